Background: an optimization exercise with open tools, aiming at small area, a short achievable clock period and few clock cycles per item. Do not read the settings as production practice.
In this exercise RTL edits were held to simulation tests only and were not proved equivalent to the original.
Order is by start time. A run may have started before the one above it ended, and the first run may already hold edits.
The series may have gaps, and a smaller design here may also do less where the tests do not look.

===== run.sh =====
#!/bin/bash
# synth_recipe.tcl (not shown) runs the flow's synth.tcl, then flattens the netlist and writes it again
# the make line also repeats each setting of config.mk as NAME=value (left out here)
make -C /OpenROAD-flow-scripts/flow DESIGN_CONFIG=/design/flow/config.mk WORK_HOME=/design/flow/orfs CLKGATE_MAP_FILE= SYNTH_SCRIPT=/design/flow/synth_recipe.tcl finish

===== config.mk =====
export PLATFORM = sky130hd
export DESIGN_NAME = mult_div_unit
export DESIGN_NICKNAME = mult_div_unit
export VERILOG_FILES = /design/flow/design.v
export SDC_FILE = /design/flow/constraint.sdc
export NUM_CORES = 4
export LEC_CHECK = 0
export CAP_MARGIN = 20
export CORE_MARGIN = 2
export CORE_UTILIZATION = 40
export SLEW_MARGIN = 20

===== constraint.sdc =====
create_clock -name core_clock -period 150.0 [get_ports {clk}]
set_input_delay 30.0000 -clock core_clock [delete_from_list [all_inputs] [get_ports {clk}]]
set_output_delay 30.0000 -clock core_clock [all_outputs]
set_load 0.01 [all_outputs]

===== design.v =====
package mult_div_unit_pkg;
  typedef enum logic [3:0] {
    ALU_ADD, ALU_SUB, ALU_AND, ALU_OR,
    ALU_XOR, ALU_NOR, ALU_SLT, ALU_SLTU,
    ALU_SLL, ALU_SRL, ALU_SRA, ALU_LUI
  } alu_op_e;
  typedef enum logic [3:0] {
    MD_NONE = 4'd0,
    MULT    = 4'd1,
    MULTU   = 4'd2,
    DIV     = 4'd3,
    DIVU    = 4'd4,
    MTHI    = 4'd5,
    MTLO    = 4'd6,
    MADD    = 4'd7,
    MADDU   = 4'd8,
    MSUB    = 4'd9,
    MSUBU   = 4'd10
  } md_op_e;
  typedef enum logic [1:0] {
    IDLE,
    MUL_RUN,
    DIV_RUN
  } md_state_e;
  localparam int MD_MULT_CYCLES_DEF = 5;
  localparam int MD_DIV_CYCLES_DEF  = 10;
  localparam int MD_CNT_W           = 5;
endpackage
import mult_div_unit_pkg::*;
module md_datapath (
  input  logic        first_i,    
  input  logic        sgn_i,      
  input  logic        sub_i,      
  input  logic        mac_i,      
  input  logic [1:0]  j_i,        
  input  logic        sa_q_i,     
  input  logic        sb_q_i,     
  input  logic [35:0] a_i,        
  input  logic [35:0] b_i,        
  input  logic [31:0] hi_i,
  input  logic [31:0] lo_i,
  output logic [35:0] m_a_o,      
  output logic [31:0] m_lo_o,     
  output logic [31:0] m_hi_o,     
  output logic        d_sa_o,
  output logic        d_sb_o,
  output logic        d_bz_o,     
  output logic [4:0]  d_m_o,      
  output logic [35:0] d_a_o,      
  output logic [35:0] d_b_o,      
  output logic [1:0]  d_q_o       
);
  logic [7:0]         chunk;
  logic               ext;
  logic signed [9:0]  cval;
  logic signed [32:0] mcand;
  logic signed [35:0] ph_in;
  logic [7:0]         feed;
  logic signed [43:0] msum;
  always_comb begin
    chunk = first_i ? a_i[7:0] : lo_i[7:0];
    ext   = sgn_i && (j_i == 2'd3) && chunk[7];
    cval  = sub_i ? -$signed({ext, ext, chunk}) : $signed({ext, ext, chunk});
    mcand = $signed({sgn_i & b_i[31], b_i[31:0]});
    ph_in = first_i ? (mac_i ? $signed({4'b0, lo_i}) : 36'sd0) : $signed(a_i);
    case (j_i)
      2'd0: feed = hi_i[7:0];
      2'd1: feed = hi_i[15:8];
      2'd2: feed = hi_i[23:16];
      default: feed = hi_i[31:24];
    endcase
    if (!mac_i) feed = 8'd0;
    msum = 44'(ph_in) + mcand * cval + $signed({4'b0, feed, 32'b0});
    m_a_o  = msum[43:8];
    m_lo_o = {msum[7:0], first_i ? a_i[31:8] : lo_i[31:8]};
    m_hi_o = msum[39:8];
  end
  logic        sa, sb;
  logic [31:0] av, bv;
  logic [5:0]  bits_a, bits_b;
  logic signed [6:0] s;
  logic [4:0]  m;
  logic [5:0]  sh;
  logic signed [35:0] d0, d1, r0, r1, r2, c1, c2;
  logic        addm, q1, q2;
  function automatic logic [5:0] bitlen(input logic [31:0] v);
    bitlen = 6'd0;
    for (int i = 0; i < 32; i++) if (v[i]) bitlen = 6'(i + 1);
  endfunction
  always_comb begin
    sa = first_i ? (sgn_i & a_i[31]) : sa_q_i;
    sb = first_i ? (sgn_i & b_i[31]) : sb_q_i;
    av = (sgn_i & a_i[31]) ? ~a_i[31:0] : a_i[31:0];
    bv = (sgn_i & b_i[31]) ? ~b_i[31:0] : b_i[31:0];
    bits_a = bitlen(av) + {5'd0, sgn_i & a_i[31]};
    bits_b = bitlen(bv);
    s  = $signed({1'b0, bits_a}) - $signed({1'b0, bits_b}) + 7'sd1;
    m  = (s <= 7'sd2) ? 5'd1 : 5'((7'(s) + 7'd1) >> 1);
    sh = {m, 1'b0} - 6'd1;
    d_sa_o = sa;
    d_sb_o = sb;
    d_bz_o = (b_i[31:0] == 32'd0);
    d_m_o  = m;
    r0 = first_i ? (sgn_i ? 36'(signed'(a_i[31:0])) : $signed({4'b0, a_i[31:0]}))
                 : $signed(a_i);
    d0 = first_i ? ((sgn_i ? 36'(signed'(b_i[31:0])) : $signed({4'b0, b_i[31:0]})) <<< sh)
                 : $signed(b_i);
    d1 = d0 >>> 1;
    addm = sa ^ sb;
    c1 = addm ? r0 + d0 : r0 - d0;
    q1 = sa ? (c1[35] || c1 == 36'sd0) : !c1[35];
    r1 = q1 ? c1 : r0;
    c2 = addm ? r1 + d1 : r1 - d1;
    q2 = sa ? (c2[35] || c2 == 36'sd0) : !c2[35];
    r2 = q2 ? c2 : r1;
    d_a_o = r2;
    d_b_o = d0 >>> 2;
    d_q_o = {q1, q2};
  end
endmodule
import mult_div_unit_pkg::*;
module mult_div_unit (
  input  logic        clk,
  input  logic        reset,
  input  logic        md_start,
  input  logic [3:0]  md_op,
  input  logic [31:0] md_rs_data,
  input  logic [31:0] md_rt_data,
  output logic        md_busy,
  output logic [31:0] md_hi,
  output logic [31:0] md_lo
);
  logic        busy_q, first_q;
  logic [3:0]  op_q;
  logic [4:0]  cnt_q;
  logic        sa_q, sb_q;
  logic [35:0] a_q, b_q;
  logic [31:0] hi_q, lo_q;
  logic        is_start;
  logic        sgn, sub, mac, isdiv, last;
  logic [35:0] m_a, d_a, d_b;
  logic [31:0] m_lo, m_hi;
  logic        d_sa, d_sb, d_bz;
  logic [4:0]  d_m;
  logic [1:0]  d_q;
  logic [31:0] q_full, q_neg;
  logic        negq;
  always_comb begin
    is_start = (md_op == MULT) || (md_op == MULTU) ||
               (md_op == DIV)  || (md_op == DIVU);
    is_start = is_start ||
               (md_op == MADD) || (md_op == MADDU) ||
               (md_op == MSUB) || (md_op == MSUBU);
    sgn   = (op_q == MULT) || (op_q == DIV) || (op_q == MADD) || (op_q == MSUB);
    sub   = (op_q == MSUB) || (op_q == MSUBU);
    mac   = (op_q == MADD) || (op_q == MADDU) || sub;
    isdiv = (op_q == DIV) || (op_q == DIVU);
  end
  md_datapath u_dp (
    .first_i (first_q),
    .sgn_i   (sgn),
    .sub_i   (sub),
    .mac_i   (mac),
    .j_i     (cnt_q[1:0]),
    .sa_q_i  (sa_q),
    .sb_q_i  (sb_q),
    .a_i     (a_q),
    .b_i     (b_q),
    .hi_i    (hi_q),
    .lo_i    (lo_q),
    .m_a_o   (m_a),
    .m_lo_o  (m_lo),
    .m_hi_o  (m_hi),
    .d_sa_o  (d_sa),
    .d_sb_o  (d_sb),
    .d_bz_o  (d_bz),
    .d_m_o   (d_m),
    .d_a_o   (d_a),
    .d_b_o   (d_b),
    .d_q_o   (d_q)
  );
  always_comb begin
    if (isdiv) last = first_q ? (d_bz || d_m == 5'd1) : (cnt_q == 5'd1);
    else       last = (cnt_q[1:0] == 2'd3);
    q_full = {(first_q ? 30'd0 : lo_q[29:0]), d_q};
    negq   = d_sa ^ d_sb;
    q_neg[1:0]  = 2'(-d_q);
    q_neg[31:2] = (d_q == 2'd0) ? (~q_full[31:2] + 30'd1) : ~q_full[31:2];
  end
  always_ff @(posedge clk) begin
    if (reset) begin
      busy_q <= 1'b0;
      hi_q   <= '0;
      lo_q   <= '0;
    end else if (!busy_q) begin
      busy_q <= md_start && is_start;
      if (!md_start && md_op == MTHI) hi_q <= md_rs_data;
      if (!md_start && md_op == MTLO) lo_q <= md_rs_data;
    end else if (isdiv) begin
      if (last) busy_q <= 1'b0;
      if (!d_bz || !first_q) begin
        lo_q <= (last && negq) ? q_neg : q_full;
        if (last) hi_q <= d_a[31:0];
      end
    end else begin
      if (last) begin
        busy_q <= 1'b0;
        hi_q   <= m_hi;
      end
      lo_q <= m_lo;
    end
  end
  always_ff @(posedge clk) begin
    if (!busy_q) begin
      op_q    <= md_op;
      a_q     <= {4'b0, md_rs_data};
      b_q     <= {4'b0, md_rt_data};
      first_q <= 1'b1;
      cnt_q   <= '0;
    end else begin
      first_q <= 1'b0;
      if (isdiv) begin
        a_q   <= d_a;
        b_q   <= d_b;
        cnt_q <= first_q ? d_m - 5'd1 : cnt_q - 5'd1;
        if (first_q) begin
          sa_q <= d_sa;
          sb_q <= d_sb;
        end
      end else begin
        a_q   <= m_a;
        cnt_q <= cnt_q + 5'd1;
      end
    end
  end
  assign md_busy = busy_q;
  assign md_hi   = hi_q;
  assign md_lo   = lo_q;
endmodule

==> results.json, run 1 <==
{
  "drt.antenna.violating_nets": 0,
  "cp_max_fo": 60,
  "crit_slowest_cell": "clkdlybuf4s50_1",
  "fill_cells": 8007,
  "grt_start_max_net_pins": 74,
  "grt_pass1_vias": 30500,
  "h-tree-depth": 4,
  "post_cts_resized": 0,
  "synth_top_cell_by_area": "fa_1",
  "crit_type": "in2reg",
  "r2r-start": "a_q[31]$_DFF_P_",
  "crit_chain": "clkdlybuf4s50_1 -> inv_1 -> nand4_1 -> o22ai_1 -> nand2_2 -> buf_4 -> inv_1 -> and3_1 -> a31oi_1 -> a21bo_2",
  "ios": 136,
  "drtPass1Iterations": 6,
  "gp_congestion": 1.01,
  "routed_wl_mm": 135,
  "dp_hpwl_mm": 105,
  "cts_buffer_depth": 2,
  "ctsHoldBuffers": 0,
  "cts_setup_buffers": 0,
  "post-route-drc-count": 0,
  "crit_family": "buffers and inverters",
  "cp.required_ps": 150360,
  "coreArea_mm2": 0.0793,
  "wl_per_cell_um": 26.1,
  "slew-limit-headroom": 0.189,
  "final_nets": 4691,
  "ys.flop_type": "dfxtp_1",
  "final_common_cell": "nand2_1",
  "fin_worst_skew_ps": 18.7,
  "synthTopCellsByArea": "fa_1 21%, ha_1 7.4%, dfxtp_1 6.8%",
  "setup_viol": 0,
  "drive_gt1_frac": 0.0613,
  "yosysTopAreaCellShare": 0.206,
  "die_w_um": 287,
  "cp-end-kind": "register",
  "drt_iter0_drc": 4203,
  "ys_seq_elements": 147,
  "grtUsageTotal": 0.323,
  "grt_pass1_wl_mm": 200,
  "initial_core_util": 0.405,
  "yosysUniqueCellTypes": 116,
  "max_stage_delay_ps": 570,
  "clkTransAtPathRegs_ps": 70,
  "clk_latency_ps": 460,
  "clockRootBuffer": "clkbuf_16",
  "area_delta_synth_final_pct": 9.00,
  "rows": 103,
  "antenna_found_initial": 3,
  "final-hold-violation-count": 0,
  "drv_cap": 0,
  "fin_tns_setup_ps": 0,
  "cp.arrival_ps": 32300,
  "final_cell_mix": "481 x nand2_1, 389 x nor2_1, 380 x inv_1",
  "ys_seq_area_frac": 0.104,
  "synth_area_mm2": 0.0321,
  "cp_num_buf_inv": 4,
  "holdCritStartpoint": "b_q[32]$_SDFFE_PN0N_",
  "gr-total-overflow": 0,
  "die-area_mm2": 0.0825,
  "worstSetupStartpointType": "input port",
  "cp-startpoint": "md_op[1]",
  "vias_per_cell": 6.29,
  "syn_area_per_cell_um2": 7.74,
  "cts_tree": "built",
  "yosys_warnings": 2,
  "numCtsBuffers": 17,
  "via_count": 32500,
  "die_y_um": 287,
  "seq_area_mm2": 0.00333,
  "outcome": "finished clean",
  "tightest_slew_ps": 1210,
  "synth-edff-count": 38,
  "rsz0062_at_grt": "no",
  "min_period_over_period": 0.213,
  "async_flop_share": 0,
  "min_period_ps": 31940,
  "max_freq_mhz": 31.3,
  "min_path_type": "reg2reg",
  "synth_cells": 4145,
  "synth_nets": 4736,
  "port_buffers": 135,
  "slew_violations": 0,
  "cts.sinks": 147,
  "cpMostUsedCell": "inv_1",
  "multi_input_area_mm2": 0.0263
}
kinds of logic after synthesis:
group	after synthesis	synth area share
simple gates	1476	0.216
flops	147	0.104
compound gates	1001	0.214
mux	130	0.0495
fa+ha+maj	520	0.280
buf+inv	673	0.0814
xor+xnor	198	0.0554
cell type report:
class / count / area share
multi-input cells: 3325 / 0.751
well taps: 1050 / 0.0376
clock inverters: 15 / 0.00486
flip-flops and latches: 147 / 0.0952
repair buffers: 222 / 0.0572
clock buffers: 17 / 0.0122
inverters: 387 / 0.0416
diodes: 2 / 0.000143
stage by stage:
stage,area [µm²],std cells,setup WS [ps],utilization,hold slack (ps)
global route,35000,5163,117880,0.441,530
finish,35000,5165,118060,0.441,497
detailed placement,34400,5131,117630,0.434,485
global placement,34400,5131,117620,0.434,474
CTS,35000,5163,118120,0.441,498
floorplan,32100,4145,118770,-,455
per-layer routing:
layer,part of all wire,GRT usage,vias up
met5,0,0,-
met2,0.43,0.494,2035
li1,-,-,14300
met3,0.10,0.0610,426
met4,0.066,0.171,0
met1,0.40,0.431,15700
registers in the layout (all words and copies together) (netlist names):
name     count
busy_q       1
lo_q        32
b_q         34
cnt_q        5
first_q      1
sb_q         1
sa_q         1
op_q         4
a_q         36
hi_q        32
final timing paths:
path                      endpoint  slack [ps]  cells past startpoint
max          hi_q[16]$_SDFFE_PP0P_      118060                     10
min           b_q[32]$_SDFFE_PN0N_         500                      2
max reg2reg  lo_q[30]$_SDFFE_PP0P_      123700                     87
min reg2reg   b_q[32]$_SDFFE_PN0N_         500                      2
Yosys cell counts (24+ instances only):
library cell and n:
inv_1 381, mux2i_1 74, nand2b_1 36, o21a_1 37, o22ai_1 46, a31oi_1 58, fa_1 331, clkbuf_1 231
nand2_1 482, and3_1 51, edfxtp_1 38, a211oi_1 58, xnor2_1 141, nor2b_1 54, a21oi_1 262, buf_1 26
dfxtp_1 109, or3_1 24, nor3_1 119, xor2_1 52, a21o_1 43, mux2_2 30, and2_1 120, o211ai_1 40
ha_1 189, o21ai_0 150, nand3_1 94, nor2_1 390
worst reg2reg max path, delay by kind of cell (launching register included):
| family | cells | cell delay, ps |
|---|---|---|
| AO/OA/AOI/OAI | 43 | 11920 |
| AND/OR/NAND/NOR | 23 | 5740 |
| adder cells (fa/ha/maj) | 9 | 3430 |
| buffers and inverters | 6 | 2180 |
| XOR/XNOR | 3 | 1410 |
| multiplexers | 3 | 880 |
| flip-flops | 1 | 660 |
Testbench counts, summed over its fixed seeds: cycles 13,752, ops 3,200.
Power of run 1 is left out: the tool's default activity adds up to more than one toggle a clock period on the data nets, which glitch-free logic cannot reach.
==> run 2, diff against run 1 <==
==> design.v (replaced) <==
package mult_div_unit_pkg;
  typedef enum logic [3:0] {
    ALU_ADD, ALU_SUB, ALU_AND, ALU_OR,
    ALU_XOR, ALU_NOR, ALU_SLT, ALU_SLTU,
    ALU_SLL, ALU_SRL, ALU_SRA, ALU_LUI
  } alu_op_e;
  typedef enum logic [3:0] {
    MD_NONE = 4'd0,
    MULT    = 4'd1,
    MULTU   = 4'd2,
    DIV     = 4'd3,
    DIVU    = 4'd4,
    MTHI    = 4'd5,
    MTLO    = 4'd6,
    MADD    = 4'd7,
    MADDU   = 4'd8,
    MSUB    = 4'd9,
    MSUBU   = 4'd10
  } md_op_e;
  typedef enum logic [1:0] {
    IDLE,
    MUL_RUN,
    DIV_RUN
  } md_state_e;
  localparam int MD_MULT_CYCLES_DEF = 5;
  localparam int MD_DIV_CYCLES_DEF  = 10;
  localparam int MD_CNT_W           = 5;
endpackage
import mult_div_unit_pkg::*;
module md_datapath (
  input  logic        first_i,    
  input  logic        sgn_i,      
  input  logic        sub_i,      
  input  logic        mac_i,      
  input  logic        j_i,        
  input  logic        sa_q_i,     
  input  logic        sb_q_i,     
  input  logic [35:0] a_i,        
  input  logic [35:0] b_i,        
  input  logic [31:0] hi_i,
  input  logic [31:0] lo_i,
  output logic [35:0] m_a_o,      
  output logic [31:0] m_lo_o,     
  output logic [31:0] m_hi_o,     
  output logic        d_sa_o,
  output logic        d_sb_o,
  output logic        d_bz_o,     
  output logic [3:0]  d_m_o,      
  output logic [35:0] d_a_o,      
  output logic [35:0] d_b_o,      
  output logic [2:0]  d_q_o       
);
  logic [15:0] chunk;
  logic        ext;
  logic [35:0] ph_in;
  logic [15:0] feed;
  logic [51:0] msum;
  always_comb begin
    chunk = first_i ? a_i[15:0] : lo_i[15:0];
    ext   = sgn_i && j_i && chunk[15];
    ph_in = first_i ? (mac_i ? {4'b0, lo_i} : 36'd0) : a_i;
    feed  = !mac_i ? 16'd0 : (j_i ? hi_i[31:16] : hi_i[15:0]);
  end
  md_mul16 u_mul (
    .chunk (chunk),
    .ext   (ext),
    .sub   (sub_i),
    .m     ({sgn_i & b_i[31], b_i[31:0]}),
    .ph    (ph_in),
    .feed  (feed),
    .sum   (msum)
  );
  assign m_a_o  = msum[51:16];
  assign m_lo_o = {msum[15:0], first_i ? a_i[31:16] : lo_i[31:16]};
  assign m_hi_o = msum[47:16];
  logic        sa, sb, na, nb, addm;
  logic [31:0] av, bv;
  logic [5:0]  bits_a, bits_b;
  logic [6:0]  s;
  logic [3:0]  m, mm;
  logic [35:0] bx, d0, r0, r1, r2, r3, c1, c2, c3;
  logic        q1, q2, q3;
  function automatic logic [5:0] bitlen(input logic [31:0] v);
    bitlen = 6'd0;
    for (int i = 0; i < 32; i++) if (v[i]) bitlen = 6'(i + 1);
  endfunction
  function automatic logic [3:0] ncyc(input logic [6:0] sv);
    if (sv[6] || sv <= 7'd2) ncyc = 4'd1;
    else                     ncyc = 4'((sv + 7'd3) / 7'd3);
  endfunction
  always_comb begin
    na = sgn_i & a_i[31];
    nb = sgn_i & b_i[31];
    sa = first_i ? na : sa_q_i;
    sb = first_i ? nb : sb_q_i;
    addm = sa ^ sb;
    av = na ? ~a_i[31:0] : a_i[31:0];
    bv = nb ? ~b_i[31:0] : b_i[31:0];
    bits_a = bitlen(av) + {5'd0, na};
    bits_b = bitlen(bv);
    s  = {1'b0, bits_a} - {1'b0, bits_b} + 7'd1;
    m  = ncyc(s);
    bx = {{2{nb}}, b_i[31:0], 2'b00};
    mm = m - 4'd1;
    d0 = bx;
    if (mm[0]) d0 = d0 << 3;
    if (mm[1]) d0 = d0 << 6;
    if (mm[2]) d0 = d0 << 12;
    if (mm[3]) d0 = d0 << 24;
    if (!addm) d0 = ~d0;
    if (!first_i) d0 = b_i;
    r0 = first_i ? {{4{na}}, a_i[31:0]} : a_i;
    c1 = r0 + b_i + 36'(!addm);
    q1 = !first_i && (sa ? (c1[35] || c1 == 36'd0) : !c1[35]);
    r1 = q1 ? c1 : r0;
    c2 = r1 + 36'($signed(d0) >>> 1) + 36'(!addm);
    q2 = sa ? (c2[35] || c2 == 36'd0) : !c2[35];
    r2 = q2 ? c2 : r1;
    c3 = r2 + 36'($signed(d0) >>> 2) + 36'(!addm);
    q3 = sa ? (c3[35] || c3 == 36'd0) : !c3[35];
    r3 = q3 ? c3 : r2;
    d_sa_o = sa;
    d_sb_o = sb;
    d_bz_o = (b_i[31:0] == 32'd0);
    d_m_o  = m;
    d_a_o  = r3;
    d_b_o  = 36'($signed(d0) >>> 3);
    d_q_o  = {q1, q2, q3};
  end
endmodule
module md_mul16 (
  input  logic [15:0] chunk,
  input  logic        ext,
  input  logic        sub,
  input  logic [32:0] m,
  input  logic [35:0] ph,
  input  logic [15:0] feed,
  output logic [51:0] sum
);
  logic [17:0] cx;
  logic [34:0] ms;
  logic [8:0]  one, two, neg;
  logic [34:0] r0;
  logic [34:0] r1;
  logic [34:0] r2;
  logic [34:0] r3;
  logic [34:0] r4;
  logic [34:0] r5;
  logic [34:0] r6;
  logic [34:0] r7;
  logic [34:0] r8;
  logic [51:0] xa, xb;
  logic nr1;
  logic nr2;
  logic nr3;
  logic nr4;
  logic nr5;
  logic nr6;
  logic nr7;
  logic nr8;
  logic nr9;
  logic nph10;
  logic s11;
  logic c12;
  logic s13;
  logic c14;
  logic s15;
  logic c16;
  logic s17;
  logic c18;
  logic s19;
  logic c20;
  logic s21;
  logic c22;
  logic s23;
  logic c24;
  logic s25;
  logic c26;
  logic s27;
  logic c28;
  logic s29;
  logic c30;
  logic s31;
  logic c32;
  logic s33;
  logic c34;
  logic s35;
  logic c36;
  logic s37;
  logic c38;
  logic s39;
  logic c40;
  logic s41;
  logic c42;
  logic s43;
  logic c44;
  logic s45;
  logic c46;
  logic s47;
  logic c48;
  logic s49;
  logic c50;
  logic s51;
  logic c52;
  logic s53;
  logic c54;
  logic s55;
  logic c56;
  logic s57;
  logic c58;
  logic s59;
  logic c60;
  logic s61;
  logic c62;
  logic s63;
  logic c64;
  logic s65;
  logic c66;
  logic s67;
  logic c68;
  logic s69;
  logic c70;
  logic s71;
  logic c72;
  logic s73;
  logic c74;
  logic s75;
  logic c76;
  logic s77;
  logic c78;
  logic s79;
  logic c80;
  logic s81;
  logic c82;
  logic s83;
  logic c84;
  logic s85;
  logic c86;
  logic s87;
  logic c88;
  logic s89;
  logic c90;
  logic s91;
  logic c92;
  logic s93;
  logic c94;
  logic s95;
  logic c96;
  logic s97;
  logic c98;
  logic s99;
  logic c100;
  logic s101;
  logic c102;
  logic s103;
  logic c104;
  logic s105;
  logic c106;
  logic s107;
  logic c108;
  logic s109;
  logic c110;
  logic s111;
  logic c112;
  logic s113;
  logic c114;
  logic s115;
  logic c116;
  logic s117;
  logic c118;
  logic s119;
  logic c120;
  logic s121;
  logic c122;
  logic s123;
  logic c124;
  logic s125;
  logic c126;
  logic s127;
  logic c128;
  logic s129;
  logic c130;
  logic s131;
  logic c132;
  logic s133;
  logic c134;
  logic s135;
  logic c136;
  logic s137;
  logic c138;
  logic s139;
  logic c140;
  logic s141;
  logic c142;
  logic s143;
  logic c144;
  logic s145;
  logic c146;
  logic s147;
  logic c148;
  logic s149;
  logic c150;
  logic s151;
  logic c152;
  logic s153;
  logic c154;
  logic s155;
  logic c156;
  logic s157;
  logic c158;
  logic s159;
  logic c160;
  logic s161;
  logic c162;
  logic s163;
  logic c164;
  logic s165;
  logic c166;
  logic s167;
  logic c168;
  logic s169;
  logic c170;
  logic s171;
  logic c172;
  logic s173;
  logic c174;
  logic s175;
  logic c176;
  logic s177;
  logic c178;
  logic s179;
  logic c180;
  logic s181;
  logic c182;
  logic s183;
  logic c184;
  logic s185;
  logic c186;
  logic s187;
  logic c188;
  logic s189;
  logic c190;
  logic s191;
  logic c192;
  logic s193;
  logic c194;
  logic s195;
  logic c196;
  logic s197;
  logic c198;
  logic s199;
  logic c200;
  logic s201;
  logic c202;
  logic s203;
  logic c204;
  logic s205;
  logic c206;
  logic s207;
  logic c208;
  logic s209;
  logic c210;
  logic s211;
  logic c212;
  logic s213;
  logic c214;
  logic s215;
  logic c216;
  logic s217;
  logic c218;
  logic s219;
  logic c220;
  logic s221;
  logic c222;
  logic s223;
  logic c224;
  logic s225;
  logic c226;
  logic s227;
  logic c228;
  logic s229;
  logic c230;
  logic s231;
  logic c232;
  logic s233;
  logic c234;
  logic s235;
  logic c236;
  logic s237;
  logic c238;
  logic s239;
  logic c240;
  logic s241;
  logic c242;
  logic s243;
  logic c244;
  logic s245;
  logic c246;
  logic s247;
  logic c248;
  logic s249;
  logic c250;
  logic s251;
  logic c252;
  logic s253;
  logic c254;
  logic s255;
  logic c256;
  logic s257;
  logic c258;
  logic s259;
  logic c260;
  logic s261;
  logic c262;
  logic s263;
  logic c264;
  logic s265;
  logic c266;
  logic s267;
  logic c268;
  logic s269;
  logic c270;
  logic s271;
  logic c272;
  logic s273;
  logic c274;
  logic s275;
  logic c276;
  logic s277;
  logic c278;
  logic s279;
  logic c280;
  logic s281;
  logic c282;
  logic s283;
  logic c284;
  logic s285;
  logic c286;
  logic s287;
  logic c288;
  logic s289;
  logic c290;
  logic s291;
  logic c292;
  logic s293;
  logic c294;
  logic s295;
  logic c296;
  logic s297;
  logic c298;
  logic s299;
  logic c300;
  logic s301;
  logic c302;
  logic s303;
  logic c304;
  logic s305;
  logic c306;
  logic s307;
  logic c308;
  logic s309;
  logic c310;
  logic s311;
  logic c312;
  logic s313;
  logic c314;
  logic s315;
  logic c316;
  logic s317;
  logic c318;
  logic s319;
  logic c320;
  logic s321;
  logic c322;
  logic s323;
  logic c324;
  logic s325;
  logic c326;
  logic s327;
  logic c328;
  logic s329;
  logic c330;
  logic s331;
  logic c332;
  logic s333;
  logic c334;
  logic s335;
  logic c336;
  logic s337;
  logic c338;
  logic s339;
  logic c340;
  logic s341;
  logic c342;
  logic s343;
  logic c344;
  logic s345;
  logic c346;
  logic s347;
  logic c348;
  logic s349;
  logic c350;
  logic s351;
  logic c352;
  logic s353;
  logic c354;
  logic s355;
  logic c356;
  logic s357;
  logic c358;
  logic s359;
  logic c360;
  logic s361;
  logic c362;
  logic s363;
  logic c364;
  logic s365;
  logic c366;
  logic s367;
  logic c368;
  logic s369;
  logic c370;
  logic s371;
  logic c372;
  logic s373;
  logic c374;
  logic s375;
  logic c376;
  logic s377;
  logic c378;
  logic s379;
  logic c380;
  logic s381;
  logic c382;
  logic s383;
  logic c384;
  logic s385;
  logic c386;
  logic s387;
  logic c388;
  logic s389;
  logic c390;
  logic s391;
  logic c392;
  logic s393;
  logic c394;
  logic s395;
  logic c396;
  logic s397;
  logic c398;
  logic s399;
  logic c400;
  logic s401;
  logic c402;
  logic s403;
  logic c404;
  logic s405;
  logic c406;
  logic s407;
  logic c408;
  logic s409;
  logic c410;
  logic s411;
  logic c412;
  logic s413;
  logic c414;
  logic s415;
  logic c416;
  logic s417;
  logic c418;
  logic s419;
  logic c420;
  logic s421;
  logic c422;
  logic s423;
  logic c424;
  logic s425;
  logic c426;
  logic s427;
  logic c428;
  logic s429;
  logic c430;
  logic s431;
  logic c432;
  logic s433;
  logic c434;
  logic s435;
  logic c436;
  logic s437;
  logic c438;
  logic s439;
  logic c440;
  logic s441;
  logic c442;
  logic s443;
  logic c444;
  logic s445;
  logic c446;
  logic s447;
  logic c448;
  logic s449;
  logic c450;
  logic s451;
  logic c452;
  logic s453;
  logic c454;
  logic s455;
  logic c456;
  logic s457;
  logic c458;
  logic s459;
  logic c460;
  logic s461;
  logic c462;
  logic s463;
  logic c464;
  logic s465;
  logic c466;
  logic s467;
  logic c468;
  logic s469;
  logic c470;
  logic s471;
  logic c472;
  logic s473;
  logic c474;
  logic s475;
  logic c476;
  logic s477;
  logic c478;
  logic s479;
  logic c480;
  logic s481;
  logic c482;
  logic s483;
  logic c484;
  logic s485;
  logic c486;
  logic s487;
  logic c488;
  logic s489;
  logic c490;
  logic s491;
  logic c492;
  logic s493;
  logic c494;
  logic s495;
  logic c496;
  logic s497;
  logic c498;
  logic s499;
  logic c500;
  logic s501;
  logic c502;
  logic s503;
  logic c504;
  logic s505;
  logic c506;
  logic s507;
  logic c508;
  logic s509;
  logic c510;
  logic s511;
  logic c512;
  logic s513;
  logic c514;
  logic s515;
  logic c516;
  logic s517;
  logic c518;
  logic s519;
  logic c520;
  logic s521;
  logic c522;
  logic s523;
  logic c524;
  logic s525;
  logic c526;
  logic s527;
  logic c528;
  logic s529;
  logic c530;
  logic s531;
  logic c532;
  logic s533;
  logic c534;
  logic s535;
  logic c536;
  logic s537;
  logic c538;
  logic s539;
  logic c540;
  logic s541;
  logic c542;
  logic s543;
  logic c544;
  logic s545;
  logic c546;
  logic s547;
  logic c548;
  logic s549;
  logic c550;
  logic s551;
  logic c552;
  logic s553;
  logic c554;
  logic s555;
  logic c556;
  logic s557;
  logic c558;
  logic s559;
  logic c560;
  logic s561;
  logic c562;
  logic s563;
  logic c564;
  logic s565;
  logic c566;
  logic s567;
  logic c568;
  logic s569;
  logic c570;
  logic s571;
  logic c572;
  logic s573;
  logic c574;
  logic s575;
  logic c576;
  logic s577;
  logic c578;
  logic s579;
  logic c580;
  logic s581;
  logic c582;
  logic s583;
  logic c584;
  logic s585;
  logic c586;
  logic s587;
  logic c588;
  logic s589;
  logic c590;
  logic s591;
  logic c592;
  logic s593;
  logic c594;
  logic s595;
  logic c596;
  logic s597;
  logic c598;
  logic s599;
  logic c600;
  logic s601;
  logic c602;
  logic s603;
  logic c604;
  logic s605;
  logic c606;
  logic s607;
  logic c608;
  logic s609;
  logic c610;
  logic s611;
  logic c612;
  logic s613;
  logic c614;
  logic s615;
  logic c616;
  logic s617;
  logic c618;
  logic s619;
  logic c620;
  logic s621;
  logic c622;
  logic s623;
  logic c624;
  logic s625;
  logic c626;
  logic s627;
  logic c628;
  logic s629;
  logic c630;
  logic s631;
  logic c632;
  logic s633;
  logic c634;
  logic s635;
  logic c636;
  logic s637;
  logic c638;
  logic s639;
  logic c640;
  logic s641;
  logic c642;
  logic s643;
  logic c644;
  logic s645;
  logic c646;
  logic s647;
  logic c648;
  logic s649;
  logic c650;
  logic s651;
  logic c652;
  logic s653;
  logic c654;
  logic rc655;
  logic rc656;
  logic rc657;
  logic rc658;
  logic rc659;
  logic rc660;
  logic rc661;
  logic rc662;
  logic rc663;
  logic rc664;
  logic rc665;
  logic rc666;
  logic rc667;
  logic rc668;
  logic rc669;
  logic rc670;
  logic rc671;
  logic rc672;
  logic rc673;
  logic rc674;
  logic k0_675;
  logic v0_676;
  logic k0_677;
  logic v0_678;
  logic k0_679;
  logic v0_680;
  logic k0_681;
  logic v0_682;
  logic k0_683;
  logic v0_684;
  logic k0_685;
  logic v0_686;
  logic k0_687;
  logic v0_688;
  logic k0_689;
  logic v0_690;
  logic k0_691;
  logic v0_692;
  logic k0_693;
  logic v0_694;
  logic k0_695;
  logic v0_696;
  logic k0_697;
  logic v0_698;
  logic k0_699;
  logic v0_700;
  logic k0_701;
  logic v0_702;
  logic k0_703;
  logic v0_704;
  logic k0_705;
  logic v0_706;
  logic k1_707;
  logic v1_708;
  logic k1_709;
  logic v1_710;
  logic k1_711;
  logic v1_712;
  logic k1_713;
  logic v1_714;
  logic k1_715;
  logic v1_716;
  logic k1_717;
  logic v1_718;
  logic k1_719;
  logic v1_720;
  logic k1_721;
  logic v1_722;
  logic k1_723;
  logic v1_724;
  logic k1_725;
  logic v1_726;
  logic k1_727;
  logic v1_728;
  logic k1_729;
  logic v1_730;
  logic k1_731;
  logic v1_732;
  logic k1_733;
  logic v1_734;
  logic k1_735;
  logic v1_736;
  logic k1_737;
  logic v1_738;
  logic bc739;
  logic k0_740;
  logic v0_741;
  logic k0_742;
  logic v0_743;
  logic k0_744;
  logic v0_745;
  logic k0_746;
  logic v0_747;
  logic k0_748;
  logic v0_749;
  logic k0_750;
  logic v0_751;
  logic k0_752;
  logic v0_753;
  logic k0_754;
  logic v0_755;
  logic k0_756;
  logic v0_757;
  logic k0_758;
  logic v0_759;
  logic k0_760;
  logic v0_761;
  logic k0_762;
  logic v0_763;
  logic k0_764;
  logic v0_765;
  logic k0_766;
  logic v0_767;
  logic k0_768;
  logic v0_769;
  logic k0_770;
  logic v0_771;
  logic k1_772;
  logic v1_773;
  logic k1_774;
  logic v1_775;
  logic k1_776;
  logic v1_777;
  logic k1_778;
  logic v1_779;
  logic k1_780;
  logic v1_781;
  logic k1_782;
  logic v1_783;
  logic k1_784;
  logic v1_785;
  logic k1_786;
  logic v1_787;
  logic k1_788;
  logic v1_789;
  logic k1_790;
  logic v1_791;
  logic k1_792;
  logic v1_793;
  logic k1_794;
  logic v1_795;
  logic k1_796;
  logic v1_797;
  logic k1_798;
  logic v1_799;
  logic k1_800;
  logic v1_801;
  logic k1_802;
  logic v1_803;
  logic bc804;
  assign cx = {ext, ext, chunk};
  assign ms = {m[32], m[32], m};
  assign one[0] = cx[0] ^ 1'b0;
  assign two[0] = (cx[1] & ~cx[0] & ~1'b0) | (~cx[1] & cx[0] & 1'b0);
  assign neg[0] = cx[1] ^ sub;
  assign r0[0] = ((one[0] & ms[0]) | (two[0] & 1'b0)) ^ neg[0];
  assign r0[1] = ((one[0] & ms[1]) | (two[0] & ms[0])) ^ neg[0];
  assign r0[2] = ((one[0] & ms[2]) | (two[0] & ms[1])) ^ neg[0];
  assign r0[3] = ((one[0] & ms[3]) | (two[0] & ms[2])) ^ neg[0];
  assign r0[4] = ((one[0] & ms[4]) | (two[0] & ms[3])) ^ neg[0];
  assign r0[5] = ((one[0] & ms[5]) | (two[0] & ms[4])) ^ neg[0];
  assign r0[6] = ((one[0] & ms[6]) | (two[0] & ms[5])) ^ neg[0];
  assign r0[7] = ((one[0] & ms[7]) | (two[0] & ms[6])) ^ neg[0];
  assign r0[8] = ((one[0] & ms[8]) | (two[0] & ms[7])) ^ neg[0];
  assign r0[9] = ((one[0] & ms[9]) | (two[0] & ms[8])) ^ neg[0];
  assign r0[10] = ((one[0] & ms[10]) | (two[0] & ms[9])) ^ neg[0];
  assign r0[11] = ((one[0] & ms[11]) | (two[0] & ms[10])) ^ neg[0];
  assign r0[12] = ((one[0] & ms[12]) | (two[0] & ms[11])) ^ neg[0];
  assign r0[13] = ((one[0] & ms[13]) | (two[0] & ms[12])) ^ neg[0];
  assign r0[14] = ((one[0] & ms[14]) | (two[0] & ms[13])) ^ neg[0];
  assign r0[15] = ((one[0] & ms[15]) | (two[0] & ms[14])) ^ neg[0];
  assign r0[16] = ((one[0] & ms[16]) | (two[0] & ms[15])) ^ neg[0];
  assign r0[17] = ((one[0] & ms[17]) | (two[0] & ms[16])) ^ neg[0];
  assign r0[18] = ((one[0] & ms[18]) | (two[0] & ms[17])) ^ neg[0];
  assign r0[19] = ((one[0] & ms[19]) | (two[0] & ms[18])) ^ neg[0];
  assign r0[20] = ((one[0] & ms[20]) | (two[0] & ms[19])) ^ neg[0];
  assign r0[21] = ((one[0] & ms[21]) | (two[0] & ms[20])) ^ neg[0];
  assign r0[22] = ((one[0] & ms[22]) | (two[0] & ms[21])) ^ neg[0];
  assign r0[23] = ((one[0] & ms[23]) | (two[0] & ms[22])) ^ neg[0];
  assign r0[24] = ((one[0] & ms[24]) | (two[0] & ms[23])) ^ neg[0];
  assign r0[25] = ((one[0] & ms[25]) | (two[0] & ms[24])) ^ neg[0];
  assign r0[26] = ((one[0] & ms[26]) | (two[0] & ms[25])) ^ neg[0];
  assign r0[27] = ((one[0] & ms[27]) | (two[0] & ms[26])) ^ neg[0];
  assign r0[28] = ((one[0] & ms[28]) | (two[0] & ms[27])) ^ neg[0];
  assign r0[29] = ((one[0] & ms[29]) | (two[0] & ms[28])) ^ neg[0];
  assign r0[30] = ((one[0] & ms[30]) | (two[0] & ms[29])) ^ neg[0];
  assign r0[31] = ((one[0] & ms[31]) | (two[0] & ms[30])) ^ neg[0];
  assign r0[32] = ((one[0] & ms[32]) | (two[0] & ms[31])) ^ neg[0];
  assign r0[33] = ((one[0] & ms[33]) | (two[0] & ms[32])) ^ neg[0];
  assign r0[34] = ((one[0] & ms[34]) | (two[0] & ms[33])) ^ neg[0];
  assign nr1 = ~r0[34];
  assign one[1] = cx[2] ^ cx[1];
  assign two[1] = (cx[3] & ~cx[2] & ~cx[1]) | (~cx[3] & cx[2] & cx[1]);
  assign neg[1] = cx[3] ^ sub;
  assign r1[0] = ((one[1] & ms[0]) | (two[1] & 1'b0)) ^ neg[1];
  assign r1[1] = ((one[1] & ms[1]) | (two[1] & ms[0])) ^ neg[1];
  assign r1[2] = ((one[1] & ms[2]) | (two[1] & ms[1])) ^ neg[1];
  assign r1[3] = ((one[1] & ms[3]) | (two[1] & ms[2])) ^ neg[1];
  assign r1[4] = ((one[1] & ms[4]) | (two[1] & ms[3])) ^ neg[1];
  assign r1[5] = ((one[1] & ms[5]) | (two[1] & ms[4])) ^ neg[1];
  assign r1[6] = ((one[1] & ms[6]) | (two[1] & ms[5])) ^ neg[1];
  assign r1[7] = ((one[1] & ms[7]) | (two[1] & ms[6])) ^ neg[1];
  assign r1[8] = ((one[1] & ms[8]) | (two[1] & ms[7])) ^ neg[1];
  assign r1[9] = ((one[1] & ms[9]) | (two[1] & ms[8])) ^ neg[1];
  assign r1[10] = ((one[1] & ms[10]) | (two[1] & ms[9])) ^ neg[1];
  assign r1[11] = ((one[1] & ms[11]) | (two[1] & ms[10])) ^ neg[1];
  assign r1[12] = ((one[1] & ms[12]) | (two[1] & ms[11])) ^ neg[1];
  assign r1[13] = ((one[1] & ms[13]) | (two[1] & ms[12])) ^ neg[1];
  assign r1[14] = ((one[1] & ms[14]) | (two[1] & ms[13])) ^ neg[1];
  assign r1[15] = ((one[1] & ms[15]) | (two[1] & ms[14])) ^ neg[1];
  assign r1[16] = ((one[1] & ms[16]) | (two[1] & ms[15])) ^ neg[1];
  assign r1[17] = ((one[1] & ms[17]) | (two[1] & ms[16])) ^ neg[1];
  assign r1[18] = ((one[1] & ms[18]) | (two[1] & ms[17])) ^ neg[1];
  assign r1[19] = ((one[1] & ms[19]) | (two[1] & ms[18])) ^ neg[1];
  assign r1[20] = ((one[1] & ms[20]) | (two[1] & ms[19])) ^ neg[1];
  assign r1[21] = ((one[1] & ms[21]) | (two[1] & ms[20])) ^ neg[1];
  assign r1[22] = ((one[1] & ms[22]) | (two[1] & ms[21])) ^ neg[1];
  assign r1[23] = ((one[1] & ms[23]) | (two[1] & ms[22])) ^ neg[1];
  assign r1[24] = ((one[1] & ms[24]) | (two[1] & ms[23])) ^ neg[1];
  assign r1[25] = ((one[1] & ms[25]) | (two[1] & ms[24])) ^ neg[1];
  assign r1[26] = ((one[1] & ms[26]) | (two[1] & ms[25])) ^ neg[1];
  assign r1[27] = ((one[1] & ms[27]) | (two[1] & ms[26])) ^ neg[1];
  assign r1[28] = ((one[1] & ms[28]) | (two[1] & ms[27])) ^ neg[1];
  assign r1[29] = ((one[1] & ms[29]) | (two[1] & ms[28])) ^ neg[1];
  assign r1[30] = ((one[1] & ms[30]) | (two[1] & ms[29])) ^ neg[1];
  assign r1[31] = ((one[1] & ms[31]) | (two[1] & ms[30])) ^ neg[1];
  assign r1[32] = ((one[1] & ms[32]) | (two[1] & ms[31])) ^ neg[1];
  assign r1[33] = ((one[1] & ms[33]) | (two[1] & ms[32])) ^ neg[1];
  assign r1[34] = ((one[1] & ms[34]) | (two[1] & ms[33])) ^ neg[1];
  assign nr2 = ~r1[34];
  assign one[2] = cx[4] ^ cx[3];
  assign two[2] = (cx[5] & ~cx[4] & ~cx[3]) | (~cx[5] & cx[4] & cx[3]);
  assign neg[2] = cx[5] ^ sub;
  assign r2[0] = ((one[2] & ms[0]) | (two[2] & 1'b0)) ^ neg[2];
  assign r2[1] = ((one[2] & ms[1]) | (two[2] & ms[0])) ^ neg[2];
  assign r2[2] = ((one[2] & ms[2]) | (two[2] & ms[1])) ^ neg[2];
  assign r2[3] = ((one[2] & ms[3]) | (two[2] & ms[2])) ^ neg[2];
  assign r2[4] = ((one[2] & ms[4]) | (two[2] & ms[3])) ^ neg[2];
  assign r2[5] = ((one[2] & ms[5]) | (two[2] & ms[4])) ^ neg[2];
  assign r2[6] = ((one[2] & ms[6]) | (two[2] & ms[5])) ^ neg[2];
  assign r2[7] = ((one[2] & ms[7]) | (two[2] & ms[6])) ^ neg[2];
  assign r2[8] = ((one[2] & ms[8]) | (two[2] & ms[7])) ^ neg[2];
  assign r2[9] = ((one[2] & ms[9]) | (two[2] & ms[8])) ^ neg[2];
  assign r2[10] = ((one[2] & ms[10]) | (two[2] & ms[9])) ^ neg[2];
  assign r2[11] = ((one[2] & ms[11]) | (two[2] & ms[10])) ^ neg[2];
  assign r2[12] = ((one[2] & ms[12]) | (two[2] & ms[11])) ^ neg[2];
  assign r2[13] = ((one[2] & ms[13]) | (two[2] & ms[12])) ^ neg[2];
  assign r2[14] = ((one[2] & ms[14]) | (two[2] & ms[13])) ^ neg[2];
  assign r2[15] = ((one[2] & ms[15]) | (two[2] & ms[14])) ^ neg[2];
  assign r2[16] = ((one[2] & ms[16]) | (two[2] & ms[15])) ^ neg[2];
  assign r2[17] = ((one[2] & ms[17]) | (two[2] & ms[16])) ^ neg[2];
  assign r2[18] = ((one[2] & ms[18]) | (two[2] & ms[17])) ^ neg[2];
  assign r2[19] = ((one[2] & ms[19]) | (two[2] & ms[18])) ^ neg[2];
  assign r2[20] = ((one[2] & ms[20]) | (two[2] & ms[19])) ^ neg[2];
  assign r2[21] = ((one[2] & ms[21]) | (two[2] & ms[20])) ^ neg[2];
  assign r2[22] = ((one[2] & ms[22]) | (two[2] & ms[21])) ^ neg[2];
  assign r2[23] = ((one[2] & ms[23]) | (two[2] & ms[22])) ^ neg[2];
  assign r2[24] = ((one[2] & ms[24]) | (two[2] & ms[23])) ^ neg[2];
  assign r2[25] = ((one[2] & ms[25]) | (two[2] & ms[24])) ^ neg[2];
  assign r2[26] = ((one[2] & ms[26]) | (two[2] & ms[25])) ^ neg[2];
  assign r2[27] = ((one[2] & ms[27]) | (two[2] & ms[26])) ^ neg[2];
  assign r2[28] = ((one[2] & ms[28]) | (two[2] & ms[27])) ^ neg[2];
  assign r2[29] = ((one[2] & ms[29]) | (two[2] & ms[28])) ^ neg[2];
  assign r2[30] = ((one[2] & ms[30]) | (two[2] & ms[29])) ^ neg[2];
  assign r2[31] = ((one[2] & ms[31]) | (two[2] & ms[30])) ^ neg[2];
  assign r2[32] = ((one[2] & ms[32]) | (two[2] & ms[31])) ^ neg[2];
  assign r2[33] = ((one[2] & ms[33]) | (two[2] & ms[32])) ^ neg[2];
  assign r2[34] = ((one[2] & ms[34]) | (two[2] & ms[33])) ^ neg[2];
  assign nr3 = ~r2[34];
  assign one[3] = cx[6] ^ cx[5];
  assign two[3] = (cx[7] & ~cx[6] & ~cx[5]) | (~cx[7] & cx[6] & cx[5]);
  assign neg[3] = cx[7] ^ sub;
  assign r3[0] = ((one[3] & ms[0]) | (two[3] & 1'b0)) ^ neg[3];
  assign r3[1] = ((one[3] & ms[1]) | (two[3] & ms[0])) ^ neg[3];
  assign r3[2] = ((one[3] & ms[2]) | (two[3] & ms[1])) ^ neg[3];
  assign r3[3] = ((one[3] & ms[3]) | (two[3] & ms[2])) ^ neg[3];
  assign r3[4] = ((one[3] & ms[4]) | (two[3] & ms[3])) ^ neg[3];
  assign r3[5] = ((one[3] & ms[5]) | (two[3] & ms[4])) ^ neg[3];
  assign r3[6] = ((one[3] & ms[6]) | (two[3] & ms[5])) ^ neg[3];
  assign r3[7] = ((one[3] & ms[7]) | (two[3] & ms[6])) ^ neg[3];
  assign r3[8] = ((one[3] & ms[8]) | (two[3] & ms[7])) ^ neg[3];
  assign r3[9] = ((one[3] & ms[9]) | (two[3] & ms[8])) ^ neg[3];
  assign r3[10] = ((one[3] & ms[10]) | (two[3] & ms[9])) ^ neg[3];
  assign r3[11] = ((one[3] & ms[11]) | (two[3] & ms[10])) ^ neg[3];
  assign r3[12] = ((one[3] & ms[12]) | (two[3] & ms[11])) ^ neg[3];
  assign r3[13] = ((one[3] & ms[13]) | (two[3] & ms[12])) ^ neg[3];
  assign r3[14] = ((one[3] & ms[14]) | (two[3] & ms[13])) ^ neg[3];
  assign r3[15] = ((one[3] & ms[15]) | (two[3] & ms[14])) ^ neg[3];
  assign r3[16] = ((one[3] & ms[16]) | (two[3] & ms[15])) ^ neg[3];
  assign r3[17] = ((one[3] & ms[17]) | (two[3] & ms[16])) ^ neg[3];
  assign r3[18] = ((one[3] & ms[18]) | (two[3] & ms[17])) ^ neg[3];
  assign r3[19] = ((one[3] & ms[19]) | (two[3] & ms[18])) ^ neg[3];
  assign r3[20] = ((one[3] & ms[20]) | (two[3] & ms[19])) ^ neg[3];
  assign r3[21] = ((one[3] & ms[21]) | (two[3] & ms[20])) ^ neg[3];
  assign r3[22] = ((one[3] & ms[22]) | (two[3] & ms[21])) ^ neg[3];
  assign r3[23] = ((one[3] & ms[23]) | (two[3] & ms[22])) ^ neg[3];
  assign r3[24] = ((one[3] & ms[24]) | (two[3] & ms[23])) ^ neg[3];
  assign r3[25] = ((one[3] & ms[25]) | (two[3] & ms[24])) ^ neg[3];
  assign r3[26] = ((one[3] & ms[26]) | (two[3] & ms[25])) ^ neg[3];
  assign r3[27] = ((one[3] & ms[27]) | (two[3] & ms[26])) ^ neg[3];
  assign r3[28] = ((one[3] & ms[28]) | (two[3] & ms[27])) ^ neg[3];
  assign r3[29] = ((one[3] & ms[29]) | (two[3] & ms[28])) ^ neg[3];
  assign r3[30] = ((one[3] & ms[30]) | (two[3] & ms[29])) ^ neg[3];
  assign r3[31] = ((one[3] & ms[31]) | (two[3] & ms[30])) ^ neg[3];
  assign r3[32] = ((one[3] & ms[32]) | (two[3] & ms[31])) ^ neg[3];
  assign r3[33] = ((one[3] & ms[33]) | (two[3] & ms[32])) ^ neg[3];
  assign r3[34] = ((one[3] & ms[34]) | (two[3] & ms[33])) ^ neg[3];
  assign nr4 = ~r3[34];
  assign one[4] = cx[8] ^ cx[7];
  assign two[4] = (cx[9] & ~cx[8] & ~cx[7]) | (~cx[9] & cx[8] & cx[7]);
  assign neg[4] = cx[9] ^ sub;
  assign r4[0] = ((one[4] & ms[0]) | (two[4] & 1'b0)) ^ neg[4];
  assign r4[1] = ((one[4] & ms[1]) | (two[4] & ms[0])) ^ neg[4];
  assign r4[2] = ((one[4] & ms[2]) | (two[4] & ms[1])) ^ neg[4];
  assign r4[3] = ((one[4] & ms[3]) | (two[4] & ms[2])) ^ neg[4];
  assign r4[4] = ((one[4] & ms[4]) | (two[4] & ms[3])) ^ neg[4];
  assign r4[5] = ((one[4] & ms[5]) | (two[4] & ms[4])) ^ neg[4];
  assign r4[6] = ((one[4] & ms[6]) | (two[4] & ms[5])) ^ neg[4];
  assign r4[7] = ((one[4] & ms[7]) | (two[4] & ms[6])) ^ neg[4];
  assign r4[8] = ((one[4] & ms[8]) | (two[4] & ms[7])) ^ neg[4];
  assign r4[9] = ((one[4] & ms[9]) | (two[4] & ms[8])) ^ neg[4];
  assign r4[10] = ((one[4] & ms[10]) | (two[4] & ms[9])) ^ neg[4];
  assign r4[11] = ((one[4] & ms[11]) | (two[4] & ms[10])) ^ neg[4];
  assign r4[12] = ((one[4] & ms[12]) | (two[4] & ms[11])) ^ neg[4];
  assign r4[13] = ((one[4] & ms[13]) | (two[4] & ms[12])) ^ neg[4];
  assign r4[14] = ((one[4] & ms[14]) | (two[4] & ms[13])) ^ neg[4];
  assign r4[15] = ((one[4] & ms[15]) | (two[4] & ms[14])) ^ neg[4];
  assign r4[16] = ((one[4] & ms[16]) | (two[4] & ms[15])) ^ neg[4];
  assign r4[17] = ((one[4] & ms[17]) | (two[4] & ms[16])) ^ neg[4];
  assign r4[18] = ((one[4] & ms[18]) | (two[4] & ms[17])) ^ neg[4];
  assign r4[19] = ((one[4] & ms[19]) | (two[4] & ms[18])) ^ neg[4];
  assign r4[20] = ((one[4] & ms[20]) | (two[4] & ms[19])) ^ neg[4];
  assign r4[21] = ((one[4] & ms[21]) | (two[4] & ms[20])) ^ neg[4];
  assign r4[22] = ((one[4] & ms[22]) | (two[4] & ms[21])) ^ neg[4];
  assign r4[23] = ((one[4] & ms[23]) | (two[4] & ms[22])) ^ neg[4];
  assign r4[24] = ((one[4] & ms[24]) | (two[4] & ms[23])) ^ neg[4];
  assign r4[25] = ((one[4] & ms[25]) | (two[4] & ms[24])) ^ neg[4];
  assign r4[26] = ((one[4] & ms[26]) | (two[4] & ms[25])) ^ neg[4];
  assign r4[27] = ((one[4] & ms[27]) | (two[4] & ms[26])) ^ neg[4];
  assign r4[28] = ((one[4] & ms[28]) | (two[4] & ms[27])) ^ neg[4];
  assign r4[29] = ((one[4] & ms[29]) | (two[4] & ms[28])) ^ neg[4];
  assign r4[30] = ((one[4] & ms[30]) | (two[4] & ms[29])) ^ neg[4];
  assign r4[31] = ((one[4] & ms[31]) | (two[4] & ms[30])) ^ neg[4];
  assign r4[32] = ((one[4] & ms[32]) | (two[4] & ms[31])) ^ neg[4];
  assign r4[33] = ((one[4] & ms[33]) | (two[4] & ms[32])) ^ neg[4];
  assign r4[34] = ((one[4] & ms[34]) | (two[4] & ms[33])) ^ neg[4];
  assign nr5 = ~r4[34];
  assign one[5] = cx[10] ^ cx[9];
  assign two[5] = (cx[11] & ~cx[10] & ~cx[9]) | (~cx[11] & cx[10] & cx[9]);
  assign neg[5] = cx[11] ^ sub;
  assign r5[0] = ((one[5] & ms[0]) | (two[5] & 1'b0)) ^ neg[5];
  assign r5[1] = ((one[5] & ms[1]) | (two[5] & ms[0])) ^ neg[5];
  assign r5[2] = ((one[5] & ms[2]) | (two[5] & ms[1])) ^ neg[5];
  assign r5[3] = ((one[5] & ms[3]) | (two[5] & ms[2])) ^ neg[5];
  assign r5[4] = ((one[5] & ms[4]) | (two[5] & ms[3])) ^ neg[5];
  assign r5[5] = ((one[5] & ms[5]) | (two[5] & ms[4])) ^ neg[5];
  assign r5[6] = ((one[5] & ms[6]) | (two[5] & ms[5])) ^ neg[5];
  assign r5[7] = ((one[5] & ms[7]) | (two[5] & ms[6])) ^ neg[5];
  assign r5[8] = ((one[5] & ms[8]) | (two[5] & ms[7])) ^ neg[5];
  assign r5[9] = ((one[5] & ms[9]) | (two[5] & ms[8])) ^ neg[5];
  assign r5[10] = ((one[5] & ms[10]) | (two[5] & ms[9])) ^ neg[5];
  assign r5[11] = ((one[5] & ms[11]) | (two[5] & ms[10])) ^ neg[5];
  assign r5[12] = ((one[5] & ms[12]) | (two[5] & ms[11])) ^ neg[5];
  assign r5[13] = ((one[5] & ms[13]) | (two[5] & ms[12])) ^ neg[5];
  assign r5[14] = ((one[5] & ms[14]) | (two[5] & ms[13])) ^ neg[5];
  assign r5[15] = ((one[5] & ms[15]) | (two[5] & ms[14])) ^ neg[5];
  assign r5[16] = ((one[5] & ms[16]) | (two[5] & ms[15])) ^ neg[5];
  assign r5[17] = ((one[5] & ms[17]) | (two[5] & ms[16])) ^ neg[5];
  assign r5[18] = ((one[5] & ms[18]) | (two[5] & ms[17])) ^ neg[5];
  assign r5[19] = ((one[5] & ms[19]) | (two[5] & ms[18])) ^ neg[5];
  assign r5[20] = ((one[5] & ms[20]) | (two[5] & ms[19])) ^ neg[5];
  assign r5[21] = ((one[5] & ms[21]) | (two[5] & ms[20])) ^ neg[5];
  assign r5[22] = ((one[5] & ms[22]) | (two[5] & ms[21])) ^ neg[5];
  assign r5[23] = ((one[5] & ms[23]) | (two[5] & ms[22])) ^ neg[5];
  assign r5[24] = ((one[5] & ms[24]) | (two[5] & ms[23])) ^ neg[5];
  assign r5[25] = ((one[5] & ms[25]) | (two[5] & ms[24])) ^ neg[5];
  assign r5[26] = ((one[5] & ms[26]) | (two[5] & ms[25])) ^ neg[5];
  assign r5[27] = ((one[5] & ms[27]) | (two[5] & ms[26])) ^ neg[5];
  assign r5[28] = ((one[5] & ms[28]) | (two[5] & ms[27])) ^ neg[5];
  assign r5[29] = ((one[5] & ms[29]) | (two[5] & ms[28])) ^ neg[5];
  assign r5[30] = ((one[5] & ms[30]) | (two[5] & ms[29])) ^ neg[5];
  assign r5[31] = ((one[5] & ms[31]) | (two[5] & ms[30])) ^ neg[5];
  assign r5[32] = ((one[5] & ms[32]) | (two[5] & ms[31])) ^ neg[5];
  assign r5[33] = ((one[5] & ms[33]) | (two[5] & ms[32])) ^ neg[5];
  assign r5[34] = ((one[5] & ms[34]) | (two[5] & ms[33])) ^ neg[5];
  assign nr6 = ~r5[34];
  assign one[6] = cx[12] ^ cx[11];
  assign two[6] = (cx[13] & ~cx[12] & ~cx[11]) | (~cx[13] & cx[12] & cx[11]);
  assign neg[6] = cx[13] ^ sub;
  assign r6[0] = ((one[6] & ms[0]) | (two[6] & 1'b0)) ^ neg[6];
  assign r6[1] = ((one[6] & ms[1]) | (two[6] & ms[0])) ^ neg[6];
  assign r6[2] = ((one[6] & ms[2]) | (two[6] & ms[1])) ^ neg[6];
  assign r6[3] = ((one[6] & ms[3]) | (two[6] & ms[2])) ^ neg[6];
  assign r6[4] = ((one[6] & ms[4]) | (two[6] & ms[3])) ^ neg[6];
  assign r6[5] = ((one[6] & ms[5]) | (two[6] & ms[4])) ^ neg[6];
  assign r6[6] = ((one[6] & ms[6]) | (two[6] & ms[5])) ^ neg[6];
  assign r6[7] = ((one[6] & ms[7]) | (two[6] & ms[6])) ^ neg[6];
  assign r6[8] = ((one[6] & ms[8]) | (two[6] & ms[7])) ^ neg[6];
  assign r6[9] = ((one[6] & ms[9]) | (two[6] & ms[8])) ^ neg[6];
  assign r6[10] = ((one[6] & ms[10]) | (two[6] & ms[9])) ^ neg[6];
  assign r6[11] = ((one[6] & ms[11]) | (two[6] & ms[10])) ^ neg[6];
  assign r6[12] = ((one[6] & ms[12]) | (two[6] & ms[11])) ^ neg[6];
  assign r6[13] = ((one[6] & ms[13]) | (two[6] & ms[12])) ^ neg[6];
  assign r6[14] = ((one[6] & ms[14]) | (two[6] & ms[13])) ^ neg[6];
  assign r6[15] = ((one[6] & ms[15]) | (two[6] & ms[14])) ^ neg[6];
  assign r6[16] = ((one[6] & ms[16]) | (two[6] & ms[15])) ^ neg[6];
  assign r6[17] = ((one[6] & ms[17]) | (two[6] & ms[16])) ^ neg[6];
  assign r6[18] = ((one[6] & ms[18]) | (two[6] & ms[17])) ^ neg[6];
  assign r6[19] = ((one[6] & ms[19]) | (two[6] & ms[18])) ^ neg[6];
  assign r6[20] = ((one[6] & ms[20]) | (two[6] & ms[19])) ^ neg[6];
  assign r6[21] = ((one[6] & ms[21]) | (two[6] & ms[20])) ^ neg[6];
  assign r6[22] = ((one[6] & ms[22]) | (two[6] & ms[21])) ^ neg[6];
  assign r6[23] = ((one[6] & ms[23]) | (two[6] & ms[22])) ^ neg[6];
  assign r6[24] = ((one[6] & ms[24]) | (two[6] & ms[23])) ^ neg[6];
  assign r6[25] = ((one[6] & ms[25]) | (two[6] & ms[24])) ^ neg[6];
  assign r6[26] = ((one[6] & ms[26]) | (two[6] & ms[25])) ^ neg[6];
  assign r6[27] = ((one[6] & ms[27]) | (two[6] & ms[26])) ^ neg[6];
  assign r6[28] = ((one[6] & ms[28]) | (two[6] & ms[27])) ^ neg[6];
  assign r6[29] = ((one[6] & ms[29]) | (two[6] & ms[28])) ^ neg[6];
  assign r6[30] = ((one[6] & ms[30]) | (two[6] & ms[29])) ^ neg[6];
  assign r6[31] = ((one[6] & ms[31]) | (two[6] & ms[30])) ^ neg[6];
  assign r6[32] = ((one[6] & ms[32]) | (two[6] & ms[31])) ^ neg[6];
  assign r6[33] = ((one[6] & ms[33]) | (two[6] & ms[32])) ^ neg[6];
  assign r6[34] = ((one[6] & ms[34]) | (two[6] & ms[33])) ^ neg[6];
  assign nr7 = ~r6[34];
  assign one[7] = cx[14] ^ cx[13];
  assign two[7] = (cx[15] & ~cx[14] & ~cx[13]) | (~cx[15] & cx[14] & cx[13]);
  assign neg[7] = cx[15] ^ sub;
  assign r7[0] = ((one[7] & ms[0]) | (two[7] & 1'b0)) ^ neg[7];
  assign r7[1] = ((one[7] & ms[1]) | (two[7] & ms[0])) ^ neg[7];
  assign r7[2] = ((one[7] & ms[2]) | (two[7] & ms[1])) ^ neg[7];
  assign r7[3] = ((one[7] & ms[3]) | (two[7] & ms[2])) ^ neg[7];
  assign r7[4] = ((one[7] & ms[4]) | (two[7] & ms[3])) ^ neg[7];
  assign r7[5] = ((one[7] & ms[5]) | (two[7] & ms[4])) ^ neg[7];
  assign r7[6] = ((one[7] & ms[6]) | (two[7] & ms[5])) ^ neg[7];
  assign r7[7] = ((one[7] & ms[7]) | (two[7] & ms[6])) ^ neg[7];
  assign r7[8] = ((one[7] & ms[8]) | (two[7] & ms[7])) ^ neg[7];
  assign r7[9] = ((one[7] & ms[9]) | (two[7] & ms[8])) ^ neg[7];
  assign r7[10] = ((one[7] & ms[10]) | (two[7] & ms[9])) ^ neg[7];
  assign r7[11] = ((one[7] & ms[11]) | (two[7] & ms[10])) ^ neg[7];
  assign r7[12] = ((one[7] & ms[12]) | (two[7] & ms[11])) ^ neg[7];
  assign r7[13] = ((one[7] & ms[13]) | (two[7] & ms[12])) ^ neg[7];
  assign r7[14] = ((one[7] & ms[14]) | (two[7] & ms[13])) ^ neg[7];
  assign r7[15] = ((one[7] & ms[15]) | (two[7] & ms[14])) ^ neg[7];
  assign r7[16] = ((one[7] & ms[16]) | (two[7] & ms[15])) ^ neg[7];
  assign r7[17] = ((one[7] & ms[17]) | (two[7] & ms[16])) ^ neg[7];
  assign r7[18] = ((one[7] & ms[18]) | (two[7] & ms[17])) ^ neg[7];
  assign r7[19] = ((one[7] & ms[19]) | (two[7] & ms[18])) ^ neg[7];
  assign r7[20] = ((one[7] & ms[20]) | (two[7] & ms[19])) ^ neg[7];
  assign r7[21] = ((one[7] & ms[21]) | (two[7] & ms[20])) ^ neg[7];
  assign r7[22] = ((one[7] & ms[22]) | (two[7] & ms[21])) ^ neg[7];
  assign r7[23] = ((one[7] & ms[23]) | (two[7] & ms[22])) ^ neg[7];
  assign r7[24] = ((one[7] & ms[24]) | (two[7] & ms[23])) ^ neg[7];
  assign r7[25] = ((one[7] & ms[25]) | (two[7] & ms[24])) ^ neg[7];
  assign r7[26] = ((one[7] & ms[26]) | (two[7] & ms[25])) ^ neg[7];
  assign r7[27] = ((one[7] & ms[27]) | (two[7] & ms[26])) ^ neg[7];
  assign r7[28] = ((one[7] & ms[28]) | (two[7] & ms[27])) ^ neg[7];
  assign r7[29] = ((one[7] & ms[29]) | (two[7] & ms[28])) ^ neg[7];
  assign r7[30] = ((one[7] & ms[30]) | (two[7] & ms[29])) ^ neg[7];
  assign r7[31] = ((one[7] & ms[31]) | (two[7] & ms[30])) ^ neg[7];
  assign r7[32] = ((one[7] & ms[32]) | (two[7] & ms[31])) ^ neg[7];
  assign r7[33] = ((one[7] & ms[33]) | (two[7] & ms[32])) ^ neg[7];
  assign r7[34] = ((one[7] & ms[34]) | (two[7] & ms[33])) ^ neg[7];
  assign nr8 = ~r7[34];
  assign one[8] = cx[16] ^ cx[15];
  assign two[8] = (cx[17] & ~cx[16] & ~cx[15]) | (~cx[17] & cx[16] & cx[15]);
  assign neg[8] = cx[17] ^ sub;
  assign r8[0] = ((one[8] & ms[0]) | (two[8] & 1'b0)) ^ neg[8];
  assign r8[1] = ((one[8] & ms[1]) | (two[8] & ms[0])) ^ neg[8];
  assign r8[2] = ((one[8] & ms[2]) | (two[8] & ms[1])) ^ neg[8];
  assign r8[3] = ((one[8] & ms[3]) | (two[8] & ms[2])) ^ neg[8];
  assign r8[4] = ((one[8] & ms[4]) | (two[8] & ms[3])) ^ neg[8];
  assign r8[5] = ((one[8] & ms[5]) | (two[8] & ms[4])) ^ neg[8];
  assign r8[6] = ((one[8] & ms[6]) | (two[8] & ms[5])) ^ neg[8];
  assign r8[7] = ((one[8] & ms[7]) | (two[8] & ms[6])) ^ neg[8];
  assign r8[8] = ((one[8] & ms[8]) | (two[8] & ms[7])) ^ neg[8];
  assign r8[9] = ((one[8] & ms[9]) | (two[8] & ms[8])) ^ neg[8];
  assign r8[10] = ((one[8] & ms[10]) | (two[8] & ms[9])) ^ neg[8];
  assign r8[11] = ((one[8] & ms[11]) | (two[8] & ms[10])) ^ neg[8];
  assign r8[12] = ((one[8] & ms[12]) | (two[8] & ms[11])) ^ neg[8];
  assign r8[13] = ((one[8] & ms[13]) | (two[8] & ms[12])) ^ neg[8];
  assign r8[14] = ((one[8] & ms[14]) | (two[8] & ms[13])) ^ neg[8];
  assign r8[15] = ((one[8] & ms[15]) | (two[8] & ms[14])) ^ neg[8];
  assign r8[16] = ((one[8] & ms[16]) | (two[8] & ms[15])) ^ neg[8];
  assign r8[17] = ((one[8] & ms[17]) | (two[8] & ms[16])) ^ neg[8];
  assign r8[18] = ((one[8] & ms[18]) | (two[8] & ms[17])) ^ neg[8];
  assign r8[19] = ((one[8] & ms[19]) | (two[8] & ms[18])) ^ neg[8];
  assign r8[20] = ((one[8] & ms[20]) | (two[8] & ms[19])) ^ neg[8];
  assign r8[21] = ((one[8] & ms[21]) | (two[8] & ms[20])) ^ neg[8];
  assign r8[22] = ((one[8] & ms[22]) | (two[8] & ms[21])) ^ neg[8];
  assign r8[23] = ((one[8] & ms[23]) | (two[8] & ms[22])) ^ neg[8];
  assign r8[24] = ((one[8] & ms[24]) | (two[8] & ms[23])) ^ neg[8];
  assign r8[25] = ((one[8] & ms[25]) | (two[8] & ms[24])) ^ neg[8];
  assign r8[26] = ((one[8] & ms[26]) | (two[8] & ms[25])) ^ neg[8];
  assign r8[27] = ((one[8] & ms[27]) | (two[8] & ms[26])) ^ neg[8];
  assign r8[28] = ((one[8] & ms[28]) | (two[8] & ms[27])) ^ neg[8];
  assign r8[29] = ((one[8] & ms[29]) | (two[8] & ms[28])) ^ neg[8];
  assign r8[30] = ((one[8] & ms[30]) | (two[8] & ms[29])) ^ neg[8];
  assign r8[31] = ((one[8] & ms[31]) | (two[8] & ms[30])) ^ neg[8];
  assign r8[32] = ((one[8] & ms[32]) | (two[8] & ms[31])) ^ neg[8];
  assign r8[33] = ((one[8] & ms[33]) | (two[8] & ms[32])) ^ neg[8];
  assign r8[34] = ((one[8] & ms[34]) | (two[8] & ms[33])) ^ neg[8];
  assign nr9 = ~r8[34];
  assign nph10 = ~ph[35];
  assign {c12, s11} = r0[14] + r1[12];
  assign {c14, s13} = r0[15] + r1[13];
  assign {c16, s15} = r0[16] + r1[14] + r2[12];
  assign {c18, s17} = r3[10] + r4[8];
  assign {c20, s19} = r0[17] + r1[15] + r2[13];
  assign {c22, s21} = r3[11] + r4[9];
  assign {c24, s23} = r0[18] + r1[16] + r2[14];
  assign {c26, s25} = r3[12] + r4[10];
  assign {c28, s27} = r0[19] + r1[17] + r2[15];
  assign {c30, s29} = r3[13] + r4[11];
  assign {c32, s31} = r0[20] + r1[18] + r2[16];
  assign {c34, s33} = r3[14] + r4[12];
  assign {c36, s35} = r0[21] + r1[19] + r2[17];
  assign {c38, s37} = r3[15] + r4[13];
  assign {c40, s39} = r0[22] + r1[20] + r2[18];
  assign {c42, s41} = r3[16] + r4[14];
  assign {c44, s43} = r0[23] + r1[21] + r2[19];
  assign {c46, s45} = r3[17] + r4[15];
  assign {c48, s47} = r0[24] + r1[22] + r2[20];
  assign {c50, s49} = r3[18] + r4[16];
  assign {c52, s51} = r0[25] + r1[23] + r2[21];
  assign {c54, s53} = r3[19] + r4[17];
  assign {c56, s55} = r0[26] + r1[24] + r2[22];
  assign {c58, s57} = r3[20] + r4[18];
  assign {c60, s59} = r0[27] + r1[25] + r2[23];
  assign {c62, s61} = r3[21] + r4[19];
  assign {c64, s63} = r0[28] + r1[26] + r2[24];
  assign {c66, s65} = r3[22] + r4[20];
  assign {c68, s67} = r0[29] + r1[27] + r2[25];
  assign {c70, s69} = r3[23] + r4[21];
  assign {c72, s71} = r0[30] + r1[28] + r2[26];
  assign {c74, s73} = r3[24] + r4[22];
  assign {c76, s75} = r0[31] + r1[29] + r2[27];
  assign {c78, s77} = r3[25] + r4[23];
  assign {c80, s79} = r0[32] + r1[30] + r2[28];
  assign {c82, s81} = r3[26] + r4[24] + r5[22];
  assign {c84, s83} = r0[33] + r1[31] + r2[29];
  assign {c86, s85} = r3[27] + r4[25] + r5[23];
  assign {c88, s87} = nr1 + r1[32] + r2[30];
  assign {c90, s89} = r3[28] + r4[26] + r5[24];
  assign {c92, s91} = r6[22] + r7[20];
  assign {c94, s93} = r1[33] + r2[31] + r3[29];
  assign {c96, s95} = r4[27] + r5[25] + r6[23];
  assign {c98, s97} = nr2 + r2[32] + r3[30];
  assign {c100, s99} = r2[33] + r3[31];
  assign {c102, s101} = r0[8] + r1[6];
  assign {c104, s103} = r0[9] + r1[7];
  assign {c106, s105} = r0[10] + r1[8] + r2[6];
  assign {c108, s107} = r3[4] + r4[2];
  assign {c110, s109} = r0[11] + r1[9] + r2[7];
  assign {c112, s111} = r3[5] + r4[3];
  assign {c114, s113} = r0[12] + r1[10] + r2[8];
  assign {c116, s115} = r3[6] + r4[4] + r5[2];
  assign {c118, s117} = r6[0] + neg[6];
  assign {c120, s119} = r0[13] + r1[11] + r2[9];
  assign {c122, s121} = r3[7] + r4[5] + r5[3];
  assign {c124, s123} = r6[1] + ph[13];
  assign {c126, s125} = s11 + r2[10] + r3[8];
  assign {c128, s127} = r4[6] + r5[4] + r6[2];
  assign {c130, s129} = r7[0] + neg[7] + ph[14];
  assign {c132, s131} = c12 + s13 + r2[11];
  assign {c134, s133} = r3[9] + r4[7] + r5[5];
  assign {c136, s135} = r6[3] + r7[1] + ph[15];
  assign {c138, s137} = c14 + s15 + s17;
  assign {c140, s139} = r5[6] + r6[4] + r7[2];
  assign {c142, s141} = r8[0] + neg[8] + ph[16];
  assign {c144, s143} = c16 + c18 + s19;
  assign {c146, s145} = s21 + r5[7] + r6[5];
  assign {c148, s147} = r7[3] + r8[1] + ph[17];
  assign {c150, s149} = c20 + c22 + s23;
  assign {c152, s151} = s25 + r5[8] + r6[6];
  assign {c154, s153} = r7[4] + r8[2] + ph[18];
  assign {c156, s155} = c24 + c26 + s27;
  assign {c158, s157} = s29 + r5[9] + r6[7];
  assign {c160, s159} = r7[5] + r8[3] + ph[19];
  assign {c162, s161} = c28 + c30 + s31;
  assign {c164, s163} = s33 + r5[10] + r6[8];
  assign {c166, s165} = r7[6] + r8[4] + ph[20];
  assign {c168, s167} = c32 + c34 + s35;
  assign {c170, s169} = s37 + r5[11] + r6[9];
  assign {c172, s171} = r7[7] + r8[5] + ph[21];
  assign {c174, s173} = c36 + c38 + s39;
  assign {c176, s175} = s41 + r5[12] + r6[10];
  assign {c178, s177} = r7[8] + r8[6] + ph[22];
  assign {c180, s179} = c40 + c42 + s43;
  assign {c182, s181} = s45 + r5[13] + r6[11];
  assign {c184, s183} = r7[9] + r8[7] + ph[23];
  assign {c186, s185} = c44 + c46 + s47;
  assign {c188, s187} = s49 + r5[14] + r6[12];
  assign {c190, s189} = r7[10] + r8[8] + ph[24];
  assign {c192, s191} = c48 + c50 + s51;
  assign {c194, s193} = s53 + r5[15] + r6[13];
  assign {c196, s195} = r7[11] + r8[9] + ph[25];
  assign {c198, s197} = c52 + c54 + s55;
  assign {c200, s199} = s57 + r5[16] + r6[14];
  assign {c202, s201} = r7[12] + r8[10] + ph[26];
  assign {c204, s203} = c56 + c58 + s59;
  assign {c206, s205} = s61 + r5[17] + r6[15];
  assign {c208, s207} = r7[13] + r8[11] + ph[27];
  assign {c210, s209} = c60 + c62 + s63;
  assign {c212, s211} = s65 + r5[18] + r6[16];
  assign {c214, s213} = r7[14] + r8[12] + ph[28];
  assign {c216, s215} = c64 + c66 + s67;
  assign {c218, s217} = s69 + r5[19] + r6[17];
  assign {c220, s219} = r7[15] + r8[13] + ph[29];
  assign {c222, s221} = c68 + c70 + s71;
  assign {c224, s223} = s73 + r5[20] + r6[18];
  assign {c226, s225} = r7[16] + r8[14] + ph[30];
  assign {c228, s227} = c72 + c74 + s75;
  assign {c230, s229} = s77 + r5[21] + r6[19];
  assign {c232, s231} = r7[17] + r8[15] + ph[31];
  assign {c234, s233} = c76 + c78 + s79;
  assign {c236, s235} = s81 + r6[20] + r7[18];
  assign {c238, s237} = r8[16] + ph[32] + feed[0];
  assign {c240, s239} = c80 + c82 + s83;
  assign {c242, s241} = s85 + r6[21] + r7[19];
  assign {c244, s243} = r8[17] + ph[33] + feed[1];
  assign {c246, s245} = c84 + c86 + s87;
  assign {c248, s247} = s89 + s91 + r8[18];
  assign {c250, s249} = ph[34] + feed[2] + 1'b1;
  assign {c252, s251} = c88 + c90 + c92;
  assign {c254, s253} = s93 + s95 + r7[21];
  assign {c256, s255} = r8[19] + nph10 + feed[3];
  assign {c258, s257} = c94 + c96 + s97;
  assign {c260, s259} = r4[28] + r5[26] + r6[24];
  assign {c262, s261} = r7[22] + r8[20] + feed[4];
  assign {c264, s263} = c98 + s99 + r4[29];
  assign {c266, s265} = r5[27] + r6[25] + r7[23];
  assign {c268, s267} = r8[21] + feed[5] + 1'b1;
  assign {c270, s269} = c100 + nr3 + r3[32];
  assign {c272, s271} = r4[30] + r5[28] + r6[26];
  assign {c274, s273} = r7[24] + r8[22] + feed[6];
  assign {c276, s275} = r3[33] + r4[31] + r5[29];
  assign {c278, s277} = r6[27] + r7[25] + r8[23];
  assign {c280, s279} = feed[7] + 1'b1;
  assign {c282, s281} = nr4 + r4[32] + r5[30];
  assign {c284, s283} = r6[28] + r7[26] + r8[24];
  assign {c286, s285} = r4[33] + r5[31] + r6[29];
  assign {c288, s287} = r7[27] + r8[25];
  assign {c290, s289} = nr5 + r5[32] + r6[30];
  assign {c292, s291} = r5[33] + r6[31];
  assign {c294, s293} = r0[4] + r1[2];
  assign {c296, s295} = r0[5] + r1[3];
  assign {c298, s297} = r0[6] + r1[4] + r2[2];
  assign {c300, s299} = r3[0] + neg[3];
  assign {c302, s301} = r0[7] + r1[5] + r2[3];
  assign {c304, s303} = r3[1] + ph[7];
  assign {c306, s305} = s101 + r2[4] + r3[2];
  assign {c308, s307} = r4[0] + neg[4] + ph[8];
  assign {c310, s309} = c102 + s103 + r2[5];
  assign {c312, s311} = r3[3] + r4[1] + ph[9];
  assign {c314, s313} = c104 + s105 + s107;
  assign {c316, s315} = r5[0] + neg[5] + ph[10];
  assign {c318, s317} = c106 + c108 + s109;
  assign {c320, s319} = s111 + r5[1] + ph[11];
  assign {c322, s321} = c110 + c112 + s113;
  assign {c324, s323} = s115 + s117 + ph[12];
  assign {c326, s325} = c114 + c116 + c118;
  assign {c328, s327} = s119 + s121 + s123;
  assign {c330, s329} = c120 + c122 + c124;
  assign {c332, s331} = s125 + s127 + s129;
  assign {c334, s333} = c126 + c128 + c130;
  assign {c336, s335} = s131 + s133 + s135;
  assign {c338, s337} = c132 + c134 + c136;
  assign {c340, s339} = s137 + s139 + s141;
  assign {c342, s341} = c138 + c140 + c142;
  assign {c344, s343} = s143 + s145 + s147;
  assign {c346, s345} = c144 + c146 + c148;
  assign {c348, s347} = s149 + s151 + s153;
  assign {c350, s349} = c150 + c152 + c154;
  assign {c352, s351} = s155 + s157 + s159;
  assign {c354, s353} = c156 + c158 + c160;
  assign {c356, s355} = s161 + s163 + s165;
  assign {c358, s357} = c162 + c164 + c166;
  assign {c360, s359} = s167 + s169 + s171;
  assign {c362, s361} = c168 + c170 + c172;
  assign {c364, s363} = s173 + s175 + s177;
  assign {c366, s365} = c174 + c176 + c178;
  assign {c368, s367} = s179 + s181 + s183;
  assign {c370, s369} = c180 + c182 + c184;
  assign {c372, s371} = s185 + s187 + s189;
  assign {c374, s373} = c186 + c188 + c190;
  assign {c376, s375} = s191 + s193 + s195;
  assign {c378, s377} = c192 + c194 + c196;
  assign {c380, s379} = s197 + s199 + s201;
  assign {c382, s381} = c198 + c200 + c202;
  assign {c384, s383} = s203 + s205 + s207;
  assign {c386, s385} = c204 + c206 + c208;
  assign {c388, s387} = s209 + s211 + s213;
  assign {c390, s389} = c210 + c212 + c214;
  assign {c392, s391} = s215 + s217 + s219;
  assign {c394, s393} = c216 + c218 + c220;
  assign {c396, s395} = s221 + s223 + s225;
  assign {c398, s397} = c222 + c224 + c226;
  assign {c400, s399} = s227 + s229 + s231;
  assign {c402, s401} = c228 + c230 + c232;
  assign {c404, s403} = s233 + s235 + s237;
  assign {c406, s405} = c234 + c236 + c238;
  assign {c408, s407} = s239 + s241 + s243;
  assign {c410, s409} = c240 + c242 + c244;
  assign {c412, s411} = s245 + s247 + s249;
  assign {c414, s413} = c246 + c248 + c250;
  assign {c416, s415} = s251 + s253 + s255;
  assign {c418, s417} = c252 + c254 + c256;
  assign {c420, s419} = s257 + s259 + s261;
  assign {c422, s421} = c258 + c260 + c262;
  assign {c424, s423} = s263 + s265 + s267;
  assign {c426, s425} = c264 + c266 + c268;
  assign {c428, s427} = s269 + s271 + s273;
  assign {c430, s429} = c270 + c272 + c274;
  assign {c432, s431} = s275 + s277 + s279;
  assign {c434, s433} = c276 + c278 + c280;
  assign {c436, s435} = s281 + s283 + feed[8];
  assign {c438, s437} = c282 + c284 + s285;
  assign {c440, s439} = s287 + feed[9] + 1'b1;
  assign {c442, s441} = c286 + c288 + s289;
  assign {c444, s443} = r7[28] + r8[26] + feed[10];
  assign {c446, s445} = c290 + s291 + r7[29];
  assign {c448, s447} = r8[27] + feed[11] + 1'b1;
  assign {c450, s449} = c292 + nr6 + r6[32];
  assign {c452, s451} = r7[30] + r8[28] + feed[12];
  assign {c454, s453} = r6[33] + r7[31] + r8[29];
  assign {c456, s455} = feed[13] + 1'b1;
  assign {c458, s457} = nr7 + r7[32] + r8[30];
  assign {c460, s459} = r7[33] + r8[31];
  assign {c462, s461} = r0[2] + r1[0];
  assign {c464, s463} = r0[3] + r1[1];
  assign {c466, s465} = s293 + r2[0] + neg[2];
  assign {c468, s467} = c294 + s295 + r2[1];
  assign {c470, s469} = c296 + s297 + s299;
  assign {c472, s471} = c298 + c300 + s301;
  assign {c474, s473} = c302 + c304 + s305;
  assign {c476, s475} = c306 + c308 + s309;
  assign {c478, s477} = c310 + c312 + s313;
  assign {c480, s479} = c314 + c316 + s317;
  assign {c482, s481} = c318 + c320 + s321;
  assign {c484, s483} = c322 + c324 + s325;
  assign {c486, s485} = c326 + c328 + s329;
  assign {c488, s487} = c330 + c332 + s333;
  assign {c490, s489} = c334 + c336 + s337;
  assign {c492, s491} = c338 + c340 + s341;
  assign {c494, s493} = c342 + c344 + s345;
  assign {c496, s495} = c346 + c348 + s349;
  assign {c498, s497} = c350 + c352 + s353;
  assign {c500, s499} = c354 + c356 + s357;
  assign {c502, s501} = c358 + c360 + s361;
  assign {c504, s503} = c362 + c364 + s365;
  assign {c506, s505} = c366 + c368 + s369;
  assign {c508, s507} = c370 + c372 + s373;
  assign {c510, s509} = c374 + c376 + s377;
  assign {c512, s511} = c378 + c380 + s381;
  assign {c514, s513} = c382 + c384 + s385;
  assign {c516, s515} = c386 + c388 + s389;
  assign {c518, s517} = c390 + c392 + s393;
  assign {c520, s519} = c394 + c396 + s397;
  assign {c522, s521} = c398 + c400 + s401;
  assign {c524, s523} = c402 + c404 + s405;
  assign {c526, s525} = c406 + c408 + s409;
  assign {c528, s527} = c410 + c412 + s413;
  assign {c530, s529} = c414 + c416 + s417;
  assign {c532, s531} = c418 + c420 + s421;
  assign {c534, s533} = c422 + c424 + s425;
  assign {c536, s535} = c426 + c428 + s429;
  assign {c538, s537} = c430 + c432 + s433;
  assign {c540, s539} = c434 + c436 + s437;
  assign {c542, s541} = c438 + c440 + s441;
  assign {c544, s543} = c442 + c444 + s445;
  assign {c546, s545} = c446 + c448 + s449;
  assign {c548, s547} = c450 + c452 + s453;
  assign {c550, s549} = c454 + c456 + s457;
  assign {c552, s551} = c458 + s459 + feed[15];
  assign {c554, s553} = c460 + nr8;
  assign {c556, s555} = r0[0] + neg[0];
  assign {c558, s557} = r0[1] + ph[1];
  assign {c560, s559} = s461 + neg[1] + ph[2];
  assign {c562, s561} = c462 + s463 + ph[3];
  assign {c564, s563} = c464 + s465 + ph[4];
  assign {c566, s565} = c466 + s467 + ph[5];
  assign {c568, s567} = c468 + s469 + ph[6];
  assign {c570, s569} = c470 + s471 + s303;
  assign {c572, s571} = c472 + s473 + s307;
  assign {c574, s573} = c474 + s475 + s311;
  assign {c576, s575} = c476 + s477 + s315;
  assign {c578, s577} = c478 + s479 + s319;
  assign {c580, s579} = c480 + s481 + s323;
  assign {c582, s581} = c482 + s483 + s327;
  assign {c584, s583} = c484 + s485 + s331;
  assign {c586, s585} = c486 + s487 + s335;
  assign {c588, s587} = c488 + s489 + s339;
  assign {c590, s589} = c490 + s491 + s343;
  assign {c592, s591} = c492 + s493 + s347;
  assign {c594, s593} = c494 + s495 + s351;
  assign {c596, s595} = c496 + s497 + s355;
  assign {c598, s597} = c498 + s499 + s359;
  assign {c600, s599} = c500 + s501 + s363;
  assign {c602, s601} = c502 + s503 + s367;
  assign {c604, s603} = c504 + s505 + s371;
  assign {c606, s605} = c506 + s507 + s375;
  assign {c608, s607} = c508 + s509 + s379;
  assign {c610, s609} = c510 + s511 + s383;
  assign {c612, s611} = c512 + s513 + s387;
  assign {c614, s613} = c514 + s515 + s391;
  assign {c616, s615} = c516 + s517 + s395;
  assign {c618, s617} = c518 + s519 + s399;
  assign {c620, s619} = c520 + s521 + s403;
  assign {c622, s621} = c522 + s523 + s407;
  assign {c624, s623} = c524 + s525 + s411;
  assign {c626, s625} = c526 + s527 + s415;
  assign {c628, s627} = c528 + s529 + s419;
  assign {c630, s629} = c530 + s531 + s423;
  assign {c632, s631} = c532 + s533 + s427;
  assign {c634, s633} = c534 + s535 + s431;
  assign {c636, s635} = c536 + s537 + s435;
  assign {c638, s637} = c538 + s539 + s439;
  assign {c640, s639} = c540 + s541 + s443;
  assign {c642, s641} = c542 + s543 + s447;
  assign {c644, s643} = c544 + s545 + s451;
  assign {c646, s645} = c546 + s547 + s455;
  assign {c648, s647} = c548 + s549 + feed[14];
  assign {c650, s649} = c550 + s551 + 1'b1;
  assign {c652, s651} = c552 + s553 + r8[32];
  assign {c654, s653} = c554 + r8[33] + 1'b1;
  assign xa = {1'b1, c654, c652, c650, c648, c646, c644, c642, c640, c638, c636, c634, c632, c630, c628, c626, c624, c622, c620, c618, c616, c614, c612, c610, c608, c606, c604, c602, c600, c598, c596, c594, c592, c590, c588, c586, c584, c582, c580, c578, c576, c574, c572, c570, c568, c566, c564, c562, c560, c558, c556, s555};
  assign xb = {1'b0, nr9, s653, s651, s649, s647, s645, s643, s641, s639, s637, s635, s633, s631, s629, s627, s625, s623, s621, s619, s617, s615, s613, s611, s609, s607, s605, s603, s601, s599, s597, s595, s593, s591, s589, s587, s585, s583, s581, s579, s577, s575, s573, s571, s569, s567, s565, s563, s561, s559, s557, ph[0]};
  assign {rc655, sum[0]} = xa[0] + xb[0] + 1'b0;
  assign {rc656, sum[1]} = xa[1] + xb[1] + rc655;
  assign {rc657, sum[2]} = xa[2] + xb[2] + rc656;
  assign {rc658, sum[3]} = xa[3] + xb[3] + rc657;
  assign {rc659, sum[4]} = xa[4] + xb[4] + rc658;
  assign {rc660, sum[5]} = xa[5] + xb[5] + rc659;
  assign {rc661, sum[6]} = xa[6] + xb[6] + rc660;
  assign {rc662, sum[7]} = xa[7] + xb[7] + rc661;
  assign {rc663, sum[8]} = xa[8] + xb[8] + rc662;
  assign {rc664, sum[9]} = xa[9] + xb[9] + rc663;
  assign {rc665, sum[10]} = xa[10] + xb[10] + rc664;
  assign {rc666, sum[11]} = xa[11] + xb[11] + rc665;
  assign {rc667, sum[12]} = xa[12] + xb[12] + rc666;
  assign {rc668, sum[13]} = xa[13] + xb[13] + rc667;
  assign {rc669, sum[14]} = xa[14] + xb[14] + rc668;
  assign {rc670, sum[15]} = xa[15] + xb[15] + rc669;
  assign {rc671, sum[16]} = xa[16] + xb[16] + rc670;
  assign {rc672, sum[17]} = xa[17] + xb[17] + rc671;
  assign {rc673, sum[18]} = xa[18] + xb[18] + rc672;
  assign {rc674, sum[19]} = xa[19] + xb[19] + rc673;
  assign {k0_675, v0_676} = xa[20] + xb[20] + 1'b0;
  assign {k0_677, v0_678} = xa[21] + xb[21] + k0_675;
  assign {k0_679, v0_680} = xa[22] + xb[22] + k0_677;
  assign {k0_681, v0_682} = xa[23] + xb[23] + k0_679;
  assign {k0_683, v0_684} = xa[24] + xb[24] + k0_681;
  assign {k0_685, v0_686} = xa[25] + xb[25] + k0_683;
  assign {k0_687, v0_688} = xa[26] + xb[26] + k0_685;
  assign {k0_689, v0_690} = xa[27] + xb[27] + k0_687;
  assign {k0_691, v0_692} = xa[28] + xb[28] + k0_689;
  assign {k0_693, v0_694} = xa[29] + xb[29] + k0_691;
  assign {k0_695, v0_696} = xa[30] + xb[30] + k0_693;
  assign {k0_697, v0_698} = xa[31] + xb[31] + k0_695;
  assign {k0_699, v0_700} = xa[32] + xb[32] + k0_697;
  assign {k0_701, v0_702} = xa[33] + xb[33] + k0_699;
  assign {k0_703, v0_704} = xa[34] + xb[34] + k0_701;
  assign {k0_705, v0_706} = xa[35] + xb[35] + k0_703;
  assign {k1_707, v1_708} = xa[20] + xb[20] + 1'b1;
  assign {k1_709, v1_710} = xa[21] + xb[21] + k1_707;
  assign {k1_711, v1_712} = xa[22] + xb[22] + k1_709;
  assign {k1_713, v1_714} = xa[23] + xb[23] + k1_711;
  assign {k1_715, v1_716} = xa[24] + xb[24] + k1_713;
  assign {k1_717, v1_718} = xa[25] + xb[25] + k1_715;
  assign {k1_719, v1_720} = xa[26] + xb[26] + k1_717;
  assign {k1_721, v1_722} = xa[27] + xb[27] + k1_719;
  assign {k1_723, v1_724} = xa[28] + xb[28] + k1_721;
  assign {k1_725, v1_726} = xa[29] + xb[29] + k1_723;
  assign {k1_727, v1_728} = xa[30] + xb[30] + k1_725;
  assign {k1_729, v1_730} = xa[31] + xb[31] + k1_727;
  assign {k1_731, v1_732} = xa[32] + xb[32] + k1_729;
  assign {k1_733, v1_734} = xa[33] + xb[33] + k1_731;
  assign {k1_735, v1_736} = xa[34] + xb[34] + k1_733;
  assign {k1_737, v1_738} = xa[35] + xb[35] + k1_735;
  assign sum[20] = rc674 ? v1_708 : v0_676;
  assign sum[21] = rc674 ? v1_710 : v0_678;
  assign sum[22] = rc674 ? v1_712 : v0_680;
  assign sum[23] = rc674 ? v1_714 : v0_682;
  assign sum[24] = rc674 ? v1_716 : v0_684;
  assign sum[25] = rc674 ? v1_718 : v0_686;
  assign sum[26] = rc674 ? v1_720 : v0_688;
  assign sum[27] = rc674 ? v1_722 : v0_690;
  assign sum[28] = rc674 ? v1_724 : v0_692;
  assign sum[29] = rc674 ? v1_726 : v0_694;
  assign sum[30] = rc674 ? v1_728 : v0_696;
  assign sum[31] = rc674 ? v1_730 : v0_698;
  assign sum[32] = rc674 ? v1_732 : v0_700;
  assign sum[33] = rc674 ? v1_734 : v0_702;
  assign sum[34] = rc674 ? v1_736 : v0_704;
  assign sum[35] = rc674 ? v1_738 : v0_706;
  assign bc739 = rc674 ? k1_737 : k0_705;
  assign {k0_740, v0_741} = xa[36] + xb[36] + 1'b0;
  assign {k0_742, v0_743} = xa[37] + xb[37] + k0_740;
  assign {k0_744, v0_745} = xa[38] + xb[38] + k0_742;
  assign {k0_746, v0_747} = xa[39] + xb[39] + k0_744;
  assign {k0_748, v0_749} = xa[40] + xb[40] + k0_746;
  assign {k0_750, v0_751} = xa[41] + xb[41] + k0_748;
  assign {k0_752, v0_753} = xa[42] + xb[42] + k0_750;
  assign {k0_754, v0_755} = xa[43] + xb[43] + k0_752;
  assign {k0_756, v0_757} = xa[44] + xb[44] + k0_754;
  assign {k0_758, v0_759} = xa[45] + xb[45] + k0_756;
  assign {k0_760, v0_761} = xa[46] + xb[46] + k0_758;
  assign {k0_762, v0_763} = xa[47] + xb[47] + k0_760;
  assign {k0_764, v0_765} = xa[48] + xb[48] + k0_762;
  assign {k0_766, v0_767} = xa[49] + xb[49] + k0_764;
  assign {k0_768, v0_769} = xa[50] + xb[50] + k0_766;
  assign {k0_770, v0_771} = xa[51] + xb[51] + k0_768;
  assign {k1_772, v1_773} = xa[36] + xb[36] + 1'b1;
  assign {k1_774, v1_775} = xa[37] + xb[37] + k1_772;
  assign {k1_776, v1_777} = xa[38] + xb[38] + k1_774;
  assign {k1_778, v1_779} = xa[39] + xb[39] + k1_776;
  assign {k1_780, v1_781} = xa[40] + xb[40] + k1_778;
  assign {k1_782, v1_783} = xa[41] + xb[41] + k1_780;
  assign {k1_784, v1_785} = xa[42] + xb[42] + k1_782;
  assign {k1_786, v1_787} = xa[43] + xb[43] + k1_784;
  assign {k1_788, v1_789} = xa[44] + xb[44] + k1_786;
  assign {k1_790, v1_791} = xa[45] + xb[45] + k1_788;
  assign {k1_792, v1_793} = xa[46] + xb[46] + k1_790;
  assign {k1_794, v1_795} = xa[47] + xb[47] + k1_792;
  assign {k1_796, v1_797} = xa[48] + xb[48] + k1_794;
  assign {k1_798, v1_799} = xa[49] + xb[49] + k1_796;
  assign {k1_800, v1_801} = xa[50] + xb[50] + k1_798;
  assign {k1_802, v1_803} = xa[51] + xb[51] + k1_800;
  assign sum[36] = bc739 ? v1_773 : v0_741;
  assign sum[37] = bc739 ? v1_775 : v0_743;
  assign sum[38] = bc739 ? v1_777 : v0_745;
  assign sum[39] = bc739 ? v1_779 : v0_747;
  assign sum[40] = bc739 ? v1_781 : v0_749;
  assign sum[41] = bc739 ? v1_783 : v0_751;
  assign sum[42] = bc739 ? v1_785 : v0_753;
  assign sum[43] = bc739 ? v1_787 : v0_755;
  assign sum[44] = bc739 ? v1_789 : v0_757;
  assign sum[45] = bc739 ? v1_791 : v0_759;
  assign sum[46] = bc739 ? v1_793 : v0_761;
  assign sum[47] = bc739 ? v1_795 : v0_763;
  assign sum[48] = bc739 ? v1_797 : v0_765;
  assign sum[49] = bc739 ? v1_799 : v0_767;
  assign sum[50] = bc739 ? v1_801 : v0_769;
  assign sum[51] = bc739 ? v1_803 : v0_771;
  assign bc804 = bc739 ? k1_802 : k0_770;
endmodule
import mult_div_unit_pkg::*;
module mult_div_unit (
  input  logic        clk,
  input  logic        reset,
  input  logic        md_start,
  input  logic [3:0]  md_op,
  input  logic [31:0] md_rs_data,
  input  logic [31:0] md_rt_data,
  output logic        md_busy,
  output logic [31:0] md_hi,
  output logic [31:0] md_lo
);
  logic        busy_q, first_q;
  logic [3:0]  op_q;
  logic [3:0]  cnt_q;
  logic        sa_q, sb_q;
  logic [35:0] a_q, b_q;
  logic [31:0] hi_q, lo_q;
  logic        is_start;
  logic        sgn, sub, mac, isdiv, last;
  logic [35:0] m_a, d_a, d_b;
  logic [31:0] m_lo, m_hi;
  logic        d_sa, d_sb, d_bz;
  logic [3:0]  d_m;
  logic [2:0]  d_q;
  logic [31:0] q_full, q_neg;
  logic        negq;
  always_comb begin
    is_start = (md_op == MULT) || (md_op == MULTU) ||
               (md_op == DIV)  || (md_op == DIVU);
    is_start = is_start ||
               (md_op == MADD) || (md_op == MADDU) ||
               (md_op == MSUB) || (md_op == MSUBU);
    sgn   = (op_q == MULT) || (op_q == DIV) || (op_q == MADD) || (op_q == MSUB);
    sub   = (op_q == MSUB) || (op_q == MSUBU);
    mac   = (op_q == MADD) || (op_q == MADDU) || sub;
    isdiv = (op_q == DIV) || (op_q == DIVU);
  end
  md_datapath u_dp (
    .first_i (first_q),
    .sgn_i   (sgn),
    .sub_i   (sub),
    .mac_i   (mac),
    .j_i     (cnt_q[0]),
    .sa_q_i  (sa_q),
    .sb_q_i  (sb_q),
    .a_i     (a_q),
    .b_i     (b_q),
    .hi_i    (hi_q),
    .lo_i    (lo_q),
    .m_a_o   (m_a),
    .m_lo_o  (m_lo),
    .m_hi_o  (m_hi),
    .d_sa_o  (d_sa),
    .d_sb_o  (d_sb),
    .d_bz_o  (d_bz),
    .d_m_o   (d_m),
    .d_a_o   (d_a),
    .d_b_o   (d_b),
    .d_q_o   (d_q)
  );
  always_comb begin
    if (isdiv) last = first_q ? (d_bz || d_m == 4'd1) : (cnt_q == 4'd1);
    else       last = cnt_q[0];
    q_full = {(first_q ? 29'd0 : lo_q[28:0]), d_q};
    negq   = d_sa ^ d_sb;
    q_neg[2:0]  = 3'(-d_q);
    q_neg[31:3] = (d_q == 3'd0) ? (~q_full[31:3] + 29'd1) : ~q_full[31:3];
  end
  always_ff @(posedge clk) begin
    if (reset) begin
      busy_q <= 1'b0;
      hi_q   <= '0;
      lo_q   <= '0;
    end else if (!busy_q) begin
      busy_q <= md_start && is_start;
      if (!md_start && md_op == MTHI) hi_q <= md_rs_data;
      if (!md_start && md_op == MTLO) lo_q <= md_rs_data;
    end else if (isdiv) begin
      if (last) busy_q <= 1'b0;
      if (!d_bz || !first_q) begin
        lo_q <= (last && negq) ? q_neg : q_full;
        if (last) hi_q <= d_a[31:0];
      end
    end else begin
      if (last) begin
        busy_q <= 1'b0;
        hi_q   <= m_hi;
      end
      lo_q <= m_lo;
    end
  end
  always_ff @(posedge clk) begin
    if (!busy_q) begin
      op_q    <= md_op;
      a_q     <= {4'b0, md_rs_data};
      b_q     <= {4'b0, md_rt_data};
      first_q <= 1'b1;
      cnt_q   <= '0;
    end else begin
      first_q <= 1'b0;
      if (isdiv) begin
        a_q   <= d_a;
        b_q   <= d_b;
        cnt_q <= first_q ? d_m - 4'd1 : cnt_q - 4'd1;
        if (first_q) begin
          sa_q <= d_sa;
          sb_q <= d_sb;
        end
      end else begin
        a_q   <= m_a;
        cnt_q <= cnt_q + 4'd1;
      end
    end
  end
  assign md_busy = busy_q;
  assign md_hi   = hi_q;
  assign md_lo   = lo_q;
endmodule
==> run 2 against run 1 <==
Effect of this change: wire length grew 22%; fmax shrank 2.2%; non-clock buffer count grew 47; via count grew 18%; first-iteration DRC count grew 24%; utilization shrank 0.50 points; worst setup slack lost 700 ps; final area grew 16%; critical path depth shrank 2.
==> results.json, run 2 <==
{
  "outcome": "finished clean",
  "cp.arrival_ps": 33010,
  "post_cts_resized": 0,
  "cp.required_ps": 150370,
  "setup_viol": 0,
  "synthTopCellsByCount": "408 x inv_1, 368 x xnor2_1, 352 x fa_1, 327 x clkbuf_1, 327 x nor2_1",
  "final_nets": 5236,
  "final_common_cell": "inv_1",
  "crit_type": "in2reg",
  "async_flop_share": 0,
  "gr-total-overflow": 0,
  "numCtsBuffers": 17,
  "ctsHoldBuffers": 0,
  "clk_latency_ps": 490,
  "ys_seq_area_frac": 0.0875,
  "cts_setup_buffers": 0,
  "ios": 136,
  "dp_hpwl_mm": 125,
  "tightest_slew_ps": 1300,
  "die_y_um": 310,
  "synth_nets": 5345,
  "cts_buffer_depth": 2,
  "cpMostUsedCell": "nor3_1",
  "die-area_mm2": 0.0963,
  "rows": 112,
  "fin_util": 0.436,
  "cp-end-kind": "register",
  "via_count": 38300,
  "fin_worst_skew_ps": 18.7,
  "cp-endpoint": "hi_q[31]$_SDFFE_PP0P_",
  "vias_per_cell": 6.48,
  "post-route-drc-count": 0,
  "antenna_found_initial": 11,
  "rsz0062_at_grt": "no",
  "yosysTopAreaCellShare": 0.188,
  "drv_cap": 0,
  "r2r_slack_ps": 123880,
  "worstSetupStartpointType": "input port",
  "clockRootBuffer": "clkbuf_16",
  "min_period_ps": 32640,
  "port_buffers": 135,
  "final_cell_mix": "406 x inv_1, 358 x xnor2_1, 352 x fa_1",
  "routed_wl_mm": 165,
  "grt_start_max_net_pins": 133,
  "r2r-start": "op_q[1]$_DFFE_PN_",
  "grt_pass1_vias": 35300,
  "crit_chain": "clkdlybuf4s50_1 -> nor3_1 -> a21oi_1 -> a211o_1 -> buf_4 -> nor3_1 -> and2_1 -> a221o_1",
  "largest_register_ffs": 36,
  "slew_violations": 0,
  "drive_gt1_frac": 0.0798,
  "min_path_type": "reg2reg",
  "max_freq_mhz": 30.6,
  "grt_pass1_wl_mm": 240,
  "fin_tns_setup_ps": 0,
  "initial_core_util": 0.403,
  "ys_seq_elements": 145,
  "drt_iter0_drc": 5201,
  "cts.sinks": 145,
  "synth_cells": 4747,
  "fill_cells": 9386,
  "synth_area_mm2": 0.0375,
  "r2r-end": "lo_q[31]$_SDFFE_PP0P_",
  "coreArea_mm2": 0.0932,
  "area_delta_synth_final_pct": 8.35,
  "ys.flop_type": "dfxtp_1",
  "post-synth-top-count-cell": "inv_1",
  "grtUsageTotal": 0.337,
  "max_stage_delay_ps": 700,
  "yosys_warnings": 2,
  "synth_top_cell_by_area": "fa_1",
  "syn_area_per_cell_um2": 7.91,
  "cp_max_fo": 58,
  "die_w_um": 310,
  "h-tree-depth": 4,
  "drt.antenna.violating_nets": 0,
  "clkTransAtPathRegs_ps": 70,
  "drtPass1Iterations": 8,
  "reg.largest.list": "a_q x36, b_q x33",
  "wl_per_cell_um": 27.9,
  "cts_tree": "built",
  "cp-startpoint": "md_op[1]",
  "min_period_over_period": 0.218,
  "final-hold-violation-count": 0,
  "synthTopCellsByArea": "fa_1 19%, xnor2_1 8.6%, ha_1 5.8%",
  "synth-edff-count": 38,
  "gp_congestion": 1.03,
  "largest-register": "a_q",
  "ff2ff_path_depth": 92,
  "slew-limit-headroom": 0.131,
  "yosysUniqueCellTypes": 117,
  "crit_slowest_cell": "a21oi_1"
}
run 2: how the worst min path moves through the flow:
stage                     startpoint                    end  slack (ps)  cells after the start
3_3_place_gp   hi_q[20]$_SDFFE_PP0P_  hi_q[20]$_SDFFE_PP0P_         520                      2
4_1_cts        hi_q[24]$_SDFFE_PP0P_  hi_q[24]$_SDFFE_PP0P_         530                      2
6_report       hi_q[24]$_SDFFE_PP0P_  hi_q[24]$_SDFFE_PP0P_         540                      2
2_1_floorplan  hi_q[20]$_SDFFE_PP0P_  hi_q[20]$_SDFFE_PP0P_         520                      2
5_1_grt        hi_q[20]$_SDFFE_PP0P_  hi_q[20]$_SDFFE_PP0P_         550                      2
3_5_place_dp   hi_q[17]$_SDFFE_PP0P_  hi_q[17]$_SDFFE_PP0P_         520                      2
run 2: cells by family after synthesis:
kind of cell    share of synthesized area
simple gates                        0.163
compound gates                      0.250
flops                              0.0875
fa+ha+maj                           0.246
xor+xnor                            0.109
buf+inv                            0.0839
mux                                0.0593
run 2: cell type report:
type / instances / area, µm² / area share
inverters: 413 / 1550 / 0.0382
clock inverters: 10 / 76.3 / 0.00188
multi-input cells: 3792 / 31300 / 0.771
well taps: 1254 / 1570 / 0.0386
flip-flops and latches: 145 / 3290 / 0.0809
diodes: 4 / 10.0 / 0.000246
repair buffers: 269 / 2360 / 0.0581
clock buffers: 20 / 468 / 0.0115
run 2: metal layers:
metal | wire length [µm] | up-vias | global-route usage
met5 | 7 | - | 0
met3 | 20000 | 457 | 0.0886
met4 | 11000 | 2 | 0.195
met2 | 68800 | 2377 | 0.489
met1 | 65200 | 18700 | 0.450
li1 | - | 16700 | -
run 2: stage by stage:
stage	area, µm²	hold slack (ps)	worst slack, ps	std cells
after CTS	40700	526	117480	5903
after global placement	40100	517	117070	5873
final	40700	537	117360	5907
after global routing	40700	546	117240	5903
after detailed placement	40100	516	117000	5873
after floorplan	37500	525	118230	4747
run 2: critical path: cells and delay by family:
family / cells / cell delay (ps)
buffers and inverters: 2 / 1100
AND/OR/NAND/NOR: 3 / 590
AO/OA/AOI/OAI: 3 / 1280
Testbench counts for the RTL of run 2, summed over its fixed seeds: cycles 9,480, ops 3,200.
Power of run 2 is left out for the same reason.
==> run 3, diff against run 2 <==
--- a/design.v
+++ b/design.v
@@ -1771,2 +1771,3 @@
   logic [31:0] hi_q, lo_q;
+  logic        hsel_q, lsel_q;    
   logic        is_start;
@@ -1827,6 +1828,10 @@
       lo_q   <= '0;
+      hsel_q <= 1'b0;
+      lsel_q <= 1'b0;
     end else if (!busy_q) begin
       busy_q <= md_start && is_start;
-      if (!md_start && md_op == MTHI) hi_q <= md_rs_data;
-      if (!md_start && md_op == MTLO) lo_q <= md_rs_data;
+      hsel_q <= !md_start && md_op == MTHI;
+      lsel_q <= !md_start && md_op == MTLO;
+      if (hsel_q) hi_q <= a_q[31:0];
+      if (lsel_q) lo_q <= a_q[31:0];
     end else if (isdiv) begin
@@ -1869,4 +1874,4 @@
   assign md_busy = busy_q;
-  assign md_hi   = hi_q;
-  assign md_lo   = lo_q;
+  assign md_hi   = hsel_q ? a_q[31:0] : hi_q;
+  assign md_lo   = lsel_q ? a_q[31:0] : lo_q;
 endmodule
--- a/config.mk
+++ b/config.mk
@@ -7,2 +7,3 @@
 export LEC_CHECK = 0
+export ABC_AREA = 1
 export CAP_MARGIN = 20
@@ -10,2 +11,3 @@
 export CORE_UTILIZATION = 40
+export CTS_BUF_LIST = sky130_fd_sc_hd__clkbuf_4 sky130_fd_sc_hd__clkbuf_8
 export SLEW_MARGIN = 20
==> run 3 against run 2 <==
Effect of this change: synthesized cell count grew 1.4%; global-route usage shrank 0.80 points; first-iteration DRC count shrank 19%; cell count grew 1.1%; critical path type is now reg2out; clock skew grew 15 ps; critical path depth shrank 6.
==> results.json, run 3 <==
{
  "fin_worst_skew_ps": 33.5,
  "slew-limit-headroom": 0.218,
  "ys.flop_type": "dfxtp_1",
  "fin_util": 0.442,
  "cts_setup_buffers": 0,
  "h-tree-depth": 4,
  "ys_seq_area_frac": 0.0984,
  "grt_start_max_net_pins": 78,
  "vias_per_cell": 5.76,
  "placed_cell_area_mm2": 0.0365,
  "synth-edff-count": 38,
  "clk_latency_ps": 610,
  "ctsHoldBuffers": 0,
  "synth_nets": 5415,
  "cp_max_fo": 65,
  "die_w_um": 295,
  "crit_type": "reg2out",
  "syn_area_per_cell_um2": 7.02,
  "async_flop_share": 0,
  "ios": 136,
  "final_common_cell": "nand2_1",
  "fin_cells": 5974,
  "via_count": 34400,
  "grtUsageTotal": 0.329,
  "post-route-drc-count": 0,
  "yosysUniqueCellTypes": 58,
  "post_cts_resized": 0,
  "port_buffers": 135,
  "cts_tree": "built",
  "min_path_type": "reg2reg",
  "rows": 106,
  "drive_gt1_frac": 0.0558,
  "final_nets": 5426,
  "yosys_warnings": 2,
  "synth_area_mm2": 0.0338,
  "ys_seq_elements": 147,
  "clkTransAtPathRegs_ps": 110,
  "synthTopCellsByArea": "fa_1 21%, xor2_1 11%, nand2_1 9.9%",
  "final_cell_area_mm2": 0.0370,
  "synthTopCellsByCount": "889 x nand2_1, 707 x inv_1, 437 x xor2_1, 352 x fa_1, 336 x o21ai_0",
  "crit_chain": "o21ai_0 -> clkdlybuf4s50_1",
  "die_y_um": 295,
  "placed_cells": 5940,
  "gp_congestion": 1.03,
  "final_cell_mix": "886 x nand2_1, 705 x inv_1, 437 x xor2_1",
  "antenna_found_initial": 7,
  "post-synth-top-count-cell": "nand2_1",
  "yosysTopAreaCellShare": 0.209,
  "numCtsBuffers": 17,
  "initial_core_util": 0.404,
  "worstSetupStartpointType": "register",
  "area_delta_synth_final_pct": 9.47,
  "clockRootBuffer": "clkbuf_8",
  "cts.sinks": 147,
  "rsz0062_at_grt": "no",
  "coreArea_mm2": 0.0837,
  "drtPass1Iterations": 8,
  "grt_pass1_vias": 32400,
  "cp.required_ps": 120000,
  "min_period_over_period": 0.218,
  "max_freq_mhz": 30.5,
  "synth_cells": 4815,
  "largest_register_ffs": 36,
  "reg.largest.list": "a_q x36, b_q x33",
  "synth_top_cell_by_area": "fa_1",
  "tightest_slew_ps": 1170,
  "cts_buffer_depth": 2,
  "drt_iter0_drc": 4233,
  "setup_viol": 0,
  "routed_wl_mm": 142,
  "cp.arrival_ps": 2750,
  "max_stage_delay_ps": 1040,
  "drt.antenna.violating_nets": 0,
  "cp-end-kind": "primary output",
  "crit_slowest_cell": "dfxtp_2",
  "dp_hpwl_mm": 110,
  "gr-total-overflow": 0,
  "drv_cap": 0,
  "die-area_mm2": 0.0868,
  "outcome": "finished clean",
  "grt_pass1_wl_mm": 212,
  "min_period_ps": 32750,
  "largest-register": "a_q",
  "fin_tns_setup_ps": 0,
  "slew_violations": 0,
  "wl_per_cell_um": 23.8,
  "final-hold-violation-count": 0
}
==> run 3: final cells by class <==
type | count | area [µm²]
Sequential cell | 147 | 3330
Inverter | 739 | 2780
Multi-Input combinational cell | 3655 | 26700
Clock buffer | 17 | 234
Tap cell | 1134 | 1420
Clock inverter | 15 | 200
Timing Repair Buffer | 266 | 2350
Fill cell | 8607 | 46700
Antenna cell | 1 | 2.50
==> run 3: per-stage QoR <==
stage	setup WS, ps	hold slack [ps]
2_1_floorplan	118870	494
3_3_place_gp	117970	523
3_5_place_dp	117910	520
4_1_cts	117270	549
5_1_grt	117120	569
6_report	117250	545
==> run 3: per-layer routing <==
layer,share of wire,up-vias,global-route usage
met2,0.41,1986,0.474
met4,0.052,10,0.152
li1,-,15700,-
met5,0.00045,-,0
met1,0.42,16400,0.463
met3,0.12,325,0.0765
==> run 3: worst max-delay path, delay by kind of cell, from the launching register on <==
kind | cells | cell delay [ps]
buffers and inverters | 1 | 590
DFF | 1 | 1040
AOI/OAI and AO/OA | 1 | 490
==> run 3: cell families after synthesis <==
family                   share of synthesized area
XOR/XNOR                                     0.129
adder cells (fa/ha/maj)                      0.274
buffers and inverters                        0.114
multiplexers                                0.0115
flip-flops                                  0.0984
AND/OR/NAND/NOR                              0.186
AO/OA/AOI/OAI                                0.186
==> run 3: worst paths after layout <==
check,endpoint,cells after the start,slack (ps),startpoint
worst max-delay path,md_lo[15],2,117250,lsel_q$_SDFFE_PP0N_
worst min-delay path,lo_q[11]$_SDFFE_PP0P_,2,550,lo_q[11]$_SDFFE_PP0P_
worst max register to register,lo_q[31]$_SDFFE_PP0P_,139,124850,a_q[31]$_DFF_P_
worst min register to register,lo_q[11]$_SDFFE_PP0P_,2,550,lo_q[11]$_SDFFE_PP0P_
Testbench counts for the RTL of run 3, summed over its fixed seeds: cycles 9,480, ops 3,200.
Power of run 3 is left out for the same reason.
==> run 4, diff against run 3 <==
--- a/design.v
+++ b/design.v
@@ -44,2 +44,3 @@
   output logic [31:0] m_hi_o,     
+  output logic        m_early_o,  
   output logic        d_sa_o,
@@ -54,2 +55,3 @@
   logic        ext;
+  logic [31:0] mop;
   logic [35:0] ph_in;
@@ -57,5 +59,12 @@
   logic [51:0] msum;
+  logic        small_a, small_b, early, swap;
   always_comb begin
-    chunk = first_i ? a_i[15:0] : lo_i[15:0];
-    ext   = sgn_i && j_i && chunk[15];
+    small_a = (a_i[31:16] == 16'h0) || (sgn_i && a_i[31:16] == 16'hffff);
+    small_b = (b_i[31:16] == 16'h0) || (sgn_i && b_i[31:16] == 16'hffff);
+    early   = first_i && !mac_i && (small_a || small_b);
+    swap    = first_i && !mac_i && !small_a && small_b;
+    chunk = swap ? b_i[15:0] : (first_i ? a_i[15:0] : lo_i[15:0]);
+    ext   = early ? (sgn_i && (swap ? b_i[31] : a_i[31]))
+                  : (sgn_i && j_i && chunk[15]);
+    mop   = swap ? a_i[31:0] : b_i[31:0];
     ph_in = first_i ? (mac_i ? {4'b0, lo_i} : 36'd0) : a_i;
@@ -67,3 +76,3 @@
     .sub   (sub_i),
-    .m     ({sgn_i & b_i[31], b_i[31:0]}),
+    .m     ({sgn_i & mop[31], mop}),
     .ph    (ph_in),
@@ -72,5 +81,7 @@
   );
-  assign m_a_o  = msum[51:16];
-  assign m_lo_o = {msum[15:0], first_i ? a_i[31:16] : lo_i[31:16]};
-  assign m_hi_o = msum[47:16];
+  assign m_a_o     = msum[51:16];
+  assign m_lo_o    = early ? msum[31:0]
+                           : {msum[15:0], first_i ? a_i[31:16] : lo_i[31:16]};
+  assign m_hi_o    = early ? {{12{msum[51]}}, msum[51:32]} : msum[47:16];
+  assign m_early_o = early;
   logic        sa, sb, na, nb, addm;
@@ -87,4 +98,19 @@
   function automatic logic [3:0] ncyc(input logic [6:0] sv);
-    if (sv[6] || sv <= 7'd2) ncyc = 4'd1;
-    else                     ncyc = 4'((sv + 7'd3) / 7'd3);
+    if (sv[6]) ncyc = 4'd1;
+    else begin
+      case (sv[5:0])
+        6'd0, 6'd1, 6'd2:    ncyc = 4'd1;
+        6'd3, 6'd4, 6'd5:    ncyc = 4'd2;
+        6'd6, 6'd7, 6'd8:    ncyc = 4'd3;
+        6'd9, 6'd10, 6'd11:  ncyc = 4'd4;
+        6'd12, 6'd13, 6'd14: ncyc = 4'd5;
+        6'd15, 6'd16, 6'd17: ncyc = 4'd6;
+        6'd18, 6'd19, 6'd20: ncyc = 4'd7;
+        6'd21, 6'd22, 6'd23: ncyc = 4'd8;
+        6'd24, 6'd25, 6'd26: ncyc = 4'd9;
+        6'd27, 6'd28, 6'd29: ncyc = 4'd10;
+        6'd30, 6'd31, 6'd32: ncyc = 4'd11;
+        default:             ncyc = 4'd12;
+      endcase
+    end
   endfunction
@@ -112,11 +138,2 @@
     r0 = first_i ? {{4{na}}, a_i[31:0]} : a_i;
-    c1 = r0 + b_i + 36'(!addm);
-    q1 = !first_i && (sa ? (c1[35] || c1 == 36'd0) : !c1[35]);
-    r1 = q1 ? c1 : r0;
-    c2 = r1 + 36'($signed(d0) >>> 1) + 36'(!addm);
-    q2 = sa ? (c2[35] || c2 == 36'd0) : !c2[35];
-    r2 = q2 ? c2 : r1;
-    c3 = r2 + 36'($signed(d0) >>> 2) + 36'(!addm);
-    q3 = sa ? (c3[35] || c3 == 36'd0) : !c3[35];
-    r3 = q3 ? c3 : r2;
     d_sa_o = sa;
@@ -125,6 +142,253 @@
     d_m_o  = m;
-    d_a_o  = r3;
     d_b_o  = 36'($signed(d0) >>> 3);
-    d_q_o  = {q1, q2, q3};
   end
+  md_bk36 u_s1 (.a(r0), .b(b_i), .ci(!addm), .s(c1));
+  assign q1 = !first_i && (sa ? (c1[35] || c1 == 36'd0) : !c1[35]);
+  assign r1 = q1 ? c1 : r0;
+  md_bk36 u_s2 (.a(r1), .b(36'($signed(d0) >>> 1)), .ci(!addm), .s(c2));
+  assign q2 = sa ? (c2[35] || c2 == 36'd0) : !c2[35];
+  assign r2 = q2 ? c2 : r1;
+  md_bk36 u_s3 (.a(r2), .b(36'($signed(d0) >>> 2)), .ci(!addm), .s(c3));
+  assign q3 = sa ? (c3[35] || c3 == 36'd0) : !c3[35];
+  assign r3 = q3 ? c3 : r2;
+  assign d_a_o = r3;
+  assign d_q_o = {q1, q2, q3};
+endmodule
+module md_bk36 (
+  input  logic [35:0] a,
+  input  logic [35:0] b,
+  input  logic        ci,
+  output logic [35:0] s
+);
+  logic [35:0] p, g;
+  logic gn1, pn1;
+  logic gn2, pn2;
+  logic gn3, pn3;
+  logic gn4, pn4;
+  logic gn5, pn5;
+  logic gn6, pn6;
+  logic gn7, pn7;
+  logic gn8, pn8;
+  logic gn9, pn9;
+  logic gn10, pn10;
+  logic gn11, pn11;
+  logic gn12, pn12;
+  logic gn13, pn13;
+  logic gn14, pn14;
+  logic gn15, pn15;
+  logic gn16, pn16;
+  logic gn17, pn17;
+  logic gn18, pn18;
+  logic gn19, pn19;
+  logic gn20, pn20;
+  logic gn21, pn21;
+  logic gn22, pn22;
+  logic gn23, pn23;
+  logic gn24, pn24;
+  logic gn25, pn25;
+  logic gn26, pn26;
+  logic gn27, pn27;
+  logic gn28, pn28;
+  logic gn29, pn29;
+  logic gn30, pn30;
+  logic gn31, pn31;
+  logic gn32, pn32;
+  logic gn33, pn33;
+  logic gn34, pn34;
+  logic gn35, pn35;
+  logic gn36, pn36;
+  logic gn37, pn37;
+  logic gn38, pn38;
+  logic gn39, pn39;
+  logic gn40, pn40;
+  logic gn41, pn41;
+  logic gn42, pn42;
+  logic gn43, pn43;
+  logic gn44, pn44;
+  logic gn45, pn45;
+  logic gn46, pn46;
+  logic gn47, pn47;
+  logic gn48, pn48;
+  logic gn49, pn49;
+  logic gn50, pn50;
+  logic gn51, pn51;
+  logic gn52, pn52;
+  logic gn53, pn53;
+  logic gn54, pn54;
+  logic gn55, pn55;
+  logic gn56, pn56;
+  logic gn57, pn57;
+  logic gn58, pn58;
+  logic gn59, pn59;
+  logic gn60, pn60;
+  logic gn61, pn61;
+  logic gn62, pn62;
+  logic gn63, pn63;
+  logic gn64, pn64;
+  assign p = a ^ b;
+  assign g = {a[35:1] & b[35:1], (a[0] & b[0]) | (p[0] & ci)};
+  assign gn1 = g[1] | (p[1] & g[0]);
+  assign pn1 = p[1] & p[0];
+  assign gn2 = g[3] | (p[3] & g[2]);
+  assign pn2 = p[3] & p[2];
+  assign gn3 = g[5] | (p[5] & g[4]);
+  assign pn3 = p[5] & p[4];
+  assign gn4 = g[7] | (p[7] & g[6]);
+  assign pn4 = p[7] & p[6];
+  assign gn5 = g[9] | (p[9] & g[8]);
+  assign pn5 = p[9] & p[8];
+  assign gn6 = g[11] | (p[11] & g[10]);
+  assign pn6 = p[11] & p[10];
+  assign gn7 = g[13] | (p[13] & g[12]);
+  assign pn7 = p[13] & p[12];
+  assign gn8 = g[15] | (p[15] & g[14]);
+  assign pn8 = p[15] & p[14];
+  assign gn9 = g[17] | (p[17] & g[16]);
+  assign pn9 = p[17] & p[16];
+  assign gn10 = g[19] | (p[19] & g[18]);
+  assign pn10 = p[19] & p[18];
+  assign gn11 = g[21] | (p[21] & g[20]);
+  assign pn11 = p[21] & p[20];
+  assign gn12 = g[23] | (p[23] & g[22]);
+  assign pn12 = p[23] & p[22];
+  assign gn13 = g[25] | (p[25] & g[24]);
+  assign pn13 = p[25] & p[24];
+  assign gn14 = g[27] | (p[27] & g[26]);
+  assign pn14 = p[27] & p[26];
+  assign gn15 = g[29] | (p[29] & g[28]);
+  assign pn15 = p[29] & p[28];
+  assign gn16 = g[31] | (p[31] & g[30]);
+  assign pn16 = p[31] & p[30];
+  assign gn17 = g[33] | (p[33] & g[32]);
+  assign pn17 = p[33] & p[32];
+  assign gn18 = g[35] | (p[35] & g[34]);
+  assign pn18 = p[35] & p[34];
+  assign gn19 = gn2 | (pn2 & gn1);
+  assign pn19 = pn2 & pn1;
+  assign gn20 = gn4 | (pn4 & gn3);
+  assign pn20 = pn4 & pn3;
+  assign gn21 = gn6 | (pn6 & gn5);
+  assign pn21 = pn6 & pn5;
+  assign gn22 = gn8 | (pn8 & gn7);
+  assign pn22 = pn8 & pn7;
+  assign gn23 = gn10 | (pn10 & gn9);
+  assign pn23 = pn10 & pn9;
+  assign gn24 = gn12 | (pn12 & gn11);
+  assign pn24 = pn12 & pn11;
+  assign gn25 = gn14 | (pn14 & gn13);
+  assign pn25 = pn14 & pn13;
+  assign gn26 = gn16 | (pn16 & gn15);
+  assign pn26 = pn16 & pn15;
+  assign gn27 = gn18 | (pn18 & gn17);
+  assign pn27 = pn18 & pn17;
+  assign gn28 = gn20 | (pn20 & gn19);
+  assign pn28 = pn20 & pn19;
+  assign gn29 = gn22 | (pn22 & gn21);
+  assign pn29 = pn22 & pn21;
+  assign gn30 = gn24 | (pn24 & gn23);
+  assign pn30 = pn24 & pn23;
+  assign gn31 = gn26 | (pn26 & gn25);
+  assign pn31 = pn26 & pn25;
+  assign gn32 = gn29 | (pn29 & gn28);
+  assign pn32 = pn29 & pn28;
+  assign gn33 = gn31 | (pn31 & gn30);
+  assign pn33 = pn31 & pn30;
+  assign gn34 = gn33 | (pn33 & gn32);
+  assign pn34 = pn33 & pn32;
+  assign gn35 = gn30 | (pn30 & gn32);
+  assign pn35 = pn30 & pn32;
+  assign gn36 = gn21 | (pn21 & gn28);
+  assign pn36 = pn21 & pn28;
+  assign gn37 = gn23 | (pn23 & gn32);
+  assign pn37 = pn23 & pn32;
+  assign gn38 = gn25 | (pn25 & gn35);
+  assign pn38 = pn25 & pn35;
+  assign gn39 = gn27 | (pn27 & gn34);
+  assign pn39 = pn27 & pn34;
+  assign gn40 = gn3 | (pn3 & gn19);
+  assign pn40 = pn3 & pn19;
+  assign gn41 = gn5 | (pn5 & gn28);
+  assign pn41 = pn5 & pn28;
+  assign gn42 = gn7 | (pn7 & gn36);
+  assign pn42 = pn7 & pn36;
+  assign gn43 = gn9 | (pn9 & gn32);
+  assign pn43 = pn9 & pn32;
+  assign gn44 = gn11 | (pn11 & gn37);
+  assign pn44 = pn11 & pn37;
+  assign gn45 = gn13 | (pn13 & gn35);
+  assign pn45 = pn13 & pn35;
+  assign gn46 = gn15 | (pn15 & gn38);
+  assign pn46 = pn15 & pn38;
+  assign gn47 = gn17 | (pn17 & gn34);
+  assign pn47 = pn17 & pn34;
+  assign gn48 = g[2] | (p[2] & gn1);
+  assign pn48 = p[2] & pn1;
+  assign gn49 = g[4] | (p[4] & gn19);
+  assign pn49 = p[4] & pn19;
+  assign gn50 = g[6] | (p[6] & gn40);
+  assign pn50 = p[6] & pn40;
+  assign gn51 = g[8] | (p[8] & gn28);
+  assign pn51 = p[8] & pn28;
+  assign gn52 = g[10] | (p[10] & gn41);
+  assign pn52 = p[10] & pn41;
+  assign gn53 = g[12] | (p[12] & gn36);
+  assign pn53 = p[12] & pn36;
+  assign gn54 = g[14] | (p[14] & gn42);
+  assign pn54 = p[14] & pn42;
+  assign gn55 = g[16] | (p[16] & gn32);
+  assign pn55 = p[16] & pn32;
+  assign gn56 = g[18] | (p[18] & gn43);
+  assign pn56 = p[18] & pn43;
+  assign gn57 = g[20] | (p[20] & gn37);
+  assign pn57 = p[20] & pn37;
+  assign gn58 = g[22] | (p[22] & gn44);
+  assign pn58 = p[22] & pn44;
+  assign gn59 = g[24] | (p[24] & gn35);
+  assign pn59 = p[24] & pn35;
+  assign gn60 = g[26] | (p[26] & gn45);
+  assign pn60 = p[26] & pn45;
+  assign gn61 = g[28] | (p[28] & gn38);
+  assign pn61 = p[28] & pn38;
+  assign gn62 = g[30] | (p[30] & gn46);
+  assign pn62 = p[30] & pn46;
+  assign gn63 = g[32] | (p[32] & gn34);
+  assign pn63 = p[32] & pn34;
+  assign gn64 = g[34] | (p[34] & gn47);
+  assign pn64 = p[34] & pn47;
+  assign s[0] = p[0] ^ ci;
+  assign s[1] = p[1] ^ g[0];
+  assign s[2] = p[2] ^ gn1;
+  assign s[3] = p[3] ^ gn48;
+  assign s[4] = p[4] ^ gn19;
+  assign s[5] = p[5] ^ gn49;
+  assign s[6] = p[6] ^ gn40;
+  assign s[7] = p[7] ^ gn50;
+  assign s[8] = p[8] ^ gn28;
+  assign s[9] = p[9] ^ gn51;
+  assign s[10] = p[10] ^ gn41;
+  assign s[11] = p[11] ^ gn52;
+  assign s[12] = p[12] ^ gn36;
+  assign s[13] = p[13] ^ gn53;
+  assign s[14] = p[14] ^ gn42;
+  assign s[15] = p[15] ^ gn54;
+  assign s[16] = p[16] ^ gn32;
+  assign s[17] = p[17] ^ gn55;
+  assign s[18] = p[18] ^ gn43;
+  assign s[19] = p[19] ^ gn56;
+  assign s[20] = p[20] ^ gn37;
+  assign s[21] = p[21] ^ gn57;
+  assign s[22] = p[22] ^ gn44;
+  assign s[23] = p[23] ^ gn58;
+  assign s[24] = p[24] ^ gn35;
+  assign s[25] = p[25] ^ gn59;
+  assign s[26] = p[26] ^ gn45;
+  assign s[27] = p[27] ^ gn60;
+  assign s[28] = p[28] ^ gn38;
+  assign s[29] = p[29] ^ gn61;
+  assign s[30] = p[30] ^ gn46;
+  assign s[31] = p[31] ^ gn62;
+  assign s[32] = p[32] ^ gn34;
+  assign s[33] = p[33] ^ gn63;
+  assign s[34] = p[34] ^ gn47;
+  assign s[35] = p[35] ^ gn64;
 endmodule
@@ -1776,2 +2040,3 @@
   logic [31:0] m_lo, m_hi;
+  logic        m_early;
   logic        d_sa, d_sb, d_bz;
@@ -1807,2 +2072,3 @@
     .m_hi_o  (m_hi),
+    .m_early_o (m_early),
     .d_sa_o  (d_sa),
@@ -1817,3 +2083,3 @@
     if (isdiv) last = first_q ? (d_bz || d_m == 4'd1) : (cnt_q == 4'd1);
-    else       last = cnt_q[0];
+    else       last = cnt_q[0] || m_early;
     q_full = {(first_q ? 29'd0 : lo_q[28:0]), d_q};
==> flow/run.sh (new file) <==
#!/bin/bash
# Layout flow: the standard flow (standard.sh: the standard synthesis,
# floorplan, placement, CTS, routing), with one change: the buffers that
# global placement puts on every input and output port are
# sky130_fd_sc_hd__buf_2 cells instead of the cell buffer_ports picks by
# itself (clkdlybuf4s50_1, a slow delay buffer twice the size).
# make's full output goes to flow_make.log here; ORFS keeps each step's
# tool log under orfs/logs/.
set -euo pipefail
export BUFFER_PORTS_ARGS="-buffer_cell sky130_fd_sc_hd__buf_2"
bash standard.sh finish > flow_make.log 2>&1
==> standard.sh (new file) <==
#!/bin/bash
# synth_recipe.tcl (not shown) runs the flow's synth.tcl, then flattens the netlist and writes it again
# the make line also repeats each setting of config.mk as NAME=value (left out here)
make -C /OpenROAD-flow-scripts/flow DESIGN_CONFIG=/design/flow/config.mk WORK_HOME=/design/flow/orfs CLKGATE_MAP_FILE= SYNTH_SCRIPT=/design/flow/synth_recipe.tcl "${@:-finish}"
removed: run.sh
==> run 4 against run 3 <==
Effect of this change: still clean; register-to-register slack better by 530 ps; fmax is 0.14% lower; global-route usage is 1.8 points higher; die area is 1.4% higher; count of clock-buffer cells in the layout is 1 higher; sequential share of layout area is 0.12 points higher; cell count is 1.2% lower; hold slack worse by 70 ps; utilization is 1.3 points lower; non-clock buffer count is 18 lower; final area is 1.4% lower; via count is 2.7% higher; critical path type unchanged; critical endpoint is now md_hi[16].
==> results.json, run 4 <==
{
  "drt.antenna.violating_nets": 0,
  "yosysTopAreaCellShare": 0.235,
  "die-area_mm2": 0.0881,
  "final_nets": 5383,
  "async_flop_share": 0,
  "initial_core_util": 0.403,
  "final.setup.worst_slack_ps": 117210,
  "clk_latency_ps": 610,
  "cts_buffer_depth": 2,
  "fill_cells": 8825,
  "synthTopCellsByCount": "812 x nand2_1, 649 x inv_1, 489 x o21ai_0, 402 x fa_1, 362 x xor2_1",
  "post_cts_resized": 0,
  "cts_tree": "built",
  "h-tree-depth": 4,
  "cp.required_ps": 120000,
  "cts.sinks": 147,
  "slew-limit-headroom": 0.184,
  "dp_hpwl_mm": 122,
  "die_y_um": 297,
  "final_common_cell": "nand2_1",
  "multi_input_area_mm2": 0.0271,
  "grtUsageTotal": 0.347,
  "min_period_over_period": 0.219,
  "tightest_slew_ps": 1210,
  "coreArea_mm2": 0.0850,
  "largest-register": "a_q",
  "outcome": "finished clean",
  "syn_area_per_cell_um2": 7.18,
  "drive_gt1_frac": 0.0804,
  "max_freq_mhz": 30.5,
  "synth_top_cell_by_area": "fa_1",
  "ys.flop_type": "dfxtp_1",
  "drt_iter0_drc": 4434,
  "ys_seq_area_frac": 0.0969,
  "min_path_type": "reg2reg",
  "gp_congestion": 1.07,
  "drv_cap": 0,
  "clockRootBuffer": "clkbuf_8",
  "fin_worst_skew_ps": 27.4,
  "min_period_ps": 32790,
  "ios": 136,
  "post-route-drc-count": 0,
  "cp_max_fo": 16,
  "area_delta_synth_final_pct": 6.39,
  "synth_area_mm2": 0.0343,
  "cts_setup_buffers": 0,
  "via_count": 35400,
  "grt_pass1_vias": 33300,
  "reg.largest.list": "a_q x36, b_q x33",
  "rows": 107,
  "ctsHoldBuffers": 0,
  "wl_per_cell_um": 26.3,
  "yosys_warnings": 2,
  "synth_nets": 5419,
  "worstSetupStartpointType": "register",
  "final_cell_mix": "809 x nand2_1, 647 x inv_1, 487 x o21ai_0",
  "antenna_found_initial": 8,
  "grt_start_max_net_pins": 78,
  "clkTransAtPathRegs_ps": 110,
  "cp-end-kind": "primary output",
  "gr-total-overflow": 0,
  "post-synth-top-count-cell": "nand2_1",
  "slew_violations": 0,
  "ys_seq_elements": 147,
  "largest_register_ffs": 36,
  "cp.arrival_ps": 2790,
  "rsz0062_at_grt": "no",
  "hold_slack_ps": 476,
  "seq_area_mm2": 0.00333,
  "grt_pass1_wl_mm": 226,
  "synthTopCellsByArea": "fa_1 23%, xor2_1 9.2%, nand2_1 8.9%",
  "setup_viol": 0,
  "pre_cts_slack_ps": 118070,
  "crit_type": "reg2out",
  "routed_wl_mm": 155,
  "synth_cells": 4777,
  "port_buffers": 135,
  "final-hold-violation-count": 0,
  "fin_tns_setup_ps": 0,
  "numCtsBuffers": 17,
  "drtPass1Iterations": 23,
  "synth-edff-count": 38,
  "vias_per_cell": 5.99,
  "yosysUniqueCellTypes": 64,
  "die_w_um": 297
}
-- run 4: metal layers --
layer,GRT usage,vias to the layer above,share of wire
li1,-,15700,-
met5,0,-,0.00019
met3,0.0824,460,0.11
met1,0.443,17100,0.38
met4,0.225,4,0.077
met2,0.525,2177,0.43
-- run 4: worst max-delay path, stage by stage (launching register included) --
cell	delay, ps
dfxtp_1	640
inv_1	320
o21ai_0	950
buf_2	290
-- run 4: path summary, 6_finish.rpt --
path	start	end	slack, ps	cells past startpoint
min reg2reg	hi_q[6]$_SDFFE_PP0P_	hi_q[6]$_SDFFE_PP0P_	480	2
max	hsel_q$_SDFFE_PP0N_	md_hi[16]	117210	3
min	hi_q[6]$_SDFFE_PP0P_	hi_q[6]$_SDFFE_PP0P_	480	2
max reg2reg	op_q[2]$_DFFE_PN_	lo_q[31]$_SDFFE_PP0P_	125380	136
-- run 4: through the flow --
| step | cells | area [µm²] | util |
|---|---|---|---|
| after floorplan | 4777 | 34300 | - |
| after global placement | 5866 | 36100 | 0.424 |
| after detailed placement | 5866 | 36100 | 0.424 |
| after CTS | 5898 | 36500 | 0.429 |
| after global routing | 5900 | 36500 | 0.429 |
| final | 5900 | 36500 | 0.429 |
-- run 4: cell families (layout without fill, tap and decap cells) --
logic type,count (synthesis),in the layout,synth area share
buffers and inverters,1008,985,0.114
XOR/XNOR,426,426,0.110
flip-flops,147,147,0.0969
adder cells (fa/ha/maj),571,571,0.296
multiplexers,20,20,0.00588
other,0,2,0
AO/OA/AOI/OAI,1213,1213,0.206
AND/OR/NAND/NOR,1392,1392,0.171
-- run 4: cell type report --
class                           instances  share of cell area
Multi-Input combinational cell       3622               0.744
Antenna cell                            2            0.000137
Clock buffer                           18             0.00679
Sequential cell                       147              0.0914
Inverter                              705              0.0726
Timing Repair Buffer                  248              0.0418
Clock inverter                         14             0.00374
Tap cell                             1144              0.0392
Testbench counts for the RTL of run 4, summed over its fixed seeds: cycles 8,810, ops 3,200.
Power of run 4 is left out for the same reason.
==> run 5, diff against run 4 <==
--- a/design.v
+++ b/design.v
@@ -2035,3 +2035,2 @@
   logic [31:0] hi_q, lo_q;
-  logic        hsel_q, lsel_q;    
   logic        is_start;
@@ -2094,10 +2093,6 @@
       lo_q   <= '0;
-      hsel_q <= 1'b0;
-      lsel_q <= 1'b0;
     end else if (!busy_q) begin
       busy_q <= md_start && is_start;
-      hsel_q <= !md_start && md_op == MTHI;
-      lsel_q <= !md_start && md_op == MTLO;
-      if (hsel_q) hi_q <= a_q[31:0];
-      if (lsel_q) lo_q <= a_q[31:0];
+      if (!md_start && md_op == MTHI) hi_q <= md_rs_data;
+      if (!md_start && md_op == MTLO) lo_q <= md_rs_data;
     end else if (isdiv) begin
@@ -2140,4 +2135,4 @@
   assign md_busy = busy_q;
-  assign md_hi   = hsel_q ? a_q[31:0] : hi_q;
-  assign md_lo   = lsel_q ? a_q[31:0] : lo_q;
+  assign md_hi   = hi_q;
+  assign md_lo   = lo_q;
 endmodule
==> flow/run.sh (replaced) <==
#!/bin/bash
# Layout flow: the standard flow (standard.sh), in two parts.
#  1. synth and floorplan exactly as standard.sh makes them.
#  2. place, cts, route and finish, with two changes:
#     - the buffers that global placement puts on every input and output
#       port are sky130_fd_sc_hd__buf_2 cells instead of the cell
#       buffer_ports picks by itself (clkdlybuf4s50_1, a slow delay buffer
#       twice the size);
#     - repair_timing (after CTS and after global routing) is asked for a
#       setup margin of 118.5 ns, so that it works on the paths that set
#       the achieved period (150 ns less the setup slack) instead of
#       stopping as soon as the 150 ns clock is met. The SDC is unchanged.
# make's full output goes to flow_make_*.log here; ORFS keeps each step's
# tool log under orfs/logs/.
set -euo pipefail
bash standard.sh synth floorplan > flow_make_1.log 2>&1
export BUFFER_PORTS_ARGS="-buffer_cell sky130_fd_sc_hd__buf_2"
export SETUP_SLACK_MARGIN=118.5
bash standard.sh finish > flow_make_2.log 2>&1
--- a/config.mk
+++ b/config.mk
@@ -11,3 +11,2 @@
 export CORE_UTILIZATION = 40
-export CTS_BUF_LIST = sky130_fd_sc_hd__clkbuf_4 sky130_fd_sc_hd__clkbuf_8
 export SLEW_MARGIN = 20
==> run 5 against run 4 <==
Effect of this change: count of clock-buffer cells in the layout rose by 1; still clean; fmax rose by 4.1%; die area fell by 3.4%; utilization rose by 0.54 points; area after synthesis fell by 3.5%; critical path type is now in2reg; sequential cell count fell by 2; largest cell class unchanged; hold slack improved by 110 ps; via count fell by 4.7%; critical path depth rose by 10; sequential share of layout area rose by 0.093 points; highest routed layer is now met4; first-iteration DRC count barely moved; clock skew fell by 10 ps.
==> results.json, run 5 <==
{
  "grt_pass1_wl_mm": 223,
  "async_flop_share": 0,
  "ctsHoldBuffers": 0,
  "ios": 136,
  "post-synth-top-count-cell": "nand2_1",
  "die-area_mm2": 0.0850,
  "crit_type": "in2reg",
  "reg.largest.list": "a_q x36, b_q x33",
  "met2_usage": 0.544,
  "grt_start_max_net_pins": 75,
  "clockRootBuffer": "clkbuf_16",
  "tightest_slew_ps": 1120,
  "grt_pass1_vias": 32300,
  "ff2ff_path_depth": 134,
  "final-hold-violation-count": 0,
  "r2r_slack_ps": 125430,
  "antenna_found_initial": 4,
  "holdCritStartpoint": "hi_q[25]$_SDFFE_PP0P_",
  "port_buffers": 135,
  "gr-total-overflow": 0,
  "yosysUniqueCellTypes": 63,
  "fin_tns_setup_ps": 0,
  "max_freq_mhz": 31.8,
  "die_w_um": 292,
  "max_stage_delay_ps": 230,
  "crit_chain": "buf_2 -> inv_1 -> nor2_1 -> inv_1 -> nor3_4 -> o221ai_1 -> inv_1 -> nand2_4 -> inv_1 -> buf_12 -> nand2_4 -> nor2_1 -> a21oi_1",
  "die_y_um": 292,
  "grt_use_met3": 0.0753,
  "largest_register_ffs": 36,
  "cp.arrival_ps": 31850,
  "clkTransAtPathRegs_ps": 70,
  "slew-limit-headroom": 0.229,
  "fin_worst_skew_ps": 17.3,
  "cts.sinks": 145,
  "crit_slowest_cell": "nor3_4",
  "cp_num_buf_inv": 6,
  "yosysTopAreaCellShare": 0.243,
  "synthTopCellsByArea": "fa_1 24%, xor2_1 10%, nand2_1 8.9%",
  "fin_cells": 5597,
  "initial_core_util": 0.404,
  "ys.flop_type": "dfxtp_1",
  "final_cell_mix": "777 x nand2_1, 611 x inv_1, 402 x fa_1",
  "pre_cts_slack_ps": 117400,
  "syn_area_per_cell_um2": 7.32,
  "largest-register": "a_q",
  "numCtsBuffers": 17,
  "cts_setup_buffers": 0,
  "min_period_over_period": 0.210,
  "cp.required_ps": 150360,
  "placed_cell_area_mm2": 0.0349,
  "synthTopCellsByCount": "781 x nand2_1, 614 x inv_1, 402 x fa_1, 396 x xor2_1, 379 x o21ai_0",
  "synth_area_mm2": 0.0331,
  "vias_per_cell": 6.02,
  "rows": 105,
  "r2r-end": "lo_q[31]$_SDFFE_PP0P_",
  "cp_max_fo": 37,
  "crit_family": "simple AND/OR/NAND/NOR gates",
  "synth_cells": 4518,
  "post-route-drc-count": 0,
  "final.setup.worst_slack_ps": 118510,
  "cp-end-kind": "register",
  "grtUsageTotal": 0.357,
  "ys_seq_area_frac": 0.0992,
  "drt_iter0_drc": 4436,
  "hold_path_depth": 2,
  "yosys_warnings": 2,
  "area_delta_synth_final_pct": 7.63,
  "worstSetupStartpointType": "input port",
  "drt.antenna.violating_nets": 0,
  "final_cell_area_mm2": 0.0356,
  "final_nets": 5154,
  "met1_usage": 0.465,
  "ys_seq_elements": 145,
  "synth_top_cell_by_area": "fa_1",
  "min_period_ps": 31490,
  "cpMostUsedCell": "inv_1",
  "drtPass1Iterations": 6,
  "cp-startpoint": "md_op[2]",
  "cts_tree": "built",
  "synth-edff-count": 38,
  "gp_congestion": 1.04,
  "placed_cells": 5560,
  "dp_hpwl_mm": 120,
  "cts_buffer_depth": 2,
  "wl_per_cell_um": 27.6,
  "rsz0062_at_grt": "no",
  "via_count": 33700,
  "min_to": "hi_q[25]$_SDFFE_PP0P_",
  "coreArea_mm2": 0.0820,
  "min_path_type": "reg2reg",
  "synth_nets": 5160,
  "h-tree-depth": 4,
  "final_common_cell": "nand2_1",
  "grt-busiest-layer": "met2",
  "setup_viol": 0,
  "clk_latency_ps": 480,
  "slew_violations": 0,
  "drive_gt1_frac": 0.0882,
  "outcome": "finished clean",
  "routed_wl_mm": 154,
  "r2r-start": "op_q[1]$_DFFE_PN_",
  "drv_cap": 0
}
==> run 5: cell types whose count changed after synthesis, sizes merged, moves of 21 or more <==
cell and change:
nor2 -21, inv -37, nand2 -33, o21ai -90, xor2 +38, xnor2 -33, clkinv -30, a21oi -40
==> run 5: worst max path at each step <==
stage | to | depth (start not counted)
final | hi_q[29]$_SDFFE_PP0P_ | 13
after detailed placement | hi_q[22]$_SDFFE_PP0P_ | 12
after global placement | hi_q[20]$_SDFFE_PP0P_ | 13
after floorplan | hi_q[10]$_SDFFE_PP0P_ | 12
after global routing | hi_q[25]$_SDFFE_PP0P_ | 13
after CTS | lo_q[29]$_SDFFE_PP0P_ | 7
==> run 5: tightest hold or removal path: cells and delay by family, from the launching register on <==
family / cells / cell delay, ps
AOI/OAI and AO/OA: 2 / 200
DFF: 1 / 330
==> run 5: cells by family (layout without fill, tap and decap cells) <==
group / count (synthesis) / in the layout / share of synthesized area
buffers and inverters: 921 / 926 / 0.108
and+or+nand+nor: 1361 / 1363 / 0.174
adders and majority gates: 571 / 571 / 0.307
AOI/OAI and AO/OA: 1059 / 1059 / 0.187
DFF: 145 / 145 / 0.0992
other: 0 / 2 / 0
muxes: 30 / 30 / 0.00957
xor gates and xnor gates: 431 / 431 / 0.115
==> run 5: what timing repair did <==
action / in CTS / in global routing
setup endpoints to repair: 32 / 14
gates resized for setup: 7 / 3
gates cloned: 1 / 1
hold endpoints to repair: 0 / 0
pin swaps: 1 / 1
==> run 5: cell type report <==
cell class	instances	area (µm²)
Antenna cell	2	5.00
Clock buffer	19	464
Clock inverter	13	166
Fill cell	8627	46400
Inverter	638	2400
Multi-Input combinational cell	3454	26300
Sequential cell	145	3290
Tap cell	1070	1340
Timing Repair Buffer	256	1610
==> run 5: stage by stage <==
step / hold slack, ps / util
after floorplan: 568 / -
after global placement: 561 / 0.426
after detailed placement: 562 / 0.426
after CTS: 577 / 0.434
after global routing: 595 / 0.434
final: 584 / 0.434
==> run 5: routing by layer <==
layer  part of all wire  wire length (µm)
met1               0.38             59300
met2               0.43             67100
met3               0.11             16800
met4              0.073             11200
met5                  0                 0
Testbench counts for the RTL of run 5, summed over its fixed seeds: cycles 8,810, ops 3,200.
Power of run 5 is left out for the same reason.
==> run 6, diff against run 5 <==
--- a/design.v
+++ b/design.v
@@ -1090,132 +1090,34 @@
   logic rc674;
-  logic k0_675;
-  logic v0_676;
-  logic k0_677;
-  logic v0_678;
-  logic k0_679;
-  logic v0_680;
-  logic k0_681;
-  logic v0_682;
-  logic k0_683;
-  logic v0_684;
-  logic k0_685;
-  logic v0_686;
-  logic k0_687;
-  logic v0_688;
-  logic k0_689;
-  logic v0_690;
-  logic k0_691;
-  logic v0_692;
-  logic k0_693;
-  logic v0_694;
-  logic k0_695;
-  logic v0_696;
-  logic k0_697;
-  logic v0_698;
-  logic k0_699;
-  logic v0_700;
-  logic k0_701;
-  logic v0_702;
-  logic k0_703;
-  logic v0_704;
-  logic k0_705;
-  logic v0_706;
-  logic k1_707;
-  logic v1_708;
-  logic k1_709;
-  logic v1_710;
-  logic k1_711;
-  logic v1_712;
-  logic k1_713;
-  logic v1_714;
-  logic k1_715;
-  logic v1_716;
-  logic k1_717;
-  logic v1_718;
-  logic k1_719;
-  logic v1_720;
-  logic k1_721;
-  logic v1_722;
-  logic k1_723;
-  logic v1_724;
-  logic k1_725;
-  logic v1_726;
-  logic k1_727;
-  logic v1_728;
-  logic k1_729;
-  logic v1_730;
-  logic k1_731;
-  logic v1_732;
-  logic k1_733;
-  logic v1_734;
-  logic k1_735;
-  logic v1_736;
-  logic k1_737;
-  logic v1_738;
-  logic bc739;
-  logic k0_740;
-  logic v0_741;
-  logic k0_742;
-  logic v0_743;
-  logic k0_744;
-  logic v0_745;
-  logic k0_746;
-  logic v0_747;
-  logic k0_748;
-  logic v0_749;
-  logic k0_750;
-  logic v0_751;
-  logic k0_752;
-  logic v0_753;
-  logic k0_754;
-  logic v0_755;
-  logic k0_756;
-  logic v0_757;
-  logic k0_758;
-  logic v0_759;
-  logic k0_760;
-  logic v0_761;
-  logic k0_762;
-  logic v0_763;
-  logic k0_764;
-  logic v0_765;
-  logic k0_766;
-  logic v0_767;
-  logic k0_768;
-  logic v0_769;
-  logic k0_770;
-  logic v0_771;
-  logic k1_772;
-  logic v1_773;
-  logic k1_774;
-  logic v1_775;
-  logic k1_776;
-  logic v1_777;
-  logic k1_778;
-  logic v1_779;
-  logic k1_780;
-  logic v1_781;
-  logic k1_782;
-  logic v1_783;
-  logic k1_784;
-  logic v1_785;
-  logic k1_786;
-  logic v1_787;
-  logic k1_788;
-  logic v1_789;
-  logic k1_790;
-  logic v1_791;
-  logic k1_792;
-  logic v1_793;
-  logic k1_794;
-  logic v1_795;
-  logic k1_796;
-  logic v1_797;
-  logic k1_798;
-  logic v1_799;
-  logic k1_800;
-  logic v1_801;
-  logic k1_802;
-  logic v1_803;
-  logic bc804;
+  logic rc675;
+  logic rc676;
+  logic rc677;
+  logic rc678;
+  logic rc679;
+  logic rc680;
+  logic rc681;
+  logic rc682;
+  logic rc683;
+  logic rc684;
+  logic rc685;
+  logic rc686;
+  logic rc687;
+  logic rc688;
+  logic rc689;
+  logic rc690;
+  logic rc691;
+  logic rc692;
+  logic rc693;
+  logic rc694;
+  logic rc695;
+  logic rc696;
+  logic rc697;
+  logic rc698;
+  logic rc699;
+  logic rc700;
+  logic rc701;
+  logic rc702;
+  logic rc703;
+  logic rc704;
+  logic rc705;
+  logic rc706;
   assign cx = {ext, ext, chunk};
@@ -1918,100 +1820,34 @@
   assign {rc674, sum[19]} = xa[19] + xb[19] + rc673;
-  assign {k0_675, v0_676} = xa[20] + xb[20] + 1'b0;
-  assign {k0_677, v0_678} = xa[21] + xb[21] + k0_675;
-  assign {k0_679, v0_680} = xa[22] + xb[22] + k0_677;
-  assign {k0_681, v0_682} = xa[23] + xb[23] + k0_679;
-  assign {k0_683, v0_684} = xa[24] + xb[24] + k0_681;
-  assign {k0_685, v0_686} = xa[25] + xb[25] + k0_683;
-  assign {k0_687, v0_688} = xa[26] + xb[26] + k0_685;
-  assign {k0_689, v0_690} = xa[27] + xb[27] + k0_687;
-  assign {k0_691, v0_692} = xa[28] + xb[28] + k0_689;
-  assign {k0_693, v0_694} = xa[29] + xb[29] + k0_691;
-  assign {k0_695, v0_696} = xa[30] + xb[30] + k0_693;
-  assign {k0_697, v0_698} = xa[31] + xb[31] + k0_695;
-  assign {k0_699, v0_700} = xa[32] + xb[32] + k0_697;
-  assign {k0_701, v0_702} = xa[33] + xb[33] + k0_699;
-  assign {k0_703, v0_704} = xa[34] + xb[34] + k0_701;
-  assign {k0_705, v0_706} = xa[35] + xb[35] + k0_703;
-  assign {k1_707, v1_708} = xa[20] + xb[20] + 1'b1;
-  assign {k1_709, v1_710} = xa[21] + xb[21] + k1_707;
-  assign {k1_711, v1_712} = xa[22] + xb[22] + k1_709;
-  assign {k1_713, v1_714} = xa[23] + xb[23] + k1_711;
-  assign {k1_715, v1_716} = xa[24] + xb[24] + k1_713;
-  assign {k1_717, v1_718} = xa[25] + xb[25] + k1_715;
-  assign {k1_719, v1_720} = xa[26] + xb[26] + k1_717;
-  assign {k1_721, v1_722} = xa[27] + xb[27] + k1_719;
-  assign {k1_723, v1_724} = xa[28] + xb[28] + k1_721;
-  assign {k1_725, v1_726} = xa[29] + xb[29] + k1_723;
-  assign {k1_727, v1_728} = xa[30] + xb[30] + k1_725;
-  assign {k1_729, v1_730} = xa[31] + xb[31] + k1_727;
-  assign {k1_731, v1_732} = xa[32] + xb[32] + k1_729;
-  assign {k1_733, v1_734} = xa[33] + xb[33] + k1_731;
-  assign {k1_735, v1_736} = xa[34] + xb[34] + k1_733;
-  assign {k1_737, v1_738} = xa[35] + xb[35] + k1_735;
-  assign sum[20] = rc674 ? v1_708 : v0_676;
-  assign sum[21] = rc674 ? v1_710 : v0_678;
-  assign sum[22] = rc674 ? v1_712 : v0_680;
-  assign sum[23] = rc674 ? v1_714 : v0_682;
-  assign sum[24] = rc674 ? v1_716 : v0_684;
-  assign sum[25] = rc674 ? v1_718 : v0_686;
-  assign sum[26] = rc674 ? v1_720 : v0_688;
-  assign sum[27] = rc674 ? v1_722 : v0_690;
-  assign sum[28] = rc674 ? v1_724 : v0_692;
-  assign sum[29] = rc674 ? v1_726 : v0_694;
-  assign sum[30] = rc674 ? v1_728 : v0_696;
-  assign sum[31] = rc674 ? v1_730 : v0_698;
-  assign sum[32] = rc674 ? v1_732 : v0_700;
-  assign sum[33] = rc674 ? v1_734 : v0_702;
-  assign sum[34] = rc674 ? v1_736 : v0_704;
-  assign sum[35] = rc674 ? v1_738 : v0_706;
-  assign bc739 = rc674 ? k1_737 : k0_705;
-  assign {k0_740, v0_741} = xa[36] + xb[36] + 1'b0;
-  assign {k0_742, v0_743} = xa[37] + xb[37] + k0_740;
-  assign {k0_744, v0_745} = xa[38] + xb[38] + k0_742;
-  assign {k0_746, v0_747} = xa[39] + xb[39] + k0_744;
-  assign {k0_748, v0_749} = xa[40] + xb[40] + k0_746;
-  assign {k0_750, v0_751} = xa[41] + xb[41] + k0_748;
-  assign {k0_752, v0_753} = xa[42] + xb[42] + k0_750;
-  assign {k0_754, v0_755} = xa[43] + xb[43] + k0_752;
-  assign {k0_756, v0_757} = xa[44] + xb[44] + k0_754;
-  assign {k0_758, v0_759} = xa[45] + xb[45] + k0_756;
-  assign {k0_760, v0_761} = xa[46] + xb[46] + k0_758;
-  assign {k0_762, v0_763} = xa[47] + xb[47] + k0_760;
-  assign {k0_764, v0_765} = xa[48] + xb[48] + k0_762;
-  assign {k0_766, v0_767} = xa[49] + xb[49] + k0_764;
-  assign {k0_768, v0_769} = xa[50] + xb[50] + k0_766;
-  assign {k0_770, v0_771} = xa[51] + xb[51] + k0_768;
-  assign {k1_772, v1_773} = xa[36] + xb[36] + 1'b1;
-  assign {k1_774, v1_775} = xa[37] + xb[37] + k1_772;
-  assign {k1_776, v1_777} = xa[38] + xb[38] + k1_774;
-  assign {k1_778, v1_779} = xa[39] + xb[39] + k1_776;
-  assign {k1_780, v1_781} = xa[40] + xb[40] + k1_778;
-  assign {k1_782, v1_783} = xa[41] + xb[41] + k1_780;
-  assign {k1_784, v1_785} = xa[42] + xb[42] + k1_782;
-  assign {k1_786, v1_787} = xa[43] + xb[43] + k1_784;
-  assign {k1_788, v1_789} = xa[44] + xb[44] + k1_786;
-  assign {k1_790, v1_791} = xa[45] + xb[45] + k1_788;
-  assign {k1_792, v1_793} = xa[46] + xb[46] + k1_790;
-  assign {k1_794, v1_795} = xa[47] + xb[47] + k1_792;
-  assign {k1_796, v1_797} = xa[48] + xb[48] + k1_794;
-  assign {k1_798, v1_799} = xa[49] + xb[49] + k1_796;
-  assign {k1_800, v1_801} = xa[50] + xb[50] + k1_798;
-  assign {k1_802, v1_803} = xa[51] + xb[51] + k1_800;
-  assign sum[36] = bc739 ? v1_773 : v0_741;
-  assign sum[37] = bc739 ? v1_775 : v0_743;
-  assign sum[38] = bc739 ? v1_777 : v0_745;
-  assign sum[39] = bc739 ? v1_779 : v0_747;
-  assign sum[40] = bc739 ? v1_781 : v0_749;
-  assign sum[41] = bc739 ? v1_783 : v0_751;
-  assign sum[42] = bc739 ? v1_785 : v0_753;
-  assign sum[43] = bc739 ? v1_787 : v0_755;
-  assign sum[44] = bc739 ? v1_789 : v0_757;
-  assign sum[45] = bc739 ? v1_791 : v0_759;
-  assign sum[46] = bc739 ? v1_793 : v0_761;
-  assign sum[47] = bc739 ? v1_795 : v0_763;
-  assign sum[48] = bc739 ? v1_797 : v0_765;
-  assign sum[49] = bc739 ? v1_799 : v0_767;
-  assign sum[50] = bc739 ? v1_801 : v0_769;
-  assign sum[51] = bc739 ? v1_803 : v0_771;
-  assign bc804 = bc739 ? k1_802 : k0_770;
+  assign {rc675, sum[20]} = xa[20] + xb[20] + rc674;
+  assign {rc676, sum[21]} = xa[21] + xb[21] + rc675;
+  assign {rc677, sum[22]} = xa[22] + xb[22] + rc676;
+  assign {rc678, sum[23]} = xa[23] + xb[23] + rc677;
+  assign {rc679, sum[24]} = xa[24] + xb[24] + rc678;
+  assign {rc680, sum[25]} = xa[25] + xb[25] + rc679;
+  assign {rc681, sum[26]} = xa[26] + xb[26] + rc680;
+  assign {rc682, sum[27]} = xa[27] + xb[27] + rc681;
+  assign {rc683, sum[28]} = xa[28] + xb[28] + rc682;
+  assign {rc684, sum[29]} = xa[29] + xb[29] + rc683;
+  assign {rc685, sum[30]} = xa[30] + xb[30] + rc684;
+  assign {rc686, sum[31]} = xa[31] + xb[31] + rc685;
+  assign {rc687, sum[32]} = xa[32] + xb[32] + rc686;
+  assign {rc688, sum[33]} = xa[33] + xb[33] + rc687;
+  assign {rc689, sum[34]} = xa[34] + xb[34] + rc688;
+  assign {rc690, sum[35]} = xa[35] + xb[35] + rc689;
+  assign {rc691, sum[36]} = xa[36] + xb[36] + rc690;
+  assign {rc692, sum[37]} = xa[37] + xb[37] + rc691;
+  assign {rc693, sum[38]} = xa[38] + xb[38] + rc692;
+  assign {rc694, sum[39]} = xa[39] + xb[39] + rc693;
+  assign {rc695, sum[40]} = xa[40] + xb[40] + rc694;
+  assign {rc696, sum[41]} = xa[41] + xb[41] + rc695;
+  assign {rc697, sum[42]} = xa[42] + xb[42] + rc696;
+  assign {rc698, sum[43]} = xa[43] + xb[43] + rc697;
+  assign {rc699, sum[44]} = xa[44] + xb[44] + rc698;
+  assign {rc700, sum[45]} = xa[45] + xb[45] + rc699;
+  assign {rc701, sum[46]} = xa[46] + xb[46] + rc700;
+  assign {rc702, sum[47]} = xa[47] + xb[47] + rc701;
+  assign {rc703, sum[48]} = xa[48] + xb[48] + rc702;
+  assign {rc704, sum[49]} = xa[49] + xb[49] + rc703;
+  assign {rc705, sum[50]} = xa[50] + xb[50] + rc704;
+  assign {rc706, sum[51]} = xa[51] + xb[51] + rc705;
 endmodule
==> run 6 against run 5 <==
Effect of this change: worst setup slack improved by 72 ps; sequential cell count unchanged; clock skew rose by 2.1 ps; critical endpoint is now md_lo[9]; die area shrank 2.3%; highest routed layer is now met5; area after synthesis decreased by 2.3%; utilization decreased by 0.18 points; first-iteration DRC count shrank 5.4%; sequential share of layout area rose by 0.24 points; final area down 2.5%; synthesized cell count down 1.3%.
==> results.json, run 6 <==
{
  "yosysUniqueCellTypes": 64,
  "initial_core_util": 0.403,
  "max_stage_delay_ps": 710,
  "gr-total-overflow": 0,
  "drv_cap": 0,
  "setup_viol": 0,
  "via_count": 33300,
  "post-synth-top-count-cell": "nand2_1",
  "area_delta_synth_final_pct": 7.45,
  "drive_gt1_frac": 0.0807,
  "die-area_mm2": 0.0831,
  "synth_nets": 5071,
  "placed_cell_area_mm2": 0.0341,
  "synth_area_mm2": 0.0323,
  "drt_iter0_drc": 4197,
  "synthTopCellsByArea": "fa_1 23%, xor2_1 9.8%, nand2_1 8.9%",
  "wl_per_cell_um": 27.6,
  "cp.arrival_ps": 1420,
  "max_freq_mhz": 31.8,
  "grt_start_max_net_pins": 80,
  "numCtsBuffers": 17,
  "synth_cells": 4459,
  "clkTransAtPathRegs_ps": 80,
  "reg.largest.list": "a_q x36, b_q x33",
  "dp_hpwl_mm": 120,
  "synth_top_cell_by_area": "fa_1",
  "ys_seq_area_frac": 0.102,
  "crit_chain": "buf_2",
  "clk_latency_ps": 480,
  "min_path_type": "reg2reg",
  "grt_pass1_wl_mm": 220,
  "drtPass1Iterations": 6,
  "min_period_ps": 31420,
  "final-hold-violation-count": 0,
  "syn_area_per_cell_um2": 7.25,
  "synth-edff-count": 38,
  "cts.sinks": 145,
  "rows": 104,
  "async_flop_share": 0,
  "rsz0062_at_grt": "no",
  "crit_family": "flip-flops",
  "ios": 136,
  "final_cell_mix": "760 x nand2_1, 649 x inv_1, 377 x fa_1",
  "vias_per_cell": 6.04,
  "ys.flop_type": "dfxtp_1",
  "post-route-drc-count": 0,
  "drt.antenna.violating_nets": 0,
  "final_common_cell": "nand2_1",
  "clockRootBuffer": "clkbuf_16",
  "crit_slowest_cell": "dfxtp_1",
  "ff2ff_path_depth": 78,
  "largest-register": "a_q",
  "cp.required_ps": 120000,
  "fin_tns_setup_ps": 0,
  "cp_max_fo": 4,
  "port_buffers": 135,
  "antennaDiodeCount": 0,
  "fin_worst_skew_ps": 19.4,
  "gp_congestion": 1.06,
  "tightest_slew_ps": 1230,
  "h-tree-depth": 4,
  "final_cell_area_mm2": 0.0347,
  "die_y_um": 288,
  "outcome": "finished clean",
  "grtUsageTotal": 0.363,
  "cts_buffer_depth": 2,
  "ys_seq_elements": 145,
  "cp_num_buf_inv": 1,
  "final_nets": 5059,
  "cts_tree": "built",
  "coreArea_mm2": 0.0803,
  "slew_violations": 0,
  "slew-limit-headroom": 0.181,
  "yosys_warnings": 2,
  "cp_num_cells": 1,
  "largest_register_ffs": 36,
  "yosysTopAreaCellShare": 0.233,
  "crit_type": "reg2out",
  "worstSetupStartpointType": "register",
  "routed_wl_mm": 152,
  "die_w_um": 288,
  "antenna_found_initial": 5,
  "cp-end-kind": "primary output",
  "min_period_over_period": 0.209,
  "hold_path_depth": 2,
  "synthTopCellsByCount": "763 x nand2_1, 651 x inv_1, 377 x fa_1, 365 x o21ai_0, 363 x xor2_1",
  "grt_pass1_vias": 31300
}
==> run 6: cell count changes in the layout (fill, tap and decap cells not counted), sizes merged, moves of 18 or more <==
cell    change
fa         -25
o21a       -19
xor2       -35
o21ai      -22
a221oi     +18
clkinv     +25
xnor2      +41
inv        +30
==> run 6: final cells by class <==
| cell class | count | area (µm²) |
|---|---|---|
| Fill cell | 8428 | 45600 |
| Multi-Input combinational cell | 3345 | 25400 |
| Sequential cell | 145 | 3290 |
| Inverter | 695 | 2610 |
| Timing Repair Buffer | 241 | 1490 |
| Tap cell | 1060 | 1330 |
| Clock buffer | 22 | 507 |
| Clock inverter | 10 | 83.8 |
| Timing Repair inverter | 2 | 15.0 |
==> run 6: path summary, 6_finish.rpt <==
check / slack (ps) / to / startpoint
worst max register to register: 121840 / hi_q[30]$_SDFFE_PP0P_ / op_q[3]$_DFFE_PN_
worst min register to register: 590 / hi_q[19]$_SDFFE_PP0P_ / hi_q[19]$_SDFFE_PP0P_
worst max-delay path: 118580 / md_lo[9] / lo_q[9]$_SDFFE_PP0P_
worst min-delay path: 590 / hi_q[19]$_SDFFE_PP0P_ / hi_q[19]$_SDFFE_PP0P_
==> run 6: repair_timing <==
item / CTS / global route
setup buffers: 0 / 1
gates resized for setup: 2 / 4
hold buffers: 0 / 0
cloned: 1 / 1
setup endpoints to repair: 32 / 33
==> run 6: cells by family after synthesis <==
kind of cell | share of synthesized area
simple gates | 0.172
fa+ha+maj | 0.297
mux | 0.000619
compound gates | 0.192
buf+inv | 0.116
flops | 0.102
xor+xnor | 0.121
==> run 6: metal layers <==
layer / wire length, µm / track usage / vias to the layer above
met2: 65400 / 0.553 / 2063
met5: 13 / 0 / -
met3: 16600 / 0.0687 / 506
met1: 59700 / 0.483 / 16100
met4: 10700 / 0.204 / 2
li1: - / - / 14600
==> run 6: through the flow <==
step,cells,hold WS [ps],util,setup WS [ps]
3_3_place_gp,5485,561,0.425,117560
3_5_place_dp,5485,562,0.425,117550
5_1_grt,5520,621,0.433,118470
2_1_floorplan,4459,515,-,118810
6_report,5520,585,0.433,118580
4_1_cts,5518,571,0.432,118540
Testbench counts for the RTL of run 6, summed over its fixed seeds: cycles 8,810, ops 3,200.
Power of run 6 is left out for the same reason.
==> run 7, diff against run 6 <==
--- a/design.v
+++ b/design.v
@@ -1880,2 +1880,3 @@
   logic [31:0] q_full, q_neg;
+  logic [29:0] q_zc;                
   logic        negq;
@@ -1922,3 +1923,7 @@
     q_neg[2:0]  = 3'(-d_q);
-    q_neg[31:3] = (d_q == 3'd0) ? (~q_full[31:3] + 29'd1) : ~q_full[31:3];
+    q_zc[0] = 1'b1;
+    for (int i = 0; i < 29; i++) begin
+      q_neg[i+3] = ~q_full[i+3] ^ (q_zc[i] && d_q == 3'd0);
+      q_zc[i+1]  = q_zc[i] & ~q_full[i+3];
+    end
   end
--- a/flow/run.sh
+++ b/flow/run.sh
@@ -9,3 +9,3 @@
 #     - repair_timing (after CTS and after global routing) is asked for a
-#       setup margin of 118.5 ns, so that it works on the paths that set
+#       setup margin of 119.5 ns, so that it works on the paths that set
 #       the achieved period (150 ns less the setup slack) instead of
@@ -17,3 +17,3 @@
 export BUFFER_PORTS_ARGS="-buffer_cell sky130_fd_sc_hd__buf_2"
-export SETUP_SLACK_MARGIN=118.5
+export SETUP_SLACK_MARGIN=119.5
 bash standard.sh finish > flow_make_2.log 2>&1
==> run 7 against run 6 <==
Effect of this change: utilization increased by 2.5 points; area after synthesis decreased by 0.39%; wire length increased by 0.36%; largest cell class unchanged.
==> results.json, run 7 <==
{
  "outcome": "finished clean",
  "antenna_found_initial": 5,
  "rsz0062_at_grt": "yes",
  "post-route-drc-count": 0,
  "synth_top_cell_by_area": "fa_1",
  "crit_slowest_cell": "buf_4",
  "final-hold-violation-count": 0,
  "yosysTopAreaCellShare": 0.234,
  "gr-total-overflow": 0,
  "slew-limit-headroom": 0.198,
  "synthTopCellsByCount": "745 x nand2_1, 649 x inv_1, 377 x fa_1, 368 x xor2_1, 348 x o21ai_0",
  "antennaDiodeCount": 0,
  "cp_num_buf_inv": 7,
  "final_common_cell": "nand2_1",
  "ys_seq_elements": 145,
  "crit_type": "in2reg",
  "synth-edff-count": 38,
  "grt_start_max_net_pins": 85,
  "clkTransAtPathRegs_ps": 80,
  "worstSetupStartpointType": "input port",
  "fin_worst_skew_ps": 16.7,
  "area_delta_synth_final_pct": 13.9,
  "synth_cells": 4402,
  "cp.required_ps": 150350,
  "ios": 136,
  "slew_violations": 0,
  "cp.arrival_ps": 31460,
  "clockRootBuffer": "clkbuf_16",
  "post-synth-top-count-cell": "nand2_1",
  "min_period_over_period": 0.207,
  "cp-end-kind": "register",
  "syn_area_per_cell_um2": 7.31,
  "h-tree-depth": 4,
  "reg.largest.list": "a_q x36, b_q x33",
  "ys.flop_type": "dfxtp_1",
  "synth_nets": 5014,
  "fill_cells": 8315,
  "drtPass1Iterations": 9,
  "routed_wl_mm": 153,
  "dp_hpwl_mm": 115,
  "ys_seq_area_frac": 0.102,
  "grtUsageTotal": 0.364,
  "crit_chain": "buf_8 -> inv_4 -> nor2_4 -> nand3_4 -> nand2_4 -> nand3_4 -> buf_12 -> clkinvlp_4 -> buf_4 -> buf_6 -> buf_8 -> o21ai_0 -> a21oi_1",
  "cp_max_fo": 5,
  "synth_area_mm2": 0.0322,
  "yosys_warnings": 2,
  "numCtsBuffers": 17,
  "cts_tree": "built",
  "vias_per_cell": 6.07,
  "grt_pass1_vias": 31800,
  "fin_tns_setup_ps": 0,
  "synthTopCellsByArea": "fa_1 23%, xor2_1 10%, nand2_1 8.7%",
  "drt.antenna.violating_nets": 0,
  "coreArea_mm2": 0.0802,
  "crit_family": "buffers and inverters",
  "max_stage_delay_ps": 190,
  "die_y_um": 288,
  "wl_per_cell_um": 27.5,
  "clk_latency_ps": 470,
  "cts.sinks": 145,
  "setup_viol": 0,
  "async_flop_share": 0,
  "tightest_slew_ps": 1190,
  "rows": 104,
  "die-area_mm2": 0.0828,
  "final_nets": 5105,
  "final_cell_mix": "738 x nand2_1, 643 x inv_1, 377 x fa_1",
  "largest-register": "a_q",
  "via_count": 33800,
  "cts_buffer_depth": 2,
  "min_path_type": "reg2reg",
  "initial_core_util": 0.402,
  "drt_iter0_drc": 4710,
  "gp_congestion": 1.04,
  "grt_pass1_wl_mm": 220,
  "port_buffers": 135,
  "drive_gt1_frac": 0.133,
  "fin_cells": 5566,
  "max_freq_mhz": 32.1,
  "drv_cap": 0,
  "die_w_um": 288,
  "placed_cells": 5436,
  "yosysUniqueCellTypes": 65,
  "largest_register_ffs": 36,
  "min_period_ps": 31110
}
run 7: cell count changes after synthesis, moves of 6 or more:
cell	delta
o21ai_1	-19
nand2_2	+8
o211ai_1	-7
a41oi_1	+10
clkinv_1	+6
nand2_1	-18
a31oi_1	-17
nand3_1	-6
o21ai_0	-17
nor4_1	-10
buf_2	-15
nor2_1	-15
o21a_1	+13
a211oi_1	+13
run 7: area by class of cell:
class / count / area [µm²] / area share
Multi-Input combinational cell: 3294 / 25800 / 0.703
Sequential cell: 145 / 3480 / 0.0948
Timing Repair Buffer: 325 / 2750 / 0.0749
Inverter: 704 / 2670 / 0.0727
Tap cell: 1060 / 1330 / 0.0362
Clock buffer: 18 / 439 / 0.0120
Clock inverter: 14 / 160 / 0.00437
Timing Repair inverter: 6 / 68.8 / 0.00188
run 7: final timing paths:
| path | startpoint | cells past startpoint | end | slack [ps] |
|---|---|---|---|---|
| min reg2reg | hi_q[25]$_SDFFE_PP0P_ | 2 | hi_q[25]$_SDFFE_PP0P_ | 570 |
| max reg2reg | op_q[3]$_DFFE_PN_ | 77 | hi_q[20]$_SDFFE_PP0P_ | 122360 |
| min | hi_q[25]$_SDFFE_PP0P_ | 2 | hi_q[25]$_SDFFE_PP0P_ | 570 |
| max | md_op[2] | 13 | hi_q[28]$_SDFFE_PP0P_ | 118890 |
run 7: per-layer routing:
layer	vias to the layer above	wire length (µm)	GRT usage
met5	-	171	0.00640
met4	11	10500	0.196
met3	530	18600	0.0832
met2	2303	65700	0.552
met1	16300	58000	0.479
li1	14600	-	-
run 7: tightest hold or removal path: stages (launching register included):
cell and delay [ps]:
dfxtp_2 350, o21ai_1 130, a21oi_1 50
run 7: cells by family after synthesis:
kind of cell / after synthesis / share of synthesized area
buffers and inverters: 966 / 0.117
and+or+nand+nor: 1273 / 0.169
muxes: 1 / 0.000311
adders and majority gates: 541 / 0.298
xor gates and xnor gates: 447 / 0.124
AOI/OAI and AO/OA: 1029 / 0.190
DFF: 145 / 0.102
run 7: timing repair:
item / in CTS / in global routing
resized for setup: 288 / 55
pin swaps: 21 / 20
setup buffers: 66 / 19
hold buffers: 0 / 0
endpoints found under the setup margin: 130 / 130
cloned: 9 / 4
run 7: through the flow:
step            util  hold slack, ps  worst slack (ps)  area (µm²)
2_1_floorplan      -             511            118840       32200
3_3_place_gp   0.424             557            117070       34000
3_5_place_dp   0.424             549            117020       34000
4_1_cts        0.452             574            118940       36200
5_1_grt        0.458             583            118860       36700
6_report       0.458             568            118890       36700
Testbench counts for the RTL of run 7, summed over its fixed seeds: cycles 8,810, ops 3,200.
Power of run 7 is left out for the same reason.
==> run 8, diff against run 7 <==
==> flow/run.sh (replaced) <==
#!/bin/bash
# Layout flow: the standard flow (standard.sh) in three parts.
#  1. The standard synthesis, unchanged, up to its netlist 1_2_yosys.v.
#  2. flow/invpush.py rewrites that netlist: it picks the polarity of each
#     sky130_fd_sc_hd__fa_1 full adder (a full adder with all inputs
#     complemented gives both outputs complemented) so that fewer
#     inverters are needed around the adders, and rebuilds the inverters.
#     Registers and every other cell are kept as they are; the original
#     netlist is kept as 1_2_yosys.orig.v here.
#  3. The rest of the standard flow from that netlist, with two changes:
#     - the buffers that global placement puts on every input and output
#       port are sky130_fd_sc_hd__buf_2 cells instead of the cell
#       buffer_ports picks by itself (clkdlybuf4s50_1, a slow delay buffer
#       twice the size);
#     - repair_timing (after CTS and after global routing) is asked for a
#       setup margin of 119.5 ns, so that it works on the paths that set
#       the achieved period (150 ns less the setup slack) instead of
#       stopping as soon as the 150 ns clock is met. The SDC is unchanged.
# make's full output goes to flow_make_*.log and invpush's to
# flow_invpush.log here; ORFS keeps each step's tool log under orfs/logs/.
set -euo pipefail
RES="$PWD/orfs/results/sky130hd/mult_div_unit/base"
bash standard.sh "$RES/1_2_yosys.v" > flow_make_1.log 2>&1
cp "$RES/1_2_yosys.v" 1_2_yosys.orig.v
python3 flow/invpush.py 1_2_yosys.orig.v "$RES/1_2_yosys.v" > flow_invpush.log 2>&1
bash standard.sh synth floorplan > flow_make_2.log 2>&1
export BUFFER_PORTS_ARGS="-buffer_cell sky130_fd_sc_hd__buf_2"
export SETUP_SLACK_MARGIN=119.5
bash standard.sh finish > flow_make_3.log 2>&1
==> flow/invpush.py (new file) <==
#!/usr/bin/env python3
"""Removes inverters around full adders in a mapped Yosys netlist.

A full adder is self-dual: FA(~a, ~b, ~c) = (~cout, ~sum). Yosys's
extract_fa often picks the inverted form of an adder, which leaves
inverters between sky130_fd_sc_hd__fa_1 cells that ABC cannot remove (the
adders are already cells when ABC runs). This script chooses, for every
fa_1 cell, whether to use it as it is or flipped (all inputs and both
outputs complemented), so that as few inverters as possible are needed,
and rebuilds the inverters the chosen polarities need. Every net that
keeps its name keeps its value, and registers are not touched.

Usage: invpush.py IN.v OUT.v
"""
import random
import re
import sys

src = open(sys.argv[1]).read()
inst_re = re.compile(r'^[ \t]*(sky130_fd_sc_hd__\w+)\s+(\\\S+\s|\S+)\s*\((.*?)\);[ \t]*\n', re.S | re.M)
pin_re = re.compile(r'\.(\w+)\(([^()]*)\)')
OUTP = {'Y', 'X', 'SUM', 'COUT', 'Q', 'Q_N', 'HI', 'LO'}
CONST = {"1'h0": "1'h1", "1'h1": "1'h0", "1'b0": "1'b1", "1'b1": "1'b0"}

cells = {}
order = []
for m in inst_re.finditer(src):
    typ, name, body = m.group(1), m.group(2).strip(), m.group(3)
    cells[name] = (typ, {p: n.strip() for p, n in pin_re.findall(body)})
    order.append(name)

out_ports = set()
for m in re.finditer(r'^\s*output\s+(?:\[[^\]]*\]\s*)?(\S+)\s*;', src, re.M):
    out_ports.add(m.group(1))

def is_out_port(net):
    return net.split('[')[0].strip() in out_ports or net in out_ports

def is_inv(typ):
    return typ.startswith('sky130_fd_sc_hd__inv_')

drv = {}
for name, (typ, pins) in cells.items():
    for p, n in pins.items():
        if p in OUTP:
            drv[n] = name

# logical signals: root net and parity of every net
root, par = {}, {}
def resolve(n):
    if n in root:
        return root[n], par[n]
    d = drv.get(n)
    if d is not None and is_inv(cells[d][0]):
        r, q = resolve(cells[d][1]['A'])
        root[n], par[n] = r, q ^ 1
    else:
        root[n], par[n] = n, 0
    return root[n], par[n]

sys.setrecursionlimit(100000)
loads = {}     # root -> list of (cell, pin, parity)
for name, (typ, pins) in cells.items():
    if is_inv(typ):
        continue
    for p, n in pins.items():
        if p in OUTP:
            continue
        r, q = resolve(n)
        loads.setdefault(r, []).append((name, p, q))
classes = {}   # root -> {parity: [net names]}
for n in list(root):
    classes.setdefault(root[n], {0: [], 1: []})[par[n]].append(n)
for name, (typ, pins) in cells.items():
    for p, n in pins.items():
        r, q = resolve(n)
        classes.setdefault(r, {0: [], 1: []})
        if n not in classes[r][q]:
            classes[r][q].append(n)

fas = [n for n in order if cells[n][0] == 'sky130_fd_sc_hd__fa_1']
flip = {f: 0 for f in fas}
fa_in = {f: [resolve(cells[f][1][p])[0] for p in ('A', 'B', 'CIN')] for f in fas}
fa_out = {f: [cells[f][1][p] for p in ('COUT', 'SUM')] for f in fas}
drv_fa = {}
for f in fas:
    for z in fa_out[f]:
        drv_fa[z] = f
port_req = {}  # root -> set of parities needed by output ports
for r, cl in classes.items():
    for q in (0, 1):
        for n in cl[q]:
            if is_out_port(n):
                port_req.setdefault(r, set()).add(q)

def sig_cost(r):
    if r in CONST:
        return 0
    a = flip[drv_fa[r]] if r in drv_fa else 0
    need = set(port_req.get(r, ()))
    for (c, p, q) in loads.get(r, []):
        need.add(q ^ flip.get(c, 0) if c in flip else q)
    return 1 if (need - {a}) else 0

def local_sigs(f):
    return set(fa_in[f]) | set(fa_out[f])

def total():
    return sum(sig_cost(r) for r in loads.keys() | set(drv_fa))

before = sum(1 for t, _ in cells.values() if is_inv(t))
cur = total()
pass
best, best_flip = cur, dict(flip)
rng = random.Random(1)
steps = 400 * len(fas)
for k in range(steps):
    temp = 0.6 * (1 - k / steps) + 0.02
    f = fas[rng.randrange(len(fas))]
    sigs = local_sigs(f)
    c0 = sum(sig_cost(r) for r in sigs)
    flip[f] ^= 1
    c1 = sum(sig_cost(r) for r in sigs)
    d = c1 - c0
    if d <= 0 or rng.random() < pow(2.718, -d / temp):
        cur += d
        if cur < best:
            best, best_flip = cur, dict(flip)
    else:
        flip[f] ^= 1
flip = best_flip
pass

# rebuild: every signal gets a net for each parity it needs
cnt = [0]
def fresh(prefix):
    cnt[0] += 1
    return f'_{prefix}{cnt[0]}_'
netname = {}
def net_of(r, q):
    if r in CONST:
        return r if q == 0 else CONST[r]
    key = (r, q)
    if key not in netname:
        names = classes.get(r, {0: [], 1: []})[q]
        ports = [n for n in names if is_out_port(n)]
        if ports:
            netname[key] = ports[0]
        elif q == 0:
            netname[key] = r
        elif names:
            netname[key] = names[0]
        else:
            netname[key] = fresh('ipn')
    return netname[key]

new_cells = {}
new_order = []
needed = {}    # root -> set of parities needed
for name in order:
    typ, pins = cells[name]
    if is_inv(typ):
        continue
    np = {}
    for p, n in pins.items():
        if p in OUTP:
            np[p] = n
            continue
        r, q = resolve(n)
        if name in flip and flip[name]:
            q ^= 1
        np[p] = net_of(r, q)
        needed.setdefault(r, set()).add(q)
    new_cells[name] = (typ, np)
    new_order.append(name)
for r, qs in port_req.items():
    needed.setdefault(r, set()).update(qs)
# drivers: flipped adders drive the complement of their root signal
for f in fas:
    if flip[f]:
        typ, np = new_cells[f]
        for p in ('COUT', 'SUM'):
            np[p] = net_of(np[p], 1)
avail = {}
for name in new_order:
    typ, np = new_cells[name]
    for p, n in np.items():
        if p in OUTP:
            if name in flip and flip[name]:
                # n is net_of(root, 1)
                r = [k[0] for k, v in netname.items() if v == n and k[1] == 1][0]
                avail[r] = 1
            else:
                avail[n] = 0
for r, qs in needed.items():
    if r in CONST:
        continue
    a = avail.get(r, 0)
    for q in qs:
        if q != a:
            i = fresh('ipc')
            new_cells[i] = ('sky130_fd_sc_hd__inv_1', {'A': net_of(r, a), 'Y': net_of(r, q)})
            new_order.append(i)
after = sum(1 for t, _ in new_cells.values() if is_inv(t))

declared = set(re.findall(r'^\s*(?:wire|input|output|inout)\s+(?:\[[^\]]*\]\s*)?(\S+)\s*;', src, re.M))
used = {n for _, np in new_cells.values() for n in np.values()}
newwires = sorted(n for n in used if n.startswith('_ipn') and n not in declared)

ms = list(inst_re.finditer(src))
head, tail = src[:ms[0].start()], src[ms[-1].end():]
def q(n):
    return n + ' ' if n.startswith('\\') else n
out = [head]
for w in newwires:
    out.append(f'  wire {w};\n')
for name in new_order:
    typ, np = new_cells[name]
    conn = ',\n'.join(f'    .{p}({q(v)})' for p, v in np.items())
    out.append(f'  {typ} {q(name)} (\n{conn}\n  );\n')
out.append(tail)
open(sys.argv[2], 'w').write(''.join(out))
print(f'invpush: {len(fas)} adders, {sum(flip.values())} flipped; inverters {before} -> {after}',
      file=sys.stderr)
==> run 8 against run 7 <==
Effect of this change: synthesized cell count decreased by 4.0%; die area fell by 2.0%; via count shrank 0.91%; register-to-register slack better by 2200 ps; critical path depth shrank 1; sequential share of layout area up 0.23 points; critical path type unchanged; critical endpoint is now hi_q[20]$_SDFFE_PP0P_; highest routed layer is now met4.
==> results.json, run 8 <==
{
  "outcome": "finished clean",
  "max_freq_mhz": 32.2,
  "post-route-drc-count": 0,
  "min_period_ps": 31060,
  "crit_type": "in2reg",
  "min_period_over_period": 0.207,
  "syn_area_per_cell_um2": 7.46,
  "final_common_cell": "nand2_1",
  "synth_nets": 4839,
  "min_path_type": "reg2reg",
  "setup_viol": 0,
  "rsz0062_at_grt": "yes",
  "wl_per_cell_um": 28.0,
  "final_cell_mix": "738 x nand2_1, 483 x inv_1, 377 x fa_1",
  "cp_max_fo": 6,
  "final_nets": 4928,
  "dp_hpwl_mm": 112,
  "clk_latency_ps": 480,
  "cts_tree": "built",
  "area_delta_synth_final_pct": 14.9,
  "clockRootBuffer": "clkbuf_16",
  "antenna_found_initial": 2,
  "cts.sinks": 145,
  "routed_wl_mm": 150,
  "drive_gt1_frac": 0.139,
  "cts_buffer_depth": 2,
  "cp.arrival_ps": 31400,
  "numCtsBuffers": 17,
  "ios": 136,
  "rows": 102,
  "largest_register_ffs": 36,
  "fin_tns_setup_ps": 0,
  "die_w_um": 285,
  "ctsHoldBuffers": 0,
  "grt_pass1_vias": 31100,
  "reg.largest.list": "a_q x36, b_q x33",
  "largest-register": "a_q",
  "slew-limit-headroom": 0.278,
  "grt_pass1_wl_mm": 216,
  "coreArea_mm2": 0.0777,
  "gp_congestion": 1.03,
  "drtPass1Iterations": 9,
  "synth_area_mm2": 0.0315,
  "port_buffers": 135,
  "via_count": 33500,
  "final-hold-violation-count": 0,
  "cp-end-kind": "register",
  "die_y_um": 285,
  "synth_cells": 4227,
  "tightest_slew_ps": 1080,
  "yosys_warnings": 2,
  "drt.antenna.violating_nets": 0,
  "drt_iter0_drc": 4886,
  "grtUsageTotal": 0.362,
  "gr-total-overflow": 0,
  "die-area_mm2": 0.0811,
  "vias_per_cell": 6.24,
  "grt_start_max_net_pins": 94,
  "h-tree-depth": 4,
  "cp.required_ps": 150340,
  "worstSetupStartpointType": "input port",
  "initial_core_util": 0.406,
  "slew_violations": 0,
  "clkTransAtPathRegs_ps": 60,
  "fill_cells": 7748,
  "fin_worst_skew_ps": 20.7,
  "drv_cap": 0
}
## run 8: cell types whose count changed in the layout (fill, tap and decap cells not counted), sizes merged, moves of 2 or more
cell / before / now
clkbuf: 18 / 20
clkinv: 42 / 45
clkinvlp: 2 / 5
diode: 0 / 3
inv: 679 / 497
nand2: 767 / 765
## run 8: repair_timing
item	4_1_cts	5_1_grt
endpoints found under the setup margin	130	130
gates cloned	14	2
setup buffers	67	7
resized for setup	351	58
pin swaps	44	13
## run 8: final timing paths
path	cells after the start	slack, ps	to	from
worst max register to register	73	124560	hi_q[20]$_SDFFE_PP0P_	a_q[20]$_DFF_P_
worst max-delay path	12	118950	hi_q[20]$_SDFFE_PP0P_	md_op[0]
worst min register to register	2	580	hi_q[20]$_SDFFE_PP0P_	hi_q[20]$_SDFFE_PP0P_
worst min-delay path	2	580	hi_q[20]$_SDFFE_PP0P_	hi_q[20]$_SDFFE_PP0P_
## run 8: through the flow
| step | std cells | setup WS [ps] | utilization | hold WS, ps | area, µm² |
|---|---|---|---|---|---|
| global route | 5367 | 118870 | 0.466 | 588 | 36200 |
| global placement | 5247 | 117510 | 0.429 | 587 | 33300 |
| detailed placement | 5247 | 117480 | 0.429 | 566 | 33300 |
| floorplan | 4227 | 118840 | - | 511 | 31500 |
| finish | 5370 | 118950 | 0.466 | 581 | 36200 |
| CTS | 5358 | 118950 | 0.462 | 572 | 35900 |
## run 8: cell type report
class                      instances  area (µm²)  area share
antenna                            3        7.51    0.000207
inverter                         529        2030      0.0560
clock buffer                      20         457      0.0126
tap                             1040        1300      0.0359
timing repair buffer             324        2860      0.0790
clock inverter                    10        73.8     0.00204
multi-input combinational       3291       25800       0.713
timing repair inverter             8         135     0.00373
sequential                       145        3520      0.0971
## run 8: metal layers
layer	vias to the layer above	part of all wire	track usage
li1	14300	-	-
met1	16000	0.39	0.504
met2	2658	0.40	0.509
met3	525	0.15	0.104
met4	0	0.062	0.180
met5	-	0	0
## run 8: worst max-delay path: stages
cell and delay, ps:
buf_8 90, inv_6 30, nor2_4 100, nand3_2 110, nand2_2 100, nand3_4 110
buf_12 170, clkinvlp_4 110, o31ai_4 100, buf_6 190, a211oi_2 190, a21oi_1 90
Power of run 8 is left out for the same reason.
==> run 9, diff against run 8 <==
--- a/flow/run.sh
+++ b/flow/run.sh
@@ -15,3 +15,3 @@
 #     - repair_timing (after CTS and after global routing) is asked for a
-#       setup margin of 119.5 ns, so that it works on the paths that set
+#       setup margin of 118.5 ns, so that it works on the paths that set
 #       the achieved period (150 ns less the setup slack) instead of
@@ -27,3 +27,3 @@
 export BUFFER_PORTS_ARGS="-buffer_cell sky130_fd_sc_hd__buf_2"
-export SETUP_SLACK_MARGIN=119.5
+export SETUP_SLACK_MARGIN=118.5
 bash standard.sh finish > flow_make_3.log 2>&1
==> run 9 against run 8 <==
Effect of this change: still clean on timing, DRC and antenna; synthesized cell count is the same; hold slack gained 6.9 ps; critical path depth shrank 10; sequential cell count is the same; global-route usage shrank 1.2 points; die area is the same; final area shrank 6.5%; sequential share of layout area is essentially flat; non-clock buffer count shrank 81; critical path type is now reg2out; largest cell class unchanged.
==> results.json, run 9 <==
{
  "crit_type": "reg2out",
  "max_freq_mhz": 31.8,
  "cp.required_ps": 120000,
  "grtUsageTotal": 0.350,
  "syn_area_per_cell_um2": 7.46,
  "die_y_um": 285,
  "die_w_um": 285,
  "min_path_type": "reg2reg",
  "final_nets": 4840,
  "dp_hpwl_mm": 112,
  "rsz0062_at_grt": "no",
  "drt_iter0_drc": 4927,
  "drtPass1Iterations": 6,
  "min_period_ps": 31420,
  "final_common_cell": "nand2_1",
  "drv_cap": 0,
  "synth_cells": 4227,
  "largest_register_ffs": 36,
  "synth_area_mm2": 0.0315,
  "min_period_over_period": 0.209,
  "post-route-drc-count": 0,
  "wl_per_cell_um": 27.4,
  "fin_worst_skew_ps": 20.8,
  "cts_tree": "built",
  "area_delta_synth_final_pct": 7.38,
  "initial_core_util": 0.406,
  "grt_start_max_net_pins": 94,
  "ios": 136,
  "cp_max_fo": 31,
  "grt_pass1_wl_mm": 208,
  "clockRootBuffer": "clkbuf_16",
  "synth_nets": 4839,
  "drt.antenna.violating_nets": 0,
  "gr-total-overflow": 0,
  "clk_latency_ps": 470,
  "rows": 102,
  "final-hold-violation-count": 0,
  "port_buffers": 135,
  "outcome": "finished clean",
  "largest-register": "a_q",
  "cts_buffer_depth": 2,
  "coreArea_mm2": 0.0777,
  "h-tree-depth": 4,
  "yosys_warnings": 2,
  "slew-limit-headroom": 0.295,
  "cp.arrival_ps": 1420,
  "cp-end-kind": "primary output",
  "fin_tns_setup_ps": 0,
  "via_count": 32400,
  "fin_cells": 5280,
  "antenna_found_initial": 5,
  "vias_per_cell": 6.14,
  "gp_congestion": 1.03,
  "die-area_mm2": 0.0811,
  "drive_gt1_frac": 0.0830,
  "ctsHoldBuffers": 0,
  "reg.largest.list": "a_q x36, b_q x33",
  "routed_wl_mm": 145,
  "final_cell_mix": "741 x nand2_1, 488 x inv_1, 377 x fa_1",
  "numCtsBuffers": 17,
  "worstSetupStartpointType": "register",
  "slew_violations": 0,
  "setup_viol": 0,
  "tightest_slew_ps": 1050,
  "placed_cells": 5247,
  "cts.sinks": 145,
  "clkTransAtPathRegs_ps": 70,
  "grt_pass1_vias": 30000
}
run 9: worst paths after layout:
| path | end | slack [ps] | cells after the start | startpoint |
|---|---|---|---|---|
| setup reg to reg | hi_q[20]$_SDFFE_PP0P_ | 124570 | 73 | a_q[20]$_DFF_P_ |
| hold / removal | hi_q[27]$_SDFFE_PP0P_ | 590 | 2 | hi_q[27]$_SDFFE_PP0P_ |
| setup / recovery | md_busy | 118580 | 2 | busy_q$_SDFF_PP0_ |
| hold reg to reg | hi_q[27]$_SDFFE_PP0P_ | 590 | 2 | hi_q[27]$_SDFFE_PP0P_ |
run 9: layout make-up:
| cell class | count | area [µm²] |
|---|---|---|
| timing repair inverter | 1 | 7.51 |
| sequential | 145 | 3290 |
| inverter | 529 | 1990 |
| fill | 8023 | 43900 |
| multi-input combinational | 3291 | 25300 |
| clock buffer | 20 | 457 |
| antenna | 1 | 2.50 |
| timing repair buffer | 243 | 1490 |
| clock inverter | 10 | 73.8 |
| tap | 1040 | 1300 |
run 9: worst max-delay path, stage by stage, from the launching register on:
cell	delay, ps
dfxtp_1	310
buf_4	410
buf_2	230
run 9: layer usage:
metal | vias to the layer above | track usage | share of wire
li1 | 14100 | - | -
met1 | 15600 | 0.496 | 0.40
met2 | 2371 | 0.495 | 0.41
met3 | 402 | 0.0868 | 0.14
met4 | 2 | 0.164 | 0.056
met5 | - | 0 | 0.000083
run 9: what timing repair did:
item	4_1_cts	5_1_grt
setup buffers	1	0
endpoints found under the hold margin	0	0
setup endpoints to repair	56	32
gates cloned	1	0
pin swaps	0	0
resized for setup	3	2
run 9: through the flow:
step                hold WS (ps)   util  area (µm²)  setup slack [ps]
finish                       588  0.436       33900            118580
global route                 629  0.436       33900            118520
CTS                          582  0.436       33900            118570
detailed placement           566  0.429       33300            117480
global placement             587  0.429       33300            117510
floorplan                    511      -       31500            118840
Power of run 9 is left out for the same reason.
==> run 10, diff against run 9 <==
--- a/design.v
+++ b/design.v
@@ -37,3 +37,3 @@
   input  logic        sb_q_i,     
-  input  logic [35:0] a_i,        
+  input  logic [33:0] a_i,        
   input  logic [35:0] b_i,        
@@ -41,3 +41,3 @@
   input  logic [31:0] lo_i,
-  output logic [35:0] m_a_o,      
+  output logic [33:0] m_a_o,      
   output logic [31:0] m_lo_o,     
@@ -49,3 +49,3 @@
   output logic [3:0]  d_m_o,      
-  output logic [35:0] d_a_o,      
+  output logic [33:0] d_a_o,      
   output logic [35:0] d_b_o,      
@@ -56,5 +56,5 @@
   logic [31:0] mop;
-  logic [35:0] ph_in;
+  logic [33:0] ph_in;
   logic [15:0] feed;
-  logic [51:0] msum;
+  logic [49:0] msum;
   logic        small_a, small_b, early, swap;
@@ -63,4 +63,4 @@
     small_b = (b_i[31:16] == 16'h0) || (sgn_i && b_i[31:16] == 16'hffff);
-    early   = first_i && !mac_i && (small_a || small_b);
-    swap    = first_i && !mac_i && !small_a && small_b;
+    early   = first_i && (small_a || small_b) && (!mac_i || hi_i[31:16] == 16'h0);
+    swap    = early && !small_a;
     chunk = swap ? b_i[15:0] : (first_i ? a_i[15:0] : lo_i[15:0]);
@@ -69,3 +69,3 @@
     mop   = swap ? a_i[31:0] : b_i[31:0];
-    ph_in = first_i ? (mac_i ? {4'b0, lo_i} : 36'd0) : a_i;
+    ph_in = first_i ? (mac_i ? {2'b0, lo_i} : 34'd0) : a_i;
     feed  = !mac_i ? 16'd0 : (j_i ? hi_i[31:16] : hi_i[15:0]);
@@ -81,6 +81,6 @@
   );
-  assign m_a_o     = msum[51:16];
+  assign m_a_o     = msum[49:16];
   assign m_lo_o    = early ? msum[31:0]
                            : {msum[15:0], first_i ? a_i[31:16] : lo_i[31:16]};
-  assign m_hi_o    = early ? {{12{msum[51]}}, msum[51:32]} : msum[47:16];
+  assign m_hi_o    = early ? {{14{msum[49]}}, msum[49:32]} : msum[47:16];
   assign m_early_o = early;
@@ -92,2 +92,3 @@
   logic [35:0] bx, d0, r0, r1, r2, r3, c1, c2, c3;
+  logic [32:0] r1s, r2s, r3s;    
   logic        q1, q2, q3;
@@ -137,3 +138,3 @@
     if (!first_i) d0 = b_i;
-    r0 = first_i ? {{4{na}}, a_i[31:0]} : a_i;
+    r0 = first_i ? {{4{na}}, a_i[31:0]} : {{2{a_i[33]}}, a_i};
     d_sa_o = sa;
@@ -146,10 +147,13 @@
   assign q1 = !first_i && (sa ? (c1[35] || c1 == 36'd0) : !c1[35]);
-  assign r1 = q1 ? c1 : r0;
+  assign r1 = {{3{r1s[32]}}, r1s};
+  assign r1s = q1 ? c1[32:0] : r0[32:0];
   md_bk36 u_s2 (.a(r1), .b(36'($signed(d0) >>> 1)), .ci(!addm), .s(c2));
   assign q2 = sa ? (c2[35] || c2 == 36'd0) : !c2[35];
-  assign r2 = q2 ? c2 : r1;
+  assign r2 = {{3{r2s[32]}}, r2s};
+  assign r2s = q2 ? c2[32:0] : r1[32:0];
   md_bk36 u_s3 (.a(r2), .b(36'($signed(d0) >>> 2)), .ci(!addm), .s(c3));
   assign q3 = sa ? (c3[35] || c3 == 36'd0) : !c3[35];
-  assign r3 = q3 ? c3 : r2;
-  assign d_a_o = r3;
+  assign r3 = {{3{r3s[32]}}, r3s};
+  assign r3s = q3 ? c3[32:0] : r2[32:0];
+  assign d_a_o = r3[33:0];
   assign d_q_o = {q1, q2, q3};
@@ -399,5 +403,5 @@
   input  logic [32:0] m,
-  input  logic [35:0] ph,
+  input  logic [33:0] ph,
   input  logic [15:0] feed,
-  output logic [51:0] sum
+  output logic [49:0] sum
 );
@@ -415,3 +419,3 @@
   logic [34:0] r8;
-  logic [51:0] xa, xb;
+  logic [49:0] xa, xb;
   logic nr1;
@@ -424,648 +428,648 @@
   logic nr8;
-  logic nr9;
-  logic nph10;
-  logic s11;
-  logic c12;
-  logic s13;
-  logic c14;
-  logic s15;
-  logic c16;
-  logic s17;
-  logic c18;
-  logic s19;
-  logic c20;
-  logic s21;
-  logic c22;
-  logic s23;
-  logic c24;
-  logic s25;
-  logic c26;
-  logic s27;
-  logic c28;
-  logic s29;
-  logic c30;
-  logic s31;
-  logic c32;
-  logic s33;
-  logic c34;
-  logic s35;
-  logic c36;
-  logic s37;
-  logic c38;
-  logic s39;
-  logic c40;
-  logic s41;
-  logic c42;
-  logic s43;
-  logic c44;
-  logic s45;
-  logic c46;
-  logic s47;
-  logic c48;
-  logic s49;
-  logic c50;
-  logic s51;
-  logic c52;
-  logic s53;
-  logic c54;
-  logic s55;
-  logic c56;
-  logic s57;
-  logic c58;
-  logic s59;
-  logic c60;
-  logic s61;
-  logic c62;
-  logic s63;
-  logic c64;
-  logic s65;
-  logic c66;
-  logic s67;
-  logic c68;
-  logic s69;
-  logic c70;
-  logic s71;
-  logic c72;
-  logic s73;
-  logic c74;
-  logic s75;
-  logic c76;
-  logic s77;
-  logic c78;
-  logic s79;
-  logic c80;
-  logic s81;
-  logic c82;
-  logic s83;
-  logic c84;
-  logic s85;
-  logic c86;
-  logic s87;
-  logic c88;
-  logic s89;
-  logic c90;
-  logic s91;
-  logic c92;
-  logic s93;
-  logic c94;
-  logic s95;
-  logic c96;
-  logic s97;
-  logic c98;
-  logic s99;
-  logic c100;
-  logic s101;
-  logic c102;
-  logic s103;
-  logic c104;
-  logic s105;
-  logic c106;
-  logic s107;
-  logic c108;
-  logic s109;
-  logic c110;
-  logic s111;
-  logic c112;
-  logic s113;
-  logic c114;
-  logic s115;
-  logic c116;
-  logic s117;
-  logic c118;
-  logic s119;
-  logic c120;
-  logic s121;
-  logic c122;
-  logic s123;
-  logic c124;
-  logic s125;
-  logic c126;
-  logic s127;
-  logic c128;
-  logic s129;
-  logic c130;
-  logic s131;
-  logic c132;
-  logic s133;
-  logic c134;
-  logic s135;
-  logic c136;
-  logic s137;
-  logic c138;
-  logic s139;
-  logic c140;
-  logic s141;
-  logic c142;
-  logic s143;
-  logic c144;
-  logic s145;
-  logic c146;
-  logic s147;
-  logic c148;
-  logic s149;
-  logic c150;
-  logic s151;
-  logic c152;
-  logic s153;
-  logic c154;
-  logic s155;
-  logic c156;
-  logic s157;
-  logic c158;
-  logic s159;
-  logic c160;
-  logic s161;
-  logic c162;
-  logic s163;
-  logic c164;
-  logic s165;
-  logic c166;
-  logic s167;
-  logic c168;
-  logic s169;
-  logic c170;
-  logic s171;
-  logic c172;
-  logic s173;
-  logic c174;
-  logic s175;
-  logic c176;
-  logic s177;
-  logic c178;
-  logic s179;
-  logic c180;
-  logic s181;
-  logic c182;
-  logic s183;
-  logic c184;
-  logic s185;
-  logic c186;
-  logic s187;
-  logic c188;
-  logic s189;
-  logic c190;
-  logic s191;
-  logic c192;
-  logic s193;
-  logic c194;
-  logic s195;
-  logic c196;
-  logic s197;
-  logic c198;
-  logic s199;
-  logic c200;
-  logic s201;
-  logic c202;
-  logic s203;
-  logic c204;
-  logic s205;
-  logic c206;
-  logic s207;
-  logic c208;
-  logic s209;
-  logic c210;
-  logic s211;
-  logic c212;
-  logic s213;
-  logic c214;
-  logic s215;
-  logic c216;
-  logic s217;
-  logic c218;
-  logic s219;
-  logic c220;
-  logic s221;
-  logic c222;
-  logic s223;
-  logic c224;
-  logic s225;
-  logic c226;
-  logic s227;
-  logic c228;
-  logic s229;
-  logic c230;
-  logic s231;
-  logic c232;
-  logic s233;
-  logic c234;
-  logic s235;
-  logic c236;
-  logic s237;
-  logic c238;
-  logic s239;
-  logic c240;
-  logic s241;
-  logic c242;
-  logic s243;
-  logic c244;
-  logic s245;
-  logic c246;
-  logic s247;
-  logic c248;
-  logic s249;
-  logic c250;
-  logic s251;
-  logic c252;
-  logic s253;
-  logic c254;
-  logic s255;
-  logic c256;
-  logic s257;
-  logic c258;
-  logic s259;
-  logic c260;
-  logic s261;
-  logic c262;
-  logic s263;
-  logic c264;
-  logic s265;
-  logic c266;
-  logic s267;
-  logic c268;
-  logic s269;
-  logic c270;
-  logic s271;
-  logic c272;
-  logic s273;
-  logic c274;
-  logic s275;
-  logic c276;
-  logic s277;
-  logic c278;
-  logic s279;
-  logic c280;
-  logic s281;
-  logic c282;
-  logic s283;
-  logic c284;
-  logic s285;
-  logic c286;
-  logic s287;
-  logic c288;
-  logic s289;
-  logic c290;
-  logic s291;
-  logic c292;
-  logic s293;
-  logic c294;
-  logic s295;
-  logic c296;
-  logic s297;
-  logic c298;
-  logic s299;
-  logic c300;
-  logic s301;
-  logic c302;
-  logic s303;
-  logic c304;
-  logic s305;
-  logic c306;
-  logic s307;
-  logic c308;
-  logic s309;
-  logic c310;
-  logic s311;
-  logic c312;
-  logic s313;
-  logic c314;
-  logic s315;
-  logic c316;
-  logic s317;
-  logic c318;
-  logic s319;
-  logic c320;
-  logic s321;
-  logic c322;
-  logic s323;
-  logic c324;
-  logic s325;
-  logic c326;
-  logic s327;
-  logic c328;
-  logic s329;
-  logic c330;
-  logic s331;
-  logic c332;
-  logic s333;
-  logic c334;
-  logic s335;
-  logic c336;
-  logic s337;
-  logic c338;
-  logic s339;
-  logic c340;
-  logic s341;
-  logic c342;
-  logic s343;
-  logic c344;
-  logic s345;
-  logic c346;
-  logic s347;
-  logic c348;
-  logic s349;
-  logic c350;
-  logic s351;
-  logic c352;
-  logic s353;
-  logic c354;
-  logic s355;
-  logic c356;
-  logic s357;
-  logic c358;
-  logic s359;
-  logic c360;
-  logic s361;
-  logic c362;
-  logic s363;
-  logic c364;
-  logic s365;
-  logic c366;
-  logic s367;
-  logic c368;
-  logic s369;
-  logic c370;
-  logic s371;
-  logic c372;
-  logic s373;
-  logic c374;
-  logic s375;
-  logic c376;
-  logic s377;
-  logic c378;
-  logic s379;
-  logic c380;
-  logic s381;
-  logic c382;
-  logic s383;
-  logic c384;
-  logic s385;
-  logic c386;
-  logic s387;
-  logic c388;
-  logic s389;
-  logic c390;
-  logic s391;
-  logic c392;
-  logic s393;
-  logic c394;
-  logic s395;
-  logic c396;
-  logic s397;
-  logic c398;
-  logic s399;
-  logic c400;
-  logic s401;
-  logic c402;
-  logic s403;
-  logic c404;
-  logic s405;
-  logic c406;
-  logic s407;
-  logic c408;
-  logic s409;
-  logic c410;
-  logic s411;
-  logic c412;
-  logic s413;
-  logic c414;
-  logic s415;
-  logic c416;
-  logic s417;
-  logic c418;
-  logic s419;
-  logic c420;
-  logic s421;
-  logic c422;
-  logic s423;
-  logic c424;
-  logic s425;
-  logic c426;
-  logic s427;
-  logic c428;
-  logic s429;
-  logic c430;
-  logic s431;
-  logic c432;
-  logic s433;
-  logic c434;
-  logic s435;
-  logic c436;
-  logic s437;
-  logic c438;
-  logic s439;
-  logic c440;
-  logic s441;
-  logic c442;
-  logic s443;
-  logic c444;
-  logic s445;
-  logic c446;
-  logic s447;
-  logic c448;
-  logic s449;
-  logic c450;
-  logic s451;
-  logic c452;
-  logic s453;
-  logic c454;
-  logic s455;
-  logic c456;
-  logic s457;
-  logic c458;
-  logic s459;
-  logic c460;
-  logic s461;
-  logic c462;
-  logic s463;
-  logic c464;
-  logic s465;
-  logic c466;
-  logic s467;
-  logic c468;
-  logic s469;
-  logic c470;
-  logic s471;
-  logic c472;
-  logic s473;
-  logic c474;
-  logic s475;
-  logic c476;
-  logic s477;
-  logic c478;
-  logic s479;
-  logic c480;
-  logic s481;
-  logic c482;
-  logic s483;
-  logic c484;
-  logic s485;
-  logic c486;
-  logic s487;
-  logic c488;
-  logic s489;
-  logic c490;
-  logic s491;
-  logic c492;
-  logic s493;
-  logic c494;
-  logic s495;
-  logic c496;
-  logic s497;
-  logic c498;
-  logic s499;
-  logic c500;
-  logic s501;
-  logic c502;
-  logic s503;
-  logic c504;
-  logic s505;
-  logic c506;
-  logic s507;
-  logic c508;
-  logic s509;
-  logic c510;
-  logic s511;
-  logic c512;
-  logic s513;
-  logic c514;
-  logic s515;
-  logic c516;
-  logic s517;
-  logic c518;
-  logic s519;
-  logic c520;
-  logic s521;
-  logic c522;
-  logic s523;
-  logic c524;
-  logic s525;
-  logic c526;
-  logic s527;
-  logic c528;
-  logic s529;
-  logic c530;
-  logic s531;
-  logic c532;
-  logic s533;
-  logic c534;
-  logic s535;
-  logic c536;
-  logic s537;
-  logic c538;
-  logic s539;
-  logic c540;
-  logic s541;
-  logic c542;
-  logic s543;
-  logic c544;
-  logic s545;
-  logic c546;
-  logic s547;
-  logic c548;
-  logic s549;
-  logic c550;
-  logic s551;
-  logic c552;
-  logic s553;
-  logic c554;
-  logic s555;
-  logic c556;
-  logic s557;
-  logic c558;
-  logic s559;
-  logic c560;
-  logic s561;
-  logic c562;
-  logic s563;
-  logic c564;
-  logic s565;
-  logic c566;
-  logic s567;
-  logic c568;
-  logic s569;
-  logic c570;
-  logic s571;
-  logic c572;
-  logic s573;
-  logic c574;
-  logic s575;
-  logic c576;
-  logic s577;
-  logic c578;
-  logic s579;
-  logic c580;
-  logic s581;
-  logic c582;
-  logic s583;
-  logic c584;
-  logic s585;
-  logic c586;
-  logic s587;
-  logic c588;
-  logic s589;
-  logic c590;
-  logic s591;
-  logic c592;
-  logic s593;
-  logic c594;
-  logic s595;
-  logic c596;
-  logic s597;
-  logic c598;
-  logic s599;
-  logic c600;
-  logic s601;
-  logic c602;
-  logic s603;
-  logic c604;
-  logic s605;
-  logic c606;
-  logic s607;
-  logic c608;
-  logic s609;
-  logic c610;
-  logic s611;
-  logic c612;
-  logic s613;
-  logic c614;
-  logic s615;
-  logic c616;
-  logic s617;
-  logic c618;
-  logic s619;
-  logic c620;
-  logic s621;
-  logic c622;
-  logic s623;
-  logic c624;
-  logic s625;
-  logic c626;
-  logic s627;
-  logic c628;
-  logic s629;
-  logic c630;
-  logic s631;
-  logic c632;
-  logic s633;
-  logic c634;
-  logic s635;
-  logic c636;
-  logic s637;
-  logic c638;
-  logic s639;
-  logic c640;
-  logic s641;
-  logic c642;
-  logic s643;
-  logic c644;
-  logic s645;
-  logic c646;
-  logic s647;
-  logic c648;
-  logic s649;
-  logic c650;
-  logic s651;
-  logic c652;
-  logic s653;
-  logic c654;
+  logic nph9;
+  logic s10;
+  logic c11;
+  logic s12;
+  logic c13;
+  logic s14;
+  logic c15;
+  logic s16;
+  logic c17;
+  logic s18;
+  logic c19;
+  logic s20;
+  logic c21;
+  logic s22;
+  logic c23;
+  logic s24;
+  logic c25;
+  logic s26;
+  logic c27;
+  logic s28;
+  logic c29;
+  logic s30;
+  logic c31;
+  logic s32;
+  logic c33;
+  logic s34;
+  logic c35;
+  logic s36;
+  logic c37;
+  logic s38;
+  logic c39;
+  logic s40;
+  logic c41;
+  logic s42;
+  logic c43;
+  logic s44;
+  logic c45;
+  logic s46;
+  logic c47;
+  logic s48;
+  logic c49;
+  logic s50;
+  logic c51;
+  logic s52;
+  logic c53;
+  logic s54;
+  logic c55;
+  logic s56;
+  logic c57;
+  logic s58;
+  logic c59;
+  logic s60;
+  logic c61;
+  logic s62;
+  logic c63;
+  logic s64;
+  logic c65;
+  logic s66;
+  logic c67;
+  logic s68;
+  logic c69;
+  logic s70;
+  logic c71;
+  logic s72;
+  logic c73;
+  logic s74;
+  logic c75;
+  logic s76;
+  logic c77;
+  logic s78;
+  logic c79;
+  logic s80;
+  logic c81;
+  logic s82;
+  logic c83;
+  logic s84;
+  logic c85;
+  logic s86;
+  logic c87;
+  logic s88;
+  logic c89;
+  logic s90;
+  logic c91;
+  logic s92;
+  logic c93;
+  logic s94;
+  logic c95;
+  logic s96;
+  logic c97;
+  logic s98;
+  logic c99;
+  logic s100;
+  logic c101;
+  logic s102;
+  logic c103;
+  logic s104;
+  logic c105;
+  logic s106;
+  logic c107;
+  logic s108;
+  logic c109;
+  logic s110;
+  logic c111;
+  logic s112;
+  logic c113;
+  logic s114;
+  logic c115;
+  logic s116;
+  logic c117;
+  logic s118;
+  logic c119;
+  logic s120;
+  logic c121;
+  logic s122;
+  logic c123;
+  logic s124;
+  logic c125;
+  logic s126;
+  logic c127;
+  logic s128;
+  logic c129;
+  logic s130;
+  logic c131;
+  logic s132;
+  logic c133;
+  logic s134;
+  logic c135;
+  logic s136;
+  logic c137;
+  logic s138;
+  logic c139;
+  logic s140;
+  logic c141;
+  logic s142;
+  logic c143;
+  logic s144;
+  logic c145;
+  logic s146;
+  logic c147;
+  logic s148;
+  logic c149;
+  logic s150;
+  logic c151;
+  logic s152;
+  logic c153;
+  logic s154;
+  logic c155;
+  logic s156;
+  logic c157;
+  logic s158;
+  logic c159;
+  logic s160;
+  logic c161;
+  logic s162;
+  logic c163;
+  logic s164;
+  logic c165;
+  logic s166;
+  logic c167;
+  logic s168;
+  logic c169;
+  logic s170;
+  logic c171;
+  logic s172;
+  logic c173;
+  logic s174;
+  logic c175;
+  logic s176;
+  logic c177;
+  logic s178;
+  logic c179;
+  logic s180;
+  logic c181;
+  logic s182;
+  logic c183;
+  logic s184;
+  logic c185;
+  logic s186;
+  logic c187;
+  logic s188;
+  logic c189;
+  logic s190;
+  logic c191;
+  logic s192;
+  logic c193;
+  logic s194;
+  logic c195;
+  logic s196;
+  logic c197;
+  logic s198;
+  logic c199;
+  logic s200;
+  logic c201;
+  logic s202;
+  logic c203;
+  logic s204;
+  logic c205;
+  logic s206;
+  logic c207;
+  logic s208;
+  logic c209;
+  logic s210;
+  logic c211;
+  logic s212;
+  logic c213;
+  logic s214;
+  logic c215;
+  logic s216;
+  logic c217;
+  logic s218;
+  logic c219;
+  logic s220;
+  logic c221;
+  logic s222;
+  logic c223;
+  logic s224;
+  logic c225;
+  logic s226;
+  logic c227;
+  logic s228;
+  logic c229;
+  logic s230;
+  logic c231;
+  logic s232;
+  logic c233;
+  logic s234;
+  logic c235;
+  logic s236;
+  logic c237;
+  logic s238;
+  logic c239;
+  logic s240;
+  logic c241;
+  logic s242;
+  logic c243;
+  logic s244;
+  logic c245;
+  logic s246;
+  logic c247;
+  logic s248;
+  logic c249;
+  logic s250;
+  logic c251;
+  logic s252;
+  logic c253;
+  logic s254;
+  logic c255;
+  logic s256;
+  logic c257;
+  logic s258;
+  logic c259;
+  logic s260;
+  logic c261;
+  logic s262;
+  logic c263;
+  logic s264;
+  logic c265;
+  logic s266;
+  logic c267;
+  logic s268;
+  logic c269;
+  logic s270;
+  logic c271;
+  logic s272;
+  logic c273;
+  logic s274;
+  logic c275;
+  logic s276;
+  logic c277;
+  logic s278;
+  logic c279;
+  logic s280;
+  logic c281;
+  logic s282;
+  logic c283;
+  logic s284;
+  logic c285;
+  logic s286;
+  logic c287;
+  logic s288;
+  logic c289;
+  logic s290;
+  logic c291;
+  logic s292;
+  logic c293;
+  logic s294;
+  logic c295;
+  logic s296;
+  logic c297;
+  logic s298;
+  logic c299;
+  logic s300;
+  logic c301;
+  logic s302;
+  logic c303;
+  logic s304;
+  logic c305;
+  logic s306;
+  logic c307;
+  logic s308;
+  logic c309;
+  logic s310;
+  logic c311;
+  logic s312;
+  logic c313;
+  logic s314;
+  logic c315;
+  logic s316;
+  logic c317;
+  logic s318;
+  logic c319;
+  logic s320;
+  logic c321;
+  logic s322;
+  logic c323;
+  logic s324;
+  logic c325;
+  logic s326;
+  logic c327;
+  logic s328;
+  logic c329;
+  logic s330;
+  logic c331;
+  logic s332;
+  logic c333;
+  logic s334;
+  logic c335;
+  logic s336;
+  logic c337;
+  logic s338;
+  logic c339;
+  logic s340;
+  logic c341;
+  logic s342;
+  logic c343;
+  logic s344;
+  logic c345;
+  logic s346;
+  logic c347;
+  logic s348;
+  logic c349;
+  logic s350;
+  logic c351;
+  logic s352;
+  logic c353;
+  logic s354;
+  logic c355;
+  logic s356;
+  logic c357;
+  logic s358;
+  logic c359;
+  logic s360;
+  logic c361;
+  logic s362;
+  logic c363;
+  logic s364;
+  logic c365;
+  logic s366;
+  logic c367;
+  logic s368;
+  logic c369;
+  logic s370;
+  logic c371;
+  logic s372;
+  logic c373;
+  logic s374;
+  logic c375;
+  logic s376;
+  logic c377;
+  logic s378;
+  logic c379;
+  logic s380;
+  logic c381;
+  logic s382;
+  logic c383;
+  logic s384;
+  logic c385;
+  logic s386;
+  logic c387;
+  logic s388;
+  logic c389;
+  logic s390;
+  logic c391;
+  logic s392;
+  logic c393;
+  logic s394;
+  logic c395;
+  logic s396;
+  logic c397;
+  logic s398;
+  logic c399;
+  logic s400;
+  logic c401;
+  logic s402;
+  logic c403;
+  logic s404;
+  logic c405;
+  logic s406;
+  logic c407;
+  logic s408;
+  logic c409;
+  logic s410;
+  logic c411;
+  logic s412;
+  logic c413;
+  logic s414;
+  logic c415;
+  logic s416;
+  logic c417;
+  logic s418;
+  logic c419;
+  logic s420;
+  logic c421;
+  logic s422;
+  logic c423;
+  logic s424;
+  logic c425;
+  logic s426;
+  logic c427;
+  logic s428;
+  logic c429;
+  logic s430;
+  logic c431;
+  logic s432;
+  logic c433;
+  logic s434;
+  logic c435;
+  logic s436;
+  logic c437;
+  logic s438;
+  logic c439;
+  logic s440;
+  logic c441;
+  logic s442;
+  logic c443;
+  logic s444;
+  logic c445;
+  logic s446;
+  logic c447;
+  logic s448;
+  logic c449;
+  logic s450;
+  logic c451;
+  logic s452;
+  logic c453;
+  logic s454;
+  logic c455;
+  logic s456;
+  logic c457;
+  logic s458;
+  logic c459;
+  logic s460;
+  logic c461;
+  logic s462;
+  logic c463;
+  logic s464;
+  logic c465;
+  logic s466;
+  logic c467;
+  logic s468;
+  logic c469;
+  logic s470;
+  logic c471;
+  logic s472;
+  logic c473;
+  logic s474;
+  logic c475;
+  logic s476;
+  logic c477;
+  logic s478;
+  logic c479;
+  logic s480;
+  logic c481;
+  logic s482;
+  logic c483;
+  logic s484;
+  logic c485;
+  logic s486;
+  logic c487;
+  logic s488;
+  logic c489;
+  logic s490;
+  logic c491;
+  logic s492;
+  logic c493;
+  logic s494;
+  logic c495;
+  logic s496;
+  logic c497;
+  logic s498;
+  logic c499;
+  logic s500;
+  logic c501;
+  logic s502;
+  logic c503;
+  logic s504;
+  logic c505;
+  logic s506;
+  logic c507;
+  logic s508;
+  logic c509;
+  logic s510;
+  logic c511;
+  logic s512;
+  logic c513;
+  logic s514;
+  logic c515;
+  logic s516;
+  logic c517;
+  logic s518;
+  logic c519;
+  logic s520;
+  logic c521;
+  logic s522;
+  logic c523;
+  logic s524;
+  logic c525;
+  logic s526;
+  logic c527;
+  logic s528;
+  logic c529;
+  logic s530;
+  logic c531;
+  logic s532;
+  logic c533;
+  logic s534;
+  logic c535;
+  logic s536;
+  logic c537;
+  logic s538;
+  logic c539;
+  logic s540;
+  logic c541;
+  logic s542;
+  logic c543;
+  logic s544;
+  logic c545;
+  logic s546;
+  logic c547;
+  logic s548;
+  logic c549;
+  logic s550;
+  logic c551;
+  logic s552;
+  logic c553;
+  logic s554;
+  logic c555;
+  logic s556;
+  logic c557;
+  logic s558;
+  logic c559;
+  logic s560;
+  logic c561;
+  logic s562;
+  logic c563;
+  logic s564;
+  logic c565;
+  logic s566;
+  logic c567;
+  logic s568;
+  logic c569;
+  logic s570;
+  logic c571;
+  logic s572;
+  logic c573;
+  logic s574;
+  logic c575;
+  logic s576;
+  logic c577;
+  logic s578;
+  logic c579;
+  logic s580;
+  logic c581;
+  logic s582;
+  logic c583;
+  logic s584;
+  logic c585;
+  logic s586;
+  logic c587;
+  logic s588;
+  logic c589;
+  logic s590;
+  logic c591;
+  logic s592;
+  logic c593;
+  logic s594;
+  logic c595;
+  logic s596;
+  logic c597;
+  logic s598;
+  logic c599;
+  logic s600;
+  logic c601;
+  logic s602;
+  logic c603;
+  logic s604;
+  logic c605;
+  logic s606;
+  logic c607;
+  logic s608;
+  logic c609;
+  logic s610;
+  logic c611;
+  logic s612;
+  logic c613;
+  logic s614;
+  logic c615;
+  logic s616;
+  logic c617;
+  logic s618;
+  logic c619;
+  logic s620;
+  logic c621;
+  logic s622;
+  logic c623;
+  logic s624;
+  logic c625;
+  logic s626;
+  logic c627;
+  logic s628;
+  logic c629;
+  logic s630;
+  logic c631;
+  logic s632;
+  logic c633;
+  logic s634;
+  logic c635;
+  logic s636;
+  logic c637;
+  logic s638;
+  logic c639;
+  logic s640;
+  logic c641;
+  logic s642;
+  logic c643;
+  logic s644;
+  logic c645;
+  logic s646;
+  logic c647;
+  logic s648;
+  logic c649;
+  logic s650;
+  logic c651;
+  logic s652;
+  logic c653;
+  logic rc654;
   logic rc655;
@@ -1119,5 +1123,2 @@
   logic rc703;
-  logic rc704;
-  logic rc705;
-  logic rc706;
   assign cx = {ext, ext, chunk};
@@ -1474,380 +1475,377 @@
   assign r8[34] = ((one[8] & ms[34]) | (two[8] & ms[33])) ^ neg[8];
-  assign nr9 = ~r8[34];
-  assign nph10 = ~ph[35];
-  assign {c12, s11} = r0[14] + r1[12];
-  assign {c14, s13} = r0[15] + r1[13];
-  assign {c16, s15} = r0[16] + r1[14] + r2[12];
-  assign {c18, s17} = r3[10] + r4[8];
-  assign {c20, s19} = r0[17] + r1[15] + r2[13];
-  assign {c22, s21} = r3[11] + r4[9];
-  assign {c24, s23} = r0[18] + r1[16] + r2[14];
-  assign {c26, s25} = r3[12] + r4[10];
-  assign {c28, s27} = r0[19] + r1[17] + r2[15];
-  assign {c30, s29} = r3[13] + r4[11];
-  assign {c32, s31} = r0[20] + r1[18] + r2[16];
-  assign {c34, s33} = r3[14] + r4[12];
-  assign {c36, s35} = r0[21] + r1[19] + r2[17];
-  assign {c38, s37} = r3[15] + r4[13];
-  assign {c40, s39} = r0[22] + r1[20] + r2[18];
-  assign {c42, s41} = r3[16] + r4[14];
-  assign {c44, s43} = r0[23] + r1[21] + r2[19];
-  assign {c46, s45} = r3[17] + r4[15];
-  assign {c48, s47} = r0[24] + r1[22] + r2[20];
-  assign {c50, s49} = r3[18] + r4[16];
-  assign {c52, s51} = r0[25] + r1[23] + r2[21];
-  assign {c54, s53} = r3[19] + r4[17];
-  assign {c56, s55} = r0[26] + r1[24] + r2[22];
-  assign {c58, s57} = r3[20] + r4[18];
-  assign {c60, s59} = r0[27] + r1[25] + r2[23];
-  assign {c62, s61} = r3[21] + r4[19];
-  assign {c64, s63} = r0[28] + r1[26] + r2[24];
-  assign {c66, s65} = r3[22] + r4[20];
-  assign {c68, s67} = r0[29] + r1[27] + r2[25];
-  assign {c70, s69} = r3[23] + r4[21];
-  assign {c72, s71} = r0[30] + r1[28] + r2[26];
-  assign {c74, s73} = r3[24] + r4[22];
-  assign {c76, s75} = r0[31] + r1[29] + r2[27];
-  assign {c78, s77} = r3[25] + r4[23];
-  assign {c80, s79} = r0[32] + r1[30] + r2[28];
-  assign {c82, s81} = r3[26] + r4[24] + r5[22];
-  assign {c84, s83} = r0[33] + r1[31] + r2[29];
-  assign {c86, s85} = r3[27] + r4[25] + r5[23];
-  assign {c88, s87} = nr1 + r1[32] + r2[30];
-  assign {c90, s89} = r3[28] + r4[26] + r5[24];
-  assign {c92, s91} = r6[22] + r7[20];
-  assign {c94, s93} = r1[33] + r2[31] + r3[29];
-  assign {c96, s95} = r4[27] + r5[25] + r6[23];
-  assign {c98, s97} = nr2 + r2[32] + r3[30];
-  assign {c100, s99} = r2[33] + r3[31];
-  assign {c102, s101} = r0[8] + r1[6];
-  assign {c104, s103} = r0[9] + r1[7];
-  assign {c106, s105} = r0[10] + r1[8] + r2[6];
-  assign {c108, s107} = r3[4] + r4[2];
-  assign {c110, s109} = r0[11] + r1[9] + r2[7];
-  assign {c112, s111} = r3[5] + r4[3];
-  assign {c114, s113} = r0[12] + r1[10] + r2[8];
-  assign {c116, s115} = r3[6] + r4[4] + r5[2];
-  assign {c118, s117} = r6[0] + neg[6];
-  assign {c120, s119} = r0[13] + r1[11] + r2[9];
-  assign {c122, s121} = r3[7] + r4[5] + r5[3];
-  assign {c124, s123} = r6[1] + ph[13];
-  assign {c126, s125} = s11 + r2[10] + r3[8];
-  assign {c128, s127} = r4[6] + r5[4] + r6[2];
-  assign {c130, s129} = r7[0] + neg[7] + ph[14];
-  assign {c132, s131} = c12 + s13 + r2[11];
-  assign {c134, s133} = r3[9] + r4[7] + r5[5];
-  assign {c136, s135} = r6[3] + r7[1] + ph[15];
-  assign {c138, s137} = c14 + s15 + s17;
-  assign {c140, s139} = r5[6] + r6[4] + r7[2];
-  assign {c142, s141} = r8[0] + neg[8] + ph[16];
-  assign {c144, s143} = c16 + c18 + s19;
-  assign {c146, s145} = s21 + r5[7] + r6[5];
-  assign {c148, s147} = r7[3] + r8[1] + ph[17];
-  assign {c150, s149} = c20 + c22 + s23;
-  assign {c152, s151} = s25 + r5[8] + r6[6];
-  assign {c154, s153} = r7[4] + r8[2] + ph[18];
-  assign {c156, s155} = c24 + c26 + s27;
-  assign {c158, s157} = s29 + r5[9] + r6[7];
-  assign {c160, s159} = r7[5] + r8[3] + ph[19];
-  assign {c162, s161} = c28 + c30 + s31;
-  assign {c164, s163} = s33 + r5[10] + r6[8];
-  assign {c166, s165} = r7[6] + r8[4] + ph[20];
-  assign {c168, s167} = c32 + c34 + s35;
-  assign {c170, s169} = s37 + r5[11] + r6[9];
-  assign {c172, s171} = r7[7] + r8[5] + ph[21];
-  assign {c174, s173} = c36 + c38 + s39;
-  assign {c176, s175} = s41 + r5[12] + r6[10];
-  assign {c178, s177} = r7[8] + r8[6] + ph[22];
-  assign {c180, s179} = c40 + c42 + s43;
-  assign {c182, s181} = s45 + r5[13] + r6[11];
-  assign {c184, s183} = r7[9] + r8[7] + ph[23];
-  assign {c186, s185} = c44 + c46 + s47;
-  assign {c188, s187} = s49 + r5[14] + r6[12];
-  assign {c190, s189} = r7[10] + r8[8] + ph[24];
-  assign {c192, s191} = c48 + c50 + s51;
-  assign {c194, s193} = s53 + r5[15] + r6[13];
-  assign {c196, s195} = r7[11] + r8[9] + ph[25];
-  assign {c198, s197} = c52 + c54 + s55;
-  assign {c200, s199} = s57 + r5[16] + r6[14];
-  assign {c202, s201} = r7[12] + r8[10] + ph[26];
-  assign {c204, s203} = c56 + c58 + s59;
-  assign {c206, s205} = s61 + r5[17] + r6[15];
-  assign {c208, s207} = r7[13] + r8[11] + ph[27];
-  assign {c210, s209} = c60 + c62 + s63;
-  assign {c212, s211} = s65 + r5[18] + r6[16];
-  assign {c214, s213} = r7[14] + r8[12] + ph[28];
-  assign {c216, s215} = c64 + c66 + s67;
-  assign {c218, s217} = s69 + r5[19] + r6[17];
-  assign {c220, s219} = r7[15] + r8[13] + ph[29];
-  assign {c222, s221} = c68 + c70 + s71;
-  assign {c224, s223} = s73 + r5[20] + r6[18];
-  assign {c226, s225} = r7[16] + r8[14] + ph[30];
-  assign {c228, s227} = c72 + c74 + s75;
-  assign {c230, s229} = s77 + r5[21] + r6[19];
-  assign {c232, s231} = r7[17] + r8[15] + ph[31];
-  assign {c234, s233} = c76 + c78 + s79;
-  assign {c236, s235} = s81 + r6[20] + r7[18];
-  assign {c238, s237} = r8[16] + ph[32] + feed[0];
-  assign {c240, s239} = c80 + c82 + s83;
-  assign {c242, s241} = s85 + r6[21] + r7[19];
-  assign {c244, s243} = r8[17] + ph[33] + feed[1];
-  assign {c246, s245} = c84 + c86 + s87;
-  assign {c248, s247} = s89 + s91 + r8[18];
-  assign {c250, s249} = ph[34] + feed[2] + 1'b1;
-  assign {c252, s251} = c88 + c90 + c92;
-  assign {c254, s253} = s93 + s95 + r7[21];
-  assign {c256, s255} = r8[19] + nph10 + feed[3];
-  assign {c258, s257} = c94 + c96 + s97;
-  assign {c260, s259} = r4[28] + r5[26] + r6[24];
-  assign {c262, s261} = r7[22] + r8[20] + feed[4];
-  assign {c264, s263} = c98 + s99 + r4[29];
-  assign {c266, s265} = r5[27] + r6[25] + r7[23];
-  assign {c268, s267} = r8[21] + feed[5] + 1'b1;
-  assign {c270, s269} = c100 + nr3 + r3[32];
-  assign {c272, s271} = r4[30] + r5[28] + r6[26];
-  assign {c274, s273} = r7[24] + r8[22] + feed[6];
-  assign {c276, s275} = r3[33] + r4[31] + r5[29];
-  assign {c278, s277} = r6[27] + r7[25] + r8[23];
-  assign {c280, s279} = feed[7] + 1'b1;
-  assign {c282, s281} = nr4 + r4[32] + r5[30];
-  assign {c284, s283} = r6[28] + r7[26] + r8[24];
-  assign {c286, s285} = r4[33] + r5[31] + r6[29];
-  assign {c288, s287} = r7[27] + r8[25];
-  assign {c290, s289} = nr5 + r5[32] + r6[30];
-  assign {c292, s291} = r5[33] + r6[31];
-  assign {c294, s293} = r0[4] + r1[2];
-  assign {c296, s295} = r0[5] + r1[3];
-  assign {c298, s297} = r0[6] + r1[4] + r2[2];
-  assign {c300, s299} = r3[0] + neg[3];
-  assign {c302, s301} = r0[7] + r1[5] + r2[3];
-  assign {c304, s303} = r3[1] + ph[7];
-  assign {c306, s305} = s101 + r2[4] + r3[2];
-  assign {c308, s307} = r4[0] + neg[4] + ph[8];
-  assign {c310, s309} = c102 + s103 + r2[5];
-  assign {c312, s311} = r3[3] + r4[1] + ph[9];
-  assign {c314, s313} = c104 + s105 + s107;
-  assign {c316, s315} = r5[0] + neg[5] + ph[10];
-  assign {c318, s317} = c106 + c108 + s109;
-  assign {c320, s319} = s111 + r5[1] + ph[11];
-  assign {c322, s321} = c110 + c112 + s113;
-  assign {c324, s323} = s115 + s117 + ph[12];
-  assign {c326, s325} = c114 + c116 + c118;
-  assign {c328, s327} = s119 + s121 + s123;
-  assign {c330, s329} = c120 + c122 + c124;
-  assign {c332, s331} = s125 + s127 + s129;
-  assign {c334, s333} = c126 + c128 + c130;
-  assign {c336, s335} = s131 + s133 + s135;
-  assign {c338, s337} = c132 + c134 + c136;
-  assign {c340, s339} = s137 + s139 + s141;
-  assign {c342, s341} = c138 + c140 + c142;
-  assign {c344, s343} = s143 + s145 + s147;
-  assign {c346, s345} = c144 + c146 + c148;
-  assign {c348, s347} = s149 + s151 + s153;
-  assign {c350, s349} = c150 + c152 + c154;
-  assign {c352, s351} = s155 + s157 + s159;
-  assign {c354, s353} = c156 + c158 + c160;
-  assign {c356, s355} = s161 + s163 + s165;
-  assign {c358, s357} = c162 + c164 + c166;
-  assign {c360, s359} = s167 + s169 + s171;
-  assign {c362, s361} = c168 + c170 + c172;
-  assign {c364, s363} = s173 + s175 + s177;
-  assign {c366, s365} = c174 + c176 + c178;
-  assign {c368, s367} = s179 + s181 + s183;
-  assign {c370, s369} = c180 + c182 + c184;
-  assign {c372, s371} = s185 + s187 + s189;
-  assign {c374, s373} = c186 + c188 + c190;
-  assign {c376, s375} = s191 + s193 + s195;
-  assign {c378, s377} = c192 + c194 + c196;
-  assign {c380, s379} = s197 + s199 + s201;
-  assign {c382, s381} = c198 + c200 + c202;
-  assign {c384, s383} = s203 + s205 + s207;
-  assign {c386, s385} = c204 + c206 + c208;
-  assign {c388, s387} = s209 + s211 + s213;
-  assign {c390, s389} = c210 + c212 + c214;
-  assign {c392, s391} = s215 + s217 + s219;
-  assign {c394, s393} = c216 + c218 + c220;
-  assign {c396, s395} = s221 + s223 + s225;
-  assign {c398, s397} = c222 + c224 + c226;
-  assign {c400, s399} = s227 + s229 + s231;
-  assign {c402, s401} = c228 + c230 + c232;
-  assign {c404, s403} = s233 + s235 + s237;
-  assign {c406, s405} = c234 + c236 + c238;
-  assign {c408, s407} = s239 + s241 + s243;
-  assign {c410, s409} = c240 + c242 + c244;
-  assign {c412, s411} = s245 + s247 + s249;
-  assign {c414, s413} = c246 + c248 + c250;
-  assign {c416, s415} = s251 + s253 + s255;
-  assign {c418, s417} = c252 + c254 + c256;
-  assign {c420, s419} = s257 + s259 + s261;
-  assign {c422, s421} = c258 + c260 + c262;
-  assign {c424, s423} = s263 + s265 + s267;
-  assign {c426, s425} = c264 + c266 + c268;
-  assign {c428, s427} = s269 + s271 + s273;
-  assign {c430, s429} = c270 + c272 + c274;
-  assign {c432, s431} = s275 + s277 + s279;
-  assign {c434, s433} = c276 + c278 + c280;
-  assign {c436, s435} = s281 + s283 + feed[8];
-  assign {c438, s437} = c282 + c284 + s285;
-  assign {c440, s439} = s287 + feed[9] + 1'b1;
-  assign {c442, s441} = c286 + c288 + s289;
-  assign {c444, s443} = r7[28] + r8[26] + feed[10];
-  assign {c446, s445} = c290 + s291 + r7[29];
-  assign {c448, s447} = r8[27] + feed[11] + 1'b1;
-  assign {c450, s449} = c292 + nr6 + r6[32];
-  assign {c452, s451} = r7[30] + r8[28] + feed[12];
-  assign {c454, s453} = r6[33] + r7[31] + r8[29];
-  assign {c456, s455} = feed[13] + 1'b1;
-  assign {c458, s457} = nr7 + r7[32] + r8[30];
-  assign {c460, s459} = r7[33] + r8[31];
-  assign {c462, s461} = r0[2] + r1[0];
-  assign {c464, s463} = r0[3] + r1[1];
-  assign {c466, s465} = s293 + r2[0] + neg[2];
-  assign {c468, s467} = c294 + s295 + r2[1];
-  assign {c470, s469} = c296 + s297 + s299;
-  assign {c472, s471} = c298 + c300 + s301;
-  assign {c474, s473} = c302 + c304 + s305;
-  assign {c476, s475} = c306 + c308 + s309;
-  assign {c478, s477} = c310 + c312 + s313;
-  assign {c480, s479} = c314 + c316 + s317;
-  assign {c482, s481} = c318 + c320 + s321;
-  assign {c484, s483} = c322 + c324 + s325;
-  assign {c486, s485} = c326 + c328 + s329;
-  assign {c488, s487} = c330 + c332 + s333;
-  assign {c490, s489} = c334 + c336 + s337;
-  assign {c492, s491} = c338 + c340 + s341;
-  assign {c494, s493} = c342 + c344 + s345;
-  assign {c496, s495} = c346 + c348 + s349;
-  assign {c498, s497} = c350 + c352 + s353;
-  assign {c500, s499} = c354 + c356 + s357;
-  assign {c502, s501} = c358 + c360 + s361;
-  assign {c504, s503} = c362 + c364 + s365;
-  assign {c506, s505} = c366 + c368 + s369;
-  assign {c508, s507} = c370 + c372 + s373;
-  assign {c510, s509} = c374 + c376 + s377;
-  assign {c512, s511} = c378 + c380 + s381;
-  assign {c514, s513} = c382 + c384 + s385;
-  assign {c516, s515} = c386 + c388 + s389;
-  assign {c518, s517} = c390 + c392 + s393;
-  assign {c520, s519} = c394 + c396 + s397;
-  assign {c522, s521} = c398 + c400 + s401;
-  assign {c524, s523} = c402 + c404 + s405;
-  assign {c526, s525} = c406 + c408 + s409;
-  assign {c528, s527} = c410 + c412 + s413;
-  assign {c530, s529} = c414 + c416 + s417;
-  assign {c532, s531} = c418 + c420 + s421;
-  assign {c534, s533} = c422 + c424 + s425;
-  assign {c536, s535} = c426 + c428 + s429;
-  assign {c538, s537} = c430 + c432 + s433;
-  assign {c540, s539} = c434 + c436 + s437;
-  assign {c542, s541} = c438 + c440 + s441;
-  assign {c544, s543} = c442 + c444 + s445;
-  assign {c546, s545} = c446 + c448 + s449;
-  assign {c548, s547} = c450 + c452 + s453;
-  assign {c550, s549} = c454 + c456 + s457;
-  assign {c552, s551} = c458 + s459 + feed[15];
-  assign {c554, s553} = c460 + nr8;
-  assign {c556, s555} = r0[0] + neg[0];
-  assign {c558, s557} = r0[1] + ph[1];
-  assign {c560, s559} = s461 + neg[1] + ph[2];
-  assign {c562, s561} = c462 + s463 + ph[3];
-  assign {c564, s563} = c464 + s465 + ph[4];
-  assign {c566, s565} = c466 + s467 + ph[5];
-  assign {c568, s567} = c468 + s469 + ph[6];
-  assign {c570, s569} = c470 + s471 + s303;
-  assign {c572, s571} = c472 + s473 + s307;
-  assign {c574, s573} = c474 + s475 + s311;
-  assign {c576, s575} = c476 + s477 + s315;
-  assign {c578, s577} = c478 + s479 + s319;
-  assign {c580, s579} = c480 + s481 + s323;
-  assign {c582, s581} = c482 + s483 + s327;
-  assign {c584, s583} = c484 + s485 + s331;
-  assign {c586, s585} = c486 + s487 + s335;
-  assign {c588, s587} = c488 + s489 + s339;
-  assign {c590, s589} = c490 + s491 + s343;
-  assign {c592, s591} = c492 + s493 + s347;
-  assign {c594, s593} = c494 + s495 + s351;
-  assign {c596, s595} = c496 + s497 + s355;
-  assign {c598, s597} = c498 + s499 + s359;
-  assign {c600, s599} = c500 + s501 + s363;
-  assign {c602, s601} = c502 + s503 + s367;
-  assign {c604, s603} = c504 + s505 + s371;
-  assign {c606, s605} = c506 + s507 + s375;
-  assign {c608, s607} = c508 + s509 + s379;
-  assign {c610, s609} = c510 + s511 + s383;
-  assign {c612, s611} = c512 + s513 + s387;
-  assign {c614, s613} = c514 + s515 + s391;
-  assign {c616, s615} = c516 + s517 + s395;
-  assign {c618, s617} = c518 + s519 + s399;
-  assign {c620, s619} = c520 + s521 + s403;
-  assign {c622, s621} = c522 + s523 + s407;
-  assign {c624, s623} = c524 + s525 + s411;
-  assign {c626, s625} = c526 + s527 + s415;
-  assign {c628, s627} = c528 + s529 + s419;
-  assign {c630, s629} = c530 + s531 + s423;
-  assign {c632, s631} = c532 + s533 + s427;
-  assign {c634, s633} = c534 + s535 + s431;
-  assign {c636, s635} = c536 + s537 + s435;
-  assign {c638, s637} = c538 + s539 + s439;
-  assign {c640, s639} = c540 + s541 + s443;
-  assign {c642, s641} = c542 + s543 + s447;
-  assign {c644, s643} = c544 + s545 + s451;
-  assign {c646, s645} = c546 + s547 + s455;
-  assign {c648, s647} = c548 + s549 + feed[14];
-  assign {c650, s649} = c550 + s551 + 1'b1;
-  assign {c652, s651} = c552 + s553 + r8[32];
-  assign {c654, s653} = c554 + r8[33] + 1'b1;
-  assign xa = {1'b1, c654, c652, c650, c648, c646, c644, c642, c640, c638, c636, c634, c632, c630, c628, c626, c624, c622, c620, c618, c616, c614, c612, c610, c608, c606, c604, c602, c600, c598, c596, c594, c592, c590, c588, c586, c584, c582, c580, c578, c576, c574, c572, c570, c568, c566, c564, c562, c560, c558, c556, s555};
-  assign xb = {1'b0, nr9, s653, s651, s649, s647, s645, s643, s641, s639, s637, s635, s633, s631, s629, s627, s625, s623, s621, s619, s617, s615, s613, s611, s609, s607, s605, s603, s601, s599, s597, s595, s593, s591, s589, s587, s585, s583, s581, s579, s577, s575, s573, s571, s569, s567, s565, s563, s561, s559, s557, ph[0]};
-  assign {rc655, sum[0]} = xa[0] + xb[0] + 1'b0;
-  assign {rc656, sum[1]} = xa[1] + xb[1] + rc655;
-  assign {rc657, sum[2]} = xa[2] + xb[2] + rc656;
-  assign {rc658, sum[3]} = xa[3] + xb[3] + rc657;
-  assign {rc659, sum[4]} = xa[4] + xb[4] + rc658;
-  assign {rc660, sum[5]} = xa[5] + xb[5] + rc659;
-  assign {rc661, sum[6]} = xa[6] + xb[6] + rc660;
-  assign {rc662, sum[7]} = xa[7] + xb[7] + rc661;
-  assign {rc663, sum[8]} = xa[8] + xb[8] + rc662;
-  assign {rc664, sum[9]} = xa[9] + xb[9] + rc663;
-  assign {rc665, sum[10]} = xa[10] + xb[10] + rc664;
-  assign {rc666, sum[11]} = xa[11] + xb[11] + rc665;
-  assign {rc667, sum[12]} = xa[12] + xb[12] + rc666;
-  assign {rc668, sum[13]} = xa[13] + xb[13] + rc667;
-  assign {rc669, sum[14]} = xa[14] + xb[14] + rc668;
-  assign {rc670, sum[15]} = xa[15] + xb[15] + rc669;
-  assign {rc671, sum[16]} = xa[16] + xb[16] + rc670;
-  assign {rc672, sum[17]} = xa[17] + xb[17] + rc671;
-  assign {rc673, sum[18]} = xa[18] + xb[18] + rc672;
-  assign {rc674, sum[19]} = xa[19] + xb[19] + rc673;
-  assign {rc675, sum[20]} = xa[20] + xb[20] + rc674;
-  assign {rc676, sum[21]} = xa[21] + xb[21] + rc675;
-  assign {rc677, sum[22]} = xa[22] + xb[22] + rc676;
-  assign {rc678, sum[23]} = xa[23] + xb[23] + rc677;
-  assign {rc679, sum[24]} = xa[24] + xb[24] + rc678;
-  assign {rc680, sum[25]} = xa[25] + xb[25] + rc679;
-  assign {rc681, sum[26]} = xa[26] + xb[26] + rc680;
-  assign {rc682, sum[27]} = xa[27] + xb[27] + rc681;
-  assign {rc683, sum[28]} = xa[28] + xb[28] + rc682;
-  assign {rc684, sum[29]} = xa[29] + xb[29] + rc683;
-  assign {rc685, sum[30]} = xa[30] + xb[30] + rc684;
-  assign {rc686, sum[31]} = xa[31] + xb[31] + rc685;
-  assign {rc687, sum[32]} = xa[32] + xb[32] + rc686;
-  assign {rc688, sum[33]} = xa[33] + xb[33] + rc687;
-  assign {rc689, sum[34]} = xa[34] + xb[34] + rc688;
-  assign {rc690, sum[35]} = xa[35] + xb[35] + rc689;
-  assign {rc691, sum[36]} = xa[36] + xb[36] + rc690;
-  assign {rc692, sum[37]} = xa[37] + xb[37] + rc691;
-  assign {rc693, sum[38]} = xa[38] + xb[38] + rc692;
-  assign {rc694, sum[39]} = xa[39] + xb[39] + rc693;
-  assign {rc695, sum[40]} = xa[40] + xb[40] + rc694;
-  assign {rc696, sum[41]} = xa[41] + xb[41] + rc695;
-  assign {rc697, sum[42]} = xa[42] + xb[42] + rc696;
-  assign {rc698, sum[43]} = xa[43] + xb[43] + rc697;
-  assign {rc699, sum[44]} = xa[44] + xb[44] + rc698;
-  assign {rc700, sum[45]} = xa[45] + xb[45] + rc699;
-  assign {rc701, sum[46]} = xa[46] + xb[46] + rc700;
-  assign {rc702, sum[47]} = xa[47] + xb[47] + rc701;
-  assign {rc703, sum[48]} = xa[48] + xb[48] + rc702;
-  assign {rc704, sum[49]} = xa[49] + xb[49] + rc703;
-  assign {rc705, sum[50]} = xa[50] + xb[50] + rc704;
-  assign {rc706, sum[51]} = xa[51] + xb[51] + rc705;
+  assign nph9 = ~ph[33];
+  assign {c11, s10} = r0[14] + r1[12];
+  assign {c13, s12} = r0[15] + r1[13];
+  assign {c15, s14} = r0[16] + r1[14] + r2[12];
+  assign {c17, s16} = r3[10] + r4[8];
+  assign {c19, s18} = r0[17] + r1[15] + r2[13];
+  assign {c21, s20} = r3[11] + r4[9];
+  assign {c23, s22} = r0[18] + r1[16] + r2[14];
+  assign {c25, s24} = r3[12] + r4[10];
+  assign {c27, s26} = r0[19] + r1[17] + r2[15];
+  assign {c29, s28} = r3[13] + r4[11];
+  assign {c31, s30} = r0[20] + r1[18] + r2[16];
+  assign {c33, s32} = r3[14] + r4[12];
+  assign {c35, s34} = r0[21] + r1[19] + r2[17];
+  assign {c37, s36} = r3[15] + r4[13];
+  assign {c39, s38} = r0[22] + r1[20] + r2[18];
+  assign {c41, s40} = r3[16] + r4[14];
+  assign {c43, s42} = r0[23] + r1[21] + r2[19];
+  assign {c45, s44} = r3[17] + r4[15];
+  assign {c47, s46} = r0[24] + r1[22] + r2[20];
+  assign {c49, s48} = r3[18] + r4[16];
+  assign {c51, s50} = r0[25] + r1[23] + r2[21];
+  assign {c53, s52} = r3[19] + r4[17];
+  assign {c55, s54} = r0[26] + r1[24] + r2[22];
+  assign {c57, s56} = r3[20] + r4[18];
+  assign {c59, s58} = r0[27] + r1[25] + r2[23];
+  assign {c61, s60} = r3[21] + r4[19];
+  assign {c63, s62} = r0[28] + r1[26] + r2[24];
+  assign {c65, s64} = r3[22] + r4[20];
+  assign {c67, s66} = r0[29] + r1[27] + r2[25];
+  assign {c69, s68} = r3[23] + r4[21];
+  assign {c71, s70} = r0[30] + r1[28] + r2[26];
+  assign {c73, s72} = r3[24] + r4[22];
+  assign {c75, s74} = r0[31] + r1[29] + r2[27];
+  assign {c77, s76} = r3[25] + r4[23];
+  assign {c79, s78} = r0[32] + r1[30] + r2[28];
+  assign {c81, s80} = r3[26] + r4[24] + r5[22];
+  assign {c83, s82} = r0[33] + r1[31] + r2[29];
+  assign {c85, s84} = r3[27] + r4[25] + r5[23];
+  assign {c87, s86} = r6[21] + r7[19];
+  assign {c89, s88} = nr1 + r1[32] + r2[30];
+  assign {c91, s90} = r3[28] + r4[26] + r5[24];
+  assign {c93, s92} = r1[33] + r2[31] + r3[29];
+  assign {c95, s94} = r4[27] + r5[25];
+  assign {c97, s96} = nr2 + r2[32] + r3[30];
+  assign {c99, s98} = r2[33] + r3[31];
+  assign {c101, s100} = r0[8] + r1[6];
+  assign {c103, s102} = r0[9] + r1[7];
+  assign {c105, s104} = r0[10] + r1[8] + r2[6];
+  assign {c107, s106} = r3[4] + r4[2];
+  assign {c109, s108} = r0[11] + r1[9] + r2[7];
+  assign {c111, s110} = r3[5] + r4[3];
+  assign {c113, s112} = r0[12] + r1[10] + r2[8];
+  assign {c115, s114} = r3[6] + r4[4] + r5[2];
+  assign {c117, s116} = r6[0] + neg[6];
+  assign {c119, s118} = r0[13] + r1[11] + r2[9];
+  assign {c121, s120} = r3[7] + r4[5] + r5[3];
+  assign {c123, s122} = r6[1] + ph[13];
+  assign {c125, s124} = s10 + r2[10] + r3[8];
+  assign {c127, s126} = r4[6] + r5[4] + r6[2];
+  assign {c129, s128} = r7[0] + neg[7] + ph[14];
+  assign {c131, s130} = c11 + s12 + r2[11];
+  assign {c133, s132} = r3[9] + r4[7] + r5[5];
+  assign {c135, s134} = r6[3] + r7[1] + ph[15];
+  assign {c137, s136} = c13 + s14 + s16;
+  assign {c139, s138} = r5[6] + r6[4] + r7[2];
+  assign {c141, s140} = r8[0] + neg[8] + ph[16];
+  assign {c143, s142} = c15 + c17 + s18;
+  assign {c145, s144} = s20 + r5[7] + r6[5];
+  assign {c147, s146} = r7[3] + r8[1] + ph[17];
+  assign {c149, s148} = c19 + c21 + s22;
+  assign {c151, s150} = s24 + r5[8] + r6[6];
+  assign {c153, s152} = r7[4] + r8[2] + ph[18];
+  assign {c155, s154} = c23 + c25 + s26;
+  assign {c157, s156} = s28 + r5[9] + r6[7];
+  assign {c159, s158} = r7[5] + r8[3] + ph[19];
+  assign {c161, s160} = c27 + c29 + s30;
+  assign {c163, s162} = s32 + r5[10] + r6[8];
+  assign {c165, s164} = r7[6] + r8[4] + ph[20];
+  assign {c167, s166} = c31 + c33 + s34;
+  assign {c169, s168} = s36 + r5[11] + r6[9];
+  assign {c171, s170} = r7[7] + r8[5] + ph[21];
+  assign {c173, s172} = c35 + c37 + s38;
+  assign {c175, s174} = s40 + r5[12] + r6[10];
+  assign {c177, s176} = r7[8] + r8[6] + ph[22];
+  assign {c179, s178} = c39 + c41 + s42;
+  assign {c181, s180} = s44 + r5[13] + r6[11];
+  assign {c183, s182} = r7[9] + r8[7] + ph[23];
+  assign {c185, s184} = c43 + c45 + s46;
+  assign {c187, s186} = s48 + r5[14] + r6[12];
+  assign {c189, s188} = r7[10] + r8[8] + ph[24];
+  assign {c191, s190} = c47 + c49 + s50;
+  assign {c193, s192} = s52 + r5[15] + r6[13];
+  assign {c195, s194} = r7[11] + r8[9] + ph[25];
+  assign {c197, s196} = c51 + c53 + s54;
+  assign {c199, s198} = s56 + r5[16] + r6[14];
+  assign {c201, s200} = r7[12] + r8[10] + ph[26];
+  assign {c203, s202} = c55 + c57 + s58;
+  assign {c205, s204} = s60 + r5[17] + r6[15];
+  assign {c207, s206} = r7[13] + r8[11] + ph[27];
+  assign {c209, s208} = c59 + c61 + s62;
+  assign {c211, s210} = s64 + r5[18] + r6[16];
+  assign {c213, s212} = r7[14] + r8[12] + ph[28];
+  assign {c215, s214} = c63 + c65 + s66;
+  assign {c217, s216} = s68 + r5[19] + r6[17];
+  assign {c219, s218} = r7[15] + r8[13] + ph[29];
+  assign {c221, s220} = c67 + c69 + s70;
+  assign {c223, s222} = s72 + r5[20] + r6[18];
+  assign {c225, s224} = r7[16] + r8[14] + ph[30];
+  assign {c227, s226} = c71 + c73 + s74;
+  assign {c229, s228} = s76 + r5[21] + r6[19];
+  assign {c231, s230} = r7[17] + r8[15] + ph[31];
+  assign {c233, s232} = c75 + c77 + s78;
+  assign {c235, s234} = s80 + r6[20] + r7[18];
+  assign {c237, s236} = r8[16] + ph[32] + feed[0];
+  assign {c239, s238} = c79 + c81 + s82;
+  assign {c241, s240} = s84 + s86 + r8[17];
+  assign {c243, s242} = nph9 + feed[1] + 1'b1;
+  assign {c245, s244} = c83 + c85 + c87;
+  assign {c247, s246} = s88 + s90 + r6[22];
+  assign {c249, s248} = r7[20] + r8[18] + feed[2];
+  assign {c251, s250} = c89 + c91 + s92;
+  assign {c253, s252} = s94 + r6[23] + r7[21];
+  assign {c255, s254} = r8[19] + feed[3] + 1'b1;
+  assign {c257, s256} = c93 + c95 + s96;
+  assign {c259, s258} = r4[28] + r5[26] + r6[24];
+  assign {c261, s260} = r7[22] + r8[20] + feed[4];
+  assign {c263, s262} = c97 + s98 + r4[29];
+  assign {c265, s264} = r5[27] + r6[25] + r7[23];
+  assign {c267, s266} = r8[21] + feed[5] + 1'b1;
+  assign {c269, s268} = c99 + nr3 + r3[32];
+  assign {c271, s270} = r4[30] + r5[28] + r6[26];
+  assign {c273, s272} = r7[24] + r8[22] + feed[6];
+  assign {c275, s274} = r3[33] + r4[31] + r5[29];
+  assign {c277, s276} = r6[27] + r7[25] + r8[23];
+  assign {c279, s278} = feed[7] + 1'b1;
+  assign {c281, s280} = nr4 + r4[32] + r5[30];
+  assign {c283, s282} = r6[28] + r7[26] + r8[24];
+  assign {c285, s284} = r4[33] + r5[31] + r6[29];
+  assign {c287, s286} = r7[27] + r8[25];
+  assign {c289, s288} = nr5 + r5[32] + r6[30];
+  assign {c291, s290} = r5[33] + r6[31];
+  assign {c293, s292} = r0[4] + r1[2];
+  assign {c295, s294} = r0[5] + r1[3];
+  assign {c297, s296} = r0[6] + r1[4] + r2[2];
+  assign {c299, s298} = r3[0] + neg[3];
+  assign {c301, s300} = r0[7] + r1[5] + r2[3];
+  assign {c303, s302} = r3[1] + ph[7];
+  assign {c305, s304} = s100 + r2[4] + r3[2];
+  assign {c307, s306} = r4[0] + neg[4] + ph[8];
+  assign {c309, s308} = c101 + s102 + r2[5];
+  assign {c311, s310} = r3[3] + r4[1] + ph[9];
+  assign {c313, s312} = c103 + s104 + s106;
+  assign {c315, s314} = r5[0] + neg[5] + ph[10];
+  assign {c317, s316} = c105 + c107 + s108;
+  assign {c319, s318} = s110 + r5[1] + ph[11];
+  assign {c321, s320} = c109 + c111 + s112;
+  assign {c323, s322} = s114 + s116 + ph[12];
+  assign {c325, s324} = c113 + c115 + c117;
+  assign {c327, s326} = s118 + s120 + s122;
+  assign {c329, s328} = c119 + c121 + c123;
+  assign {c331, s330} = s124 + s126 + s128;
+  assign {c333, s332} = c125 + c127 + c129;
+  assign {c335, s334} = s130 + s132 + s134;
+  assign {c337, s336} = c131 + c133 + c135;
+  assign {c339, s338} = s136 + s138 + s140;
+  assign {c341, s340} = c137 + c139 + c141;
+  assign {c343, s342} = s142 + s144 + s146;
+  assign {c345, s344} = c143 + c145 + c147;
+  assign {c347, s346} = s148 + s150 + s152;
+  assign {c349, s348} = c149 + c151 + c153;
+  assign {c351, s350} = s154 + s156 + s158;
+  assign {c353, s352} = c155 + c157 + c159;
+  assign {c355, s354} = s160 + s162 + s164;
+  assign {c357, s356} = c161 + c163 + c165;
+  assign {c359, s358} = s166 + s168 + s170;
+  assign {c361, s360} = c167 + c169 + c171;
+  assign {c363, s362} = s172 + s174 + s176;
+  assign {c365, s364} = c173 + c175 + c177;
+  assign {c367, s366} = s178 + s180 + s182;
+  assign {c369, s368} = c179 + c181 + c183;
+  assign {c371, s370} = s184 + s186 + s188;
+  assign {c373, s372} = c185 + c187 + c189;
+  assign {c375, s374} = s190 + s192 + s194;
+  assign {c377, s376} = c191 + c193 + c195;
+  assign {c379, s378} = s196 + s198 + s200;
+  assign {c381, s380} = c197 + c199 + c201;
+  assign {c383, s382} = s202 + s204 + s206;
+  assign {c385, s384} = c203 + c205 + c207;
+  assign {c387, s386} = s208 + s210 + s212;
+  assign {c389, s388} = c209 + c211 + c213;
+  assign {c391, s390} = s214 + s216 + s218;
+  assign {c393, s392} = c215 + c217 + c219;
+  assign {c395, s394} = s220 + s222 + s224;
+  assign {c397, s396} = c221 + c223 + c225;
+  assign {c399, s398} = s226 + s228 + s230;
+  assign {c401, s400} = c227 + c229 + c231;
+  assign {c403, s402} = s232 + s234 + s236;
+  assign {c405, s404} = c233 + c235 + c237;
+  assign {c407, s406} = s238 + s240 + s242;
+  assign {c409, s408} = c239 + c241 + c243;
+  assign {c411, s410} = s244 + s246 + s248;
+  assign {c413, s412} = c245 + c247 + c249;
+  assign {c415, s414} = s250 + s252 + s254;
+  assign {c417, s416} = c251 + c253 + c255;
+  assign {c419, s418} = s256 + s258 + s260;
+  assign {c421, s420} = c257 + c259 + c261;
+  assign {c423, s422} = s262 + s264 + s266;
+  assign {c425, s424} = c263 + c265 + c267;
+  assign {c427, s426} = s268 + s270 + s272;
+  assign {c429, s428} = c269 + c271 + c273;
+  assign {c431, s430} = s274 + s276 + s278;
+  assign {c433, s432} = c275 + c277 + c279;
+  assign {c435, s434} = s280 + s282 + feed[8];
+  assign {c437, s436} = c281 + c283 + s284;
+  assign {c439, s438} = s286 + feed[9] + 1'b1;
+  assign {c441, s440} = c285 + c287 + s288;
+  assign {c443, s442} = r7[28] + r8[26] + feed[10];
+  assign {c445, s444} = c289 + s290 + r7[29];
+  assign {c447, s446} = r8[27] + feed[11] + 1'b1;
+  assign {c449, s448} = c291 + nr6 + r6[32];
+  assign {c451, s450} = r7[30] + r8[28] + feed[12];
+  assign {c453, s452} = r6[33] + r7[31] + r8[29];
+  assign {c455, s454} = feed[13] + 1'b1;
+  assign {c457, s456} = nr7 + r7[32] + r8[30];
+  assign {c459, s458} = r7[33] + r8[31];
+  assign {c461, s460} = r0[2] + r1[0];
+  assign {c463, s462} = r0[3] + r1[1];
+  assign {c465, s464} = s292 + r2[0] + neg[2];
+  assign {c467, s466} = c293 + s294 + r2[1];
+  assign {c469, s468} = c295 + s296 + s298;
+  assign {c471, s470} = c297 + c299 + s300;
+  assign {c473, s472} = c301 + c303 + s304;
+  assign {c475, s474} = c305 + c307 + s308;
+  assign {c477, s476} = c309 + c311 + s312;
+  assign {c479, s478} = c313 + c315 + s316;
+  assign {c481, s480} = c317 + c319 + s320;
+  assign {c483, s482} = c321 + c323 + s324;
+  assign {c485, s484} = c325 + c327 + s328;
+  assign {c487, s486} = c329 + c331 + s332;
+  assign {c489, s488} = c333 + c335 + s336;
+  assign {c491, s490} = c337 + c339 + s340;
+  assign {c493, s492} = c341 + c343 + s344;
+  assign {c495, s494} = c345 + c347 + s348;
+  assign {c497, s496} = c349 + c351 + s352;
+  assign {c499, s498} = c353 + c355 + s356;
+  assign {c501, s500} = c357 + c359 + s360;
+  assign {c503, s502} = c361 + c363 + s364;
+  assign {c505, s504} = c365 + c367 + s368;
+  assign {c507, s506} = c369 + c371 + s372;
+  assign {c509, s508} = c373 + c375 + s376;
+  assign {c511, s510} = c377 + c379 + s380;
+  assign {c513, s512} = c381 + c383 + s384;
+  assign {c515, s514} = c385 + c387 + s388;
+  assign {c517, s516} = c389 + c391 + s392;
+  assign {c519, s518} = c393 + c395 + s396;
+  assign {c521, s520} = c397 + c399 + s400;
+  assign {c523, s522} = c401 + c403 + s404;
+  assign {c525, s524} = c405 + c407 + s408;
+  assign {c527, s526} = c409 + c411 + s412;
+  assign {c529, s528} = c413 + c415 + s416;
+  assign {c531, s530} = c417 + c419 + s420;
+  assign {c533, s532} = c421 + c423 + s424;
+  assign {c535, s534} = c425 + c427 + s428;
+  assign {c537, s536} = c429 + c431 + s432;
+  assign {c539, s538} = c433 + c435 + s436;
+  assign {c541, s540} = c437 + c439 + s440;
+  assign {c543, s542} = c441 + c443 + s444;
+  assign {c545, s544} = c445 + c447 + s448;
+  assign {c547, s546} = c449 + c451 + s452;
+  assign {c549, s548} = c453 + c455 + s456;
+  assign {c551, s550} = c457 + s458 + feed[15];
+  assign {c553, s552} = c459 + nr8;
+  assign {c555, s554} = r0[0] + neg[0];
+  assign {c557, s556} = r0[1] + ph[1];
+  assign {c559, s558} = s460 + neg[1] + ph[2];
+  assign {c561, s560} = c461 + s462 + ph[3];
+  assign {c563, s562} = c463 + s464 + ph[4];
+  assign {c565, s564} = c465 + s466 + ph[5];
+  assign {c567, s566} = c467 + s468 + ph[6];
+  assign {c569, s568} = c469 + s470 + s302;
+  assign {c571, s570} = c471 + s472 + s306;
+  assign {c573, s572} = c473 + s474 + s310;
+  assign {c575, s574} = c475 + s476 + s314;
+  assign {c577, s576} = c477 + s478 + s318;
+  assign {c579, s578} = c479 + s480 + s322;
+  assign {c581, s580} = c481 + s482 + s326;
+  assign {c583, s582} = c483 + s484 + s330;
+  assign {c585, s584} = c485 + s486 + s334;
+  assign {c587, s586} = c487 + s488 + s338;
+  assign {c589, s588} = c489 + s490 + s342;
+  assign {c591, s590} = c491 + s492 + s346;
+  assign {c593, s592} = c493 + s494 + s350;
+  assign {c595, s594} = c495 + s496 + s354;
+  assign {c597, s596} = c497 + s498 + s358;
+  assign {c599, s598} = c499 + s500 + s362;
+  assign {c601, s600} = c501 + s502 + s366;
+  assign {c603, s602} = c503 + s504 + s370;
+  assign {c605, s604} = c505 + s506 + s374;
+  assign {c607, s606} = c507 + s508 + s378;
+  assign {c609, s608} = c509 + s510 + s382;
+  assign {c611, s610} = c511 + s512 + s386;
+  assign {c613, s612} = c513 + s514 + s390;
+  assign {c615, s614} = c515 + s516 + s394;
+  assign {c617, s616} = c517 + s518 + s398;
+  assign {c619, s618} = c519 + s520 + s402;
+  assign {c621, s620} = c521 + s522 + s406;
+  assign {c623, s622} = c523 + s524 + s410;
+  assign {c625, s624} = c525 + s526 + s414;
+  assign {c627, s626} = c527 + s528 + s418;
+  assign {c629, s628} = c529 + s530 + s422;
+  assign {c631, s630} = c531 + s532 + s426;
+  assign {c633, s632} = c533 + s534 + s430;
+  assign {c635, s634} = c535 + s536 + s434;
+  assign {c637, s636} = c537 + s538 + s438;
+  assign {c639, s638} = c539 + s540 + s442;
+  assign {c641, s640} = c541 + s542 + s446;
+  assign {c643, s642} = c543 + s544 + s450;
+  assign {c645, s644} = c545 + s546 + s454;
+  assign {c647, s646} = c547 + s548 + feed[14];
+  assign {c649, s648} = c549 + s550 + 1'b1;
+  assign {c651, s650} = c551 + s552 + r8[32];
+  assign {c653, s652} = c553 + r8[33] + 1'b1;
+  assign xa = {c651, c649, c647, c645, c643, c641, c639, c637, c635, c633, c631, c629, c627, c625, c623, c621, c619, c617, c615, c613, c611, c609, c607, c605, c603, c601, c599, c597, c595, c593, c591, c589, c587, c585, c583, c581, c579, c577, c575, c573, c571, c569, c567, c565, c563, c561, c559, c557, c555, s554};
+  assign xb = {s652, s650, s648, s646, s644, s642, s640, s638, s636, s634, s632, s630, s628, s626, s624, s622, s620, s618, s616, s614, s612, s610, s608, s606, s604, s602, s600, s598, s596, s594, s592, s590, s588, s586, s584, s582, s580, s578, s576, s574, s572, s570, s568, s566, s564, s562, s560, s558, s556, ph[0]};
+  assign {rc654, sum[0]} = xa[0] + xb[0] + 1'b0;
+  assign {rc655, sum[1]} = xa[1] + xb[1] + rc654;
+  assign {rc656, sum[2]} = xa[2] + xb[2] + rc655;
+  assign {rc657, sum[3]} = xa[3] + xb[3] + rc656;
+  assign {rc658, sum[4]} = xa[4] + xb[4] + rc657;
+  assign {rc659, sum[5]} = xa[5] + xb[5] + rc658;
+  assign {rc660, sum[6]} = xa[6] + xb[6] + rc659;
+  assign {rc661, sum[7]} = xa[7] + xb[7] + rc660;
+  assign {rc662, sum[8]} = xa[8] + xb[8] + rc661;
+  assign {rc663, sum[9]} = xa[9] + xb[9] + rc662;
+  assign {rc664, sum[10]} = xa[10] + xb[10] + rc663;
+  assign {rc665, sum[11]} = xa[11] + xb[11] + rc664;
+  assign {rc666, sum[12]} = xa[12] + xb[12] + rc665;
+  assign {rc667, sum[13]} = xa[13] + xb[13] + rc666;
+  assign {rc668, sum[14]} = xa[14] + xb[14] + rc667;
+  assign {rc669, sum[15]} = xa[15] + xb[15] + rc668;
+  assign {rc670, sum[16]} = xa[16] + xb[16] + rc669;
+  assign {rc671, sum[17]} = xa[17] + xb[17] + rc670;
+  assign {rc672, sum[18]} = xa[18] + xb[18] + rc671;
+  assign {rc673, sum[19]} = xa[19] + xb[19] + rc672;
+  assign {rc674, sum[20]} = xa[20] + xb[20] + rc673;
+  assign {rc675, sum[21]} = xa[21] + xb[21] + rc674;
+  assign {rc676, sum[22]} = xa[22] + xb[22] + rc675;
+  assign {rc677, sum[23]} = xa[23] + xb[23] + rc676;
+  assign {rc678, sum[24]} = xa[24] + xb[24] + rc677;
+  assign {rc679, sum[25]} = xa[25] + xb[25] + rc678;
+  assign {rc680, sum[26]} = xa[26] + xb[26] + rc679;
+  assign {rc681, sum[27]} = xa[27] + xb[27] + rc680;
+  assign {rc682, sum[28]} = xa[28] + xb[28] + rc681;
+  assign {rc683, sum[29]} = xa[29] + xb[29] + rc682;
+  assign {rc684, sum[30]} = xa[30] + xb[30] + rc683;
+  assign {rc685, sum[31]} = xa[31] + xb[31] + rc684;
+  assign {rc686, sum[32]} = xa[32] + xb[32] + rc685;
+  assign {rc687, sum[33]} = xa[33] + xb[33] + rc686;
+  assign {rc688, sum[34]} = xa[34] + xb[34] + rc687;
+  assign {rc689, sum[35]} = xa[35] + xb[35] + rc688;
+  assign {rc690, sum[36]} = xa[36] + xb[36] + rc689;
+  assign {rc691, sum[37]} = xa[37] + xb[37] + rc690;
+  assign {rc692, sum[38]} = xa[38] + xb[38] + rc691;
+  assign {rc693, sum[39]} = xa[39] + xb[39] + rc692;
+  assign {rc694, sum[40]} = xa[40] + xb[40] + rc693;
+  assign {rc695, sum[41]} = xa[41] + xb[41] + rc694;
+  assign {rc696, sum[42]} = xa[42] + xb[42] + rc695;
+  assign {rc697, sum[43]} = xa[43] + xb[43] + rc696;
+  assign {rc698, sum[44]} = xa[44] + xb[44] + rc697;
+  assign {rc699, sum[45]} = xa[45] + xb[45] + rc698;
+  assign {rc700, sum[46]} = xa[46] + xb[46] + rc699;
+  assign {rc701, sum[47]} = xa[47] + xb[47] + rc700;
+  assign {rc702, sum[48]} = xa[48] + xb[48] + rc701;
+  assign {rc703, sum[49]} = xa[49] + xb[49] + rc702;
 endmodule
@@ -1869,3 +1867,4 @@
   logic        sa_q, sb_q;
-  logic [35:0] a_q, b_q;
+  logic [33:0] a_q;
+  logic [35:0] b_q;
   logic [31:0] hi_q, lo_q;
@@ -1873,3 +1872,4 @@
   logic        sgn, sub, mac, isdiv, last;
-  logic [35:0] m_a, d_a, d_b;
+  logic [33:0] m_a, d_a;
+  logic [35:0] d_b;
   logic [31:0] m_lo, m_hi;
@@ -1955,3 +1955,3 @@
       op_q    <= md_op;
-      a_q     <= {4'b0, md_rs_data};
+      a_q     <= {2'b0, md_rs_data};
       b_q     <= {4'b0, md_rt_data};
==> run 10 against run 9 <==
Effect of this change: sequential share of layout area increased by 0.11 points; hold slack got worse by 6.4 ps; synthesized cell count decreased by 3.8%; cell count decreased by 3.5%; critical path type is now in2reg; non-clock buffer count decreased by 5; wire length decreased by 3.1%.
==> results.json, run 10 <==
{
  "outcome": "finished clean",
  "dp_hpwl_mm": 109,
  "reg.largest.list": "a_q x34, b_q x33",
  "cp_max_fo": 41,
  "synth_cells": 4065,
  "min_path_type": "reg2reg",
  "grt_start_max_net_pins": 70,
  "final.setup.worst_slack_ps": 118620,
  "coreArea_mm2": 0.0761,
  "synth_nets": 4674,
  "pre_cts_slack_ps": 117680,
  "h-tree-depth": 4,
  "rows": 101,
  "crit_type": "in2reg",
  "final_nets": 4661,
  "cts_tree": "built",
  "setup_viol": 0,
  "slew-limit-headroom": 0.227,
  "via_count": 31500,
  "fill_cells": 7920,
  "largest-register": "a_q",
  "wl_per_cell_um": 27.5,
  "routed_wl_mm": 140,
  "cp-startpoint": "md_op[1]",
  "holdCritStartpoint": "lo_q[8]$_SDFFE_PP0P_",
  "r2r_slack_ps": 124020,
  "seq_area_mm2": 0.00325,
  "final_cell_mix": "693 x nand2_1, 448 x inv_1, 381 x xor2_1",
  "gp_congestion": 1.06,
  "highest_layer": "met5",
  "worstSetupStartpointType": "input port",
  "largest_register_ffs": 34,
  "area_delta_synth_final_pct": 7.48,
  "hold_slack_ps": 581,
  "grt_pass1_vias": 29900,
  "antenna_found_initial": 5,
  "r2r-end": "hi_q[31]$_SDFFE_PP0P_",
  "ctsHoldBuffers": 0,
  "gr-total-overflow": 0,
  "cp.arrival_ps": 31750,
  "post-route-drc-count": 0,
  "die-area_mm2": 0.0792,
  "port_buffers": 135,
  "clkTransAtPathRegs_ps": 70,
  "ff2ff_path_depth": 69,
  "final-hold-violation-count": 0,
  "cp-endpoint": "lo_q[22]$_SDFFE_PP0P_",
  "grt_pass1_wl_mm": 202,
  "wl_met1_mm": 55.5,
  "drt_iter0_drc": 4472,
  "yosys_warnings": 2,
  "drive_gt1_frac": 0.0891,
  "cp.required_ps": 150370,
  "multi_input_area_mm2": 0.0248,
  "clk_latency_ps": 500,
  "r2r-start": "a_q[18]$_DFF_P_",
  "syn_area_per_cell_um2": 7.58,
  "die_w_um": 282,
  "slew_violations": 0,
  "tightest_slew_ps": 1150,
  "clockRootBuffer": "clkbuf_16",
  "vias_per_cell": 6.18,
  "drt.antenna.violating_nets": 0,
  "min_period_over_period": 0.209,
  "initial_core_util": 0.405,
  "max_freq_mhz": 31.9,
  "drv_cap": 0,
  "grtUsageTotal": 0.351,
  "fin_tns_setup_ps": 0,
  "synth_area_mm2": 0.0308,
  "rsz0062_at_grt": "no",
  "route.met2.wl_mm": 59.0,
  "cts_buffer_depth": 2,
  "cts.sinks": 143,
  "final_common_cell": "nand2_1",
  "fin_worst_skew_ps": 13.1,
  "ios": 136,
  "numCtsBuffers": 17,
  "die_y_um": 282,
  "cp-end-kind": "register",
  "routed-wl-met3_mm": 16.9,
  "min_period_ps": 31380,
  "drtPass1Iterations": 8
}
[run 10: stage by stage]
stage           util  instance area [µm²]  instances
3_3_place_gp   0.427                32500       5062
5_1_grt        0.435                33100       5094
3_5_place_dp   0.427                32500       5062
4_1_cts        0.435                33100       5094
6_report       0.435                33100       5096
2_1_floorplan      -                30800       4065
[run 10: worst min-delay path by stage]
stage	to	slack (ps)	cells after the start
finish	lo_q[8]$_SDFFE_PP0P_	580	2
global placement	lo_q[3]$_SDFFE_PP0P_	560	2
global route	lo_q[3]$_SDFFE_PP0P_	610	2
detailed placement	lo_q[20]$_SDFFE_PP0P_	570	2
CTS	lo_q[8]$_SDFFE_PP0P_	580	2
floorplan	lo_q[18]$_SDFFE_PP0P_	510	2
[run 10: cell type report]
type	instances	area share
Clock buffer	19	0.0137
Clock inverter	12	0.00465
Inverter	456	0.0519
Tap cell	1030	0.0389
Antenna cell	2	0.000151
Multi-Input combinational cell	3196	0.749
Sequential cell	143	0.0981
Timing Repair Buffer	238	0.0439
[run 10: worst max-delay path: stages]
cell and delay (ps):
buf_2 100, inv_1 50, nor2_1 160, nand2_1 80, o21ai_0 230, nand2_2 260
clkinvlp_4 170, buf_6 280, o211ai_1 160, a21oi_1 160, a211oi_1 60
[run 10: timing repair]
action | in CTS | in global routing
resized for setup | 2 | 1
setup buffers | 1 | 0
endpoints found under the setup margin | 23 | 9
[run 10: metal layers]
layer / up-vias / track usage
li1: 13700 / -
met2: 2145 / 0.525
met1: 15300 / 0.469
met3: 412 / 0.0849
met4: 6 / 0.187
met5: - / 0
Testbench counts for the RTL of run 10, summed over its fixed seeds: cycles 8,663, ops 3,200.
Power of run 10 is left out for the same reason.
==> run 11, diff against run 10 <==
--- a/design.v
+++ b/design.v
@@ -63,3 +63,4 @@
     small_b = (b_i[31:16] == 16'h0) || (sgn_i && b_i[31:16] == 16'hffff);
-    early   = first_i && (small_a || small_b) && (!mac_i || hi_i[31:16] == 16'h0);
+    early   = first_i && (small_a || small_b) &&
+              (!mac_i || hi_i[31:16] == 16'h0 || hi_i[31:16] == 16'hffff);
     swap    = early && !small_a;
@@ -79,2 +80,3 @@
     .feed  (feed),
+    .fs    (early && mac_i && hi_i[31]),
     .sum   (msum)
@@ -405,2 +407,3 @@
   input  logic [15:0] feed,
+  input  logic        fs,
   output logic [49:0] sum
@@ -429,649 +432,649 @@
   logic nph9;
-  logic s10;
-  logic c11;
-  logic s12;
-  logic c13;
-  logic s14;
-  logic c15;
-  logic s16;
-  logic c17;
-  logic s18;
-  logic c19;
-  logic s20;
-  logic c21;
-  logic s22;
-  logic c23;
-  logic s24;
-  logic c25;
-  logic s26;
-  logic c27;
-  logic s28;
-  logic c29;
-  logic s30;
-  logic c31;
-  logic s32;
-  logic c33;
-  logic s34;
-  logic c35;
-  logic s36;
-  logic c37;
-  logic s38;
-  logic c39;
-  logic s40;
-  logic c41;
-  logic s42;
-  logic c43;
-  logic s44;
-  logic c45;
-  logic s46;
-  logic c47;
-  logic s48;
-  logic c49;
-  logic s50;
-  logic c51;
-  logic s52;
-  logic c53;
-  logic s54;
-  logic c55;
-  logic s56;
-  logic c57;
-  logic s58;
-  logic c59;
-  logic s60;
-  logic c61;
-  logic s62;
-  logic c63;
-  logic s64;
-  logic c65;
-  logic s66;
-  logic c67;
-  logic s68;
-  logic c69;
-  logic s70;
-  logic c71;
-  logic s72;
-  logic c73;
-  logic s74;
-  logic c75;
-  logic s76;
-  logic c77;
-  logic s78;
-  logic c79;
-  logic s80;
-  logic c81;
-  logic s82;
-  logic c83;
-  logic s84;
-  logic c85;
-  logic s86;
-  logic c87;
-  logic s88;
-  logic c89;
-  logic s90;
-  logic c91;
-  logic s92;
-  logic c93;
-  logic s94;
-  logic c95;
-  logic s96;
-  logic c97;
-  logic s98;
-  logic c99;
-  logic s100;
-  logic c101;
-  logic s102;
-  logic c103;
-  logic s104;
-  logic c105;
-  logic s106;
-  logic c107;
-  logic s108;
-  logic c109;
-  logic s110;
-  logic c111;
-  logic s112;
-  logic c113;
-  logic s114;
-  logic c115;
-  logic s116;
-  logic c117;
-  logic s118;
-  logic c119;
-  logic s120;
-  logic c121;
-  logic s122;
-  logic c123;
-  logic s124;
-  logic c125;
-  logic s126;
-  logic c127;
-  logic s128;
-  logic c129;
-  logic s130;
-  logic c131;
-  logic s132;
-  logic c133;
-  logic s134;
-  logic c135;
-  logic s136;
-  logic c137;
-  logic s138;
-  logic c139;
-  logic s140;
-  logic c141;
-  logic s142;
-  logic c143;
-  logic s144;
-  logic c145;
-  logic s146;
-  logic c147;
-  logic s148;
-  logic c149;
-  logic s150;
-  logic c151;
-  logic s152;
-  logic c153;
-  logic s154;
-  logic c155;
-  logic s156;
-  logic c157;
-  logic s158;
-  logic c159;
-  logic s160;
-  logic c161;
-  logic s162;
-  logic c163;
-  logic s164;
-  logic c165;
-  logic s166;
-  logic c167;
-  logic s168;
-  logic c169;
-  logic s170;
-  logic c171;
-  logic s172;
-  logic c173;
-  logic s174;
-  logic c175;
-  logic s176;
-  logic c177;
-  logic s178;
-  logic c179;
-  logic s180;
-  logic c181;
-  logic s182;
-  logic c183;
-  logic s184;
-  logic c185;
-  logic s186;
-  logic c187;
-  logic s188;
-  logic c189;
-  logic s190;
-  logic c191;
-  logic s192;
-  logic c193;
-  logic s194;
-  logic c195;
-  logic s196;
-  logic c197;
-  logic s198;
-  logic c199;
-  logic s200;
-  logic c201;
-  logic s202;
-  logic c203;
-  logic s204;
-  logic c205;
-  logic s206;
-  logic c207;
-  logic s208;
-  logic c209;
-  logic s210;
-  logic c211;
-  logic s212;
-  logic c213;
-  logic s214;
-  logic c215;
-  logic s216;
-  logic c217;
-  logic s218;
-  logic c219;
-  logic s220;
-  logic c221;
-  logic s222;
-  logic c223;
-  logic s224;
-  logic c225;
-  logic s226;
-  logic c227;
-  logic s228;
-  logic c229;
-  logic s230;
-  logic c231;
-  logic s232;
-  logic c233;
-  logic s234;
-  logic c235;
-  logic s236;
-  logic c237;
-  logic s238;
-  logic c239;
-  logic s240;
-  logic c241;
-  logic s242;
-  logic c243;
-  logic s244;
-  logic c245;
-  logic s246;
-  logic c247;
-  logic s248;
-  logic c249;
-  logic s250;
-  logic c251;
-  logic s252;
-  logic c253;
-  logic s254;
-  logic c255;
-  logic s256;
-  logic c257;
-  logic s258;
-  logic c259;
-  logic s260;
-  logic c261;
-  logic s262;
-  logic c263;
-  logic s264;
-  logic c265;
-  logic s266;
-  logic c267;
-  logic s268;
-  logic c269;
-  logic s270;
-  logic c271;
-  logic s272;
-  logic c273;
-  logic s274;
-  logic c275;
-  logic s276;
-  logic c277;
-  logic s278;
-  logic c279;
-  logic s280;
-  logic c281;
-  logic s282;
-  logic c283;
-  logic s284;
-  logic c285;
-  logic s286;
-  logic c287;
-  logic s288;
-  logic c289;
-  logic s290;
-  logic c291;
-  logic s292;
-  logic c293;
-  logic s294;
-  logic c295;
-  logic s296;
-  logic c297;
-  logic s298;
-  logic c299;
-  logic s300;
-  logic c301;
-  logic s302;
-  logic c303;
-  logic s304;
-  logic c305;
-  logic s306;
-  logic c307;
-  logic s308;
-  logic c309;
-  logic s310;
-  logic c311;
-  logic s312;
-  logic c313;
-  logic s314;
-  logic c315;
-  logic s316;
-  logic c317;
-  logic s318;
-  logic c319;
-  logic s320;
-  logic c321;
-  logic s322;
-  logic c323;
-  logic s324;
-  logic c325;
-  logic s326;
-  logic c327;
-  logic s328;
-  logic c329;
-  logic s330;
-  logic c331;
-  logic s332;
-  logic c333;
-  logic s334;
-  logic c335;
-  logic s336;
-  logic c337;
-  logic s338;
-  logic c339;
-  logic s340;
-  logic c341;
-  logic s342;
-  logic c343;
-  logic s344;
-  logic c345;
-  logic s346;
-  logic c347;
-  logic s348;
-  logic c349;
-  logic s350;
-  logic c351;
-  logic s352;
-  logic c353;
-  logic s354;
-  logic c355;
-  logic s356;
-  logic c357;
-  logic s358;
-  logic c359;
-  logic s360;
-  logic c361;
-  logic s362;
-  logic c363;
-  logic s364;
-  logic c365;
-  logic s366;
-  logic c367;
-  logic s368;
-  logic c369;
-  logic s370;
-  logic c371;
-  logic s372;
-  logic c373;
-  logic s374;
-  logic c375;
-  logic s376;
-  logic c377;
-  logic s378;
-  logic c379;
-  logic s380;
-  logic c381;
-  logic s382;
-  logic c383;
-  logic s384;
-  logic c385;
-  logic s386;
-  logic c387;
-  logic s388;
-  logic c389;
-  logic s390;
-  logic c391;
-  logic s392;
-  logic c393;
-  logic s394;
-  logic c395;
-  logic s396;
-  logic c397;
-  logic s398;
-  logic c399;
-  logic s400;
-  logic c401;
-  logic s402;
-  logic c403;
-  logic s404;
-  logic c405;
-  logic s406;
-  logic c407;
-  logic s408;
-  logic c409;
-  logic s410;
-  logic c411;
-  logic s412;
-  logic c413;
-  logic s414;
-  logic c415;
-  logic s416;
-  logic c417;
-  logic s418;
-  logic c419;
-  logic s420;
-  logic c421;
-  logic s422;
-  logic c423;
-  logic s424;
-  logic c425;
-  logic s426;
-  logic c427;
-  logic s428;
-  logic c429;
-  logic s430;
-  logic c431;
-  logic s432;
-  logic c433;
-  logic s434;
-  logic c435;
-  logic s436;
-  logic c437;
-  logic s438;
-  logic c439;
-  logic s440;
-  logic c441;
-  logic s442;
-  logic c443;
-  logic s444;
-  logic c445;
-  logic s446;
-  logic c447;
-  logic s448;
-  logic c449;
-  logic s450;
-  logic c451;
-  logic s452;
-  logic c453;
-  logic s454;
-  logic c455;
-  logic s456;
-  logic c457;
-  logic s458;
-  logic c459;
-  logic s460;
-  logic c461;
-  logic s462;
-  logic c463;
-  logic s464;
-  logic c465;
-  logic s466;
-  logic c467;
-  logic s468;
-  logic c469;
-  logic s470;
-  logic c471;
-  logic s472;
-  logic c473;
-  logic s474;
-  logic c475;
-  logic s476;
-  logic c477;
-  logic s478;
-  logic c479;
-  logic s480;
-  logic c481;
-  logic s482;
-  logic c483;
-  logic s484;
-  logic c485;
-  logic s486;
-  logic c487;
-  logic s488;
-  logic c489;
-  logic s490;
-  logic c491;
-  logic s492;
-  logic c493;
-  logic s494;
-  logic c495;
-  logic s496;
-  logic c497;
-  logic s498;
-  logic c499;
-  logic s500;
-  logic c501;
-  logic s502;
-  logic c503;
-  logic s504;
-  logic c505;
-  logic s506;
-  logic c507;
-  logic s508;
-  logic c509;
-  logic s510;
-  logic c511;
-  logic s512;
-  logic c513;
-  logic s514;
-  logic c515;
-  logic s516;
-  logic c517;
-  logic s518;
-  logic c519;
-  logic s520;
-  logic c521;
-  logic s522;
-  logic c523;
-  logic s524;
-  logic c525;
-  logic s526;
-  logic c527;
-  logic s528;
-  logic c529;
-  logic s530;
-  logic c531;
-  logic s532;
-  logic c533;
-  logic s534;
-  logic c535;
-  logic s536;
-  logic c537;
-  logic s538;
-  logic c539;
-  logic s540;
-  logic c541;
-  logic s542;
-  logic c543;
-  logic s544;
-  logic c545;
-  logic s546;
-  logic c547;
-  logic s548;
-  logic c549;
-  logic s550;
-  logic c551;
-  logic s552;
-  logic c553;
-  logic s554;
-  logic c555;
-  logic s556;
-  logic c557;
-  logic s558;
-  logic c559;
-  logic s560;
-  logic c561;
-  logic s562;
-  logic c563;
-  logic s564;
-  logic c565;
-  logic s566;
-  logic c567;
-  logic s568;
-  logic c569;
-  logic s570;
-  logic c571;
-  logic s572;
-  logic c573;
-  logic s574;
-  logic c575;
-  logic s576;
-  logic c577;
-  logic s578;
-  logic c579;
-  logic s580;
-  logic c581;
-  logic s582;
-  logic c583;
-  logic s584;
-  logic c585;
-  logic s586;
-  logic c587;
-  logic s588;
-  logic c589;
-  logic s590;
-  logic c591;
-  logic s592;
-  logic c593;
-  logic s594;
-  logic c595;
-  logic s596;
-  logic c597;
-  logic s598;
-  logic c599;
-  logic s600;
-  logic c601;
-  logic s602;
-  logic c603;
-  logic s604;
-  logic c605;
-  logic s606;
-  logic c607;
-  logic s608;
-  logic c609;
-  logic s610;
-  logic c611;
-  logic s612;
-  logic c613;
-  logic s614;
-  logic c615;
-  logic s616;
-  logic c617;
-  logic s618;
-  logic c619;
-  logic s620;
-  logic c621;
-  logic s622;
-  logic c623;
-  logic s624;
-  logic c625;
-  logic s626;
-  logic c627;
-  logic s628;
-  logic c629;
-  logic s630;
-  logic c631;
-  logic s632;
-  logic c633;
-  logic s634;
-  logic c635;
-  logic s636;
-  logic c637;
-  logic s638;
-  logic c639;
-  logic s640;
-  logic c641;
-  logic s642;
-  logic c643;
-  logic s644;
-  logic c645;
-  logic s646;
-  logic c647;
-  logic s648;
-  logic c649;
-  logic s650;
-  logic c651;
-  logic s652;
-  logic c653;
-  logic rc654;
-  logic rc655;
-  logic rc656;
+  logic nfs10;
+  logic s11;
+  logic c12;
+  logic s13;
+  logic c14;
+  logic s15;
+  logic c16;
+  logic s17;
+  logic c18;
+  logic s19;
+  logic c20;
+  logic s21;
+  logic c22;
+  logic s23;
+  logic c24;
+  logic s25;
+  logic c26;
+  logic s27;
+  logic c28;
+  logic s29;
+  logic c30;
+  logic s31;
+  logic c32;
+  logic s33;
+  logic c34;
+  logic s35;
+  logic c36;
+  logic s37;
+  logic c38;
+  logic s39;
+  logic c40;
+  logic s41;
+  logic c42;
+  logic s43;
+  logic c44;
+  logic s45;
+  logic c46;
+  logic s47;
+  logic c48;
+  logic s49;
+  logic c50;
+  logic s51;
+  logic c52;
+  logic s53;
+  logic c54;
+  logic s55;
+  logic c56;
+  logic s57;
+  logic c58;
+  logic s59;
+  logic c60;
+  logic s61;
+  logic c62;
+  logic s63;
+  logic c64;
+  logic s65;
+  logic c66;
+  logic s67;
+  logic c68;
+  logic s69;
+  logic c70;
+  logic s71;
+  logic c72;
+  logic s73;
+  logic c74;
+  logic s75;
+  logic c76;
+  logic s77;
+  logic c78;
+  logic s79;
+  logic c80;
+  logic s81;
+  logic c82;
+  logic s83;
+  logic c84;
+  logic s85;
+  logic c86;
+  logic s87;
+  logic c88;
+  logic s89;
+  logic c90;
+  logic s91;
+  logic c92;
+  logic s93;
+  logic c94;
+  logic s95;
+  logic c96;
+  logic s97;
+  logic c98;
+  logic s99;
+  logic c100;
+  logic s101;
+  logic c102;
+  logic s103;
+  logic c104;
+  logic s105;
+  logic c106;
+  logic s107;
+  logic c108;
+  logic s109;
+  logic c110;
+  logic s111;
+  logic c112;
+  logic s113;
+  logic c114;
+  logic s115;
+  logic c116;
+  logic s117;
+  logic c118;
+  logic s119;
+  logic c120;
+  logic s121;
+  logic c122;
+  logic s123;
+  logic c124;
+  logic s125;
+  logic c126;
+  logic s127;
+  logic c128;
+  logic s129;
+  logic c130;
+  logic s131;
+  logic c132;
+  logic s133;
+  logic c134;
+  logic s135;
+  logic c136;
+  logic s137;
+  logic c138;
+  logic s139;
+  logic c140;
+  logic s141;
+  logic c142;
+  logic s143;
+  logic c144;
+  logic s145;
+  logic c146;
+  logic s147;
+  logic c148;
+  logic s149;
+  logic c150;
+  logic s151;
+  logic c152;
+  logic s153;
+  logic c154;
+  logic s155;
+  logic c156;
+  logic s157;
+  logic c158;
+  logic s159;
+  logic c160;
+  logic s161;
+  logic c162;
+  logic s163;
+  logic c164;
+  logic s165;
+  logic c166;
+  logic s167;
+  logic c168;
+  logic s169;
+  logic c170;
+  logic s171;
+  logic c172;
+  logic s173;
+  logic c174;
+  logic s175;
+  logic c176;
+  logic s177;
+  logic c178;
+  logic s179;
+  logic c180;
+  logic s181;
+  logic c182;
+  logic s183;
+  logic c184;
+  logic s185;
+  logic c186;
+  logic s187;
+  logic c188;
+  logic s189;
+  logic c190;
+  logic s191;
+  logic c192;
+  logic s193;
+  logic c194;
+  logic s195;
+  logic c196;
+  logic s197;
+  logic c198;
+  logic s199;
+  logic c200;
+  logic s201;
+  logic c202;
+  logic s203;
+  logic c204;
+  logic s205;
+  logic c206;
+  logic s207;
+  logic c208;
+  logic s209;
+  logic c210;
+  logic s211;
+  logic c212;
+  logic s213;
+  logic c214;
+  logic s215;
+  logic c216;
+  logic s217;
+  logic c218;
+  logic s219;
+  logic c220;
+  logic s221;
+  logic c222;
+  logic s223;
+  logic c224;
+  logic s225;
+  logic c226;
+  logic s227;
+  logic c228;
+  logic s229;
+  logic c230;
+  logic s231;
+  logic c232;
+  logic s233;
+  logic c234;
+  logic s235;
+  logic c236;
+  logic s237;
+  logic c238;
+  logic s239;
+  logic c240;
+  logic s241;
+  logic c242;
+  logic s243;
+  logic c244;
+  logic s245;
+  logic c246;
+  logic s247;
+  logic c248;
+  logic s249;
+  logic c250;
+  logic s251;
+  logic c252;
+  logic s253;
+  logic c254;
+  logic s255;
+  logic c256;
+  logic s257;
+  logic c258;
+  logic s259;
+  logic c260;
+  logic s261;
+  logic c262;
+  logic s263;
+  logic c264;
+  logic s265;
+  logic c266;
+  logic s267;
+  logic c268;
+  logic s269;
+  logic c270;
+  logic s271;
+  logic c272;
+  logic s273;
+  logic c274;
+  logic s275;
+  logic c276;
+  logic s277;
+  logic c278;
+  logic s279;
+  logic c280;
+  logic s281;
+  logic c282;
+  logic s283;
+  logic c284;
+  logic s285;
+  logic c286;
+  logic s287;
+  logic c288;
+  logic s289;
+  logic c290;
+  logic s291;
+  logic c292;
+  logic s293;
+  logic c294;
+  logic s295;
+  logic c296;
+  logic s297;
+  logic c298;
+  logic s299;
+  logic c300;
+  logic s301;
+  logic c302;
+  logic s303;
+  logic c304;
+  logic s305;
+  logic c306;
+  logic s307;
+  logic c308;
+  logic s309;
+  logic c310;
+  logic s311;
+  logic c312;
+  logic s313;
+  logic c314;
+  logic s315;
+  logic c316;
+  logic s317;
+  logic c318;
+  logic s319;
+  logic c320;
+  logic s321;
+  logic c322;
+  logic s323;
+  logic c324;
+  logic s325;
+  logic c326;
+  logic s327;
+  logic c328;
+  logic s329;
+  logic c330;
+  logic s331;
+  logic c332;
+  logic s333;
+  logic c334;
+  logic s335;
+  logic c336;
+  logic s337;
+  logic c338;
+  logic s339;
+  logic c340;
+  logic s341;
+  logic c342;
+  logic s343;
+  logic c344;
+  logic s345;
+  logic c346;
+  logic s347;
+  logic c348;
+  logic s349;
+  logic c350;
+  logic s351;
+  logic c352;
+  logic s353;
+  logic c354;
+  logic s355;
+  logic c356;
+  logic s357;
+  logic c358;
+  logic s359;
+  logic c360;
+  logic s361;
+  logic c362;
+  logic s363;
+  logic c364;
+  logic s365;
+  logic c366;
+  logic s367;
+  logic c368;
+  logic s369;
+  logic c370;
+  logic s371;
+  logic c372;
+  logic s373;
+  logic c374;
+  logic s375;
+  logic c376;
+  logic s377;
+  logic c378;
+  logic s379;
+  logic c380;
+  logic s381;
+  logic c382;
+  logic s383;
+  logic c384;
+  logic s385;
+  logic c386;
+  logic s387;
+  logic c388;
+  logic s389;
+  logic c390;
+  logic s391;
+  logic c392;
+  logic s393;
+  logic c394;
+  logic s395;
+  logic c396;
+  logic s397;
+  logic c398;
+  logic s399;
+  logic c400;
+  logic s401;
+  logic c402;
+  logic s403;
+  logic c404;
+  logic s405;
+  logic c406;
+  logic s407;
+  logic c408;
+  logic s409;
+  logic c410;
+  logic s411;
+  logic c412;
+  logic s413;
+  logic c414;
+  logic s415;
+  logic c416;
+  logic s417;
+  logic c418;
+  logic s419;
+  logic c420;
+  logic s421;
+  logic c422;
+  logic s423;
+  logic c424;
+  logic s425;
+  logic c426;
+  logic s427;
+  logic c428;
+  logic s429;
+  logic c430;
+  logic s431;
+  logic c432;
+  logic s433;
+  logic c434;
+  logic s435;
+  logic c436;
+  logic s437;
+  logic c438;
+  logic s439;
+  logic c440;
+  logic s441;
+  logic c442;
+  logic s443;
+  logic c444;
+  logic s445;
+  logic c446;
+  logic s447;
+  logic c448;
+  logic s449;
+  logic c450;
+  logic s451;
+  logic c452;
+  logic s453;
+  logic c454;
+  logic s455;
+  logic c456;
+  logic s457;
+  logic c458;
+  logic s459;
+  logic c460;
+  logic s461;
+  logic c462;
+  logic s463;
+  logic c464;
+  logic s465;
+  logic c466;
+  logic s467;
+  logic c468;
+  logic s469;
+  logic c470;
+  logic s471;
+  logic c472;
+  logic s473;
+  logic c474;
+  logic s475;
+  logic c476;
+  logic s477;
+  logic c478;
+  logic s479;
+  logic c480;
+  logic s481;
+  logic c482;
+  logic s483;
+  logic c484;
+  logic s485;
+  logic c486;
+  logic s487;
+  logic c488;
+  logic s489;
+  logic c490;
+  logic s491;
+  logic c492;
+  logic s493;
+  logic c494;
+  logic s495;
+  logic c496;
+  logic s497;
+  logic c498;
+  logic s499;
+  logic c500;
+  logic s501;
+  logic c502;
+  logic s503;
+  logic c504;
+  logic s505;
+  logic c506;
+  logic s507;
+  logic c508;
+  logic s509;
+  logic c510;
+  logic s511;
+  logic c512;
+  logic s513;
+  logic c514;
+  logic s515;
+  logic c516;
+  logic s517;
+  logic c518;
+  logic s519;
+  logic c520;
+  logic s521;
+  logic c522;
+  logic s523;
+  logic c524;
+  logic s525;
+  logic c526;
+  logic s527;
+  logic c528;
+  logic s529;
+  logic c530;
+  logic s531;
+  logic c532;
+  logic s533;
+  logic c534;
+  logic s535;
+  logic c536;
+  logic s537;
+  logic c538;
+  logic s539;
+  logic c540;
+  logic s541;
+  logic c542;
+  logic s543;
+  logic c544;
+  logic s545;
+  logic c546;
+  logic s547;
+  logic c548;
+  logic s549;
+  logic c550;
+  logic s551;
+  logic c552;
+  logic s553;
+  logic c554;
+  logic s555;
+  logic c556;
+  logic s557;
+  logic c558;
+  logic s559;
+  logic c560;
+  logic s561;
+  logic c562;
+  logic s563;
+  logic c564;
+  logic s565;
+  logic c566;
+  logic s567;
+  logic c568;
+  logic s569;
+  logic c570;
+  logic s571;
+  logic c572;
+  logic s573;
+  logic c574;
+  logic s575;
+  logic c576;
+  logic s577;
+  logic c578;
+  logic s579;
+  logic c580;
+  logic s581;
+  logic c582;
+  logic s583;
+  logic c584;
+  logic s585;
+  logic c586;
+  logic s587;
+  logic c588;
+  logic s589;
+  logic c590;
+  logic s591;
+  logic c592;
+  logic s593;
+  logic c594;
+  logic s595;
+  logic c596;
+  logic s597;
+  logic c598;
+  logic s599;
+  logic c600;
+  logic s601;
+  logic c602;
+  logic s603;
+  logic c604;
+  logic s605;
+  logic c606;
+  logic s607;
+  logic c608;
+  logic s609;
+  logic c610;
+  logic s611;
+  logic c612;
+  logic s613;
+  logic c614;
+  logic s615;
+  logic c616;
+  logic s617;
+  logic c618;
+  logic s619;
+  logic c620;
+  logic s621;
+  logic c622;
+  logic s623;
+  logic c624;
+  logic s625;
+  logic c626;
+  logic s627;
+  logic c628;
+  logic s629;
+  logic c630;
+  logic s631;
+  logic c632;
+  logic s633;
+  logic c634;
+  logic s635;
+  logic c636;
+  logic s637;
+  logic c638;
+  logic s639;
+  logic c640;
+  logic s641;
+  logic c642;
+  logic s643;
+  logic c644;
+  logic s645;
+  logic c646;
+  logic s647;
+  logic c648;
+  logic s649;
+  logic c650;
+  logic s651;
+  logic c652;
+  logic s653;
+  logic c654;
+  logic s655;
+  logic c656;
   logic rc657;
@@ -1123,2 +1126,5 @@
   logic rc703;
+  logic rc704;
+  logic rc705;
+  logic rc706;
   assign cx = {ext, ext, chunk};
@@ -1476,376 +1482,378 @@
   assign nph9 = ~ph[33];
-  assign {c11, s10} = r0[14] + r1[12];
-  assign {c13, s12} = r0[15] + r1[13];
-  assign {c15, s14} = r0[16] + r1[14] + r2[12];
-  assign {c17, s16} = r3[10] + r4[8];
-  assign {c19, s18} = r0[17] + r1[15] + r2[13];
-  assign {c21, s20} = r3[11] + r4[9];
-  assign {c23, s22} = r0[18] + r1[16] + r2[14];
-  assign {c25, s24} = r3[12] + r4[10];
-  assign {c27, s26} = r0[19] + r1[17] + r2[15];
-  assign {c29, s28} = r3[13] + r4[11];
-  assign {c31, s30} = r0[20] + r1[18] + r2[16];
-  assign {c33, s32} = r3[14] + r4[12];
-  assign {c35, s34} = r0[21] + r1[19] + r2[17];
-  assign {c37, s36} = r3[15] + r4[13];
-  assign {c39, s38} = r0[22] + r1[20] + r2[18];
-  assign {c41, s40} = r3[16] + r4[14];
-  assign {c43, s42} = r0[23] + r1[21] + r2[19];
-  assign {c45, s44} = r3[17] + r4[15];
-  assign {c47, s46} = r0[24] + r1[22] + r2[20];
-  assign {c49, s48} = r3[18] + r4[16];
-  assign {c51, s50} = r0[25] + r1[23] + r2[21];
-  assign {c53, s52} = r3[19] + r4[17];
-  assign {c55, s54} = r0[26] + r1[24] + r2[22];
-  assign {c57, s56} = r3[20] + r4[18];
-  assign {c59, s58} = r0[27] + r1[25] + r2[23];
-  assign {c61, s60} = r3[21] + r4[19];
-  assign {c63, s62} = r0[28] + r1[26] + r2[24];
-  assign {c65, s64} = r3[22] + r4[20];
-  assign {c67, s66} = r0[29] + r1[27] + r2[25];
-  assign {c69, s68} = r3[23] + r4[21];
-  assign {c71, s70} = r0[30] + r1[28] + r2[26];
-  assign {c73, s72} = r3[24] + r4[22];
-  assign {c75, s74} = r0[31] + r1[29] + r2[27];
-  assign {c77, s76} = r3[25] + r4[23];
-  assign {c79, s78} = r0[32] + r1[30] + r2[28];
-  assign {c81, s80} = r3[26] + r4[24] + r5[22];
-  assign {c83, s82} = r0[33] + r1[31] + r2[29];
-  assign {c85, s84} = r3[27] + r4[25] + r5[23];
-  assign {c87, s86} = r6[21] + r7[19];
-  assign {c89, s88} = nr1 + r1[32] + r2[30];
-  assign {c91, s90} = r3[28] + r4[26] + r5[24];
-  assign {c93, s92} = r1[33] + r2[31] + r3[29];
-  assign {c95, s94} = r4[27] + r5[25];
-  assign {c97, s96} = nr2 + r2[32] + r3[30];
-  assign {c99, s98} = r2[33] + r3[31];
-  assign {c101, s100} = r0[8] + r1[6];
-  assign {c103, s102} = r0[9] + r1[7];
-  assign {c105, s104} = r0[10] + r1[8] + r2[6];
-  assign {c107, s106} = r3[4] + r4[2];
-  assign {c109, s108} = r0[11] + r1[9] + r2[7];
-  assign {c111, s110} = r3[5] + r4[3];
-  assign {c113, s112} = r0[12] + r1[10] + r2[8];
-  assign {c115, s114} = r3[6] + r4[4] + r5[2];
-  assign {c117, s116} = r6[0] + neg[6];
-  assign {c119, s118} = r0[13] + r1[11] + r2[9];
-  assign {c121, s120} = r3[7] + r4[5] + r5[3];
-  assign {c123, s122} = r6[1] + ph[13];
-  assign {c125, s124} = s10 + r2[10] + r3[8];
-  assign {c127, s126} = r4[6] + r5[4] + r6[2];
-  assign {c129, s128} = r7[0] + neg[7] + ph[14];
-  assign {c131, s130} = c11 + s12 + r2[11];
-  assign {c133, s132} = r3[9] + r4[7] + r5[5];
-  assign {c135, s134} = r6[3] + r7[1] + ph[15];
-  assign {c137, s136} = c13 + s14 + s16;
-  assign {c139, s138} = r5[6] + r6[4] + r7[2];
-  assign {c141, s140} = r8[0] + neg[8] + ph[16];
-  assign {c143, s142} = c15 + c17 + s18;
-  assign {c145, s144} = s20 + r5[7] + r6[5];
-  assign {c147, s146} = r7[3] + r8[1] + ph[17];
-  assign {c149, s148} = c19 + c21 + s22;
-  assign {c151, s150} = s24 + r5[8] + r6[6];
-  assign {c153, s152} = r7[4] + r8[2] + ph[18];
-  assign {c155, s154} = c23 + c25 + s26;
-  assign {c157, s156} = s28 + r5[9] + r6[7];
-  assign {c159, s158} = r7[5] + r8[3] + ph[19];
-  assign {c161, s160} = c27 + c29 + s30;
-  assign {c163, s162} = s32 + r5[10] + r6[8];
-  assign {c165, s164} = r7[6] + r8[4] + ph[20];
-  assign {c167, s166} = c31 + c33 + s34;
-  assign {c169, s168} = s36 + r5[11] + r6[9];
-  assign {c171, s170} = r7[7] + r8[5] + ph[21];
-  assign {c173, s172} = c35 + c37 + s38;
-  assign {c175, s174} = s40 + r5[12] + r6[10];
-  assign {c177, s176} = r7[8] + r8[6] + ph[22];
-  assign {c179, s178} = c39 + c41 + s42;
-  assign {c181, s180} = s44 + r5[13] + r6[11];
-  assign {c183, s182} = r7[9] + r8[7] + ph[23];
-  assign {c185, s184} = c43 + c45 + s46;
-  assign {c187, s186} = s48 + r5[14] + r6[12];
-  assign {c189, s188} = r7[10] + r8[8] + ph[24];
-  assign {c191, s190} = c47 + c49 + s50;
-  assign {c193, s192} = s52 + r5[15] + r6[13];
-  assign {c195, s194} = r7[11] + r8[9] + ph[25];
-  assign {c197, s196} = c51 + c53 + s54;
-  assign {c199, s198} = s56 + r5[16] + r6[14];
-  assign {c201, s200} = r7[12] + r8[10] + ph[26];
-  assign {c203, s202} = c55 + c57 + s58;
-  assign {c205, s204} = s60 + r5[17] + r6[15];
-  assign {c207, s206} = r7[13] + r8[11] + ph[27];
-  assign {c209, s208} = c59 + c61 + s62;
-  assign {c211, s210} = s64 + r5[18] + r6[16];
-  assign {c213, s212} = r7[14] + r8[12] + ph[28];
-  assign {c215, s214} = c63 + c65 + s66;
-  assign {c217, s216} = s68 + r5[19] + r6[17];
-  assign {c219, s218} = r7[15] + r8[13] + ph[29];
-  assign {c221, s220} = c67 + c69 + s70;
-  assign {c223, s222} = s72 + r5[20] + r6[18];
-  assign {c225, s224} = r7[16] + r8[14] + ph[30];
-  assign {c227, s226} = c71 + c73 + s74;
-  assign {c229, s228} = s76 + r5[21] + r6[19];
-  assign {c231, s230} = r7[17] + r8[15] + ph[31];
-  assign {c233, s232} = c75 + c77 + s78;
-  assign {c235, s234} = s80 + r6[20] + r7[18];
-  assign {c237, s236} = r8[16] + ph[32] + feed[0];
-  assign {c239, s238} = c79 + c81 + s82;
-  assign {c241, s240} = s84 + s86 + r8[17];
-  assign {c243, s242} = nph9 + feed[1] + 1'b1;
-  assign {c245, s244} = c83 + c85 + c87;
-  assign {c247, s246} = s88 + s90 + r6[22];
-  assign {c249, s248} = r7[20] + r8[18] + feed[2];
-  assign {c251, s250} = c89 + c91 + s92;
-  assign {c253, s252} = s94 + r6[23] + r7[21];
-  assign {c255, s254} = r8[19] + feed[3] + 1'b1;
-  assign {c257, s256} = c93 + c95 + s96;
-  assign {c259, s258} = r4[28] + r5[26] + r6[24];
-  assign {c261, s260} = r7[22] + r8[20] + feed[4];
-  assign {c263, s262} = c97 + s98 + r4[29];
-  assign {c265, s264} = r5[27] + r6[25] + r7[23];
-  assign {c267, s266} = r8[21] + feed[5] + 1'b1;
-  assign {c269, s268} = c99 + nr3 + r3[32];
-  assign {c271, s270} = r4[30] + r5[28] + r6[26];
-  assign {c273, s272} = r7[24] + r8[22] + feed[6];
-  assign {c275, s274} = r3[33] + r4[31] + r5[29];
-  assign {c277, s276} = r6[27] + r7[25] + r8[23];
-  assign {c279, s278} = feed[7] + 1'b1;
-  assign {c281, s280} = nr4 + r4[32] + r5[30];
-  assign {c283, s282} = r6[28] + r7[26] + r8[24];
-  assign {c285, s284} = r4[33] + r5[31] + r6[29];
-  assign {c287, s286} = r7[27] + r8[25];
-  assign {c289, s288} = nr5 + r5[32] + r6[30];
-  assign {c291, s290} = r5[33] + r6[31];
-  assign {c293, s292} = r0[4] + r1[2];
-  assign {c295, s294} = r0[5] + r1[3];
-  assign {c297, s296} = r0[6] + r1[4] + r2[2];
-  assign {c299, s298} = r3[0] + neg[3];
-  assign {c301, s300} = r0[7] + r1[5] + r2[3];
-  assign {c303, s302} = r3[1] + ph[7];
-  assign {c305, s304} = s100 + r2[4] + r3[2];
-  assign {c307, s306} = r4[0] + neg[4] + ph[8];
-  assign {c309, s308} = c101 + s102 + r2[5];
-  assign {c311, s310} = r3[3] + r4[1] + ph[9];
-  assign {c313, s312} = c103 + s104 + s106;
-  assign {c315, s314} = r5[0] + neg[5] + ph[10];
-  assign {c317, s316} = c105 + c107 + s108;
-  assign {c319, s318} = s110 + r5[1] + ph[11];
-  assign {c321, s320} = c109 + c111 + s112;
-  assign {c323, s322} = s114 + s116 + ph[12];
-  assign {c325, s324} = c113 + c115 + c117;
-  assign {c327, s326} = s118 + s120 + s122;
-  assign {c329, s328} = c119 + c121 + c123;
-  assign {c331, s330} = s124 + s126 + s128;
-  assign {c333, s332} = c125 + c127 + c129;
-  assign {c335, s334} = s130 + s132 + s134;
-  assign {c337, s336} = c131 + c133 + c135;
-  assign {c339, s338} = s136 + s138 + s140;
-  assign {c341, s340} = c137 + c139 + c141;
-  assign {c343, s342} = s142 + s144 + s146;
-  assign {c345, s344} = c143 + c145 + c147;
-  assign {c347, s346} = s148 + s150 + s152;
-  assign {c349, s348} = c149 + c151 + c153;
-  assign {c351, s350} = s154 + s156 + s158;
-  assign {c353, s352} = c155 + c157 + c159;
-  assign {c355, s354} = s160 + s162 + s164;
-  assign {c357, s356} = c161 + c163 + c165;
-  assign {c359, s358} = s166 + s168 + s170;
-  assign {c361, s360} = c167 + c169 + c171;
-  assign {c363, s362} = s172 + s174 + s176;
-  assign {c365, s364} = c173 + c175 + c177;
-  assign {c367, s366} = s178 + s180 + s182;
-  assign {c369, s368} = c179 + c181 + c183;
-  assign {c371, s370} = s184 + s186 + s188;
-  assign {c373, s372} = c185 + c187 + c189;
-  assign {c375, s374} = s190 + s192 + s194;
-  assign {c377, s376} = c191 + c193 + c195;
-  assign {c379, s378} = s196 + s198 + s200;
-  assign {c381, s380} = c197 + c199 + c201;
-  assign {c383, s382} = s202 + s204 + s206;
-  assign {c385, s384} = c203 + c205 + c207;
-  assign {c387, s386} = s208 + s210 + s212;
-  assign {c389, s388} = c209 + c211 + c213;
-  assign {c391, s390} = s214 + s216 + s218;
-  assign {c393, s392} = c215 + c217 + c219;
-  assign {c395, s394} = s220 + s222 + s224;
-  assign {c397, s396} = c221 + c223 + c225;
-  assign {c399, s398} = s226 + s228 + s230;
-  assign {c401, s400} = c227 + c229 + c231;
-  assign {c403, s402} = s232 + s234 + s236;
-  assign {c405, s404} = c233 + c235 + c237;
-  assign {c407, s406} = s238 + s240 + s242;
-  assign {c409, s408} = c239 + c241 + c243;
-  assign {c411, s410} = s244 + s246 + s248;
-  assign {c413, s412} = c245 + c247 + c249;
-  assign {c415, s414} = s250 + s252 + s254;
-  assign {c417, s416} = c251 + c253 + c255;
-  assign {c419, s418} = s256 + s258 + s260;
-  assign {c421, s420} = c257 + c259 + c261;
-  assign {c423, s422} = s262 + s264 + s266;
-  assign {c425, s424} = c263 + c265 + c267;
-  assign {c427, s426} = s268 + s270 + s272;
-  assign {c429, s428} = c269 + c271 + c273;
-  assign {c431, s430} = s274 + s276 + s278;
-  assign {c433, s432} = c275 + c277 + c279;
-  assign {c435, s434} = s280 + s282 + feed[8];
-  assign {c437, s436} = c281 + c283 + s284;
-  assign {c439, s438} = s286 + feed[9] + 1'b1;
-  assign {c441, s440} = c285 + c287 + s288;
-  assign {c443, s442} = r7[28] + r8[26] + feed[10];
-  assign {c445, s444} = c289 + s290 + r7[29];
-  assign {c447, s446} = r8[27] + feed[11] + 1'b1;
-  assign {c449, s448} = c291 + nr6 + r6[32];
-  assign {c451, s450} = r7[30] + r8[28] + feed[12];
-  assign {c453, s452} = r6[33] + r7[31] + r8[29];
-  assign {c455, s454} = feed[13] + 1'b1;
-  assign {c457, s456} = nr7 + r7[32] + r8[30];
-  assign {c459, s458} = r7[33] + r8[31];
-  assign {c461, s460} = r0[2] + r1[0];
-  assign {c463, s462} = r0[3] + r1[1];
-  assign {c465, s464} = s292 + r2[0] + neg[2];
-  assign {c467, s466} = c293 + s294 + r2[1];
-  assign {c469, s468} = c295 + s296 + s298;
-  assign {c471, s470} = c297 + c299 + s300;
-  assign {c473, s472} = c301 + c303 + s304;
-  assign {c475, s474} = c305 + c307 + s308;
-  assign {c477, s476} = c309 + c311 + s312;
-  assign {c479, s478} = c313 + c315 + s316;
-  assign {c481, s480} = c317 + c319 + s320;
-  assign {c483, s482} = c321 + c323 + s324;
-  assign {c485, s484} = c325 + c327 + s328;
-  assign {c487, s486} = c329 + c331 + s332;
-  assign {c489, s488} = c333 + c335 + s336;
-  assign {c491, s490} = c337 + c339 + s340;
-  assign {c493, s492} = c341 + c343 + s344;
-  assign {c495, s494} = c345 + c347 + s348;
-  assign {c497, s496} = c349 + c351 + s352;
-  assign {c499, s498} = c353 + c355 + s356;
-  assign {c501, s500} = c357 + c359 + s360;
-  assign {c503, s502} = c361 + c363 + s364;
-  assign {c505, s504} = c365 + c367 + s368;
-  assign {c507, s506} = c369 + c371 + s372;
-  assign {c509, s508} = c373 + c375 + s376;
-  assign {c511, s510} = c377 + c379 + s380;
-  assign {c513, s512} = c381 + c383 + s384;
-  assign {c515, s514} = c385 + c387 + s388;
-  assign {c517, s516} = c389 + c391 + s392;
-  assign {c519, s518} = c393 + c395 + s396;
-  assign {c521, s520} = c397 + c399 + s400;
-  assign {c523, s522} = c401 + c403 + s404;
-  assign {c525, s524} = c405 + c407 + s408;
-  assign {c527, s526} = c409 + c411 + s412;
-  assign {c529, s528} = c413 + c415 + s416;
-  assign {c531, s530} = c417 + c419 + s420;
-  assign {c533, s532} = c421 + c423 + s424;
-  assign {c535, s534} = c425 + c427 + s428;
-  assign {c537, s536} = c429 + c431 + s432;
-  assign {c539, s538} = c433 + c435 + s436;
-  assign {c541, s540} = c437 + c439 + s440;
-  assign {c543, s542} = c441 + c443 + s444;
-  assign {c545, s544} = c445 + c447 + s448;
-  assign {c547, s546} = c449 + c451 + s452;
-  assign {c549, s548} = c453 + c455 + s456;
-  assign {c551, s550} = c457 + s458 + feed[15];
-  assign {c553, s552} = c459 + nr8;
-  assign {c555, s554} = r0[0] + neg[0];
-  assign {c557, s556} = r0[1] + ph[1];
-  assign {c559, s558} = s460 + neg[1] + ph[2];
-  assign {c561, s560} = c461 + s462 + ph[3];
-  assign {c563, s562} = c463 + s464 + ph[4];
-  assign {c565, s564} = c465 + s466 + ph[5];
-  assign {c567, s566} = c467 + s468 + ph[6];
-  assign {c569, s568} = c469 + s470 + s302;
-  assign {c571, s570} = c471 + s472 + s306;
-  assign {c573, s572} = c473 + s474 + s310;
-  assign {c575, s574} = c475 + s476 + s314;
-  assign {c577, s576} = c477 + s478 + s318;
-  assign {c579, s578} = c479 + s480 + s322;
-  assign {c581, s580} = c481 + s482 + s326;
-  assign {c583, s582} = c483 + s484 + s330;
-  assign {c585, s584} = c485 + s486 + s334;
-  assign {c587, s586} = c487 + s488 + s338;
-  assign {c589, s588} = c489 + s490 + s342;
-  assign {c591, s590} = c491 + s492 + s346;
-  assign {c593, s592} = c493 + s494 + s350;
-  assign {c595, s594} = c495 + s496 + s354;
-  assign {c597, s596} = c497 + s498 + s358;
-  assign {c599, s598} = c499 + s500 + s362;
-  assign {c601, s600} = c501 + s502 + s366;
-  assign {c603, s602} = c503 + s504 + s370;
-  assign {c605, s604} = c505 + s506 + s374;
-  assign {c607, s606} = c507 + s508 + s378;
-  assign {c609, s608} = c509 + s510 + s382;
-  assign {c611, s610} = c511 + s512 + s386;
-  assign {c613, s612} = c513 + s514 + s390;
-  assign {c615, s614} = c515 + s516 + s394;
-  assign {c617, s616} = c517 + s518 + s398;
-  assign {c619, s618} = c519 + s520 + s402;
-  assign {c621, s620} = c521 + s522 + s406;
-  assign {c623, s622} = c523 + s524 + s410;
-  assign {c625, s624} = c525 + s526 + s414;
-  assign {c627, s626} = c527 + s528 + s418;
-  assign {c629, s628} = c529 + s530 + s422;
-  assign {c631, s630} = c531 + s532 + s426;
-  assign {c633, s632} = c533 + s534 + s430;
-  assign {c635, s634} = c535 + s536 + s434;
-  assign {c637, s636} = c537 + s538 + s438;
-  assign {c639, s638} = c539 + s540 + s442;
-  assign {c641, s640} = c541 + s542 + s446;
-  assign {c643, s642} = c543 + s544 + s450;
-  assign {c645, s644} = c545 + s546 + s454;
-  assign {c647, s646} = c547 + s548 + feed[14];
-  assign {c649, s648} = c549 + s550 + 1'b1;
-  assign {c651, s650} = c551 + s552 + r8[32];
-  assign {c653, s652} = c553 + r8[33] + 1'b1;
-  assign xa = {c651, c649, c647, c645, c643, c641, c639, c637, c635, c633, c631, c629, c627, c625, c623, c621, c619, c617, c615, c613, c611, c609, c607, c605, c603, c601, c599, c597, c595, c593, c591, c589, c587, c585, c583, c581, c579, c577, c575, c573, c571, c569, c567, c565, c563, c561, c559, c557, c555, s554};
-  assign xb = {s652, s650, s648, s646, s644, s642, s640, s638, s636, s634, s632, s630, s628, s626, s624, s622, s620, s618, s616, s614, s612, s610, s608, s606, s604, s602, s600, s598, s596, s594, s592, s590, s588, s586, s584, s582, s580, s578, s576, s574, s572, s570, s568, s566, s564, s562, s560, s558, s556, ph[0]};
-  assign {rc654, sum[0]} = xa[0] + xb[0] + 1'b0;
-  assign {rc655, sum[1]} = xa[1] + xb[1] + rc654;
-  assign {rc656, sum[2]} = xa[2] + xb[2] + rc655;
-  assign {rc657, sum[3]} = xa[3] + xb[3] + rc656;
-  assign {rc658, sum[4]} = xa[4] + xb[4] + rc657;
-  assign {rc659, sum[5]} = xa[5] + xb[5] + rc658;
-  assign {rc660, sum[6]} = xa[6] + xb[6] + rc659;
-  assign {rc661, sum[7]} = xa[7] + xb[7] + rc660;
-  assign {rc662, sum[8]} = xa[8] + xb[8] + rc661;
-  assign {rc663, sum[9]} = xa[9] + xb[9] + rc662;
-  assign {rc664, sum[10]} = xa[10] + xb[10] + rc663;
-  assign {rc665, sum[11]} = xa[11] + xb[11] + rc664;
-  assign {rc666, sum[12]} = xa[12] + xb[12] + rc665;
-  assign {rc667, sum[13]} = xa[13] + xb[13] + rc666;
-  assign {rc668, sum[14]} = xa[14] + xb[14] + rc667;
-  assign {rc669, sum[15]} = xa[15] + xb[15] + rc668;
-  assign {rc670, sum[16]} = xa[16] + xb[16] + rc669;
-  assign {rc671, sum[17]} = xa[17] + xb[17] + rc670;
-  assign {rc672, sum[18]} = xa[18] + xb[18] + rc671;
-  assign {rc673, sum[19]} = xa[19] + xb[19] + rc672;
-  assign {rc674, sum[20]} = xa[20] + xb[20] + rc673;
-  assign {rc675, sum[21]} = xa[21] + xb[21] + rc674;
-  assign {rc676, sum[22]} = xa[22] + xb[22] + rc675;
-  assign {rc677, sum[23]} = xa[23] + xb[23] + rc676;
-  assign {rc678, sum[24]} = xa[24] + xb[24] + rc677;
-  assign {rc679, sum[25]} = xa[25] + xb[25] + rc678;
-  assign {rc680, sum[26]} = xa[26] + xb[26] + rc679;
-  assign {rc681, sum[27]} = xa[27] + xb[27] + rc680;
-  assign {rc682, sum[28]} = xa[28] + xb[28] + rc681;
-  assign {rc683, sum[29]} = xa[29] + xb[29] + rc682;
-  assign {rc684, sum[30]} = xa[30] + xb[30] + rc683;
-  assign {rc685, sum[31]} = xa[31] + xb[31] + rc684;
-  assign {rc686, sum[32]} = xa[32] + xb[32] + rc685;
-  assign {rc687, sum[33]} = xa[33] + xb[33] + rc686;
-  assign {rc688, sum[34]} = xa[34] + xb[34] + rc687;
-  assign {rc689, sum[35]} = xa[35] + xb[35] + rc688;
-  assign {rc690, sum[36]} = xa[36] + xb[36] + rc689;
-  assign {rc691, sum[37]} = xa[37] + xb[37] + rc690;
-  assign {rc692, sum[38]} = xa[38] + xb[38] + rc691;
-  assign {rc693, sum[39]} = xa[39] + xb[39] + rc692;
-  assign {rc694, sum[40]} = xa[40] + xb[40] + rc693;
-  assign {rc695, sum[41]} = xa[41] + xb[41] + rc694;
-  assign {rc696, sum[42]} = xa[42] + xb[42] + rc695;
-  assign {rc697, sum[43]} = xa[43] + xb[43] + rc696;
-  assign {rc698, sum[44]} = xa[44] + xb[44] + rc697;
-  assign {rc699, sum[45]} = xa[45] + xb[45] + rc698;
-  assign {rc700, sum[46]} = xa[46] + xb[46] + rc699;
-  assign {rc701, sum[47]} = xa[47] + xb[47] + rc700;
-  assign {rc702, sum[48]} = xa[48] + xb[48] + rc701;
-  assign {rc703, sum[49]} = xa[49] + xb[49] + rc702;
+  assign nfs10 = ~fs;
+  assign {c12, s11} = r0[14] + r1[12];
+  assign {c14, s13} = r0[15] + r1[13];
+  assign {c16, s15} = r0[16] + r1[14] + r2[12];
+  assign {c18, s17} = r3[10] + r4[8];
+  assign {c20, s19} = r0[17] + r1[15] + r2[13];
+  assign {c22, s21} = r3[11] + r4[9];
+  assign {c24, s23} = r0[18] + r1[16] + r2[14];
+  assign {c26, s25} = r3[12] + r4[10];
+  assign {c28, s27} = r0[19] + r1[17] + r2[15];
+  assign {c30, s29} = r3[13] + r4[11];
+  assign {c32, s31} = r0[20] + r1[18] + r2[16];
+  assign {c34, s33} = r3[14] + r4[12];
+  assign {c36, s35} = r0[21] + r1[19] + r2[17];
+  assign {c38, s37} = r3[15] + r4[13];
+  assign {c40, s39} = r0[22] + r1[20] + r2[18];
+  assign {c42, s41} = r3[16] + r4[14];
+  assign {c44, s43} = r0[23] + r1[21] + r2[19];
+  assign {c46, s45} = r3[17] + r4[15];
+  assign {c48, s47} = r0[24] + r1[22] + r2[20];
+  assign {c50, s49} = r3[18] + r4[16];
+  assign {c52, s51} = r0[25] + r1[23] + r2[21];
+  assign {c54, s53} = r3[19] + r4[17];
+  assign {c56, s55} = r0[26] + r1[24] + r2[22];
+  assign {c58, s57} = r3[20] + r4[18];
+  assign {c60, s59} = r0[27] + r1[25] + r2[23];
+  assign {c62, s61} = r3[21] + r4[19];
+  assign {c64, s63} = r0[28] + r1[26] + r2[24];
+  assign {c66, s65} = r3[22] + r4[20];
+  assign {c68, s67} = r0[29] + r1[27] + r2[25];
+  assign {c70, s69} = r3[23] + r4[21];
+  assign {c72, s71} = r0[30] + r1[28] + r2[26];
+  assign {c74, s73} = r3[24] + r4[22];
+  assign {c76, s75} = r0[31] + r1[29] + r2[27];
+  assign {c78, s77} = r3[25] + r4[23];
+  assign {c80, s79} = r0[32] + r1[30] + r2[28];
+  assign {c82, s81} = r3[26] + r4[24] + r5[22];
+  assign {c84, s83} = r0[33] + r1[31] + r2[29];
+  assign {c86, s85} = r3[27] + r4[25] + r5[23];
+  assign {c88, s87} = r6[21] + r7[19];
+  assign {c90, s89} = nr1 + r1[32] + r2[30];
+  assign {c92, s91} = r3[28] + r4[26] + r5[24];
+  assign {c94, s93} = r1[33] + r2[31] + r3[29];
+  assign {c96, s95} = r4[27] + r5[25];
+  assign {c98, s97} = nr2 + r2[32] + r3[30];
+  assign {c100, s99} = r2[33] + r3[31];
+  assign {c102, s101} = r0[8] + r1[6];
+  assign {c104, s103} = r0[9] + r1[7];
+  assign {c106, s105} = r0[10] + r1[8] + r2[6];
+  assign {c108, s107} = r3[4] + r4[2];
+  assign {c110, s109} = r0[11] + r1[9] + r2[7];
+  assign {c112, s111} = r3[5] + r4[3];
+  assign {c114, s113} = r0[12] + r1[10] + r2[8];
+  assign {c116, s115} = r3[6] + r4[4] + r5[2];
+  assign {c118, s117} = r6[0] + neg[6];
+  assign {c120, s119} = r0[13] + r1[11] + r2[9];
+  assign {c122, s121} = r3[7] + r4[5] + r5[3];
+  assign {c124, s123} = r6[1] + ph[13];
+  assign {c126, s125} = s11 + r2[10] + r3[8];
+  assign {c128, s127} = r4[6] + r5[4] + r6[2];
+  assign {c130, s129} = r7[0] + neg[7] + ph[14];
+  assign {c132, s131} = c12 + s13 + r2[11];
+  assign {c134, s133} = r3[9] + r4[7] + r5[5];
+  assign {c136, s135} = r6[3] + r7[1] + ph[15];
+  assign {c138, s137} = c14 + s15 + s17;
+  assign {c140, s139} = r5[6] + r6[4] + r7[2];
+  assign {c142, s141} = r8[0] + neg[8] + ph[16];
+  assign {c144, s143} = c16 + c18 + s19;
+  assign {c146, s145} = s21 + r5[7] + r6[5];
+  assign {c148, s147} = r7[3] + r8[1] + ph[17];
+  assign {c150, s149} = c20 + c22 + s23;
+  assign {c152, s151} = s25 + r5[8] + r6[6];
+  assign {c154, s153} = r7[4] + r8[2] + ph[18];
+  assign {c156, s155} = c24 + c26 + s27;
+  assign {c158, s157} = s29 + r5[9] + r6[7];
+  assign {c160, s159} = r7[5] + r8[3] + ph[19];
+  assign {c162, s161} = c28 + c30 + s31;
+  assign {c164, s163} = s33 + r5[10] + r6[8];
+  assign {c166, s165} = r7[6] + r8[4] + ph[20];
+  assign {c168, s167} = c32 + c34 + s35;
+  assign {c170, s169} = s37 + r5[11] + r6[9];
+  assign {c172, s171} = r7[7] + r8[5] + ph[21];
+  assign {c174, s173} = c36 + c38 + s39;
+  assign {c176, s175} = s41 + r5[12] + r6[10];
+  assign {c178, s177} = r7[8] + r8[6] + ph[22];
+  assign {c180, s179} = c40 + c42 + s43;
+  assign {c182, s181} = s45 + r5[13] + r6[11];
+  assign {c184, s183} = r7[9] + r8[7] + ph[23];
+  assign {c186, s185} = c44 + c46 + s47;
+  assign {c188, s187} = s49 + r5[14] + r6[12];
+  assign {c190, s189} = r7[10] + r8[8] + ph[24];
+  assign {c192, s191} = c48 + c50 + s51;
+  assign {c194, s193} = s53 + r5[15] + r6[13];
+  assign {c196, s195} = r7[11] + r8[9] + ph[25];
+  assign {c198, s197} = c52 + c54 + s55;
+  assign {c200, s199} = s57 + r5[16] + r6[14];
+  assign {c202, s201} = r7[12] + r8[10] + ph[26];
+  assign {c204, s203} = c56 + c58 + s59;
+  assign {c206, s205} = s61 + r5[17] + r6[15];
+  assign {c208, s207} = r7[13] + r8[11] + ph[27];
+  assign {c210, s209} = c60 + c62 + s63;
+  assign {c212, s211} = s65 + r5[18] + r6[16];
+  assign {c214, s213} = r7[14] + r8[12] + ph[28];
+  assign {c216, s215} = c64 + c66 + s67;
+  assign {c218, s217} = s69 + r5[19] + r6[17];
+  assign {c220, s219} = r7[15] + r8[13] + ph[29];
+  assign {c222, s221} = c68 + c70 + s71;
+  assign {c224, s223} = s73 + r5[20] + r6[18];
+  assign {c226, s225} = r7[16] + r8[14] + ph[30];
+  assign {c228, s227} = c72 + c74 + s75;
+  assign {c230, s229} = s77 + r5[21] + r6[19];
+  assign {c232, s231} = r7[17] + r8[15] + ph[31];
+  assign {c234, s233} = c76 + c78 + s79;
+  assign {c236, s235} = s81 + r6[20] + r7[18];
+  assign {c238, s237} = r8[16] + ph[32] + feed[0];
+  assign {c240, s239} = c80 + c82 + s83;
+  assign {c242, s241} = s85 + s87 + r8[17];
+  assign {c244, s243} = nph9 + feed[1] + 1'b1;
+  assign {c246, s245} = c84 + c86 + c88;
+  assign {c248, s247} = s89 + s91 + r6[22];
+  assign {c250, s249} = r7[20] + r8[18] + feed[2];
+  assign {c252, s251} = c90 + c92 + s93;
+  assign {c254, s253} = s95 + r6[23] + r7[21];
+  assign {c256, s255} = r8[19] + feed[3] + 1'b1;
+  assign {c258, s257} = c94 + c96 + s97;
+  assign {c260, s259} = r4[28] + r5[26] + r6[24];
+  assign {c262, s261} = r7[22] + r8[20] + feed[4];
+  assign {c264, s263} = c98 + s99 + r4[29];
+  assign {c266, s265} = r5[27] + r6[25] + r7[23];
+  assign {c268, s267} = r8[21] + feed[5] + 1'b1;
+  assign {c270, s269} = c100 + nr3 + r3[32];
+  assign {c272, s271} = r4[30] + r5[28] + r6[26];
+  assign {c274, s273} = r7[24] + r8[22] + feed[6];
+  assign {c276, s275} = r3[33] + r4[31] + r5[29];
+  assign {c278, s277} = r6[27] + r7[25] + r8[23];
+  assign {c280, s279} = feed[7] + 1'b1;
+  assign {c282, s281} = nr4 + r4[32] + r5[30];
+  assign {c284, s283} = r6[28] + r7[26] + r8[24];
+  assign {c286, s285} = r4[33] + r5[31] + r6[29];
+  assign {c288, s287} = r7[27] + r8[25];
+  assign {c290, s289} = nr5 + r5[32] + r6[30];
+  assign {c292, s291} = r5[33] + r6[31];
+  assign {c294, s293} = r0[4] + r1[2];
+  assign {c296, s295} = r0[5] + r1[3];
+  assign {c298, s297} = r0[6] + r1[4] + r2[2];
+  assign {c300, s299} = r3[0] + neg[3];
+  assign {c302, s301} = r0[7] + r1[5] + r2[3];
+  assign {c304, s303} = r3[1] + ph[7];
+  assign {c306, s305} = s101 + r2[4] + r3[2];
+  assign {c308, s307} = r4[0] + neg[4] + ph[8];
+  assign {c310, s309} = c102 + s103 + r2[5];
+  assign {c312, s311} = r3[3] + r4[1] + ph[9];
+  assign {c314, s313} = c104 + s105 + s107;
+  assign {c316, s315} = r5[0] + neg[5] + ph[10];
+  assign {c318, s317} = c106 + c108 + s109;
+  assign {c320, s319} = s111 + r5[1] + ph[11];
+  assign {c322, s321} = c110 + c112 + s113;
+  assign {c324, s323} = s115 + s117 + ph[12];
+  assign {c326, s325} = c114 + c116 + c118;
+  assign {c328, s327} = s119 + s121 + s123;
+  assign {c330, s329} = c120 + c122 + c124;
+  assign {c332, s331} = s125 + s127 + s129;
+  assign {c334, s333} = c126 + c128 + c130;
+  assign {c336, s335} = s131 + s133 + s135;
+  assign {c338, s337} = c132 + c134 + c136;
+  assign {c340, s339} = s137 + s139 + s141;
+  assign {c342, s341} = c138 + c140 + c142;
+  assign {c344, s343} = s143 + s145 + s147;
+  assign {c346, s345} = c144 + c146 + c148;
+  assign {c348, s347} = s149 + s151 + s153;
+  assign {c350, s349} = c150 + c152 + c154;
+  assign {c352, s351} = s155 + s157 + s159;
+  assign {c354, s353} = c156 + c158 + c160;
+  assign {c356, s355} = s161 + s163 + s165;
+  assign {c358, s357} = c162 + c164 + c166;
+  assign {c360, s359} = s167 + s169 + s171;
+  assign {c362, s361} = c168 + c170 + c172;
+  assign {c364, s363} = s173 + s175 + s177;
+  assign {c366, s365} = c174 + c176 + c178;
+  assign {c368, s367} = s179 + s181 + s183;
+  assign {c370, s369} = c180 + c182 + c184;
+  assign {c372, s371} = s185 + s187 + s189;
+  assign {c374, s373} = c186 + c188 + c190;
+  assign {c376, s375} = s191 + s193 + s195;
+  assign {c378, s377} = c192 + c194 + c196;
+  assign {c380, s379} = s197 + s199 + s201;
+  assign {c382, s381} = c198 + c200 + c202;
+  assign {c384, s383} = s203 + s205 + s207;
+  assign {c386, s385} = c204 + c206 + c208;
+  assign {c388, s387} = s209 + s211 + s213;
+  assign {c390, s389} = c210 + c212 + c214;
+  assign {c392, s391} = s215 + s217 + s219;
+  assign {c394, s393} = c216 + c218 + c220;
+  assign {c396, s395} = s221 + s223 + s225;
+  assign {c398, s397} = c222 + c224 + c226;
+  assign {c400, s399} = s227 + s229 + s231;
+  assign {c402, s401} = c228 + c230 + c232;
+  assign {c404, s403} = s233 + s235 + s237;
+  assign {c406, s405} = c234 + c236 + c238;
+  assign {c408, s407} = s239 + s241 + s243;
+  assign {c410, s409} = c240 + c242 + c244;
+  assign {c412, s411} = s245 + s247 + s249;
+  assign {c414, s413} = c246 + c248 + c250;
+  assign {c416, s415} = s251 + s253 + s255;
+  assign {c418, s417} = c252 + c254 + c256;
+  assign {c420, s419} = s257 + s259 + s261;
+  assign {c422, s421} = c258 + c260 + c262;
+  assign {c424, s423} = s263 + s265 + s267;
+  assign {c426, s425} = c264 + c266 + c268;
+  assign {c428, s427} = s269 + s271 + s273;
+  assign {c430, s429} = c270 + c272 + c274;
+  assign {c432, s431} = s275 + s277 + s279;
+  assign {c434, s433} = c276 + c278 + c280;
+  assign {c436, s435} = s281 + s283 + feed[8];
+  assign {c438, s437} = c282 + c284 + s285;
+  assign {c440, s439} = s287 + feed[9] + 1'b1;
+  assign {c442, s441} = c286 + c288 + s289;
+  assign {c444, s443} = r7[28] + r8[26] + feed[10];
+  assign {c446, s445} = c290 + s291 + r7[29];
+  assign {c448, s447} = r8[27] + feed[11] + 1'b1;
+  assign {c450, s449} = c292 + nr6 + r6[32];
+  assign {c452, s451} = r7[30] + r8[28] + feed[12];
+  assign {c454, s453} = r6[33] + r7[31] + r8[29];
+  assign {c456, s455} = feed[13] + 1'b1;
+  assign {c458, s457} = nr7 + r7[32] + r8[30];
+  assign {c460, s459} = r7[33] + r8[31];
+  assign {c462, s461} = nr8 + r8[32];
+  assign {c464, s463} = r0[2] + r1[0];
+  assign {c466, s465} = r0[3] + r1[1];
+  assign {c468, s467} = s293 + r2[0] + neg[2];
+  assign {c470, s469} = c294 + s295 + r2[1];
+  assign {c472, s471} = c296 + s297 + s299;
+  assign {c474, s473} = c298 + c300 + s301;
+  assign {c476, s475} = c302 + c304 + s305;
+  assign {c478, s477} = c306 + c308 + s309;
+  assign {c480, s479} = c310 + c312 + s313;
+  assign {c482, s481} = c314 + c316 + s317;
+  assign {c484, s483} = c318 + c320 + s321;
+  assign {c486, s485} = c322 + c324 + s325;
+  assign {c488, s487} = c326 + c328 + s329;
+  assign {c490, s489} = c330 + c332 + s333;
+  assign {c492, s491} = c334 + c336 + s337;
+  assign {c494, s493} = c338 + c340 + s341;
+  assign {c496, s495} = c342 + c344 + s345;
+  assign {c498, s497} = c346 + c348 + s349;
+  assign {c500, s499} = c350 + c352 + s353;
+  assign {c502, s501} = c354 + c356 + s357;
+  assign {c504, s503} = c358 + c360 + s361;
+  assign {c506, s505} = c362 + c364 + s365;
+  assign {c508, s507} = c366 + c368 + s369;
+  assign {c510, s509} = c370 + c372 + s373;
+  assign {c512, s511} = c374 + c376 + s377;
+  assign {c514, s513} = c378 + c380 + s381;
+  assign {c516, s515} = c382 + c384 + s385;
+  assign {c518, s517} = c386 + c388 + s389;
+  assign {c520, s519} = c390 + c392 + s393;
+  assign {c522, s521} = c394 + c396 + s397;
+  assign {c524, s523} = c398 + c400 + s401;
+  assign {c526, s525} = c402 + c404 + s405;
+  assign {c528, s527} = c406 + c408 + s409;
+  assign {c530, s529} = c410 + c412 + s413;
+  assign {c532, s531} = c414 + c416 + s417;
+  assign {c534, s533} = c418 + c420 + s421;
+  assign {c536, s535} = c422 + c424 + s425;
+  assign {c538, s537} = c426 + c428 + s429;
+  assign {c540, s539} = c430 + c432 + s433;
+  assign {c542, s541} = c434 + c436 + s437;
+  assign {c544, s543} = c438 + c440 + s441;
+  assign {c546, s545} = c442 + c444 + s445;
+  assign {c548, s547} = c446 + c448 + s449;
+  assign {c550, s549} = c450 + c452 + s453;
+  assign {c552, s551} = c454 + c456 + s457;
+  assign {c554, s553} = c458 + s459 + feed[15];
+  assign {c556, s555} = c460 + s461 + nfs10;
+  assign {c558, s557} = r0[0] + neg[0];
+  assign {c560, s559} = r0[1] + ph[1];
+  assign {c562, s561} = s463 + neg[1] + ph[2];
+  assign {c564, s563} = c464 + s465 + ph[3];
+  assign {c566, s565} = c466 + s467 + ph[4];
+  assign {c568, s567} = c468 + s469 + ph[5];
+  assign {c570, s569} = c470 + s471 + ph[6];
+  assign {c572, s571} = c472 + s473 + s303;
+  assign {c574, s573} = c474 + s475 + s307;
+  assign {c576, s575} = c476 + s477 + s311;
+  assign {c578, s577} = c478 + s479 + s315;
+  assign {c580, s579} = c480 + s481 + s319;
+  assign {c582, s581} = c482 + s483 + s323;
+  assign {c584, s583} = c484 + s485 + s327;
+  assign {c586, s585} = c486 + s487 + s331;
+  assign {c588, s587} = c488 + s489 + s335;
+  assign {c590, s589} = c490 + s491 + s339;
+  assign {c592, s591} = c492 + s493 + s343;
+  assign {c594, s593} = c494 + s495 + s347;
+  assign {c596, s595} = c496 + s497 + s351;
+  assign {c598, s597} = c498 + s499 + s355;
+  assign {c600, s599} = c500 + s501 + s359;
+  assign {c602, s601} = c502 + s503 + s363;
+  assign {c604, s603} = c504 + s505 + s367;
+  assign {c606, s605} = c506 + s507 + s371;
+  assign {c608, s607} = c508 + s509 + s375;
+  assign {c610, s609} = c510 + s511 + s379;
+  assign {c612, s611} = c512 + s513 + s383;
+  assign {c614, s613} = c514 + s515 + s387;
+  assign {c616, s615} = c516 + s517 + s391;
+  assign {c618, s617} = c518 + s519 + s395;
+  assign {c620, s619} = c520 + s521 + s399;
+  assign {c622, s621} = c522 + s523 + s403;
+  assign {c624, s623} = c524 + s525 + s407;
+  assign {c626, s625} = c526 + s527 + s411;
+  assign {c628, s627} = c528 + s529 + s415;
+  assign {c630, s629} = c530 + s531 + s419;
+  assign {c632, s631} = c532 + s533 + s423;
+  assign {c634, s633} = c534 + s535 + s427;
+  assign {c636, s635} = c536 + s537 + s431;
+  assign {c638, s637} = c538 + s539 + s435;
+  assign {c640, s639} = c540 + s541 + s439;
+  assign {c642, s641} = c542 + s543 + s443;
+  assign {c644, s643} = c544 + s545 + s447;
+  assign {c646, s645} = c546 + s547 + s451;
+  assign {c648, s647} = c548 + s549 + s455;
+  assign {c650, s649} = c550 + s551 + feed[14];
+  assign {c652, s651} = c552 + s553 + 1'b1;
+  assign {c654, s653} = c554 + s555 + 1'b1;
+  assign {c656, s655} = c556 + c462 + r8[33];
+  assign xa = {c654, c652, c650, c648, c646, c644, c642, c640, c638, c636, c634, c632, c630, c628, c626, c624, c622, c620, c618, c616, c614, c612, c610, c608, c606, c604, c602, c600, c598, c596, c594, c592, c590, c588, c586, c584, c582, c580, c578, c576, c574, c572, c570, c568, c566, c564, c562, c560, c558, s557};
+  assign xb = {s655, s653, s651, s649, s647, s645, s643, s641, s639, s637, s635, s633, s631, s629, s627, s625, s623, s621, s619, s617, s615, s613, s611, s609, s607, s605, s603, s601, s599, s597, s595, s593, s591, s589, s587, s585, s583, s581, s579, s577, s575, s573, s571, s569, s567, s565, s563, s561, s559, ph[0]};
+  assign {rc657, sum[0]} = xa[0] + xb[0] + 1'b0;
+  assign {rc658, sum[1]} = xa[1] + xb[1] + rc657;
+  assign {rc659, sum[2]} = xa[2] + xb[2] + rc658;
+  assign {rc660, sum[3]} = xa[3] + xb[3] + rc659;
+  assign {rc661, sum[4]} = xa[4] + xb[4] + rc660;
+  assign {rc662, sum[5]} = xa[5] + xb[5] + rc661;
+  assign {rc663, sum[6]} = xa[6] + xb[6] + rc662;
+  assign {rc664, sum[7]} = xa[7] + xb[7] + rc663;
+  assign {rc665, sum[8]} = xa[8] + xb[8] + rc664;
+  assign {rc666, sum[9]} = xa[9] + xb[9] + rc665;
+  assign {rc667, sum[10]} = xa[10] + xb[10] + rc666;
+  assign {rc668, sum[11]} = xa[11] + xb[11] + rc667;
+  assign {rc669, sum[12]} = xa[12] + xb[12] + rc668;
+  assign {rc670, sum[13]} = xa[13] + xb[13] + rc669;
+  assign {rc671, sum[14]} = xa[14] + xb[14] + rc670;
+  assign {rc672, sum[15]} = xa[15] + xb[15] + rc671;
+  assign {rc673, sum[16]} = xa[16] + xb[16] + rc672;
+  assign {rc674, sum[17]} = xa[17] + xb[17] + rc673;
+  assign {rc675, sum[18]} = xa[18] + xb[18] + rc674;
+  assign {rc676, sum[19]} = xa[19] + xb[19] + rc675;
+  assign {rc677, sum[20]} = xa[20] + xb[20] + rc676;
+  assign {rc678, sum[21]} = xa[21] + xb[21] + rc677;
+  assign {rc679, sum[22]} = xa[22] + xb[22] + rc678;
+  assign {rc680, sum[23]} = xa[23] + xb[23] + rc679;
+  assign {rc681, sum[24]} = xa[24] + xb[24] + rc680;
+  assign {rc682, sum[25]} = xa[25] + xb[25] + rc681;
+  assign {rc683, sum[26]} = xa[26] + xb[26] + rc682;
+  assign {rc684, sum[27]} = xa[27] + xb[27] + rc683;
+  assign {rc685, sum[28]} = xa[28] + xb[28] + rc684;
+  assign {rc686, sum[29]} = xa[29] + xb[29] + rc685;
+  assign {rc687, sum[30]} = xa[30] + xb[30] + rc686;
+  assign {rc688, sum[31]} = xa[31] + xb[31] + rc687;
+  assign {rc689, sum[32]} = xa[32] + xb[32] + rc688;
+  assign {rc690, sum[33]} = xa[33] + xb[33] + rc689;
+  assign {rc691, sum[34]} = xa[34] + xb[34] + rc690;
+  assign {rc692, sum[35]} = xa[35] + xb[35] + rc691;
+  assign {rc693, sum[36]} = xa[36] + xb[36] + rc692;
+  assign {rc694, sum[37]} = xa[37] + xb[37] + rc693;
+  assign {rc695, sum[38]} = xa[38] + xb[38] + rc694;
+  assign {rc696, sum[39]} = xa[39] + xb[39] + rc695;
+  assign {rc697, sum[40]} = xa[40] + xb[40] + rc696;
+  assign {rc698, sum[41]} = xa[41] + xb[41] + rc697;
+  assign {rc699, sum[42]} = xa[42] + xb[42] + rc698;
+  assign {rc700, sum[43]} = xa[43] + xb[43] + rc699;
+  assign {rc701, sum[44]} = xa[44] + xb[44] + rc700;
+  assign {rc702, sum[45]} = xa[45] + xb[45] + rc701;
+  assign {rc703, sum[46]} = xa[46] + xb[46] + rc702;
+  assign {rc704, sum[47]} = xa[47] + xb[47] + rc703;
+  assign {rc705, sum[48]} = xa[48] + xb[48] + rc704;
+  assign {rc706, sum[49]} = xa[49] + xb[49] + rc705;
 endmodule
==> run 11 against run 10 <==
Effect of this change: cell count barely moved; fmax rose by 0.13%; sequential cell count did not move; highest routed layer unchanged; global-route usage rose by 0.52 points; count of clock-buffer cells in the layout rose by 1; via count fell by 0.31%; non-clock buffer count rose by 16; utilization rose by 0.22 points; first-iteration DRC count rose by 3.2%; area after synthesis rose by 0.11%; sequential share of layout area barely moved.
==> results.json, run 11 <==
{
  "synth_nets": 4657,
  "seq_area_mm2": 0.00325,
  "dp_hpwl_mm": 111,
  "gp_congestion": 1.05,
  "synth_cells": 4047,
  "port_buffers": 135,
  "clk_latency_ps": 470,
  "coreArea_mm2": 0.0761,
  "h-tree-depth": 4,
  "slew-limit-headroom": 0.215,
  "clkTransAtPathRegs_ps": 60,
  "final_cell_mix": "643 x nand2_1, 447 x inv_1, 383 x xor2_1",
  "rows": 101,
  "vias_per_cell": 6.16,
  "post-route-drc-count": 0,
  "min_period_ps": 31340,
  "numCtsBuffers": 17,
  "synth_area_mm2": 0.0308,
  "drv_cap": 0,
  "route.met2.wl_mm": 60.9,
  "crit_slowest_cell": "dfxtp_1",
  "min_path_type": "reg2reg",
  "worstSetupStartpointType": "register",
  "holdCritStartpoint": "hi_q[25]$_SDFFE_PP0P_",
  "fin_util": 0.437,
  "cts_tree": "built",
  "ctsHoldBuffers": 0,
  "final_nets": 4667,
  "r2r-start": "a_q[31]$_DFF_P_",
  "cts.sinks": 143,
  "setup_viol": 0,
  "grt_pass1_vias": 29700,
  "hold_path_depth": 2,
  "fin_tns_setup_ps": 0,
  "min_period_over_period": 0.209,
  "grtUsageTotal": 0.357,
  "cp.arrival_ps": 1340,
  "highest_layer": "met5",
  "syn_area_per_cell_um2": 7.62,
  "outcome": "finished clean",
  "crit_family": "flip-flops",
  "largest_register_ffs": 34,
  "slew_violations": 0,
  "final-hold-violation-count": 0,
  "die_y_um": 282,
  "clockRootBuffer": "clkbuf_16",
  "die_w_um": 282,
  "tightest_slew_ps": 1170,
  "fill_cells": 7872,
  "drive_gt1_frac": 0.0892,
  "antenna_found_initial": 7,
  "r2r-end": "hi_q[27]$_SDFFE_PP0P_",
  "gr-total-overflow": 0,
  "initial_core_util": 0.405,
  "r2r_slack_ps": 123910,
  "reg.largest.list": "a_q x34, b_q x33",
  "crit_chain": "buf_2",
  "wl_per_cell_um": 27.8,
  "rsz0062_at_grt": "no",
  "min_to": "hi_q[25]$_SDFFE_PP0P_",
  "routed-wl-met3_mm": 16.2,
  "area_delta_synth_final_pct": 7.89,
  "largest-register": "a_q",
  "max_stage_delay_ps": 650,
  "via_count": 31400,
  "routed_wl_mm": 142,
  "wl_met1_mm": 55.3,
  "multi_input_area_mm2": 0.0249,
  "grt_pass1_wl_mm": 206,
  "drt.antenna.violating_nets": 0,
  "cp-end-kind": "primary output",
  "max_freq_mhz": 31.9,
  "cp_max_fo": 4,
  "drtPass1Iterations": 6,
  "yosys_warnings": 2,
  "cp_num_buf_inv": 1,
  "drt_iter0_drc": 4617,
  "final_common_cell": "nand2_1",
  "ff2ff_path_depth": 79,
  "crit_type": "reg2out",
  "hold_slack_ps": 622,
  "cts_buffer_depth": 2,
  "grt_start_max_net_pins": 75,
  "die-area_mm2": 0.0793,
  "cp.required_ps": 120000,
  "ios": 136,
  "fin_worst_skew_ps": 15.3
}
-- run 11: stage by stage --
| step | cells | setup WS [ps] | cell area, µm² |
|---|---|---|---|
| 2_1_floorplan | 4047 | 118610 | 30800 |
| 3_3_place_gp | 5064 | 117840 | 32700 |
| 3_5_place_dp | 5064 | 117800 | 32700 |
| 4_1_cts | 5097 | 118510 | 33200 |
| 5_1_grt | 5099 | 118550 | 33300 |
| 6_report | 5100 | 118660 | 33300 |
-- run 11: final cells by class --
type,count,area share
Multi-Input combinational cell,3182,0.747
Sequential cell,143,0.0976
Inverter,458,0.0519
Timing Repair Buffer,254,0.0472
Tap cell,1030,0.0387
Clock buffer,20,0.0132
Clock inverter,11,0.00387
Timing Repair inverter,1,0.000226
Antenna cell,1,0.0000752
-- run 11: repair_timing --
action                                 4_1_cts  5_1_grt
cloned                                       1        0
gates resized for setup                      2        3
setup buffers                                1        2
endpoints found under the hold margin        0        0
setup endpoints to repair                   40       25
-- run 11: how the worst max path moves through the flow --
| stage | from | end | cells after the start | slack, ps |
|---|---|---|---|---|
| floorplan | md_op[0] | hi_q[18]$_SDFFE_PP0P_ | 9 | 118610 |
| global placement | md_op[0] | hi_q[0]$_SDFFE_PP0P_ | 10 | 117840 |
| detailed placement | md_op[0] | hi_q[7]$_SDFFE_PP0P_ | 10 | 117800 |
| CTS | md_op[0] | hi_q[1]$_SDFFE_PP0P_ | 10 | 118510 |
| global route | md_op[0] | hi_q[10]$_SDFFE_PP0P_ | 10 | 118550 |
| finish | lo_q[0]$_SDFFE_PP0P_ | md_lo[0] | 1 | 118660 |
-- run 11: routing by layer --
metal  up-vias  global-route usage
li1      13700                   -
met1     15200               0.474
met2      2075               0.537
met3       445              0.0781
met4         2               0.198
met5         -                   0
Testbench counts for the RTL of run 11, summed over its fixed seeds: cycles 8,616, ops 3,200.
Power of run 11 is left out for the same reason.
==> run 12, diff against run 11 <==
==> run.sh (new file) <==
#!/bin/bash
# synth_recipe.tcl (not shown) runs the flow's synth.tcl, then flattens the netlist and writes it again
# the make line also repeats each setting of config.mk as NAME=value (left out here)
make -C /OpenROAD-flow-scripts/flow DESIGN_CONFIG=/design/flow/config.mk WORK_HOME=/design/flow/orfs CLKGATE_MAP_FILE= SYNTH_SCRIPT=/design/flow/synth_recipe.tcl finish
removed: flow/run.sh
removed: flow/invpush.py
removed: standard.sh
==> run 12 against run 11 <==
Effect of this change: sequential share of layout area decreased by 0.33 points; cell count rose by 2.9%; die area grew 1.8%.
==> results.json, run 12 <==
{
  "yosys_warnings": 2,
  "grtUsageTotal": 0.352,
  "clkTransAtPathRegs_ps": 80,
  "rows": 102,
  "cts_buffer_depth": 2,
  "ctsHoldBuffers": 0,
  "synthTopCellsByCount": "646 x nand2_1, 579 x inv_1, 383 x xor2_1, 374 x fa_1, 320 x o21ai_0",
  "crit_type": "in2reg",
  "max_freq_mhz": 30.9,
  "synth_comb_area_leader": "adder cells",
  "hold_slack_ps": 610,
  "min_path_type": "reg2reg",
  "tightest_slew_ps": 1180,
  "synth_nets": 4805,
  "ys.flop_type": "dfxtp_1",
  "worstSetupStartpointType": "input port",
  "clk_latency_ps": 480,
  "synth_cells": 4195,
  "slew-limit-headroom": 0.212,
  "post-route-drc-count": 0,
  "largest-register": "a_q",
  "initial_core_util": 0.405,
  "drtPass1Iterations": 8,
  "pre_cts_slack_ps": 117320,
  "die_y_um": 284,
  "yosysTopAreaCellShare": 0.238,
  "reg.largest.list": "a_q x34, b_q x33",
  "cp.required_ps": 150340,
  "port_buffers": 135,
  "rsz0062_at_grt": "no",
  "die_w_um": 284,
  "cts_setup_buffers": 0,
  "h-tree-depth": 4,
  "fin_worst_skew_ps": 16.1,
  "drt.antenna.violating_nets": 0,
  "min_period_over_period": 0.216,
  "grt_pass1_wl_mm": 210,
  "min_period_ps": 32350,
  "post_cts_resized": 0,
  "final_cell_mix": "643 x nand2_1, 577 x inv_1, 383 x xor2_1",
  "setup_viol": 0,
  "post-synth-top-count-cell": "nand2_1",
  "synth_top_cell_by_area": "fa_1",
  "final.setup.worst_slack_ps": 117650,
  "vias_per_cell": 6.07,
  "gp_congestion": 1.01,
  "grt_start_max_net_pins": 68,
  "fill_cells": 8112,
  "drv_cap": 0,
  "async_flop_share": 0,
  "ys_seq_elements": 143,
  "outcome": "finished clean",
  "yosys.area_share.simple": 0.155,
  "ys_seq_area_frac": 0.103,
  "cts.sinks": 143,
  "cp-end-kind": "register",
  "cp_max_fo": 39,
  "gr-total-overflow": 0,
  "wl_per_cell_um": 27.5,
  "cp.arrival_ps": 32700,
  "final_common_cell": "nand2_1",
  "synth-edff-count": 38,
  "yosysUniqueCellTypes": 66,
  "drt_iter0_drc": 4125,
  "placed_cells": 5212,
  "cts_tree": "built",
  "area_delta_synth_final_pct": 9.71,
  "muxShareOfSynthArea": 0.00231,
  "fin_cells": 5247,
  "fin_tns_setup_ps": 0,
  "r2r_slack_ps": 122700,
  "final_nets": 4801,
  "die-area_mm2": 0.0807,
  "grt_pass1_vias": 30200,
  "clockRootBuffer": "clkbuf_16",
  "synth_fa_ha_area_frac": 0.304,
  "slew_violations": 0,
  "synthXorXnorAreaFrac": 0.129,
  "synth-compound-area-share": 0.199,
  "numCtsBuffers": 17,
  "via_count": 31900,
  "synth_area_mm2": 0.0314,
  "largest_register_ffs": 34,
  "ios": 136,
  "synthTopCellsByArea": "fa_1 24%, xor2_1 11%, nand2_1 7.7%",
  "antenna_found_initial": 7,
  "coreArea_mm2": 0.0776,
  "drive_gt1_frac": 0.0557,
  "final-hold-violation-count": 0,
  "dp_hpwl_mm": 112,
  "syn_area_per_cell_um2": 7.48,
  "routed_wl_mm": 144
}
## run 12: kinds of logic after synthesis
logic type | after synthesis
XOR/XNOR | 450
multiplexers | 7
buffers and inverters | 870
flip-flops | 143
AO/OA/AOI/OAI | 1026
adder cells (fa/ha/maj) | 539
AND/OR/NAND/NOR | 1160
## run 12: stage by stage
stage | utilization | instance area (µm²)
floorplan | - | 31400
global placement | 0.436 | 33800
detailed placement | 0.436 | 33800
CTS | 0.444 | 34400
global route | 0.444 | 34400
finish | 0.444 | 34400
## run 12: worst paths after layout
check / start / endpoint / depth (start not counted)
setup / recovery: md_op[1] / lo_q[28]$_SDFFE_PP0P_ / 11
hold / removal: hi_q[14]$_SDFFE_PP0P_ / hi_q[14]$_SDFFE_PP0P_ / 2
setup reg to reg: a_q[31]$_DFF_P_ / hi_q[19]$_SDFFE_PP0P_ / 75
hold reg to reg: hi_q[14]$_SDFFE_PP0P_ / hi_q[14]$_SDFFE_PP0P_ / 2
## run 12: area by class of cell
cell class	count	area (µm²)	area share
antenna	3	7.51	0.000218
clock buffer	17	425	0.0124
clock inverter	15	190	0.00552
inverter	606	2280	0.0661
multi-input combinational	3182	24800	0.721
sequential	143	3250	0.0943
tap	1040	1300	0.0378
timing repair buffer	241	2150	0.0623
## run 12: critical path, cell delays in order
cell	delay, ps
clkdlybuf4s50_1	520
inv_1	60
nor2_1	120
nand2_1	70
nand2_1	60
nand3_1	410
inv_1	600
buf_4	470
o211ai_1	160
a21oi_1	140
a211oi_1	60
## run 12: per-layer routing
layer,up-vias,track usage,wire (µm)
li1,14000,-,-
met1,15500,0.457,56000
met2,1959,0.523,61600
met3,452,0.0986,16900
met4,6,0.203,9910
met5,-,0,40
Power of run 12 is left out for the same reason.

[re-timing with driven ports]
Ports are ideal in the flow. The routed layouts listed here were re-timed in OpenROAD. Step 1 sets driving cells, clkbuf_16 on the clock port and buf_2 on the other inputs (assumed; they add their load-dependent delay and slew). Step 2 times the ports against the registers' clock, not the clock port: input delays grow and output delays shrink by t, the midpoint of the rising clock arrivals with the driver on. a / b / c = no drivers / after step 1 / after step 2; a / b = the first two.
run	t (ns)	setup WS [ns]	latest minus earliest clock arrival (ns)
run 1	0.519	118.064 / 118.106 / 117.587	0.019 / 0.018
run 2	0.540	117.361 / 117.393 / 116.854	0.019 / 0.019
run 3	0.647	117.251 / 117.199 / 117.846	0.034 / 0.034
run 4	0.655	117.206 / 117.144 / 117.799	0.028 / 0.027
run 5	0.528	118.508 / 118.538 / 118.010	0.017 / 0.018
run 6	0.518	118.580 / 118.527 / 118.132	0.019 / 0.019
run 7	0.522	118.888 / 118.868 / 118.383	0.017 / 0.017
run 8	0.518	118.945 / 118.897 / 118.426	0.021 / 0.021
run 9	0.516	118.582 / 118.530 / 118.166	0.021 / 0.021
run 10	0.554	118.618 / 118.587 / 118.103	0.013 / 0.013
run 11	0.516	118.658 / 118.601 / 118.192	0.015 / 0.015
run 12	0.531	117.647 / 117.684 / 117.153	0.016 / 0.016
After both steps setup and hold are still met in every run listed. For run 8, which loses most, drivers alone change the setup slack by -0.048 ns; drivers and shift together by -0.519 ns.
